From an optimization exercise on the open Yosys and OpenROAD flow, aimed at small area, a short achievable clock period and few clock cycles per item; shortcuts taken in it are not production practice.
RTL that was checked went through simulation tests only; none was proved equivalent to the original.
The runs stand in the order in which they began. Some may have run side by side, so a run need not build on the results above it, and the first need not be the original design.
The series may have gaps, and a smaller design here may also do less where the tests do not look.
For run 2, only the layout was checked, not whether the RTL still works.

==> design/flow/design.v <==
module rpq_palette_regs #(
    parameter int PALETTE_ENTRIES = 8
)
(
    input  logic                               clk,
    input  logic                               rst_n,
    input  logic                               cfg_valid,
    input  logic [2:0]                         cfg_index,
    input  logic [47:0]                        cfg_data,
    output logic [PALETTE_ENTRIES*24-1:0]      entry,
    output logic [7:0]                         live_mask
);
    localparam int ENTRY_W = 24;
    localparam int COUNT_W = 4;
    logic [3:0]         pair_we;
    logic               count_we;
    logic [COUNT_W-1:0] count_reg;
    always_comb
    begin
        pair_we  = '0;
        count_we = 1'b0;
        case (cfg_index)
            3'd0:    pair_we[0] = cfg_valid;
            3'd1:    pair_we[1] = cfg_valid;
            3'd2:    pair_we[2] = cfg_valid;
            3'd3:    pair_we[3] = cfg_valid;
            3'd4:    count_we   = cfg_valid;
            default: ;
        endcase
    end
    always_ff @(posedge clk or negedge rst_n)
    begin
        if (!rst_n)
        begin
            count_reg <= 4'd8;
        end
        else if (count_we)
        begin
            count_reg <= cfg_data[COUNT_W-1:0];
        end
    end
    for (genvar g = 0; g < PALETTE_ENTRIES; g++)
    begin : g_entry
        localparam int PAIR_SEL = g / 2;
        localparam int HALF_LO  = (g % 2) * ENTRY_W;
        logic [ENTRY_W-1:0] entry_reg;
        always_ff @(posedge clk or negedge rst_n)
        begin
            if (!rst_n)
            begin
                entry_reg <= '0;
            end
            else if (pair_we[PAIR_SEL])
            begin
                entry_reg <= cfg_data[HALF_LO +: ENTRY_W];
            end
        end
        assign entry[g*ENTRY_W +: ENTRY_W] = entry_reg;
    end
    for (genvar i = 0; i < 8; i++)
    begin : g_live
        if (i == 0)
        begin : g_first
            assign live_mask[i] = 1'b1;
        end
        else if (i < PALETTE_ENTRIES)
        begin : g_used
            assign live_mask[i] = (count_reg > COUNT_W'(i));
        end
        else
        begin : g_unused
            assign live_mask[i] = 1'b0;
        end
    end
endmodule
module rpq_distance_lane
(
    input  logic        clk,
    input  logic [3:0]  adv,
    input  logic [7:0]  red,
    input  logic [7:0]  green,
    input  logic [7:0]  blue,
    input  logic [23:0] entry,
    output logic [19:0] distance
);
    localparam int COLOR_W  = 8;
    localparam int SQ_W     = 16;
    localparam int WEIGHT_W = 10;
    localparam int PROD_W   = 26;
    localparam int TERM_W   = 18;
    localparam int DIST_W   = 20;
    localparam logic [WEIGHT_W-1:0] RED_BASE  = 10'd512;
    localparam logic [WEIGHT_W-1:0] BLUE_BASE = 10'd767;
    logic                s1, s2, s3, s4;
    logic [COLOR_W-1:0]  pal_r, pal_g, pal_b;
    logic [COLOR_W:0]    red_sum;
    logic [COLOR_W-1:0]  dr_next, dg_next, db_next;
    logic [COLOR_W-1:0]  rm_next;
    logic [COLOR_W-1:0]  dr_reg, dg_reg, db_reg;
    logic [COLOR_W-1:0]  rm_reg;
    logic [SQ_W-1:0]     dr_sq_reg, dg_sq_reg, db_sq_reg;
    logic [WEIGHT_W-1:0] wr_reg, wb_reg;
    logic [PROD_W-1:0]   red_prod, blue_prod;
    logic [TERM_W-1:0]   rc_reg, gc_reg, bc_reg;
    logic [DIST_W-1:0]   dist_reg;
    assign {s1, s2, s3, s4} = adv;
    assign pal_r = entry[23:16];
    assign pal_g = entry[15:8];
    assign pal_b = entry[7:0];
    always_comb
    begin
        red_sum = {1'b0, red} + {1'b0, pal_r};
        rm_next = red_sum[COLOR_W:1];
        dr_next = (red   > pal_r) ? red   - pal_r : pal_r - red;
        dg_next = (green > pal_g) ? green - pal_g : pal_g - green;
        db_next = (blue  > pal_b) ? blue  - pal_b : pal_b - blue;
    end
    always_ff @(posedge clk)
    begin
        if (s1)
        begin
            dr_reg <= dr_next;
            dg_reg <= dg_next;
            db_reg <= db_next;
            rm_reg <= rm_next;
        end
    end
    always_ff @(posedge clk)
    begin
        if (s2)
        begin
            dr_sq_reg <= SQ_W'(dr_reg) * SQ_W'(dr_reg);
            dg_sq_reg <= SQ_W'(dg_reg) * SQ_W'(dg_reg);
            db_sq_reg <= SQ_W'(db_reg) * SQ_W'(db_reg);
            wr_reg    <= RED_BASE + WEIGHT_W'(rm_reg);
            wb_reg    <= BLUE_BASE - WEIGHT_W'(rm_reg);
        end
    end
    assign red_prod  = PROD_W'(wr_reg) * PROD_W'(dr_sq_reg);
    assign blue_prod = PROD_W'(wb_reg) * PROD_W'(db_sq_reg);
    always_ff @(posedge clk)
    begin
        if (s3)
        begin
            rc_reg <= red_prod[PROD_W-1:8];
            gc_reg <= {dg_sq_reg, 2'b00};
            bc_reg <= blue_prod[PROD_W-1:8];
        end
    end
    always_ff @(posedge clk)
    begin
        if (s4)
        begin
            dist_reg <= DIST_W'(rc_reg) + DIST_W'(gc_reg) + DIST_W'(bc_reg);
        end
    end
    assign distance = dist_reg;
endmodule
module rpq_argmin_tree
(
    input  logic          clk,
    input  logic [2:0]    adv,
    input  logic [191:0]  slot,
    output logic [2:0]    best_index
);
    localparam int CAND_W = 24;
    logic t1, t2, t3;
    logic [4*CAND_W-1:0] l1_next, l1_reg;
    logic [2*CAND_W-1:0] l2_next, l2_reg;
    logic [CAND_W-1:0]   best_next;
    logic [2:0]          best_reg;
    assign {t1, t2, t3} = adv;
    for (genvar j = 0; j < 4; j++)
    begin : g_l1
        rpq_pick_nearer u_pick (
            .a   (slot[(2*j)*CAND_W +: CAND_W]),
            .b   (slot[(2*j+1)*CAND_W +: CAND_W]),
            .res (l1_next[j*CAND_W +: CAND_W])
        );
    end
    for (genvar j = 0; j < 2; j++)
    begin : g_l2
        rpq_pick_nearer u_pick (
            .a   (l1_reg[(2*j)*CAND_W +: CAND_W]),
            .b   (l1_reg[(2*j+1)*CAND_W +: CAND_W]),
            .res (l2_next[j*CAND_W +: CAND_W])
        );
    end
    rpq_pick_nearer u_pick_root (
        .a   (l2_reg[0 +: CAND_W]),
        .b   (l2_reg[CAND_W +: CAND_W]),
        .res (best_next)
    );
    always_ff @(posedge clk)
    begin
        if (t1)
        begin
            l1_reg <= l1_next;
        end
    end
    always_ff @(posedge clk)
    begin
        if (t2)
        begin
            l2_reg <= l2_next;
        end
    end
    always_ff @(posedge clk)
    begin
        if (t3)
        begin
            best_reg <= best_next[3:1];
        end
    end
    assign best_index = best_reg;
endmodule
module rpq_pick_nearer
(
    input  logic [23:0] a,
    input  logic [23:0] b,
    output logic [23:0] res
);
    assign res = (b[0] && (b[23:4] < a[23:4])) ? b : a;
endmodule
module redmean_palette_quantizer #(
    parameter int PALETTE_ENTRIES = 8
)
(
    input  logic        clk,
    input  logic        rst_n,
    input  logic        in_valid,
    output logic        in_stall,
    input  logic [7:0]  red,
    input  logic [7:0]  green,
    input  logic [7:0]  blue,
    output logic        out_valid,
    input  logic        out_stall,
    output logic [2:0]  best_index,
    input  logic        cfg_valid,
    output logic        cfg_ready,
    input  logic [2:0]  cfg_index,
    input  logic [47:0] cfg_data
);
    localparam int PIPE_STAGES = 7;
    localparam int TREE_SLOTS  = 8;
    localparam int DIST_W      = 20;
    localparam int CAND_W      = 24;
    logic [PIPE_STAGES-1:0] valid_reg;
    logic [PIPE_STAGES-1:0] valid_next;
    logic [PIPE_STAGES:0]   adv;
    logic [3:0]             lane_adv;
    logic [2:0]             tree_adv;
    logic [PALETTE_ENTRIES*24-1:0]     entry;
    logic [TREE_SLOTS-1:0]             live_mask;
    logic [PALETTE_ENTRIES*DIST_W-1:0] dist_lane;
    logic [TREE_SLOTS*CAND_W-1:0]      slot;
    assign cfg_ready = 1'b1;
    always_comb
    begin
        adv[PIPE_STAGES] = !out_stall;
        for (int k = PIPE_STAGES - 1; k >= 0; k--)
        begin
            adv[k] = !valid_reg[k] || adv[k+1];
        end
    end
    always_comb
    begin
        valid_next[0] = adv[0] ? in_valid : valid_reg[0];
        for (int k = 1; k < PIPE_STAGES; k++)
        begin
            valid_next[k] = adv[k] ? valid_reg[k-1] : valid_reg[k];
        end
    end
    always_ff @(posedge clk or negedge rst_n)
    begin
        if (!rst_n)
        begin
            valid_reg <= '0;
        end
        else
        begin
            valid_reg <= valid_next;
        end
    end
    assign in_stall  = !adv[0];
    assign out_valid = valid_reg[PIPE_STAGES-1];
    assign lane_adv = {adv[0], adv[1], adv[2], adv[3]};
    assign tree_adv = {adv[4], adv[5], adv[6]};
    rpq_palette_regs #(
        .PALETTE_ENTRIES (PALETTE_ENTRIES)
    ) u_palette (
        .clk       (clk),
        .rst_n     (rst_n),
        .cfg_valid (cfg_valid && cfg_ready),
        .cfg_index (cfg_index),
        .cfg_data  (cfg_data),
        .entry     (entry),
        .live_mask (live_mask)
    );
    for (genvar g = 0; g < PALETTE_ENTRIES; g++)
    begin : g_lane
        rpq_distance_lane u_lane (
            .clk      (clk),
            .adv      (lane_adv),
            .red      (red),
            .green    (green),
            .blue     (blue),
            .entry    (entry[g*24 +: 24]),
            .distance (dist_lane[g*DIST_W +: DIST_W])
        );
    end
    for (genvar s = 0; s < TREE_SLOTS; s++)
    begin : g_slot
        if (s < PALETTE_ENTRIES)
        begin : g_used
            assign slot[s*CAND_W +: CAND_W] = {dist_lane[s*DIST_W +: DIST_W], 3'(s), live_mask[s]};
        end
        else
        begin : g_unused
            assign slot[s*CAND_W +: CAND_W] = {DIST_W'(0), 3'(s), 1'b0};
        end
    end
    rpq_argmin_tree u_tree (
        .clk        (clk),
        .adv        (tree_adv),
        .slot       (slot),
        .best_index (best_index)
    );
endmodule
==> design/flow/run.sh <==
#!/bin/bash
# synth_recipe.tcl (not shown) runs the flow's synth.tcl, then flattens the netlist and writes it again
# the make line also repeats each setting of config.mk as NAME=value (left out here)
make -C /OpenROAD-flow-scripts/flow DESIGN_CONFIG=/design/flow/config.mk WORK_HOME=/design/flow/orfs CLKGATE_MAP_FILE= SYNTH_SCRIPT=/design/flow/synth_recipe.tcl finish
==> design/flow/config.mk <==
export PLATFORM = sky130hd
export DESIGN_NAME = redmean_palette_quantizer
export DESIGN_NICKNAME = redmean_palette_quantizer
export VERILOG_FILES = /design/flow/design.v
export SDC_FILE = /design/flow/constraint.sdc
export NUM_CORES = 4
export LEC_CHECK = 0
export CAP_MARGIN = 20
export CORE_MARGIN = 2
export CORE_UTILIZATION = 40
export SLEW_MARGIN = 20
==> design/flow/constraint.sdc <==
create_clock -name core_clock -period 7.0 [get_ports {clk}]
set_input_delay 1.4000 -clock core_clock [delete_from_list [all_inputs] [get_ports {clk}]]
set_output_delay 1.4000 -clock core_clock [all_outputs]
set_load 0.01 [all_outputs]
==> impl_metrics.json, run 1 <==
{
  "worst-endpoint-arrival_ns": 7.11,
  "grt.total_usage": 0.202,
  "cts-resized-gates": 0,
  "grt_first_pass_wirelength_um": 739000,
  "drt.antenna.violating_nets": 0,
  "die_width_um": 686,
  "setup_fix_bufs_post_cts": 0,
  "layout_min_cycle_time_ns": 6.44,
  "mapped_avg_cell_area_um2": 10.4,
  "synth_cells": 17900,
  "pre_cts_ws_ns": 0.679,
  "worst-slew-pin-transition_ns": 1.13,
  "drv_cap": 0,
  "main_combinational_cell_family_by_area_after_synthesis": "adder cells",
  "worst_slew_margin_rel": 0.248,
  "synth-edff-count": 1447,
  "setup.worst_path.class": "register to register",
  "detail_route.iter0.violations": 7536,
  "synthXorXnorAreaFrac": 0.0496,
  "synth.distinct_cells": 82,
  "finalHoldViolations": 0,
  "critical_path_peak_fanout": 9,
  "maximum_number_of_pins_on_one_net_before_global_route_repair": 123,
  "grt_remaining_overflow": 0,
  "vias_per_cell": 5.01,
  "final_nets": 23000,
  "worst_hold_path_type": "input port to async pin",
  "cts-root-buf": "clkbuf_16",
  "largest_register_ff_count": 192,
  "period_share": 0.920,
  "setup_viol": 0,
  "start_kind": "register",
  "netlist_area_mm2": 0.186,
  "required_time_at_the_worst_slack_endpoint_ns": 7.67,
  "synth_sequential_area_ratio": 0.261,
  "maxClockFrequency_mhz": 155,
  "worst_reg2reg_path_startpoint": "g_lane[0].u_lane.db_sq_reg[7]$_DFFE_PP_",
  "total_die_area_mm2": 0.471,
  "maxSlewViolCount": 0,
  "post-route-drc-count": 0,
  "run_status": "timing/DRC/antenna clean",
  "cts.path.max_buffers": 4,
  "placement.io_buffers": 84,
  "highest_count_cells_in_the_layout_ignoring_fill_and_taps": "3,213 x inv_1, 2,652 x ha_1, 2,121 x fa_1, 1,607 x nand2_1, 1,447 x edfxtp_1",
  "h-tree-depth": 4,
  "die_height_um": 686,
  "finClkSkew_ns": 0.0684,
  "layout-drive-gt1-share": 0.0413,
  "totalNegativeSetupSlack_ns": 0,
  "coreArea_mm2": 0.464,
  "rsz0062_at_grt": "no",
  "max_stage_delay_ns": 0.55,
  "slowest_stage": "edfxtp_1",
  "drt_pre_antenna_iters": 8,
  "cts_made_buffers": 209,
  "async_reset_ff_frac": 0.123,
  "timing.critical_path.to_type": "register",
  "post_synthesis_sequential_element_count": 1650,
  "critical_path.startpoint": "g_lane[0].u_lane.db_sq_reg[7]$_DFFE_PP_",
  "post_synth_fa_ha_maj_area_fraction": 0.407,
  "routed_wire_length_per_instance_um": 19.1,
  "grt_antenna_before_repair": 43,
  "final_critical_path_setup_slack_ns": 0.559,
  "clock_input_transition_at_the_sequential_cells_of_the_worst_setup_and_hold_paths_ns": 0.06,
  "clock_sinks": 1650,
  "top_level_ports": 86,
  "place.detailed.hpwl_um": 380000,
  "clk_latency_ns": 0.95,
  "postSynth.topFlopCell": "edfxtp_1",
  "vias": 123000,
  "synth_compound_area_frac": 0.0760,
  "synth.area.mux_share": 0.0197,
  "timing.critical_path.cells": "nand2_1, fa_1, inv_1, fa_1, inv_1, fa_1, inv_1, fa_1, inv_1, fa_1, inv_1, ha_1, nor4_1, o21ai_0, a221oi_2, a211oi_1, o211a_1, o21a_1, o21a_1, or3_1, a31oi_1, xnor2_1",
  "grt_pass1_vias": 128000,
  "gpl.final_weighted_congestion": 0.898,
  "synth-warning-count": 4,
  "cts_tree": "done",
  "std_cell_rows": 250,
  "areaGrowthSynthToFinish_pct": 8.67,
  "totalWireLength_um": 469000,
  "initial_utilization": 0.401,
  "cts-hold-fix-buffers": 0,
  "synth_simple_gate_area_share": 0.116,
  "layout_commonest_cell": "inv_1"
}
-- stage by stage --
step | hold slack (ns) | std cells | utilization | area [µm²]
final | 0.396 | 24500 | 0.436 | 202000
after global routing | 0.383 | 24500 | 0.436 | 202000
after CTS | 0.367 | 24500 | 0.436 | 202000
after detailed placement | 0.405 | 24100 | 0.421 | 195000
after global placement | 0.401 | 24100 | 0.421 | 195000
after floorplan | 0.400 | 18000 | - | 186000
-- worst paths after layout --
path,to,depth (start not counted),slack (ns)
hold reg to reg,g_lane[4].u_lane.gc_reg[2]$_DFFE_PP_,0,0.41
setup / recovery,g_lane[0].u_lane.bc_reg[17]$_DFFE_PP_,22,0.56
min in group core_clock,g_lane[4].u_lane.gc_reg[2]$_DFFE_PP_,0,0.41
max in group asynchronous,u_palette.g_entry[1].entry_reg[2]$_DFFE_PN0P_,2,5.17
hold / removal,valid_reg[2]$_DFFE_PN0P_,1,0.40
setup reg to reg,g_lane[0].u_lane.bc_reg[17]$_DFFE_PP_,22,0.56
-- routing by layer --
| layer | vias up | track usage | wire length [µm] |
|---|---|---|---|
| li1 | 58500 | - | - |
| met1 | 61600 | 0.272 | 209000 |
| met2 | 2207 | 0.339 | 221000 |
| met3 | 569 | 0.0222 | 20200 |
| met4 | 4 | 0.0680 | 19000 |
| met5 | - | 0 | 27 |
-- synth_stat cells, types with 10 or more instances --
cell / instances / area [µm²]
and2_1: 1288 / 8060
o211a_1: 10 / 100
a21o_1: 408 / 3060
o21bai_1: 184 / 1380
a21oi_1: 620 / 3100
fa_1: 2121 / 42500
o31ai_1: 12 / 90.1
a31oi_2: 15 / 188
buf_1: 14 / 52.6
xnor2_1: 722 / 6320
o41ai_1: 24 / 210
dfrtp_1: 202 / 5050
edfxtp_1: 1447 / 43500
a221o_1: 33 / 330
o21ai_0: 482 / 2410
a31oi_1: 38 / 238
inv_1: 3216 / 12100
o41a_1: 12 / 135
mux2_2: 193 / 2170
nand3_1: 65 / 325
nand2b_1: 158 / 988
xor2_1: 332 / 2910
nor2b_1: 246 / 1540
nand4_1: 47 / 294
a211oi_1: 52 / 390
o21a_1: 129 / 968
o221ai_1: 24 / 210
mux2i_1: 149 / 1490
o2111ai_1: 13 / 114
or3_1: 38 / 238
nand2_1: 1609 / 6040
clkbuf_1: 294 / 1100
a21boi_0: 26 / 195
and3_1: 62 / 388
nor3_1: 148 / 741
ha_1: 2652 / 33200
nor2_1: 628 / 2360
or2_2: 33 / 206
o211ai_1: 11 / 82.6
and4_1: 27 / 236
-- cells by family after synthesis --
group                    Yosys count
adder cells (fa/ha/maj)         4773
AND/OR/NAND/NOR                 4374
buffers and inverters           3531
AO/OA/AOI/OAI                   2192
flip-flops                      1650
XOR/XNOR                        1054
multiplexers                     342
other                              2
-- worst max-delay path, delay by kind of cell, from the launching register on --
kind,cells,cell delay [ns]
flops,1,0.55
buf+inv,5,0.25
fa+ha+maj,6,2.71
simple gates,3,0.77
xor+xnor,1,0.09
compound gates,7,1.80
-- area by class of cell --
cell class                      count  area [µm²]
Timing Repair Buffer              217        1900
Fill cell                       44300      261000
Clock buffer                      242        5400
Sequential cell                  1650       48500
Tap cell                         6174        7720
Clock inverter                    147        1720
Antenna cell                       49         123
Inverter                         3216       12100
Multi-Input combinational cell  12800      125000
Testbench counts, summed over its fixed seeds: cycles 8,248, items 8,192.
Power of run 1 is left out: the tool's default activity adds up to more than one toggle a clock period on the data nets, which glitch-free logic cannot reach.
==> run 2: changes to the inputs <==
==> design/flow/design.v (replaced) <==
module rpq_palette_regs #(
    parameter int PALETTE_ENTRIES = 8
)
(
    input  logic                               clk,
    input  logic                               rst_n,
    input  logic                               cfg_valid,
    input  logic [2:0]                         cfg_index,
    input  logic [47:0]                        cfg_data,
    output logic [PALETTE_ENTRIES*24-1:0]      entry,
    output logic [7:0]                         live_mask
);
    localparam int ENTRY_W = 24;
    localparam int COUNT_W = 4;
    logic [3:0]         pair_we;
    logic               count_we;
    logic [COUNT_W-1:0] count_reg;
    always_comb
    begin
        pair_we  = '0;
        count_we = 1'b0;
        case (cfg_index)
            3'd0:    pair_we[0] = cfg_valid;
            3'd1:    pair_we[1] = cfg_valid;
            3'd2:    pair_we[2] = cfg_valid;
            3'd3:    pair_we[3] = cfg_valid;
            3'd4:    count_we   = cfg_valid;
            default: ;
        endcase
    end
    always_ff @(posedge clk or negedge rst_n)
    begin
        if (!rst_n)
        begin
            count_reg <= 4'd8;
        end
        else if (count_we)
        begin
            count_reg <= cfg_data[COUNT_W-1:0];
        end
    end
    for (genvar g = 0; g < PALETTE_ENTRIES; g++)
    begin : g_entry
        localparam int PAIR_SEL = g / 2;
        localparam int HALF_LO  = (g % 2) * ENTRY_W;
        logic [ENTRY_W-1:0] entry_reg;
        always_ff @(posedge clk or negedge rst_n)
        begin
            if (!rst_n)
            begin
                entry_reg <= '0;
            end
            else if (pair_we[PAIR_SEL])
            begin
                entry_reg <= cfg_data[HALF_LO +: ENTRY_W];
            end
        end
        assign entry[g*ENTRY_W +: ENTRY_W] = entry_reg;
    end
    for (genvar i = 0; i < 8; i++)
    begin : g_live
        if (i == 0)
        begin : g_first
            assign live_mask[i] = 1'b1;
        end
        else if (i < PALETTE_ENTRIES)
        begin : g_used
            assign live_mask[i] = (count_reg > COUNT_W'(i));
        end
        else
        begin : g_unused
            assign live_mask[i] = 1'b0;
        end
    end
endmodule
module rpq_distance_lane
(
    input  logic        clk,
    input  logic [7:0]  red,
    input  logic [7:0]  green,
    input  logic [7:0]  blue,
    input  logic [23:0] entry,
    output logic [19:0] distance
);
    logic [7:0]  pal_r, pal_g, pal_b;
    logic [8:0]  t_r, t_g, t_b;
    logic [8:0]  red_sum;
    logic [7:0]  rm;
    logic [15:0] sq_r, sq_g, sq_b;
    logic [15:0] sq_r_q, sq_g_q, sq_b_q;
    logic [7:0]  rm_q;
    logic [7:0]  rmc;
    logic [19:0] row_a, row_b;
    logic [19:0] row_a_q, row_b_q;
    assign pal_r = entry[23:16];
    assign pal_g = entry[15:8];
    assign pal_b = entry[7:0];
    assign t_r = {1'b0, red}   - {1'b0, pal_r};
    assign t_g = {1'b0, green} - {1'b0, pal_g};
    assign t_b = {1'b0, blue}  - {1'b0, pal_b};
    assign red_sum = {1'b0, red} + {1'b0, pal_r};
    assign rm = red_sum[8:1];
    wire p488 = t_r[0] & t_r[1];
    wire p489 = t_r[0] & t_r[2];
    wire p490 = t_r[0] & t_r[3];
    wire p491 = t_r[0] & t_r[4];
    wire p492 = t_r[0] & t_r[5];
    wire p493 = t_r[0] & t_r[6];
    wire p494 = t_r[0] & t_r[7];
    wire p495 = t_r[1] & t_r[2];
    wire p496 = t_r[1] & t_r[3];
    wire p497 = t_r[1] & t_r[4];
    wire p498 = t_r[1] & t_r[5];
    wire p499 = t_r[1] & t_r[6];
    wire p500 = t_r[1] & t_r[7];
    wire p501 = t_r[2] & t_r[3];
    wire p502 = t_r[2] & t_r[4];
    wire p503 = t_r[2] & t_r[5];
    wire p504 = t_r[2] & t_r[6];
    wire p505 = t_r[2] & t_r[7];
    wire p506 = t_r[3] & t_r[4];
    wire p507 = t_r[3] & t_r[5];
    wire p508 = t_r[3] & t_r[6];
    wire p509 = t_r[3] & t_r[7];
    wire p510 = t_r[4] & t_r[5];
    wire p511 = t_r[4] & t_r[6];
    wire p512 = t_r[4] & t_r[7];
    wire p513 = t_r[5] & t_r[6];
    wire p514 = t_r[5] & t_r[7];
    wire p515 = t_r[6] & t_r[7];
    wire p516 = ~(t_r[8] & t_r[0]);
    wire p517 = ~(t_r[8] & t_r[1]);
    wire p518 = ~(t_r[8] & t_r[2]);
    wire p519 = ~(t_r[8] & t_r[3]);
    wire p520 = ~(t_r[8] & t_r[4]);
    wire p521 = ~(t_r[8] & t_r[5]);
    wire p522 = ~(t_r[8] & t_r[6]);
    wire hs523 = t_r[2] ^ p490;
    wire hc524 = t_r[2] & p490;
    wire hs525 = p491 ^ p496;
    wire hc526 = p491 & p496;
    wire fs527 = t_r[3] ^ p492 ^ p497;
    wire fc528 = (t_r[3] & p492) | (t_r[3] & p497) | (p492 & p497);
    wire hs529 = p501 ^ hc526;
    wire hc530 = p501 & hc526;
    wire fs531 = p493 ^ p498 ^ p502;
    wire fc532 = (p493 & p498) | (p493 & p502) | (p498 & p502);
    wire hs533 = fc528 ^ fs531;
    wire hc534 = fc528 & fs531;
    wire fs535 = t_r[4] ^ p494 ^ p499;
    wire fc536 = (t_r[4] & p494) | (t_r[4] & p499) | (p494 & p499);
    wire fs537 = p503 ^ p506 ^ fc532;
    wire fc538 = (p503 & p506) | (p503 & fc532) | (p506 & fc532);
    wire hs539 = fs535 ^ hc534;
    wire hc540 = fs535 & hc534;
    wire fs541 = 1'b1 ^ p500 ^ p504;
    wire fc542 = (1'b1 & p500) | (1'b1 & p504) | (p500 & p504);
    wire fs543 = p507 ^ p516 ^ fc536;
    wire fc544 = (p507 & p516) | (p507 & fc536) | (p516 & fc536);
    wire fs545 = fs541 ^ fc538 ^ fs543;
    wire fc546 = (fs541 & fc538) | (fs541 & fs543) | (fc538 & fs543);
    wire fs547 = t_r[5] ^ p505 ^ p508;
    wire fc548 = (t_r[5] & p505) | (t_r[5] & p508) | (p505 & p508);
    wire fs549 = p510 ^ p517 ^ fc542;
    wire fc550 = (p510 & p517) | (p510 & fc542) | (p517 & fc542);
    wire fs551 = fs547 ^ fc544 ^ fs549;
    wire fc552 = (fs547 & fc544) | (fs547 & fs549) | (fc544 & fs549);
    wire fs553 = p509 ^ p511 ^ p518;
    wire fc554 = (p509 & p511) | (p509 & p518) | (p511 & p518);
    wire fs555 = fc548 ^ fs553 ^ fc550;
    wire fc556 = (fc548 & fs553) | (fc548 & fc550) | (fs553 & fc550);
    wire fs557 = t_r[6] ^ p512 ^ p513;
    wire fc558 = (t_r[6] & p512) | (t_r[6] & p513) | (p512 & p513);
    wire fs559 = p519 ^ fc554 ^ fs557;
    wire fc560 = (p519 & fc554) | (p519 & fs557) | (fc554 & fs557);
    wire fs561 = p514 ^ p520 ^ fc558;
    wire fc562 = (p514 & p520) | (p514 & fc558) | (p520 & fc558);
    wire fs563 = t_r[7] ^ p515 ^ p521;
    wire fc564 = (t_r[7] & p515) | (t_r[7] & p521) | (p515 & p521);
    assign sq_r = {p522, fc562, fc560, fc556, fc552, fc546, hc540, fs537, hc530, fs527, hc524, p495, p489, p488, 1'b0, t_r[0]} + {fc564, fs563, fs561, fs559, fs555, fs551, fs545, hs539, hs533, hs529, hs525, hs523, 1'b0, t_r[1], 1'b0, 1'b0};
    wire p565 = t_g[0] & t_g[1];
    wire p566 = t_g[0] & t_g[2];
    wire p567 = t_g[0] & t_g[3];
    wire p568 = t_g[0] & t_g[4];
    wire p569 = t_g[0] & t_g[5];
    wire p570 = t_g[0] & t_g[6];
    wire p571 = t_g[0] & t_g[7];
    wire p572 = t_g[1] & t_g[2];
    wire p573 = t_g[1] & t_g[3];
    wire p574 = t_g[1] & t_g[4];
    wire p575 = t_g[1] & t_g[5];
    wire p576 = t_g[1] & t_g[6];
    wire p577 = t_g[1] & t_g[7];
    wire p578 = t_g[2] & t_g[3];
    wire p579 = t_g[2] & t_g[4];
    wire p580 = t_g[2] & t_g[5];
    wire p581 = t_g[2] & t_g[6];
    wire p582 = t_g[2] & t_g[7];
    wire p583 = t_g[3] & t_g[4];
    wire p584 = t_g[3] & t_g[5];
    wire p585 = t_g[3] & t_g[6];
    wire p586 = t_g[3] & t_g[7];
    wire p587 = t_g[4] & t_g[5];
    wire p588 = t_g[4] & t_g[6];
    wire p589 = t_g[4] & t_g[7];
    wire p590 = t_g[5] & t_g[6];
    wire p591 = t_g[5] & t_g[7];
    wire p592 = t_g[6] & t_g[7];
    wire p593 = ~(t_g[8] & t_g[0]);
    wire p594 = ~(t_g[8] & t_g[1]);
    wire p595 = ~(t_g[8] & t_g[2]);
    wire p596 = ~(t_g[8] & t_g[3]);
    wire p597 = ~(t_g[8] & t_g[4]);
    wire p598 = ~(t_g[8] & t_g[5]);
    wire p599 = ~(t_g[8] & t_g[6]);
    wire hs600 = t_g[2] ^ p567;
    wire hc601 = t_g[2] & p567;
    wire hs602 = p568 ^ p573;
    wire hc603 = p568 & p573;
    wire fs604 = t_g[3] ^ p569 ^ p574;
    wire fc605 = (t_g[3] & p569) | (t_g[3] & p574) | (p569 & p574);
    wire hs606 = p578 ^ hc603;
    wire hc607 = p578 & hc603;
    wire fs608 = p570 ^ p575 ^ p579;
    wire fc609 = (p570 & p575) | (p570 & p579) | (p575 & p579);
    wire hs610 = fc605 ^ fs608;
    wire hc611 = fc605 & fs608;
    wire fs612 = t_g[4] ^ p571 ^ p576;
    wire fc613 = (t_g[4] & p571) | (t_g[4] & p576) | (p571 & p576);
    wire fs614 = p580 ^ p583 ^ fc609;
    wire fc615 = (p580 & p583) | (p580 & fc609) | (p583 & fc609);
    wire hs616 = fs612 ^ hc611;
    wire hc617 = fs612 & hc611;
    wire fs618 = 1'b1 ^ p577 ^ p581;
    wire fc619 = (1'b1 & p577) | (1'b1 & p581) | (p577 & p581);
    wire fs620 = p584 ^ p593 ^ fc613;
    wire fc621 = (p584 & p593) | (p584 & fc613) | (p593 & fc613);
    wire fs622 = fs618 ^ fc615 ^ fs620;
    wire fc623 = (fs618 & fc615) | (fs618 & fs620) | (fc615 & fs620);
    wire fs624 = t_g[5] ^ p582 ^ p585;
    wire fc625 = (t_g[5] & p582) | (t_g[5] & p585) | (p582 & p585);
    wire fs626 = p587 ^ p594 ^ fc619;
    wire fc627 = (p587 & p594) | (p587 & fc619) | (p594 & fc619);
    wire fs628 = fs624 ^ fc621 ^ fs626;
    wire fc629 = (fs624 & fc621) | (fs624 & fs626) | (fc621 & fs626);
    wire fs630 = p586 ^ p588 ^ p595;
    wire fc631 = (p586 & p588) | (p586 & p595) | (p588 & p595);
    wire fs632 = fc625 ^ fs630 ^ fc627;
    wire fc633 = (fc625 & fs630) | (fc625 & fc627) | (fs630 & fc627);
    wire fs634 = t_g[6] ^ p589 ^ p590;
    wire fc635 = (t_g[6] & p589) | (t_g[6] & p590) | (p589 & p590);
    wire fs636 = p596 ^ fc631 ^ fs634;
    wire fc637 = (p596 & fc631) | (p596 & fs634) | (fc631 & fs634);
    wire fs638 = p591 ^ p597 ^ fc635;
    wire fc639 = (p591 & p597) | (p591 & fc635) | (p597 & fc635);
    wire fs640 = t_g[7] ^ p592 ^ p598;
    wire fc641 = (t_g[7] & p592) | (t_g[7] & p598) | (p592 & p598);
    assign sq_g = {p599, fc639, fc637, fc633, fc629, fc623, hc617, fs614, hc607, fs604, hc601, p572, p566, p565, 1'b0, t_g[0]} + {fc641, fs640, fs638, fs636, fs632, fs628, fs622, hs616, hs610, hs606, hs602, hs600, 1'b0, t_g[1], 1'b0, 1'b0};
    wire p642 = t_b[0] & t_b[1];
    wire p643 = t_b[0] & t_b[2];
    wire p644 = t_b[0] & t_b[3];
    wire p645 = t_b[0] & t_b[4];
    wire p646 = t_b[0] & t_b[5];
    wire p647 = t_b[0] & t_b[6];
    wire p648 = t_b[0] & t_b[7];
    wire p649 = t_b[1] & t_b[2];
    wire p650 = t_b[1] & t_b[3];
    wire p651 = t_b[1] & t_b[4];
    wire p652 = t_b[1] & t_b[5];
    wire p653 = t_b[1] & t_b[6];
    wire p654 = t_b[1] & t_b[7];
    wire p655 = t_b[2] & t_b[3];
    wire p656 = t_b[2] & t_b[4];
    wire p657 = t_b[2] & t_b[5];
    wire p658 = t_b[2] & t_b[6];
    wire p659 = t_b[2] & t_b[7];
    wire p660 = t_b[3] & t_b[4];
    wire p661 = t_b[3] & t_b[5];
    wire p662 = t_b[3] & t_b[6];
    wire p663 = t_b[3] & t_b[7];
    wire p664 = t_b[4] & t_b[5];
    wire p665 = t_b[4] & t_b[6];
    wire p666 = t_b[4] & t_b[7];
    wire p667 = t_b[5] & t_b[6];
    wire p668 = t_b[5] & t_b[7];
    wire p669 = t_b[6] & t_b[7];
    wire p670 = ~(t_b[8] & t_b[0]);
    wire p671 = ~(t_b[8] & t_b[1]);
    wire p672 = ~(t_b[8] & t_b[2]);
    wire p673 = ~(t_b[8] & t_b[3]);
    wire p674 = ~(t_b[8] & t_b[4]);
    wire p675 = ~(t_b[8] & t_b[5]);
    wire p676 = ~(t_b[8] & t_b[6]);
    wire hs677 = t_b[2] ^ p644;
    wire hc678 = t_b[2] & p644;
    wire hs679 = p645 ^ p650;
    wire hc680 = p645 & p650;
    wire fs681 = t_b[3] ^ p646 ^ p651;
    wire fc682 = (t_b[3] & p646) | (t_b[3] & p651) | (p646 & p651);
    wire hs683 = p655 ^ hc680;
    wire hc684 = p655 & hc680;
    wire fs685 = p647 ^ p652 ^ p656;
    wire fc686 = (p647 & p652) | (p647 & p656) | (p652 & p656);
    wire hs687 = fc682 ^ fs685;
    wire hc688 = fc682 & fs685;
    wire fs689 = t_b[4] ^ p648 ^ p653;
    wire fc690 = (t_b[4] & p648) | (t_b[4] & p653) | (p648 & p653);
    wire fs691 = p657 ^ p660 ^ fc686;
    wire fc692 = (p657 & p660) | (p657 & fc686) | (p660 & fc686);
    wire hs693 = fs689 ^ hc688;
    wire hc694 = fs689 & hc688;
    wire fs695 = 1'b1 ^ p654 ^ p658;
    wire fc696 = (1'b1 & p654) | (1'b1 & p658) | (p654 & p658);
    wire fs697 = p661 ^ p670 ^ fc690;
    wire fc698 = (p661 & p670) | (p661 & fc690) | (p670 & fc690);
    wire fs699 = fs695 ^ fc692 ^ fs697;
    wire fc700 = (fs695 & fc692) | (fs695 & fs697) | (fc692 & fs697);
    wire fs701 = t_b[5] ^ p659 ^ p662;
    wire fc702 = (t_b[5] & p659) | (t_b[5] & p662) | (p659 & p662);
    wire fs703 = p664 ^ p671 ^ fc696;
    wire fc704 = (p664 & p671) | (p664 & fc696) | (p671 & fc696);
    wire fs705 = fs701 ^ fc698 ^ fs703;
    wire fc706 = (fs701 & fc698) | (fs701 & fs703) | (fc698 & fs703);
    wire fs707 = p663 ^ p665 ^ p672;
    wire fc708 = (p663 & p665) | (p663 & p672) | (p665 & p672);
    wire fs709 = fc702 ^ fs707 ^ fc704;
    wire fc710 = (fc702 & fs707) | (fc702 & fc704) | (fs707 & fc704);
    wire fs711 = t_b[6] ^ p666 ^ p667;
    wire fc712 = (t_b[6] & p666) | (t_b[6] & p667) | (p666 & p667);
    wire fs713 = p673 ^ fc708 ^ fs711;
    wire fc714 = (p673 & fc708) | (p673 & fs711) | (fc708 & fs711);
    wire fs715 = p668 ^ p674 ^ fc712;
    wire fc716 = (p668 & p674) | (p668 & fc712) | (p674 & fc712);
    wire fs717 = t_b[7] ^ p669 ^ p675;
    wire fc718 = (t_b[7] & p669) | (t_b[7] & p675) | (p669 & p675);
    assign sq_b = {p676, fc716, fc714, fc710, fc706, fc700, hc694, fs691, hc684, fs681, hc678, p649, p643, p642, 1'b0, t_b[0]} + {fc718, fs717, fs715, fs713, fs709, fs705, fs699, hs693, hs687, hs683, hs679, hs677, 1'b0, t_b[1], 1'b0, 1'b0};
    always_ff @(posedge clk)
    begin
        sq_r_q <= sq_r;
        sq_g_q <= sq_g;
        sq_b_q <= sq_b;
        rm_q   <= rm;
    end
    assign rmc = ~rm_q;
    wire p0 = rm_q[0] & sq_r_q[0];
    wire p1 = rm_q[0] & sq_r_q[1];
    wire p2 = rm_q[0] & sq_r_q[2];
    wire p3 = rm_q[0] & sq_r_q[3];
    wire p4 = rm_q[0] & sq_r_q[4];
    wire p5 = rm_q[0] & sq_r_q[5];
    wire p6 = rm_q[0] & sq_r_q[6];
    wire p7 = rm_q[0] & sq_r_q[7];
    wire p8 = rm_q[1] & sq_r_q[0];
    wire p9 = rm_q[1] & sq_r_q[1];
    wire p10 = rm_q[1] & sq_r_q[2];
    wire p11 = rm_q[1] & sq_r_q[3];
    wire p12 = rm_q[1] & sq_r_q[4];
    wire p13 = rm_q[1] & sq_r_q[5];
    wire p14 = rm_q[1] & sq_r_q[6];
    wire p15 = rm_q[2] & sq_r_q[0];
    wire p16 = rm_q[2] & sq_r_q[1];
    wire p17 = rm_q[2] & sq_r_q[2];
    wire p18 = rm_q[2] & sq_r_q[3];
    wire p19 = rm_q[2] & sq_r_q[4];
    wire p20 = rm_q[2] & sq_r_q[5];
    wire p21 = rm_q[3] & sq_r_q[0];
    wire p22 = rm_q[3] & sq_r_q[1];
    wire p23 = rm_q[3] & sq_r_q[2];
    wire p24 = rm_q[3] & sq_r_q[3];
    wire p25 = rm_q[3] & sq_r_q[4];
    wire p26 = rm_q[4] & sq_r_q[0];
    wire p27 = rm_q[4] & sq_r_q[1];
    wire p28 = rm_q[4] & sq_r_q[2];
    wire p29 = rm_q[4] & sq_r_q[3];
    wire p30 = rm_q[5] & sq_r_q[0];
    wire p31 = rm_q[5] & sq_r_q[1];
    wire p32 = rm_q[5] & sq_r_q[2];
    wire p33 = rm_q[6] & sq_r_q[0];
    wire p34 = rm_q[6] & sq_r_q[1];
    wire p35 = rm_q[7] & sq_r_q[0];
    wire p36 = rmc[0] & sq_b_q[0];
    wire p37 = rmc[0] & sq_b_q[1];
    wire p38 = rmc[0] & sq_b_q[2];
    wire p39 = rmc[0] & sq_b_q[3];
    wire p40 = rmc[0] & sq_b_q[4];
    wire p41 = rmc[0] & sq_b_q[5];
    wire p42 = rmc[0] & sq_b_q[6];
    wire p43 = rmc[0] & sq_b_q[7];
    wire p44 = rmc[1] & sq_b_q[0];
    wire p45 = rmc[1] & sq_b_q[1];
    wire p46 = rmc[1] & sq_b_q[2];
    wire p47 = rmc[1] & sq_b_q[3];
    wire p48 = rmc[1] & sq_b_q[4];
    wire p49 = rmc[1] & sq_b_q[5];
    wire p50 = rmc[1] & sq_b_q[6];
    wire p51 = rmc[2] & sq_b_q[0];
    wire p52 = rmc[2] & sq_b_q[1];
    wire p53 = rmc[2] & sq_b_q[2];
    wire p54 = rmc[2] & sq_b_q[3];
    wire p55 = rmc[2] & sq_b_q[4];
    wire p56 = rmc[2] & sq_b_q[5];
    wire p57 = rmc[3] & sq_b_q[0];
    wire p58 = rmc[3] & sq_b_q[1];
    wire p59 = rmc[3] & sq_b_q[2];
    wire p60 = rmc[3] & sq_b_q[3];
    wire p61 = rmc[3] & sq_b_q[4];
    wire p62 = rmc[4] & sq_b_q[0];
    wire p63 = rmc[4] & sq_b_q[1];
    wire p64 = rmc[4] & sq_b_q[2];
    wire p65 = rmc[4] & sq_b_q[3];
    wire p66 = rmc[5] & sq_b_q[0];
    wire p67 = rmc[5] & sq_b_q[1];
    wire p68 = rmc[5] & sq_b_q[2];
    wire p69 = rmc[6] & sq_b_q[0];
    wire p70 = rmc[6] & sq_b_q[1];
    wire p71 = rmc[7] & sq_b_q[0];
    wire m72 = rm_q[0] ? sq_r_q[8] : sq_b_q[8];
    wire m73 = rm_q[0] ? sq_r_q[9] : sq_b_q[9];
    wire m74 = rm_q[0] ? sq_r_q[10] : sq_b_q[10];
    wire m75 = rm_q[0] ? sq_r_q[11] : sq_b_q[11];
    wire m76 = rm_q[0] ? sq_r_q[12] : sq_b_q[12];
    wire m77 = rm_q[0] ? sq_r_q[13] : sq_b_q[13];
    wire m78 = rm_q[0] ? sq_r_q[14] : sq_b_q[14];
    wire m79 = rm_q[0] ? sq_r_q[15] : sq_b_q[15];
    wire m80 = rm_q[1] ? sq_r_q[7] : sq_b_q[7];
    wire m81 = rm_q[1] ? sq_r_q[8] : sq_b_q[8];
    wire m82 = rm_q[1] ? sq_r_q[9] : sq_b_q[9];
    wire m83 = rm_q[1] ? sq_r_q[10] : sq_b_q[10];
    wire m84 = rm_q[1] ? sq_r_q[11] : sq_b_q[11];
    wire m85 = rm_q[1] ? sq_r_q[12] : sq_b_q[12];
    wire m86 = rm_q[1] ? sq_r_q[13] : sq_b_q[13];
    wire m87 = rm_q[1] ? sq_r_q[14] : sq_b_q[14];
    wire m88 = rm_q[1] ? sq_r_q[15] : sq_b_q[15];
    wire m89 = rm_q[2] ? sq_r_q[6] : sq_b_q[6];
    wire m90 = rm_q[2] ? sq_r_q[7] : sq_b_q[7];
    wire m91 = rm_q[2] ? sq_r_q[8] : sq_b_q[8];
    wire m92 = rm_q[2] ? sq_r_q[9] : sq_b_q[9];
    wire m93 = rm_q[2] ? sq_r_q[10] : sq_b_q[10];
    wire m94 = rm_q[2] ? sq_r_q[11] : sq_b_q[11];
    wire m95 = rm_q[2] ? sq_r_q[12] : sq_b_q[12];
    wire m96 = rm_q[2] ? sq_r_q[13] : sq_b_q[13];
    wire m97 = rm_q[2] ? sq_r_q[14] : sq_b_q[14];
    wire m98 = rm_q[2] ? sq_r_q[15] : sq_b_q[15];
    wire m99 = rm_q[3] ? sq_r_q[5] : sq_b_q[5];
    wire m100 = rm_q[3] ? sq_r_q[6] : sq_b_q[6];
    wire m101 = rm_q[3] ? sq_r_q[7] : sq_b_q[7];
    wire m102 = rm_q[3] ? sq_r_q[8] : sq_b_q[8];
    wire m103 = rm_q[3] ? sq_r_q[9] : sq_b_q[9];
    wire m104 = rm_q[3] ? sq_r_q[10] : sq_b_q[10];
    wire m105 = rm_q[3] ? sq_r_q[11] : sq_b_q[11];
    wire m106 = rm_q[3] ? sq_r_q[12] : sq_b_q[12];
    wire m107 = rm_q[3] ? sq_r_q[13] : sq_b_q[13];
    wire m108 = rm_q[3] ? sq_r_q[14] : sq_b_q[14];
    wire m109 = rm_q[3] ? sq_r_q[15] : sq_b_q[15];
    wire m110 = rm_q[4] ? sq_r_q[4] : sq_b_q[4];
    wire m111 = rm_q[4] ? sq_r_q[5] : sq_b_q[5];
    wire m112 = rm_q[4] ? sq_r_q[6] : sq_b_q[6];
    wire m113 = rm_q[4] ? sq_r_q[7] : sq_b_q[7];
    wire m114 = rm_q[4] ? sq_r_q[8] : sq_b_q[8];
    wire m115 = rm_q[4] ? sq_r_q[9] : sq_b_q[9];
    wire m116 = rm_q[4] ? sq_r_q[10] : sq_b_q[10];
    wire m117 = rm_q[4] ? sq_r_q[11] : sq_b_q[11];
    wire m118 = rm_q[4] ? sq_r_q[12] : sq_b_q[12];
    wire m119 = rm_q[4] ? sq_r_q[13] : sq_b_q[13];
    wire m120 = rm_q[4] ? sq_r_q[14] : sq_b_q[14];
    wire m121 = rm_q[4] ? sq_r_q[15] : sq_b_q[15];
    wire m122 = rm_q[5] ? sq_r_q[3] : sq_b_q[3];
    wire m123 = rm_q[5] ? sq_r_q[4] : sq_b_q[4];
    wire m124 = rm_q[5] ? sq_r_q[5] : sq_b_q[5];
    wire m125 = rm_q[5] ? sq_r_q[6] : sq_b_q[6];
    wire m126 = rm_q[5] ? sq_r_q[7] : sq_b_q[7];
    wire m127 = rm_q[5] ? sq_r_q[8] : sq_b_q[8];
    wire m128 = rm_q[5] ? sq_r_q[9] : sq_b_q[9];
    wire m129 = rm_q[5] ? sq_r_q[10] : sq_b_q[10];
    wire m130 = rm_q[5] ? sq_r_q[11] : sq_b_q[11];
    wire m131 = rm_q[5] ? sq_r_q[12] : sq_b_q[12];
    wire m132 = rm_q[5] ? sq_r_q[13] : sq_b_q[13];
    wire m133 = rm_q[5] ? sq_r_q[14] : sq_b_q[14];
    wire m134 = rm_q[5] ? sq_r_q[15] : sq_b_q[15];
    wire m135 = rm_q[6] ? sq_r_q[2] : sq_b_q[2];
    wire m136 = rm_q[6] ? sq_r_q[3] : sq_b_q[3];
    wire m137 = rm_q[6] ? sq_r_q[4] : sq_b_q[4];
    wire m138 = rm_q[6] ? sq_r_q[5] : sq_b_q[5];
    wire m139 = rm_q[6] ? sq_r_q[6] : sq_b_q[6];
    wire m140 = rm_q[6] ? sq_r_q[7] : sq_b_q[7];
    wire m141 = rm_q[6] ? sq_r_q[8] : sq_b_q[8];
    wire m142 = rm_q[6] ? sq_r_q[9] : sq_b_q[9];
    wire m143 = rm_q[6] ? sq_r_q[10] : sq_b_q[10];
    wire m144 = rm_q[6] ? sq_r_q[11] : sq_b_q[11];
    wire m145 = rm_q[6] ? sq_r_q[12] : sq_b_q[12];
    wire m146 = rm_q[6] ? sq_r_q[13] : sq_b_q[13];
    wire m147 = rm_q[6] ? sq_r_q[14] : sq_b_q[14];
    wire m148 = rm_q[6] ? sq_r_q[15] : sq_b_q[15];
    wire m149 = rm_q[7] ? sq_r_q[1] : sq_b_q[1];
    wire m150 = rm_q[7] ? sq_r_q[2] : sq_b_q[2];
    wire m151 = rm_q[7] ? sq_r_q[3] : sq_b_q[3];
    wire m152 = rm_q[7] ? sq_r_q[4] : sq_b_q[4];
    wire m153 = rm_q[7] ? sq_r_q[5] : sq_b_q[5];
    wire m154 = rm_q[7] ? sq_r_q[6] : sq_b_q[6];
    wire m155 = rm_q[7] ? sq_r_q[7] : sq_b_q[7];
    wire m156 = rm_q[7] ? sq_r_q[8] : sq_b_q[8];
    wire m157 = rm_q[7] ? sq_r_q[9] : sq_b_q[9];
    wire m158 = rm_q[7] ? sq_r_q[10] : sq_b_q[10];
    wire m159 = rm_q[7] ? sq_r_q[11] : sq_b_q[11];
    wire m160 = rm_q[7] ? sq_r_q[12] : sq_b_q[12];
    wire m161 = rm_q[7] ? sq_r_q[13] : sq_b_q[13];
    wire m162 = rm_q[7] ? sq_r_q[14] : sq_b_q[14];
    wire m163 = rm_q[7] ? sq_r_q[15] : sq_b_q[15];
    wire hs164 = p2 ^ p9;
    wire hc165 = p2 & p9;
    wire fs166 = p3 ^ p10 ^ p16;
    wire fc167 = (p3 & p10) | (p3 & p16) | (p10 & p16);
    wire hs168 = p21 ^ hc165;
    wire hc169 = p21 & hc165;
    wire fs170 = p4 ^ p11 ^ p17;
    wire fc171 = (p4 & p11) | (p4 & p17) | (p11 & p17);
    wire fs172 = p22 ^ p26 ^ fc167;
    wire fc173 = (p22 & p26) | (p22 & fc167) | (p26 & fc167);
    wire hs174 = fs170 ^ hc169;
    wire hc175 = fs170 & hc169;
    wire fs176 = p5 ^ p12 ^ p18;
    wire fc177 = (p5 & p12) | (p5 & p18) | (p12 & p18);
    wire fs178 = p23 ^ p27 ^ p30;
    wire fc179 = (p23 & p27) | (p23 & p30) | (p27 & p30);
    wire fs180 = fc171 ^ fs176 ^ fs178;
    wire fc181 = (fc171 & fs176) | (fc171 & fs178) | (fs176 & fs178);
    wire hs182 = fc173 ^ hc175;
    wire hc183 = fc173 & hc175;
    wire fs184 = p6 ^ p13 ^ p19;
    wire fc185 = (p6 & p13) | (p6 & p19) | (p13 & p19);
    wire fs186 = p24 ^ p28 ^ p31;
    wire fc187 = (p24 & p28) | (p24 & p31) | (p28 & p31);
    wire fs188 = p33 ^ fc177 ^ fc179;
    wire fc189 = (p33 & fc177) | (p33 & fc179) | (fc177 & fc179);
    wire fs190 = fs184 ^ fs186 ^ fc181;
    wire fc191 = (fs184 & fs186) | (fs184 & fc181) | (fs186 & fc181);
    wire hs192 = fs188 ^ hc183;
    wire hc193 = fs188 & hc183;
    wire fs194 = p7 ^ p14 ^ p20;
    wire fc195 = (p7 & p14) | (p7 & p20) | (p14 & p20);
    wire fs196 = p25 ^ p29 ^ p32;
    wire fc197 = (p25 & p29) | (p25 & p32) | (p29 & p32);
    wire fs198 = p34 ^ p35 ^ fc185;
    wire fc199 = (p34 & p35) | (p34 & fc185) | (p35 & fc185);
    wire fs200 = fc187 ^ fs194 ^ fs196;
    wire fc201 = (fc187 & fs194) | (fc187 & fs196) | (fs194 & fs196);
    wire fs202 = fc189 ^ fs198 ^ fs200;
    wire fc203 = (fc189 & fs198) | (fc189 & fs200) | (fs198 & fs200);
    wire hs204 = fc191 ^ fs202;
    wire hc205 = fc191 & fs202;
    wire [8:0] lowsum0 = {1'b0, {hc193, fs190, fs180, fs172, fs166, p15, p1, p0}} + {1'b0, {hs204, hs192, hs182, hs174, hs168, hs164, p8, 1'b0}};
    wire hs206 = p38 ^ p45;
    wire hc207 = p38 & p45;
    wire fs208 = p39 ^ p46 ^ p52;
    wire fc209 = (p39 & p46) | (p39 & p52) | (p46 & p52);
    wire hs210 = p57 ^ hc207;
    wire hc211 = p57 & hc207;
    wire fs212 = p40 ^ p47 ^ p53;
    wire fc213 = (p40 & p47) | (p40 & p53) | (p47 & p53);
    wire fs214 = p58 ^ p62 ^ fc209;
    wire fc215 = (p58 & p62) | (p58 & fc209) | (p62 & fc209);
    wire hs216 = fs212 ^ hc211;
    wire hc217 = fs212 & hc211;
    wire fs218 = p41 ^ p48 ^ p54;
    wire fc219 = (p41 & p48) | (p41 & p54) | (p48 & p54);
    wire fs220 = p59 ^ p63 ^ p66;
    wire fc221 = (p59 & p63) | (p59 & p66) | (p63 & p66);
    wire fs222 = fc213 ^ fs218 ^ fs220;
    wire fc223 = (fc213 & fs218) | (fc213 & fs220) | (fs218 & fs220);
    wire hs224 = fc215 ^ hc217;
    wire hc225 = fc215 & hc217;
    wire fs226 = p42 ^ p49 ^ p55;
    wire fc227 = (p42 & p49) | (p42 & p55) | (p49 & p55);
    wire fs228 = p60 ^ p64 ^ p67;
    wire fc229 = (p60 & p64) | (p60 & p67) | (p64 & p67);
    wire fs230 = p69 ^ fc219 ^ fc221;
    wire fc231 = (p69 & fc219) | (p69 & fc221) | (fc219 & fc221);
    wire fs232 = fs226 ^ fs228 ^ fc223;
    wire fc233 = (fs226 & fs228) | (fs226 & fc223) | (fs228 & fc223);
    wire hs234 = fs230 ^ hc225;
    wire hc235 = fs230 & hc225;
    wire fs236 = p43 ^ p50 ^ p56;
    wire fc237 = (p43 & p50) | (p43 & p56) | (p50 & p56);
    wire fs238 = p61 ^ p65 ^ p68;
    wire fc239 = (p61 & p65) | (p61 & p68) | (p65 & p68);
    wire fs240 = p70 ^ p71 ^ fc227;
    wire fc241 = (p70 & p71) | (p70 & fc227) | (p71 & fc227);
    wire fs242 = fc229 ^ fs236 ^ fs238;
    wire fc243 = (fc229 & fs236) | (fc229 & fs238) | (fs236 & fs238);
    wire fs244 = fc231 ^ fs240 ^ fs242;
    wire fc245 = (fc231 & fs240) | (fc231 & fs242) | (fs240 & fs242);
    wire hs246 = fc233 ^ fs244;
    wire hc247 = fc233 & fs244;
    wire [8:0] lowsum1 = {1'b0, {hc235, fs232, fs222, fs214, fs208, p51, p37, p36}} + {1'b0, {hs246, hs234, hs224, hs216, hs210, hs206, p44, 1'b0}};
    wire fs248 = m72 ^ m80 ^ m89;
    wire fc249 = (m72 & m80) | (m72 & m89) | (m80 & m89);
    wire fs250 = m99 ^ m110 ^ m122;
    wire fc251 = (m99 & m110) | (m99 & m122) | (m110 & m122);
    wire fs252 = m135 ^ m149 ^ fc195;
    wire fc253 = (m135 & m149) | (m135 & fc195) | (m149 & fc195);
    wire fs254 = fc197 ^ fc237 ^ fc239;
    wire fc255 = (fc197 & fc237) | (fc197 & fc239) | (fc237 & fc239);
    wire fs256 = fs248 ^ fs250 ^ fc199;
    wire fc257 = (fs248 & fs250) | (fs248 & fc199) | (fs250 & fc199);
    wire fs258 = fc241 ^ fc201 ^ fc243;
    wire fc259 = (fc241 & fc201) | (fc241 & fc243) | (fc201 & fc243);
    wire fs260 = fs252 ^ fs254 ^ fs256;
    wire fc261 = (fs252 & fs254) | (fs252 & fs256) | (fs254 & fs256);
    wire fs262 = fs258 ^ fc203 ^ fc245;
    wire fc263 = (fs258 & fc203) | (fs258 & fc245) | (fc203 & fc245);
    wire fs264 = hc205 ^ hc247 ^ fs260;
    wire fc265 = (hc205 & hc247) | (hc205 & fs260) | (hc247 & fs260);
    wire fs266 = fs262 ^ fs264 ^ lowsum0[8];
    wire fc267 = (fs262 & fs264) | (fs262 & lowsum0[8]) | (fs264 & lowsum0[8]);
    wire fs268 = sq_r_q[0] ^ sq_b_q[0] ^ m73;
    wire fc269 = (sq_r_q[0] & sq_b_q[0]) | (sq_r_q[0] & m73) | (sq_b_q[0] & m73);
    wire fs270 = m81 ^ m90 ^ m100;
    wire fc271 = (m81 & m90) | (m81 & m100) | (m90 & m100);
    wire fs272 = m111 ^ m123 ^ m136;
    wire fc273 = (m111 & m123) | (m111 & m136) | (m123 & m136);
    wire fs274 = m150 ^ fc249 ^ fc251;
    wire fc275 = (m150 & fc249) | (m150 & fc251) | (fc249 & fc251);
    wire fs276 = fs268 ^ fs270 ^ fs272;
    wire fc277 = (fs268 & fs270) | (fs268 & fs272) | (fs270 & fs272);
    wire fs278 = fc253 ^ fc255 ^ fs274;
    wire fc279 = (fc253 & fc255) | (fc253 & fs274) | (fc255 & fs274);
    wire fs280 = fs276 ^ fc257 ^ fc259;
    wire fc281 = (fs276 & fc257) | (fs276 & fc259) | (fc257 & fc259);
    wire fs282 = fs278 ^ fc261 ^ fs280;
    wire fc283 = (fs278 & fc261) | (fs278 & fs280) | (fc261 & fs280);
    wire fs284 = fc263 ^ fc265 ^ fs282;
    wire fc285 = (fc263 & fc265) | (fc263 & fs282) | (fc265 & fs282);
    wire fs286 = sq_r_q[1] ^ sq_b_q[1] ^ sq_g_q[0];
    wire fc287 = (sq_r_q[1] & sq_b_q[1]) | (sq_r_q[1] & sq_g_q[0]) | (sq_b_q[1] & sq_g_q[0]);
    wire fs288 = m74 ^ m82 ^ m91;
    wire fc289 = (m74 & m82) | (m74 & m91) | (m82 & m91);
    wire fs290 = m101 ^ m112 ^ m124;
    wire fc291 = (m101 & m112) | (m101 & m124) | (m112 & m124);
    wire fs292 = m137 ^ m151 ^ fs286;
    wire fc293 = (m137 & m151) | (m137 & fs286) | (m151 & fs286);
    wire fs294 = fc269 ^ fc271 ^ fc273;
    wire fc295 = (fc269 & fc271) | (fc269 & fc273) | (fc271 & fc273);
    wire fs296 = fs288 ^ fs290 ^ fs292;
    wire fc297 = (fs288 & fs290) | (fs288 & fs292) | (fs290 & fs292);
    wire fs298 = fc275 ^ fc277 ^ fs294;
    wire fc299 = (fc275 & fc277) | (fc275 & fs294) | (fc277 & fs294);
    wire fs300 = fs296 ^ fc279 ^ fs298;
    wire fc301 = (fs296 & fc279) | (fs296 & fs298) | (fc279 & fs298);
    wire fs302 = fc281 ^ fs300 ^ fc283;
    wire fc303 = (fc281 & fs300) | (fc281 & fc283) | (fs300 & fc283);
    wire fs304 = sq_r_q[2] ^ sq_b_q[2] ^ sq_g_q[1];
    wire fc305 = (sq_r_q[2] & sq_b_q[2]) | (sq_r_q[2] & sq_g_q[1]) | (sq_b_q[2] & sq_g_q[1]);
    wire fs306 = m75 ^ m83 ^ m92;
    wire fc307 = (m75 & m83) | (m75 & m92) | (m83 & m92);
    wire fs308 = m102 ^ m113 ^ m125;
    wire fc309 = (m102 & m113) | (m102 & m125) | (m113 & m125);
    wire fs310 = m138 ^ m152 ^ fc287;
    wire fc311 = (m138 & m152) | (m138 & fc287) | (m152 & fc287);
    wire fs312 = fs304 ^ fc289 ^ fc291;
    wire fc313 = (fs304 & fc289) | (fs304 & fc291) | (fc289 & fc291);
    wire fs314 = fs306 ^ fs308 ^ fc293;
    wire fc315 = (fs306 & fs308) | (fs306 & fc293) | (fs308 & fc293);
    wire fs316 = fs310 ^ fc295 ^ fs312;
    wire fc317 = (fs310 & fc295) | (fs310 & fs312) | (fc295 & fs312);
    wire fs318 = fc297 ^ fs314 ^ fc299;
    wire fc319 = (fc297 & fs314) | (fc297 & fc299) | (fs314 & fc299);
    wire fs320 = fs316 ^ fs318 ^ fc301;
    wire fc321 = (fs316 & fs318) | (fs316 & fc301) | (fs318 & fc301);
    wire fs322 = sq_r_q[3] ^ sq_b_q[3] ^ sq_g_q[2];
    wire fc323 = (sq_r_q[3] & sq_b_q[3]) | (sq_r_q[3] & sq_g_q[2]) | (sq_b_q[3] & sq_g_q[2]);
    wire fs324 = m76 ^ m84 ^ m93;
    wire fc325 = (m76 & m84) | (m76 & m93) | (m84 & m93);
    wire fs326 = m103 ^ m114 ^ m126;
    wire fc327 = (m103 & m114) | (m103 & m126) | (m114 & m126);
    wire fs328 = m139 ^ m153 ^ fc305;
    wire fc329 = (m139 & m153) | (m139 & fc305) | (m153 & fc305);
    wire fs330 = fs322 ^ fc307 ^ fc309;
    wire fc331 = (fs322 & fc307) | (fs322 & fc309) | (fc307 & fc309);
    wire fs332 = fs324 ^ fs326 ^ fc311;
    wire fc333 = (fs324 & fs326) | (fs324 & fc311) | (fs326 & fc311);
    wire fs334 = fs328 ^ fc313 ^ fs330;
    wire fc335 = (fs328 & fc313) | (fs328 & fs330) | (fc313 & fs330);
    wire fs336 = fc315 ^ fs332 ^ fc317;
    wire fc337 = (fc315 & fs332) | (fc315 & fc317) | (fs332 & fc317);
    wire fs338 = fs334 ^ fc319 ^ fs336;
    wire fc339 = (fs334 & fc319) | (fs334 & fs336) | (fc319 & fs336);
    wire fs340 = sq_r_q[4] ^ sq_b_q[4] ^ sq_g_q[3];
    wire fc341 = (sq_r_q[4] & sq_b_q[4]) | (sq_r_q[4] & sq_g_q[3]) | (sq_b_q[4] & sq_g_q[3]);
    wire fs342 = m77 ^ m85 ^ m94;
    wire fc343 = (m77 & m85) | (m77 & m94) | (m85 & m94);
    wire fs344 = m104 ^ m115 ^ m127;
    wire fc345 = (m104 & m115) | (m104 & m127) | (m115 & m127);
    wire fs346 = m140 ^ m154 ^ fc323;
    wire fc347 = (m140 & m154) | (m140 & fc323) | (m154 & fc323);
    wire fs348 = fs340 ^ fc325 ^ fc327;
    wire fc349 = (fs340 & fc325) | (fs340 & fc327) | (fc325 & fc327);
    wire fs350 = fs342 ^ fs344 ^ fc329;
    wire fc351 = (fs342 & fs344) | (fs342 & fc329) | (fs344 & fc329);
    wire fs352 = fs346 ^ fc331 ^ fs348;
    wire fc353 = (fs346 & fc331) | (fs346 & fs348) | (fc331 & fs348);
    wire fs354 = fc333 ^ fs350 ^ fc335;
    wire fc355 = (fc333 & fs350) | (fc333 & fc335) | (fs350 & fc335);
    wire fs356 = fs352 ^ fc337 ^ fs354;
    wire fc357 = (fs352 & fc337) | (fs352 & fs354) | (fc337 & fs354);
    wire fs358 = sq_r_q[5] ^ sq_b_q[5] ^ sq_g_q[4];
    wire fc359 = (sq_r_q[5] & sq_b_q[5]) | (sq_r_q[5] & sq_g_q[4]) | (sq_b_q[5] & sq_g_q[4]);
    wire fs360 = m78 ^ m86 ^ m95;
    wire fc361 = (m78 & m86) | (m78 & m95) | (m86 & m95);
    wire fs362 = m105 ^ m116 ^ m128;
    wire fc363 = (m105 & m116) | (m105 & m128) | (m116 & m128);
    wire fs364 = m141 ^ m155 ^ fc341;
    wire fc365 = (m141 & m155) | (m141 & fc341) | (m155 & fc341);
    wire fs366 = fs358 ^ fc343 ^ fc345;
    wire fc367 = (fs358 & fc343) | (fs358 & fc345) | (fc343 & fc345);
    wire fs368 = fs360 ^ fs362 ^ fc347;
    wire fc369 = (fs360 & fs362) | (fs360 & fc347) | (fs362 & fc347);
    wire fs370 = fs364 ^ fc349 ^ fs366;
    wire fc371 = (fs364 & fc349) | (fs364 & fs366) | (fc349 & fs366);
    wire fs372 = fc351 ^ fs368 ^ fc353;
    wire fc373 = (fc351 & fs368) | (fc351 & fc353) | (fs368 & fc353);
    wire fs374 = fs370 ^ fc355 ^ fs372;
    wire fc375 = (fs370 & fc355) | (fs370 & fs372) | (fc355 & fs372);
    wire fs376 = sq_r_q[6] ^ sq_b_q[6] ^ sq_g_q[5];
    wire fc377 = (sq_r_q[6] & sq_b_q[6]) | (sq_r_q[6] & sq_g_q[5]) | (sq_b_q[6] & sq_g_q[5]);
    wire fs378 = m79 ^ m87 ^ m96;
    wire fc379 = (m79 & m87) | (m79 & m96) | (m87 & m96);
    wire fs380 = m106 ^ m117 ^ m129;
    wire fc381 = (m106 & m117) | (m106 & m129) | (m117 & m129);
    wire fs382 = m142 ^ m156 ^ fc359;
    wire fc383 = (m142 & m156) | (m142 & fc359) | (m156 & fc359);
    wire fs384 = fs376 ^ fc361 ^ fc363;
    wire fc385 = (fs376 & fc361) | (fs376 & fc363) | (fc361 & fc363);
    wire fs386 = fs378 ^ fs380 ^ fc365;
    wire fc387 = (fs378 & fs380) | (fs378 & fc365) | (fs380 & fc365);
    wire fs388 = fs382 ^ fc367 ^ fs384;
    wire fc389 = (fs382 & fc367) | (fs382 & fs384) | (fc367 & fs384);
    wire fs390 = fc369 ^ fs386 ^ fc371;
    wire fc391 = (fc369 & fs386) | (fc369 & fc371) | (fs386 & fc371);
    wire fs392 = fs388 ^ fc373 ^ fs390;
    wire fc393 = (fs388 & fc373) | (fs388 & fs390) | (fc373 & fs390);
    wire fs394 = sq_r_q[7] ^ sq_b_q[7] ^ sq_g_q[6];
    wire fc395 = (sq_r_q[7] & sq_b_q[7]) | (sq_r_q[7] & sq_g_q[6]) | (sq_b_q[7] & sq_g_q[6]);
    wire fs396 = m88 ^ m97 ^ m107;
    wire fc397 = (m88 & m97) | (m88 & m107) | (m97 & m107);
    wire fs398 = m118 ^ m130 ^ m143;
    wire fc399 = (m118 & m130) | (m118 & m143) | (m130 & m143);
    wire fs400 = m157 ^ fc377 ^ fs394;
    wire fc401 = (m157 & fc377) | (m157 & fs394) | (fc377 & fs394);
    wire fs402 = fc379 ^ fc381 ^ fs396;
    wire fc403 = (fc379 & fc381) | (fc379 & fs396) | (fc381 & fs396);
    wire fs404 = fs398 ^ fc383 ^ fs400;
    wire fc405 = (fs398 & fc383) | (fs398 & fs400) | (fc383 & fs400);
    wire fs406 = fc385 ^ fs402 ^ fc387;
    wire fc407 = (fc385 & fs402) | (fc385 & fc387) | (fs402 & fc387);
    wire fs408 = fs404 ^ fc389 ^ fs406;
    wire fc409 = (fs404 & fc389) | (fs404 & fs406) | (fc389 & fs406);
    wire hs410 = fc391 ^ fs408;
    wire hc411 = fc391 & fs408;
    wire fs412 = sq_r_q[8] ^ sq_b_q[8] ^ sq_g_q[7];
    wire fc413 = (sq_r_q[8] & sq_b_q[8]) | (sq_r_q[8] & sq_g_q[7]) | (sq_b_q[8] & sq_g_q[7]);
    wire fs414 = m98 ^ m108 ^ m119;
    wire fc415 = (m98 & m108) | (m98 & m119) | (m108 & m119);
    wire fs416 = m131 ^ m144 ^ m158;
    wire fc417 = (m131 & m144) | (m131 & m158) | (m144 & m158);
    wire fs418 = fc395 ^ fs412 ^ fc397;
    wire fc419 = (fc395 & fs412) | (fc395 & fc397) | (fs412 & fc397);
    wire fs420 = fc399 ^ fs414 ^ fs416;
    wire fc421 = (fc399 & fs414) | (fc399 & fs416) | (fs414 & fs416);
    wire fs422 = fc401 ^ fc403 ^ fs418;
    wire fc423 = (fc401 & fc403) | (fc401 & fs418) | (fc403 & fs418);
    wire fs424 = fs420 ^ fc405 ^ fs422;
    wire fc425 = (fs420 & fc405) | (fs420 & fs422) | (fc405 & fs422);
    wire fs426 = fc407 ^ fs424 ^ fc409;
    wire fc427 = (fc407 & fs424) | (fc407 & fc409) | (fs424 & fc409);
    wire fs428 = sq_r_q[9] ^ sq_b_q[9] ^ sq_g_q[8];
    wire fc429 = (sq_r_q[9] & sq_b_q[9]) | (sq_r_q[9] & sq_g_q[8]) | (sq_b_q[9] & sq_g_q[8]);
    wire fs430 = m109 ^ m120 ^ m132;
    wire fc431 = (m109 & m120) | (m109 & m132) | (m120 & m132);
    wire fs432 = m145 ^ m159 ^ fc413;
    wire fc433 = (m145 & m159) | (m145 & fc413) | (m159 & fc413);
    wire fs434 = fs428 ^ fc415 ^ fc417;
    wire fc435 = (fs428 & fc415) | (fs428 & fc417) | (fc415 & fc417);
    wire fs436 = fs430 ^ fs432 ^ fc419;
    wire fc437 = (fs430 & fs432) | (fs430 & fc419) | (fs432 & fc419);
    wire fs438 = fc421 ^ fs434 ^ fc423;
    wire fc439 = (fc421 & fs434) | (fc421 & fc423) | (fs434 & fc423);
    wire fs440 = fs436 ^ fs438 ^ fc425;
    wire fc441 = (fs436 & fs438) | (fs436 & fc425) | (fs438 & fc425);
    wire fs442 = sq_r_q[10] ^ sq_b_q[10] ^ sq_g_q[9];
    wire fc443 = (sq_r_q[10] & sq_b_q[10]) | (sq_r_q[10] & sq_g_q[9]) | (sq_b_q[10] & sq_g_q[9]);
    wire fs444 = m121 ^ m133 ^ m146;
    wire fc445 = (m121 & m133) | (m121 & m146) | (m133 & m146);
    wire fs446 = m160 ^ fc429 ^ fs442;
    wire fc447 = (m160 & fc429) | (m160 & fs442) | (fc429 & fs442);
    wire fs448 = fc431 ^ fs444 ^ fc433;
    wire fc449 = (fc431 & fs444) | (fc431 & fc433) | (fs444 & fc433);
    wire fs450 = fs446 ^ fc435 ^ fs448;
    wire fc451 = (fs446 & fc435) | (fs446 & fs448) | (fc435 & fs448);
    wire fs452 = fc437 ^ fs450 ^ fc439;
    wire fc453 = (fc437 & fs450) | (fc437 & fc439) | (fs450 & fc439);
    wire fs454 = sq_r_q[11] ^ sq_b_q[11] ^ sq_g_q[10];
    wire fc455 = (sq_r_q[11] & sq_b_q[11]) | (sq_r_q[11] & sq_g_q[10]) | (sq_b_q[11] & sq_g_q[10]);
    wire fs456 = m134 ^ m147 ^ m161;
    wire fc457 = (m134 & m147) | (m134 & m161) | (m147 & m161);
    wire fs458 = fc443 ^ fs454 ^ fc445;
    wire fc459 = (fc443 & fs454) | (fc443 & fc445) | (fs454 & fc445);
    wire fs460 = fs456 ^ fc447 ^ fs458;
    wire fc461 = (fs456 & fc447) | (fs456 & fs458) | (fc447 & fs458);
    wire fs462 = fc449 ^ fs460 ^ fc451;
    wire fc463 = (fc449 & fs460) | (fc449 & fc451) | (fs460 & fc451);
    wire fs464 = sq_r_q[12] ^ sq_b_q[12] ^ sq_g_q[11];
    wire fc465 = (sq_r_q[12] & sq_b_q[12]) | (sq_r_q[12] & sq_g_q[11]) | (sq_b_q[12] & sq_g_q[11]);
    wire fs466 = m148 ^ m162 ^ fc455;
    wire fc467 = (m148 & m162) | (m148 & fc455) | (m162 & fc455);
    wire fs468 = fs464 ^ fc457 ^ fs466;
    wire fc469 = (fs464 & fc457) | (fs464 & fs466) | (fc457 & fs466);
    wire fs470 = fc459 ^ fs468 ^ fc461;
    wire fc471 = (fc459 & fs468) | (fc459 & fc461) | (fs468 & fc461);
    wire fs472 = sq_r_q[13] ^ sq_b_q[13] ^ sq_g_q[12];
    wire fc473 = (sq_r_q[13] & sq_b_q[13]) | (sq_r_q[13] & sq_g_q[12]) | (sq_b_q[13] & sq_g_q[12]);
    wire fs474 = m163 ^ fc465 ^ fs472;
    wire fc475 = (m163 & fc465) | (m163 & fs472) | (fc465 & fs472);
    wire fs476 = fc467 ^ fs474 ^ fc469;
    wire fc477 = (fc467 & fs474) | (fc467 & fc469) | (fs474 & fc469);
    wire fs478 = sq_r_q[14] ^ sq_b_q[14] ^ sq_g_q[13];
    wire fc479 = (sq_r_q[14] & sq_b_q[14]) | (sq_r_q[14] & sq_g_q[13]) | (sq_b_q[14] & sq_g_q[13]);
    wire fs480 = fc473 ^ fs478 ^ fc475;
    wire fc481 = (fc473 & fs478) | (fc473 & fc475) | (fs478 & fc475);
    wire fs482 = sq_r_q[15] ^ sq_b_q[15] ^ sq_g_q[14];
    wire fc483 = (sq_r_q[15] & sq_b_q[15]) | (sq_r_q[15] & sq_g_q[14]) | (sq_b_q[15] & sq_g_q[14]);
    wire hs484 = fc479 ^ fs482;
    wire hc485 = fc479 & fs482;
    wire hs486 = sq_g_q[15] ^ fc483;
    wire hc487 = sq_g_q[15] & fc483;
    assign row_a = {1'b0, hc487, hc485, fc481, fc477, fc471, fc463, fc453, fc441, fc427, hc411, fc393, fc375, fc357, fc339, fc321, fc303, fc285, fc267, lowsum1[8]};
    assign row_b = {1'b0, 1'b0, hs486, hs484, fs480, fs476, fs470, fs462, fs452, fs440, fs426, hs410, fs392, fs374, fs356, fs338, fs320, fs302, fs284, fs266};
    always_ff @(posedge clk)
    begin
        row_a_q <= row_a;
        row_b_q <= row_b;
    end
    assign distance = row_a_q + row_b_q;
endmodule
module rpq_argmin_tree
(
    input  logic [159:0] distances,
    input  logic [7:0]   live,
    output logic [2:0]   best_index
);
    localparam int DIST_W = 20;
    logic [3:0]        odd_wins;
    logic [DIST_W-1:0] pair_dist [4];
    logic [3:0]        pair_live;
    logic [3:0]        nearer [4];
    logic [3:0]        win;
    always_comb
    begin
        for (int k = 0; k < 4; k++)
        begin
            odd_wins[k]  = live[2*k+1] &&
                           (distances[(2*k+1)*DIST_W +: DIST_W] < distances[(2*k)*DIST_W +: DIST_W]);
            pair_dist[k] = odd_wins[k] ? distances[(2*k+1)*DIST_W +: DIST_W]
                                       : distances[(2*k)*DIST_W +: DIST_W];
            pair_live[k] = live[2*k];
        end
        for (int i = 0; i < 4; i++)
        begin
            nearer[i] = '0;
            for (int j = i + 1; j < 4; j++)
            begin
                nearer[i][j] = pair_dist[j] < pair_dist[i];
            end
        end
        for (int i = 0; i < 4; i++)
        begin
            win[i] = pair_live[i];
            for (int j = 0; j < i; j++)
            begin
                win[i] = win[i] & nearer[j][i];
            end
            for (int j = i + 1; j < 4; j++)
            begin
                win[i] = win[i] & !(pair_live[j] & nearer[i][j]);
            end
        end
        best_index = 3'd0;
        for (int k = 1; k < 4; k++)
        begin
            if (win[k])
            begin
                best_index[2:1] = best_index[2:1] | 2'(k);
            end
        end
        for (int k = 0; k < 4; k++)
        begin
            if (win[k])
            begin
                best_index[0] = best_index[0] | odd_wins[k];
            end
        end
    end
endmodule
module redmean_palette_quantizer #(
    parameter int PALETTE_ENTRIES = 8
)
(
    input  logic        clk,
    input  logic        rst_n,
    input  logic        in_valid,
    output logic        in_stall,
    input  logic [7:0]  red,
    input  logic [7:0]  green,
    input  logic [7:0]  blue,
    output logic        out_valid,
    input  logic        out_stall,
    output logic [2:0]  best_index,
    input  logic        cfg_valid,
    output logic        cfg_ready,
    input  logic [2:0]  cfg_index,
    input  logic [47:0] cfg_data
);
    localparam int DIST_W = 20;
    localparam int PIPE_STAGES = 3;
    localparam int MAX_FLIGHT = PIPE_STAGES + 2;
    localparam int QUEUE_LEN  = MAX_FLIGHT;
    logic [PALETTE_ENTRIES*24-1:0]     entry;
    logic [7:0]                        live_mask;
    logic [PALETTE_ENTRIES*DIST_W-1:0] dist_lane;
    logic [8*DIST_W-1:0]               dist_all;
    logic                   accept, take;
    logic [PIPE_STAGES-1:0] valid_reg;
    logic [2:0]             flight, flight_next;
    logic                   stall_reg;
    logic [7:0]             red_q, green_q, blue_q;
    logic [2:0]             result;
    logic                   result_valid;
    logic [2:0]             q_idx [QUEUE_LEN];
    logic [QUEUE_LEN-1:0]   q_valid;
    logic [QUEUE_LEN:0]     shifted_valid;
    logic [QUEUE_LEN-1:0]   join_at;
    assign cfg_ready = 1'b1;
    assign accept     = in_valid && !stall_reg;
    assign take       = q_valid[0] && !out_stall;
    assign in_stall   = stall_reg;
    assign out_valid  = q_valid[0];
    assign best_index = q_idx[0];
    always_comb
    begin
        flight_next = flight;
        if (accept && !take)
        begin
            flight_next = flight + 3'd1;
        end
        else if (take && !accept)
        begin
            flight_next = flight - 3'd1;
        end
    end
    always_ff @(posedge clk or negedge rst_n)
    begin
        if (!rst_n)
        begin
            valid_reg <= '0;
            flight    <= '0;
            stall_reg <= 1'b0;
        end
        else
        begin
            valid_reg <= {valid_reg[PIPE_STAGES-2:0], accept};
            flight    <= flight_next;
            stall_reg <= (flight_next >= 3'(MAX_FLIGHT));
        end
    end
    always_ff @(posedge clk)
    begin
        red_q   <= red;
        green_q <= green;
        blue_q  <= blue;
    end
    rpq_palette_regs #(
        .PALETTE_ENTRIES (PALETTE_ENTRIES)
    ) u_palette (
        .clk       (clk),
        .rst_n     (rst_n),
        .cfg_valid (cfg_valid && cfg_ready),
        .cfg_index (cfg_index),
        .cfg_data  (cfg_data),
        .entry     (entry),
        .live_mask (live_mask)
    );
    for (genvar g = 0; g < PALETTE_ENTRIES; g++)
    begin : g_lane
        rpq_distance_lane u_lane (
            .clk      (clk),
            .red      (red_q),
            .green    (green_q),
            .blue     (blue_q),
            .entry    (entry[g*24 +: 24]),
            .distance (dist_lane[g*DIST_W +: DIST_W])
        );
    end
    for (genvar s = 0; s < 8; s++)
    begin : g_slot
        if (s < PALETTE_ENTRIES)
        begin : g_used
            assign dist_all[s*DIST_W +: DIST_W] = dist_lane[s*DIST_W +: DIST_W];
        end
        else
        begin : g_unused
            assign dist_all[s*DIST_W +: DIST_W] = '0;
        end
    end
    rpq_argmin_tree u_argmin (
        .distances  (dist_all),
        .live       (live_mask),
        .best_index (result)
    );
    assign result_valid = valid_reg[PIPE_STAGES-1];
    assign shifted_valid = take ? {1'b0, 1'b0, q_valid[QUEUE_LEN-1:1]} : {1'b0, q_valid};
    assign join_at = {QUEUE_LEN{result_valid}} & ~shifted_valid[QUEUE_LEN-1:0] &
                     {shifted_valid[QUEUE_LEN-2:0], 1'b1};
    always_ff @(posedge clk or negedge rst_n)
    begin
        if (!rst_n)
        begin
            q_valid <= '0;
        end
        else
        begin
            q_valid <= shifted_valid[QUEUE_LEN-1:0] | join_at;
        end
    end
    always_ff @(posedge clk)
    begin
        for (int k = 0; k < QUEUE_LEN; k++)
        begin
            if (join_at[k])
            begin
                q_idx[k] <= result;
            end
            else if (take && k < QUEUE_LEN - 1)
            begin
                q_idx[k] <= q_idx[(k < QUEUE_LEN - 1) ? k + 1 : k];
            end
        end
    end
endmodule
--- a/design/flow/config.mk
+++ b/design/flow/config.mk
@@ -5,7 +5,9 @@
 export SDC_FILE = /design/flow/constraint.sdc
 export NUM_CORES = 4
 export LEC_CHECK = 0
+export ABC_CLOCK_PERIOD_IN_PS = 3500
 export CAP_MARGIN = 20
 export CORE_MARGIN = 2
 export CORE_UTILIZATION = 40
+export SETUP_SLACK_MARGIN = 3.5
 export SLEW_MARGIN = 20
==> run 2 against run 1 <==
  * The layout now fails its checks (negative setup slack)
  * Worst setup slack worse by 1.0 ns
  * Final cell count fell by 35%
  * Critical endpoint is now q_idx[2][0]$_DFFE_PP_
  * Sequential share of layout area decreased by 8.0 points
  * Critical path depth up 19
  * Area after synthesis decreased by 41%
==> impl_metrics.json, run 2 <==
{
  "fin_hold_ws_ns": 0.359,
  "grt_antenna_before_repair": 42,
  "finalHoldViolations": 0,
  "grt_pass1_vias": 86100,
  "so_faults": "negative setup slack",
  "yosys-top-cells-count": "2,351 x inv_1, 1,416 x fa_1, 1,250 x ha_1",
  "post_synth_main_area_contributors": "fa_1 26%, ha_1 14%, dfxtp_1 14%",
  "most_frequent_cell_after_synthesis": "inv_1",
  "totalWireLength_um": 334000,
  "min_delay_worst_endpoint": "valid_reg[1]$_DFF_PN0_",
  "mapped_avg_cell_area_um2": 9.42,
  "place.detailed.hpwl_um": 261000,
  "synth.distinct_cells": 97,
  "netlist.top_cell.by_area": "fa_1",
  "netlist_area_mm2": 0.109,
  "fill_cells": 25300,
  "synth_sequential_area_ratio": 0.188,
  "timing.critical_path.mode_cell": "buf_4",
  "vias_per_cell": 5.07,
  "worst_slew_margin_rel": 0.208,
  "finClkSkew_ns": 0.0536,
  "h-tree-depth": 3,
  "cts-root-buf": "clkbuf_16",
  "die_height_um": 526,
  "post-synth-top-area-fraction": 0.260,
  "cts_tree": "done",
  "cp_num_buf_inv": 9,
  "coreArea_mm2": 0.271,
  "clk_latency_ns": 0.82,
  "areaGrowthSynthToFinish_pct": 18.2,
  "grt_first_pass_wirelength_um": 508000,
  "timing.critical_path.to_type": "register",
  "final_nets": 15100,
  "cts.path.max_buffers": 3,
  "start_kind": "register",
  "maxClockFrequency_mhz": 134,
  "register_area_mm2": 0.0206,
  "setup_viol": 15,
  "min_path_cells": 0,
  "worst_reg2reg_path_startpoint": "g_lane[2].u_lane.row_b_q[0]$_DFF_P_",
  "drv_cap": 0,
  "layout_commonest_cell": "inv_1",
  "largest_register_ff_count": 192,
  "critical_path.startpoint": "g_lane[2].u_lane.row_b_q[0]$_DFF_P_",
  "worst-slew-pin-transition_ns": 1.19,
  "clock_sinks": 967,
  "postSynth.topFlopCell": "dfxtp_1",
  "rsz0062_at_grt": "yes",
  "drt_pre_antenna_iters": 6,
  "worst_hold_path_type": "register to register",
  "final_critical_path_setup_slack_ns": -0.442,
  "post-route-drc-count": 0,
  "async_reset_ff_frac": 0.215,
  "grt_remaining_overflow": 0,
  "worstSetupPathDepth": 41,
  "maximum_number_of_pins_on_one_net_before_global_route_repair": 93,
  "vias": 81500,
  "grt.total_usage": 0.240,
  "synth-edff-count": 15,
  "setup.worst_path.class": "register to register",
  "top_level_ports": 86,
  "highest_count_cells_in_the_layout_ignoring_fill_and_taps": "2,250 x inv_1, 1,355 x fa_1, 1,163 x ha_1, 751 x buf_4, 747 x nand2_1",
  "detail_route.iter0.violations": 4577,
  "synth-warning-count": 7,
  "worst-endpoint-arrival_ns": 8.00,
  "required_time_at_the_worst_slack_endpoint_ns": 7.56,
  "hold_path.startpoint": "valid_reg[0]$_DFF_PN0_",
  "synth_cells": 11600,
  "critPathTopFamily": "compound AO/OA/AOI/OAI gates",
  "slowest_stage": "fa_2",
  "max_stage_delay_ns": 0.35,
  "placement.io_buffers": 84,
  "critical_path_peak_fanout": 6,
  "routed_wire_length_per_instance_um": 20.8,
  "period_share": 1.06,
  "drt.antenna.violating_nets": 0,
  "worst_r2r_path_depth": 41,
  "clock_input_transition_at_the_sequential_cells_of_the_worst_setup_and_hold_paths_ns": 0.06,
  "worstReg2RegEnd": "q_idx[2][0]$_DFFE_PP_",
  "r2r_slack_ns": -0.44,
  "run_status": "finished with violations",
  "total_die_area_mm2": 0.277,
  "layout_min_cycle_time_ns": 7.44,
  "post_synthesis_sequential_element_count": 967,
  "initial_utilization": 0.402,
  "layout-drive-gt1-share": 0.173,
  "die_width_um": 526,
  "std_cell_rows": 191,
  "gpl.final_weighted_congestion": 0.929,
  "maxSlewViolCount": 0,
  "cts_made_buffers": 116,
  "multi_input_comb_area_mm2": 0.0833
}
-- run 2: cell count changes after synthesis, sizes merged, moves of 118 or more --
cell	previous run	this run
inv	3216	2352
fa	2121	1416
dfxtp	0	744
and2	1288	376
mux2i	149	502
o21ai	489	371
xnor2	722	476
nand2	1609	786
xor2	332	177
edfxtp	1447	15
a21o	408	166
ha	2652	1250
-- run 2: area by class of cell --
| type | count | share of cell area |
|---|---|---|
| antenna | 27 | 0.000524 |
| sequential | 967 | 0.160 |
| multi-input combinational | 8011 | 0.645 |
| tap | 3570 | 0.0346 |
| inverter | 2352 | 0.0690 |
| clock inverter | 65 | 0.00615 |
| clock buffer | 155 | 0.0252 |
| timing repair buffer | 912 | 0.0593 |
-- run 2: kinds of logic after synthesis --
group,count (synthesis),synth area share
xor gates and xnor gates,653,0.0525
buffers and inverters,2608,0.0899
AOI/OAI and AO/OA,1622,0.0921
muxes,784,0.0752
DFF,967,0.188
other,1,0.0000344
and+or+nand+nor,2280,0.0988
adders and majority gates,2670,0.403
-- run 2: layer usage --
| metal | up-vias | part of all wire | GRT usage |
|---|---|---|---|
| li1 | 38100 | - | - |
| met1 | 40800 | 0.43 | 0.304 |
| met2 | 1939 | 0.47 | 0.398 |
| met3 | 581 | 0.048 | 0.0317 |
| met4 | 4 | 0.057 | 0.124 |
| met5 | - | 0.000081 | 0 |
-- run 2: worst register-to-register path: cells and delay by family (launching register included) --
kind                     cells  cell delay, ns
AO/OA/AOI/OAI               19            2.95
adder cells (fa/ha/maj)      5            1.42
buffers and inverters        9            1.28
multiplexers                 2            0.61
AND/OR/NAND/NOR              5            0.52
flip-flops                   1            0.33
XOR/XNOR                     1            0.13
-- run 2: what timing repair did --
action | CTS | global route
setup buffers | 173 | 165
gates resized for setup | 324 | 377
hold buffers | 0 | 0
setup endpoints to repair | 444 | 442
pin swaps | 327 | 423
cloned | 1 | 2
-- run 2: worst max path at each step --
stage                                  to
finish              q_idx[2][0]$_DFFE_PP_
global route        q_idx[2][0]$_DFFE_PP_
CTS                 q_idx[0][0]$_DFFE_PP_
detailed placement  q_idx[2][0]$_DFFE_PP_
global placement    q_idx[0][0]$_DFFE_PP_
floorplan           q_idx[0][0]$_DFFE_PP_
-- run 2: per-stage QoR --
step                      setup WS (ns)   util  TNS, ns  area [µm²]  std cells
after floorplan                   0.101      -        0      111000      11600
after global placement           -0.954  0.438   -12.13      119000      15500
after detailed placement          -1.01  0.438   -12.59      119000      15500
after global routing             -0.753  0.476    -9.57      129000      16000
after CTS                        -0.399  0.464    -5.33      126000      15900
final                            -0.442  0.476    -5.03      129000      16100
Power of run 2 is left out for the same reason.
==> run 3: changes to the inputs <==
--- a/design/flow/design.v
+++ b/design/flow/design.v
@@ -83,8 +83,9 @@
     output logic [19:0] distance
 );
     logic [7:0]  pal_r, pal_g, pal_b;
-    logic [8:0]  t_r, t_g, t_b;
+    logic [8:0]  t_r_next, t_g_next, t_b_next;
     logic [8:0]  red_sum;
+    logic [8:0]  t_r, t_g, t_b;
     logic [7:0]  rm;
     logic [15:0] sq_r, sq_g, sq_b;
     logic [15:0] sq_r_q, sq_g_q, sq_b_q;
@@ -95,11 +96,17 @@
     assign pal_r = entry[23:16];
     assign pal_g = entry[15:8];
     assign pal_b = entry[7:0];
-    assign t_r = {1'b0, red}   - {1'b0, pal_r};
-    assign t_g = {1'b0, green} - {1'b0, pal_g};
-    assign t_b = {1'b0, blue}  - {1'b0, pal_b};
-    assign red_sum = {1'b0, red} + {1'b0, pal_r};
-    assign rm = red_sum[8:1];
+    assign t_r_next = {1'b0, red}   - {1'b0, pal_r};
+    assign t_g_next = {1'b0, green} - {1'b0, pal_g};
+    assign t_b_next = {1'b0, blue}  - {1'b0, pal_b};
+    assign red_sum  = {1'b0, red} + {1'b0, pal_r};
+    always_ff @(posedge clk)
+    begin
+        t_r <= t_r_next;
+        t_g <= t_g_next;
+        t_b <= t_b_next;
+        rm  <= red_sum[8:1];
+    end
     wire p488 = t_r[0] & t_r[1];
     wire p489 = t_r[0] & t_r[2];
     wire p490 = t_r[0] & t_r[3];
@@ -843,24 +850,38 @@
 endmodule
 module rpq_argmin_tree
 (
+    input  logic         clk,
     input  logic [159:0] distances,
     input  logic [7:0]   live,
     output logic [2:0]   best_index
 );
     localparam int DIST_W = 20;
-    logic [3:0]        odd_wins;
-    logic [DIST_W-1:0] pair_dist [4];
-    logic [3:0]        pair_live;
-    logic [3:0]        nearer [4];
-    logic [3:0]        win;
+    logic [3:0]          odd_wins;
+    logic [4*DIST_W-1:0] pair_dist;
+    logic [3:0]          odd_wins_q;
+    logic [4*DIST_W-1:0] pair_dist_q;
+    logic [3:0]          pair_live;
+    logic [3:0]          nearer [4];
+    logic [3:0]          win;
     always_comb
     begin
         for (int k = 0; k < 4; k++)
         begin
             odd_wins[k]  = live[2*k+1] &&
                            (distances[(2*k+1)*DIST_W +: DIST_W] < distances[(2*k)*DIST_W +: DIST_W]);
-            pair_dist[k] = odd_wins[k] ? distances[(2*k+1)*DIST_W +: DIST_W]
+            pair_dist[k*DIST_W +: DIST_W] = odd_wins[k] ? distances[(2*k+1)*DIST_W +: DIST_W]
                                        : distances[(2*k)*DIST_W +: DIST_W];
+        end
+    end
+    always_ff @(posedge clk)
+    begin
+        odd_wins_q  <= odd_wins;
+        pair_dist_q <= pair_dist;
+    end
+    always_comb
+    begin
+        for (int k = 0; k < 4; k++)
+        begin
             pair_live[k] = live[2*k];
         end
         for (int i = 0; i < 4; i++)
@@ -868,7 +889,7 @@
             nearer[i] = '0;
             for (int j = i + 1; j < 4; j++)
             begin
-                nearer[i][j] = pair_dist[j] < pair_dist[i];
+                nearer[i][j] = pair_dist_q[j*DIST_W +: DIST_W] < pair_dist_q[i*DIST_W +: DIST_W];
             end
         end
         for (int i = 0; i < 4; i++)
@@ -895,7 +916,7 @@
         begin
             if (win[k])
             begin
-                best_index[0] = best_index[0] | odd_wins[k];
+                best_index[0] = best_index[0] | odd_wins_q[k];
             end
         end
     end
@@ -920,7 +941,7 @@
     input  logic [47:0] cfg_data
 );
     localparam int DIST_W = 20;
-    localparam int PIPE_STAGES = 3;
+    localparam int PIPE_STAGES = 4;
     localparam int MAX_FLIGHT = PIPE_STAGES + 2;
     localparam int QUEUE_LEN  = MAX_FLIGHT;
     logic [PALETTE_ENTRIES*24-1:0]     entry;
@@ -931,7 +952,6 @@
     logic [PIPE_STAGES-1:0] valid_reg;
     logic [2:0]             flight, flight_next;
     logic                   stall_reg;
-    logic [7:0]             red_q, green_q, blue_q;
     logic [2:0]             result;
     logic                   result_valid;
     logic [2:0]             q_idx [QUEUE_LEN];
@@ -971,12 +991,6 @@
             stall_reg <= (flight_next >= 3'(MAX_FLIGHT));
         end
     end
-    always_ff @(posedge clk)
-    begin
-        red_q   <= red;
-        green_q <= green;
-        blue_q  <= blue;
-    end
     rpq_palette_regs #(
         .PALETTE_ENTRIES (PALETTE_ENTRIES)
     ) u_palette (
@@ -992,9 +1006,9 @@
     begin : g_lane
         rpq_distance_lane u_lane (
             .clk      (clk),
-            .red      (red_q),
-            .green    (green_q),
-            .blue     (blue_q),
+            .red      (red),
+            .green    (green),
+            .blue     (blue),
             .entry    (entry[g*24 +: 24]),
             .distance (dist_lane[g*DIST_W +: DIST_W])
         );
@@ -1011,6 +1025,7 @@
         end
     end
     rpq_argmin_tree u_argmin (
+        .clk        (clk),
         .distances  (dist_all),
         .live       (live_mask),
         .best_index (result)
--- a/design/flow/config.mk
+++ b/design/flow/config.mk
@@ -5,9 +5,8 @@
 export SDC_FILE = /design/flow/constraint.sdc
 export NUM_CORES = 4
 export LEC_CHECK = 0
-export ABC_CLOCK_PERIOD_IN_PS = 3500
 export CAP_MARGIN = 20
 export CORE_MARGIN = 2
 export CORE_UTILIZATION = 40
-export SETUP_SLACK_MARGIN = 3.5
+export SETUP_SLACK_MARGIN = 3.0
 export SLEW_MARGIN = 20
==> run 3 against run 2 <==
  * The run now finishes clean
  * Critical endpoint is now u_argmin.pair_dist_q[56]$_DFF_P_
  * Worst setup slack gained 3.0 ns
  * Sequential share of layout area grew 5.1 points
  * Critical path type unchanged
  * Clock-buffer cell count grew 63
  * Largest cell class unchanged
  * Area after synthesis grew 8.0%
  * Synthesized cell count grew 3.9%
  * Final cell count grew 1.0%
==> impl_metrics.json, run 3 <==
{
  "run_status": "timing/DRC/antenna clean",
  "postSynth.topFlopCell": "dfxtp_1",
  "min_path_cells": 0,
  "post_synth_main_area_contributors": "fa_1 24%, dfxtp_1 18%, ha_1 13%",
  "start_kind": "register",
  "synth_compound_area_frac": 0.0857,
  "total_die_area_mm2": 0.299,
  "totalNegativeSetupSlack_ns": 0,
  "die_height_um": 547,
  "synth_cells": 12000,
  "slowest_stage": "dfxtp_4",
  "die_width_um": 547,
  "coreArea_mm2": 0.294,
  "worst_slew_margin_rel": 0.187,
  "std_cell_rows": 199,
  "maxClockFrequency_mhz": 227,
  "cts_made_buffers": 165,
  "clk_latency_ns": 0.84,
  "drt_pre_antenna_iters": 5,
  "synth.area.mux_share": 0.0700,
  "vias_per_cell": 4.96,
  "worst-slew-pin-transition_ns": 1.22,
  "vias": 80400,
  "layout_min_cycle_time_ns": 4.40,
  "synth_simple_gate_area_share": 0.109,
  "highest_count_cells_in_the_layout_ignoring_fill_and_taps": "2,191 x inv_1, 1,410 x fa_1, 1,240 x ha_1, 1,037 x dfxtp_1, 745 x nand2_1",
  "gpl.final_weighted_congestion": 0.878,
  "period_share": 0.629,
  "timing.critical_path.cells": "ha_4, a211oi_2, o211ai_1, a31o_1, o311a_1, or2_1, a21o_1, a21oi_2, xor2_1, ha_1, a21oi_1, nor2b_1, a311o_1, a31oi_2, o21ai_2, a211oi_4, buf_6, buf_12, mux2_2",
  "h-tree-depth": 4,
  "worst_r2r_path_depth": 19,
  "async_reset_ff_frac": 0.160,
  "post_synthesis_sequential_element_count": 1312,
  "most_frequent_cell_after_synthesis": "inv_1",
  "drv_cap": 0,
  "yosys-top-cells-count": "2,193 x inv_1, 1,416 x fa_1, 1,256 x ha_1",
  "synth-warning-count": 6,
  "worst-endpoint-arrival_ns": 5.13,
  "maxSlewViolCount": 0,
  "grt_first_pass_wirelength_um": 484000,
  "netlist_area_mm2": 0.118,
  "critical_path_peak_fanout": 8,
  "post-synth-top-area-fraction": 0.240,
  "synth_sequential_area_ratio": 0.233,
  "postLayoutCoreUtil": 0.446,
  "cts.path.max_buffers": 4,
  "max_stage_delay_ns": 0.36,
  "setup_viol": 0,
  "synth-edff-count": 18,
  "totalWireLength_um": 306000,
  "areaGrowthSynthToFinish_pct": 11.0,
  "grt_remaining_overflow": 0,
  "required_time_at_the_worst_slack_endpoint_ns": 7.73,
  "worstSetupPathDepth": 19,
  "timing.critical_path.to_type": "register",
  "netlist.top_cell.by_area": "fa_1",
  "routed_wire_length_per_instance_um": 18.9,
  "cts_tree": "done",
  "setup.worst_path.class": "register to register",
  "largest_register_ff_count": 192,
  "cp_num_buf_inv": 2,
  "placement.io_buffers": 84,
  "finClkSkew_ns": 0.0557,
  "grt_antenna_before_repair": 20,
  "clock_input_transition_at_the_sequential_cells_of_the_worst_setup_and_hold_paths_ns": 0.07,
  "place.detailed.hpwl_um": 234000,
  "layout_commonest_cell": "inv_1",
  "detail_route.iter0.violations": 4737,
  "main_combinational_cell_family_by_area_after_synthesis": "adder cells",
  "layout-drive-gt1-share": 0.0932,
  "clock_sinks": 1312,
  "critPathTopFamily": "compound AO/OA/AOI/OAI gates",
  "top_level_ports": 86,
  "final_nets": 14900,
  "post_synth_fa_ha_maj_area_fraction": 0.374,
  "worst_hold_path_type": "register to register",
  "maximum_number_of_pins_on_one_net_before_global_route_repair": 91,
  "post-route-drc-count": 0,
  "grt.total_usage": 0.206,
  "drt.antenna.violating_nets": 0,
  "cts-root-buf": "clkbuf_16",
  "finalHoldViolations": 0,
  "initial_utilization": 0.402,
  "mapped_avg_cell_area_um2": 9.80,
  "grt_pass1_vias": 82500,
  "synth.distinct_cells": 80,
  "synthXorXnorAreaFrac": 0.0484,
  "rsz0062_at_grt": "yes"
}
==> run 3: cell families (layout without fill, tap and decap cells) <==
family	Yosys count	after routing
XOR/XNOR	651	651
multiplexers	767	767
other	1	2
AO/OA/AOI/OAI	1609	1609
flip-flops	1312	1312
buffers and inverters	2488	2753
AND/OR/NAND/NOR	2535	2535
adder cells (fa/ha/maj)	2672	2672
==> run 3: final timing paths <==
path                                                startpoint                                             end  slack, ns
min in group asynchronous                                rst_n                            q_valid[0]$_DFF_PN0_       0.47
hold / removal                  g_lane[4].u_lane.rm[1]$_DFF_P_                g_lane[4].u_lane.rm_q[1]$_DFF_P_       0.32
max in group asynchronous                                rst_n  u_palette.g_entry[7].entry_reg[21]$_DFFE_PN0P_       5.13
setup / recovery           g_lane[4].u_lane.row_a_q[1]$_DFF_P_                u_argmin.pair_dist_q[56]$_DFF_P_       2.60
hold reg to reg                 g_lane[4].u_lane.rm[1]$_DFF_P_                g_lane[4].u_lane.rm_q[1]$_DFF_P_       0.32
setup reg to reg           g_lane[4].u_lane.row_a_q[1]$_DFF_P_                u_argmin.pair_dist_q[56]$_DFF_P_       2.60
==> run 3: what timing repair did <==
action                     4_1_cts  5_1_grt
pin swaps                       48       89
gates cloned                     5        5
setup endpoints to repair      132      102
hold buffers                     0        0
setup buffers                   70       26
gates resized for setup        105      210
==> run 3: layout make-up <==
cell class	count	area [µm²]
tap	3919	4900
antenna	1	2.50
clock inverter	75	896
fill	28100	163000
timing repair buffer	266	2530
multi-input combinational	8235	82000
clock buffer	218	4680
sequential	1312	27600
inverter	2194	8250
==> run 3: through the flow <==
stage | setup slack [ns] | hold WS, ns | instance area, µm² | std cells
after CTS | 2.60 | 0.313 | 130000 | 16200
after global placement | 1.99 | 0.310 | 123000 | 15800
final | 2.60 | 0.320 | 131000 | 16200
after detailed placement | 2.02 | 0.312 | 123000 | 15800
after floorplan | 3.00 | 0.310 | 118000 | 12000
after global routing | 2.44 | 0.321 | 131000 | 16200
==> run 3: layer usage <==
layer	track usage	share of wire	wire length, µm
met2	0.336	0.46	141000
met5	0	0.000091	28
met3	0.0261	0.047	14300
met4	0.0690	0.037	11200
met1	0.282	0.46	140000
Testbench counts for the RTL of run 3, summed over its fixed seeds: cycles 8,232, items 8,192.
Power of run 3 is left out for the same reason.
==> run 4: changes to the inputs <==
==> design/flow/design.v (replaced) <==
module rpq_palette_regs #(
    parameter int PALETTE_ENTRIES = 8
)
(
    input  logic                               clk,
    input  logic                               rst_n,
    input  logic                               cfg_valid,
    input  logic [2:0]                         cfg_index,
    input  logic [47:0]                        cfg_data,
    output logic [PALETTE_ENTRIES*24-1:0]      entry,
    output logic [7:0]                         live_mask
);
    localparam int ENTRY_W = 24;
    localparam int COUNT_W = 4;
    logic [3:0]         pair_we;
    logic               count_we;
    logic [COUNT_W-1:0] count_reg;
    always_comb
    begin
        pair_we  = '0;
        count_we = 1'b0;
        case (cfg_index)
            3'd0:    pair_we[0] = cfg_valid;
            3'd1:    pair_we[1] = cfg_valid;
            3'd2:    pair_we[2] = cfg_valid;
            3'd3:    pair_we[3] = cfg_valid;
            3'd4:    count_we   = cfg_valid;
            default: ;
        endcase
    end
    always_ff @(posedge clk or negedge rst_n)
    begin
        if (!rst_n)
        begin
            count_reg <= 4'd8;
        end
        else if (count_we)
        begin
            count_reg <= cfg_data[COUNT_W-1:0];
        end
    end
    for (genvar g = 0; g < PALETTE_ENTRIES; g++)
    begin : g_entry
        localparam int PAIR_SEL = g / 2;
        localparam int HALF_LO  = (g % 2) * ENTRY_W;
        logic [ENTRY_W-1:0] entry_reg;
        always_ff @(posedge clk or negedge rst_n)
        begin
            if (!rst_n)
            begin
                entry_reg <= '0;
            end
            else if (pair_we[PAIR_SEL])
            begin
                entry_reg <= cfg_data[HALF_LO +: ENTRY_W];
            end
        end
        assign entry[g*ENTRY_W +: ENTRY_W] = entry_reg;
    end
    for (genvar i = 0; i < 8; i++)
    begin : g_live
        if (i == 0)
        begin : g_first
            assign live_mask[i] = 1'b1;
        end
        else if (i < PALETTE_ENTRIES)
        begin : g_used
            assign live_mask[i] = (count_reg > COUNT_W'(i));
        end
        else
        begin : g_unused
            assign live_mask[i] = 1'b0;
        end
    end
endmodule
module rpq_distance_lane
(
    input  logic        clk,
    input  logic [7:0]  red,
    input  logic [7:0]  green,
    input  logic [7:0]  blue,
    input  logic [23:0] entry,
    output logic [19:0] distance
);
    logic [7:0]  pal_r, pal_g, pal_b;
    logic [8:0]  t_r_next, t_g_next, t_b_next;
    logic [8:0]  t_r, t_g, t_b;
    logic [7:0]  rm;
    logic [15:0] sq_r, sq_g, sq_b;
    logic [15:0] sq_r_q, sq_g_q, sq_b_q;
    logic [7:0]  rm_q;
    logic [7:0]  rmc;
    logic [19:0] row_a, row_b;
    logic [19:0] row_a_q, row_b_q;
    assign pal_r = entry[23:16];
    assign pal_g = entry[15:8];
    assign pal_b = entry[7:0];
    assign t_r_next = {1'b0, red}   - {1'b0, pal_r};
    assign t_g_next = {1'b0, green} - {1'b0, pal_g};
    assign t_b_next = {1'b0, blue}  - {1'b0, pal_b};
    always_ff @(posedge clk)
    begin
        t_r <= t_r_next;
        t_g <= t_g_next;
        t_b <= t_b_next;
    end
    assign rm = pal_r + t_r[8:1];
    wire p488 = t_r[0] & t_r[1];
    wire p489 = t_r[0] & t_r[2];
    wire p490 = t_r[0] & t_r[3];
    wire p491 = t_r[0] & t_r[4];
    wire p492 = t_r[0] & t_r[5];
    wire p493 = t_r[0] & t_r[6];
    wire p494 = t_r[0] & t_r[7];
    wire p495 = t_r[1] & t_r[2];
    wire p496 = t_r[1] & t_r[3];
    wire p497 = t_r[1] & t_r[4];
    wire p498 = t_r[1] & t_r[5];
    wire p499 = t_r[1] & t_r[6];
    wire p500 = t_r[1] & t_r[7];
    wire p501 = t_r[2] & t_r[3];
    wire p502 = t_r[2] & t_r[4];
    wire p503 = t_r[2] & t_r[5];
    wire p504 = t_r[2] & t_r[6];
    wire p505 = t_r[2] & t_r[7];
    wire p506 = t_r[3] & t_r[4];
    wire p507 = t_r[3] & t_r[5];
    wire p508 = t_r[3] & t_r[6];
    wire p509 = t_r[3] & t_r[7];
    wire p510 = t_r[4] & t_r[5];
    wire p511 = t_r[4] & t_r[6];
    wire p512 = t_r[4] & t_r[7];
    wire p513 = t_r[5] & t_r[6];
    wire p514 = t_r[5] & t_r[7];
    wire p515 = t_r[6] & t_r[7];
    wire p516 = ~(t_r[8] & t_r[0]);
    wire p517 = ~(t_r[8] & t_r[1]);
    wire p518 = ~(t_r[8] & t_r[2]);
    wire p519 = ~(t_r[8] & t_r[3]);
    wire p520 = ~(t_r[8] & t_r[4]);
    wire p521 = ~(t_r[8] & t_r[5]);
    wire p522 = ~(t_r[8] & t_r[6]);
    wire hs523 = t_r[2] ^ p490;
    wire hc524 = t_r[2] & p490;
    wire hs525 = p491 ^ p496;
    wire hc526 = p491 & p496;
    wire fs527 = ~(t_r[3] ^ p492 ^ ~p497);
    wire fc528 = ~((~t_r[3] & ~p492) | (~t_r[3] & ~p497) | (~p492 & ~p497));
    wire hs529 = p501 ^ hc526;
    wire hc530 = p501 & hc526;
    wire fs531 = ~(p493 ^ p498 ^ ~p502);
    wire fc532 = ~((~p493 & ~p498) | (~p493 & ~p502) | (~p498 & ~p502));
    wire hs533 = fc528 ^ fs531;
    wire hc534 = fc528 & fs531;
    wire fs535 = ~(t_r[4] ^ p494 ^ ~p499);
    wire fc536 = ~((~t_r[4] & ~p494) | (~t_r[4] & ~p499) | (~p494 & ~p499));
    wire fs537 = ~(p503 ^ p506 ^ ~fc532);
    wire fc538 = ~((~p503 & ~p506) | (~p503 & ~fc532) | (~p506 & ~fc532));
    wire hs539 = fs535 ^ hc534;
    wire hc540 = fs535 & hc534;
    wire fs541 = ~(1'b1 ^ p500 ^ ~p504);
    wire fc542 = ~((~1'b1 & ~p500) | (~1'b1 & ~p504) | (~p500 & ~p504));
    wire fs543 = ~(p507 ^ p516 ^ ~fc536);
    wire fc544 = ~((~p507 & ~p516) | (~p507 & ~fc536) | (~p516 & ~fc536));
    wire fs545 = ~(fs541 ^ fc538 ^ ~fs543);
    wire fc546 = ~((~fs541 & ~fc538) | (~fs541 & ~fs543) | (~fc538 & ~fs543));
    wire fs547 = ~(t_r[5] ^ p505 ^ ~p508);
    wire fc548 = ~((~t_r[5] & ~p505) | (~t_r[5] & ~p508) | (~p505 & ~p508));
    wire fs549 = ~(p510 ^ p517 ^ ~fc542);
    wire fc550 = ~((~p510 & ~p517) | (~p510 & ~fc542) | (~p517 & ~fc542));
    wire fs551 = ~(fs547 ^ fc544 ^ ~fs549);
    wire fc552 = ~((~fs547 & ~fc544) | (~fs547 & ~fs549) | (~fc544 & ~fs549));
    wire fs553 = ~(p509 ^ p511 ^ ~p518);
    wire fc554 = ~((~p509 & ~p511) | (~p509 & ~p518) | (~p511 & ~p518));
    wire fs555 = ~(fc548 ^ fs553 ^ ~fc550);
    wire fc556 = ~((~fc548 & ~fs553) | (~fc548 & ~fc550) | (~fs553 & ~fc550));
    wire fs557 = ~(t_r[6] ^ p512 ^ ~p513);
    wire fc558 = ~((~t_r[6] & ~p512) | (~t_r[6] & ~p513) | (~p512 & ~p513));
    wire fs559 = ~(p519 ^ fc554 ^ ~fs557);
    wire fc560 = ~((~p519 & ~fc554) | (~p519 & ~fs557) | (~fc554 & ~fs557));
    wire fs561 = ~(p514 ^ p520 ^ ~fc558);
    wire fc562 = ~((~p514 & ~p520) | (~p514 & ~fc558) | (~p520 & ~fc558));
    wire fs563 = ~(t_r[7] ^ p515 ^ ~p521);
    wire fc564 = ~((~t_r[7] & ~p515) | (~t_r[7] & ~p521) | (~p515 & ~p521));
    assign sq_r = {p522, fc562, fc560, fc556, fc552, fc546, hc540, fs537, hc530, fs527, hc524, p495, p489, p488, 1'b0, t_r[0]} + {fc564, fs563, fs561, fs559, fs555, fs551, fs545, hs539, hs533, hs529, hs525, hs523, 1'b0, t_r[1], 1'b0, 1'b0};
    wire p565 = t_g[0] & t_g[1];
    wire p566 = t_g[0] & t_g[2];
    wire p567 = t_g[0] & t_g[3];
    wire p568 = t_g[0] & t_g[4];
    wire p569 = t_g[0] & t_g[5];
    wire p570 = t_g[0] & t_g[6];
    wire p571 = t_g[0] & t_g[7];
    wire p572 = t_g[1] & t_g[2];
    wire p573 = t_g[1] & t_g[3];
    wire p574 = t_g[1] & t_g[4];
    wire p575 = t_g[1] & t_g[5];
    wire p576 = t_g[1] & t_g[6];
    wire p577 = t_g[1] & t_g[7];
    wire p578 = t_g[2] & t_g[3];
    wire p579 = t_g[2] & t_g[4];
    wire p580 = t_g[2] & t_g[5];
    wire p581 = t_g[2] & t_g[6];
    wire p582 = t_g[2] & t_g[7];
    wire p583 = t_g[3] & t_g[4];
    wire p584 = t_g[3] & t_g[5];
    wire p585 = t_g[3] & t_g[6];
    wire p586 = t_g[3] & t_g[7];
    wire p587 = t_g[4] & t_g[5];
    wire p588 = t_g[4] & t_g[6];
    wire p589 = t_g[4] & t_g[7];
    wire p590 = t_g[5] & t_g[6];
    wire p591 = t_g[5] & t_g[7];
    wire p592 = t_g[6] & t_g[7];
    wire p593 = ~(t_g[8] & t_g[0]);
    wire p594 = ~(t_g[8] & t_g[1]);
    wire p595 = ~(t_g[8] & t_g[2]);
    wire p596 = ~(t_g[8] & t_g[3]);
    wire p597 = ~(t_g[8] & t_g[4]);
    wire p598 = ~(t_g[8] & t_g[5]);
    wire p599 = ~(t_g[8] & t_g[6]);
    wire hs600 = t_g[2] ^ p567;
    wire hc601 = t_g[2] & p567;
    wire hs602 = p568 ^ p573;
    wire hc603 = p568 & p573;
    wire fs604 = ~(t_g[3] ^ p569 ^ ~p574);
    wire fc605 = ~((~t_g[3] & ~p569) | (~t_g[3] & ~p574) | (~p569 & ~p574));
    wire hs606 = p578 ^ hc603;
    wire hc607 = p578 & hc603;
    wire fs608 = ~(p570 ^ p575 ^ ~p579);
    wire fc609 = ~((~p570 & ~p575) | (~p570 & ~p579) | (~p575 & ~p579));
    wire hs610 = fc605 ^ fs608;
    wire hc611 = fc605 & fs608;
    wire fs612 = ~(t_g[4] ^ p571 ^ ~p576);
    wire fc613 = ~((~t_g[4] & ~p571) | (~t_g[4] & ~p576) | (~p571 & ~p576));
    wire fs614 = ~(p580 ^ p583 ^ ~fc609);
    wire fc615 = ~((~p580 & ~p583) | (~p580 & ~fc609) | (~p583 & ~fc609));
    wire hs616 = fs612 ^ hc611;
    wire hc617 = fs612 & hc611;
    wire fs618 = ~(1'b1 ^ p577 ^ ~p581);
    wire fc619 = ~((~1'b1 & ~p577) | (~1'b1 & ~p581) | (~p577 & ~p581));
    wire fs620 = ~(p584 ^ p593 ^ ~fc613);
    wire fc621 = ~((~p584 & ~p593) | (~p584 & ~fc613) | (~p593 & ~fc613));
    wire fs622 = ~(fs618 ^ fc615 ^ ~fs620);
    wire fc623 = ~((~fs618 & ~fc615) | (~fs618 & ~fs620) | (~fc615 & ~fs620));
    wire fs624 = ~(t_g[5] ^ p582 ^ ~p585);
    wire fc625 = ~((~t_g[5] & ~p582) | (~t_g[5] & ~p585) | (~p582 & ~p585));
    wire fs626 = ~(p587 ^ p594 ^ ~fc619);
    wire fc627 = ~((~p587 & ~p594) | (~p587 & ~fc619) | (~p594 & ~fc619));
    wire fs628 = ~(fs624 ^ fc621 ^ ~fs626);
    wire fc629 = ~((~fs624 & ~fc621) | (~fs624 & ~fs626) | (~fc621 & ~fs626));
    wire fs630 = ~(p586 ^ p588 ^ ~p595);
    wire fc631 = ~((~p586 & ~p588) | (~p586 & ~p595) | (~p588 & ~p595));
    wire fs632 = ~(fc625 ^ fs630 ^ ~fc627);
    wire fc633 = ~((~fc625 & ~fs630) | (~fc625 & ~fc627) | (~fs630 & ~fc627));
    wire fs634 = ~(t_g[6] ^ p589 ^ ~p590);
    wire fc635 = ~((~t_g[6] & ~p589) | (~t_g[6] & ~p590) | (~p589 & ~p590));
    wire fs636 = ~(p596 ^ fc631 ^ ~fs634);
    wire fc637 = ~((~p596 & ~fc631) | (~p596 & ~fs634) | (~fc631 & ~fs634));
    wire fs638 = ~(p591 ^ p597 ^ ~fc635);
    wire fc639 = ~((~p591 & ~p597) | (~p591 & ~fc635) | (~p597 & ~fc635));
    wire fs640 = ~(t_g[7] ^ p592 ^ ~p598);
    wire fc641 = ~((~t_g[7] & ~p592) | (~t_g[7] & ~p598) | (~p592 & ~p598));
    assign sq_g = {p599, fc639, fc637, fc633, fc629, fc623, hc617, fs614, hc607, fs604, hc601, p572, p566, p565, 1'b0, t_g[0]} + {fc641, fs640, fs638, fs636, fs632, fs628, fs622, hs616, hs610, hs606, hs602, hs600, 1'b0, t_g[1], 1'b0, 1'b0};
    wire p642 = t_b[0] & t_b[1];
    wire p643 = t_b[0] & t_b[2];
    wire p644 = t_b[0] & t_b[3];
    wire p645 = t_b[0] & t_b[4];
    wire p646 = t_b[0] & t_b[5];
    wire p647 = t_b[0] & t_b[6];
    wire p648 = t_b[0] & t_b[7];
    wire p649 = t_b[1] & t_b[2];
    wire p650 = t_b[1] & t_b[3];
    wire p651 = t_b[1] & t_b[4];
    wire p652 = t_b[1] & t_b[5];
    wire p653 = t_b[1] & t_b[6];
    wire p654 = t_b[1] & t_b[7];
    wire p655 = t_b[2] & t_b[3];
    wire p656 = t_b[2] & t_b[4];
    wire p657 = t_b[2] & t_b[5];
    wire p658 = t_b[2] & t_b[6];
    wire p659 = t_b[2] & t_b[7];
    wire p660 = t_b[3] & t_b[4];
    wire p661 = t_b[3] & t_b[5];
    wire p662 = t_b[3] & t_b[6];
    wire p663 = t_b[3] & t_b[7];
    wire p664 = t_b[4] & t_b[5];
    wire p665 = t_b[4] & t_b[6];
    wire p666 = t_b[4] & t_b[7];
    wire p667 = t_b[5] & t_b[6];
    wire p668 = t_b[5] & t_b[7];
    wire p669 = t_b[6] & t_b[7];
    wire p670 = ~(t_b[8] & t_b[0]);
    wire p671 = ~(t_b[8] & t_b[1]);
    wire p672 = ~(t_b[8] & t_b[2]);
    wire p673 = ~(t_b[8] & t_b[3]);
    wire p674 = ~(t_b[8] & t_b[4]);
    wire p675 = ~(t_b[8] & t_b[5]);
    wire p676 = ~(t_b[8] & t_b[6]);
    wire hs677 = t_b[2] ^ p644;
    wire hc678 = t_b[2] & p644;
    wire hs679 = p645 ^ p650;
    wire hc680 = p645 & p650;
    wire fs681 = ~(t_b[3] ^ p646 ^ ~p651);
    wire fc682 = ~((~t_b[3] & ~p646) | (~t_b[3] & ~p651) | (~p646 & ~p651));
    wire hs683 = p655 ^ hc680;
    wire hc684 = p655 & hc680;
    wire fs685 = ~(p647 ^ p652 ^ ~p656);
    wire fc686 = ~((~p647 & ~p652) | (~p647 & ~p656) | (~p652 & ~p656));
    wire hs687 = fc682 ^ fs685;
    wire hc688 = fc682 & fs685;
    wire fs689 = ~(t_b[4] ^ p648 ^ ~p653);
    wire fc690 = ~((~t_b[4] & ~p648) | (~t_b[4] & ~p653) | (~p648 & ~p653));
    wire fs691 = ~(p657 ^ p660 ^ ~fc686);
    wire fc692 = ~((~p657 & ~p660) | (~p657 & ~fc686) | (~p660 & ~fc686));
    wire hs693 = fs689 ^ hc688;
    wire hc694 = fs689 & hc688;
    wire fs695 = ~(1'b1 ^ p654 ^ ~p658);
    wire fc696 = ~((~1'b1 & ~p654) | (~1'b1 & ~p658) | (~p654 & ~p658));
    wire fs697 = ~(p661 ^ p670 ^ ~fc690);
    wire fc698 = ~((~p661 & ~p670) | (~p661 & ~fc690) | (~p670 & ~fc690));
    wire fs699 = ~(fs695 ^ fc692 ^ ~fs697);
    wire fc700 = ~((~fs695 & ~fc692) | (~fs695 & ~fs697) | (~fc692 & ~fs697));
    wire fs701 = ~(t_b[5] ^ p659 ^ ~p662);
    wire fc702 = ~((~t_b[5] & ~p659) | (~t_b[5] & ~p662) | (~p659 & ~p662));
    wire fs703 = ~(p664 ^ p671 ^ ~fc696);
    wire fc704 = ~((~p664 & ~p671) | (~p664 & ~fc696) | (~p671 & ~fc696));
    wire fs705 = ~(fs701 ^ fc698 ^ ~fs703);
    wire fc706 = ~((~fs701 & ~fc698) | (~fs701 & ~fs703) | (~fc698 & ~fs703));
    wire fs707 = ~(p663 ^ p665 ^ ~p672);
    wire fc708 = ~((~p663 & ~p665) | (~p663 & ~p672) | (~p665 & ~p672));
    wire fs709 = ~(fc702 ^ fs707 ^ ~fc704);
    wire fc710 = ~((~fc702 & ~fs707) | (~fc702 & ~fc704) | (~fs707 & ~fc704));
    wire fs711 = ~(t_b[6] ^ p666 ^ ~p667);
    wire fc712 = ~((~t_b[6] & ~p666) | (~t_b[6] & ~p667) | (~p666 & ~p667));
    wire fs713 = ~(p673 ^ fc708 ^ ~fs711);
    wire fc714 = ~((~p673 & ~fc708) | (~p673 & ~fs711) | (~fc708 & ~fs711));
    wire fs715 = ~(p668 ^ p674 ^ ~fc712);
    wire fc716 = ~((~p668 & ~p674) | (~p668 & ~fc712) | (~p674 & ~fc712));
    wire fs717 = ~(t_b[7] ^ p669 ^ ~p675);
    wire fc718 = ~((~t_b[7] & ~p669) | (~t_b[7] & ~p675) | (~p669 & ~p675));
    assign sq_b = {p676, fc716, fc714, fc710, fc706, fc700, hc694, fs691, hc684, fs681, hc678, p649, p643, p642, 1'b0, t_b[0]} + {fc718, fs717, fs715, fs713, fs709, fs705, fs699, hs693, hs687, hs683, hs679, hs677, 1'b0, t_b[1], 1'b0, 1'b0};
    always_ff @(posedge clk)
    begin
        sq_r_q <= sq_r;
        sq_g_q <= sq_g;
        sq_b_q <= sq_b;
        rm_q   <= rm;
    end
    assign rmc = ~rm_q;
    wire p0 = rm_q[0] & sq_r_q[0];
    wire p1 = rm_q[0] & sq_r_q[1];
    wire p2 = rm_q[0] & sq_r_q[2];
    wire p3 = rm_q[0] & sq_r_q[3];
    wire p4 = rm_q[0] & sq_r_q[4];
    wire p5 = rm_q[0] & sq_r_q[5];
    wire p6 = rm_q[0] & sq_r_q[6];
    wire p7 = rm_q[0] & sq_r_q[7];
    wire p8 = rm_q[1] & sq_r_q[0];
    wire p9 = rm_q[1] & sq_r_q[1];
    wire p10 = rm_q[1] & sq_r_q[2];
    wire p11 = rm_q[1] & sq_r_q[3];
    wire p12 = rm_q[1] & sq_r_q[4];
    wire p13 = rm_q[1] & sq_r_q[5];
    wire p14 = rm_q[1] & sq_r_q[6];
    wire p15 = rm_q[2] & sq_r_q[0];
    wire p16 = rm_q[2] & sq_r_q[1];
    wire p17 = rm_q[2] & sq_r_q[2];
    wire p18 = rm_q[2] & sq_r_q[3];
    wire p19 = rm_q[2] & sq_r_q[4];
    wire p20 = rm_q[2] & sq_r_q[5];
    wire p21 = rm_q[3] & sq_r_q[0];
    wire p22 = rm_q[3] & sq_r_q[1];
    wire p23 = rm_q[3] & sq_r_q[2];
    wire p24 = rm_q[3] & sq_r_q[3];
    wire p25 = rm_q[3] & sq_r_q[4];
    wire p26 = rm_q[4] & sq_r_q[0];
    wire p27 = rm_q[4] & sq_r_q[1];
    wire p28 = rm_q[4] & sq_r_q[2];
    wire p29 = rm_q[4] & sq_r_q[3];
    wire p30 = rm_q[5] & sq_r_q[0];
    wire p31 = rm_q[5] & sq_r_q[1];
    wire p32 = rm_q[5] & sq_r_q[2];
    wire p33 = rm_q[6] & sq_r_q[0];
    wire p34 = rm_q[6] & sq_r_q[1];
    wire p35 = rm_q[7] & sq_r_q[0];
    wire p36 = rmc[0] & sq_b_q[0];
    wire p37 = rmc[0] & sq_b_q[1];
    wire p38 = rmc[0] & sq_b_q[2];
    wire p39 = rmc[0] & sq_b_q[3];
    wire p40 = rmc[0] & sq_b_q[4];
    wire p41 = rmc[0] & sq_b_q[5];
    wire p42 = rmc[0] & sq_b_q[6];
    wire p43 = rmc[0] & sq_b_q[7];
    wire p44 = rmc[1] & sq_b_q[0];
    wire p45 = rmc[1] & sq_b_q[1];
    wire p46 = rmc[1] & sq_b_q[2];
    wire p47 = rmc[1] & sq_b_q[3];
    wire p48 = rmc[1] & sq_b_q[4];
    wire p49 = rmc[1] & sq_b_q[5];
    wire p50 = rmc[1] & sq_b_q[6];
    wire p51 = rmc[2] & sq_b_q[0];
    wire p52 = rmc[2] & sq_b_q[1];
    wire p53 = rmc[2] & sq_b_q[2];
    wire p54 = rmc[2] & sq_b_q[3];
    wire p55 = rmc[2] & sq_b_q[4];
    wire p56 = rmc[2] & sq_b_q[5];
    wire p57 = rmc[3] & sq_b_q[0];
    wire p58 = rmc[3] & sq_b_q[1];
    wire p59 = rmc[3] & sq_b_q[2];
    wire p60 = rmc[3] & sq_b_q[3];
    wire p61 = rmc[3] & sq_b_q[4];
    wire p62 = rmc[4] & sq_b_q[0];
    wire p63 = rmc[4] & sq_b_q[1];
    wire p64 = rmc[4] & sq_b_q[2];
    wire p65 = rmc[4] & sq_b_q[3];
    wire p66 = rmc[5] & sq_b_q[0];
    wire p67 = rmc[5] & sq_b_q[1];
    wire p68 = rmc[5] & sq_b_q[2];
    wire p69 = rmc[6] & sq_b_q[0];
    wire p70 = rmc[6] & sq_b_q[1];
    wire p71 = rmc[7] & sq_b_q[0];
    wire m72 = rm_q[0] ? sq_r_q[8] : sq_b_q[8];
    wire m73 = rm_q[0] ? sq_r_q[9] : sq_b_q[9];
    wire m74 = rm_q[0] ? sq_r_q[10] : sq_b_q[10];
    wire m75 = rm_q[0] ? sq_r_q[11] : sq_b_q[11];
    wire m76 = rm_q[0] ? sq_r_q[12] : sq_b_q[12];
    wire m77 = rm_q[0] ? sq_r_q[13] : sq_b_q[13];
    wire m78 = rm_q[0] ? sq_r_q[14] : sq_b_q[14];
    wire m79 = rm_q[0] ? sq_r_q[15] : sq_b_q[15];
    wire m80 = rm_q[1] ? sq_r_q[7] : sq_b_q[7];
    wire m81 = rm_q[1] ? sq_r_q[8] : sq_b_q[8];
    wire m82 = rm_q[1] ? sq_r_q[9] : sq_b_q[9];
    wire m83 = rm_q[1] ? sq_r_q[10] : sq_b_q[10];
    wire m84 = rm_q[1] ? sq_r_q[11] : sq_b_q[11];
    wire m85 = rm_q[1] ? sq_r_q[12] : sq_b_q[12];
    wire m86 = rm_q[1] ? sq_r_q[13] : sq_b_q[13];
    wire m87 = rm_q[1] ? sq_r_q[14] : sq_b_q[14];
    wire m88 = rm_q[1] ? sq_r_q[15] : sq_b_q[15];
    wire m89 = rm_q[2] ? sq_r_q[6] : sq_b_q[6];
    wire m90 = rm_q[2] ? sq_r_q[7] : sq_b_q[7];
    wire m91 = rm_q[2] ? sq_r_q[8] : sq_b_q[8];
    wire m92 = rm_q[2] ? sq_r_q[9] : sq_b_q[9];
    wire m93 = rm_q[2] ? sq_r_q[10] : sq_b_q[10];
    wire m94 = rm_q[2] ? sq_r_q[11] : sq_b_q[11];
    wire m95 = rm_q[2] ? sq_r_q[12] : sq_b_q[12];
    wire m96 = rm_q[2] ? sq_r_q[13] : sq_b_q[13];
    wire m97 = rm_q[2] ? sq_r_q[14] : sq_b_q[14];
    wire m98 = rm_q[2] ? sq_r_q[15] : sq_b_q[15];
    wire m99 = rm_q[3] ? sq_r_q[5] : sq_b_q[5];
    wire m100 = rm_q[3] ? sq_r_q[6] : sq_b_q[6];
    wire m101 = rm_q[3] ? sq_r_q[7] : sq_b_q[7];
    wire m102 = rm_q[3] ? sq_r_q[8] : sq_b_q[8];
    wire m103 = rm_q[3] ? sq_r_q[9] : sq_b_q[9];
    wire m104 = rm_q[3] ? sq_r_q[10] : sq_b_q[10];
    wire m105 = rm_q[3] ? sq_r_q[11] : sq_b_q[11];
    wire m106 = rm_q[3] ? sq_r_q[12] : sq_b_q[12];
    wire m107 = rm_q[3] ? sq_r_q[13] : sq_b_q[13];
    wire m108 = rm_q[3] ? sq_r_q[14] : sq_b_q[14];
    wire m109 = rm_q[3] ? sq_r_q[15] : sq_b_q[15];
    wire m110 = rm_q[4] ? sq_r_q[4] : sq_b_q[4];
    wire m111 = rm_q[4] ? sq_r_q[5] : sq_b_q[5];
    wire m112 = rm_q[4] ? sq_r_q[6] : sq_b_q[6];
    wire m113 = rm_q[4] ? sq_r_q[7] : sq_b_q[7];
    wire m114 = rm_q[4] ? sq_r_q[8] : sq_b_q[8];
    wire m115 = rm_q[4] ? sq_r_q[9] : sq_b_q[9];
    wire m116 = rm_q[4] ? sq_r_q[10] : sq_b_q[10];
    wire m117 = rm_q[4] ? sq_r_q[11] : sq_b_q[11];
    wire m118 = rm_q[4] ? sq_r_q[12] : sq_b_q[12];
    wire m119 = rm_q[4] ? sq_r_q[13] : sq_b_q[13];
    wire m120 = rm_q[4] ? sq_r_q[14] : sq_b_q[14];
    wire m121 = rm_q[4] ? sq_r_q[15] : sq_b_q[15];
    wire m122 = rm_q[5] ? sq_r_q[3] : sq_b_q[3];
    wire m123 = rm_q[5] ? sq_r_q[4] : sq_b_q[4];
    wire m124 = rm_q[5] ? sq_r_q[5] : sq_b_q[5];
    wire m125 = rm_q[5] ? sq_r_q[6] : sq_b_q[6];
    wire m126 = rm_q[5] ? sq_r_q[7] : sq_b_q[7];
    wire m127 = rm_q[5] ? sq_r_q[8] : sq_b_q[8];
    wire m128 = rm_q[5] ? sq_r_q[9] : sq_b_q[9];
    wire m129 = rm_q[5] ? sq_r_q[10] : sq_b_q[10];
    wire m130 = rm_q[5] ? sq_r_q[11] : sq_b_q[11];
    wire m131 = rm_q[5] ? sq_r_q[12] : sq_b_q[12];
    wire m132 = rm_q[5] ? sq_r_q[13] : sq_b_q[13];
    wire m133 = rm_q[5] ? sq_r_q[14] : sq_b_q[14];
    wire m134 = rm_q[5] ? sq_r_q[15] : sq_b_q[15];
    wire m135 = rm_q[6] ? sq_r_q[2] : sq_b_q[2];
    wire m136 = rm_q[6] ? sq_r_q[3] : sq_b_q[3];
    wire m137 = rm_q[6] ? sq_r_q[4] : sq_b_q[4];
    wire m138 = rm_q[6] ? sq_r_q[5] : sq_b_q[5];
    wire m139 = rm_q[6] ? sq_r_q[6] : sq_b_q[6];
    wire m140 = rm_q[6] ? sq_r_q[7] : sq_b_q[7];
    wire m141 = rm_q[6] ? sq_r_q[8] : sq_b_q[8];
    wire m142 = rm_q[6] ? sq_r_q[9] : sq_b_q[9];
    wire m143 = rm_q[6] ? sq_r_q[10] : sq_b_q[10];
    wire m144 = rm_q[6] ? sq_r_q[11] : sq_b_q[11];
    wire m145 = rm_q[6] ? sq_r_q[12] : sq_b_q[12];
    wire m146 = rm_q[6] ? sq_r_q[13] : sq_b_q[13];
    wire m147 = rm_q[6] ? sq_r_q[14] : sq_b_q[14];
    wire m148 = rm_q[6] ? sq_r_q[15] : sq_b_q[15];
    wire m149 = rm_q[7] ? sq_r_q[1] : sq_b_q[1];
    wire m150 = rm_q[7] ? sq_r_q[2] : sq_b_q[2];
    wire m151 = rm_q[7] ? sq_r_q[3] : sq_b_q[3];
    wire m152 = rm_q[7] ? sq_r_q[4] : sq_b_q[4];
    wire m153 = rm_q[7] ? sq_r_q[5] : sq_b_q[5];
    wire m154 = rm_q[7] ? sq_r_q[6] : sq_b_q[6];
    wire m155 = rm_q[7] ? sq_r_q[7] : sq_b_q[7];
    wire m156 = rm_q[7] ? sq_r_q[8] : sq_b_q[8];
    wire m157 = rm_q[7] ? sq_r_q[9] : sq_b_q[9];
    wire m158 = rm_q[7] ? sq_r_q[10] : sq_b_q[10];
    wire m159 = rm_q[7] ? sq_r_q[11] : sq_b_q[11];
    wire m160 = rm_q[7] ? sq_r_q[12] : sq_b_q[12];
    wire m161 = rm_q[7] ? sq_r_q[13] : sq_b_q[13];
    wire m162 = rm_q[7] ? sq_r_q[14] : sq_b_q[14];
    wire m163 = rm_q[7] ? sq_r_q[15] : sq_b_q[15];
    wire hs164 = p2 ^ p9;
    wire hc165 = p2 & p9;
    wire fs166 = ~(p3 ^ p10 ^ ~p16);
    wire fc167 = ~((~p3 & ~p10) | (~p3 & ~p16) | (~p10 & ~p16));
    wire hs168 = p21 ^ hc165;
    wire hc169 = p21 & hc165;
    wire fs170 = ~(p4 ^ p11 ^ ~p17);
    wire fc171 = ~((~p4 & ~p11) | (~p4 & ~p17) | (~p11 & ~p17));
    wire fs172 = ~(p22 ^ p26 ^ ~fc167);
    wire fc173 = ~((~p22 & ~p26) | (~p22 & ~fc167) | (~p26 & ~fc167));
    wire hs174 = fs170 ^ hc169;
    wire hc175 = fs170 & hc169;
    wire fs176 = ~(p5 ^ p12 ^ ~p18);
    wire fc177 = ~((~p5 & ~p12) | (~p5 & ~p18) | (~p12 & ~p18));
    wire fs178 = ~(p23 ^ p27 ^ ~p30);
    wire fc179 = ~((~p23 & ~p27) | (~p23 & ~p30) | (~p27 & ~p30));
    wire fs180 = ~(fc171 ^ fs176 ^ ~fs178);
    wire fc181 = ~((~fc171 & ~fs176) | (~fc171 & ~fs178) | (~fs176 & ~fs178));
    wire hs182 = fc173 ^ hc175;
    wire hc183 = fc173 & hc175;
    wire fs184 = ~(p6 ^ p13 ^ ~p19);
    wire fc185 = ~((~p6 & ~p13) | (~p6 & ~p19) | (~p13 & ~p19));
    wire fs186 = ~(p24 ^ p28 ^ ~p31);
    wire fc187 = ~((~p24 & ~p28) | (~p24 & ~p31) | (~p28 & ~p31));
    wire fs188 = ~(p33 ^ fc177 ^ ~fc179);
    wire fc189 = ~((~p33 & ~fc177) | (~p33 & ~fc179) | (~fc177 & ~fc179));
    wire fs190 = ~(fs184 ^ fs186 ^ ~fc181);
    wire fc191 = ~((~fs184 & ~fs186) | (~fs184 & ~fc181) | (~fs186 & ~fc181));
    wire hs192 = fs188 ^ hc183;
    wire hc193 = fs188 & hc183;
    wire fs194 = ~(p7 ^ p14 ^ ~p20);
    wire fc195 = ~((~p7 & ~p14) | (~p7 & ~p20) | (~p14 & ~p20));
    wire fs196 = ~(p25 ^ p29 ^ ~p32);
    wire fc197 = ~((~p25 & ~p29) | (~p25 & ~p32) | (~p29 & ~p32));
    wire fs198 = ~(p34 ^ p35 ^ ~fc185);
    wire fc199 = ~((~p34 & ~p35) | (~p34 & ~fc185) | (~p35 & ~fc185));
    wire fs200 = ~(fc187 ^ fs194 ^ ~fs196);
    wire fc201 = ~((~fc187 & ~fs194) | (~fc187 & ~fs196) | (~fs194 & ~fs196));
    wire fs202 = ~(fc189 ^ fs198 ^ ~fs200);
    wire fc203 = ~((~fc189 & ~fs198) | (~fc189 & ~fs200) | (~fs198 & ~fs200));
    wire hs204 = fc191 ^ fs202;
    wire hc205 = fc191 & fs202;
    wire [8:0] lowsum0 = {1'b0, {hc193, fs190, fs180, fs172, fs166, p15, p1, p0}} + {1'b0, {hs204, hs192, hs182, hs174, hs168, hs164, p8, 1'b0}};
    wire hs206 = p38 ^ p45;
    wire hc207 = p38 & p45;
    wire fs208 = ~(p39 ^ p46 ^ ~p52);
    wire fc209 = ~((~p39 & ~p46) | (~p39 & ~p52) | (~p46 & ~p52));
    wire hs210 = p57 ^ hc207;
    wire hc211 = p57 & hc207;
    wire fs212 = ~(p40 ^ p47 ^ ~p53);
    wire fc213 = ~((~p40 & ~p47) | (~p40 & ~p53) | (~p47 & ~p53));
    wire fs214 = ~(p58 ^ p62 ^ ~fc209);
    wire fc215 = ~((~p58 & ~p62) | (~p58 & ~fc209) | (~p62 & ~fc209));
    wire hs216 = fs212 ^ hc211;
    wire hc217 = fs212 & hc211;
    wire fs218 = ~(p41 ^ p48 ^ ~p54);
    wire fc219 = ~((~p41 & ~p48) | (~p41 & ~p54) | (~p48 & ~p54));
    wire fs220 = ~(p59 ^ p63 ^ ~p66);
    wire fc221 = ~((~p59 & ~p63) | (~p59 & ~p66) | (~p63 & ~p66));
    wire fs222 = ~(fc213 ^ fs218 ^ ~fs220);
    wire fc223 = ~((~fc213 & ~fs218) | (~fc213 & ~fs220) | (~fs218 & ~fs220));
    wire hs224 = fc215 ^ hc217;
    wire hc225 = fc215 & hc217;
    wire fs226 = ~(p42 ^ p49 ^ ~p55);
    wire fc227 = ~((~p42 & ~p49) | (~p42 & ~p55) | (~p49 & ~p55));
    wire fs228 = ~(p60 ^ p64 ^ ~p67);
    wire fc229 = ~((~p60 & ~p64) | (~p60 & ~p67) | (~p64 & ~p67));
    wire fs230 = ~(p69 ^ fc219 ^ ~fc221);
    wire fc231 = ~((~p69 & ~fc219) | (~p69 & ~fc221) | (~fc219 & ~fc221));
    wire fs232 = ~(fs226 ^ fs228 ^ ~fc223);
    wire fc233 = ~((~fs226 & ~fs228) | (~fs226 & ~fc223) | (~fs228 & ~fc223));
    wire hs234 = fs230 ^ hc225;
    wire hc235 = fs230 & hc225;
    wire fs236 = ~(p43 ^ p50 ^ ~p56);
    wire fc237 = ~((~p43 & ~p50) | (~p43 & ~p56) | (~p50 & ~p56));
    wire fs238 = ~(p61 ^ p65 ^ ~p68);
    wire fc239 = ~((~p61 & ~p65) | (~p61 & ~p68) | (~p65 & ~p68));
    wire fs240 = ~(p70 ^ p71 ^ ~fc227);
    wire fc241 = ~((~p70 & ~p71) | (~p70 & ~fc227) | (~p71 & ~fc227));
    wire fs242 = ~(fc229 ^ fs236 ^ ~fs238);
    wire fc243 = ~((~fc229 & ~fs236) | (~fc229 & ~fs238) | (~fs236 & ~fs238));
    wire fs244 = ~(fc231 ^ fs240 ^ ~fs242);
    wire fc245 = ~((~fc231 & ~fs240) | (~fc231 & ~fs242) | (~fs240 & ~fs242));
    wire hs246 = fc233 ^ fs244;
    wire hc247 = fc233 & fs244;
    wire [8:0] lowsum1 = {1'b0, {hc235, fs232, fs222, fs214, fs208, p51, p37, p36}} + {1'b0, {hs246, hs234, hs224, hs216, hs210, hs206, p44, 1'b0}};
    wire fs248 = ~(m72 ^ m80 ^ ~m89);
    wire fc249 = ~((~m72 & ~m80) | (~m72 & ~m89) | (~m80 & ~m89));
    wire fs250 = ~(m99 ^ m110 ^ ~m122);
    wire fc251 = ~((~m99 & ~m110) | (~m99 & ~m122) | (~m110 & ~m122));
    wire fs252 = ~(m135 ^ m149 ^ ~fc195);
    wire fc253 = ~((~m135 & ~m149) | (~m135 & ~fc195) | (~m149 & ~fc195));
    wire fs254 = ~(fc197 ^ fc237 ^ ~fc239);
    wire fc255 = ~((~fc197 & ~fc237) | (~fc197 & ~fc239) | (~fc237 & ~fc239));
    wire fs256 = ~(fs248 ^ fs250 ^ ~fc199);
    wire fc257 = ~((~fs248 & ~fs250) | (~fs248 & ~fc199) | (~fs250 & ~fc199));
    wire fs258 = ~(fc241 ^ fc201 ^ ~fc243);
    wire fc259 = ~((~fc241 & ~fc201) | (~fc241 & ~fc243) | (~fc201 & ~fc243));
    wire fs260 = ~(fs252 ^ fs254 ^ ~fs256);
    wire fc261 = ~((~fs252 & ~fs254) | (~fs252 & ~fs256) | (~fs254 & ~fs256));
    wire fs262 = ~(fs258 ^ fc203 ^ ~fc245);
    wire fc263 = ~((~fs258 & ~fc203) | (~fs258 & ~fc245) | (~fc203 & ~fc245));
    wire fs264 = ~(hc205 ^ hc247 ^ ~fs260);
    wire fc265 = ~((~hc205 & ~hc247) | (~hc205 & ~fs260) | (~hc247 & ~fs260));
    wire fs266 = ~(fs262 ^ fs264 ^ ~lowsum0[8]);
    wire fc267 = ~((~fs262 & ~fs264) | (~fs262 & ~lowsum0[8]) | (~fs264 & ~lowsum0[8]));
    wire fs268 = ~(sq_r_q[0] ^ sq_b_q[0] ^ ~m73);
    wire fc269 = ~((~sq_r_q[0] & ~sq_b_q[0]) | (~sq_r_q[0] & ~m73) | (~sq_b_q[0] & ~m73));
    wire fs270 = ~(m81 ^ m90 ^ ~m100);
    wire fc271 = ~((~m81 & ~m90) | (~m81 & ~m100) | (~m90 & ~m100));
    wire fs272 = ~(m111 ^ m123 ^ ~m136);
    wire fc273 = ~((~m111 & ~m123) | (~m111 & ~m136) | (~m123 & ~m136));
    wire fs274 = ~(m150 ^ fc249 ^ ~fc251);
    wire fc275 = ~((~m150 & ~fc249) | (~m150 & ~fc251) | (~fc249 & ~fc251));
    wire fs276 = ~(fs268 ^ fs270 ^ ~fs272);
    wire fc277 = ~((~fs268 & ~fs270) | (~fs268 & ~fs272) | (~fs270 & ~fs272));
    wire fs278 = ~(fc253 ^ fc255 ^ ~fs274);
    wire fc279 = ~((~fc253 & ~fc255) | (~fc253 & ~fs274) | (~fc255 & ~fs274));
    wire fs280 = ~(fs276 ^ fc257 ^ ~fc259);
    wire fc281 = ~((~fs276 & ~fc257) | (~fs276 & ~fc259) | (~fc257 & ~fc259));
    wire fs282 = ~(fs278 ^ fc261 ^ ~fs280);
    wire fc283 = ~((~fs278 & ~fc261) | (~fs278 & ~fs280) | (~fc261 & ~fs280));
    wire fs284 = ~(fc263 ^ fc265 ^ ~fs282);
    wire fc285 = ~((~fc263 & ~fc265) | (~fc263 & ~fs282) | (~fc265 & ~fs282));
    wire fs286 = ~(sq_r_q[1] ^ sq_b_q[1] ^ ~sq_g_q[0]);
    wire fc287 = ~((~sq_r_q[1] & ~sq_b_q[1]) | (~sq_r_q[1] & ~sq_g_q[0]) | (~sq_b_q[1] & ~sq_g_q[0]));
    wire fs288 = ~(m74 ^ m82 ^ ~m91);
    wire fc289 = ~((~m74 & ~m82) | (~m74 & ~m91) | (~m82 & ~m91));
    wire fs290 = ~(m101 ^ m112 ^ ~m124);
    wire fc291 = ~((~m101 & ~m112) | (~m101 & ~m124) | (~m112 & ~m124));
    wire fs292 = ~(m137 ^ m151 ^ ~fs286);
    wire fc293 = ~((~m137 & ~m151) | (~m137 & ~fs286) | (~m151 & ~fs286));
    wire fs294 = ~(fc269 ^ fc271 ^ ~fc273);
    wire fc295 = ~((~fc269 & ~fc271) | (~fc269 & ~fc273) | (~fc271 & ~fc273));
    wire fs296 = ~(fs288 ^ fs290 ^ ~fs292);
    wire fc297 = ~((~fs288 & ~fs290) | (~fs288 & ~fs292) | (~fs290 & ~fs292));
    wire fs298 = ~(fc275 ^ fc277 ^ ~fs294);
    wire fc299 = ~((~fc275 & ~fc277) | (~fc275 & ~fs294) | (~fc277 & ~fs294));
    wire fs300 = ~(fs296 ^ fc279 ^ ~fs298);
    wire fc301 = ~((~fs296 & ~fc279) | (~fs296 & ~fs298) | (~fc279 & ~fs298));
    wire fs302 = ~(fc281 ^ fs300 ^ ~fc283);
    wire fc303 = ~((~fc281 & ~fs300) | (~fc281 & ~fc283) | (~fs300 & ~fc283));
    wire fs304 = ~(sq_r_q[2] ^ sq_b_q[2] ^ ~sq_g_q[1]);
    wire fc305 = ~((~sq_r_q[2] & ~sq_b_q[2]) | (~sq_r_q[2] & ~sq_g_q[1]) | (~sq_b_q[2] & ~sq_g_q[1]));
    wire fs306 = ~(m75 ^ m83 ^ ~m92);
    wire fc307 = ~((~m75 & ~m83) | (~m75 & ~m92) | (~m83 & ~m92));
    wire fs308 = ~(m102 ^ m113 ^ ~m125);
    wire fc309 = ~((~m102 & ~m113) | (~m102 & ~m125) | (~m113 & ~m125));
    wire fs310 = ~(m138 ^ m152 ^ ~fc287);
    wire fc311 = ~((~m138 & ~m152) | (~m138 & ~fc287) | (~m152 & ~fc287));
    wire fs312 = ~(fs304 ^ fc289 ^ ~fc291);
    wire fc313 = ~((~fs304 & ~fc289) | (~fs304 & ~fc291) | (~fc289 & ~fc291));
    wire fs314 = ~(fs306 ^ fs308 ^ ~fc293);
    wire fc315 = ~((~fs306 & ~fs308) | (~fs306 & ~fc293) | (~fs308 & ~fc293));
    wire fs316 = ~(fs310 ^ fc295 ^ ~fs312);
    wire fc317 = ~((~fs310 & ~fc295) | (~fs310 & ~fs312) | (~fc295 & ~fs312));
    wire fs318 = ~(fc297 ^ fs314 ^ ~fc299);
    wire fc319 = ~((~fc297 & ~fs314) | (~fc297 & ~fc299) | (~fs314 & ~fc299));
    wire fs320 = ~(fs316 ^ fs318 ^ ~fc301);
    wire fc321 = ~((~fs316 & ~fs318) | (~fs316 & ~fc301) | (~fs318 & ~fc301));
    wire fs322 = ~(sq_r_q[3] ^ sq_b_q[3] ^ ~sq_g_q[2]);
    wire fc323 = ~((~sq_r_q[3] & ~sq_b_q[3]) | (~sq_r_q[3] & ~sq_g_q[2]) | (~sq_b_q[3] & ~sq_g_q[2]));
    wire fs324 = ~(m76 ^ m84 ^ ~m93);
    wire fc325 = ~((~m76 & ~m84) | (~m76 & ~m93) | (~m84 & ~m93));
    wire fs326 = ~(m103 ^ m114 ^ ~m126);
    wire fc327 = ~((~m103 & ~m114) | (~m103 & ~m126) | (~m114 & ~m126));
    wire fs328 = ~(m139 ^ m153 ^ ~fc305);
    wire fc329 = ~((~m139 & ~m153) | (~m139 & ~fc305) | (~m153 & ~fc305));
    wire fs330 = ~(fs322 ^ fc307 ^ ~fc309);
    wire fc331 = ~((~fs322 & ~fc307) | (~fs322 & ~fc309) | (~fc307 & ~fc309));
    wire fs332 = ~(fs324 ^ fs326 ^ ~fc311);
    wire fc333 = ~((~fs324 & ~fs326) | (~fs324 & ~fc311) | (~fs326 & ~fc311));
    wire fs334 = ~(fs328 ^ fc313 ^ ~fs330);
    wire fc335 = ~((~fs328 & ~fc313) | (~fs328 & ~fs330) | (~fc313 & ~fs330));
    wire fs336 = ~(fc315 ^ fs332 ^ ~fc317);
    wire fc337 = ~((~fc315 & ~fs332) | (~fc315 & ~fc317) | (~fs332 & ~fc317));
    wire fs338 = ~(fs334 ^ fc319 ^ ~fs336);
    wire fc339 = ~((~fs334 & ~fc319) | (~fs334 & ~fs336) | (~fc319 & ~fs336));
    wire fs340 = ~(sq_r_q[4] ^ sq_b_q[4] ^ ~sq_g_q[3]);
    wire fc341 = ~((~sq_r_q[4] & ~sq_b_q[4]) | (~sq_r_q[4] & ~sq_g_q[3]) | (~sq_b_q[4] & ~sq_g_q[3]));
    wire fs342 = ~(m77 ^ m85 ^ ~m94);
    wire fc343 = ~((~m77 & ~m85) | (~m77 & ~m94) | (~m85 & ~m94));
    wire fs344 = ~(m104 ^ m115 ^ ~m127);
    wire fc345 = ~((~m104 & ~m115) | (~m104 & ~m127) | (~m115 & ~m127));
    wire fs346 = ~(m140 ^ m154 ^ ~fc323);
    wire fc347 = ~((~m140 & ~m154) | (~m140 & ~fc323) | (~m154 & ~fc323));
    wire fs348 = ~(fs340 ^ fc325 ^ ~fc327);
    wire fc349 = ~((~fs340 & ~fc325) | (~fs340 & ~fc327) | (~fc325 & ~fc327));
    wire fs350 = ~(fs342 ^ fs344 ^ ~fc329);
    wire fc351 = ~((~fs342 & ~fs344) | (~fs342 & ~fc329) | (~fs344 & ~fc329));
    wire fs352 = ~(fs346 ^ fc331 ^ ~fs348);
    wire fc353 = ~((~fs346 & ~fc331) | (~fs346 & ~fs348) | (~fc331 & ~fs348));
    wire fs354 = ~(fc333 ^ fs350 ^ ~fc335);
    wire fc355 = ~((~fc333 & ~fs350) | (~fc333 & ~fc335) | (~fs350 & ~fc335));
    wire fs356 = ~(fs352 ^ fc337 ^ ~fs354);
    wire fc357 = ~((~fs352 & ~fc337) | (~fs352 & ~fs354) | (~fc337 & ~fs354));
    wire fs358 = ~(sq_r_q[5] ^ sq_b_q[5] ^ ~sq_g_q[4]);
    wire fc359 = ~((~sq_r_q[5] & ~sq_b_q[5]) | (~sq_r_q[5] & ~sq_g_q[4]) | (~sq_b_q[5] & ~sq_g_q[4]));
    wire fs360 = ~(m78 ^ m86 ^ ~m95);
    wire fc361 = ~((~m78 & ~m86) | (~m78 & ~m95) | (~m86 & ~m95));
    wire fs362 = ~(m105 ^ m116 ^ ~m128);
    wire fc363 = ~((~m105 & ~m116) | (~m105 & ~m128) | (~m116 & ~m128));
    wire fs364 = ~(m141 ^ m155 ^ ~fc341);
    wire fc365 = ~((~m141 & ~m155) | (~m141 & ~fc341) | (~m155 & ~fc341));
    wire fs366 = ~(fs358 ^ fc343 ^ ~fc345);
    wire fc367 = ~((~fs358 & ~fc343) | (~fs358 & ~fc345) | (~fc343 & ~fc345));
    wire fs368 = ~(fs360 ^ fs362 ^ ~fc347);
    wire fc369 = ~((~fs360 & ~fs362) | (~fs360 & ~fc347) | (~fs362 & ~fc347));
    wire fs370 = ~(fs364 ^ fc349 ^ ~fs366);
    wire fc371 = ~((~fs364 & ~fc349) | (~fs364 & ~fs366) | (~fc349 & ~fs366));
    wire fs372 = ~(fc351 ^ fs368 ^ ~fc353);
    wire fc373 = ~((~fc351 & ~fs368) | (~fc351 & ~fc353) | (~fs368 & ~fc353));
    wire fs374 = ~(fs370 ^ fc355 ^ ~fs372);
    wire fc375 = ~((~fs370 & ~fc355) | (~fs370 & ~fs372) | (~fc355 & ~fs372));
    wire fs376 = ~(sq_r_q[6] ^ sq_b_q[6] ^ ~sq_g_q[5]);
    wire fc377 = ~((~sq_r_q[6] & ~sq_b_q[6]) | (~sq_r_q[6] & ~sq_g_q[5]) | (~sq_b_q[6] & ~sq_g_q[5]));
    wire fs378 = ~(m79 ^ m87 ^ ~m96);
    wire fc379 = ~((~m79 & ~m87) | (~m79 & ~m96) | (~m87 & ~m96));
    wire fs380 = ~(m106 ^ m117 ^ ~m129);
    wire fc381 = ~((~m106 & ~m117) | (~m106 & ~m129) | (~m117 & ~m129));
    wire fs382 = ~(m142 ^ m156 ^ ~fc359);
    wire fc383 = ~((~m142 & ~m156) | (~m142 & ~fc359) | (~m156 & ~fc359));
    wire fs384 = ~(fs376 ^ fc361 ^ ~fc363);
    wire fc385 = ~((~fs376 & ~fc361) | (~fs376 & ~fc363) | (~fc361 & ~fc363));
    wire fs386 = ~(fs378 ^ fs380 ^ ~fc365);
    wire fc387 = ~((~fs378 & ~fs380) | (~fs378 & ~fc365) | (~fs380 & ~fc365));
    wire fs388 = ~(fs382 ^ fc367 ^ ~fs384);
    wire fc389 = ~((~fs382 & ~fc367) | (~fs382 & ~fs384) | (~fc367 & ~fs384));
    wire fs390 = ~(fc369 ^ fs386 ^ ~fc371);
    wire fc391 = ~((~fc369 & ~fs386) | (~fc369 & ~fc371) | (~fs386 & ~fc371));
    wire fs392 = ~(fs388 ^ fc373 ^ ~fs390);
    wire fc393 = ~((~fs388 & ~fc373) | (~fs388 & ~fs390) | (~fc373 & ~fs390));
    wire fs394 = ~(sq_r_q[7] ^ sq_b_q[7] ^ ~sq_g_q[6]);
    wire fc395 = ~((~sq_r_q[7] & ~sq_b_q[7]) | (~sq_r_q[7] & ~sq_g_q[6]) | (~sq_b_q[7] & ~sq_g_q[6]));
    wire fs396 = ~(m88 ^ m97 ^ ~m107);
    wire fc397 = ~((~m88 & ~m97) | (~m88 & ~m107) | (~m97 & ~m107));
    wire fs398 = ~(m118 ^ m130 ^ ~m143);
    wire fc399 = ~((~m118 & ~m130) | (~m118 & ~m143) | (~m130 & ~m143));
    wire fs400 = ~(m157 ^ fc377 ^ ~fs394);
    wire fc401 = ~((~m157 & ~fc377) | (~m157 & ~fs394) | (~fc377 & ~fs394));
    wire fs402 = ~(fc379 ^ fc381 ^ ~fs396);
    wire fc403 = ~((~fc379 & ~fc381) | (~fc379 & ~fs396) | (~fc381 & ~fs396));
    wire fs404 = ~(fs398 ^ fc383 ^ ~fs400);
    wire fc405 = ~((~fs398 & ~fc383) | (~fs398 & ~fs400) | (~fc383 & ~fs400));
    wire fs406 = ~(fc385 ^ fs402 ^ ~fc387);
    wire fc407 = ~((~fc385 & ~fs402) | (~fc385 & ~fc387) | (~fs402 & ~fc387));
    wire fs408 = ~(fs404 ^ fc389 ^ ~fs406);
    wire fc409 = ~((~fs404 & ~fc389) | (~fs404 & ~fs406) | (~fc389 & ~fs406));
    wire hs410 = fc391 ^ fs408;
    wire hc411 = fc391 & fs408;
    wire fs412 = ~(sq_r_q[8] ^ sq_b_q[8] ^ ~sq_g_q[7]);
    wire fc413 = ~((~sq_r_q[8] & ~sq_b_q[8]) | (~sq_r_q[8] & ~sq_g_q[7]) | (~sq_b_q[8] & ~sq_g_q[7]));
    wire fs414 = ~(m98 ^ m108 ^ ~m119);
    wire fc415 = ~((~m98 & ~m108) | (~m98 & ~m119) | (~m108 & ~m119));
    wire fs416 = ~(m131 ^ m144 ^ ~m158);
    wire fc417 = ~((~m131 & ~m144) | (~m131 & ~m158) | (~m144 & ~m158));
    wire fs418 = ~(fc395 ^ fs412 ^ ~fc397);
    wire fc419 = ~((~fc395 & ~fs412) | (~fc395 & ~fc397) | (~fs412 & ~fc397));
    wire fs420 = ~(fc399 ^ fs414 ^ ~fs416);
    wire fc421 = ~((~fc399 & ~fs414) | (~fc399 & ~fs416) | (~fs414 & ~fs416));
    wire fs422 = ~(fc401 ^ fc403 ^ ~fs418);
    wire fc423 = ~((~fc401 & ~fc403) | (~fc401 & ~fs418) | (~fc403 & ~fs418));
    wire fs424 = ~(fs420 ^ fc405 ^ ~fs422);
    wire fc425 = ~((~fs420 & ~fc405) | (~fs420 & ~fs422) | (~fc405 & ~fs422));
    wire fs426 = ~(fc407 ^ fs424 ^ ~fc409);
    wire fc427 = ~((~fc407 & ~fs424) | (~fc407 & ~fc409) | (~fs424 & ~fc409));
    wire fs428 = ~(sq_r_q[9] ^ sq_b_q[9] ^ ~sq_g_q[8]);
    wire fc429 = ~((~sq_r_q[9] & ~sq_b_q[9]) | (~sq_r_q[9] & ~sq_g_q[8]) | (~sq_b_q[9] & ~sq_g_q[8]));
    wire fs430 = ~(m109 ^ m120 ^ ~m132);
    wire fc431 = ~((~m109 & ~m120) | (~m109 & ~m132) | (~m120 & ~m132));
    wire fs432 = ~(m145 ^ m159 ^ ~fc413);
    wire fc433 = ~((~m145 & ~m159) | (~m145 & ~fc413) | (~m159 & ~fc413));
    wire fs434 = ~(fs428 ^ fc415 ^ ~fc417);
    wire fc435 = ~((~fs428 & ~fc415) | (~fs428 & ~fc417) | (~fc415 & ~fc417));
    wire fs436 = ~(fs430 ^ fs432 ^ ~fc419);
    wire fc437 = ~((~fs430 & ~fs432) | (~fs430 & ~fc419) | (~fs432 & ~fc419));
    wire fs438 = ~(fc421 ^ fs434 ^ ~fc423);
    wire fc439 = ~((~fc421 & ~fs434) | (~fc421 & ~fc423) | (~fs434 & ~fc423));
    wire fs440 = ~(fs436 ^ fs438 ^ ~fc425);
    wire fc441 = ~((~fs436 & ~fs438) | (~fs436 & ~fc425) | (~fs438 & ~fc425));
    wire fs442 = ~(sq_r_q[10] ^ sq_b_q[10] ^ ~sq_g_q[9]);
    wire fc443 = ~((~sq_r_q[10] & ~sq_b_q[10]) | (~sq_r_q[10] & ~sq_g_q[9]) | (~sq_b_q[10] & ~sq_g_q[9]));
    wire fs444 = ~(m121 ^ m133 ^ ~m146);
    wire fc445 = ~((~m121 & ~m133) | (~m121 & ~m146) | (~m133 & ~m146));
    wire fs446 = ~(m160 ^ fc429 ^ ~fs442);
    wire fc447 = ~((~m160 & ~fc429) | (~m160 & ~fs442) | (~fc429 & ~fs442));
    wire fs448 = ~(fc431 ^ fs444 ^ ~fc433);
    wire fc449 = ~((~fc431 & ~fs444) | (~fc431 & ~fc433) | (~fs444 & ~fc433));
    wire fs450 = ~(fs446 ^ fc435 ^ ~fs448);
    wire fc451 = ~((~fs446 & ~fc435) | (~fs446 & ~fs448) | (~fc435 & ~fs448));
    wire fs452 = ~(fc437 ^ fs450 ^ ~fc439);
    wire fc453 = ~((~fc437 & ~fs450) | (~fc437 & ~fc439) | (~fs450 & ~fc439));
    wire fs454 = ~(sq_r_q[11] ^ sq_b_q[11] ^ ~sq_g_q[10]);
    wire fc455 = ~((~sq_r_q[11] & ~sq_b_q[11]) | (~sq_r_q[11] & ~sq_g_q[10]) | (~sq_b_q[11] & ~sq_g_q[10]));
    wire fs456 = ~(m134 ^ m147 ^ ~m161);
    wire fc457 = ~((~m134 & ~m147) | (~m134 & ~m161) | (~m147 & ~m161));
    wire fs458 = ~(fc443 ^ fs454 ^ ~fc445);
    wire fc459 = ~((~fc443 & ~fs454) | (~fc443 & ~fc445) | (~fs454 & ~fc445));
    wire fs460 = ~(fs456 ^ fc447 ^ ~fs458);
    wire fc461 = ~((~fs456 & ~fc447) | (~fs456 & ~fs458) | (~fc447 & ~fs458));
    wire fs462 = ~(fc449 ^ fs460 ^ ~fc451);
    wire fc463 = ~((~fc449 & ~fs460) | (~fc449 & ~fc451) | (~fs460 & ~fc451));
    wire fs464 = ~(sq_r_q[12] ^ sq_b_q[12] ^ ~sq_g_q[11]);
    wire fc465 = ~((~sq_r_q[12] & ~sq_b_q[12]) | (~sq_r_q[12] & ~sq_g_q[11]) | (~sq_b_q[12] & ~sq_g_q[11]));
    wire fs466 = ~(m148 ^ m162 ^ ~fc455);
    wire fc467 = ~((~m148 & ~m162) | (~m148 & ~fc455) | (~m162 & ~fc455));
    wire fs468 = ~(fs464 ^ fc457 ^ ~fs466);
    wire fc469 = ~((~fs464 & ~fc457) | (~fs464 & ~fs466) | (~fc457 & ~fs466));
    wire fs470 = ~(fc459 ^ fs468 ^ ~fc461);
    wire fc471 = ~((~fc459 & ~fs468) | (~fc459 & ~fc461) | (~fs468 & ~fc461));
    wire fs472 = ~(sq_r_q[13] ^ sq_b_q[13] ^ ~sq_g_q[12]);
    wire fc473 = ~((~sq_r_q[13] & ~sq_b_q[13]) | (~sq_r_q[13] & ~sq_g_q[12]) | (~sq_b_q[13] & ~sq_g_q[12]));
    wire fs474 = ~(m163 ^ fc465 ^ ~fs472);
    wire fc475 = ~((~m163 & ~fc465) | (~m163 & ~fs472) | (~fc465 & ~fs472));
    wire fs476 = ~(fc467 ^ fs474 ^ ~fc469);
    wire fc477 = ~((~fc467 & ~fs474) | (~fc467 & ~fc469) | (~fs474 & ~fc469));
    wire fs478 = ~(sq_r_q[14] ^ sq_b_q[14] ^ ~sq_g_q[13]);
    wire fc479 = ~((~sq_r_q[14] & ~sq_b_q[14]) | (~sq_r_q[14] & ~sq_g_q[13]) | (~sq_b_q[14] & ~sq_g_q[13]));
    wire fs480 = ~(fc473 ^ fs478 ^ ~fc475);
    wire fc481 = ~((~fc473 & ~fs478) | (~fc473 & ~fc475) | (~fs478 & ~fc475));
    wire fs482 = ~(sq_r_q[15] ^ sq_b_q[15] ^ ~sq_g_q[14]);
    wire fc483 = ~((~sq_r_q[15] & ~sq_b_q[15]) | (~sq_r_q[15] & ~sq_g_q[14]) | (~sq_b_q[15] & ~sq_g_q[14]));
    wire hs484 = fc479 ^ fs482;
    wire hc485 = fc479 & fs482;
    wire hs486 = sq_g_q[15] ^ fc483;
    wire hc487 = sq_g_q[15] & fc483;
    assign row_a = {1'b0, hc487, hc485, fc481, fc477, fc471, fc463, fc453, fc441, fc427, hc411, fc393, fc375, fc357, fc339, fc321, fc303, fc285, fc267, lowsum1[8]};
    assign row_b = {1'b0, 1'b0, hs486, hs484, fs480, fs476, fs470, fs462, fs452, fs440, fs426, hs410, fs392, fs374, fs356, fs338, fs320, fs302, fs284, fs266};
    always_ff @(posedge clk)
    begin
        row_a_q <= row_a;
        row_b_q <= row_b;
    end
    assign distance = row_a_q + row_b_q;
endmodule
module rpq_argmin_tree
(
    input  logic         clk,
    input  logic [159:0] distances,
    input  logic [7:0]   live,
    output logic [2:0]   best_index
);
    localparam int DIST_W = 20;
    logic [3:0]          odd_wins;
    logic [159:0]        dist_q;
    logic [3:0]          odd_wins_q;
    logic [4*DIST_W-1:0] pair_dist;
    logic [3:0]          pair_live;
    logic [3:0]          nearer [4];
    logic [3:0]          win;
    always_comb
    begin
        for (int k = 0; k < 4; k++)
        begin
            odd_wins[k] = live[2*k+1] &&
                          (distances[(2*k+1)*DIST_W +: DIST_W] < distances[(2*k)*DIST_W +: DIST_W]);
        end
    end
    always_ff @(posedge clk)
    begin
        odd_wins_q <= odd_wins;
        dist_q     <= distances;
    end
    always_comb
    begin
        for (int k = 0; k < 4; k++)
        begin
            pair_dist[k*DIST_W +: DIST_W] = odd_wins_q[k] ? dist_q[(2*k+1)*DIST_W +: DIST_W]
                                                          : dist_q[(2*k)*DIST_W +: DIST_W];
            pair_live[k] = live[2*k];
        end
        for (int i = 0; i < 4; i++)
        begin
            nearer[i] = '0;
            for (int j = i + 1; j < 4; j++)
            begin
                nearer[i][j] = pair_dist[j*DIST_W +: DIST_W] < pair_dist[i*DIST_W +: DIST_W];
            end
        end
        for (int i = 0; i < 4; i++)
        begin
            win[i] = pair_live[i];
            for (int j = 0; j < i; j++)
            begin
                win[i] = win[i] & nearer[j][i];
            end
            for (int j = i + 1; j < 4; j++)
            begin
                win[i] = win[i] & !(pair_live[j] & nearer[i][j]);
            end
        end
        best_index = 3'd0;
        for (int k = 1; k < 4; k++)
        begin
            if (win[k])
            begin
                best_index[2:1] = best_index[2:1] | 2'(k);
            end
        end
        for (int k = 0; k < 4; k++)
        begin
            if (win[k])
            begin
                best_index[0] = best_index[0] | odd_wins_q[k];
            end
        end
    end
endmodule
module redmean_palette_quantizer #(
    parameter int PALETTE_ENTRIES = 8
)
(
    input  logic        clk,
    input  logic        rst_n,
    input  logic        in_valid,
    output logic        in_stall,
    input  logic [7:0]  red,
    input  logic [7:0]  green,
    input  logic [7:0]  blue,
    output logic        out_valid,
    input  logic        out_stall,
    output logic [2:0]  best_index,
    input  logic        cfg_valid,
    output logic        cfg_ready,
    input  logic [2:0]  cfg_index,
    input  logic [47:0] cfg_data
);
    localparam int DIST_W = 20;
    localparam int PIPE_STAGES = 4;
    localparam int MAX_FLIGHT = PIPE_STAGES + 2;
    localparam int QUEUE_LEN  = MAX_FLIGHT;
    logic [PALETTE_ENTRIES*24-1:0]     entry;
    logic [7:0]                        live_mask;
    logic [PALETTE_ENTRIES*DIST_W-1:0] dist_lane;
    logic [8*DIST_W-1:0]               dist_all;
    logic                   accept, take;
    logic [PIPE_STAGES-1:0] valid_reg;
    logic [2:0]             flight, flight_next;
    logic                   stall_reg;
    logic [2:0]             result;
    logic                   result_valid;
    logic [2:0]             q_idx [QUEUE_LEN];
    logic [QUEUE_LEN-1:0]   q_valid;
    logic [QUEUE_LEN:0]     shifted_valid;
    logic [QUEUE_LEN-1:0]   join_at;
    assign cfg_ready = 1'b1;
    assign accept     = in_valid && !stall_reg;
    assign take       = q_valid[0] && !out_stall;
    assign in_stall   = stall_reg;
    assign out_valid  = q_valid[0];
    assign best_index = q_idx[0];
    always_comb
    begin
        flight_next = flight;
        if (accept && !take)
        begin
            flight_next = flight + 3'd1;
        end
        else if (take && !accept)
        begin
            flight_next = flight - 3'd1;
        end
    end
    always_ff @(posedge clk or negedge rst_n)
    begin
        if (!rst_n)
        begin
            valid_reg <= '0;
            flight    <= '0;
            stall_reg <= 1'b0;
        end
        else
        begin
            valid_reg <= {valid_reg[PIPE_STAGES-2:0], accept};
            flight    <= flight_next;
            stall_reg <= (flight_next >= 3'(MAX_FLIGHT));
        end
    end
    rpq_palette_regs #(
        .PALETTE_ENTRIES (PALETTE_ENTRIES)
    ) u_palette (
        .clk       (clk),
        .rst_n     (rst_n),
        .cfg_valid (cfg_valid && cfg_ready),
        .cfg_index (cfg_index),
        .cfg_data  (cfg_data),
        .entry     (entry),
        .live_mask (live_mask)
    );
    for (genvar g = 0; g < PALETTE_ENTRIES; g++)
    begin : g_lane
        rpq_distance_lane u_lane (
            .clk      (clk),
            .red      (red),
            .green    (green),
            .blue     (blue),
            .entry    (entry[g*24 +: 24]),
            .distance (dist_lane[g*DIST_W +: DIST_W])
        );
    end
    for (genvar s = 0; s < 8; s++)
    begin : g_slot
        if (s < PALETTE_ENTRIES)
        begin : g_used
            assign dist_all[s*DIST_W +: DIST_W] = dist_lane[s*DIST_W +: DIST_W];
        end
        else
        begin : g_unused
            assign dist_all[s*DIST_W +: DIST_W] = '0;
        end
    end
    rpq_argmin_tree u_argmin (
        .clk        (clk),
        .distances  (dist_all),
        .live       (live_mask),
        .best_index (result)
    );
    assign result_valid = valid_reg[PIPE_STAGES-1];
    assign shifted_valid = take ? {1'b0, 1'b0, q_valid[QUEUE_LEN-1:1]} : {1'b0, q_valid};
    assign join_at = {QUEUE_LEN{result_valid}} & ~shifted_valid[QUEUE_LEN-1:0] &
                     {shifted_valid[QUEUE_LEN-2:0], 1'b1};
    always_ff @(posedge clk or negedge rst_n)
    begin
        if (!rst_n)
        begin
            q_valid <= '0;
        end
        else
        begin
            q_valid <= shifted_valid[QUEUE_LEN-1:0] | join_at;
        end
    end
    always_ff @(posedge clk)
    begin
        for (int k = 0; k < QUEUE_LEN; k++)
        begin
            if (join_at[k])
            begin
                q_idx[k] <= result;
            end
            else if (take && k < QUEUE_LEN - 1)
            begin
                q_idx[k] <= q_idx[(k < QUEUE_LEN - 1) ? k + 1 : k];
            end
        end
    end
endmodule
--- a/design/flow/config.mk
+++ b/design/flow/config.mk
@@ -8,5 +8,5 @@
 export CAP_MARGIN = 20
 export CORE_MARGIN = 2
 export CORE_UTILIZATION = 40
-export SETUP_SLACK_MARGIN = 3.0
+export SETUP_SLACK_MARGIN = 3.3
 export SLEW_MARGIN = 20
==> run 4 against run 3 <==
  * Worst setup slack improved by 0.72 ns
  * Via count fell by 1.2%
  * Utilization rose by 0.20 points
  * Cell area fell by 0.57%
  * Synthesized cell count fell by 2.7%
  * Clock skew fell by 0.0097 ns
  * Largest cell class unchanged
==> impl_metrics.json, run 4 <==
{
  "post_synth_main_area_contributors": "fa_1 25%, dfxtp_1 19%, ha_1 13%",
  "highest_count_cells_in_the_layout_ignoring_fill_and_taps": "1,727 x inv_1, 1,433 x fa_1, 1,198 x ha_1, 907 x dfxtp_1, 840 x nand2_1",
  "clock_input_transition_at_the_sequential_cells_of_the_worst_setup_and_hold_paths_ns": 0.06,
  "period_share": 0.527,
  "worst_slew_margin_rel": 0.241,
  "grt_remaining_overflow": 0,
  "total_die_area_mm2": 0.296,
  "initial_utilization": 0.401,
  "min_path_cells": 0,
  "drt_pre_antenna_iters": 7,
  "synth-warning-count": 6,
  "die_height_um": 544,
  "cts-root-buf": "clkbuf_16",
  "post-synth-top-area-fraction": 0.247,
  "drt.antenna.violating_nets": 0,
  "timing.critical_path.mode_cell": "o211ai_1",
  "cts.path.max_buffers": 4,
  "timing.critical_path.cells": "buf_4, buf_16, mux2i_4, inv_1, ha_1, nand2_1, or4_4, o211ai_1, a211oi_2, o211ai_1, o32ai_1, a311o_2, mux2_2",
  "start_kind": "register",
  "drv_cap": 0,
  "synth-edff-count": 18,
  "final_nets": 14600,
  "post-route-drc-count": 0,
  "cts-hold-fix-buffers": 0,
  "cts_made_buffers": 160,
  "rsz0062_at_grt": "yes",
  "max_stage_delay_ns": 0.55,
  "finClkSkew_ns": 0.0460,
  "totalNegativeSetupSlack_ns": 0,
  "layout_min_cycle_time_ns": 3.69,
  "timing.critical_path.to_type": "register",
  "worst-slew-pin-transition_ns": 1.14,
  "layout-drive-gt1-share": 0.0902,
  "clock_sinks": 1328,
  "largest_register_ff_count": 192,
  "areaGrowthSynthToFinish_pct": 11.6,
  "place.detailed.hpwl_um": 237000,
  "maxClockFrequency_mhz": 271,
  "setup_viol": 0,
  "vias": 79400,
  "mapped_avg_cell_area_um2": 9.96,
  "grt_first_pass_wirelength_um": 472000,
  "netlist.top_cell.by_area": "fa_1",
  "std_cell_rows": 198,
  "synth.distinct_cells": 85,
  "coreArea_mm2": 0.291,
  "slowest_stage": "or4_4",
  "post_dp_cell_area_mm2": 0.122,
  "maximum_number_of_pins_on_one_net_before_global_route_repair": 125,
  "die_width_um": 544,
  "grt_pass1_vias": 80700,
  "run_status": "timing/DRC/antenna clean",
  "cts_tree": "done",
  "worst-endpoint-arrival_ns": 4.25,
  "worst_r2r_path_depth": 13,
  "fill_cells": 27800,
  "post_synthesis_sequential_element_count": 1328,
  "h-tree-depth": 4,
  "postSynth.topFlopCell": "dfxtp_1",
  "critical_path_peak_fanout": 11,
  "yosys-top-cells-count": "1,767 x inv_1, 1,440 x fa_1, 1,224 x ha_1",
  "placement.io_buffers": 84,
  "layout_commonest_cell": "inv_1",
  "routed_wire_length_per_instance_um": 19.1,
  "top_level_ports": 86,
  "async_reset_ff_frac": 0.158,
  "maxSlewViolCount": 0,
  "vias_per_cell": 5.00,
  "most_frequent_cell_after_synthesis": "inv_1",
  "clk_latency_ns": 0.83,
  "required_time_at_the_worst_slack_endpoint_ns": 7.56,
  "totalWireLength_um": 304000,
  "multi_input_comb_area_mm2": 0.0824,
  "register_area_mm2": 0.0282,
  "synth_sequential_area_ratio": 0.239,
  "synth_cells": 11700,
  "finalHoldViolations": 0,
  "finish.instance_area_mm2": 0.130,
  "worst_hold_path_type": "register to register",
  "setup.worst_path.class": "register to register",
  "detail_route.iter0.violations": 4717,
  "netlist_area_mm2": 0.117,
  "grt.total_usage": 0.206,
  "grt_antenna_before_repair": 34,
  "gpl.final_weighted_congestion": 0.907
}
## run 4: timing repair
item | 4_1_cts | 5_1_grt
endpoints found under the hold margin | 0 | 0
pin swaps | 18 | 68
setup buffers | 16 | 104
setup endpoints to repair | 162 | 95
cloned | 2 | 4
gates resized for setup | 256 | 355
## run 4: metrics by stage
step | hold WS (ns) | setup slack [ns] | utilization | std cells
after CTS | 0.358 | 3.30 | 0.441 | 15700
after detailed placement | 0.340 | 2.13 | 0.419 | 15400
final | 0.353 | 3.31 | 0.448 | 15900
after global routing | 0.362 | 3.19 | 0.448 | 15900
after global placement | 0.334 | 2.11 | 0.419 | 15400
after floorplan | 0.331 | 3.25 | - | 11700
## run 4: path summary, 6_finish.rpt
| kind | start | to | slack, ns |
|---|---|---|---|
| min reg2reg | valid_reg[2]$_DFF_PN0_ | valid_reg[3]$_DFF_PN0_ | 0.35 |
| max in group asynchronous | rst_n | u_palette.g_entry[1].entry_reg[9]$_DFFE_PN0P_ | 5.31 |
| max | u_argmin.odd_wins_q[2]$_DFF_P_ | q_idx[1][0]$_DFFE_PP_ | 3.31 |
| min | valid_reg[2]$_DFF_PN0_ | valid_reg[3]$_DFF_PN0_ | 0.35 |
| min in group asynchronous | rst_n | flight[1]$_DFF_PN0_ | 0.46 |
| max reg2reg | u_argmin.odd_wins_q[2]$_DFF_P_ | q_idx[1][0]$_DFFE_PP_ | 3.31 |
## run 4: layout make-up
class,instances,share of cell area
multi-input combinational,8300,0.633
sequential,1328,0.217
inverter,1767,0.0511
tap,3900,0.0375
clock buffer,206,0.0340
timing repair buffer,266,0.0200
clock inverter,77,0.00684
antenna,25,0.000481
## run 4: layer usage
metal / GRT usage / wire length (µm) / up-vias
met2: 0.335 / 139000 / 1567
met5: 0 / 23 / -
met4: 0.0713 / 12300 / 4
met1: 0.282 / 136000 / 39300
met3: 0.0248 / 16300 / 406
li1: - / - / 38100
## run 4: cells by family (layout without fill, tap and decap cells)
group | Yosys count | count (layout) | share of synthesized area
flops | 1328 | 1328 | 0.239
other cells | 1 | 26 | 0.0000322
fa+ha+maj | 2664 | 2664 | 0.379
mux | 833 | 833 | 0.0734
xor+xnor | 618 | 618 | 0.0464
compound gates | 1573 | 1573 | 0.0825
buf+inv | 2082 | 2316 | 0.0671
simple gates | 2611 | 2611 | 0.114
## run 4: critical path, delay by kind of cell, from the launching register on
family / cells / cell delay [ns]
flops: 1 / 0.35
mux: 2 / 0.67
buf+inv: 3 / 0.44
fa+ha+maj: 1 / 0.31
simple gates: 2 / 0.60
compound gates: 5 / 1.02
Testbench counts for the RTL of run 4, summed over its fixed seeds: cycles 8,232, items 8,192.
Power of run 4 is left out for the same reason.
==> run 5: changes to the inputs <==
==> design/flow/design.v (replaced) <==
module rpq_palette_regs #(
    parameter int PALETTE_ENTRIES = 8
)
(
    input  logic                               clk,
    input  logic                               rst_n,
    input  logic                               cfg_valid,
    input  logic [2:0]                         cfg_index,
    input  logic [47:0]                        cfg_data,
    output logic [PALETTE_ENTRIES*24-1:0]      entry,
    output logic [7:0]                         live_mask
);
    localparam int ENTRY_W = 24;
    localparam int COUNT_W = 4;
    logic [3:0]         pair_we;
    logic               count_we;
    logic [COUNT_W-1:0] count_reg;
    always_comb
    begin
        pair_we  = '0;
        count_we = 1'b0;
        case (cfg_index)
            3'd0:    pair_we[0] = cfg_valid;
            3'd1:    pair_we[1] = cfg_valid;
            3'd2:    pair_we[2] = cfg_valid;
            3'd3:    pair_we[3] = cfg_valid;
            3'd4:    count_we   = cfg_valid;
            default: ;
        endcase
    end
    always_ff @(posedge clk or negedge rst_n)
    begin
        if (!rst_n)
        begin
            count_reg <= 4'd8;
        end
        else if (count_we)
        begin
            count_reg <= cfg_data[COUNT_W-1:0];
        end
    end
    for (genvar g = 0; g < PALETTE_ENTRIES; g++)
    begin : g_entry
        localparam int PAIR_SEL = g / 2;
        localparam int HALF_LO  = (g % 2) * ENTRY_W;
        logic [ENTRY_W-1:0] entry_reg;
        always_ff @(posedge clk or negedge rst_n)
        begin
            if (!rst_n)
            begin
                entry_reg <= '0;
            end
            else if (pair_we[PAIR_SEL])
            begin
                entry_reg <= cfg_data[HALF_LO +: ENTRY_W];
            end
        end
        assign entry[g*ENTRY_W +: ENTRY_W] = entry_reg;
    end
    for (genvar i = 0; i < 8; i++)
    begin : g_live
        if (i == 0)
        begin : g_first
            assign live_mask[i] = 1'b1;
        end
        else if (i < PALETTE_ENTRIES)
        begin : g_used
            assign live_mask[i] = (count_reg > COUNT_W'(i));
        end
        else
        begin : g_unused
            assign live_mask[i] = 1'b0;
        end
    end
endmodule
module rpq_distance_lane
(
    input  logic        clk,
    input  logic [7:0]  red,
    input  logic [7:0]  green,
    input  logic [7:0]  blue,
    input  logic [23:0] entry,
    output logic [19:0] distance
);
    logic [7:0]  pal_r, pal_g, pal_b;
    logic [8:0]  t_r_next, t_g_next, t_b_next;
    logic [8:0]  red_sum;
    logic [8:0]  t_r, t_g, t_b;
    logic [7:0]  rm;
    logic [15:0] sq_r, sq_g, sq_b;
    logic [15:0] sq_r_q, sq_g_q, sq_b_q;
    logic [7:0]  rm_q;
    logic [7:0]  rmc;
    logic [19:0] row_a, row_b;
    logic [19:0] row_a_q, row_b_q;
    assign pal_r = entry[23:16];
    assign pal_g = entry[15:8];
    assign pal_b = entry[7:0];
    assign t_r_next = {1'b0, red}   - {1'b0, pal_r};
    assign t_g_next = {1'b0, green} - {1'b0, pal_g};
    assign t_b_next = {1'b0, blue}  - {1'b0, pal_b};
    assign red_sum  = {1'b0, red} + {1'b0, pal_r};
    always_ff @(posedge clk)
    begin
        t_r <= t_r_next;
        t_g <= t_g_next;
        t_b <= t_b_next;
        rm  <= red_sum[8:1];
    end
    wire p488 = t_r[0] & t_r[1];
    wire p489 = t_r[0] & t_r[2];
    wire p490 = t_r[0] & t_r[3];
    wire p491 = t_r[0] & t_r[4];
    wire p492 = t_r[0] & t_r[5];
    wire p493 = t_r[0] & t_r[6];
    wire p494 = t_r[0] & t_r[7];
    wire p495 = t_r[1] & t_r[2];
    wire p496 = t_r[1] & t_r[3];
    wire p497 = t_r[1] & t_r[4];
    wire p498 = t_r[1] & t_r[5];
    wire p499 = t_r[1] & t_r[6];
    wire p500 = t_r[1] & t_r[7];
    wire p501 = t_r[2] & t_r[3];
    wire p502 = t_r[2] & t_r[4];
    wire p503 = t_r[2] & t_r[5];
    wire p504 = t_r[2] & t_r[6];
    wire p505 = t_r[2] & t_r[7];
    wire p506 = t_r[3] & t_r[4];
    wire p507 = t_r[3] & t_r[5];
    wire p508 = t_r[3] & t_r[6];
    wire p509 = t_r[3] & t_r[7];
    wire p510 = t_r[4] & t_r[5];
    wire p511 = t_r[4] & t_r[6];
    wire p512 = t_r[4] & t_r[7];
    wire p513 = t_r[5] & t_r[6];
    wire p514 = t_r[5] & t_r[7];
    wire p515 = t_r[6] & t_r[7];
    wire p516 = ~(t_r[8] & t_r[0]);
    wire p517 = ~(t_r[8] & t_r[1]);
    wire p518 = ~(t_r[8] & t_r[2]);
    wire p519 = ~(t_r[8] & t_r[3]);
    wire p520 = ~(t_r[8] & t_r[4]);
    wire p521 = ~(t_r[8] & t_r[5]);
    wire p522 = ~(t_r[8] & t_r[6]);
    wire hs523 = t_r[2] ^ p490;
    wire hc524 = t_r[2] & p490;
    wire hs525 = p491 ^ p496;
    wire hc526 = p491 & p496;
    wire fs527 = t_r[3] ^ p492 ^ p497;
    wire fc528 = (t_r[3] & p492) | (t_r[3] & p497) | (p492 & p497);
    wire hs529 = p501 ^ hc526;
    wire hc530 = p501 & hc526;
    wire fs531 = p493 ^ p498 ^ p502;
    wire fc532 = (p493 & p498) | (p493 & p502) | (p498 & p502);
    wire hs533 = fc528 ^ fs531;
    wire hc534 = fc528 & fs531;
    wire fs535 = t_r[4] ^ p494 ^ p499;
    wire fc536 = (t_r[4] & p494) | (t_r[4] & p499) | (p494 & p499);
    wire fs537 = p503 ^ p506 ^ fc532;
    wire fc538 = (p503 & p506) | (p503 & fc532) | (p506 & fc532);
    wire hs539 = fs535 ^ hc534;
    wire hc540 = fs535 & hc534;
    wire fs541 = 1'b1 ^ p500 ^ p504;
    wire fc542 = (1'b1 & p500) | (1'b1 & p504) | (p500 & p504);
    wire fs543 = p507 ^ p516 ^ fc536;
    wire fc544 = (p507 & p516) | (p507 & fc536) | (p516 & fc536);
    wire fs545 = fs541 ^ fc538 ^ fs543;
    wire fc546 = (fs541 & fc538) | (fs541 & fs543) | (fc538 & fs543);
    wire fs547 = t_r[5] ^ p505 ^ p508;
    wire fc548 = (t_r[5] & p505) | (t_r[5] & p508) | (p505 & p508);
    wire fs549 = p510 ^ p517 ^ fc542;
    wire fc550 = (p510 & p517) | (p510 & fc542) | (p517 & fc542);
    wire fs551 = fs547 ^ fc544 ^ fs549;
    wire fc552 = (fs547 & fc544) | (fs547 & fs549) | (fc544 & fs549);
    wire fs553 = p509 ^ p511 ^ p518;
    wire fc554 = (p509 & p511) | (p509 & p518) | (p511 & p518);
    wire fs555 = fc548 ^ fs553 ^ fc550;
    wire fc556 = (fc548 & fs553) | (fc548 & fc550) | (fs553 & fc550);
    wire fs557 = t_r[6] ^ p512 ^ p513;
    wire fc558 = (t_r[6] & p512) | (t_r[6] & p513) | (p512 & p513);
    wire fs559 = p519 ^ fc554 ^ fs557;
    wire fc560 = (p519 & fc554) | (p519 & fs557) | (fc554 & fs557);
    wire fs561 = p514 ^ p520 ^ fc558;
    wire fc562 = (p514 & p520) | (p514 & fc558) | (p520 & fc558);
    wire fs563 = t_r[7] ^ p515 ^ p521;
    wire fc564 = (t_r[7] & p515) | (t_r[7] & p521) | (p515 & p521);
    assign sq_r = {p522, fc562, fc560, fc556, fc552, fc546, hc540, fs537, hc530, fs527, hc524, p495, p489, p488, 1'b0, t_r[0]} + {fc564, fs563, fs561, fs559, fs555, fs551, fs545, hs539, hs533, hs529, hs525, hs523, 1'b0, t_r[1], 1'b0, 1'b0};
    wire p565 = t_g[0] & t_g[1];
    wire p566 = t_g[0] & t_g[2];
    wire p567 = t_g[0] & t_g[3];
    wire p568 = t_g[0] & t_g[4];
    wire p569 = t_g[0] & t_g[5];
    wire p570 = t_g[0] & t_g[6];
    wire p571 = t_g[0] & t_g[7];
    wire p572 = t_g[1] & t_g[2];
    wire p573 = t_g[1] & t_g[3];
    wire p574 = t_g[1] & t_g[4];
    wire p575 = t_g[1] & t_g[5];
    wire p576 = t_g[1] & t_g[6];
    wire p577 = t_g[1] & t_g[7];
    wire p578 = t_g[2] & t_g[3];
    wire p579 = t_g[2] & t_g[4];
    wire p580 = t_g[2] & t_g[5];
    wire p581 = t_g[2] & t_g[6];
    wire p582 = t_g[2] & t_g[7];
    wire p583 = t_g[3] & t_g[4];
    wire p584 = t_g[3] & t_g[5];
    wire p585 = t_g[3] & t_g[6];
    wire p586 = t_g[3] & t_g[7];
    wire p587 = t_g[4] & t_g[5];
    wire p588 = t_g[4] & t_g[6];
    wire p589 = t_g[4] & t_g[7];
    wire p590 = t_g[5] & t_g[6];
    wire p591 = t_g[5] & t_g[7];
    wire p592 = t_g[6] & t_g[7];
    wire p593 = ~(t_g[8] & t_g[0]);
    wire p594 = ~(t_g[8] & t_g[1]);
    wire p595 = ~(t_g[8] & t_g[2]);
    wire p596 = ~(t_g[8] & t_g[3]);
    wire p597 = ~(t_g[8] & t_g[4]);
    wire p598 = ~(t_g[8] & t_g[5]);
    wire p599 = ~(t_g[8] & t_g[6]);
    wire hs600 = t_g[2] ^ p567;
    wire hc601 = t_g[2] & p567;
    wire hs602 = p568 ^ p573;
    wire hc603 = p568 & p573;
    wire fs604 = t_g[3] ^ p569 ^ p574;
    wire fc605 = (t_g[3] & p569) | (t_g[3] & p574) | (p569 & p574);
    wire hs606 = p578 ^ hc603;
    wire hc607 = p578 & hc603;
    wire fs608 = p570 ^ p575 ^ p579;
    wire fc609 = (p570 & p575) | (p570 & p579) | (p575 & p579);
    wire hs610 = fc605 ^ fs608;
    wire hc611 = fc605 & fs608;
    wire fs612 = t_g[4] ^ p571 ^ p576;
    wire fc613 = (t_g[4] & p571) | (t_g[4] & p576) | (p571 & p576);
    wire fs614 = p580 ^ p583 ^ fc609;
    wire fc615 = (p580 & p583) | (p580 & fc609) | (p583 & fc609);
    wire hs616 = fs612 ^ hc611;
    wire hc617 = fs612 & hc611;
    wire fs618 = 1'b1 ^ p577 ^ p581;
    wire fc619 = (1'b1 & p577) | (1'b1 & p581) | (p577 & p581);
    wire fs620 = p584 ^ p593 ^ fc613;
    wire fc621 = (p584 & p593) | (p584 & fc613) | (p593 & fc613);
    wire fs622 = fs618 ^ fc615 ^ fs620;
    wire fc623 = (fs618 & fc615) | (fs618 & fs620) | (fc615 & fs620);
    wire fs624 = t_g[5] ^ p582 ^ p585;
    wire fc625 = (t_g[5] & p582) | (t_g[5] & p585) | (p582 & p585);
    wire fs626 = p587 ^ p594 ^ fc619;
    wire fc627 = (p587 & p594) | (p587 & fc619) | (p594 & fc619);
    wire fs628 = fs624 ^ fc621 ^ fs626;
    wire fc629 = (fs624 & fc621) | (fs624 & fs626) | (fc621 & fs626);
    wire fs630 = p586 ^ p588 ^ p595;
    wire fc631 = (p586 & p588) | (p586 & p595) | (p588 & p595);
    wire fs632 = fc625 ^ fs630 ^ fc627;
    wire fc633 = (fc625 & fs630) | (fc625 & fc627) | (fs630 & fc627);
    wire fs634 = t_g[6] ^ p589 ^ p590;
    wire fc635 = (t_g[6] & p589) | (t_g[6] & p590) | (p589 & p590);
    wire fs636 = p596 ^ fc631 ^ fs634;
    wire fc637 = (p596 & fc631) | (p596 & fs634) | (fc631 & fs634);
    wire fs638 = p591 ^ p597 ^ fc635;
    wire fc639 = (p591 & p597) | (p591 & fc635) | (p597 & fc635);
    wire fs640 = t_g[7] ^ p592 ^ p598;
    wire fc641 = (t_g[7] & p592) | (t_g[7] & p598) | (p592 & p598);
    assign sq_g = {p599, fc639, fc637, fc633, fc629, fc623, hc617, fs614, hc607, fs604, hc601, p572, p566, p565, 1'b0, t_g[0]} + {fc641, fs640, fs638, fs636, fs632, fs628, fs622, hs616, hs610, hs606, hs602, hs600, 1'b0, t_g[1], 1'b0, 1'b0};
    wire p642 = t_b[0] & t_b[1];
    wire p643 = t_b[0] & t_b[2];
    wire p644 = t_b[0] & t_b[3];
    wire p645 = t_b[0] & t_b[4];
    wire p646 = t_b[0] & t_b[5];
    wire p647 = t_b[0] & t_b[6];
    wire p648 = t_b[0] & t_b[7];
    wire p649 = t_b[1] & t_b[2];
    wire p650 = t_b[1] & t_b[3];
    wire p651 = t_b[1] & t_b[4];
    wire p652 = t_b[1] & t_b[5];
    wire p653 = t_b[1] & t_b[6];
    wire p654 = t_b[1] & t_b[7];
    wire p655 = t_b[2] & t_b[3];
    wire p656 = t_b[2] & t_b[4];
    wire p657 = t_b[2] & t_b[5];
    wire p658 = t_b[2] & t_b[6];
    wire p659 = t_b[2] & t_b[7];
    wire p660 = t_b[3] & t_b[4];
    wire p661 = t_b[3] & t_b[5];
    wire p662 = t_b[3] & t_b[6];
    wire p663 = t_b[3] & t_b[7];
    wire p664 = t_b[4] & t_b[5];
    wire p665 = t_b[4] & t_b[6];
    wire p666 = t_b[4] & t_b[7];
    wire p667 = t_b[5] & t_b[6];
    wire p668 = t_b[5] & t_b[7];
    wire p669 = t_b[6] & t_b[7];
    wire p670 = ~(t_b[8] & t_b[0]);
    wire p671 = ~(t_b[8] & t_b[1]);
    wire p672 = ~(t_b[8] & t_b[2]);
    wire p673 = ~(t_b[8] & t_b[3]);
    wire p674 = ~(t_b[8] & t_b[4]);
    wire p675 = ~(t_b[8] & t_b[5]);
    wire p676 = ~(t_b[8] & t_b[6]);
    wire hs677 = t_b[2] ^ p644;
    wire hc678 = t_b[2] & p644;
    wire hs679 = p645 ^ p650;
    wire hc680 = p645 & p650;
    wire fs681 = t_b[3] ^ p646 ^ p651;
    wire fc682 = (t_b[3] & p646) | (t_b[3] & p651) | (p646 & p651);
    wire hs683 = p655 ^ hc680;
    wire hc684 = p655 & hc680;
    wire fs685 = p647 ^ p652 ^ p656;
    wire fc686 = (p647 & p652) | (p647 & p656) | (p652 & p656);
    wire hs687 = fc682 ^ fs685;
    wire hc688 = fc682 & fs685;
    wire fs689 = t_b[4] ^ p648 ^ p653;
    wire fc690 = (t_b[4] & p648) | (t_b[4] & p653) | (p648 & p653);
    wire fs691 = p657 ^ p660 ^ fc686;
    wire fc692 = (p657 & p660) | (p657 & fc686) | (p660 & fc686);
    wire hs693 = fs689 ^ hc688;
    wire hc694 = fs689 & hc688;
    wire fs695 = 1'b1 ^ p654 ^ p658;
    wire fc696 = (1'b1 & p654) | (1'b1 & p658) | (p654 & p658);
    wire fs697 = p661 ^ p670 ^ fc690;
    wire fc698 = (p661 & p670) | (p661 & fc690) | (p670 & fc690);
    wire fs699 = fs695 ^ fc692 ^ fs697;
    wire fc700 = (fs695 & fc692) | (fs695 & fs697) | (fc692 & fs697);
    wire fs701 = t_b[5] ^ p659 ^ p662;
    wire fc702 = (t_b[5] & p659) | (t_b[5] & p662) | (p659 & p662);
    wire fs703 = p664 ^ p671 ^ fc696;
    wire fc704 = (p664 & p671) | (p664 & fc696) | (p671 & fc696);
    wire fs705 = fs701 ^ fc698 ^ fs703;
    wire fc706 = (fs701 & fc698) | (fs701 & fs703) | (fc698 & fs703);
    wire fs707 = p663 ^ p665 ^ p672;
    wire fc708 = (p663 & p665) | (p663 & p672) | (p665 & p672);
    wire fs709 = fc702 ^ fs707 ^ fc704;
    wire fc710 = (fc702 & fs707) | (fc702 & fc704) | (fs707 & fc704);
    wire fs711 = t_b[6] ^ p666 ^ p667;
    wire fc712 = (t_b[6] & p666) | (t_b[6] & p667) | (p666 & p667);
    wire fs713 = p673 ^ fc708 ^ fs711;
    wire fc714 = (p673 & fc708) | (p673 & fs711) | (fc708 & fs711);
    wire fs715 = p668 ^ p674 ^ fc712;
    wire fc716 = (p668 & p674) | (p668 & fc712) | (p674 & fc712);
    wire fs717 = t_b[7] ^ p669 ^ p675;
    wire fc718 = (t_b[7] & p669) | (t_b[7] & p675) | (p669 & p675);
    assign sq_b = {p676, fc716, fc714, fc710, fc706, fc700, hc694, fs691, hc684, fs681, hc678, p649, p643, p642, 1'b0, t_b[0]} + {fc718, fs717, fs715, fs713, fs709, fs705, fs699, hs693, hs687, hs683, hs679, hs677, 1'b0, t_b[1], 1'b0, 1'b0};
    always_ff @(posedge clk)
    begin
        sq_r_q <= sq_r;
        sq_g_q <= sq_g;
        sq_b_q <= sq_b;
        rm_q   <= rm;
    end
    assign rmc = ~rm_q;
    wire p0 = rm_q[0] & sq_r_q[0];
    wire p1 = rm_q[0] & sq_r_q[1];
    wire p2 = rm_q[0] & sq_r_q[2];
    wire p3 = rm_q[0] & sq_r_q[3];
    wire p4 = rm_q[0] & sq_r_q[4];
    wire p5 = rm_q[0] & sq_r_q[5];
    wire p6 = rm_q[0] & sq_r_q[6];
    wire p7 = rm_q[0] & sq_r_q[7];
    wire p8 = rm_q[1] & sq_r_q[0];
    wire p9 = rm_q[1] & sq_r_q[1];
    wire p10 = rm_q[1] & sq_r_q[2];
    wire p11 = rm_q[1] & sq_r_q[3];
    wire p12 = rm_q[1] & sq_r_q[4];
    wire p13 = rm_q[1] & sq_r_q[5];
    wire p14 = rm_q[1] & sq_r_q[6];
    wire p15 = rm_q[2] & sq_r_q[0];
    wire p16 = rm_q[2] & sq_r_q[1];
    wire p17 = rm_q[2] & sq_r_q[2];
    wire p18 = rm_q[2] & sq_r_q[3];
    wire p19 = rm_q[2] & sq_r_q[4];
    wire p20 = rm_q[2] & sq_r_q[5];
    wire p21 = rm_q[3] & sq_r_q[0];
    wire p22 = rm_q[3] & sq_r_q[1];
    wire p23 = rm_q[3] & sq_r_q[2];
    wire p24 = rm_q[3] & sq_r_q[3];
    wire p25 = rm_q[3] & sq_r_q[4];
    wire p26 = rm_q[4] & sq_r_q[0];
    wire p27 = rm_q[4] & sq_r_q[1];
    wire p28 = rm_q[4] & sq_r_q[2];
    wire p29 = rm_q[4] & sq_r_q[3];
    wire p30 = rm_q[5] & sq_r_q[0];
    wire p31 = rm_q[5] & sq_r_q[1];
    wire p32 = rm_q[5] & sq_r_q[2];
    wire p33 = rm_q[6] & sq_r_q[0];
    wire p34 = rm_q[6] & sq_r_q[1];
    wire p35 = rm_q[7] & sq_r_q[0];
    wire p36 = rmc[0] & sq_b_q[0];
    wire p37 = rmc[0] & sq_b_q[1];
    wire p38 = rmc[0] & sq_b_q[2];
    wire p39 = rmc[0] & sq_b_q[3];
    wire p40 = rmc[0] & sq_b_q[4];
    wire p41 = rmc[0] & sq_b_q[5];
    wire p42 = rmc[0] & sq_b_q[6];
    wire p43 = rmc[0] & sq_b_q[7];
    wire p44 = rmc[1] & sq_b_q[0];
    wire p45 = rmc[1] & sq_b_q[1];
    wire p46 = rmc[1] & sq_b_q[2];
    wire p47 = rmc[1] & sq_b_q[3];
    wire p48 = rmc[1] & sq_b_q[4];
    wire p49 = rmc[1] & sq_b_q[5];
    wire p50 = rmc[1] & sq_b_q[6];
    wire p51 = rmc[2] & sq_b_q[0];
    wire p52 = rmc[2] & sq_b_q[1];
    wire p53 = rmc[2] & sq_b_q[2];
    wire p54 = rmc[2] & sq_b_q[3];
    wire p55 = rmc[2] & sq_b_q[4];
    wire p56 = rmc[2] & sq_b_q[5];
    wire p57 = rmc[3] & sq_b_q[0];
    wire p58 = rmc[3] & sq_b_q[1];
    wire p59 = rmc[3] & sq_b_q[2];
    wire p60 = rmc[3] & sq_b_q[3];
    wire p61 = rmc[3] & sq_b_q[4];
    wire p62 = rmc[4] & sq_b_q[0];
    wire p63 = rmc[4] & sq_b_q[1];
    wire p64 = rmc[4] & sq_b_q[2];
    wire p65 = rmc[4] & sq_b_q[3];
    wire p66 = rmc[5] & sq_b_q[0];
    wire p67 = rmc[5] & sq_b_q[1];
    wire p68 = rmc[5] & sq_b_q[2];
    wire p69 = rmc[6] & sq_b_q[0];
    wire p70 = rmc[6] & sq_b_q[1];
    wire p71 = rmc[7] & sq_b_q[0];
    wire m72 = rm_q[0] ? sq_r_q[8] : sq_b_q[8];
    wire m73 = rm_q[0] ? sq_r_q[9] : sq_b_q[9];
    wire m74 = rm_q[0] ? sq_r_q[10] : sq_b_q[10];
    wire m75 = rm_q[0] ? sq_r_q[11] : sq_b_q[11];
    wire m76 = rm_q[0] ? sq_r_q[12] : sq_b_q[12];
    wire m77 = rm_q[0] ? sq_r_q[13] : sq_b_q[13];
    wire m78 = rm_q[0] ? sq_r_q[14] : sq_b_q[14];
    wire m79 = rm_q[0] ? sq_r_q[15] : sq_b_q[15];
    wire m80 = rm_q[1] ? sq_r_q[7] : sq_b_q[7];
    wire m81 = rm_q[1] ? sq_r_q[8] : sq_b_q[8];
    wire m82 = rm_q[1] ? sq_r_q[9] : sq_b_q[9];
    wire m83 = rm_q[1] ? sq_r_q[10] : sq_b_q[10];
    wire m84 = rm_q[1] ? sq_r_q[11] : sq_b_q[11];
    wire m85 = rm_q[1] ? sq_r_q[12] : sq_b_q[12];
    wire m86 = rm_q[1] ? sq_r_q[13] : sq_b_q[13];
    wire m87 = rm_q[1] ? sq_r_q[14] : sq_b_q[14];
    wire m88 = rm_q[1] ? sq_r_q[15] : sq_b_q[15];
    wire m89 = rm_q[2] ? sq_r_q[6] : sq_b_q[6];
    wire m90 = rm_q[2] ? sq_r_q[7] : sq_b_q[7];
    wire m91 = rm_q[2] ? sq_r_q[8] : sq_b_q[8];
    wire m92 = rm_q[2] ? sq_r_q[9] : sq_b_q[9];
    wire m93 = rm_q[2] ? sq_r_q[10] : sq_b_q[10];
    wire m94 = rm_q[2] ? sq_r_q[11] : sq_b_q[11];
    wire m95 = rm_q[2] ? sq_r_q[12] : sq_b_q[12];
    wire m96 = rm_q[2] ? sq_r_q[13] : sq_b_q[13];
    wire m97 = rm_q[2] ? sq_r_q[14] : sq_b_q[14];
    wire m98 = rm_q[2] ? sq_r_q[15] : sq_b_q[15];
    wire m99 = rm_q[3] ? sq_r_q[5] : sq_b_q[5];
    wire m100 = rm_q[3] ? sq_r_q[6] : sq_b_q[6];
    wire m101 = rm_q[3] ? sq_r_q[7] : sq_b_q[7];
    wire m102 = rm_q[3] ? sq_r_q[8] : sq_b_q[8];
    wire m103 = rm_q[3] ? sq_r_q[9] : sq_b_q[9];
    wire m104 = rm_q[3] ? sq_r_q[10] : sq_b_q[10];
    wire m105 = rm_q[3] ? sq_r_q[11] : sq_b_q[11];
    wire m106 = rm_q[3] ? sq_r_q[12] : sq_b_q[12];
    wire m107 = rm_q[3] ? sq_r_q[13] : sq_b_q[13];
    wire m108 = rm_q[3] ? sq_r_q[14] : sq_b_q[14];
    wire m109 = rm_q[3] ? sq_r_q[15] : sq_b_q[15];
    wire m110 = rm_q[4] ? sq_r_q[4] : sq_b_q[4];
    wire m111 = rm_q[4] ? sq_r_q[5] : sq_b_q[5];
    wire m112 = rm_q[4] ? sq_r_q[6] : sq_b_q[6];
    wire m113 = rm_q[4] ? sq_r_q[7] : sq_b_q[7];
    wire m114 = rm_q[4] ? sq_r_q[8] : sq_b_q[8];
    wire m115 = rm_q[4] ? sq_r_q[9] : sq_b_q[9];
    wire m116 = rm_q[4] ? sq_r_q[10] : sq_b_q[10];
    wire m117 = rm_q[4] ? sq_r_q[11] : sq_b_q[11];
    wire m118 = rm_q[4] ? sq_r_q[12] : sq_b_q[12];
    wire m119 = rm_q[4] ? sq_r_q[13] : sq_b_q[13];
    wire m120 = rm_q[4] ? sq_r_q[14] : sq_b_q[14];
    wire m121 = rm_q[4] ? sq_r_q[15] : sq_b_q[15];
    wire m122 = rm_q[5] ? sq_r_q[3] : sq_b_q[3];
    wire m123 = rm_q[5] ? sq_r_q[4] : sq_b_q[4];
    wire m124 = rm_q[5] ? sq_r_q[5] : sq_b_q[5];
    wire m125 = rm_q[5] ? sq_r_q[6] : sq_b_q[6];
    wire m126 = rm_q[5] ? sq_r_q[7] : sq_b_q[7];
    wire m127 = rm_q[5] ? sq_r_q[8] : sq_b_q[8];
    wire m128 = rm_q[5] ? sq_r_q[9] : sq_b_q[9];
    wire m129 = rm_q[5] ? sq_r_q[10] : sq_b_q[10];
    wire m130 = rm_q[5] ? sq_r_q[11] : sq_b_q[11];
    wire m131 = rm_q[5] ? sq_r_q[12] : sq_b_q[12];
    wire m132 = rm_q[5] ? sq_r_q[13] : sq_b_q[13];
    wire m133 = rm_q[5] ? sq_r_q[14] : sq_b_q[14];
    wire m134 = rm_q[5] ? sq_r_q[15] : sq_b_q[15];
    wire m135 = rm_q[6] ? sq_r_q[2] : sq_b_q[2];
    wire m136 = rm_q[6] ? sq_r_q[3] : sq_b_q[3];
    wire m137 = rm_q[6] ? sq_r_q[4] : sq_b_q[4];
    wire m138 = rm_q[6] ? sq_r_q[5] : sq_b_q[5];
    wire m139 = rm_q[6] ? sq_r_q[6] : sq_b_q[6];
    wire m140 = rm_q[6] ? sq_r_q[7] : sq_b_q[7];
    wire m141 = rm_q[6] ? sq_r_q[8] : sq_b_q[8];
    wire m142 = rm_q[6] ? sq_r_q[9] : sq_b_q[9];
    wire m143 = rm_q[6] ? sq_r_q[10] : sq_b_q[10];
    wire m144 = rm_q[6] ? sq_r_q[11] : sq_b_q[11];
    wire m145 = rm_q[6] ? sq_r_q[12] : sq_b_q[12];
    wire m146 = rm_q[6] ? sq_r_q[13] : sq_b_q[13];
    wire m147 = rm_q[6] ? sq_r_q[14] : sq_b_q[14];
    wire m148 = rm_q[6] ? sq_r_q[15] : sq_b_q[15];
    wire m149 = rm_q[7] ? sq_r_q[1] : sq_b_q[1];
    wire m150 = rm_q[7] ? sq_r_q[2] : sq_b_q[2];
    wire m151 = rm_q[7] ? sq_r_q[3] : sq_b_q[3];
    wire m152 = rm_q[7] ? sq_r_q[4] : sq_b_q[4];
    wire m153 = rm_q[7] ? sq_r_q[5] : sq_b_q[5];
    wire m154 = rm_q[7] ? sq_r_q[6] : sq_b_q[6];
    wire m155 = rm_q[7] ? sq_r_q[7] : sq_b_q[7];
    wire m156 = rm_q[7] ? sq_r_q[8] : sq_b_q[8];
    wire m157 = rm_q[7] ? sq_r_q[9] : sq_b_q[9];
    wire m158 = rm_q[7] ? sq_r_q[10] : sq_b_q[10];
    wire m159 = rm_q[7] ? sq_r_q[11] : sq_b_q[11];
    wire m160 = rm_q[7] ? sq_r_q[12] : sq_b_q[12];
    wire m161 = rm_q[7] ? sq_r_q[13] : sq_b_q[13];
    wire m162 = rm_q[7] ? sq_r_q[14] : sq_b_q[14];
    wire m163 = rm_q[7] ? sq_r_q[15] : sq_b_q[15];
    wire hs164 = p2 ^ p9;
    wire hc165 = p2 & p9;
    wire fs166 = p3 ^ p10 ^ p16;
    wire fc167 = (p3 & p10) | (p3 & p16) | (p10 & p16);
    wire hs168 = p21 ^ hc165;
    wire hc169 = p21 & hc165;
    wire fs170 = p4 ^ p11 ^ p17;
    wire fc171 = (p4 & p11) | (p4 & p17) | (p11 & p17);
    wire fs172 = p22 ^ p26 ^ fc167;
    wire fc173 = (p22 & p26) | (p22 & fc167) | (p26 & fc167);
    wire hs174 = fs170 ^ hc169;
    wire hc175 = fs170 & hc169;
    wire fs176 = p5 ^ p12 ^ p18;
    wire fc177 = (p5 & p12) | (p5 & p18) | (p12 & p18);
    wire fs178 = p23 ^ p27 ^ p30;
    wire fc179 = (p23 & p27) | (p23 & p30) | (p27 & p30);
    wire fs180 = fc171 ^ fs176 ^ fs178;
    wire fc181 = (fc171 & fs176) | (fc171 & fs178) | (fs176 & fs178);
    wire hs182 = fc173 ^ hc175;
    wire hc183 = fc173 & hc175;
    wire fs184 = p6 ^ p13 ^ p19;
    wire fc185 = (p6 & p13) | (p6 & p19) | (p13 & p19);
    wire fs186 = p24 ^ p28 ^ p31;
    wire fc187 = (p24 & p28) | (p24 & p31) | (p28 & p31);
    wire fs188 = p33 ^ fc177 ^ fc179;
    wire fc189 = (p33 & fc177) | (p33 & fc179) | (fc177 & fc179);
    wire fs190 = fs184 ^ fs186 ^ fc181;
    wire fc191 = (fs184 & fs186) | (fs184 & fc181) | (fs186 & fc181);
    wire hs192 = fs188 ^ hc183;
    wire hc193 = fs188 & hc183;
    wire fs194 = p7 ^ p14 ^ p20;
    wire fc195 = (p7 & p14) | (p7 & p20) | (p14 & p20);
    wire fs196 = p25 ^ p29 ^ p32;
    wire fc197 = (p25 & p29) | (p25 & p32) | (p29 & p32);
    wire fs198 = p34 ^ p35 ^ fc185;
    wire fc199 = (p34 & p35) | (p34 & fc185) | (p35 & fc185);
    wire fs200 = fc187 ^ fs194 ^ fs196;
    wire fc201 = (fc187 & fs194) | (fc187 & fs196) | (fs194 & fs196);
    wire fs202 = fc189 ^ fs198 ^ fs200;
    wire fc203 = (fc189 & fs198) | (fc189 & fs200) | (fs198 & fs200);
    wire hs204 = fc191 ^ fs202;
    wire hc205 = fc191 & fs202;
    wire [8:0] lowsum0 = {1'b0, {hc193, fs190, fs180, fs172, fs166, p15, p1, p0}} + {1'b0, {hs204, hs192, hs182, hs174, hs168, hs164, p8, 1'b0}};
    wire hs206 = p38 ^ p45;
    wire hc207 = p38 & p45;
    wire fs208 = p39 ^ p46 ^ p52;
    wire fc209 = (p39 & p46) | (p39 & p52) | (p46 & p52);
    wire hs210 = p57 ^ hc207;
    wire hc211 = p57 & hc207;
    wire fs212 = p40 ^ p47 ^ p53;
    wire fc213 = (p40 & p47) | (p40 & p53) | (p47 & p53);
    wire fs214 = p58 ^ p62 ^ fc209;
    wire fc215 = (p58 & p62) | (p58 & fc209) | (p62 & fc209);
    wire hs216 = fs212 ^ hc211;
    wire hc217 = fs212 & hc211;
    wire fs218 = p41 ^ p48 ^ p54;
    wire fc219 = (p41 & p48) | (p41 & p54) | (p48 & p54);
    wire fs220 = p59 ^ p63 ^ p66;
    wire fc221 = (p59 & p63) | (p59 & p66) | (p63 & p66);
    wire fs222 = fc213 ^ fs218 ^ fs220;
    wire fc223 = (fc213 & fs218) | (fc213 & fs220) | (fs218 & fs220);
    wire hs224 = fc215 ^ hc217;
    wire hc225 = fc215 & hc217;
    wire fs226 = p42 ^ p49 ^ p55;
    wire fc227 = (p42 & p49) | (p42 & p55) | (p49 & p55);
    wire fs228 = p60 ^ p64 ^ p67;
    wire fc229 = (p60 & p64) | (p60 & p67) | (p64 & p67);
    wire fs230 = p69 ^ fc219 ^ fc221;
    wire fc231 = (p69 & fc219) | (p69 & fc221) | (fc219 & fc221);
    wire fs232 = fs226 ^ fs228 ^ fc223;
    wire fc233 = (fs226 & fs228) | (fs226 & fc223) | (fs228 & fc223);
    wire hs234 = fs230 ^ hc225;
    wire hc235 = fs230 & hc225;
    wire fs236 = p43 ^ p50 ^ p56;
    wire fc237 = (p43 & p50) | (p43 & p56) | (p50 & p56);
    wire fs238 = p61 ^ p65 ^ p68;
    wire fc239 = (p61 & p65) | (p61 & p68) | (p65 & p68);
    wire fs240 = p70 ^ p71 ^ fc227;
    wire fc241 = (p70 & p71) | (p70 & fc227) | (p71 & fc227);
    wire fs242 = fc229 ^ fs236 ^ fs238;
    wire fc243 = (fc229 & fs236) | (fc229 & fs238) | (fs236 & fs238);
    wire fs244 = fc231 ^ fs240 ^ fs242;
    wire fc245 = (fc231 & fs240) | (fc231 & fs242) | (fs240 & fs242);
    wire hs246 = fc233 ^ fs244;
    wire hc247 = fc233 & fs244;
    wire [8:0] lowsum1 = {1'b0, {hc235, fs232, fs222, fs214, fs208, p51, p37, p36}} + {1'b0, {hs246, hs234, hs224, hs216, hs210, hs206, p44, 1'b0}};
    wire fs248 = m72 ^ m80 ^ m89;
    wire fc249 = (m72 & m80) | (m72 & m89) | (m80 & m89);
    wire fs250 = m99 ^ m110 ^ m122;
    wire fc251 = (m99 & m110) | (m99 & m122) | (m110 & m122);
    wire fs252 = m135 ^ m149 ^ fc195;
    wire fc253 = (m135 & m149) | (m135 & fc195) | (m149 & fc195);
    wire fs254 = fc197 ^ fc237 ^ fc239;
    wire fc255 = (fc197 & fc237) | (fc197 & fc239) | (fc237 & fc239);
    wire fs256 = fs248 ^ fs250 ^ fc199;
    wire fc257 = (fs248 & fs250) | (fs248 & fc199) | (fs250 & fc199);
    wire fs258 = fc241 ^ fc201 ^ fc243;
    wire fc259 = (fc241 & fc201) | (fc241 & fc243) | (fc201 & fc243);
    wire fs260 = fs252 ^ fs254 ^ fs256;
    wire fc261 = (fs252 & fs254) | (fs252 & fs256) | (fs254 & fs256);
    wire fs262 = fs258 ^ fc203 ^ fc245;
    wire fc263 = (fs258 & fc203) | (fs258 & fc245) | (fc203 & fc245);
    wire fs264 = hc205 ^ hc247 ^ fs260;
    wire fc265 = (hc205 & hc247) | (hc205 & fs260) | (hc247 & fs260);
    wire fs266 = fs262 ^ fs264 ^ lowsum0[8];
    wire fc267 = (fs262 & fs264) | (fs262 & lowsum0[8]) | (fs264 & lowsum0[8]);
    wire fs268 = sq_r_q[0] ^ sq_b_q[0] ^ m73;
    wire fc269 = (sq_r_q[0] & sq_b_q[0]) | (sq_r_q[0] & m73) | (sq_b_q[0] & m73);
    wire fs270 = m81 ^ m90 ^ m100;
    wire fc271 = (m81 & m90) | (m81 & m100) | (m90 & m100);
    wire fs272 = m111 ^ m123 ^ m136;
    wire fc273 = (m111 & m123) | (m111 & m136) | (m123 & m136);
    wire fs274 = m150 ^ fc249 ^ fc251;
    wire fc275 = (m150 & fc249) | (m150 & fc251) | (fc249 & fc251);
    wire fs276 = fs268 ^ fs270 ^ fs272;
    wire fc277 = (fs268 & fs270) | (fs268 & fs272) | (fs270 & fs272);
    wire fs278 = fc253 ^ fc255 ^ fs274;
    wire fc279 = (fc253 & fc255) | (fc253 & fs274) | (fc255 & fs274);
    wire fs280 = fs276 ^ fc257 ^ fc259;
    wire fc281 = (fs276 & fc257) | (fs276 & fc259) | (fc257 & fc259);
    wire fs282 = fs278 ^ fc261 ^ fs280;
    wire fc283 = (fs278 & fc261) | (fs278 & fs280) | (fc261 & fs280);
    wire fs284 = fc263 ^ fc265 ^ fs282;
    wire fc285 = (fc263 & fc265) | (fc263 & fs282) | (fc265 & fs282);
    wire fs286 = sq_r_q[1] ^ sq_b_q[1] ^ sq_g_q[0];
    wire fc287 = (sq_r_q[1] & sq_b_q[1]) | (sq_r_q[1] & sq_g_q[0]) | (sq_b_q[1] & sq_g_q[0]);
    wire fs288 = m74 ^ m82 ^ m91;
    wire fc289 = (m74 & m82) | (m74 & m91) | (m82 & m91);
    wire fs290 = m101 ^ m112 ^ m124;
    wire fc291 = (m101 & m112) | (m101 & m124) | (m112 & m124);
    wire fs292 = m137 ^ m151 ^ fs286;
    wire fc293 = (m137 & m151) | (m137 & fs286) | (m151 & fs286);
    wire fs294 = fc269 ^ fc271 ^ fc273;
    wire fc295 = (fc269 & fc271) | (fc269 & fc273) | (fc271 & fc273);
    wire fs296 = fs288 ^ fs290 ^ fs292;
    wire fc297 = (fs288 & fs290) | (fs288 & fs292) | (fs290 & fs292);
    wire fs298 = fc275 ^ fc277 ^ fs294;
    wire fc299 = (fc275 & fc277) | (fc275 & fs294) | (fc277 & fs294);
    wire fs300 = fs296 ^ fc279 ^ fs298;
    wire fc301 = (fs296 & fc279) | (fs296 & fs298) | (fc279 & fs298);
    wire fs302 = fc281 ^ fs300 ^ fc283;
    wire fc303 = (fc281 & fs300) | (fc281 & fc283) | (fs300 & fc283);
    wire fs304 = sq_r_q[2] ^ sq_b_q[2] ^ sq_g_q[1];
    wire fc305 = (sq_r_q[2] & sq_b_q[2]) | (sq_r_q[2] & sq_g_q[1]) | (sq_b_q[2] & sq_g_q[1]);
    wire fs306 = m75 ^ m83 ^ m92;
    wire fc307 = (m75 & m83) | (m75 & m92) | (m83 & m92);
    wire fs308 = m102 ^ m113 ^ m125;
    wire fc309 = (m102 & m113) | (m102 & m125) | (m113 & m125);
    wire fs310 = m138 ^ m152 ^ fc287;
    wire fc311 = (m138 & m152) | (m138 & fc287) | (m152 & fc287);
    wire fs312 = fs304 ^ fc289 ^ fc291;
    wire fc313 = (fs304 & fc289) | (fs304 & fc291) | (fc289 & fc291);
    wire fs314 = fs306 ^ fs308 ^ fc293;
    wire fc315 = (fs306 & fs308) | (fs306 & fc293) | (fs308 & fc293);
    wire fs316 = fs310 ^ fc295 ^ fs312;
    wire fc317 = (fs310 & fc295) | (fs310 & fs312) | (fc295 & fs312);
    wire fs318 = fc297 ^ fs314 ^ fc299;
    wire fc319 = (fc297 & fs314) | (fc297 & fc299) | (fs314 & fc299);
    wire fs320 = fs316 ^ fs318 ^ fc301;
    wire fc321 = (fs316 & fs318) | (fs316 & fc301) | (fs318 & fc301);
    wire fs322 = sq_r_q[3] ^ sq_b_q[3] ^ sq_g_q[2];
    wire fc323 = (sq_r_q[3] & sq_b_q[3]) | (sq_r_q[3] & sq_g_q[2]) | (sq_b_q[3] & sq_g_q[2]);
    wire fs324 = m76 ^ m84 ^ m93;
    wire fc325 = (m76 & m84) | (m76 & m93) | (m84 & m93);
    wire fs326 = m103 ^ m114 ^ m126;
    wire fc327 = (m103 & m114) | (m103 & m126) | (m114 & m126);
    wire fs328 = m139 ^ m153 ^ fc305;
    wire fc329 = (m139 & m153) | (m139 & fc305) | (m153 & fc305);
    wire fs330 = fs322 ^ fc307 ^ fc309;
    wire fc331 = (fs322 & fc307) | (fs322 & fc309) | (fc307 & fc309);
    wire fs332 = fs324 ^ fs326 ^ fc311;
    wire fc333 = (fs324 & fs326) | (fs324 & fc311) | (fs326 & fc311);
    wire fs334 = fs328 ^ fc313 ^ fs330;
    wire fc335 = (fs328 & fc313) | (fs328 & fs330) | (fc313 & fs330);
    wire fs336 = fc315 ^ fs332 ^ fc317;
    wire fc337 = (fc315 & fs332) | (fc315 & fc317) | (fs332 & fc317);
    wire fs338 = fs334 ^ fc319 ^ fs336;
    wire fc339 = (fs334 & fc319) | (fs334 & fs336) | (fc319 & fs336);
    wire fs340 = sq_r_q[4] ^ sq_b_q[4] ^ sq_g_q[3];
    wire fc341 = (sq_r_q[4] & sq_b_q[4]) | (sq_r_q[4] & sq_g_q[3]) | (sq_b_q[4] & sq_g_q[3]);
    wire fs342 = m77 ^ m85 ^ m94;
    wire fc343 = (m77 & m85) | (m77 & m94) | (m85 & m94);
    wire fs344 = m104 ^ m115 ^ m127;
    wire fc345 = (m104 & m115) | (m104 & m127) | (m115 & m127);
    wire fs346 = m140 ^ m154 ^ fc323;
    wire fc347 = (m140 & m154) | (m140 & fc323) | (m154 & fc323);
    wire fs348 = fs340 ^ fc325 ^ fc327;
    wire fc349 = (fs340 & fc325) | (fs340 & fc327) | (fc325 & fc327);
    wire fs350 = fs342 ^ fs344 ^ fc329;
    wire fc351 = (fs342 & fs344) | (fs342 & fc329) | (fs344 & fc329);
    wire fs352 = fs346 ^ fc331 ^ fs348;
    wire fc353 = (fs346 & fc331) | (fs346 & fs348) | (fc331 & fs348);
    wire fs354 = fc333 ^ fs350 ^ fc335;
    wire fc355 = (fc333 & fs350) | (fc333 & fc335) | (fs350 & fc335);
    wire fs356 = fs352 ^ fc337 ^ fs354;
    wire fc357 = (fs352 & fc337) | (fs352 & fs354) | (fc337 & fs354);
    wire fs358 = sq_r_q[5] ^ sq_b_q[5] ^ sq_g_q[4];
    wire fc359 = (sq_r_q[5] & sq_b_q[5]) | (sq_r_q[5] & sq_g_q[4]) | (sq_b_q[5] & sq_g_q[4]);
    wire fs360 = m78 ^ m86 ^ m95;
    wire fc361 = (m78 & m86) | (m78 & m95) | (m86 & m95);
    wire fs362 = m105 ^ m116 ^ m128;
    wire fc363 = (m105 & m116) | (m105 & m128) | (m116 & m128);
    wire fs364 = m141 ^ m155 ^ fc341;
    wire fc365 = (m141 & m155) | (m141 & fc341) | (m155 & fc341);
    wire fs366 = fs358 ^ fc343 ^ fc345;
    wire fc367 = (fs358 & fc343) | (fs358 & fc345) | (fc343 & fc345);
    wire fs368 = fs360 ^ fs362 ^ fc347;
    wire fc369 = (fs360 & fs362) | (fs360 & fc347) | (fs362 & fc347);
    wire fs370 = fs364 ^ fc349 ^ fs366;
    wire fc371 = (fs364 & fc349) | (fs364 & fs366) | (fc349 & fs366);
    wire fs372 = fc351 ^ fs368 ^ fc353;
    wire fc373 = (fc351 & fs368) | (fc351 & fc353) | (fs368 & fc353);
    wire fs374 = fs370 ^ fc355 ^ fs372;
    wire fc375 = (fs370 & fc355) | (fs370 & fs372) | (fc355 & fs372);
    wire fs376 = sq_r_q[6] ^ sq_b_q[6] ^ sq_g_q[5];
    wire fc377 = (sq_r_q[6] & sq_b_q[6]) | (sq_r_q[6] & sq_g_q[5]) | (sq_b_q[6] & sq_g_q[5]);
    wire fs378 = m79 ^ m87 ^ m96;
    wire fc379 = (m79 & m87) | (m79 & m96) | (m87 & m96);
    wire fs380 = m106 ^ m117 ^ m129;
    wire fc381 = (m106 & m117) | (m106 & m129) | (m117 & m129);
    wire fs382 = m142 ^ m156 ^ fc359;
    wire fc383 = (m142 & m156) | (m142 & fc359) | (m156 & fc359);
    wire fs384 = fs376 ^ fc361 ^ fc363;
    wire fc385 = (fs376 & fc361) | (fs376 & fc363) | (fc361 & fc363);
    wire fs386 = fs378 ^ fs380 ^ fc365;
    wire fc387 = (fs378 & fs380) | (fs378 & fc365) | (fs380 & fc365);
    wire fs388 = fs382 ^ fc367 ^ fs384;
    wire fc389 = (fs382 & fc367) | (fs382 & fs384) | (fc367 & fs384);
    wire fs390 = fc369 ^ fs386 ^ fc371;
    wire fc391 = (fc369 & fs386) | (fc369 & fc371) | (fs386 & fc371);
    wire fs392 = fs388 ^ fc373 ^ fs390;
    wire fc393 = (fs388 & fc373) | (fs388 & fs390) | (fc373 & fs390);
    wire fs394 = sq_r_q[7] ^ sq_b_q[7] ^ sq_g_q[6];
    wire fc395 = (sq_r_q[7] & sq_b_q[7]) | (sq_r_q[7] & sq_g_q[6]) | (sq_b_q[7] & sq_g_q[6]);
    wire fs396 = m88 ^ m97 ^ m107;
    wire fc397 = (m88 & m97) | (m88 & m107) | (m97 & m107);
    wire fs398 = m118 ^ m130 ^ m143;
    wire fc399 = (m118 & m130) | (m118 & m143) | (m130 & m143);
    wire fs400 = m157 ^ fc377 ^ fs394;
    wire fc401 = (m157 & fc377) | (m157 & fs394) | (fc377 & fs394);
    wire fs402 = fc379 ^ fc381 ^ fs396;
    wire fc403 = (fc379 & fc381) | (fc379 & fs396) | (fc381 & fs396);
    wire fs404 = fs398 ^ fc383 ^ fs400;
    wire fc405 = (fs398 & fc383) | (fs398 & fs400) | (fc383 & fs400);
    wire fs406 = fc385 ^ fs402 ^ fc387;
    wire fc407 = (fc385 & fs402) | (fc385 & fc387) | (fs402 & fc387);
    wire fs408 = fs404 ^ fc389 ^ fs406;
    wire fc409 = (fs404 & fc389) | (fs404 & fs406) | (fc389 & fs406);
    wire hs410 = fc391 ^ fs408;
    wire hc411 = fc391 & fs408;
    wire fs412 = sq_r_q[8] ^ sq_b_q[8] ^ sq_g_q[7];
    wire fc413 = (sq_r_q[8] & sq_b_q[8]) | (sq_r_q[8] & sq_g_q[7]) | (sq_b_q[8] & sq_g_q[7]);
    wire fs414 = m98 ^ m108 ^ m119;
    wire fc415 = (m98 & m108) | (m98 & m119) | (m108 & m119);
    wire fs416 = m131 ^ m144 ^ m158;
    wire fc417 = (m131 & m144) | (m131 & m158) | (m144 & m158);
    wire fs418 = fc395 ^ fs412 ^ fc397;
    wire fc419 = (fc395 & fs412) | (fc395 & fc397) | (fs412 & fc397);
    wire fs420 = fc399 ^ fs414 ^ fs416;
    wire fc421 = (fc399 & fs414) | (fc399 & fs416) | (fs414 & fs416);
    wire fs422 = fc401 ^ fc403 ^ fs418;
    wire fc423 = (fc401 & fc403) | (fc401 & fs418) | (fc403 & fs418);
    wire fs424 = fs420 ^ fc405 ^ fs422;
    wire fc425 = (fs420 & fc405) | (fs420 & fs422) | (fc405 & fs422);
    wire fs426 = fc407 ^ fs424 ^ fc409;
    wire fc427 = (fc407 & fs424) | (fc407 & fc409) | (fs424 & fc409);
    wire fs428 = sq_r_q[9] ^ sq_b_q[9] ^ sq_g_q[8];
    wire fc429 = (sq_r_q[9] & sq_b_q[9]) | (sq_r_q[9] & sq_g_q[8]) | (sq_b_q[9] & sq_g_q[8]);
    wire fs430 = m109 ^ m120 ^ m132;
    wire fc431 = (m109 & m120) | (m109 & m132) | (m120 & m132);
    wire fs432 = m145 ^ m159 ^ fc413;
    wire fc433 = (m145 & m159) | (m145 & fc413) | (m159 & fc413);
    wire fs434 = fs428 ^ fc415 ^ fc417;
    wire fc435 = (fs428 & fc415) | (fs428 & fc417) | (fc415 & fc417);
    wire fs436 = fs430 ^ fs432 ^ fc419;
    wire fc437 = (fs430 & fs432) | (fs430 & fc419) | (fs432 & fc419);
    wire fs438 = fc421 ^ fs434 ^ fc423;
    wire fc439 = (fc421 & fs434) | (fc421 & fc423) | (fs434 & fc423);
    wire fs440 = fs436 ^ fs438 ^ fc425;
    wire fc441 = (fs436 & fs438) | (fs436 & fc425) | (fs438 & fc425);
    wire fs442 = sq_r_q[10] ^ sq_b_q[10] ^ sq_g_q[9];
    wire fc443 = (sq_r_q[10] & sq_b_q[10]) | (sq_r_q[10] & sq_g_q[9]) | (sq_b_q[10] & sq_g_q[9]);
    wire fs444 = m121 ^ m133 ^ m146;
    wire fc445 = (m121 & m133) | (m121 & m146) | (m133 & m146);
    wire fs446 = m160 ^ fc429 ^ fs442;
    wire fc447 = (m160 & fc429) | (m160 & fs442) | (fc429 & fs442);
    wire fs448 = fc431 ^ fs444 ^ fc433;
    wire fc449 = (fc431 & fs444) | (fc431 & fc433) | (fs444 & fc433);
    wire fs450 = fs446 ^ fc435 ^ fs448;
    wire fc451 = (fs446 & fc435) | (fs446 & fs448) | (fc435 & fs448);
    wire fs452 = fc437 ^ fs450 ^ fc439;
    wire fc453 = (fc437 & fs450) | (fc437 & fc439) | (fs450 & fc439);
    wire fs454 = sq_r_q[11] ^ sq_b_q[11] ^ sq_g_q[10];
    wire fc455 = (sq_r_q[11] & sq_b_q[11]) | (sq_r_q[11] & sq_g_q[10]) | (sq_b_q[11] & sq_g_q[10]);
    wire fs456 = m134 ^ m147 ^ m161;
    wire fc457 = (m134 & m147) | (m134 & m161) | (m147 & m161);
    wire fs458 = fc443 ^ fs454 ^ fc445;
    wire fc459 = (fc443 & fs454) | (fc443 & fc445) | (fs454 & fc445);
    wire fs460 = fs456 ^ fc447 ^ fs458;
    wire fc461 = (fs456 & fc447) | (fs456 & fs458) | (fc447 & fs458);
    wire fs462 = fc449 ^ fs460 ^ fc451;
    wire fc463 = (fc449 & fs460) | (fc449 & fc451) | (fs460 & fc451);
    wire fs464 = sq_r_q[12] ^ sq_b_q[12] ^ sq_g_q[11];
    wire fc465 = (sq_r_q[12] & sq_b_q[12]) | (sq_r_q[12] & sq_g_q[11]) | (sq_b_q[12] & sq_g_q[11]);
    wire fs466 = m148 ^ m162 ^ fc455;
    wire fc467 = (m148 & m162) | (m148 & fc455) | (m162 & fc455);
    wire fs468 = fs464 ^ fc457 ^ fs466;
    wire fc469 = (fs464 & fc457) | (fs464 & fs466) | (fc457 & fs466);
    wire fs470 = fc459 ^ fs468 ^ fc461;
    wire fc471 = (fc459 & fs468) | (fc459 & fc461) | (fs468 & fc461);
    wire fs472 = sq_r_q[13] ^ sq_b_q[13] ^ sq_g_q[12];
    wire fc473 = (sq_r_q[13] & sq_b_q[13]) | (sq_r_q[13] & sq_g_q[12]) | (sq_b_q[13] & sq_g_q[12]);
    wire fs474 = m163 ^ fc465 ^ fs472;
    wire fc475 = (m163 & fc465) | (m163 & fs472) | (fc465 & fs472);
    wire fs476 = fc467 ^ fs474 ^ fc469;
    wire fc477 = (fc467 & fs474) | (fc467 & fc469) | (fs474 & fc469);
    wire fs478 = sq_r_q[14] ^ sq_b_q[14] ^ sq_g_q[13];
    wire fc479 = (sq_r_q[14] & sq_b_q[14]) | (sq_r_q[14] & sq_g_q[13]) | (sq_b_q[14] & sq_g_q[13]);
    wire fs480 = fc473 ^ fs478 ^ fc475;
    wire fc481 = (fc473 & fs478) | (fc473 & fc475) | (fs478 & fc475);
    wire fs482 = sq_r_q[15] ^ sq_b_q[15] ^ sq_g_q[14];
    wire fc483 = (sq_r_q[15] & sq_b_q[15]) | (sq_r_q[15] & sq_g_q[14]) | (sq_b_q[15] & sq_g_q[14]);
    wire hs484 = fc479 ^ fs482;
    wire hc485 = fc479 & fs482;
    wire hs486 = sq_g_q[15] ^ fc483;
    wire hc487 = sq_g_q[15] & fc483;
    assign row_a = {1'b0, hc487, hc485, fc481, fc477, fc471, fc463, fc453, fc441, fc427, hc411, fc393, fc375, fc357, fc339, fc321, fc303, fc285, fc267, lowsum1[8]};
    assign row_b = {1'b0, 1'b0, hs486, hs484, fs480, fs476, fs470, fs462, fs452, fs440, fs426, hs410, fs392, fs374, fs356, fs338, fs320, fs302, fs284, fs266};
    always_ff @(posedge clk)
    begin
        row_a_q <= row_a;
        row_b_q <= row_b;
    end
    assign distance = row_a_q + row_b_q;
endmodule
module rpq_argmin_tree
(
    input  logic         clk,
    input  logic [159:0] distances,
    input  logic [7:0]   live,
    output logic [2:0]   best_index
);
    localparam int DIST_W = 20;
    logic [3:0]          odd_wins;
    logic [159:0]        dist_q;
    logic [3:0]          odd_wins_q;
    logic [4*DIST_W-1:0] pair_dist;
    logic [3:0]          pair_live;
    logic [3:0]          nearer [4];
    logic [3:0]          win;
    always_comb
    begin
        for (int k = 0; k < 4; k++)
        begin
            odd_wins[k] = live[2*k+1] &&
                          (distances[(2*k+1)*DIST_W +: DIST_W] < distances[(2*k)*DIST_W +: DIST_W]);
        end
    end
    always_ff @(posedge clk)
    begin
        odd_wins_q <= odd_wins;
        dist_q     <= distances;
    end
    always_comb
    begin
        for (int k = 0; k < 4; k++)
        begin
            pair_dist[k*DIST_W +: DIST_W] = odd_wins_q[k] ? dist_q[(2*k+1)*DIST_W +: DIST_W]
                                                          : dist_q[(2*k)*DIST_W +: DIST_W];
            pair_live[k] = live[2*k];
        end
        for (int i = 0; i < 4; i++)
        begin
            nearer[i] = '0;
            for (int j = i + 1; j < 4; j++)
            begin
                nearer[i][j] = pair_dist[j*DIST_W +: DIST_W] < pair_dist[i*DIST_W +: DIST_W];
            end
        end
        for (int i = 0; i < 4; i++)
        begin
            win[i] = pair_live[i];
            for (int j = 0; j < i; j++)
            begin
                win[i] = win[i] & nearer[j][i];
            end
            for (int j = i + 1; j < 4; j++)
            begin
                win[i] = win[i] & !(pair_live[j] & nearer[i][j]);
            end
        end
        best_index = 3'd0;
        for (int k = 1; k < 4; k++)
        begin
            if (win[k])
            begin
                best_index[2:1] = best_index[2:1] | 2'(k);
            end
        end
        for (int k = 0; k < 4; k++)
        begin
            if (win[k])
            begin
                best_index[0] = best_index[0] | odd_wins_q[k];
            end
        end
    end
endmodule
module redmean_palette_quantizer #(
    parameter int PALETTE_ENTRIES = 8
)
(
    input  logic        clk,
    input  logic        rst_n,
    input  logic        in_valid,
    output logic        in_stall,
    input  logic [7:0]  red,
    input  logic [7:0]  green,
    input  logic [7:0]  blue,
    output logic        out_valid,
    input  logic        out_stall,
    output logic [2:0]  best_index,
    input  logic        cfg_valid,
    output logic        cfg_ready,
    input  logic [2:0]  cfg_index,
    input  logic [47:0] cfg_data
);
    localparam int DIST_W = 20;
    localparam int PIPE_STAGES = 4;
    localparam int MAX_FLIGHT = PIPE_STAGES + 2;
    localparam int QUEUE_LEN  = MAX_FLIGHT;
    logic [PALETTE_ENTRIES*24-1:0]     entry;
    logic [7:0]                        live_mask;
    logic [PALETTE_ENTRIES*DIST_W-1:0] dist_lane;
    logic [8*DIST_W-1:0]               dist_all;
    logic                   accept, take;
    logic [PIPE_STAGES-1:0] valid_reg;
    logic [2:0]             flight, flight_next;
    logic                   stall_reg;
    logic [2:0]             result;
    logic                   result_valid;
    logic [2:0]             q_idx [QUEUE_LEN];
    logic [QUEUE_LEN-1:0]   q_valid;
    logic [QUEUE_LEN:0]     shifted_valid;
    logic [QUEUE_LEN-1:0]   join_at;
    assign cfg_ready = 1'b1;
    assign accept     = in_valid && !stall_reg;
    assign take       = q_valid[0] && !out_stall;
    assign in_stall   = stall_reg;
    assign out_valid  = q_valid[0];
    assign best_index = q_idx[0];
    always_comb
    begin
        flight_next = flight;
        if (accept && !take)
        begin
            flight_next = flight + 3'd1;
        end
        else if (take && !accept)
        begin
            flight_next = flight - 3'd1;
        end
    end
    always_ff @(posedge clk or negedge rst_n)
    begin
        if (!rst_n)
        begin
            valid_reg <= '0;
            flight    <= '0;
            stall_reg <= 1'b0;
        end
        else
        begin
            valid_reg <= {valid_reg[PIPE_STAGES-2:0], accept};
            flight    <= flight_next;
            stall_reg <= (flight_next >= 3'(MAX_FLIGHT));
        end
    end
    rpq_palette_regs #(
        .PALETTE_ENTRIES (PALETTE_ENTRIES)
    ) u_palette (
        .clk       (clk),
        .rst_n     (rst_n),
        .cfg_valid (cfg_valid && cfg_ready),
        .cfg_index (cfg_index),
        .cfg_data  (cfg_data),
        .entry     (entry),
        .live_mask (live_mask)
    );
    for (genvar g = 0; g < PALETTE_ENTRIES; g++)
    begin : g_lane
        rpq_distance_lane u_lane (
            .clk      (clk),
            .red      (red),
            .green    (green),
            .blue     (blue),
            .entry    (entry[g*24 +: 24]),
            .distance (dist_lane[g*DIST_W +: DIST_W])
        );
    end
    for (genvar s = 0; s < 8; s++)
    begin : g_slot
        if (s < PALETTE_ENTRIES)
        begin : g_used
            assign dist_all[s*DIST_W +: DIST_W] = dist_lane[s*DIST_W +: DIST_W];
        end
        else
        begin : g_unused
            assign dist_all[s*DIST_W +: DIST_W] = '0;
        end
    end
    rpq_argmin_tree u_argmin (
        .clk        (clk),
        .distances  (dist_all),
        .live       (live_mask),
        .best_index (result)
    );
    assign result_valid = valid_reg[PIPE_STAGES-1];
    assign shifted_valid = take ? {1'b0, 1'b0, q_valid[QUEUE_LEN-1:1]} : {1'b0, q_valid};
    assign join_at = {QUEUE_LEN{result_valid}} & ~shifted_valid[QUEUE_LEN-1:0] &
                     {shifted_valid[QUEUE_LEN-2:0], 1'b1};
    always_ff @(posedge clk or negedge rst_n)
    begin
        if (!rst_n)
        begin
            q_valid <= '0;
        end
        else
        begin
            q_valid <= shifted_valid[QUEUE_LEN-1:0] | join_at;
        end
    end
    always_ff @(posedge clk)
    begin
        for (int k = 0; k < QUEUE_LEN; k++)
        begin
            if (join_at[k])
            begin
                q_idx[k] <= result;
            end
            else if (take && k < QUEUE_LEN - 1)
            begin
                q_idx[k] <= q_idx[(k < QUEUE_LEN - 1) ? k + 1 : k];
            end
        end
    end
endmodule
--- a/design/flow/config.mk
+++ b/design/flow/config.mk
@@ -8,5 +8,5 @@
 export CAP_MARGIN = 20
 export CORE_MARGIN = 2
 export CORE_UTILIZATION = 40
-export SETUP_SLACK_MARGIN = 3.3
+export SETUP_SLACK_MARGIN = 3.2
 export SLEW_MARGIN = 20
==> run 5 against run 4 <==
  * Worst hold slack worse by 0.029 ns
  * Cell area is 1.9% higher
  * Global-route usage is 0.16 points lower
  * Still clean on timing, DRC and antenna
  * Critical path type unchanged
  * Die area is 2.4% higher
  * Via count is 1.4% higher
  * Largest cell class unchanged
  * Register-to-register slack worse by 0.04 ns
  * Non-clock buffer count is 38 lower
==> impl_metrics.json, run 5 <==
{
  "run_status": "timing/DRC/antenna clean",
  "totalWireLength_um": 306000,
  "worstSetupPathDepth": 11,
  "post_synth_fa_ha_maj_area_fraction": 0.369,
  "final_cells": 16300,
  "grt.total_usage": 0.204,
  "vias": 80600,
  "synth-warning-count": 6,
  "initial_utilization": 0.402,
  "synth_compound_area_frac": 0.0815,
  "main_combinational_cell_family_by_area_after_synthesis": "adder cells",
  "placement.io_buffers": 84,
  "clock_input_transition_at_the_sequential_cells_of_the_worst_setup_and_hold_paths_ns": 0.06,
  "finish.instance_area_mm2": 0.133,
  "cts.path.max_buffers": 4,
  "h-tree-depth": 4,
  "fin_hold_ws_ns": 0.324,
  "placed_insts": 15900,
  "timing.critical_path.to_type": "register",
  "worst_hold_path_type": "register to register",
  "drv_cap": 0,
  "setup.worst_path.end": "q_idx[3][1]$_DFFE_PP_",
  "areaGrowthSynthToFinish_pct": 11.0,
  "synth_cells": 12100,
  "highest_count_cells_in_the_layout_ignoring_fill_and_taps": "2,076 x inv_1, 1,408 x fa_1, 1,240 x ha_1, 970 x dfxtp_1, 876 x nand2_1",
  "die_height_um": 550,
  "largest_register_ff_count": 192,
  "cts_tree": "done",
  "detail_route.iter0.violations": 4259,
  "finalHoldViolations": 0,
  "start_kind": "register",
  "min_path_cells": 0,
  "required_time_at_the_worst_slack_endpoint_ns": 7.73,
  "grt_remaining_overflow": 0,
  "grt_antenna_before_repair": 15,
  "place.detailed.hpwl_um": 241000,
  "post_synth_main_area_contributors": "fa_1 24%, dfxtp_1 20%, ha_1 13%",
  "critical_path_peak_fanout": 21,
  "cts-hold-fix-buffers": 0,
  "maxSlewViolCount": 0,
  "worst-endpoint-arrival_ns": 4.45,
  "layout_commonest_cell": "inv_1",
  "total_die_area_mm2": 0.303,
  "synthXorXnorAreaFrac": 0.0472,
  "cts-root-buf": "clkbuf_16",
  "std_cell_rows": 200,
  "layout_min_cycle_time_ns": 3.73,
  "clock_sinks": 1392,
  "final_nets": 15000,
  "clk_latency_ns": 0.85,
  "coreArea_mm2": 0.297,
  "timing.critical_path.cells": "buf_6, mux2i_1, inv_1, ha_1, a211oi_1, a21oi_1, o31a_1, a2111oi_4, nand3_1, nand2_1, mux2_2",
  "drt_pre_antenna_iters": 5,
  "synth.area.mux_share": 0.0728,
  "cts_made_buffers": 171,
  "cp_num_buf_inv": 2,
  "worst-slew-pin-transition_ns": 1.18,
  "worst_slew_margin_rel": 0.216,
  "r2r_slack_ns": 3.27,
  "top_level_ports": 86,
  "rsz0062_at_grt": "yes",
  "max_stage_delay_ns": 0.73,
  "fill_cells": 28500,
  "worst_reg2reg_path_startpoint": "u_argmin.odd_wins_q[1]$_DFF_P_",
  "critical_path.startpoint": "u_argmin.odd_wins_q[1]$_DFF_P_",
  "synth_sequential_area_ratio": 0.244,
  "synth-edff-count": 18,
  "die_width_um": 550,
  "period_share": 0.532,
  "post_dp_cell_area_mm2": 0.125,
  "slowest_stage": "mux2i_1",
  "yosys-top-cells-count": "2,088 x inv_1, 1,416 x fa_1, 1,256 x ha_1",
  "setup_viol": 0,
  "routed_wire_length_per_instance_um": 18.8,
  "postSynth.topFlopCell": "dfxtp_1",
  "post-synth-top-area-fraction": 0.237,
  "synth.distinct_cells": 87,
  "worstReg2RegEnd": "q_idx[3][1]$_DFFE_PP_",
  "maximum_number_of_pins_on_one_net_before_global_route_repair": 119,
  "drt.antenna.violating_nets": 0,
  "layout-drive-gt1-share": 0.0919,
  "gpl.final_weighted_congestion": 0.882,
  "critPathTopFamily": "compound AO/OA/AOI/OAI gates",
  "setup.worst_path.class": "register to register",
  "synth_simple_gate_area_share": 0.111,
  "totalNegativeSetupSlack_ns": 0,
  "post-route-drc-count": 0,
  "finClkSkew_ns": 0.0584,
  "maxClockFrequency_mhz": 268,
  "grt_pass1_vias": 82100,
  "netlist_area_mm2": 0.119,
  "vias_per_cell": 4.94,
  "grt_first_pass_wirelength_um": 480000,
  "post_synthesis_sequential_element_count": 1392,
  "worst_r2r_path_depth": 11,
  "most_frequent_cell_after_synthesis": "inv_1",
  "mapped_avg_cell_area_um2": 9.85,
  "netlist.top_cell.by_area": "fa_1",
  "async_reset_ff_frac": 0.151
}
[run 5: changes by cell type after synthesis, moves of 42 or more]
cell / before / now
mux2i_1: 663 / 539
inv_1: 1767 / 2088
and2_1: 670 / 620
dfxtp_1: 1100 / 1164
mux2_2: 168 / 288
clkbuf_1: 248 / 206
[run 5: metal layers]
metal | share of wire | GRT usage
met3 | 0.046 | 0.0287
met2 | 0.46 | 0.337
met1 | 0.45 | 0.273
met4 | 0.038 | 0.0710
met5 | 0.00018 | 0
[run 5: stage by stage]
stage                      util  worst slack, ns
after floorplan               -             3.16
after detailed placement  0.420             2.25
final                     0.446             3.27
after global routing      0.446             3.09
after CTS                 0.442             3.04
after global placement    0.420             2.30
[run 5: kinds of logic (layout without fill, tap and decap cells)]
kind of cell / after synthesis / after routing
other cells: 1 / 6
compound gates: 1596 / 1596
xor+xnor: 644 / 644
mux: 832 / 832
fa+ha+maj: 2672 / 2672
simple gates: 2619 / 2619
buf+inv: 2367 / 2619
flops: 1392 / 1392
[run 5: final cells by class]
class | instances | area [µm²] | share of cell area
clock inverters | 93 | 1050 | 0.00793
well taps | 3939 | 4930 | 0.0372
multi-input cells | 8364 | 82400 | 0.622
clock buffers | 210 | 4730 | 0.0357
repair buffers | 228 | 2130 | 0.0161
flip-flops and latches | 1392 | 29500 | 0.222
inverters | 2088 | 7850 | 0.0592
diodes | 5 | 12.5 | 0.0000944
[run 5: what timing repair did]
| item | CTS | global route |
|---|---|---|
| cloned | 0 | 1 |
| endpoints found under the hold margin | 0 | 0 |
| setup endpoints to repair | 105 | 84 |
| pin swaps | 25 | 57 |
| resized for setup | 167 | 314 |
| setup buffers | 18 | 54 |
[run 5: worst min path at each step]
stage | startpoint | end | slack, ns
after floorplan | g_lane[0].u_lane.rm[0]$_DFF_P_ | g_lane[0].u_lane.rm_q[0]$_DFF_P_ | 0.31
after global placement | g_lane[6].u_lane.rm[1]$_DFF_P_ | g_lane[6].u_lane.rm_q[1]$_DFF_P_ | 0.31
after detailed placement | g_lane[0].u_lane.rm[2]$_DFF_P_ | g_lane[0].u_lane.rm_q[2]$_DFF_P_ | 0.31
after CTS | g_lane[6].u_lane.rm[6]$_DFF_P_ | g_lane[6].u_lane.rm_q[6]$_DFF_P_ | 0.32
after global routing | g_lane[5].u_lane.rm[2]$_DFF_P_ | g_lane[5].u_lane.rm_q[2]$_DFF_P_ | 0.33
final | g_lane[5].u_lane.rm[1]$_DFF_P_ | g_lane[5].u_lane.rm_q[1]$_DFF_P_ | 0.32
Testbench counts for the RTL of run 5, summed over its fixed seeds: cycles 8,232, items 8,192.
Power of run 5 is left out for the same reason.
==> run 6: changes to the inputs <==
==> design/flow/design.v: back to that of run 4 <==
==> design/flow/flow/run.sh (new file) <==
#!/bin/bash
# Layout flow: the standard synthesis, then full adders' polarities are
# chosen to remove inverters between adders (flow/fa_polarity.py), then
# the standard layout from floorplan on. Each tool's output goes to a log
# file of its own in this folder.
set -euo pipefail
R=orfs/results/${FLOW_PLATFORM}/redmean_palette_quantizer/base
bash standard.sh "$PWD/$R/1_2_yosys.v" > flow_1_synth.log 2>&1
cp "$R/1_2_yosys.v" "$R/1_2_yosys.standard.v"
python3 flow/fa_polarity.py "$R/1_2_yosys.standard.v" "$R/1_2_yosys.v" > flow_2_fa_polarity.log 2>&1
bash standard.sh finish > flow_3_layout.log 2>&1
==> design/flow/flow/fa_polarity.py (new file) <==
#!/usr/bin/env python3
"""Removes inverters between full adders in a mapped sky130hd netlist.

A full adder is self-dual: FA(~a, ~b, ~c) = (~cout, ~sum). Yosys's adder
extraction often leaves an inverter on an adder's output that only feeds
other adders. This script chooses, for every full adder cell, whether it
computes its own function or the complemented one (inputs and outputs all
inverted), greedily, to minimise the number of inverters needed, then rewrites
the netlist: every old inverter is removed and one inverter is added for each
signal some load needs in the polarity its driver does not give.
Registers, ports and every other cell are left as they are.

usage: fa_polarity.py IN.v OUT.v
"""
import re
import sys
from collections import defaultdict

INV_RE = re.compile(r"^sky130_fd_sc_hd__(inv|clkinv)_\d+$")
FA_RE = re.compile(r"^sky130_fd_sc_hd__fa_\d+$")
OUT_PINS = {"X", "Y", "Q", "Q_N", "SUM", "COUT", "HI", "LO"}

CELL_RE = re.compile(r"^(\s*)(sky130_fd_sc_hd__\w+)\s+(\S+)\s*\((.*?)\);\s*$", re.S)
PIN_RE = re.compile(r"\.(\w+)\(\s*((?:[^()]|\([^()]*\))*?)\s*\)")


def esc(n):
    """Escaped identifiers end at white space."""
    return n + " " if n.startswith("\\") else n


def main():
    src, dst = sys.argv[1], sys.argv[2]
    text = open(src).read()
    m = re.search(r"\bmodule\s+(\S+)\s*\((.*?)\);", text, re.S)
    body_start = m.end()
    end = text.rindex("endmodule")
    header, body, tail = text[:body_start], text[body_start:end], text[end:]

    # split the body into statements
    stmts = []
    buf = ""
    for line in body.splitlines(keepends=True):
        buf += line
        if buf.strip() == "" or buf.rstrip().endswith(";"):
            stmts.append(buf)
            buf = ""
    if buf:
        stmts.append(buf)

    ports = set()
    for s in stmts:
        mm = re.match(r"\s*(input|output|inout)\s+(\[[^\]]*\]\s*)?(.*?);", s, re.S)
        if mm:
            for n in mm.group(3).split(","):
                ports.add(n.strip())

    def is_port_net(net):
        base = re.sub(r"\s*\[\d+\]$", "", net.strip())
        return base in ports or net.strip() in ports

    cells = []  # [idx, type, name, pins(list of (pin, net))]
    for i, s in enumerate(stmts):
        mm = CELL_RE.match(s)
        if mm:
            pins = [(p, n.strip()) for p, n in PIN_RE.findall(mm.group(4))]
            cells.append([i, mm.group(2), mm.group(3), pins, mm.group(1)])

    driver = {}
    loads = defaultdict(list)
    for c in cells:
        for p, n in c[3]:
            if p in OUT_PINS:
                driver[n] = (c, p)
            else:
                loads[n].append((c, p))

    # managed inverters: not touching ports or constants
    def managed_inv(c):
        if not INV_RE.match(c[1]):
            return False
        d = dict(c[3])
        a, y = d.get("A"), d.get("Y")
        if a is None or y is None:
            return False
        if is_port_net(y) or "'" in a or "'" in y:
            return False
        return True

    inv_cells = [c for c in cells if managed_inv(c)]
    inv_out = {dict(c[3])["Y"]: dict(c[3])["A"] for c in inv_cells}

    base_cache = {}

    def base_of(n):
        if n in base_cache:
            return base_cache[n]
        b, p = n, 0
        seen = 0
        while b in inv_out and seen < 100:
            b = inv_out[b]
            p ^= 1
            seen += 1
        base_cache[n] = (b, p)
        return b, p

    fa_cells = [c for c in cells if FA_RE.match(c[1])]
    fa_id = {id(c): k for k, c in enumerate(fa_cells)}
    inv_ids = {id(c) for c in inv_cells}

    # demands: for each base, list of (fa index or -1, required polarity)
    demands = defaultdict(list)
    load_list = []  # (cell, pin, base, pol)
    for c in cells:
        if id(c) in inv_ids:
            continue
        for p, n in c[3]:
            if p in OUT_PINS or "'" in n:
                continue
            b, pol = base_of(n)
            k = fa_id.get(id(c), -1)
            demands[b].append((k, pol))
            load_list.append((c, p, b, pol))
    # ports driven through managed inverters are not managed; ports that
    # are plain nets are loads needing polarity 0 of their own base
    fa_out_base = {}  # base net -> fa index
    fixed = set()
    for k, c in enumerate(fa_cells):
        for p, n in c[3]:
            if p in ("SUM", "COUT"):
                fa_out_base[n] = k
                if is_port_net(n):
                    fixed.add(k)
    for n in list(demands.keys()):
        if is_port_net(n) and n in fa_out_base:
            fixed.add(fa_out_base[n])

    phi = [0] * len(fa_cells)

    def avail(b):
        k = fa_out_base.get(b)
        return phi[k] if k is not None else 0

    def need_inv(b):
        a = avail(b)
        for k, pol in demands[b]:
            r = pol ^ (phi[k] if k >= 0 else 0)
            if r != a:
                return 1
        return 0

    fa_bases = []
    for k, c in enumerate(fa_cells):
        bs = set()
        for p, n in c[3]:
            if p in ("SUM", "COUT"):
                bs.add(n)
            elif "'" not in n:
                bs.add(base_of(n)[0])
        fa_bases.append(bs)

    before = sum(need_inv(b) for b in demands)
    # simulated annealing over the flips, then a greedy finish
    import math
    import random
    rng = random.Random(1)
    free = [k for k in range(len(fa_cells)) if k not in fixed]
    cur_total = before
    best_total, best_phi = cur_total, list(phi)
    steps = 400 * len(free)
    for it in range(steps):
        temp = 1.5 * (1.0 - it / steps) + 0.01
        k = free[rng.randrange(len(free))]
        bs = fa_bases[k]
        cur = sum(need_inv(b) for b in bs)
        phi[k] ^= 1
        delta = sum(need_inv(b) for b in bs) - cur
        if delta <= 0 or rng.random() < math.exp(-delta / temp):
            cur_total += delta
            if cur_total < best_total:
                best_total, best_phi = cur_total, list(phi)
        else:
            phi[k] ^= 1
    phi[:] = best_phi
    improved = True
    while improved:
        improved = False
        for k in free:
            bs = fa_bases[k]
            cur = sum(need_inv(b) for b in bs)
            phi[k] ^= 1
            if sum(need_inv(b) for b in bs) < cur:
                improved = True
            else:
                phi[k] ^= 1
    after = sum(need_inv(b) for b in demands)

    # rewrite
    new_inv = {}
    counter = [0]

    def inverted(b):
        if b not in new_inv:
            counter[0] += 1
            new_inv[b] = f"_fapol_{counter[0]}_"
        return new_inv[b]

    repl = {}  # (id(cell), pin) -> net
    for c, p, b, pol in load_list:
        k = fa_id.get(id(c), -1)
        r = pol ^ (phi[k] if k >= 0 else 0)
        repl[(id(c), p)] = b if r == avail(b) else inverted(b)

    out = []
    wires = []
    for i, s in enumerate(stmts):
        out.append(s)
    by_idx = {c[0]: c for c in cells}
    for i, c in by_idx.items():
        if id(c) in inv_ids:
            out[i] = ""
            continue
        pins = []
        changed = False
        for p, n in c[3]:
            nn = repl.get((id(c), p), n)
            if nn != n:
                changed = True
            pins.append((p, nn))
        if changed:
            ind = c[4]
            lines = [f"{ind}{c[1]} {c[2]} ("]
            lines.append(",\n".join(f"{ind}  .{p}({esc(n)})" for p, n in pins))
            lines.append(f"{ind});\n")
            out[i] = "\n".join(lines)
    for b, n in new_inv.items():
        wires.append(f"  wire {n};\n")
        wires.append(f"  sky130_fd_sc_hd__inv_1 {n}inv (\n    .A({esc(b)}),\n    .Y({n})\n  );\n")
    # managed inverters whose output was a base for nobody: dropped; nets that
    # lost their driver but still have loads would be a bug
    used = set()
    for c in cells:
        if id(c) in inv_ids:
            continue
        for p, n in c[3]:
            used.add(repl.get((id(c), p), n))
    for c in inv_cells:
        y = dict(c[3])["Y"]
        assert y not in used or y in new_inv.values(), y
    text2 = header + "".join(out) + "".join(wires) + tail
    open(dst, "w").write(text2)
    sys.stderr.write(
        f"full adders {len(fa_cells)} (fixed {len(fixed)}), flipped {sum(phi)}; "
        f"inverters managed {len(inv_cells)}, needed before {before}, after {after}, written {len(new_inv)}\n")


if __name__ == "__main__":
    main()
==> design/flow/standard.sh (new file) <==
#!/bin/bash
# synth_recipe.tcl (not shown) runs the flow's synth.tcl, then flattens the netlist and writes it again
# the make line also repeats each setting of config.mk as NAME=value (left out here)
make -C /OpenROAD-flow-scripts/flow DESIGN_CONFIG=/design/flow/config.mk WORK_HOME=/design/flow/orfs CLKGATE_MAP_FILE= SYNTH_SCRIPT=/design/flow/synth_recipe.tcl "${@:-finish}"
--- a/design/flow/config.mk
+++ b/design/flow/config.mk
@@ -8,5 +8,5 @@
 export CAP_MARGIN = 20
 export CORE_MARGIN = 2
 export CORE_UTILIZATION = 40
-export SETUP_SLACK_MARGIN = 3.2
+export SETUP_SLACK_MARGIN = 3.3
 export SLEW_MARGIN = 20
removed: design/flow/run.sh
==> run 6 against run 5 <==
  * Flip-flop and latch count down 64
  * Sequential share of layout area down 0.18 points
  * Still clean
  * Fmax down 0.82%
  * Utilization up 0.28 points
  * Synthesized cell count down 8.4%
  * Clock skew down 0.020 ns
==> impl_metrics.json, run 6 <==
{
  "run_status": "timing/DRC/antenna clean",
  "initial_utilization": 0.402,
  "max_stage_delay_ns": 0.61,
  "layout_min_cycle_time_ns": 3.76,
  "finClkSkew_ns": 0.0382,
  "grt_util_met2": 0.352,
  "largest_register_ff_count": 192,
  "clk_latency_ns": 0.82,
  "grt_busiest_layer": "met2",
  "layout_commonest_cell": "fa_1",
  "netlist_area_mm2": 0.114,
  "totalWireLength_um": 312000,
  "maximum_number_of_pins_on_one_net_before_global_route_repair": 134,
  "critical_path_peak_fanout": 6,
  "final_nets": 14000,
  "worst_hold_path_type": "register to register",
  "worst_slew_margin_rel": 0.203,
  "synth-warning-count": 6,
  "coreArea_mm2": 0.285,
  "clock_input_transition_at_the_sequential_cells_of_the_worst_setup_and_hold_paths_ns": 0.06,
  "clock_sinks": 1328,
  "areaGrowthSynthToFinish_pct": 11.9,
  "totalNegativeSetupSlack_ns": 0,
  "layout-drive-gt1-share": 0.0942,
  "cts_tree": "done",
  "timing.critical_path.cells": "buf_12, mux2i_4, inv_2, ha_4, nand4_1, or4_4, a211oi_4, a211oi_2, o211ai_1, o32ai_2, a311o_2, mux2_4",
  "finalHoldViolations": 0,
  "synth_cells": 11100,
  "highest_count_cells_in_the_layout_ignoring_fill_and_taps": "1,425 x fa_1, 1,193 x ha_1, 1,147 x inv_1, 910 x dfxtp_1, 839 x nand2_1",
  "grt_remaining_overflow": 0,
  "die_height_um": 539,
  "period_share": 0.537,
  "routed_wire_length_per_instance_um": 20.6,
  "grt.total_usage": 0.214,
  "placement.io_buffers": 84,
  "start_kind": "register",
  "slowest_stage": "or4_4",
  "top_level_ports": 86,
  "vias_per_cell": 5.24,
  "vias": 79300,
  "grt_first_pass_wirelength_um": 485000,
  "gpl.final_weighted_congestion": 0.904,
  "maxClockFrequency_mhz": 266,
  "rsz0062_at_grt": "yes",
  "setup_viol": 0,
  "grt_antenna_before_repair": 32,
  "global_route.usage.met3": 0.0286,
  "maxSlewViolCount": 0,
  "drt.antenna.violating_nets": 0,
  "drt_pre_antenna_iters": 6,
  "post-route-drc-count": 0,
  "mapped_avg_cell_area_um2": 10.3,
  "worst-endpoint-arrival_ns": 4.29,
  "met1_usage": 0.285,
  "die_width_um": 539,
  "grt_pass1_vias": 83500,
  "drv_cap": 0,
  "required_time_at_the_worst_slack_endpoint_ns": 7.53,
  "detail_route.iter0.violations": 4765,
  "h-tree-depth": 4,
  "worst-slew-pin-transition_ns": 1.19,
  "std_cell_rows": 196,
  "place.detailed.hpwl_um": 245000,
  "setup.worst_path.class": "register to register",
  "cts.path.max_buffers": 3,
  "timing.critical_path.to_type": "register",
  "cts_made_buffers": 156,
  "cts-root-buf": "clkbuf_16",
  "total_die_area_mm2": 0.290
}
run 6: cell type report:
type,count,area (µm²)
Fill cell,26600,157000
Multi-Input combinational cell,8300,82700
Sequential cell,1328,28200
Tap cell,3762,4710
Clock buffer,223,4530
Inverter,1159,4350
Timing Repair Buffer,266,2580
Clock inverter,64,821
Antenna cell,13,32.5
run 6: stage by stage:
stage | instances | utilization | hold WS (ns) | cell area, µm² | worst slack [ns]
after CTS | 15000 | 0.442 | 0.351 | 126000 | 3.30
after detailed placement | 14700 | 0.419 | 0.337 | 119000 | 2.58
after global placement | 14700 | 0.419 | 0.335 | 119000 | 2.57
final | 15100 | 0.449 | 0.352 | 128000 | 3.24
after global routing | 15100 | 0.449 | 0.372 | 128000 | 3.19
after floorplan | 11100 | - | 0.331 | 114000 | 3.26
run 6: path summary, 6_finish.rpt:
kind | from | to | slack [ns] | cells past startpoint
setup reg to reg | u_argmin.odd_wins_q[2]$_DFF_P_ | q_idx[4][0]$_DFFE_PP_ | 3.24 | 12
setup / recovery | u_argmin.odd_wins_q[2]$_DFF_P_ | q_idx[4][0]$_DFFE_PP_ | 3.24 | 12
hold reg to reg | valid_reg[0]$_DFF_PN0_ | valid_reg[1]$_DFF_PN0_ | 0.35 | 0
min in group asynchronous | rst_n | flight[1]$_DFF_PN0_ | 0.60 | 1
hold / removal | valid_reg[0]$_DFF_PN0_ | valid_reg[1]$_DFF_PN0_ | 0.35 | 0
max in group asynchronous | rst_n | u_palette.g_entry[5].entry_reg[20]$_DFFE_PN0P_ | 4.95 | 2
run 6: repair_timing:
item	in CTS	in global routing
setup buffers	14	96
pin swaps	32	81
cloned	0	3
hold buffers	0	0
setup endpoints to repair	160	89
gates resized for setup	243	375
run 6: per-layer routing:
metal	share of wire	up-vias	wire, µm
met5	0.000035	-	11
met4	0.044	2	13800
met3	0.051	468	15900
met2	0.47	1933	146000
met1	0.44	40000	136000
li1	-	36900	-
run 6: worst max-delay path: cells and delay by family (launching register included):
| kind | cells | cell delay (ns) |
|---|---|---|
| AO/OA/AOI/OAI | 5 | 1.11 |
| flip-flops | 1 | 0.40 |
| multiplexers | 2 | 0.68 |
| adder cells (fa/ha/maj) | 1 | 0.29 |
| buffers and inverters | 2 | 0.25 |
| AND/OR/NAND/NOR | 2 | 0.74 |
Testbench counts for the RTL of run 6, summed over its fixed seeds: cycles 8,232, items 8,192.
Power of run 6 is left out for the same reason.
==> run 7: changes to the inputs <==
==> design/flow/run.sh (new file) <==
#!/bin/bash
# synth_recipe.tcl (not shown) runs the flow's synth.tcl, then flattens the netlist and writes it again
# the make line also repeats each setting of config.mk as NAME=value (left out here)
make -C /OpenROAD-flow-scripts/flow DESIGN_CONFIG=/design/flow/config.mk WORK_HOME=/design/flow/orfs CLKGATE_MAP_FILE= SYNTH_SCRIPT=/design/flow/synth_recipe.tcl finish
--- a/design/flow/config.mk
+++ b/design/flow/config.mk
@@ -8,5 +8,5 @@
 export CAP_MARGIN = 20
 export CORE_MARGIN = 2
 export CORE_UTILIZATION = 40
-export SETUP_SLACK_MARGIN = 3.3
+export SETUP_SLACK_MARGIN = 3.5
 export SLEW_MARGIN = 20
removed: design/flow/flow/run.sh
removed: design/flow/flow/fa_polarity.py
removed: design/flow/standard.sh
==> run 7 against run 6 <==
  * Still clean
  * Worst hold slack lost 0.0047 ns
  * Cell area grew 4.6%
  * Register-to-register slack gained 0.14 ns
  * Sequential share of layout area shrank 0.66 points
  * Final cell count grew 6.6%
  * Die area grew 2.0%
  * Fmax grew 3.7%
  * First-iteration DRC count grew 7.0%
  * Clock-buffer cell count shrank 10
  * Area after synthesis grew 2.0%
  * Synthesized cell count grew 5.5%
  * Flip-flop and latch count is the same
  * Critical endpoint is now q_idx[2][0]$_DFFE_PP_
  * Highest routed layer unchanged
==> impl_metrics.json, run 7 <==
{
  "worst_hold_path_type": "register to register",
  "vias_per_cell": 5.02,
  "metal_1_wl_um": 134000,
  "required_time_at_the_worst_slack_endpoint_ns": 7.56,
  "drv_cap": 0,
  "max_stage_delay_ns": 0.54,
  "most_frequent_cell_after_synthesis": "inv_1",
  "gpl.final_weighted_congestion": 0.917,
  "setup_viol": 0,
  "grt_remaining_overflow": 0,
  "maxClockFrequency_mhz": 276,
  "critical_path_peak_fanout": 10,
  "grt.total_usage": 0.208,
  "synth-edff-count": 18,
  "highest_count_cells_in_the_layout_ignoring_fill_and_taps": "1,700 x inv_1, 1,409 x fa_1, 1,164 x ha_1, 828 x nand2_1, 787 x dfxtp_1",
  "timing.critical_path.mode_cell": "o211ai_1",
  "layout_commonest_cell": "inv_1",
  "wire_length_on_met3_um": 19600,
  "grt_antenna_before_repair": 48,
  "maximum_number_of_pins_on_one_net_before_global_route_repair": 117,
  "cts_made_buffers": 154,
  "async_reset_ff_frac": 0.158,
  "die_height_um": 544,
  "netlist.top_cell.by_area": "fa_1",
  "post-route-drc-count": 0,
  "yosys-top-cells-count": "1,767 x inv_1, 1,440 x fa_1, 1,224 x ha_1",
  "std_cell_rows": 198,
  "totalWireLength_um": 309000,
  "highest-signal-layer": "met5",
  "timing.critical_path.cells": "clkbuf_16, mux2i_2, ha_4, nand4_1, or4_4, o211ai_1, a211oi_2, o211ai_1, o32ai_2, a311o_2, mux2_4",
  "worst-slew-pin-transition_ns": 1.19,
  "coreArea_mm2": 0.291,
  "start_kind": "register",
  "run_status": "timing/DRC/antenna clean",
  "period_share": 0.517,
  "wl_met2_um": 143000,
  "timing.critical_path.to_type": "register",
  "mapped_avg_cell_area_um2": 9.96,
  "synth_cells": 11700,
  "fill_cells": 27500,
  "postSynth.topFlopCell": "dfxtp_1",
  "synth_sequential_area_ratio": 0.239,
  "place.detailed.hpwl_um": 235000,
  "cts_tree": "done",
  "cp_num_buf_inv": 1,
  "post-synth-top-area-fraction": 0.247,
  "slowest_stage": "or4_4",
  "vias": 80800,
  "r2r_slack_ns": 3.38,
  "critPathTopFamily": "compound AO/OA/AOI/OAI gates",
  "largest_register_ff_count": 192,
  "worst_slew_margin_rel": 0.206,
  "clock_sinks": 1328,
  "grt_pass1_vias": 81900,
  "drt.antenna.violating_nets": 0,
  "total_die_area_mm2": 0.296,
  "placement.io_buffers": 84,
  "drt_pre_antenna_iters": 6,
  "die_width_um": 544,
  "maxSlewViolCount": 0,
  "areaGrowthSynthToFinish_pct": 14.7,
  "synth-warning-count": 6,
  "rsz0062_at_grt": "yes",
  "routed_wire_length_per_instance_um": 19.2,
  "worst-endpoint-arrival_ns": 4.18,
  "h-tree-depth": 4,
  "initial_utilization": 0.401,
  "cts.path.max_buffers": 3,
  "layout_min_cycle_time_ns": 3.62,
  "grt_first_pass_wirelength_um": 475000,
  "cts-root-buf": "clkbuf_16",
  "layout-drive-gt1-share": 0.136,
  "finClkSkew_ns": 0.0334,
  "final_nets": 14800,
  "finalHoldViolations": 0,
  "totalNegativeSetupSlack_ns": 0,
  "post_synthesis_sequential_element_count": 1328,
  "netlist_area_mm2": 0.117,
  "synth.distinct_cells": 85,
  "top_level_ports": 86,
  "setup.worst_path.class": "register to register",
  "clock_input_transition_at_the_sequential_cells_of_the_worst_setup_and_hold_paths_ns": 0.06,
  "clk_latency_ns": 0.81,
  "post_synth_main_area_contributors": "fa_1 25%, dfxtp_1 19%, ha_1 13%",
  "detail_route.iter0.violations": 5098
}
[run 7: worst reg2reg max path: stages (launching register included)]
cell and delay, ns:
dfxtp_4 0.41, clkbuf_16 0.22, mux2i_2 0.46, ha_4 0.21
nand4_1 0.18, or4_4 0.54, o211ai_1 0.23, a211oi_2 0.08
o211ai_1 0.16, o32ai_2 0.13, a311o_2 0.45, mux2_4 0.31
[run 7: path summary, 6_finish.rpt]
path / endpoint / startpoint / cells after the start
hold / removal: valid_reg[2]$_DFF_PN0_ / valid_reg[1]$_DFF_PN0_ / 0
max in group asynchronous: u_palette.g_entry[5].entry_reg[20]$_DFFE_PN0P_ / rst_n / 2
setup reg to reg: q_idx[2][0]$_DFFE_PP_ / u_argmin.odd_wins_q[0]$_DFF_P_ / 11
min in group asynchronous: flight[1]$_DFF_PN0_ / rst_n / 1
hold reg to reg: valid_reg[2]$_DFF_PN0_ / valid_reg[1]$_DFF_PN0_ / 0
setup / recovery: q_idx[2][0]$_DFFE_PP_ / u_argmin.odd_wins_q[0]$_DFF_P_ / 11
[run 7: final cells by class]
type                            instances  area [µm²]  share of cell area
Timing Repair Buffer                  507        4790              0.0358
Clock buffer                          213        4330              0.0324
Tap cell                             3900        4880              0.0365
Antenna cell                           25        62.6            0.000468
Clock inverter                         76         993             0.00743
Inverter                             1767        6690              0.0500
Sequential cell                      1328       28600               0.214
Multi-Input combinational cell       8300       83400               0.624
[run 7: cell families (layout without fill, tap and decap cells)]
group / Yosys count / count (layout) / share of synthesized area
adder cells (fa/ha/maj): 2664 / 2664 / 0.379
buffers and inverters: 2082 / 2563 / 0.0671
other: 1 / 26 / 0.0000322
multiplexers: 833 / 833 / 0.0734
XOR/XNOR: 618 / 618 / 0.0464
AND/OR/NAND/NOR: 2611 / 2611 / 0.114
AO/OA/AOI/OAI: 1573 / 1573 / 0.0825
flip-flops: 1328 / 1328 / 0.239
[run 7: per-stage QoR]
stage | area, µm² | worst slack [ns] | std cells | utilization | hold WS (ns)
final | 134000 | 3.38 | 16100 | 0.460 | 0.348
after global routing | 134000 | 3.20 | 16100 | 0.460 | 0.354
after CTS | 130000 | 3.40 | 15900 | 0.449 | 0.348
after detailed placement | 122000 | 2.39 | 15400 | 0.419 | 0.335
after global placement | 122000 | 2.38 | 15400 | 0.419 | 0.335
after floorplan | 118000 | 3.42 | 11700 | - | 0.331
[run 7: repair_timing]
item,CTS,global route
endpoints found under the setup margin,258,139
gates cloned,2,5
hold buffers,0,0
pin swaps,87,156
setup buffers,193,171
gates resized for setup,617,500
[run 7: routing by layer]
metal,track usage,up-vias
li1,-,38600
met1,0.271,40000
met2,0.335,1741
met5,0,-
met3,0.0451,475
met4,0.0858,20
Power of run 7 is left out for the same reason.
==> run 8: changes to the inputs <==
--- a/design/flow/config.mk
+++ b/design/flow/config.mk
@@ -7,6 +7,6 @@
 export LEC_CHECK = 0
 export CAP_MARGIN = 20
 export CORE_MARGIN = 2
-export CORE_UTILIZATION = 40
-export SETUP_SLACK_MARGIN = 3.5
+export CORE_UTILIZATION = 55
+export SETUP_SLACK_MARGIN = 3.3
 export SLEW_MARGIN = 20
==> run 8 against run 7 <==
  * Worst hold slack gained 0.0025 ns
  * Global-route usage up 8.5 points
  * Clock-buffer cell count shrank 2
  * Highest routed layer is now met4
==> impl_metrics.json, run 8 <==
{
  "critPathTopFamily": "compound AO/OA/AOI/OAI gates",
  "grt_remaining_overflow": 0,
  "max_stage_delay_ns": 0.56,
  "gpl.final_weighted_congestion": 0.934,
  "post_synthesis_sequential_element_count": 1328,
  "placement.io_buffers": 84,
  "cp_num_buf_inv": 2,
  "totalWireLength_um": 312000,
  "clk_latency_ns": 0.84,
  "finClkSkew_ns": 0.0396,
  "most_frequent_cell_after_synthesis": "inv_1",
  "setup.worst_path.class": "register to register",
  "postSynth.topFlopCell": "dfxtp_1",
  "vias": 81200,
  "total_die_area_mm2": 0.216,
  "routed_wire_length_per_instance_um": 21.1,
  "clock_sinks": 1328,
  "worst-slew-pin-transition_ns": 1.20,
  "drt.antenna.violating_nets": 0,
  "largest_register_ff_count": 192,
  "top_level_ports": 86,
  "cts_made_buffers": 157,
  "yosys-top-cells-count": "1,767 x inv_1, 1,440 x fa_1, 1,224 x ha_1",
  "coreArea_mm2": 0.211,
  "timing.critical_path.to_type": "register",
  "setup_viol": 0,
  "post-route-drc-count": 0,
  "h-tree-depth": 4,
  "maxSlewViolCount": 0,
  "clock_input_transition_at_the_sequential_cells_of_the_worst_setup_and_hold_paths_ns": 0.07,
  "drv_cap": 0,
  "synth_cells": 11700,
  "synth.distinct_cells": 85,
  "post_synth_main_area_contributors": "fa_1 25%, dfxtp_1 19%, ha_1 13%",
  "grt.total_usage": 0.293,
  "drt_pre_antenna_iters": 7,
  "cts_tree": "done",
  "mapped_avg_cell_area_um2": 9.96,
  "maxClockFrequency_mhz": 272,
  "layout_commonest_cell": "inv_1",
  "maximum_number_of_pins_on_one_net_before_global_route_repair": 129,
  "post_dp_cell_area_mm2": 0.120,
  "areaGrowthSynthToFinish_pct": 10.6,
  "fill_cells": 18000,
  "die_width_um": 464,
  "rsz0062_at_grt": "yes",
  "std_cell_rows": 169,
  "grt_first_pass_wirelength_um": 489000,
  "grt_pass1_vias": 84800,
  "worst_slew_margin_rel": 0.197,
  "required_time_at_the_worst_slack_endpoint_ns": 7.57,
  "post-synth-top-area-fraction": 0.247,
  "critical_path_peak_fanout": 6,
  "cts.path.max_buffers": 3,
  "netlist_area_mm2": 0.117,
  "run_status": "timing/DRC/antenna clean",
  "final_nets": 14600,
  "fin_hold_ws_ns": 0.350,
  "worst_hold_path_type": "register to register",
  "cts-root-buf": "clkbuf_16",
  "layout-drive-gt1-share": 0.0959,
  "layout_min_cycle_time_ns": 3.67,
  "netlist.top_cell.by_area": "fa_1",
  "vias_per_cell": 5.47,
  "totalNegativeSetupSlack_ns": 0,
  "synth-warning-count": 6,
  "finish.instance_area_mm2": 0.129,
  "slowest_stage": "or4_4",
  "timing.critical_path.cells": "buf_12, mux2i_4, inv_1, ha_1, nand4_1, or4_4, a211oi_4, a211oi_2, o211ai_1, o32ai_1, a311o_2, mux2_2",
  "grt_antenna_before_repair": 19,
  "initial_utilization": 0.551,
  "period_share": 0.525,
  "die_height_um": 464,
  "start_kind": "register",
  "detail_route.iter0.violations": 4687,
  "async_reset_ff_frac": 0.158,
  "finalHoldViolations": 0,
  "synth-edff-count": 18,
  "worst-endpoint-arrival_ns": 4.25,
  "synth_sequential_area_ratio": 0.239,
  "highest_count_cells_in_the_layout_ignoring_fill_and_taps": "1,737 x inv_1, 1,430 x fa_1, 1,200 x ha_1, 900 x dfxtp_1, 839 x nand2_1",
  "place.detailed.hpwl_um": 245000
}
[run 8: changes by cell type in the layout (fill, tap and decap cells not counted), moves of 31 or more]
cell and change:
ha_1 +36, inv_1 +37, dfxtp_4 -82, dfxtp_1 +113, mux2i_1 +39, dfxtp_2 -31, buf_4 -157
[run 8: final timing paths]
path / startpoint / end / slack [ns] / cells past startpoint
worst max-delay path: u_argmin.odd_wins_q[2]$_DFF_P_ / q_idx[4][0]$_DFFE_PP_ / 3.33 / 12
worst min-delay path: valid_reg[2]$_DFF_PN0_ / valid_reg[3]$_DFF_PN0_ / 0.35 / 0
worst max register to register: u_argmin.odd_wins_q[2]$_DFF_P_ / q_idx[4][0]$_DFFE_PP_ / 3.33 / 12
worst min register to register: valid_reg[2]$_DFF_PN0_ / valid_reg[3]$_DFF_PN0_ / 0.35 / 0
max in group asynchronous: rst_n / u_palette.g_entry[4].entry_reg[16]$_DFFE_PN0P_ / 4.93 / 2
min in group asynchronous: rst_n / u_palette.g_entry[7].entry_reg[21]$_DFFE_PN0P_ / 0.55 / 1
[run 8: layer usage]
layer / wire (µm) / share of wire / track usage
met5: 0 / 0 / 0
met4: 13900 / 0.044 / 0.120
met2: 145000 / 0.46 / 0.474
met1: 138000 / 0.44 / 0.399
met3: 15900 / 0.051 / 0.0379
[run 8: layout make-up]
cell class                      count  area [µm²]  area share
Multi-Input combinational cell   8300       82300       0.638
Sequential cell                  1328       28300       0.219
Inverter                         1767        6640      0.0515
Clock buffer                      211        4460      0.0346
Tap cell                         2821        3530      0.0274
Timing Repair Buffer              308        2860      0.0221
Clock inverter                     82         935     0.00724
Antenna cell                       11        27.5    0.000213
[run 8: cell families (layout without fill, tap and decap cells)]
logic type | count (synthesis) | count (layout) | share of synthesized area
DFF | 1328 | 1328 | 0.239
other | 1 | 12 | 0.0000322
AOI/OAI and AO/OA | 1573 | 1573 | 0.0825
muxes | 833 | 833 | 0.0734
buffers and inverters | 2082 | 2368 | 0.0671
and+or+nand+nor | 2611 | 2611 | 0.114
xor gates and xnor gates | 618 | 618 | 0.0464
adders and majority gates | 2664 | 2664 | 0.379
[run 8: per-stage QoR]
| stage | cells | util | worst slack, ns |
|---|---|---|---|
| 2_1_floorplan | 11700 | - | 3.25 |
| 3_3_place_gp | 14400 | 0.569 | 2.39 |
| 3_5_place_dp | 14400 | 0.569 | 2.40 |
| 4_1_cts | 14700 | 0.599 | 3.24 |
| 5_1_grt | 14800 | 0.610 | 3.11 |
| 6_report | 14800 | 0.610 | 3.33 |
[run 8: repair_timing]
item,4_1_cts,5_1_grt
setup buffers,16,148
endpoints found under the hold margin,0,0
pin swaps,25,89
resized for setup,260,374
setup endpoints to repair,139,90
hold buffers,0,0
gates cloned,1,1
Power of run 8 is left out for the same reason.
==> run 9: changes to the inputs <==
--- a/design/flow/config.mk
+++ b/design/flow/config.mk
@@ -7,6 +7,7 @@
 export LEC_CHECK = 0
 export CAP_MARGIN = 20
 export CORE_MARGIN = 2
-export CORE_UTILIZATION = 55
+export CORE_UTILIZATION = 40
+export CTS_BUF_LIST = sky130_fd_sc_hd__clkbuf_4 sky130_fd_sc_hd__clkbuf_8
 export SETUP_SLACK_MARGIN = 3.3
 export SLEW_MARGIN = 20
==> run 9 against run 8 <==
  * Largest cell class unchanged
  * Clock skew up 0.053 ns
  * Area after synthesis unchanged
  * Wire length down 2.6%
  * Cell area up 1.0%
  * Synthesized cell count unchanged
  * Utilization down 16 points
  * Clock-buffer cell count up 132
  * Non-clock buffer count down 36
  * Die area up 37%
==> impl_metrics.json, run 9 <==
{
  "finalHoldViolations": 0,
  "run_status": "timing/DRC/antenna clean",
  "detail_route.iter0.violations": 4888,
  "mapped_avg_cell_area_um2": 9.96,
  "coreArea_mm2": 0.291,
  "r2r_slack_ns": 3.32,
  "largest_register_ff_count": 192,
  "maximum_number_of_pins_on_one_net_before_global_route_repair": 125,
  "async_reset_ff_frac": 0.158,
  "drt.antenna.violating_nets": 0,
  "place.detailed.hpwl_um": 237000,
  "post-synth-top-area-fraction": 0.247,
  "clock_input_transition_at_the_sequential_cells_of_the_worst_setup_and_hold_paths_ns": 0.07,
  "finClkSkew_ns": 0.0926,
  "grt_remaining_overflow": 0,
  "maxSlewViolCount": 0,
  "maxClockFrequency_mhz": 272,
  "period_share": 0.525,
  "die_width_um": 544,
  "multi_input_comb_area_mm2": 0.0823,
  "netlist.top_cell.by_area": "fa_1",
  "grt_pass1_vias": 81200,
  "required_time_at_the_worst_slack_endpoint_ns": 7.73,
  "totalWireLength_um": 304000,
  "netlist_area_mm2": 0.117,
  "setup_viol": 0,
  "post-route-drc-count": 0,
  "std_cell_rows": 198,
  "cts.path.max_buffers": 4,
  "worst-endpoint-arrival_ns": 4.41,
  "synth-warning-count": 6,
  "worst_reg2reg_path_startpoint": "u_argmin.odd_wins_q[2]$_DFF_P_",
  "clk_latency_ns": 1.01,
  "timing.critical_path.cells": "buf_12, buf_12, mux2i_4, inv_1, ha_1, a21o_1, a221oi_2, o211ai_1, a211oi_2, nor2b_1, and3b_1, a311o_2, mux2_2",
  "post_synth_main_area_contributors": "fa_1 25%, dfxtp_1 19%, ha_1 13%",
  "gpl.final_weighted_congestion": 0.907,
  "synth-edff-count": 18,
  "h-tree-depth": 4,
  "drt_pre_antenna_iters": 6,
  "layout_min_cycle_time_ns": 3.68,
  "synth_cells": 11700,
  "start_kind": "register",
  "grt.total_usage": 0.206,
  "routed_wire_length_per_instance_um": 19.0,
  "vias": 80100,
  "slowest_stage": "a311o_2",
  "clock_sinks": 1328,
  "rsz0062_at_grt": "yes",
  "worst_slew_margin_rel": 0.241,
  "worstReg2RegEnd": "q_idx[1][0]$_DFFE_PP_",
  "most_frequent_cell_after_synthesis": "inv_1",
  "grt_antenna_before_repair": 36,
  "vias_per_cell": 5.00,
  "grt_first_pass_wirelength_um": 472000,
  "critical_path_peak_fanout": 6,
  "worst_hold_path_type": "input port to async pin",
  "worst-slew-pin-transition_ns": 1.14,
  "timing.critical_path.mode_cell": "buf_12",
  "max_stage_delay_ns": 0.42,
  "final_nets": 14600,
  "fin_hold_ws_ns": 0.293,
  "post_synthesis_sequential_element_count": 1328,
  "die_height_um": 544,
  "postSynth.topFlopCell": "dfxtp_1",
  "layout_commonest_cell": "inv_1",
  "top_level_ports": 86,
  "synth_sequential_area_ratio": 0.239,
  "setup.worst_path.class": "register to register",
  "synth.distinct_cells": 85,
  "layout-drive-gt1-share": 0.103,
  "cts_made_buffers": 234,
  "cts_tree": "done",
  "cts-root-buf": "clkbuf_8",
  "highest_count_cells_in_the_layout_ignoring_fill_and_taps": "1,742 x inv_1, 1,431 x fa_1, 1,206 x ha_1, 907 x dfxtp_1, 840 x nand2_1",
  "fill_cells": 27800,
  "total_die_area_mm2": 0.296,
  "register_area_mm2": 0.0282,
  "worst_r2r_path_depth": 13,
  "yosys-top-cells-count": "1,767 x inv_1, 1,440 x fa_1, 1,224 x ha_1",
  "areaGrowthSynthToFinish_pct": 11.8,
  "placement.io_buffers": 84,
  "totalNegativeSetupSlack_ns": 0,
  "drv_cap": 0,
  "initial_utilization": 0.401,
  "timing.critical_path.to_type": "register"
}
-- run 9: stage by stage --
stage / area, µm² / worst slack, ns / cells / utilization
detailed placement: 122000 / 2.13 / 15400 / 0.419
global route: 130000 / 3.17 / 16000 / 0.448
global placement: 122000 / 2.11 / 15400 / 0.419
finish: 130000 / 3.32 / 16000 / 0.448
CTS: 128000 / 3.24 / 15900 / 0.441
floorplan: 117000 / 3.25 / 11700 / -
-- run 9: what timing repair did --
| item | 4_1_cts | 5_1_grt |
|---|---|---|
| pin swaps | 19 | 72 |
| hold buffers | 0 | 0 |
| endpoints found under the setup margin | 155 | 79 |
| cloned | 1 | 2 |
| setup buffers | 15 | 114 |
| gates resized for setup | 249 | 342 |
-- run 9: kinds of logic after synthesis --
| logic type | after synthesis | synth area share |
|---|---|---|
| adder cells (fa/ha/maj) | 2664 | 0.379 |
| AND/OR/NAND/NOR | 2611 | 0.114 |
| buffers and inverters | 2082 | 0.0671 |
| AO/OA/AOI/OAI | 1573 | 0.0825 |
| flip-flops | 1328 | 0.239 |
| multiplexers | 833 | 0.0734 |
| XOR/XNOR | 618 | 0.0464 |
| other | 1 | 0.0000322 |
-- run 9: critical path, delay by kind of cell, from the launching register on --
family | cells | cell delay, ns
buffers and inverters | 3 | 0.45
AOI/OAI and AO/OA | 5 | 1.33
adders and majority gates | 1 | 0.32
muxes | 2 | 0.65
DFF | 1 | 0.40
and+or+nand+nor | 2 | 0.28
-- run 9: layout make-up --
class | instances | share of cell area
Clock inverter | 87 | 0.00988
Multi-Input combinational cell | 8300 | 0.632
Timing Repair Buffer | 272 | 0.0195
Sequential cell | 1328 | 0.217
Inverter | 1767 | 0.0510
Antenna cell | 18 | 0.000346
Tap cell | 3900 | 0.0374
Clock buffer | 343 | 0.0335
-- run 9: worst max path at each step --
stage	from	endpoint	slack, ns	depth (start not counted)
floorplan	g_lane[0].u_lane.rm_q[0]$_DFF_P_	g_lane[0].u_lane.row_b_q[0]$_DFF_P_	3.25	11
finish	u_argmin.odd_wins_q[2]$_DFF_P_	q_idx[1][0]$_DFFE_PP_	3.32	13
global placement	blue[1]	g_lane[3].u_lane.t_b[8]$_DFF_P_	2.11	11
CTS	g_lane[0].u_lane.rm_q[4]$_DFF_P_	g_lane[0].u_lane.row_b_q[0]$_DFF_P_	3.24	10
detailed placement	blue[1]	g_lane[7].u_lane.t_b[8]$_DFF_P_	2.13	11
global route	g_lane[3].u_lane.row_b_q[1]$_DFF_P_	u_argmin.odd_wins_q[1]$_DFF_P_	3.17	13
-- run 9: metal layers --
metal | vias to the layer above | track usage | part of all wire
li1 | 38300 | - | -
met1 | 39600 | 0.282 | 0.45
met2 | 1718 | 0.334 | 0.46
met3 | 458 | 0.0272 | 0.054
met4 | 2 | 0.0746 | 0.040
met5 | - | 0 | 0.000030
Power of run 9 is left out for the same reason.
==> run 10: changes to the inputs <==
==> design/flow/config.mk (replaced) <==
export PLATFORM = sky130hd
export DESIGN_NAME = redmean_palette_quantizer
export DESIGN_NICKNAME = redmean_palette_quantizer
export VERILOG_FILES = /design/flow/design.v
export SDC_FILE = /design/flow/constraint.sdc
export NUM_CORES = 4
export LEC_CHECK = 0
export CAP_MARGIN = 5
export CORE_MARGIN = 2
export CORE_UTILIZATION = 40
export SETUP_SLACK_MARGIN = 3.3
export SLEW_MARGIN = 5
==> run 10 against run 9 <==
  * Critical path depth unchanged
  * Synthesized cell count unchanged
  * Worst setup slack lost 0.0092 ns
  * Area after synthesis did not move
==> impl_metrics.json, run 10 <==
{
  "run_status": "timing/DRC/antenna clean",
  "cts-root-buf": "clkbuf_16",
  "drt_pre_antenna_iters": 7,
  "min_path_cells": 0,
  "placement.io_buffers": 84,
  "clock_sinks": 1328,
  "postSynth.topFlopCell": "dfxtp_1",
  "largest_register_ff_count": 192,
  "cts.path.max_buffers": 4,
  "start_kind": "register",
  "layout_min_cycle_time_ns": 3.69,
  "totalWireLength_um": 304000,
  "synth-warning-count": 6,
  "total_die_area_mm2": 0.296,
  "synth-edff-count": 18,
  "setup_viol": 0,
  "worst_slew_margin_rel": 0.207,
  "worst-slew-pin-transition_ns": 1.19,
  "synth_cells": 11700,
  "netlist.top_cell.by_area": "fa_1",
  "clock_input_transition_at_the_sequential_cells_of_the_worst_setup_and_hold_paths_ns": 0.06,
  "detail_route.iter0.violations": 4717,
  "most_frequent_cell_after_synthesis": "inv_1",
  "rsz0062_at_grt": "yes",
  "worst_r2r_path_depth": 13,
  "maxClockFrequency_mhz": 271,
  "place.detailed.hpwl_um": 237000,
  "setup.worst_path.class": "register to register",
  "cts_tree": "done",
  "drv_cap": 0,
  "synth.distinct_cells": 85,
  "gpl.final_weighted_congestion": 0.907,
  "critical_path_peak_fanout": 11,
  "synth_sequential_area_ratio": 0.239,
  "layout-drive-gt1-share": 0.0900,
  "die_width_um": 544,
  "die_height_um": 544,
  "totalNegativeSetupSlack_ns": 0,
  "clk_latency_ns": 0.83,
  "final_nets": 14600,
  "drt.antenna.violating_nets": 0,
  "post_synthesis_sequential_element_count": 1328,
  "mapped_avg_cell_area_um2": 9.96,
  "grt_remaining_overflow": 0,
  "async_reset_ff_frac": 0.158,
  "layout_commonest_cell": "inv_1",
  "maxSlewViolCount": 0,
  "grt_first_pass_wirelength_um": 472000,
  "finClkSkew_ns": 0.0461,
  "maximum_number_of_pins_on_one_net_before_global_route_repair": 125,
  "post-synth-top-area-fraction": 0.247,
  "cts_made_buffers": 160,
  "worst_hold_path_type": "register to register",
  "post_synth_main_area_contributors": "fa_1 25%, dfxtp_1 19%, ha_1 13%",
  "required_time_at_the_worst_slack_endpoint_ns": 7.56,
  "period_share": 0.527,
  "std_cell_rows": 198,
  "post-route-drc-count": 0,
  "highest_count_cells_in_the_layout_ignoring_fill_and_taps": "1,727 x inv_1, 1,433 x fa_1, 1,198 x ha_1, 909 x dfxtp_1, 840 x nand2_1",
  "vias_per_cell": 5.00,
  "coreArea_mm2": 0.291,
  "finalHoldViolations": 0,
  "cts-hold-fix-buffers": 0,
  "r2r_slack_ns": 3.31,
  "timing.critical_path.to_type": "register",
  "areaGrowthSynthToFinish_pct": 11.6,
  "top_level_ports": 86,
  "vias": 79400,
  "initial_utilization": 0.401,
  "yosys-top-cells-count": "1,767 x inv_1, 1,440 x fa_1, 1,224 x ha_1",
  "routed_wire_length_per_instance_um": 19.1,
  "grt_pass1_vias": 80700,
  "grt.total_usage": 0.206,
  "h-tree-depth": 4,
  "grt_antenna_before_repair": 34,
  "netlist_area_mm2": 0.117,
  "worst-endpoint-arrival_ns": 4.25
}
==> run 10: cell counts after synthesis <==
Identical to the previous run, type by type.
==> run 10: path summary, 6_finish.rpt <==
check                                               startpoint                                            end
worst max-delay path            u_argmin.odd_wins_q[2]$_DFF_P_                          q_idx[1][0]$_DFFE_PP_
worst min-delay path                    valid_reg[2]$_DFF_PN0_                         valid_reg[3]$_DFF_PN0_
worst max register to register  u_argmin.odd_wins_q[2]$_DFF_P_                          q_idx[1][0]$_DFFE_PP_
worst min register to register          valid_reg[2]$_DFF_PN0_                         valid_reg[3]$_DFF_PN0_
max in group asynchronous                                rst_n  u_palette.g_entry[1].entry_reg[9]$_DFFE_PN0P_
min in group asynchronous                                rst_n                            flight[1]$_DFF_PN0_
==> run 10: cells by family (layout without fill, tap and decap cells) <==
kind of cell | count (synthesis) | count (layout) | share of synthesized area
other cells | 1 | 26 | 0.0000322
fa+ha+maj | 2664 | 2664 | 0.379
flops | 1328 | 1328 | 0.239
simple gates | 2611 | 2611 | 0.114
compound gates | 1573 | 1573 | 0.0825
buf+inv | 2082 | 2316 | 0.0671
mux | 833 | 833 | 0.0734
xor+xnor | 618 | 618 | 0.0464
==> run 10: metal layers <==
layer	vias up	routed length, µm	track usage	part of all wire
li1	38100	-	-	-
met1	39300	136000	0.282	0.45
met2	1566	139000	0.335	0.46
met3	406	16400	0.0248	0.054
met4	4	12300	0.0713	0.041
met5	-	23	0	0.000076
==> run 10: through the flow <==
step	util	instance area [µm²]	worst slack (ns)	cells	hold slack [ns]
detailed placement	0.419	122000	2.13	15400	0.340
global route	0.448	130000	3.19	15900	0.362
CTS	0.441	128000	3.30	15700	0.358
finish	0.448	130000	3.31	15900	0.353
global placement	0.419	122000	2.11	15400	0.334
floorplan	-	117000	3.25	11700	0.331
==> run 10: cell type report <==
cell class | instances | area [µm²]
inverters | 1767 | 6650
well taps | 3900 | 4880
diodes | 25 | 62.6
fillers | 27800 | 161000
repair buffers | 266 | 2600
clock buffers | 206 | 4420
multi-input cells | 8300 | 82400
clock inverters | 77 | 890
flip-flops and latches | 1328 | 28200
==> run 10: critical path, stage by stage, from the launching register on <==
cell and delay [ns]:
dfxtp_4 0.35, buf_4 0.14, buf_16 0.15, mux2i_4 0.38, inv_1 0.15, ha_1 0.31, nand2_1 0.05, or4_4 0.55
o211ai_1 0.22, a211oi_2 0.10, o211ai_1 0.13, o32ai_1 0.13, a311o_2 0.44, mux2_2 0.29
==> run 10: repair_timing <==
action,CTS,global route
cloned,2,4
setup buffers,16,104
setup endpoints to repair,162,95
pin swaps,18,68
resized for setup,256,355
Power of run 10 is left out for the same reason.
==> run 11: changes to the inputs <==
==> design/flow/flow/run.sh (new file) <==
#!/bin/bash
# Layout flow: the standard synthesis, then full adders' polarities are
# chosen to remove inverters between adders (flow/fa_polarity.py), then
# the standard layout from floorplan on. Each tool's output goes to a log
# file of its own in this folder.
set -euo pipefail
R=orfs/results/${FLOW_PLATFORM}/redmean_palette_quantizer/base
bash standard.sh "$PWD/$R/1_2_yosys.v" > flow_1_synth.log 2>&1
cp "$R/1_2_yosys.v" "$R/1_2_yosys.standard.v"
python3 flow/fa_polarity.py "$R/1_2_yosys.standard.v" "$R/1_2_yosys.v" > flow_2_fa_polarity.log 2>&1
bash standard.sh finish > flow_3_layout.log 2>&1
==> design/flow/flow/fa_polarity.py (new file) <==
#!/usr/bin/env python3
"""Removes inverters between full adders in a mapped sky130hd netlist.

A full adder is self-dual: FA(~a, ~b, ~c) = (~cout, ~sum). Yosys's adder
extraction often leaves an inverter on an adder's output that only feeds
other adders. This script chooses, for every full adder cell, whether it
computes its own function or the complemented one (inputs and outputs all
inverted), by simulated annealing with a fixed seed and a greedy finish, to
minimise the number of inverters needed, then rewrites
the netlist: every old inverter is removed and one inverter is added for each
signal some load needs in the polarity its driver does not give.
Registers, ports and every other cell are left as they are.

usage: fa_polarity.py IN.v OUT.v
"""
import math
import random
import re
import sys
from collections import defaultdict

INV_RE = re.compile(r"^sky130_fd_sc_hd__(inv|clkinv)_\d+$")
FA_RE = re.compile(r"^sky130_fd_sc_hd__fa_\d+$")
OUT_PINS = {"X", "Y", "Q", "Q_N", "SUM", "COUT", "HI", "LO"}

CELL_RE = re.compile(r"^(\s*)(sky130_fd_sc_hd__\w+)\s+(\S+)\s*\((.*?)\);\s*$", re.S)
PIN_RE = re.compile(r"\.(\w+)\(\s*((?:[^()]|\([^()]*\))*?)\s*\)")


def esc(n):
    """Escaped identifiers end at white space."""
    return n + " " if n.startswith("\\") else n


def main():
    src, dst = sys.argv[1], sys.argv[2]
    text = open(src).read()
    m = re.search(r"\bmodule\s+(\S+)\s*\((.*?)\);", text, re.S)
    body_start = m.end()
    end = text.rindex("endmodule")
    header, body, tail = text[:body_start], text[body_start:end], text[end:]

    # split the body into statements
    stmts = []
    buf = ""
    for line in body.splitlines(keepends=True):
        buf += line
        if buf.strip() == "" or buf.rstrip().endswith(";"):
            stmts.append(buf)
            buf = ""
    if buf:
        stmts.append(buf)

    ports = set()
    for s in stmts:
        mm = re.match(r"\s*(input|output|inout)\s+(\[[^\]]*\]\s*)?(.*?);", s, re.S)
        if mm:
            for n in mm.group(3).split(","):
                ports.add(n.strip())

    def is_port_net(net):
        base = re.sub(r"\s*\[\d+\]$", "", net.strip())
        return base in ports or net.strip() in ports

    cells = []  # [idx, type, name, pins(list of (pin, net))]
    for i, s in enumerate(stmts):
        mm = CELL_RE.match(s)
        if mm:
            pins = [(p, n.strip()) for p, n in PIN_RE.findall(mm.group(4))]
            cells.append([i, mm.group(2), mm.group(3), pins, mm.group(1)])

    driver = {}
    loads = defaultdict(list)
    for c in cells:
        for p, n in c[3]:
            if p in OUT_PINS:
                driver[n] = (c, p)
            else:
                loads[n].append((c, p))

    # managed inverters: not touching ports or constants
    def managed_inv(c):
        if not INV_RE.match(c[1]):
            return False
        d = dict(c[3])
        a, y = d.get("A"), d.get("Y")
        if a is None or y is None:
            return False
        if is_port_net(y) or "'" in a or "'" in y:
            return False
        return True

    inv_cells = [c for c in cells if managed_inv(c)]
    inv_out = {dict(c[3])["Y"]: dict(c[3])["A"] for c in inv_cells}

    base_cache = {}

    def base_of(n):
        if n in base_cache:
            return base_cache[n]
        b, p = n, 0
        seen = 0
        while b in inv_out and seen < 100:
            b = inv_out[b]
            p ^= 1
            seen += 1
        base_cache[n] = (b, p)
        return b, p

    fa_cells = [c for c in cells if FA_RE.match(c[1])]
    fa_id = {id(c): k for k, c in enumerate(fa_cells)}
    inv_ids = {id(c) for c in inv_cells}

    # demands: for each base, list of (fa index or -1, required polarity)
    demands = defaultdict(list)
    load_list = []  # (cell, pin, base, pol)
    for c in cells:
        if id(c) in inv_ids:
            continue
        for p, n in c[3]:
            if p in OUT_PINS or "'" in n:
                continue
            b, pol = base_of(n)
            k = fa_id.get(id(c), -1)
            demands[b].append((k, pol))
            load_list.append((c, p, b, pol))
    # ports driven through managed inverters are not managed; ports that
    # are plain nets are loads needing polarity 0 of their own base
    fa_out_base = {}  # base net -> fa index
    fixed = set()
    for k, c in enumerate(fa_cells):
        for p, n in c[3]:
            if p in ("SUM", "COUT"):
                fa_out_base[n] = k
                if is_port_net(n):
                    fixed.add(k)
    for n in list(demands.keys()):
        if is_port_net(n) and n in fa_out_base:
            fixed.add(fa_out_base[n])

    phi = [0] * len(fa_cells)

    def avail(b):
        k = fa_out_base.get(b)
        return phi[k] if k is not None else 0

    def need_inv(b):
        a = avail(b)
        for k, pol in demands[b]:
            r = pol ^ (phi[k] if k >= 0 else 0)
            if r != a:
                return 1
        return 0

    fa_bases = []
    for k, c in enumerate(fa_cells):
        bs = set()
        for p, n in c[3]:
            if p in ("SUM", "COUT"):
                bs.add(n)
            elif "'" not in n:
                bs.add(base_of(n)[0])
        fa_bases.append(bs)

    before = sum(need_inv(b) for b in demands)
    # simulated annealing over the flips, then a greedy finish
    rng = random.Random(1)
    free = [k for k in range(len(fa_cells)) if k not in fixed]
    cur_total = before
    best_total, best_phi = cur_total, list(phi)
    steps = 400 * len(free)
    for it in range(steps):
        temp = 1.5 * (1.0 - it / steps) + 0.01
        k = free[rng.randrange(len(free))]
        bs = fa_bases[k]
        cur = sum(need_inv(b) for b in bs)
        phi[k] ^= 1
        delta = sum(need_inv(b) for b in bs) - cur
        if delta <= 0 or rng.random() < math.exp(-delta / temp):
            cur_total += delta
            if cur_total < best_total:
                best_total, best_phi = cur_total, list(phi)
        else:
            phi[k] ^= 1
    phi[:] = best_phi
    improved = True
    while improved:
        improved = False
        for k in free:
            bs = fa_bases[k]
            cur = sum(need_inv(b) for b in bs)
            phi[k] ^= 1
            if sum(need_inv(b) for b in bs) < cur:
                improved = True
            else:
                phi[k] ^= 1
    after = sum(need_inv(b) for b in demands)

    # rewrite
    new_inv = {}
    counter = [0]

    def inverted(b):
        if b not in new_inv:
            counter[0] += 1
            new_inv[b] = f"_fapol_{counter[0]}_"
        return new_inv[b]

    repl = {}  # (id(cell), pin) -> net
    for c, p, b, pol in load_list:
        k = fa_id.get(id(c), -1)
        r = pol ^ (phi[k] if k >= 0 else 0)
        repl[(id(c), p)] = b if r == avail(b) else inverted(b)

    out = []
    wires = []
    for i, s in enumerate(stmts):
        out.append(s)
    by_idx = {c[0]: c for c in cells}
    for i, c in by_idx.items():
        if id(c) in inv_ids:
            out[i] = ""
            continue
        pins = []
        changed = False
        for p, n in c[3]:
            nn = repl.get((id(c), p), n)
            if nn != n:
                changed = True
            pins.append((p, nn))
        if changed:
            ind = c[4]
            lines = [f"{ind}{c[1]} {c[2]} ("]
            lines.append(",\n".join(f"{ind}  .{p}({esc(n)})" for p, n in pins))
            lines.append(f"{ind});\n")
            out[i] = "\n".join(lines)
    for b, n in new_inv.items():
        wires.append(f"  wire {n};\n")
        wires.append(f"  sky130_fd_sc_hd__inv_1 {n}inv (\n    .A({esc(b)}),\n    .Y({n})\n  );\n")
    # managed inverters whose output was a base for nobody: dropped; nets that
    # lost their driver but still have loads would be a bug
    used = set()
    for c in cells:
        if id(c) in inv_ids:
            continue
        for p, n in c[3]:
            used.add(repl.get((id(c), p), n))
    for c in inv_cells:
        y = dict(c[3])["Y"]
        assert y not in used or y in new_inv.values(), y
    text2 = header + "".join(out) + "".join(wires) + tail
    open(dst, "w").write(text2)
    sys.stderr.write(
        f"full adders {len(fa_cells)} (fixed {len(fixed)}), flipped {sum(phi)}; "
        f"inverters managed {len(inv_cells)}, needed before {before}, after {after}, written {len(new_inv)}\n")


if __name__ == "__main__":
    main()
==> design/flow/standard.sh (new file) <==
#!/bin/bash
# synth_recipe.tcl (not shown) runs the flow's synth.tcl, then flattens the netlist and writes it again
# the make line also repeats each setting of config.mk as NAME=value (left out here)
make -C /OpenROAD-flow-scripts/flow DESIGN_CONFIG=/design/flow/config.mk WORK_HOME=/design/flow/orfs CLKGATE_MAP_FILE= SYNTH_SCRIPT=/design/flow/synth_recipe.tcl "${@:-finish}"
--- a/design/flow/config.mk
+++ b/design/flow/config.mk
@@ -5,8 +5,9 @@
 export SDC_FILE = /design/flow/constraint.sdc
 export NUM_CORES = 4
 export LEC_CHECK = 0
-export CAP_MARGIN = 5
+export ABC_AREA = 1
+export CAP_MARGIN = 20
 export CORE_MARGIN = 2
 export CORE_UTILIZATION = 40
 export SETUP_SLACK_MARGIN = 3.3
-export SLEW_MARGIN = 5
+export SLEW_MARGIN = 20
removed: design/flow/run.sh
==> run 11 against run 10 <==
  * Still clean
  * Critical path depth shrank 4
  * Synthesized cell count grew 15%
  * Worst setup slack gained 0.059 ns
  * Worst hold slack lost 0.0078 ns
  * Clock skew grew 0.059 ns
  * Via count grew 9.3%
  * Utilization shrank 0.79 points
  * Final cell count grew 9.2%
  * Fmax grew 1.6%
  * Flip-flop and latch count is the same
  * Clock-buffer cell count grew 8
  * Highest routed layer is now met4
==> impl_metrics.json, run 11 <==
{
  "grt.total_usage": 0.214,
  "worst_slew_margin_rel": 0.282,
  "post_dp_cell_area_mm2": 0.120,
  "layout_commonest_cell": "nand2_1",
  "cts-root-buf": "clkbuf_16",
  "post-route-drc-count": 0,
  "coreArea_mm2": 0.288,
  "final_nets": 16200,
  "highest_count_cells_in_the_layout_ignoring_fill_and_taps": "2,983 x nand2_1, 2,208 x inv_1, 1,439 x fa_1, 1,231 x o21ai_0, 1,223 x ha_1",
  "clock_input_transition_at_the_sequential_cells_of_the_worst_setup_and_hold_paths_ns": 0.06,
  "std_cell_rows": 197,
  "placement.io_buffers": 84,
  "timing.critical_path.to_type": "register",
  "setup_viol": 0,
  "worst-slew-pin-transition_ns": 1.07,
  "detail_route.iter0.violations": 6198,
  "run_status": "timing/DRC/antenna clean",
  "place.detailed.hpwl_um": 249000,
  "maximum_number_of_pins_on_one_net_before_global_route_repair": 98,
  "maxClockFrequency_mhz": 276,
  "clock_sinks": 1328,
  "rsz0062_at_grt": "no",
  "finish.instance_area_mm2": 0.127,
  "setup.worst_path.class": "register to register",
  "cts_tree": "done",
  "cts.path.max_buffers": 4,
  "grt_remaining_overflow": 0,
  "critical_path_peak_fanout": 26,
  "grt_antenna_before_repair": 18,
  "layout-drive-gt1-share": 0.0504,
  "mapped_avg_cell_area_um2": 8.59,
  "layout_min_cycle_time_ns": 3.63,
  "finalHoldViolations": 0,
  "worst-endpoint-arrival_ns": 4.29,
  "die_height_um": 542,
  "grt_pass1_vias": 86100,
  "worst_hold_path_type": "register to register",
  "cts_made_buffers": 165,
  "top_level_ports": 86,
  "largest_register_ff_count": 192,
  "grt_first_pass_wirelength_um": 492000,
  "routed_wire_length_per_instance_um": 18.1,
  "required_time_at_the_worst_slack_endpoint_ns": 7.66,
  "die_width_um": 542,
  "drv_cap": 0,
  "h-tree-depth": 4,
  "maxSlewViolCount": 0,
  "gpl.final_weighted_congestion": 0.912,
  "synth-warning-count": 6,
  "clk_latency_ns": 0.89,
  "finClkSkew_ns": 0.105,
  "period_share": 0.518,
  "synth_cells": 13500,
  "initial_utilization": 0.402,
  "netlist_area_mm2": 0.116,
  "start_kind": "register",
  "postLayoutCoreUtil": 0.440,
  "totalWireLength_um": 314000,
  "totalNegativeSetupSlack_ns": 0,
  "vias": 86800,
  "fill_cells": 28000,
  "drt_pre_antenna_iters": 8,
  "drt.antenna.violating_nets": 0,
  "total_die_area_mm2": 0.294,
  "cts-hold-fix-buffers": 0,
  "areaGrowthSynthToFinish_pct": 9.30,
  "vias_per_cell": 5.01
}
[run 11: cell count changes in the layout (fill, tap and decap cells not counted), moves of 266 or more]
cell     delta
nand2_1  +2143
o21ai_0   +780
and2_1    -642
mux2i_1   -605
inv_1     +481
xor2_1    +304
nor2b_1   -266
[run 11: what timing repair did]
item / 4_1_cts / 5_1_grt
resized for setup: 65 / 168
cloned: 0 / 7
pin swaps: 0 / 0
endpoints found under the setup margin: 175 / 83
setup buffers: 0 / 30
endpoints found under the hold margin: 0 / 0
[run 11: path summary, 6_finish.rpt]
kind | startpoint | end | slack (ns) | depth (start not counted)
max | g_lane[0].u_lane.rm_q[1]$_DFF_P_ | g_lane[0].u_lane.row_b_q[1]$_DFF_P_ | 3.37 | 9
min | valid_reg[2]$_DFF_PN0_ | valid_reg[3]$_DFF_PN0_ | 0.35 | 0
min in group asynchronous | rst_n | stall_reg$_DFF_PN0_ | 0.51 | 1
max reg2reg | g_lane[0].u_lane.rm_q[1]$_DFF_P_ | g_lane[0].u_lane.row_b_q[1]$_DFF_P_ | 3.37 | 9
min reg2reg | valid_reg[2]$_DFF_PN0_ | valid_reg[3]$_DFF_PN0_ | 0.35 | 0
max in group asynchronous | rst_n | u_palette.g_entry[6].entry_reg[6]$_DFFE_PN0P_ | 5.24 | 2
[run 11: metal layers]
layer,up-vias,part of all wire,GRT usage
met3,446,0.061,0.0269
li1,42200,-,-
met2,2312,0.45,0.340
met4,0,0.035,0.0700
met1,41900,0.46,0.300
met5,-,0,0
[run 11: final cells by class]
class / instances / area, µm² / area share
Clock inverter: 79 / 932 / 0.00736
Tap cell: 3781 / 4730 / 0.0373
Clock buffer: 214 / 4680 / 0.0369
Multi-Input combinational cell: 9512 / 78000 / 0.616
Sequential cell: 1328 / 28100 / 0.222
Timing Repair Buffer: 186 / 1930 / 0.0153
Timing Repair inverter: 3 / 17.5 / 0.000138
Antenna cell: 7 / 17.5 / 0.000138
Inverter: 2212 / 8310 / 0.0656
[run 11: stage by stage]
step                hold WS, ns  std cells  setup slack [ns]
finish                    0.345      17300              3.37
global route              0.352      17300              3.30
CTS                       0.346      17300              3.24
detailed placement        0.336      17000              2.56
global placement          0.333      17000              2.56
floorplan                 0.326      13500              3.28
[run 11: worst max-delay path, cell delays in order (launching register included)]
cell,delay [ns]
dfxtp_1,0.32
buf_6,0.20
nand2_1,0.11
fa_1,0.53
inv_1,0.06
fa_1,0.43
fa_1,0.42
fa_1,0.47
fa_1,0.52
fa_1,0.40
Power of run 11 is left out for the same reason.
==> run 12: changes to the inputs <==
==> design/flow/run.sh (new file) <==
#!/bin/bash
# synth_recipe.tcl (not shown) runs the flow's synth.tcl, then flattens the netlist and writes it again
# the make line also repeats each setting of config.mk as NAME=value (left out here)
make -C /OpenROAD-flow-scripts/flow DESIGN_CONFIG=/design/flow/config.mk WORK_HOME=/design/flow/orfs CLKGATE_MAP_FILE= SYNTH_SCRIPT=/design/flow/synth_recipe.tcl finish
removed: design/flow/flow/run.sh
removed: design/flow/flow/fa_polarity.py
removed: design/flow/standard.sh
==> run 12 against run 11 <==
  * First-iteration DRC count increased by 7.3%
  * Worst setup slack got worse by 0.020 ns
  * Global-route usage decreased by 0.24 points
  * Still clean on timing, DRC and antenna
  * Critical path depth unchanged
  * Flip-flop and latch count unchanged
  * Cell area increased by 2.4%
  * Utilization decreased by 0.16 points
  * Clock-buffer cell count decreased by 1
  * Non-clock buffer count decreased by 6
  * Worst hold slack improved by 0.0028 ns
  * Area after synthesis increased by 2.4%
  * Clock skew decreased by 0.026 ns
==> impl_metrics.json, run 12 <==
{
  "netlist_area_mm2": 0.119,
  "totalWireLength_um": 319000,
  "r2r_slack_ns": 3.35,
  "synth-edff-count": 18,
  "register_area_mm2": 0.0280,
  "std_cell_rows": 200,
  "die_width_um": 549,
  "multi_input_comb_area_mm2": 0.0781,
  "top_level_ports": 86,
  "worst_hold_path_type": "register to register",
  "netlist.top_cell.by_area": "fa_1",
  "h-tree-depth": 4,
  "mapped_avg_cell_area_um2": 8.34,
  "finalHoldViolations": 0,
  "worst_reg2reg_path_startpoint": "g_lane[1].u_lane.sq_r_q[5]$_DFF_P_",
  "placement.io_buffers": 84,
  "pre_cts_ws_ns": 2.79,
  "finClkSkew_ns": 0.0790,
  "worst-endpoint-arrival_ns": 4.32,
  "grt_first_pass_wirelength_um": 500000,
  "die_height_um": 549,
  "vias": 89000,
  "post-synth-top-area-fraction": 0.243,
  "yosys-top-cells-count": "2,986 x nand2_1, 2,919 x inv_1, 1,440 x fa_1",
  "cts.path.max_buffers": 4,
  "layout-drive-gt1-share": 0.0480,
  "most_frequent_cell_after_synthesis": "nand2_1",
  "worst-slew-pin-transition_ns": 1.08,
  "maximum_number_of_pins_on_one_net_before_global_route_repair": 99,
  "cts_tree": "done",
  "min_path_cells": 0,
  "post_synth_main_area_contributors": "fa_1 24%, dfxtp_1 19%, ha_1 13%",
  "hold_path.startpoint": "valid_reg[2]$_DFF_PN0_",
  "drt.antenna.violating_nets": 0,
  "total_die_area_mm2": 0.301,
  "place.detailed.hpwl_um": 252000,
  "maxSlewViolCount": 0,
  "synth.distinct_cells": 66,
  "grt_pass1_vias": 88800,
  "worst_r2r_path_depth": 9,
  "highest_count_cells_in_the_layout_ignoring_fill_and_taps": "2,984 x nand2_1, 2,904 x inv_1, 1,439 x fa_1, 1,229 x o21ai_0, 1,224 x ha_1",
  "final_nets": 16900,
  "setup.worst_path.class": "register to register",
  "final_cells": 18200,
  "coreArea_mm2": 0.296,
  "final_critical_path_setup_slack_ns": 3.35,
  "grt_antenna_before_repair": 33,
  "cts_made_buffers": 160,
  "min_delay_worst_endpoint": "valid_reg[3]$_DFF_PN0_",
  "synth_sequential_area_ratio": 0.234,
  "grt_remaining_overflow": 0,
  "drv_cap": 0,
  "run_status": "timing/DRC/antenna clean",
  "routed_wire_length_per_instance_um": 17.5,
  "start_kind": "register",
  "fill_cells": 29300,
  "postSynth.topFlopCell": "dfxtp_1",
  "cts-root-buf": "clkbuf_16",
  "postLayoutCoreUtil": 0.438,
  "async_reset_ff_frac": 0.158,
  "post_synthesis_sequential_element_count": 1328,
  "post-route-drc-count": 0,
  "layout_commonest_cell": "nand2_1",
  "drt_pre_antenna_iters": 5,
  "placed_insts": 17900,
  "totalNegativeSetupSlack_ns": 0,
  "areaGrowthSynthToFinish_pct": 9.27,
  "worstReg2RegEnd": "g_lane[1].u_lane.row_b_q[0]$_DFF_P_",
  "synth-warning-count": 6,
  "clock_input_transition_at_the_sequential_cells_of_the_worst_setup_and_hold_paths_ns": 0.06,
  "layout_min_cycle_time_ns": 3.65,
  "cts-hold-fix-buffers": 0,
  "gpl.final_weighted_congestion": 0.912,
  "synth_cells": 14200,
  "clock_sinks": 1328,
  "initial_utilization": 0.401,
  "required_time_at_the_worst_slack_endpoint_ns": 7.67,
  "vias_per_cell": 4.89,
  "period_share": 0.521,
  "setup_viol": 0,
  "worst_slew_margin_rel": 0.281,
  "critical_path_peak_fanout": 7,
  "clk_latency_ns": 0.86,
  "largest_register_ff_count": 192,
  "timing.critical_path.to_type": "register",
  "grt.total_usage": 0.211,
  "maxClockFrequency_mhz": 274,
  "detail_route.iter0.violations": 6649,
  "rsz0062_at_grt": "no"
}
[run 12: cell count changes in the layout (fill, tap and decap cells not counted), sizes merged]
cell,previous run,this run
buf,99,89
bufinv,16,18
clkbuf,220,222
clkdlybuf4s50,81,82
clkinv,28,41
clkinvlp,25,13
inv,2225,2956
[run 12: cells by family after synthesis]
kind of cell	count (synthesis)	share of synthesized area
AO/OA/AOI/OAI	2276	0.104
multiplexers	22	0.00188
adder cells (fa/ha/maj)	2664	0.372
buffers and inverters	3399	0.109
other	1	0.0000316
AND/OR/NAND/NOR	3879	0.129
XOR/XNOR	670	0.0496
flip-flops	1328	0.234
[run 12: what timing repair did]
action / in CTS / in global routing
cloned: 0 / 10
setup endpoints to repair: 125 / 63
setup buffers: 0 / 17
resized for setup: 52 / 186
pin swaps: 0 / 4
[run 12: layout make-up]
| class | count | area share |
|---|---|---|
| well taps | 3939 | 0.0380 |
| clock inverters | 78 | 0.00773 |
| repair inverters | 1 | 0.0000386 |
| flip-flops and latches | 1328 | 0.216 |
| repair buffers | 180 | 0.0156 |
| clock buffers | 213 | 0.0352 |
| diodes | 7 | 0.000135 |
| inverters | 2949 | 0.0854 |
| multi-input cells | 9512 | 0.602 |
[run 12: metrics by stage]
| step | hold slack [ns] | cell area (µm²) |
|---|---|---|
| final | 0.348 | 130000 |
| after global routing | 0.373 | 130000 |
| after CTS | 0.348 | 129000 |
| after detailed placement | 0.335 | 123000 |
| after global placement | 0.334 | 123000 |
| after floorplan | 0.326 | 119000 |
[run 12: how the worst max path moves through the flow]
| stage | end | startpoint | depth (start not counted) | slack (ns) |
|---|---|---|---|---|
| after floorplan | g_lane[5].u_lane.row_b_q[0]$_DFF_P_ | g_lane[5].u_lane.rm_q[1]$_DFF_P_ | 11 | 3.29 |
| after global placement | g_lane[4].u_lane.t_r[8]$_DFF_P_ | red[1] | 10 | 1.97 |
| after detailed placement | g_lane[4].u_lane.row_b_q[0]$_DFF_P_ | g_lane[4].u_lane.rm_q[3]$_DFF_P_ | 10 | 2.79 |
| after CTS | g_lane[5].u_lane.row_b_q[0]$_DFF_P_ | g_lane[5].u_lane.rm_q[5]$_DFF_P_ | 10 | 3.20 |
| after global routing | g_lane[5].u_lane.sq_r_q[14]$_DFF_P_ | g_lane[5].u_lane.t_r[6]$_DFF_P_ | 17 | 3.30 |
| final | g_lane[1].u_lane.row_b_q[0]$_DFF_P_ | g_lane[1].u_lane.sq_r_q[5]$_DFF_P_ | 9 | 3.35 |
[run 12: critical path, cell delays in order (launching register included)]
cell     delay (ns)
dfxtp_1        0.58
inv_1          0.17
nand2_1        0.08
o21ai_0        0.15
fa_1           0.58
inv_1          0.07
fa_1           0.53
fa_1           0.43
fa_1           0.52
fa_1           0.41
[run 12: per-layer routing]
metal / track usage / part of all wire
met4: 0.0687 / 0.036
met3: 0.0274 / 0.067
met1: 0.296 / 0.45
met5: 0 / 0.00018
met2: 0.337 / 0.44
Power of run 12 is left out for the same reason.
==> run 13: changes to the inputs <==
==> design/flow/flow/run.sh (new file) <==
#!/bin/bash
# Layout flow: the standard synthesis, then full adders' polarities are
# chosen to remove inverters between adders (flow/fa_polarity.py), then
# the standard layout from floorplan on. Each tool's output goes to a log
# file of its own in this folder.
set -euo pipefail
R=orfs/results/${FLOW_PLATFORM}/redmean_palette_quantizer/base
bash standard.sh "$PWD/$R/1_2_yosys.v" > flow_1_synth.log 2>&1
cp "$R/1_2_yosys.v" "$R/1_2_yosys.standard.v"
python3 flow/fa_polarity.py "$R/1_2_yosys.standard.v" "$R/1_2_yosys.v" > flow_2_fa_polarity.log 2>&1
bash standard.sh finish > flow_3_layout.log 2>&1
==> design/flow/flow/fa_polarity.py: back to that of run 11 <==
==> design/flow/standard.sh (new file) <==
#!/bin/bash
# synth_recipe.tcl (not shown) runs the flow's synth.tcl, then flattens the netlist and writes it again
# the make line also repeats each setting of config.mk as NAME=value (left out here)
make -C /OpenROAD-flow-scripts/flow DESIGN_CONFIG=/design/flow/config.mk WORK_HOME=/design/flow/orfs CLKGATE_MAP_FILE= SYNTH_SCRIPT=/design/flow/synth_recipe.tcl "${@:-finish}"
--- a/design/flow/config.mk
+++ b/design/flow/config.mk
@@ -8,6 +8,6 @@
 export ABC_AREA = 1
 export CAP_MARGIN = 20
 export CORE_MARGIN = 2
-export CORE_UTILIZATION = 40
+export CORE_UTILIZATION = 55
 export SETUP_SLACK_MARGIN = 3.3
 export SLEW_MARGIN = 20
removed: design/flow/run.sh
==> run 13 against run 12 <==
  * Via count fell by 0.22%
  * Worst setup slack improved by 0.022 ns
  * Wire length rose by 2.9%
  * First-iteration DRC count rose by 11%
  * Register-to-register slack improved by 0.02 ns
  * Clock skew fell by 0.014 ns
  * Utilization rose by 16 points
  * Highest routed layer unchanged
  * Critical endpoint is now g_lane[7].u_lane.row_b_q[1]$_DFF_P_
  * Clock-buffer cell count fell by 1
==> impl_metrics.json, run 13 <==
{
  "worst_slew_margin_rel": 0.239,
  "worst_hold_path_type": "register to register",
  "grt.total_usage": 0.306,
  "vias_per_cell": 5.44,
  "areaGrowthSynthToFinish_pct": 8.10,
  "finalHoldViolations": 0,
  "worst-slew-pin-transition_ns": 1.13,
  "period_share": 0.518,
  "worstReg2RegEnd": "g_lane[7].u_lane.row_b_q[1]$_DFF_P_",
  "drt.antenna.violating_nets": 0,
  "drv_cap": 0,
  "r2r_slack_ns": 3.37,
  "run_status": "timing/DRC/antenna clean",
  "maxSlewViolCount": 0,
  "total_die_area_mm2": 0.214,
  "hold_path.startpoint": "valid_reg[2]$_DFF_PN0_",
  "die_width_um": 463,
  "vias": 88800,
  "pre_cts_ws_ns": 2.55,
  "grt_first_pass_wirelength_um": 511000,
  "drt_pre_antenna_iters": 6,
  "die_height_um": 463,
  "placement.io_buffers": 84,
  "required_time_at_the_worst_slack_endpoint_ns": 7.70,
  "place.detailed.hpwl_um": 262000,
  "highest_count_cells_in_the_layout_ignoring_fill_and_taps": "2,984 x nand2_1, 2,201 x inv_1, 1,439 x fa_1, 1,231 x o21ai_0, 1,224 x ha_1",
  "maxClockFrequency_mhz": 276,
  "netlist_area_mm2": 0.116,
  "fin_hold_ws_ns": 0.358,
  "gpl.final_weighted_congestion": 0.929,
  "worst_reg2reg_path_startpoint": "g_lane[7].u_lane.rm_q[4]$_DFF_P_",
  "setup.worst_path.end": "g_lane[7].u_lane.row_b_q[1]$_DFF_P_",
  "clock_input_transition_at_the_sequential_cells_of_the_worst_setup_and_hold_paths_ns": 0.06,
  "mapped_avg_cell_area_um2": 8.59,
  "largest_register_ff_count": 192,
  "top_level_ports": 86,
  "cts_made_buffers": 155,
  "totalWireLength_um": 328000,
  "h-tree-depth": 4,
  "synth-warning-count": 6,
  "layout-drive-gt1-share": 0.0506,
  "start_kind": "register",
  "setup.worst_path.class": "register to register",
  "grt_pass1_vias": 88900,
  "grt_remaining_overflow": 0,
  "post-route-drc-count": 0,
  "layout_min_cycle_time_ns": 3.63,
  "cts-root-buf": "clkbuf_16",
  "cts.path.max_buffers": 3,
  "finClkSkew_ns": 0.0647,
  "final_nets": 16100,
  "clk_latency_ns": 0.85,
  "clock_sinks": 1328,
  "layout_commonest_cell": "nand2_1",
  "critical_path.startpoint": "g_lane[7].u_lane.rm_q[4]$_DFF_P_",
  "timing.critical_path.to_type": "register",
  "maximum_number_of_pins_on_one_net_before_global_route_repair": 144,
  "coreArea_mm2": 0.210,
  "final_critical_path_setup_slack_ns": 3.37,
  "detail_route.iter0.violations": 7400,
  "synth_cells": 13500,
  "std_cell_rows": 168,
  "rsz0062_at_grt": "yes",
  "totalNegativeSetupSlack_ns": 0,
  "worst-endpoint-arrival_ns": 4.32,
  "setup_viol": 0,
  "initial_utilization": 0.553,
  "cts_tree": "done",
  "grt_antenna_before_repair": 21,
  "critical_path_peak_fanout": 30,
  "worst_r2r_path_depth": 9,
  "routed_wire_length_per_instance_um": 20.1
}
-- run 13: timing repair --
action,in CTS,in global routing
hold buffers,0,0
gates cloned,0,8
resized for setup,63,203
endpoints found under the setup margin,168,94
setup buffers,0,18
-- run 13: worst max-delay path: stages, from the launching register on --
cell and delay [ns]:
dfxtp_1 0.35, buf_12 0.19, nand2_1 0.11, fa_1 0.52, inv_1 0.05, fa_1 0.38
fa_1 0.44, fa_1 0.46, fa_1 0.53, fa_1 0.42
-- run 13: worst min-delay path by stage --
stage,depth (start not counted),to
floorplan,0,g_lane[0].u_lane.sq_b_q[0]$_DFF_P_
global placement,0,valid_reg[1]$_DFF_PN0_
detailed placement,0,valid_reg[2]$_DFF_PN0_
CTS,0,valid_reg[3]$_DFF_PN0_
global route,0,valid_reg[3]$_DFF_PN0_
finish,0,valid_reg[3]$_DFF_PN0_
-- run 13: area by class of cell --
class                   instances  area (µm²)
inverters                    2212        8330
fillers                     18600       84200
multi-input cells            9512       78000
flip-flops and latches       1328       28100
diodes                          8        20.0
repair buffers                173        1910
clock buffers                 212        4430
well taps                    2805        3510
clock inverters                76        1010
repair inverters                3        22.5
-- run 13: through the flow --
stage	std cells	utilization	cell area, µm²
3_5_place_dp	16000	0.568	119000
3_3_place_gp	16000	0.568	119000
2_1_floorplan	13500	-	116000
5_1_grt	16300	0.598	125000
6_report	16300	0.598	125000
4_1_cts	16300	0.594	125000
-- run 13: routing by layer --
layer / global-route usage / part of all wire / vias to the layer above / wire (µm)
met5: 0 / 0.00019 / - / 61
met4: 0.122 / 0.044 / 10 / 14500
met3: 0.0545 / 0.074 / 516 / 24400
met2: 0.460 / 0.43 / 2892 / 141000
met1: 0.438 / 0.45 / 43300 / 148000
li1: - / - / 42100 / -
Power of run 13 is left out for the same reason.
==> run 14: changes to the inputs <==
--- a/design/flow/config.mk
+++ b/design/flow/config.mk
@@ -8,6 +8,6 @@
 export ABC_AREA = 1
 export CAP_MARGIN = 20
 export CORE_MARGIN = 2
-export CORE_UTILIZATION = 55
-export SETUP_SLACK_MARGIN = 3.3
+export CORE_UTILIZATION = 40
+export SETUP_SLACK_MARGIN = 3.45
 export SLEW_MARGIN = 20
==> run 14 against run 13 <==
  * Die area is 37% higher
  * Largest cell class unchanged
  * Worst setup slack better by 0.14 ns
  * Critical path depth fell by 1
  * Utilization shrank 15 points
  * Register-to-register slack improved by 0.14 ns
==> impl_metrics.json, run 14 <==
{
  "layout-drive-gt1-share": 0.0674,
  "gpl.final_weighted_congestion": 0.904,
  "drt_pre_antenna_iters": 6,
  "finalHoldViolations": 0,
  "clk_latency_ns": 0.85,
  "place.detailed.hpwl_um": 246000,
  "drv_cap": 0,
  "grt_antenna_before_repair": 26,
  "cts.path.max_buffers": 4,
  "clock_input_transition_at_the_sequential_cells_of_the_worst_setup_and_hold_paths_ns": 0.06,
  "worst_hold_path_type": "register to register",
  "critical_path_peak_fanout": 7,
  "areaGrowthSynthToFinish_pct": 10.3,
  "totalWireLength_um": 316000,
  "slowest_stage": "fa_1",
  "worst-slew-pin-transition_ns": 1.08,
  "vias": 87100,
  "grt_first_pass_wirelength_um": 494000,
  "detail_route.iter0.violations": 6790,
  "totalNegativeSetupSlack_ns": 0,
  "placement.io_buffers": 84,
  "critPathTopFamily": "adder cells",
  "std_cell_rows": 197,
  "maximum_number_of_pins_on_one_net_before_global_route_repair": 97,
  "max_stage_delay_ns": 0.53,
  "grt_pass1_vias": 86900,
  "cts_made_buffers": 158,
  "setup_viol": 0,
  "largest_register_ff_count": 192,
  "layout_commonest_cell": "nand2_1",
  "maxSlewViolCount": 0,
  "die_height_um": 542,
  "die_width_um": 542,
  "layout_min_cycle_time_ns": 3.49,
  "period_share": 0.498,
  "routed_wire_length_per_instance_um": 18.2,
  "setup.worst_path.class": "register to register",
  "initial_utilization": 0.402,
  "placed_insts": 17000,
  "synth-warning-count": 6,
  "grt.total_usage": 0.215,
  "final_critical_path_setup_slack_ns": 3.51,
  "top_level_ports": 86,
  "cp_num_buf_inv": 1,
  "timing.critical_path.cells": "inv_2, nor2_1, fa_1, fa_1, fa_1, fa_1, fa_1, fa_1",
  "drt.antenna.violating_nets": 0,
  "postLayoutCoreUtil": 0.444,
  "synth_cells": 13500,
  "run_status": "timing/DRC/antenna clean",
  "cts-root-buf": "clkbuf_16",
  "pre_cts_ws_ns": 2.65,
  "coreArea_mm2": 0.288,
  "vias_per_cell": 5.01,
  "worst-endpoint-arrival_ns": 4.20,
  "start_kind": "register",
  "netlist_area_mm2": 0.116,
  "h-tree-depth": 4,
  "total_die_area_mm2": 0.294,
  "highest_count_cells_in_the_layout_ignoring_fill_and_taps": "2,984 x nand2_1, 2,180 x inv_1, 1,429 x fa_1, 1,223 x o21ai_0, 1,218 x ha_1",
  "worst_slew_margin_rel": 0.279,
  "required_time_at_the_worst_slack_endpoint_ns": 7.71,
  "grt_remaining_overflow": 0,
  "final_cells": 17400,
  "post-route-drc-count": 0,
  "cts_tree": "done",
  "timing.critical_path.mode_cell": "fa_1",
  "maxClockFrequency_mhz": 287,
  "mapped_avg_cell_area_um2": 8.59,
  "finClkSkew_ns": 0.0486,
  "final_nets": 16200,
  "rsz0062_at_grt": "yes",
  "clock_sinks": 1328,
  "timing.critical_path.to_type": "register",
  "cts-hold-fix-buffers": 0
}
## run 14: path summary, 6_finish.rpt
check / slack, ns / depth (start not counted) / startpoint / endpoint
max: 3.51 / 8 / g_lane[6].u_lane.sq_b_q[2]$_DFF_P_ / g_lane[6].u_lane.row_b_q[1]$_DFF_P_
min: 0.35 / 0 / valid_reg[1]$_DFF_PN0_ / valid_reg[2]$_DFF_PN0_
max reg2reg: 3.51 / 8 / g_lane[6].u_lane.sq_b_q[2]$_DFF_P_ / g_lane[6].u_lane.row_b_q[1]$_DFF_P_
min reg2reg: 0.35 / 0 / valid_reg[1]$_DFF_PN0_ / valid_reg[2]$_DFF_PN0_
max in group asynchronous: 5.08 / 2 / rst_n / u_palette.g_entry[6].entry_reg[7]$_DFFE_PN0P_
min in group asynchronous: 0.48 / 1 / rst_n / stall_reg$_DFF_PN0_
## run 14: timing repair
| item | in CTS | in global routing |
|---|---|---|
| setup buffers | 20 | 65 |
| pin swaps | 0 | 6 |
| endpoints found under the hold margin | 0 | 0 |
| gates cloned | 7 | 12 |
| endpoints found under the setup margin | 212 | 120 |
| gates resized for setup | 220 | 269 |
## run 14: routing by layer
metal,global-route usage,vias to the layer above,share of wire
li1,-,42300,-
met1,0.300,41900,0.45
met2,0.338,2430,0.44
met3,0.0301,491,0.068
met4,0.0765,8,0.039
met5,0,-,0.00016
## run 14: area by class of cell
| class | count | area, µm² |
|---|---|---|
| Antenna cell | 10 | 25.0 |
| Fill cell | 28000 | 160000 |
| Timing Repair Buffer | 251 | 2780 |
| Clock inverter | 78 | 933 |
| Sequential cell | 1328 | 28400 |
| Timing Repair inverter | 4 | 30.0 |
| Multi-Input combinational cell | 9512 | 78200 |
| Clock buffer | 210 | 4510 |
| Inverter | 2212 | 8330 |
| Tap cell | 3781 | 4730 |
## run 14: stage by stage
stage                     cell area [µm²]  hold slack (ns)
after global placement             120000            0.333
after floorplan                    116000            0.326
final                              128000            0.347
after detailed placement           120000            0.336
after CTS                          126000            0.350
after global routing               128000            0.356
Power of run 14 is left out for the same reason.
==> run 15: changes to the inputs <==
--- a/design/flow/config.mk
+++ b/design/flow/config.mk
@@ -9,5 +9,5 @@
 export CAP_MARGIN = 20
 export CORE_MARGIN = 2
 export CORE_UTILIZATION = 40
-export SETUP_SLACK_MARGIN = 3.45
+export SETUP_SLACK_MARGIN = 3.6
 export SLEW_MARGIN = 20
==> run 15 against run 14 <==
  * Highest routed layer unchanged
  * Fmax about the same
  * Die area unchanged
  * Area after synthesis unchanged
  * Final cell count increased by 0.77%
  * Worst setup slack got worse by 0.0018 ns
  * Critical path depth increased by 1
==> impl_metrics.json, run 15 <==
{
  "drt_pre_antenna_iters": 6,
  "vias": 88600,
  "worst_hold_path_type": "register to register",
  "run_status": "timing/DRC/antenna clean",
  "cts.path.max_buffers": 4,
  "clk_latency_ns": 0.89,
  "gpl.final_weighted_congestion": 0.907,
  "grt_first_pass_wirelength_um": 503000,
  "critical_path.startpoint": "g_lane[0].u_lane.rm_q[3]$_DFF_P_",
  "top_level_ports": 86,
  "cts_tree": "done",
  "die_width_um": 542,
  "cts_made_buffers": 165,
  "areaGrowthSynthToFinish_pct": 12.6,
  "worst_r2r_path_depth": 9,
  "worst_slew_margin_rel": 0.234,
  "die_height_um": 542,
  "routed_wire_length_per_instance_um": 18.5,
  "netlist_area_mm2": 0.116,
  "clock_input_transition_at_the_sequential_cells_of_the_worst_setup_and_hold_paths_ns": 0.06,
  "start_kind": "register",
  "synth_cells": 13500,
  "period_share": 0.499,
  "layout_commonest_cell": "nand2_1",
  "drv_cap": 0,
  "highest_count_cells_in_the_layout_ignoring_fill_and_taps": "2,957 x nand2_1, 2,130 x inv_1, 1,332 x fa_1, 1,201 x ha_1, 1,116 x o21ai_0",
  "hold_path.startpoint": "valid_reg[1]$_DFF_PN0_",
  "place.detailed.hpwl_um": 246000,
  "worst_reg2reg_path_startpoint": "g_lane[0].u_lane.rm_q[3]$_DFF_P_",
  "maximum_number_of_pins_on_one_net_before_global_route_repair": 118,
  "coreArea_mm2": 0.288,
  "drt.antenna.violating_nets": 0,
  "grt_antenna_before_repair": 36,
  "critical_path_peak_fanout": 5,
  "grt.total_usage": 0.219,
  "maxSlewViolCount": 0,
  "detail_route.iter0.violations": 6861,
  "synth-warning-count": 6,
  "worst-endpoint-arrival_ns": 4.20,
  "setup_viol": 0,
  "grt_pass1_vias": 87800,
  "h-tree-depth": 4,
  "placement.io_buffers": 84,
  "mapped_avg_cell_area_um2": 8.59,
  "clock_sinks": 1328,
  "initial_utilization": 0.402,
  "worst-slew-pin-transition_ns": 1.15,
  "totalWireLength_um": 325000,
  "vias_per_cell": 5.05,
  "layout-drive-gt1-share": 0.103,
  "layout_min_cycle_time_ns": 3.49,
  "fill_cells": 27900,
  "total_die_area_mm2": 0.294,
  "finalHoldViolations": 0,
  "grt_remaining_overflow": 0,
  "post-route-drc-count": 0,
  "cts-root-buf": "clkbuf_16",
  "largest_register_ff_count": 192,
  "std_cell_rows": 197,
  "worstReg2RegEnd": "g_lane[0].u_lane.row_b_q[1]$_DFF_P_",
  "totalNegativeSetupSlack_ns": 0,
  "setup.worst_path.end": "g_lane[0].u_lane.row_b_q[1]$_DFF_P_",
  "required_time_at_the_worst_slack_endpoint_ns": 7.71,
  "final_nets": 16400,
  "postLayoutCoreUtil": 0.453,
  "r2r_slack_ns": 3.51,
  "timing.critical_path.to_type": "register",
  "setup.worst_path.class": "register to register",
  "rsz0062_at_grt": "yes",
  "maxClockFrequency_mhz": 287,
  "finClkSkew_ns": 0.0966
}
[run 15: cell count changes in the layout (fill, tap and decap cells not counted), sizes merged, moves of 3 or more]
cell and delta:
bufbuf +11, buf +132, clkbuf +7, diode -5, inv -10, clkdlybuf4s50 -3
[run 15: worst min-delay path by stage]
stage | cells past startpoint | slack, ns | to
2_1_floorplan | 0 | 0.33 | g_lane[0].u_lane.sq_b_q[0]$_DFF_P_
3_3_place_gp | 0 | 0.33 | valid_reg[3]$_DFF_PN0_
3_5_place_dp | 0 | 0.34 | valid_reg[2]$_DFF_PN0_
4_1_cts | 0 | 0.35 | valid_reg[2]$_DFF_PN0_
5_1_grt | 0 | 0.35 | valid_reg[2]$_DFF_PN0_
6_report | 0 | 0.35 | valid_reg[2]$_DFF_PN0_
[run 15: timing repair]
| action | CTS | global route |
|---|---|---|
| gates cloned | 21 | 9 |
| setup buffers | 103 | 112 |
| pin swaps | 47 | 112 |
| endpoints found under the setup margin | 256 | 209 |
| hold buffers | 0 | 0 |
| resized for setup | 481 | 563 |
[run 15: layout make-up]
class,instances,area [µm²],area share
multi-input cells,9513,79100,0.606
flip-flops and latches,1328,28600,0.219
inverters,2212,8340,0.0639
well taps,3781,4730,0.0362
clock buffers,221,4730,0.0362
repair buffers,388,4240,0.0325
clock inverters,67,743,0.00569
repair inverters,5,37.5,0.000288
diodes,5,12.5,0.0000959
[run 15: routing by layer]
metal / part of all wire / vias up / GRT usage
met4: 0.045 / 2 / 0.0901
li1: - / 42600 / -
met5: 0.000040 / - / 0
met2: 0.44 / 2696 / 0.341
met1: 0.45 / 42700 / 0.306
met3: 0.071 / 572 / 0.0318
[run 15: stage by stage]
step	cells	cell area (µm²)	setup slack (ns)	hold slack [ns]
2_1_floorplan	13500	116000	3.59	0.326
3_3_place_gp	17000	120000	2.65	0.333
3_5_place_dp	17000	120000	2.66	0.337
4_1_cts	17400	128000	3.54	0.350
5_1_grt	17500	131000	3.44	0.352
6_report	17500	131000	3.51	0.350
[run 15: critical path: stages (launching register included)]
cell and delay, ns:
dfxtp_4 0.40, buf_12 0.14, nand2_1 0.07, fa_1 0.49, inv_1 0.05, fa_2 0.37
fa_2 0.37, fa_1 0.52, fa_1 0.44, fa_2 0.52
Power of run 15 is left out for the same reason.
==> run 16: changes to the inputs <==
--- a/design/flow/config.mk
+++ b/design/flow/config.mk
@@ -9,5 +9,5 @@
 export CAP_MARGIN = 20
 export CORE_MARGIN = 2
 export CORE_UTILIZATION = 40
-export SETUP_SLACK_MARGIN = 3.6
+export SETUP_SLACK_MARGIN = 3.75
 export SLEW_MARGIN = 20
==> run 16 against run 15 <==
  * Still clean
  * Die area stayed put
  * Non-clock buffer count is 177 higher
  * Worst setup slack better by 0.031 ns
  * Synthesized cell count stayed put
  * Sequential share of layout area is 0.60 points lower
  * Utilization is 1.6 points higher
  * Final cell count is 1.1% higher
  * Largest cell class unchanged
==> impl_metrics.json, run 16 <==
{
  "cts_made_buffers": 168,
  "clk_latency_ns": 0.87,
  "timing.critical_path.to_type": "register",
  "grt_first_pass_wirelength_um": 510000,
  "cts-root-buf": "clkbuf_16",
  "finalHoldViolations": 0,
  "largest_register_ff_count": 192,
  "h-tree-depth": 4,
  "clock_sinks": 1328,
  "netlist_area_mm2": 0.116,
  "worst_reg2reg_path_startpoint": "g_lane[1].u_lane.rm_q[3]$_DFF_P_",
  "gpl.final_weighted_congestion": 0.920,
  "place.detailed.hpwl_um": 246000,
  "vias": 89500,
  "vias_per_cell": 5.06,
  "areaGrowthSynthToFinish_pct": 16.5,
  "layout_min_cycle_time_ns": 3.46,
  "setup.worst_path.end": "g_lane[1].u_lane.row_b_q[0]$_DFF_P_",
  "clock_input_transition_at_the_sequential_cells_of_the_worst_setup_and_hold_paths_ns": 0.06,
  "detail_route.iter0.violations": 6987,
  "layout_commonest_cell": "nand2_1",
  "mapped_avg_cell_area_um2": 8.59,
  "grt_remaining_overflow": 0,
  "grt.total_usage": 0.222,
  "synth-warning-count": 6,
  "total_die_area_mm2": 0.294,
  "period_share": 0.494,
  "grt_pass1_vias": 89400,
  "finClkSkew_ns": 0.0716,
  "highest_count_cells_in_the_layout_ignoring_fill_and_taps": "2,900 x nand2_1, 2,048 x inv_1, 1,178 x fa_1, 1,155 x ha_1, 956 x o21ai_0",
  "std_cell_rows": 197,
  "routed_wire_length_per_instance_um": 18.7,
  "maximum_number_of_pins_on_one_net_before_global_route_repair": 126,
  "min_path_cells": 0,
  "cts_tree": "done",
  "maxClockFrequency_mhz": 289,
  "top_level_ports": 86,
  "totalNegativeSetupSlack_ns": 0,
  "worst-endpoint-arrival_ns": 4.22,
  "drt.antenna.violating_nets": 0,
  "drv_cap": 0,
  "start_kind": "register",
  "critical_path.startpoint": "g_lane[1].u_lane.rm_q[3]$_DFF_P_",
  "cts-hold-fix-buffers": 0,
  "worstReg2RegEnd": "g_lane[1].u_lane.row_b_q[0]$_DFF_P_",
  "synth_cells": 13500,
  "setup_viol": 0,
  "worst_r2r_path_depth": 9,
  "run_status": "timing/DRC/antenna clean",
  "placement.io_buffers": 84,
  "setup.worst_path.class": "register to register",
  "totalWireLength_um": 331000,
  "critical_path_peak_fanout": 4,
  "post-route-drc-count": 0,
  "grt_antenna_before_repair": 28,
  "initial_utilization": 0.402,
  "die_height_um": 542,
  "final_nets": 16500,
  "cts.path.max_buffers": 4,
  "die_width_um": 542,
  "r2r_slack_ns": 3.54,
  "coreArea_mm2": 0.288,
  "required_time_at_the_worst_slack_endpoint_ns": 7.76,
  "layout-drive-gt1-share": 0.156,
  "maxSlewViolCount": 0,
  "rsz0062_at_grt": "yes",
  "worst-slew-pin-transition_ns": 1.09,
  "worst_hold_path_type": "register to register",
  "worst_slew_margin_rel": 0.271,
  "drt_pre_antenna_iters": 6
}
run 16: per-stage QoR:
stage               worst slack, ns  hold WS [ns]  cell area (µm²)  std cells   util
global route                   3.47         0.351           135000      17700  0.469
finish                         3.54         0.349           135000      17700  0.469
global placement               2.66         0.334           120000      17000  0.418
CTS                            3.56         0.350           131000      17500  0.456
detailed placement             2.65         0.336           120000      17000  0.418
floorplan                      3.60         0.326           117000      13500      -
run 16: how the worst min path moves through the flow:
stage	to	slack, ns	startpoint
floorplan	g_lane[0].u_lane.sq_b_q[0]$_DFF_P_	0.33	g_lane[0].u_lane.t_b[0]$_DFF_P_
global placement	valid_reg[1]$_DFF_PN0_	0.33	valid_reg[0]$_DFF_PN0_
detailed placement	valid_reg[2]$_DFF_PN0_	0.34	valid_reg[1]$_DFF_PN0_
CTS	valid_reg[1]$_DFF_PN0_	0.35	valid_reg[0]$_DFF_PN0_
global route	valid_reg[1]$_DFF_PN0_	0.35	valid_reg[0]$_DFF_PN0_
finish	valid_reg[1]$_DFF_PN0_	0.35	valid_reg[0]$_DFF_PN0_
run 16: layout make-up:
class | instances | area, µm²
fill | 27200 | 153000
multi-input combinational | 9513 | 81100
sequential | 1328 | 28800
inverter | 2212 | 8380
timing repair buffer | 565 | 6050
clock buffer | 224 | 4860
tap | 3781 | 4730
clock inverter | 75 | 1040
timing repair inverter | 5 | 37.5
antenna | 2 | 5.00
run 16: what timing repair did:
action / 4_1_cts / 5_1_grt
gates cloned: 26 / 6
setup buffers: 234 / 152
endpoints found under the setup margin: 341 / 323
resized for setup: 1085 / 882
pin swaps: 187 / 284
run 16: routing by layer:
| metal | up-vias | GRT usage | share of wire |
|---|---|---|---|
| li1 | 43000 | - | - |
| met1 | 43200 | 0.303 | 0.44 |
| met2 | 2772 | 0.351 | 0.44 |
| met3 | 628 | 0.0334 | 0.071 |
| met4 | 4 | 0.0912 | 0.048 |
| met5 | - | 0 | 0.000076 |
run 16: critical path: stages, from the launching register on:
cell     delay [ns]
dfxtp_4        0.43
buf_12         0.16
buf_8          0.12
o21ai_4        0.05
fa_1           0.54
inv_2          0.04
fa_1           0.48
fa_1           0.58
fa_1           0.45
fa_2           0.53
Power of run 16 is left out for the same reason.

[separate check: timing with driven ports]
The flow's constraints put no driver on any port. The routed layouts listed below were extracted and timed again, unchanged, in two steps.
Step 1 (the two cells are an assumption about what drives the block):
set clk [get_ports {clk}]
set_driving_cell -lib_cell sky130_fd_sc_hd__clkbuf_16 $clk
set_driving_cell -lib_cell sky130_fd_sc_hd__buf_2 [delete_from_list [all_inputs] $clk]
Step 2, shift: input delay + t, output delay - t, t = (earliest + latest rising clock arrival at the registers) / 2. This alone moves slack from input paths to output paths.
Slacks: ideal ports / drivers / drivers and shift; pairs: ideal ports / drivers.
run | shift t [ns] | setup slack, ns | hold slack, ns
run 1 | 1.030 | 0.559 / 0.559 / 0.559 | 0.396 / 0.344 / 0.409
run 2 | 0.885 | -0.442 / -0.442 / -0.442 | 0.359 / 0.359 / 0.359
run 3 | 0.928 | 2.597 / 2.597 / 2.359 | 0.320 / 0.320 / 0.320
run 4 | 0.911 | 3.314 / 3.314 / 2.780 | 0.353 / 0.353 / 0.353
run 5 | 0.934 | 3.275 / 3.275 / 2.608 | 0.324 / 0.324 / 0.324
run 6 | 0.889 | 3.244 / 3.244 / 2.518 | 0.352 / 0.352 / 0.352
run 7 | 0.899 | 3.379 / 3.379 / 2.779 | 0.348 / 0.348 / 0.348
run 8 | 0.924 | 3.327 / 3.327 / 2.698 | 0.350 / 0.350 / 0.350
run 9 | 1.059 | 3.323 / 3.323 / 2.448 | 0.293 / 0.246 / 0.354
run 10 | 0.911 | 3.314 / 3.314 / 2.780 | 0.353 / 0.353 / 0.353
run 11 | 0.940 | 3.373 / 3.373 / 2.773 | 0.345 / 0.345 / 0.345
run 12 | 0.916 | 3.353 / 3.353 / 2.686 | 0.348 / 0.348 / 0.348
run 13 | 0.910 | 3.375 / 3.375 / 2.608 | 0.358 / 0.358 / 0.358
run 14 | 0.930 | 3.512 / 3.512 / 2.854 | 0.347 / 0.347 / 0.347
run 15 | 0.924 | 3.510 / 3.510 / 2.893 | 0.350 / 0.350 / 0.350
run 16 | 0.913 | 3.541 / 3.541 / 3.072 | 0.349 / 0.349 / 0.349
The setup slack of run 9, which loses most, moves by 0.000 ns with the drivers and by -0.875 ns with both steps.
